What follows belongs to an exercise in optimizing a design on an open flow for small area, a short achievable clock period and few clock cycles; a production flow would make more cautious choices. RTL that was checked went through simulation tests only; none was proved equivalent to the original. Runs are listed by start time; runs that overlapped did not see each other's results, and the first one shown may already differ from the original design. Not every run is shown, and edits may drop behaviour that the tests do not exercise. The RTL of runs 2 to 10, 24, 26 and 29 was laid out without a check of its function. Power figures rest on the tool's default switching activity, not on a simulated workload.

==> config.mk <==
export PLATFORM = sky130hd
export DESIGN_NAME = slab_alloc_top
export DESIGN_NICKNAME = slab_alloc_top
export VERILOG_FILES = /design/flow/design.v
export SDC_FILE = /design/flow/constraint.sdc
export NUM_CORES = 4
export LEC_CHECK = 0
export CAP_MARGIN = 20
export CORE_MARGIN = 2
export CORE_UTILIZATION = 40
export SLEW_MARGIN = 20
==> constraint.sdc <==
create_clock -name core_clock -period 6.0 [get_ports {clk}]
set_input_delay 1.2000 -clock core_clock [delete_from_list [all_inputs] [get_ports {clk}]]
set_output_delay 1.2000 -clock core_clock [all_outputs]
set_load 0.01 [all_outputs]
==> design.v <==
`timescale 1ns/1ps
module slab_alloc_top (
    input  logic                    clk,
    input  logic                    rst,
    input  logic [15:0]             req_size,
    input  logic                    req_valid,
    output logic                    req_ready,
    output logic [32-1:0] malloc_pointer,
    output logic                    malloc_failed,
    output logic                    malloc_valid,
    input  logic                    malloc_ready,
    input  logic [32-1:0] free_pointer,
    input  logic [15:0]             free_size,
    input  logic                    free_valid,
    output logic                    free_ready,
    output logic                    error_overflow
);
    function automatic logic [4:1] size_class(input logic [15:0] s);
        logic nz;
        nz = s != 16'd0;
        size_class[1] = nz && s <= 16'd64;
        size_class[2] = s > 16'd64 && s <= 16'd128;
        size_class[3] = s > 16'd128 && s <= 16'd256;
        size_class[4] = s > 16'd256 && s <= 16'd512;
    endfunction
    logic [4:1] acls;
    logic [4:1] fcls;
    logic       acc_alloc;
    logic       acc_free;
    assign acls = size_class(req_size);
    assign fcls = size_class(free_size);
    assign acc_alloc = req_valid;
    assign acc_free = free_valid;
    assign req_ready = 1'b1;
    assign free_ready = 1'b1;
    logic [3:0] pg;
    logic       pg_avail;
    assign pg_avail = pg != 4'd10;
    logic [4:1] pend;
    logic [3:0] wr_idx;
    logic [7:0] wr_data;
    logic [8:0] effm [1:4];      
    logic [4:1] ok;              
    logic [4:1] full;
    logic [4:1] ne_vec;
    logic [3:0] tl_lo [1:4];
    logic [8:0] ptr_q;
    logic [4:1] upd;
    logic [8:0] ptr_next;
    logic [4:1] ok_sel;
    logic [3:0] idx_sel;
    logic [4:1] drop;
    always_comb begin
        ptr_next = '0;
        idx_sel = '0;
        for (int k = 1; k <= 4; k++) begin
            ptr_next = ptr_next | (acls[k] ? effm[k] : 9'd0);
            idx_sel = idx_sel | (fcls[k] ? tl_lo[k] : 4'd0);
        end
        ok_sel = acls & ok;
        drop = fcls & full;
    end
    always_ff @(posedge clk) begin
        if (rst) begin
            malloc_valid <= 1'b0;
            malloc_failed <= 1'b0;
            upd <= '0;
            pend <= '0;
            error_overflow <= 1'b0;
        end else begin
            if (acc_alloc) begin
                malloc_valid <= 1'b1;
                malloc_failed <= ok_sel == '0;
            end else if (malloc_ready) begin
                malloc_valid <= 1'b0;
            end
            upd <= acc_alloc ? ok_sel : 4'd0;
            pend <= acc_free ? (fcls & ~full) : 4'd0;
            error_overflow <= acc_free && drop != '0;
        end
    end
    always_ff @(posedge clk) begin
        if (acc_alloc)
            ptr_q <= ptr_next;
        if (acc_free) begin
            wr_idx <= idx_sel;
            wr_data <= free_pointer[13:6];
        end
    end
    assign malloc_pointer = {17'd0, ptr_q, 6'd0};
    always_ff @(posedge clk) begin
        if (rst)
            pg <= 4'd2;
        else if ((upd & ~ne_vec) != '0)
            pg <= pg + 1'b1;
    end
    for (genvar k = 1; k <= 4; k++) begin : g_cls
        localparam int W = 9 - k;
        localparam int OW = 6 - k;
        logic [W-1:0] mem [16];
        logic [4:0]   hd;
        logic [4:0]   tl;
        logic         bg_v;
        logic [3:0]   bg_pos;
        logic [W-1:0] bg_a;
        logic         empty;
        logic         isbig;
        logic         fwd;
        logic [W-1:0] head_a;
        logic [W-1:0] cand;
        logic [7:0]   a8;
        logic         hasrem;
        assign empty = hd == tl;
        assign full[k] = hd[3:0] == tl[3:0] && hd[4] != tl[4];
        assign ne_vec[k] = !empty;
        assign tl_lo[k] = tl[3:0];
        assign isbig = bg_v && bg_pos == hd[3:0];
        assign fwd = pend[k] && wr_idx == hd[3:0];
        assign head_a = fwd ? wr_data[7:k-1] : mem[hd[3:0]];
        assign cand = isbig ? bg_a : head_a;
        assign a8 = empty ? {pg[2:0], 5'd0} : 8'({cand, {(k-1){1'b0}}});
        assign ok[k] = !empty || pg_avail;
        assign effm[k] = ok[k] ? {a8[7:6] == 2'b00, a8} : 9'd0;
        assign hasrem = bg_a[OW-1:0] != {OW{1'b1}};
        always_ff @(posedge clk) begin
            if (pend[k])
                mem[wr_idx] <= wr_data[7:k-1];
        end
        always_ff @(posedge clk) begin
            if (rst) begin
                hd <= '0;
                tl <= '0;
                bg_v <= 1'b0;
            end else if (upd[k]) begin
                if (!empty) begin
                    hd <= hd + 1'b1;
                    if (isbig) begin
                        if (hasrem) begin
                            bg_a <= bg_a + 1'b1;
                            bg_pos <= tl[3:0];
                            tl <= tl + 1'b1;
                        end else begin
                            bg_v <= 1'b0;
                        end
                    end
                end else begin
                    bg_v <= 1'b1;
                    bg_a <= W'({pg[2:0], {(OW-1){1'b0}}, 1'b1});
                    bg_pos <= tl[3:0];
                    tl <= tl + 1'b1;
                end
            end else if (acc_free && fcls[k] && !full[k]) begin
                tl <= tl + 1'b1;
            end
        end
    end
endmodule
==> run.sh <==
#!/bin/bash
# synth_recipe.tcl (not shown) runs the flow's synth.tcl, then flattens the netlist and writes it again
# the make line also repeats each setting of config.mk as NAME=value (left out here)
make -C /OpenROAD-flow-scripts/flow DESIGN_CONFIG=/design/flow/config.mk WORK_HOME=/design/flow/orfs CLKGATE_MAP_FILE= SYNTH_SCRIPT=/design/flow/synth_recipe.tcl finish
==> reports/qor.tcl, run 1 <==
set qor(chipWidth_um) 247
set qor(worst-path-max-fanout) 5
set qor(ir_drop_uv) 230
set qor(total_power_mw) 7.95
set qor(cts.reportedPaths.clkPinSlew_ns) 0.06
set qor(post_drt_wl_per_cell_um) 22.9
set qor(place_ws_ns) 1.74
set qor(cts_sinks) 554
set qor(num_antenna_cells) 0
set qor(clock_tree.buffer_depth) 3
set qor(drt-total-wl_um) 54500
set qor(final_slew_viol_count) 0
set qor(path_delay_family) {simple AND/OR/NAND/NOR gates}
set qor(tns_ns) 0
set qor(yosysUniqueCellTypes) 69
set qor(max_cap_viol_count) 0
set qor(setup_slack_ns) 2.35
set qor(place_area_um2) 24900
set qor(worstPathRequired_ns) 6.44
set qor(synth.avg_cell_area_um2) 15.6
set qor(max_stage_delay_ns) 0.66
set qor(track_usage_pct) 18.1
set qor(post-route-cell-area_um2) 26800
set qor(placed_cells_incl_taps) 2275
set qor(die_area_um2) 60900
set qor(finalHoldViolations) 0
set qor(first_pass_iters) 5
set qor(timing.reg2reg.worst_path_depth) 6
set qor(critical_path.n_buffers_inverters) 1
set qor(wire_length_of_the_first_global_routing_pass_um) 81900
set qor(slew_headroom_pct) 23.2
set qor(fin_skew_ns) 0.0189
set qor(maxClockFrequency_mhz) 274
set qor(globalplace.congestion) 0.842
set qor(setup_violations) 0
set qor(dominantRegCellSynth) {edfxtp_1}
set qor(cpMostUsedCell) {nor4_1}
set qor(die_y_um) 247
set qor(yosysWarningCount) 3
set qor(cts_inserted_buffers) 56
set qor(critical_path.cell_chain) {clkdlybuf4s50_1, nor4_1, nand4b_1, a211oi_1, nand2_1, nor4_1, a2111oi_0, o2111ai_1}
set qor(initial_drc_count) 1069
set qor(hold_path.class) {register to register}
set qor(path_class) {input pin to register}
set qor(placeableCoreArea_um2) 58700
set qor(tritoncts) {built}
set qor(synth-seq-area-share_pct) 67.3
set qor(ys_ff_latch) 554
set qor(area.growth.synth_to_final_pct) 13.4
set qor(initial_core_util_pct) 40.2
set qor(dpl.hpwl_um) 35900
set qor(outcome) {timing/DRC/antenna clean}
set qor(unrepaired_setup_endpoints_after_global_routing) {no}
set qor(first_global_vias) 12900
set qor(period_minus_slack_ns) 3.65
set qor(holdBufCountCts) 0
set qor(grt_max_degree) 69
set qor(synth_enable_flop_cells) 479
set qor(fp-row-count) 89
set qor(asyncSetResetFlopFracSynth_pct) 0
set qor(clock_root_buffer) {clkbuf_16}
set qor(cp_slowest_cell) {a211oi_1}
set qor(layout.nets) 1645
set qor(total_leakage_power_nw) 8.58
set qor(clk-insertion-delay-late_ns) 0.62
set qor(cts_setup_buffers) 0
set qor(critical_path_arrival_ns) 4.09
set qor(h-tree-depth) 2
set qor(post_drt_via_cell_ratio) 5.51
set qor(cts_resized) 0
set qor(worst_pin_slew_ns) 1.14
set qor(synth.cell_area_um2) 23600
set qor(postSynthCellCount) 1513
set qor(share_of_final_layout_standard_cells_stronger_than_drive_strength_1_pct) 14.7
set qor(power-per-cell-area_nw_per_um2) 297
set qor(buffer_ports.inserted) 56
set qor(critical_path_cell_count) 8
set qor(num_vias) 13100
set qor(boundaryPins) 106
set qor(grt_remaining_overflow) 0
set qor(antenna_violations_before_repair) 0
set qor(layoutNonFillerInstCount) 2381
set qor(post-route-period-util_pct) 60.9
set qor(drt.antenna.violating_nets) 0
set qor(worstSetupEndpointType) {register}
set qor(critPathLaunchType) {input pin}
set qor(post-route-drc-count) 0
set qor(min_delay_path_depth) 2
==> metrics by stage <==
step           utilization [%]  hold slack (ns)
2_1_floorplan                -            0.446
3_3_place_gp              42.3            0.458
3_5_place_dp              42.3            0.460
4_1_cts                   45.6            0.470
5_1_grt                   45.6            0.489
6_report                  45.6            0.466
==> tightest hold or removal path: cells and delay by family, from the launching register on <==
kind | cells | cell delay [ns]
flip-flops | 1 | 0.30
AND/OR/NAND/NOR | 1 | 0.06
AO/OA/AOI/OAI | 1 | 0.05
==> cell usage in the layout, fill, tap and decap left out, types with 5 or more instances in the layout <==
master / n
clkinv_1: 8
ha_1: 16
nor3_1: 18
nor4_1: 9
xor2_1: 63
nand3_1: 31
nor2_1: 94
clkinvlp_4: 7
clkinv_2: 9
bufinv_16: 6
o21ai_0: 16
and3_1: 13
mux4_2: 111
inv_1: 19
nand4_1: 16
a21oi_1: 41
and2_1: 79
nand2b_1: 12
clkdlybuf4s50_1: 55
edfxtp_1: 479
nand2_1: 80
a211o_1: 8
clkbuf_16: 59
nor2b_1: 16
dfxtp_1: 73
a311oi_1: 5
o211ai_1: 9
conb_1: 25
o21ai_1: 18
or3_1: 8
buf_4: 19
xnor2_1: 35
a211oi_1: 20
clkbuf_1: 10
mux2i_1: 29
o22ai_1: 7
==> registers in the layout, indices dropped and copies added, names as in the netlist, named ones only <==
register        cells
g_cls.mem         416
wr_idx              4
g_cls.bg_v          4
malloc_valid        1
pend                4
g_cls.hd           20
upd                 4
g_cls.bg_pos       16
g_cls.bg_a         26
g_cls.tl           20
ptr_q               9
wr_data             8
pg                  4
error_overflow      1
malloc_failed       1
==> logic make-up (layout without fill, tap and decap cells) <==
logic type / after synthesis / count (layout) / share of synthesized area (%)
compound gates: 167 / 167 / 4.77
mux: 145 / 145 / 12.1
fa+ha+maj: 16 / 16 / 0.848
xor+xnor: 98 / 98 / 3.64
buf+inv: 129 / 201 / 2.53
flops: 554 / 554 / 67.3
other cells: 2 / 25 / 0.0318
simple gates: 402 / 402 / 8.78
==> routing by layer <==
layer  wire [um]  track usage (%)  up-vias
li1            -                -     5879
met1       24300             25.7     6671
met2       24900             27.7      453
met3        3420             3.31      109
met4        1910             6.72        0
met5           0                0        -
==> path summary, 6_finish.rpt <==
| check | startpoint | to | slack, ns |
|---|---|---|---|
| max | req_size[1] | ptr_q[5] | 2.35 |
| min | malloc_failed | malloc_failed | 0.47 |
| max reg2reg | g_cls[1].hd[2] | ptr_q[3] | 2.62 |
| min reg2reg | malloc_failed | malloc_failed | 0.47 |
==> cell type report <==
type / instances / area, um^2
Clock buffer: 73 / 1570
Sequential cell: 554 / 15900
Inverter: 20 / 75.1
Clock inverter: 33 / 342
Multi-Input combinational cell: 853 / 7220
Tap cell: 773 / 967
Timing Repair Buffer: 75 / 698
Fill cell: 4977 / 31900
==> where the power goes <==
part / internal, mW / leakage, nW / total, mW / switching (mW)
combinational: 0.0449 / 2.74 / 0.162 / 0.117
clock: 2.10 / 0.916 / 3.56 / 1.46
sequential: 4.21 / 4.92 / 4.22 / 0.0165
total: 6.36 / 8.58 / 7.95 / 1.60
==> Yosys cell counts (all sizes together) (34+ instances only) <==
library cell / instances / share of area, %
nor2: 94 / 1.5
clkbuf: 71 / 1.1
xor2: 63 / 2.3
mux4: 111 / 11
buf: 38 / 1.1
nand2: 80 / 1.3
dfxtp: 75 / 6.4
o21ai: 34 / 0.72
a21oi: 41 / 0.87
edfxtp: 479 / 61
and2: 79 / 2.1
xnor2: 35 / 1.3
Testbench counts, summed over its fixed seeds: cycles 7,452.
==> inputs of run 2 (changes only) <==
--- a/design.v
+++ b/design.v
@@ -82,10 +82,8 @@
     always_ff @(posedge clk) begin
         if (acc_alloc)
             ptr_q <= ptr_next;
-        if (acc_free) begin
-            wr_idx <= idx_sel;
-            wr_data <= free_pointer[13:6];
-        end
+        wr_idx <= idx_sel;
+        wr_data <= free_pointer[13:6];
     end
     assign malloc_pointer = {17'd0, ptr_q, 6'd0};
     always_ff @(posedge clk) begin
--- a/config.mk
+++ b/config.mk
@@ -5,7 +5,9 @@
 export SDC_FILE = /design/flow/constraint.sdc
 export NUM_CORES = 4
 export LEC_CHECK = 0
+export ABC_CLOCK_PERIOD_IN_PS = 2500
 export CAP_MARGIN = 20
 export CORE_MARGIN = 2
 export CORE_UTILIZATION = 40
+export SETUP_SLACK_MARGIN = 2.5
 export SLEW_MARGIN = 20
==> run 2 against run 1 <==
Compared with the run above: synthesized cell count did not move; critical path depth did not move; utilization rose by 0.71 points; global-route usage rose by 0.32 points; sequential share of layout area fell by 0.43 points; worst setup slack improved by 0.17 ns; sequential power fell by 0.9%; die area fell by 0.54%; count of clock-buffer cells in the layout rose by 3; critical endpoint unchanged.
==> reports/qor.tcl, run 2 <==
set qor(grt_remaining_overflow) 0 ;# unchanged
set qor(chipWidth_um) 246 ;# was 247 um
set qor(post-route-drc-count) 0 ;# unchanged
set qor(num_vias) 13200 ;# was 13100
set qor(first_global_vias) 12800 ;# was 12900
set qor(initial_drc_count) 1227 ;# was 1069
set qor(slew_headroom_pct) 22.8 ;# was 23.2%
set qor(finalHoldViolations) 0 ;# unchanged
set qor(grt_max_degree) 69 ;# unchanged
set qor(multi_input_gate_area_um2) 7270 ;# was 7220 um^2
set qor(worst-path-max-fanout) 5 ;# unchanged
set qor(maxClockFrequency_mhz) 287 ;# was 274 MHz
set qor(most_common_library_cell_in_the_layout_ignoring_fill_and_taps) {edfxtp_1} ;# unchanged
set qor(top_area_cell_type_share_of_the_netlist_area_pct) 59.8 ;# was 61.0%
set qor(wire_length_of_the_first_global_routing_pass_um) 82200 ;# was 81900 um
set qor(antenna_violations_before_repair) 1 ;# was 0
set qor(fillCellCount) 5024 ;# was 4977
set qor(cts_inserted_buffers) 57 ;# was 56
set qor(asyncSetResetFlopFracSynth_pct) 0 ;# unchanged
set qor(final_core_utilization_pct) 46.3 ;# was 45.6%
set qor(placeableCoreArea_um2) 57800 ;# was 58700 um^2
set qor(synth-seq-area-share_pct) 67.2 ;# was 67.3%
set qor(first_pass_iters) 8 ;# was 5
set qor(tritoncts) {built} ;# unchanged
set qor(clock_tree.buffer_depth) 3 ;# unchanged
set qor(cts_sinks) 554 ;# unchanged
set qor(yosysUniqueCellTypes) 69 ;# unchanged
set qor(share_of_final_layout_standard_cells_stronger_than_drive_strength_1_pct) 16.0 ;# was 14.7%
set qor(dominantRegCellSynth) {edfxtp_1} ;# unchanged
set qor(fin_skew_ns) 0.0155 ;# was 0.0189 ns
set qor(yosysWarningCount) 3 ;# unchanged
set qor(path_class) {input pin to register} ;# unchanged
set qor(clk-insertion-delay-late_ns) 0.62 ;# about the same
set qor(drt-total-wl_um) 55400 ;# was 54500 um
set qor(cts.reportedPaths.clkPinSlew_ns) 0.06 ;# about the same
set qor(synth_enable_flop_cells) 467 ;# was 479
set qor(worstPathRequired_ns) 6.30 ;# was 6.44 ns
set qor(cp_slowest_cell) {or4_1} ;# was a211oi_1
set qor(crit-reg2reg-launch) {wr_idx[3]} ;# was g_cls[1].hd[2]
set qor(setup_violations) 0 ;# unchanged
set qor(largest_register_ffs) 416 ;# unchanged
set qor(post_drt_via_cell_ratio) 5.51 ;# about the same
set qor(timing.reg2reg.worst_path_depth) 7 ;# was 6
set qor(dpl.hpwl_um) 35100 ;# was 35900 um
set qor(boundaryPins) 106 ;# unchanged
set qor(synth.cell_area_um2) 23500 ;# was 23600 um^2
set qor(unrepaired_setup_endpoints_after_global_routing) {yes} ;# was no
set qor(holdBufCountCts) 0 ;# unchanged
set qor(mostFrequentLayoutCells) {467 x edfxtp_1, 111 x mux4_2, 90 x nor2_1} ;# was 479 x edfxtp_1, 111 x mux4_2, 94 x nor2_1
set qor(h-tree-depth) 2 ;# unchanged
set qor(tns_ns) 0 ;# unchanged
set qor(area.growth.synth_to_final_pct) 14.1 ;# was 13.4%
set qor(fp-row-count) 88 ;# was 89
set qor(r2r-end) {ptr_q[5]} ;# was ptr_q[3]
set qor(ir_drop_uv) 221 ;# was 230 uV
set qor(postSynthCellCount) 1513 ;# unchanged
set qor(initial_core_util_pct) 40.6 ;# was 40.2%
set qor(die_y_um) 246 ;# was 247 um
set qor(fin_hold_ws_ns) 0.472 ;# was 0.466 ns
set qor(worst_pin_slew_ns) 1.15 ;# was 1.14 ns
set qor(synth.avg_cell_area_um2) 15.5 ;# was 15.6 um^2
set qor(critical_path.cell_chain) {clkdlybuf4s50_1, or4_1, o311ai_1, a211oi_2, nand2_1, nor4_1, a2111oi_1, o2111ai_1} ;# was clkdlybuf4s50_1, nor4_1, nand4b_1, a211oi_1, nand2_1, nor4_1, a2111oi_0, o2111ai_1
set qor(worstHoldEndpoint) {malloc_failed} ;# unchanged
set qor(drt.antenna.violating_nets) 0 ;# unchanged
set qor(globalplace.congestion) 0.877 ;# was 0.842
set qor(ff2ff_setup_slack_ns) 2.69 ;# was 2.62 ns
set qor(min_from) {malloc_failed} ;# unchanged
set qor(final_slew_viol_count) 0 ;# unchanged
set qor(min_delay_path_depth) 2 ;# unchanged
set qor(critPathLaunchType) {input pin} ;# unchanged
set qor(clock_root_buffer) {clkbuf_16} ;# unchanged
set qor(post-route-period-util_pct) 58.1 ;# was 60.9%
set qor(track_usage_pct) 18.4 ;# was 18.1%
set qor(layout.nets) 1660 ;# was 1645
set qor(hold_path.class) {register to register} ;# unchanged
set qor(post_drt_wl_per_cell_um) 23.2 ;# was 22.9 um
set qor(total_power_mw) 7.83 ;# was 7.95 mW
set qor(ys_ff_latch) 554 ;# unchanged
set qor(power-per-cell-area_nw_per_um2) 293 ;# was 297 nW/um^2
set qor(critical_path_arrival_ns) 3.79 ;# was 4.09 ns
set qor(max_cap_viol_count) 0 ;# unchanged
set qor(post_synth_main_area_contributors) {edfxtp_1 60%, mux4_2 11%, dfxtp_1 7.4%, xor2_1 2.1%, and2_1 2.1%} ;# was edfxtp_1 61%, mux4_2 11%, dfxtp_1 6.4%, xor2_1 2.3%, and2_1 2.1%
set qor(total_leakage_power_nw) 8.70 ;# was 8.58 nW
set qor(ys_top_cells_by_count) {467 x edfxtp_1, 111 x mux4_2, 90 x nor2_1} ;# was 479 x edfxtp_1, 111 x mux4_2, 94 x nor2_1
set qor(seq_area_um2) 15800 ;# was 15900 um^2
set qor(outcome) {timing/DRC/antenna clean} ;# unchanged
set qor(yosysMostFrequentCell) {edfxtp_1} ;# unchanged
set qor(die_area_um2) 60600 ;# was 60900 um^2
set qor(max_stage_delay_ns) 0.60 ;# was 0.66 ns
set qor(biggest_area_consumer_among_synthesized_cells) {edfxtp_1} ;# unchanged
set qor(period_minus_slack_ns) 3.49 ;# was 3.65 ns
set qor(worstSetupEndpointType) {register} ;# unchanged
set qor(buffer_ports.inserted) 56 ;# unchanged
-- run 2: power breakdown --
group | switching (mW) | internal (mW) | total, mW
Combinational | 0.0750 | 0.0396 | 0.115
Clock | 1.46 | 2.07 | 3.53
Sequential | 0.0177 | 4.17 | 4.18
Total | 1.56 | 6.28 | 7.83
-- run 2: timing repair --
item | in CTS | in global routing
gates resized for setup | 2 | 9
cloned | 0 | 0
endpoints found under the hold margin | 0 | 0
pin swaps | 0 | 7
setup buffers | 0 | 8
setup endpoints to repair | 3 | 15
-- run 2: logic make-up (layout without fill, tap and decap cells) --
group | after synthesis | count (layout) | synth area share, %
simple gates | 396 | 396 | 8.68
buf+inv | 132 | 217 | 2.54
other cells | 2 | 28 | 0.0320
fa+ha+maj | 16 | 16 | 0.853
mux | 149 | 149 | 12.3
compound gates | 172 | 172 | 4.95
flops | 554 | 554 | 67.2
xor+xnor | 92 | 92 | 3.43
-- run 2: critical path: cells and delay by family --
| kind | cells | cell delay [ns] |
|---|---|---|
| buffers and inverters | 1 | 0.43 |
| AO/OA/AOI/OAI | 4 | 1.23 |
| AND/OR/NAND/NOR | 3 | 0.93 |
-- run 2: final cells by class --
type                            count  share of cell area [%]
Sequential cell                   554                    58.9
Inverter                           24                   0.336
Clock buffer                       76                    5.94
Antenna cell                        3                  0.0280
Timing Repair Buffer               88                    3.00
Multi-Input combinational cell    850                    27.2
Tap cell                          765                    3.58
Clock inverter                     29                    1.02
-- run 2: worst max path at each step --
stage,from,to,slack [ns],cells past startpoint
2_1_floorplan,free_size[3],g_cls[3].tl[4],2.39,8
3_3_place_gp,req_size[1],ptr_q[5],1.77,8
3_5_place_dp,req_size[1],ptr_q[5],1.63,8
4_1_cts,g_cls[2].tl[0],ptr_q[5],2.44,7
5_1_grt,req_size[1],ptr_q[5],2.37,8
6_report,req_size[1],ptr_q[5],2.51,8
-- run 2: layer usage --
metal | up-vias | GRT usage (%) | share of wire [%]
li1 | 5910 | - | -
met4 | 0 | 6.70 | 2.9
met2 | 485 | 27.4 | 45
met5 | - | 0 | 0
met1 | 6674 | 27.3 | 45
met3 | 88 | 2.77 | 6.8
-- run 2: through the flow --
stage	worst slack [ns]	area [um^2]	std cells
4_1_cts	2.44	26700	2378
3_3_place_gp	1.77	24800	2273
6_report	2.51	26800	2389
3_5_place_dp	1.63	24800	2273
5_1_grt	2.37	26800	2386
2_1_floorplan	2.39	23600	1536
==> inputs of run 3 (changes only) <==
--- a/config.mk
+++ b/config.mk
@@ -5,9 +5,9 @@
 export SDC_FILE = /design/flow/constraint.sdc
 export NUM_CORES = 4
 export LEC_CHECK = 0
-export ABC_CLOCK_PERIOD_IN_PS = 2500
+export ABC_CLOCK_PERIOD_IN_PS = 2000
 export CAP_MARGIN = 20
 export CORE_MARGIN = 2
 export CORE_UTILIZATION = 40
-export SETUP_SLACK_MARGIN = 2.5
+export SETUP_SLACK_MARGIN = 3.5
 export SLEW_MARGIN = 20
==> run 3 against run 2 <==
Compared with the run above: critical path type unchanged; register-to-register slack better by 0.64 ns; flip-flop and latch count unchanged; final cell count is 3.0% higher.
==> reports/qor.tcl, run 3 <==
set qor(dominantRegCellSynth) {edfxtp_1} ;# unchanged
set qor(drt.antenna.violating_nets) 0 ;# unchanged
set qor(total_power_mw) 7.78 ;# was 7.83 mW
set qor(post_drt_via_cell_ratio) 5.47 ;# was 5.51
set qor(critical_path_cell_count) 9 ;# was 8
set qor(grt_max_degree) 69 ;# unchanged
set qor(clock_root_buffer) {clkbuf_16} ;# unchanged
set qor(final_core_utilization_pct) 48.6 ;# was 46.3%
set qor(hold_path.class) {register to register} ;# unchanged
set qor(track_usage_pct) 18.9 ;# was 18.4%
set qor(ir_drop_uv) 203 ;# was 221 uV
set qor(layout.nets) 1735 ;# was 1660
set qor(post_drt_wl_per_cell_um) 23.3 ;# was 23.2 um
set qor(yosysWarningCount) 3 ;# unchanged
set qor(area.growth.synth_to_final_pct) 19.7 ;# was 14.1%
set qor(timing.reg2reg.worst_path_depth) 8 ;# was 7
set qor(share_of_final_layout_standard_cells_stronger_than_drive_strength_1_pct) 26.9 ;# was 16.0%
set qor(synth_enable_flop_cells) 467 ;# unchanged
set qor(num_vias) 13500 ;# was 13200
set qor(critical_path.n_buffers_inverters) 2 ;# was 1
set qor(period_minus_slack_ns) 3.02 ;# was 3.49 ns
set qor(first_pass_iters) 5 ;# was 8
set qor(boundaryPins) 106 ;# unchanged
set qor(synth-seq-area-share_pct) 67.2 ;# unchanged
set qor(fin_skew_ns) 0.0190 ;# was 0.0155 ns
set qor(critPathLaunchType) {input pin} ;# unchanged
set qor(initial_drc_count) 1317 ;# was 1227
set qor(total_leakage_power_nw) 9.31 ;# was 8.70 nW
set qor(setup_violations) 0 ;# unchanged
set qor(largest_register_ffs) 416 ;# unchanged
set qor(num_antenna_cells) 0 ;# was 3
set qor(finalHoldViolations) 0 ;# unchanged
set qor(maxClockFrequency_mhz) 331 ;# was 287 MHz
set qor(cts_sinks) 554 ;# unchanged
set qor(mostFrequentLayoutCells) {467 x edfxtp_1, 111 x mux4_2, 85 x nor2_1} ;# was 467 x edfxtp_1, 111 x mux4_2, 90 x nor2_1
set qor(critPathLaunch) {free_size[4]} ;# was req_size[1]
set qor(synth.cell_area_um2) 23500 ;# unchanged
set qor(clk-insertion-delay-late_ns) 0.62 ;# about the same
set qor(tritoncts) {built} ;# unchanged
set qor(postSynthCellCount) 1513 ;# unchanged
set qor(dpl.hpwl_um) 36300 ;# was 35100 um
set qor(grt_remaining_overflow) 0 ;# unchanged
set qor(path_delay_family) {simple AND/OR/NAND/NOR gates} ;# was compound AO/OA/AOI/OAI gates
set qor(synth.avg_cell_area_um2) 15.5 ;# unchanged
set qor(initial_core_util_pct) 40.6 ;# unchanged
set qor(fin_hold_ws_ns) 0.482 ;# was 0.472 ns
set qor(post-route-period-util_pct) 50.3 ;# was 58.1%
set qor(max_stage_delay_ns) 0.54 ;# was 0.60 ns
set qor(first_global_vias) 13500 ;# was 12800
set qor(h-tree-depth) 2 ;# unchanged
set qor(unrepaired_setup_endpoints_after_global_routing) {yes} ;# unchanged
set qor(worst-path-max-fanout) 6 ;# was 5
set qor(top_area_cell_type_share_of_the_netlist_area_pct) 59.8 ;# unchanged
set qor(fp-row-count) 88 ;# unchanged
set qor(endpoint) {g_cls[3].tl[3]} ;# was ptr_q[5]
set qor(cp_slowest_cell) {or4_4} ;# was or4_1
set qor(asyncSetResetFlopFracSynth_pct) 0 ;# unchanged
set qor(yosysMostFrequentCell) {edfxtp_1} ;# unchanged
set qor(most_common_library_cell_in_the_layout_ignoring_fill_and_taps) {edfxtp_1} ;# unchanged
set qor(max_cap_viol_count) 0 ;# unchanged
set qor(wire_length_of_the_first_global_routing_pass_um) 85200 ;# was 82200 um
set qor(final_slew_viol_count) 0 ;# unchanged
set qor(die_area_um2) 60600 ;# unchanged
set qor(chipWidth_um) 246 ;# unchanged
set qor(power-per-cell-area_nw_per_um2) 277 ;# was 293 nW/um^2
set qor(placeableCoreArea_um2) 57800 ;# unchanged
set qor(post_synth_main_area_contributors) {edfxtp_1 60%, mux4_2 11%, dfxtp_1 7.4%, xor2_1 2.1%, and2_1 2.1%} ;# unchanged
set qor(worstPathRequired_ns) 6.53 ;# was 6.30 ns
set qor(cts_inserted_buffers) 56 ;# was 57
set qor(ys_top_cells_by_count) {467 x edfxtp_1, 111 x mux4_2, 90 x nor2_1} ;# unchanged
set qor(ff2ff_setup_slack_ns) 3.33 ;# was 2.69 ns
set qor(worstSetupEndpointType) {register} ;# unchanged
set qor(critical_path_arrival_ns) 3.55 ;# was 3.79 ns
set qor(worst_pin_slew_ns) 1.06 ;# was 1.15 ns
set qor(multi_input_gate_area_um2) 7830 ;# was 7270 um^2
set qor(path_class) {input pin to register} ;# unchanged
set qor(r2r-end) {ptr_q[4]} ;# was ptr_q[5]
set qor(post-route-drc-count) 0 ;# unchanged
set qor(critical_path.cell_chain) {buf_6, or4_4, or4_4, a211oi_4, nand3_2, mux2_4, buf_6, or3_4, a21oi_2} ;# was clkdlybuf4s50_1, or4_1, o311ai_1, a211oi_2, nand2_1, nor4_1, a2111oi_1, o2111ai_1
set qor(slew_headroom_pct) 28.9 ;# was 22.8%
set qor(drt-total-wl_um) 57300 ;# was 55400 um
set qor(antenna_violations_before_repair) 0 ;# was 1
set qor(biggest_area_consumer_among_synthesized_cells) {edfxtp_1} ;# unchanged
set qor(cts.reportedPaths.clkPinSlew_ns) 0.06 ;# about the same
set qor(die_y_um) 246 ;# unchanged
set qor(globalplace.congestion) 0.871 ;# was 0.877
set qor(clock_tree.buffer_depth) 3 ;# unchanged
set qor(yosysUniqueCellTypes) 69 ;# unchanged
set qor(outcome) {timing/DRC/antenna clean} ;# unchanged
set qor(ys_ff_latch) 554 ;# unchanged
set qor(tns_ns) 0 ;# unchanged
set qor(buffer_ports.inserted) 56 ;# unchanged
set qor(seq_area_um2) 15800 ;# about the same
set qor(fillCellCount) 4864 ;# was 5024
[run 3: kinds of logic after synthesis]
group | Yosys count | synth area share [%]
muxes | 149 | 12.3
other | 2 | 0.0320
xor gates and xnor gates | 92 | 3.43
AOI/OAI and AO/OA | 172 | 4.95
adders and majority gates | 16 | 0.853
and+or+nand+nor | 396 | 8.68
DFF | 554 | 67.2
buffers and inverters | 132 | 2.54
[run 3: metrics by stage]
stage          setup WS, ns  area (um^2)  instances
6_report               2.98        28100       2461
5_1_grt                2.94        28100       2461
4_1_cts                2.96        27700       2440
3_5_place_dp           1.85        24900       2278
3_3_place_gp           1.90        24900       2278
2_1_floorplan          2.39        23600       1536
[run 3: routing by layer]
layer  global-route usage (%)  share of wire [%]
met1                     27.0                 45
met2                     29.6                 46
met3                     2.43                5.7
met4                     6.90                3.2
met5                        0                  0
[run 3: final cells by class]
class / count / share of cell area, %
flip-flops and latches: 554 / 56.3
clock inverters: 35 / 1.18
clock buffers: 69 / 5.35
inverters: 24 / 0.325
multi-input cells: 850 / 27.9
repair buffers: 164 / 5.56
well taps: 765 / 3.41
[run 3: tightest hold or removal path: cells and delay by family, from the launching register on]
family           cells  cell delay, ns
flip-flops           1            0.32
AND/OR/NAND/NOR      1            0.07
AO/OA/AOI/OAI        1            0.06
[run 3: how the worst min path moves through the flow]
stage                         startpoint            endpoint  depth (start not counted)
after floorplan           g_cls[4].tl[2]  g_cls[4].bg_pos[2]                          0
after global placement     malloc_failed       malloc_failed                          2
after detailed placement   g_cls[1].bg_v       g_cls[1].bg_v                          2
after CTS                   malloc_valid        malloc_valid                          2
after global routing        malloc_valid        malloc_valid                          2
final                       malloc_valid        malloc_valid                          2
[run 3: where the power goes]
part | leakage [nW] | switching, mW | total [mW] | internal, mW
Sequential | 4.94 | 0.0185 | 4.18 | 4.16
Clock | 0.908 | 1.47 | 3.47 | 2.00
Combinational | 3.47 | 0.0852 | 0.129 | 0.0443
Total | 9.31 | 1.57 | 7.78 | 6.21
[run 3: timing repair]
action | 4_1_cts | 5_1_grt
gates resized for setup | 213 | 50
gates cloned | 5 | 0
hold buffers | 0 | 0
setup buffers | 53 | 21
pin swaps | 54 | 36
endpoints found under the setup margin | 341 | 77
==> inputs of run 4 (changes only) <==
==> design.v (replaced) <==
`timescale 1ns/1ps
module slab_alloc_top (
    input  logic                    clk,
    input  logic                    rst,
    input  logic [15:0]             req_size,
    input  logic                    req_valid,
    output logic                    req_ready,
    output logic [32-1:0] malloc_pointer,
    output logic                    malloc_failed,
    output logic                    malloc_valid,
    input  logic                    malloc_ready,
    input  logic [32-1:0] free_pointer,
    input  logic [15:0]             free_size,
    input  logic                    free_valid,
    output logic                    free_ready,
    output logic                    error_overflow
);
    function automatic logic [4:1] size_class(input logic [15:0] s);
        logic nz;
        nz = s != 16'd0;
        size_class[1] = nz && s <= 16'd64;
        size_class[2] = s > 16'd64 && s <= 16'd128;
        size_class[3] = s > 16'd128 && s <= 16'd256;
        size_class[4] = s > 16'd256 && s <= 16'd512;
    endfunction
    logic [4:1] acls;
    logic [4:1] fcls;
    logic       acc_alloc;
    logic       acc_free;
    assign acls = size_class(req_size);
    assign fcls = size_class(free_size);
    assign acc_alloc = req_valid;
    assign acc_free = free_valid;
    assign req_ready = 1'b1;
    assign free_ready = 1'b1;
    logic [3:0] pg;
    logic       pg_avail;
    assign pg_avail = pg != 4'd10;
    logic [4:1] pend;
    logic [7:0] wr_data;
    logic [8:0] effm [1:4];      
    logic [4:1] ok;              
    logic [4:1] full;            
    logic [4:1] empty;           
    logic [8:0] ptr_q;
    logic [4:1] upd;
    logic [8:0] ptr_next;
    logic [4:1] ok_sel;
    always_comb begin
        ptr_next = '0;
        for (int k = 1; k <= 4; k++)
            ptr_next = ptr_next | (acls[k] ? effm[k] : 9'd0);
        ok_sel = acls & ok;
    end
    always_ff @(posedge clk) begin
        if (rst) begin
            malloc_valid <= 1'b0;
            malloc_failed <= 1'b0;
            upd <= '0;
            pend <= '0;
            error_overflow <= 1'b0;
        end else begin
            if (acc_alloc) begin
                malloc_valid <= 1'b1;
                malloc_failed <= ok_sel == '0;
            end else if (malloc_ready) begin
                malloc_valid <= 1'b0;
            end
            upd <= acc_alloc ? ok_sel : 4'd0;
            pend <= acc_free ? (fcls & ~full) : 4'd0;
            error_overflow <= acc_free && (fcls & full) != '0;
        end
    end
    always_ff @(posedge clk) begin
        if (acc_alloc)
            ptr_q <= ptr_next;
        wr_data <= free_pointer[13:6];
    end
    assign malloc_pointer = {17'd0, ptr_q, 6'd0};
    always_ff @(posedge clk) begin
        if (rst)
            pg <= 4'd2;
        else if ((upd & empty) != '0)
            pg <= pg + 1'b1;
    end
    for (genvar k = 1; k <= 4; k++) begin : g_cls
        localparam int W = 9 - k;
        localparam int OW = 6 - k;
        logic [W-1:0] mem [16];
        logic [4:0]   hd;
        logic [4:0]   tl;
        logic [4:0]   tl1;
        logic         bg_v;
        logic [3:0]   bg_pos;
        logic         isbig;
        logic [W-1:0] head_a;
        logic [W-1:0] cand;
        logic [7:0]   a8;
        logic         hasrem;
        logic         we;
        logic [W-1:0] wd;
        assign tl1 = tl + 1'b1;
        assign empty[k] = hd == tl;
        assign full[k] = pend[k] ? (hd[3:0] == tl1[3:0] && hd[4] != tl1[4])
                                 : (hd[3:0] == tl[3:0] && hd[4] != tl[4]);
        assign head_a = mem[hd[3:0]];
        assign cand = (pend[k] && empty[k]) ? wr_data[7:k-1] : head_a;
        assign a8 = (empty[k] && !pend[k]) ? {pg[2:0], 5'd0} : 8'({cand, {(k-1){1'b0}}});
        assign ok[k] = !empty[k] || pend[k] || pg_avail;
        assign effm[k] = ok[k] ? {a8[7:6] == 2'b00, a8} : 9'd0;
        assign isbig = bg_v && bg_pos == hd[3:0];
        assign hasrem = head_a[OW-1:0] != {OW{1'b1}};
        assign we = pend[k] || (upd[k] && (empty[k] || (isbig && hasrem)));
        always_comb begin
            if (pend[k])
                wd = wr_data[7:k-1];
            else if (empty[k])
                wd = W'({pg[2:0], {(OW-1){1'b0}}, 1'b1});
            else
                wd = head_a + 1'b1;
        end
        always_ff @(posedge clk) begin
            if (we)
                mem[tl[3:0]] <= wd;
        end
        always_ff @(posedge clk) begin
            if (rst) begin
                hd <= '0;
                tl <= '0;
                bg_v <= 1'b0;
            end else begin
                if (we)
                    tl <= tl1;
                if (upd[k] && !empty[k])
                    hd <= hd + 1'b1;
                if (upd[k] && we) begin
                    bg_v <= 1'b1;
                    bg_pos <= tl[3:0];
                end else if (upd[k] && isbig) begin
                    bg_v <= 1'b0;
                end
            end
        end
    end
endmodule
==> run 4 against run 3 <==
Compared with the run above: global-route usage rose by 0.88 points; count of clock-buffer cells in the layout is 3 higher; hold slack worse by 0.0020 ns; clock skew shrank 0.0044 ns; maximum frequency decreased by 7.6%; die area down 3.5%; critical path depth up 7; synthesized area is 3.6% lower; register-to-register slack lost 0.60 ns; first-iteration DRC count is 2.7% lower; synthesized cell count fell by 2.7%.
==> reports/qor.tcl, run 4 <==
set qor(antenna_violations_before_repair) 1 ;# was 0
set qor(largest_register_ffs) 416 ;# unchanged
set qor(multi_input_gate_area_um2) 9450 ;# was 7830 um^2
set qor(ys_top_cells_by_count) {441 x edfxtp_1, 112 x mux4_2, 105 x nand2_1} ;# was 467 x edfxtp_1, 111 x mux4_2, 90 x nor2_1
set qor(min_delay_path_depth) 1 ;# was 2
set qor(fillCellCount) 4397 ;# was 4864
set qor(cpMostUsedCell) {buf_12}
set qor(postSynthCellCount) 1472 ;# was 1513
set qor(first_pass_iters) 6 ;# was 5
set qor(drt-total-wl_um) 59400 ;# was 57300 um
set qor(min_from) {g_cls[4].bg_v} ;# was malloc_valid
set qor(post_drt_wl_per_cell_um) 23.2 ;# was 23.3 um
set qor(area.growth.synth_to_final_pct) 35.1 ;# was 19.7%
set qor(fin_skew_ns) 0.0146 ;# was 0.0190 ns
set qor(post-route-drc-count) 0 ;# unchanged
set qor(max_cap_viol_count) 0 ;# unchanged
set qor(worstSetupEndpointType) {register} ;# unchanged
set qor(clk-insertion-delay-late_ns) 0.59 ;# was 0.62 ns
set qor(yosysWarningCount) 2 ;# was 3
set qor(dpl.hpwl_um) 34700 ;# was 36300 um
set qor(ff2ff_setup_slack_ns) 2.73 ;# was 3.33 ns
set qor(tns_ns) 0 ;# unchanged
set qor(post_synth_main_area_contributors) {edfxtp_1 59%, mux4_2 11%, dfxtp_1 7.3%, nand2_1 1.7%, xnor2_1 1.7%} ;# was edfxtp_1 60%, mux4_2 11%, dfxtp_1 7.4%, xor2_1 2.1%, and2_1 2.1%
set qor(finalHoldViolations) 0 ;# unchanged
set qor(max_stage_delay_ns) 0.49 ;# was 0.54 ns
set qor(maxClockFrequency_mhz) 306 ;# was 331 MHz
set qor(post_drt_via_cell_ratio) 5.53 ;# was 5.47
set qor(worst_pin_slew_ns) 0.964 ;# was 1.06 ns
set qor(num_vias) 14200 ;# was 13500
set qor(most_common_library_cell_in_the_layout_ignoring_fill_and_taps) {edfxtp_1} ;# unchanged
set qor(critical_path_arrival_ns) 3.72 ;# was 3.55 ns
set qor(tritoncts) {built} ;# unchanged
set qor(initial_core_util_pct) 40.3 ;# was 40.6%
set qor(final_slew_viol_count) 0 ;# unchanged
set qor(slew_headroom_pct) 35.3 ;# was 28.9%
set qor(yosysMostFrequentCell) {edfxtp_1} ;# unchanged
set qor(fp-row-count) 87 ;# was 88
set qor(hold_path.class) {register to register} ;# unchanged
set qor(top_area_cell_type_share_of_the_netlist_area_pct) 58.5 ;# was 59.8%
set qor(h-tree-depth) 2 ;# unchanged
set qor(initial_drc_count) 1282 ;# was 1317
set qor(r2r-end) {g_cls[1].tl[4]} ;# was ptr_q[4]
set qor(worst-path-max-fanout) 9 ;# was 6
set qor(share_of_final_layout_standard_cells_stronger_than_drive_strength_1_pct) 40.6 ;# was 26.9%
set qor(mostFrequentLayoutCells) {441 x edfxtp_1, 112 x mux4_2, 92 x buf_6} ;# was 467 x edfxtp_1, 111 x mux4_2, 85 x nor2_1
set qor(path_class) {register to register} ;# was input pin to register
set qor(cp_slowest_cell) {mux4_2} ;# was or4_4
set qor(unrepaired_setup_endpoints_after_global_routing) {yes} ;# unchanged
set qor(chipWidth_um) 242 ;# was 246 um
set qor(boundaryPins) 106 ;# unchanged
set qor(final_core_utilization_pct) 54.4 ;# was 48.6%
set qor(asyncSetResetFlopFracSynth_pct) 0 ;# unchanged
set qor(critical_path.cell_chain) {buf_12, buf_12, mux4_2, a22oi_2, nand2_2, ha_4, a21boi_4, and2_4, ha_4, inv_4, a31oi_4, buf_6, a211oi_4, buf_12, xnor2_1, nor2_1} ;# was buf_6, or4_4, or4_4, a211oi_4, nand3_2, mux2_4, buf_6, or3_4, a21oi_2
set qor(die_area_um2) 58500 ;# was 60600 um^2
set qor(synth_enable_flop_cells) 441 ;# was 467
set qor(period_minus_slack_ns) 3.27 ;# was 3.02 ns
set qor(dominantRegCellSynth) {edfxtp_1} ;# unchanged
set qor(cts.reportedPaths.clkPinSlew_ns) 0.06 ;# about the same
set qor(wire_length_of_the_first_global_routing_pass_um) 88000 ;# was 85200 um
set qor(critPathLaunchType) {register} ;# was input pin
set qor(post-route-period-util_pct) 54.5 ;# was 50.3%
set qor(placeableCoreArea_um2) 56200 ;# was 57800 um^2
set qor(yosysUniqueCellTypes) 81 ;# was 69
set qor(clock_root_buffer) {clkbuf_16} ;# unchanged
set qor(synth-seq-area-share_pct) 65.9 ;# was 67.2%
set qor(worstPathRequired_ns) 6.45 ;# was 6.53 ns
set qor(track_usage_pct) 19.7 ;# was 18.9%
set qor(ys_ff_latch) 524 ;# was 554
set qor(biggest_area_consumer_among_synthesized_cells) {edfxtp_1} ;# unchanged
set qor(cts_sinks) 524 ;# was 554
set qor(die_y_um) 242 ;# was 246 um
set qor(buffer_ports.inserted) 56 ;# unchanged
set qor(first_global_vias) 14200 ;# was 13500
set qor(setup_violations) 0 ;# unchanged
set qor(synth.cell_area_um2) 22600 ;# was 23500 um^2
set qor(grt_max_degree) 55 ;# was 69
set qor(path_delay_family) {compound AO/OA/AOI/OAI gates} ;# was simple AND/OR/NAND/NOR gates
set qor(outcome) {timing/DRC/antenna clean} ;# unchanged
set qor(critical_path.n_buffers_inverters) 5 ;# was 2
set qor(globalplace.congestion) 0.837 ;# was 0.871
set qor(clock_tree.buffer_depth) 3 ;# unchanged
set qor(seq_area_um2) 14900 ;# was 15800 um^2
set qor(num_antenna_cells) 0 ;# unchanged
set qor(layout.nets) 1862 ;# was 1735
set qor(cts_inserted_buffers) 53 ;# was 56
set qor(worstHoldEndpoint) {g_cls[4].bg_v} ;# was malloc_valid
set qor(grt_remaining_overflow) 0 ;# unchanged
set qor(drt.antenna.violating_nets) 0 ;# unchanged
set qor(synth.avg_cell_area_um2) 15.4 ;# was 15.5 um^2
set qor(timing.reg2reg.worst_path_depth) 16 ;# was 8
## run 4: cell types whose count changed in the layout (fill, tap and decap cells not counted), sizes merged, moves of 17 or more
| cell | change |
|---|---|
| mux2i | -17 |
| and3 | +19 |
| and2 | -65 |
| edfxtp | -26 |
| nand3 | +24 |
| buf | +125 |
| a22oi | +30 |
| nand2 | +31 |
## run 4: what timing repair did
| item | 4_1_cts | 5_1_grt |
|---|---|---|
| gates cloned | 15 | 5 |
| resized for setup | 330 | 118 |
| pin swaps | 109 | 88 |
| hold buffers | 0 | 0 |
| setup endpoints to repair | 904 | 829 |
| setup buffers | 154 | 65 |
## run 4: cell families after synthesis
group,after synthesis,share of synthesized area (%)
DFF,524,65.9
and+or+nand+nor,422,9.39
AOI/OAI and AO/OA,162,5.15
muxes,131,12.1
buffers and inverters,119,2.68
xor gates and xnor gates,84,3.25
adders and majority gates,28,1.55
other,2,0.0332
## run 4: worst max path at each step
| stage | startpoint | end | slack [ns] | cells after the start |
|---|---|---|---|---|
| floorplan | register | g_cls[3].mem[0][0] | 2.80 | 10 |
| global placement | register | g_cls[1].mem[1][5] | 1.88 | 12 |
| detailed placement | register | g_cls[1].mem[14][0] | 1.82 | 12 |
| CTS | register | g_cls[3].mem[0][1] | 2.80 | 10 |
| global route | register | g_cls[1].tl[4] | 2.67 | 16 |
| finish | register | g_cls[1].tl[4] | 2.73 | 16 |
## run 4: area by class of cell
type,instances,share of cell area [%]
sequential,524,48.9
multi-input combinational,866,30.9
timing repair buffer,293,11.0
clock buffer,72,4.94
tap,756,3.09
clock inverter,23,0.851
inverter,27,0.348
## run 4: per-stage QoR
stage / setup WS [ns] / instance area [um^2] / hold WS, ns / std cells
final: 2.73 / 30600 / 0.479 / 2561
after global routing: 2.67 / 30600 / 0.503 / 2561
after CTS: 2.80 / 29500 / 0.481 / 2491
after detailed placement: 1.82 / 24700 / 0.461 / 2227
after global placement: 1.88 / 24600 / 0.450 / 2226
after floorplan: 2.80 / 23700 / 0.403 / 1495
## run 4: routing by layer
| layer | GRT usage [%] | routed length, um |
|---|---|---|
| met5 | 0 | 0 |
| met4 | 6.30 | 1500 |
| met3 | 3.36 | 3730 |
| met2 | 32.0 | 28900 |
| met1 | 27.2 | 25300 |
Power of run 4 is not shown: the default activity estimate is doubtful for this run.
==> inputs of run 5 (changes only) <==
--- a/config.mk
+++ b/config.mk
@@ -5,9 +5,9 @@
 export SDC_FILE = /design/flow/constraint.sdc
 export NUM_CORES = 4
 export LEC_CHECK = 0
-export ABC_CLOCK_PERIOD_IN_PS = 2000
+export ABC_CLOCK_PERIOD_IN_PS = 1500
 export CAP_MARGIN = 20
 export CORE_MARGIN = 2
 export CORE_UTILIZATION = 40
-export SETUP_SLACK_MARGIN = 3.5
+export SETUP_SLACK_MARGIN = 4.0
 export SLEW_MARGIN = 20
==> run 5 against run 4 <==
Compared with the run above: highest routed layer unchanged; hold slack got worse by 0.0050 ns; maximum frequency fell by 0.20%; synthesized cell count is the same; still clean on timing, DRC and antenna.
==> reports/qor.tcl, run 5 <==
set qor(post_drt_via_cell_ratio) 5.52 ;# was 5.53
set qor(num_vias) 14000 ;# was 14200
set qor(worst-path-max-fanout) 8 ;# was 9
set qor(synth.avg_cell_area_um2) 15.4 ;# unchanged
set qor(boundaryPins) 106 ;# unchanged
set qor(largest_register_ffs) 416 ;# unchanged
set qor(min_delay_path_depth) 1 ;# unchanged
set qor(critical_path_arrival_ns) 3.60 ;# was 3.72 ns
set qor(clock_root_buffer) {clkbuf_16} ;# unchanged
set qor(dpl.hpwl_um) 34100 ;# was 34700 um
set qor(post-route-period-util_pct) 54.6 ;# was 54.5%
set qor(post-route-drc-count) 0 ;# unchanged
set qor(final_slew_viol_count) 0 ;# unchanged
set qor(drt-total-wl_um) 59400 ;# about the same
set qor(setup_violations) 0 ;# unchanged
set qor(cts_sinks) 524 ;# unchanged
set qor(track_usage_pct) 19.6 ;# was 19.7%
set qor(globalplace.congestion) 0.823 ;# was 0.837
set qor(share_of_final_layout_standard_cells_stronger_than_drive_strength_1_pct) 43.1 ;# was 40.6%
set qor(unrepaired_setup_endpoints_after_global_routing) {yes} ;# unchanged
set qor(grt_remaining_overflow) 0 ;# unchanged
set qor(first_pass_iters) 5 ;# was 6
set qor(yosysUniqueCellTypes) 81 ;# unchanged
set qor(chipWidth_um) 242 ;# unchanged
set qor(dominantRegCellSynth) {edfxtp_1} ;# unchanged
set qor(fp-row-count) 87 ;# unchanged
set qor(num_antenna_cells) 0 ;# unchanged
set qor(critPathLaunchType) {register} ;# unchanged
set qor(outcome) {timing/DRC/antenna clean} ;# unchanged
set qor(placeableCoreArea_um2) 56200 ;# unchanged
set qor(initial_core_util_pct) 40.3 ;# unchanged
set qor(tritoncts) {built} ;# unchanged
set qor(antenna_violations_before_repair) 0 ;# was 1
set qor(die_y_um) 242 ;# unchanged
set qor(mostFrequentLayoutCells) {441 x edfxtp_1, 112 x mux4_2, 85 x buf_6} ;# was 441 x edfxtp_1, 112 x mux4_2, 92 x buf_6
set qor(biggest_area_consumer_among_synthesized_cells) {edfxtp_1} ;# unchanged
set qor(clock_tree.buffer_depth) 3 ;# unchanged
set qor(die_area_um2) 58500 ;# unchanged
set qor(fillCellCount) 4474 ;# was 4397
set qor(post_synth_main_area_contributors) {edfxtp_1 59%, mux4_2 11%, dfxtp_1 7.3%, nand2_1 1.7%, xnor2_1 1.7%} ;# unchanged
set qor(finalHoldViolations) 0 ;# unchanged
set qor(most_common_library_cell_in_the_layout_ignoring_fill_and_taps) {edfxtp_1} ;# unchanged
set qor(area.growth.synth_to_final_pct) 35.3 ;# was 35.1%
set qor(timing.reg2reg.worst_path_depth) 14 ;# was 16
set qor(synth_enable_flop_cells) 441 ;# unchanged
set qor(layout.nets) 1836 ;# was 1862
set qor(grt_max_degree) 54 ;# was 55
set qor(fin_skew_ns) 0.0142 ;# was 0.0146 ns
set qor(ys_ff_latch) 524 ;# unchanged
set qor(seq_area_um2) 15000 ;# was 14900 um^2
set qor(synth.cell_area_um2) 22600 ;# unchanged
set qor(asyncSetResetFlopFracSynth_pct) 0 ;# unchanged
set qor(max_cap_viol_count) 0 ;# unchanged
set qor(tns_ns) 0 ;# unchanged
set qor(period_minus_slack_ns) 3.28 ;# was 3.27 ns
set qor(clk-insertion-delay-late_ns) 0.61 ;# was 0.59 ns
set qor(top_area_cell_type_share_of_the_netlist_area_pct) 58.5 ;# unchanged
set qor(synth-seq-area-share_pct) 65.9 ;# unchanged
set qor(slew_headroom_pct) 34.0 ;# was 35.3%
set qor(maxClockFrequency_mhz) 305 ;# was 306 MHz
set qor(worst_pin_slew_ns) 0.988 ;# was 0.964 ns
set qor(cts.reportedPaths.clkPinSlew_ns) 0.06 ;# about the same
set qor(yosysMostFrequentCell) {edfxtp_1} ;# unchanged
set qor(drt.antenna.violating_nets) 0 ;# unchanged
set qor(first_global_vias) 13900 ;# was 14200
set qor(worstPathRequired_ns) 6.32 ;# was 6.45 ns
set qor(yosysWarningCount) 2 ;# unchanged
set qor(path_class) {register to register} ;# unchanged
set qor(initial_drc_count) 1058 ;# was 1282
set qor(ys_top_cells_by_count) {441 x edfxtp_1, 112 x mux4_2, 105 x nand2_1} ;# unchanged
set qor(cts_inserted_buffers) 54 ;# was 53
set qor(worstSetupEndpointType) {register} ;# unchanged
set qor(post_drt_wl_per_cell_um) 23.4 ;# was 23.2 um
set qor(hold_path.class) {register to register} ;# unchanged
set qor(multi_input_gate_area_um2) 9760 ;# was 9450 um^2
set qor(holdBufCountCts) 0 ;# unchanged
set qor(wire_length_of_the_first_global_routing_pass_um) 87300 ;# was 88000 um
set qor(h-tree-depth) 2 ;# unchanged
set qor(buffer_ports.inserted) 56 ;# unchanged
set qor(postSynthCellCount) 1472 ;# unchanged
==> run 5: critical path, cell delays in order (launching register included) <==
cell	delay [ns]
dfxtp_4	0.43
buf_6	0.12
mux4_2	0.51
a22oi_2	0.29
nand2_2	0.13
ha_4	0.19
a21boi_4	0.13
and2_4	0.15
ha_4	0.15
inv_4	0.05
a31oi_4	0.13
nand2_8	0.21
nand2_8	0.10
nor3_4	0.20
buf_12	0.17
==> run 5: per-layer routing <==
layer / part of all wire [%] / up-vias / track usage [%]
li1: - / 6270 / -
met1: 43 / 7189 / 27.7
met2: 48 / 456 / 31.3
met3: 5.9 / 105 / 3.33
met4: 2.7 / 0 / 5.61
met5: 0 / - / 0
==> run 5: final timing paths <==
kind                               startpoint                  to  slack [ns]
worst max-delay path                 register  g_cls[1].mem[0][6]        2.72
worst min-delay path            g_cls[4].bg_v       g_cls[4].bg_v        0.47
worst max register to register       register  g_cls[1].mem[0][6]        2.72
worst min register to register  g_cls[4].bg_v       g_cls[4].bg_v        0.47
==> run 5: layout make-up <==
cell class                 count  share of cell area [%]
clock inverter                39                    1.63
sequential                   524                    48.9
multi-input combinational    868                    31.9
inverter                      27                   0.347
clock buffer                  63                    4.56
tap                          756                    3.09
timing repair buffer         264                    9.61
==> run 5: per-stage QoR <==
step	util (%)	hold WS (ns)	std cells	worst slack [ns]	instance area, um^2
6_report	54.5	0.474	2541	2.72	30600
5_1_grt	54.5	0.503	2541	2.67	30600
4_1_cts	52.4	0.468	2475	2.78	29400
3_5_place_dp	44.3	0.455	2225	1.80	24900
3_3_place_gp	44.3	0.450	2225	1.82	24900
2_1_floorplan	-	0.403	1495	2.80	23900
==> run 5: what timing repair did <==
action / CTS / global route
resized for setup: 356 / 120
setup buffers: 133 / 60
setup endpoints to repair: 943 / 935
pin swaps: 107 / 77
cloned: 15 / 6
==> run 5: logic make-up (layout without fill, tap and decap cells) <==
| family | Yosys count | in the layout | synth area share (%) |
|---|---|---|---|
| buffers and inverters | 119 | 393 | 2.68 |
| adder cells (fa/ha/maj) | 28 | 28 | 1.55 |
| other | 2 | 25 | 0.0332 |
| multiplexers | 131 | 134 | 12.1 |
| AO/OA/AOI/OAI | 162 | 167 | 5.15 |
| XOR/XNOR | 84 | 84 | 3.25 |
| flip-flops | 524 | 524 | 65.9 |
| AND/OR/NAND/NOR | 422 | 430 | 9.39 |
Power of run 5 is not shown: the default activity estimate is doubtful for this run.
==> inputs of run 6 (changes only) <==
==> design.v (replaced) <==
`timescale 1ns/1ps
module slab_alloc_top (
    input  logic                    clk,
    input  logic                    rst,
    input  logic [15:0]             req_size,
    input  logic                    req_valid,
    output logic                    req_ready,
    output logic [32-1:0] malloc_pointer,
    output logic                    malloc_failed,
    output logic                    malloc_valid,
    input  logic                    malloc_ready,
    input  logic [32-1:0] free_pointer,
    input  logic [15:0]             free_size,
    input  logic                    free_valid,
    output logic                    free_ready,
    output logic                    error_overflow
);
    function automatic logic [4:1] size_class(input logic [15:0] s);
        logic nz;
        nz = s != 16'd0;
        size_class[1] = nz && s <= 16'd64;
        size_class[2] = s > 16'd64 && s <= 16'd128;
        size_class[3] = s > 16'd128 && s <= 16'd256;
        size_class[4] = s > 16'd256 && s <= 16'd512;
    endfunction
    logic [4:1] acls;
    logic [4:1] fcls;
    logic       acc_alloc;
    logic       acc_free;
    assign acls = size_class(req_size);
    assign fcls = size_class(free_size);
    assign acc_alloc = req_valid;
    assign acc_free = free_valid;
    assign req_ready = 1'b1;
    assign free_ready = 1'b1;
    logic [3:0] pg;
    logic       pg_avail;
    assign pg_avail = pg != 4'd10;
    logic [4:1] wr;
    logic [4:1] pop;
    logic [4:1] bg_set;
    logic [4:1] bg_clr;
    logic       pg_take;
    logic [7:0] wr_data;
    logic [8:0] effm [1:4];      
    logic [7:0] remd [1:4];      
    logic [4:1] ok;              
    logic [4:1] full;            
    logic [4:1] ne;              
    logic [4:1] a_push;          
    logic [4:1] a_clr;           
    logic [4:1] a_page;          
    logic [8:0] ptr_q;
    logic [8:0] ptr_next;
    logic [7:0] rem_next;
    always_comb begin
        ptr_next = '0;
        rem_next = '0;
        for (int k = 1; k <= 4; k++) begin
            ptr_next = ptr_next | (acls[k] ? effm[k] : 9'd0);
            rem_next = rem_next | (acls[k] ? remd[k] : 8'd0);
        end
    end
    always_ff @(posedge clk) begin
        if (rst) begin
            malloc_valid <= 1'b0;
            malloc_failed <= 1'b0;
            wr <= '0;
            pop <= '0;
            bg_set <= '0;
            bg_clr <= '0;
            pg_take <= 1'b0;
            error_overflow <= 1'b0;
        end else begin
            if (acc_alloc) begin
                malloc_valid <= 1'b1;
                malloc_failed <= (acls & ok) == '0;
            end else if (malloc_ready) begin
                malloc_valid <= 1'b0;
            end
            if (acc_alloc) begin
                wr <= acls & a_push;
                pop <= acls & ne;
                bg_set <= acls & a_push;
                bg_clr <= acls & a_clr;
                pg_take <= (acls & a_page) != '0;
            end else begin
                wr <= acc_free ? (fcls & ~full) : 4'd0;
                pop <= '0;
                bg_set <= '0;
                bg_clr <= '0;
                pg_take <= 1'b0;
            end
            error_overflow <= acc_free && (fcls & full) != '0;
        end
    end
    always_ff @(posedge clk) begin
        if (acc_alloc)
            ptr_q <= ptr_next;
        wr_data <= acc_free ? free_pointer[13:6] : rem_next;
    end
    assign malloc_pointer = {17'd0, ptr_q, 6'd0};
    always_ff @(posedge clk) begin
        if (rst)
            pg <= 4'd2;
        else if (pg_take)
            pg <= pg + 1'b1;
    end
    for (genvar k = 1; k <= 4; k++) begin : g_cls
        localparam int W = 9 - k;
        localparam int OW = 6 - k;
        logic [W-1:0] mem [16];
        logic [4:0]   hd;
        logic [4:0]   tl;
        logic [4:0]   tl1;
        logic         bg_v;
        logic [3:0]   bg_pos;
        logic         empty;
        logic         fwd;
        logic         isbig;
        logic [W-1:0] head_a;
        logic [W-1:0] cand;
        logic [W-1:0] rest;
        logic [7:0]   a8;
        assign tl1 = tl + 1'b1;
        assign empty = hd == tl;
        assign fwd = wr[k] && empty;
        assign ne[k] = !empty || wr[k];
        assign full[k] = wr[k] ? (hd[3:0] == tl1[3:0] && hd[4] != tl1[4])
                               : (hd[3:0] == tl[3:0] && hd[4] != tl[4]);
        assign head_a = mem[hd[3:0]];
        assign cand = fwd ? wr_data[7:k-1] : head_a;
        assign a8 = ne[k] ? 8'({cand, {(k-1){1'b0}}}) : {pg[2:0], 5'd0};
        assign ok[k] = ne[k] || pg_avail;
        assign effm[k] = ok[k] ? {a8[7:6] == 2'b00, a8} : 9'd0;
        assign rest = {a8[7:5], a8[4:k-1] + 1'b1};
        assign remd[k] = 8'({rest, {(k-1){1'b0}}});
        assign isbig = bg_v && bg_pos == hd[3:0] && !fwd;
        assign a_push[k] = ne[k] ? (isbig && cand[OW-1:0] != {OW{1'b1}}) : pg_avail;
        assign a_clr[k] = ne[k] && isbig && cand[OW-1:0] == {OW{1'b1}};
        assign a_page[k] = !ne[k] && pg_avail;
        always_ff @(posedge clk) begin
            if (wr[k])
                mem[tl[3:0]] <= wr_data[7:k-1];
        end
        always_ff @(posedge clk) begin
            if (rst) begin
                hd <= '0;
                tl <= '0;
                bg_v <= 1'b0;
            end else begin
                if (wr[k])
                    tl <= tl1;
                if (pop[k])
                    hd <= hd + 1'b1;
                if (bg_set[k]) begin
                    bg_v <= 1'b1;
                    bg_pos <= tl[3:0];
                end else if (bg_clr[k]) begin
                    bg_v <= 1'b0;
                end
            end
        end
    end
endmodule
--- a/config.mk
+++ b/config.mk
@@ -5,9 +5,9 @@
 export SDC_FILE = /design/flow/constraint.sdc
 export NUM_CORES = 4
 export LEC_CHECK = 0
-export ABC_CLOCK_PERIOD_IN_PS = 1500
+export ABC_CLOCK_PERIOD_IN_PS = 2000
 export CAP_MARGIN = 20
 export CORE_MARGIN = 2
 export CORE_UTILIZATION = 40
-export SETUP_SLACK_MARGIN = 4.0
+export SETUP_SLACK_MARGIN = 3.5
 export SLEW_MARGIN = 20
==> run 6 against run 5 <==
Compared with the run above: flip-flop and latch count increased by 9; critical path depth is 5 lower; via count shrank 11%; largest cell class unchanged.
==> reports/qor.tcl, run 6 <==
set qor(max_stage_delay_ns) 0.56 ;# was 0.51 ns
set qor(clk-insertion-delay-late_ns) 0.61 ;# about the same
set qor(max_cap_viol_count) 0 ;# unchanged
set qor(postSynthCellCount) 1395 ;# was 1472
set qor(clock_tree.buffer_depth) 3 ;# unchanged
set qor(global_route.usage.met2_pct) 28.7 ;# was 31.3%
set qor(cp_slowest_cell) {or4b_1} ;# was mux4_2
set qor(area.growth.synth_to_final_pct) 18.7 ;# was 35.3%
set qor(critPathLaunchType) {input pin} ;# was register
set qor(power-per-cell-area_nw_per_um2) 284
set qor(mostFrequentLayoutCells) {441 x edfxtp_1, 124 x mux4_2, 95 x nor2_1} ;# was 441 x edfxtp_1, 112 x mux4_2, 85 x buf_6
set qor(post_drt_wl_per_cell_um) 22.4 ;# was 23.4 um
set qor(fillCellCount) 4740 ;# was 4474
set qor(setup_slack_ns) 2.85 ;# was 2.72 ns
set qor(hold_path.class) {register to register} ;# unchanged
set qor(finalHoldViolations) 0 ;# unchanged
set qor(boundaryPins) 106 ;# unchanged
set qor(outcome) {timing/DRC/antenna clean} ;# unchanged
set qor(maxClockFrequency_mhz) 317 ;# was 305 MHz
set qor(initial_drc_count) 850 ;# was 1058
set qor(setup_violations) 0 ;# unchanged
set qor(share_of_final_layout_standard_cells_stronger_than_drive_strength_1_pct) 26.9 ;# was 43.1%
set qor(asyncSetResetFlopFracSynth_pct) 0 ;# unchanged
set qor(largest_register_ffs) 416 ;# unchanged
set qor(synth.cell_area_um2) 22500 ;# was 22600 um^2
set qor(path_delay_family) {simple AND/OR/NAND/NOR gates} ;# unchanged
set qor(layoutNonFillerInstCount) 2312 ;# was 2541
set qor(globalplace.congestion) 0.869 ;# was 0.823
set qor(path_class) {input pin to register} ;# was register to register
set qor(slew_headroom_pct) 44.5 ;# was 34.0%
set qor(holdBufCountCts) 0 ;# unchanged
set qor(min_from) {bg_set[4]} ;# was g_cls[4].bg_v
set qor(r2r-end) {wr_data[4]} ;# was g_cls[1].mem[0][6]
set qor(worst_pin_slew_ns) 0.833 ;# was 0.988 ns
set qor(multi_input_gate_area_um2) 7380 ;# was 9760 um^2
set qor(critical_path_cell_count) 9 ;# was 14
set qor(ir_drop_uv) 248
set qor(ys_top_cells_by_count) {441 x edfxtp_1, 124 x mux4_2, 103 x nor2_1} ;# was 441 x edfxtp_1, 112 x mux4_2, 105 x nand2_1
set qor(clock_root_buffer) {clkbuf_16} ;# unchanged
set qor(synth_enable_flop_cells) 441 ;# unchanged
set qor(ys_ff_latch) 533 ;# was 524
set qor(grt_remaining_overflow) 0 ;# unchanged
set qor(drt-total-wl_um) 51700 ;# was 59400 um
set qor(worstSetupEndpointType) {register} ;# unchanged
set qor(critical_path.cell_chain) {buf_6, or4_4, or4_4, or4b_1, a21o_1, a21oi_4, nand2_1, o211ai_2, mux2_4} ;# was buf_6, mux4_2, a22oi_2, nand2_2, ha_4, a21boi_4, and2_4, ha_4, inv_4, a31oi_4, nand2_8, nand2_8, nor3_4, buf_12
set qor(critical_path_arrival_ns) 3.69 ;# was 3.60 ns
set qor(synth.avg_cell_area_um2) 16.1 ;# was 15.4 um^2
set qor(cts_inserted_buffers) 53 ;# was 54
set qor(worst-path-max-fanout) 5 ;# was 8
set qor(total_leakage_power_nw) 8.96
set qor(num_vias) 12500 ;# was 14000
set qor(grt_max_degree) 69 ;# was 54
set qor(layout.nets) 1613 ;# was 1836
set qor(yosysUniqueCellTypes) 66 ;# was 81
set qor(met1_usage_pct) 26.2 ;# was 27.7%
set qor(synth-seq-area-share_pct) 67.2 ;# was 65.9%
set qor(final_slew_viol_count) 0 ;# unchanged
set qor(wire_length_of_the_first_global_routing_pass_um) 77400 ;# was 87300 um
set qor(fp-row-count) 86 ;# was 87
set qor(yosysMostFrequentCell) {edfxtp_1} ;# unchanged
set qor(first_global_vias) 12500 ;# was 13900
set qor(post-route-period-util_pct) 52.5 ;# was 54.6%
set qor(critical_path.n_buffers_inverters) 1 ;# was 3
set qor(buffer_ports.inserted) 56 ;# unchanged
set qor(track_usage_pct) 18.0 ;# was 19.6%
set qor(worstHoldEndpoint) {g_cls[4].bg_v} ;# unchanged
set qor(biggest_area_consumer_among_synthesized_cells) {edfxtp_1} ;# unchanged
set qor(worstPathRequired_ns) 6.54 ;# was 6.32 ns
set qor(most_common_library_cell_in_the_layout_ignoring_fill_and_taps) {edfxtp_1} ;# unchanged
set qor(period_minus_slack_ns) 3.15 ;# was 3.28 ns
set qor(tns_ns) 0 ;# unchanged
set qor(num_antenna_cells) 0 ;# unchanged
set qor(cts_sinks) 533 ;# was 524
set qor(cts.reportedPaths.clkPinSlew_ns) 0.06 ;# about the same
set qor(cpMostUsedCell) {or4_4}
set qor(post_drt_via_cell_ratio) 5.39 ;# was 5.52
set qor(h-tree-depth) 2 ;# unchanged
set qor(antenna_violations_before_repair) 0 ;# unchanged
set qor(placed_cells_incl_taps) 2149 ;# was 2225
set qor(chipWidth_um) 241 ;# was 242 um
set qor(timing.reg2reg.worst_path_depth) 11 ;# was 14
set qor(die_area_um2) 58100 ;# was 58500 um^2
set qor(place_ws_ns) 1.73 ;# was 1.80 ns
set qor(top_area_cell_type_share_of_the_netlist_area_pct) 59.0 ;# was 58.5%
set qor(dominantRegCellSynth) {edfxtp_1} ;# unchanged
set qor(globalRoute.busiestLayer) {met2} ;# unchanged
set qor(dpl.hpwl_um) 32900 ;# was 34100 um
set qor(min_delay_path_depth) 2 ;# was 1
set qor(grtUsageMet3_pct) 3.02 ;# was 3.33%
set qor(yosysWarningCount) 3 ;# was 2
set qor(initial_core_util_pct) 40.6 ;# was 40.3%
set qor(tritoncts) {built} ;# unchanged
set qor(post_synth_main_area_contributors) {edfxtp_1 59%, mux4_2 12%, dfxtp_1 8.2%, xor2_1 2.3%, and2_1 1.7%} ;# was edfxtp_1 59%, mux4_2 11%, dfxtp_1 7.3%, nand2_1 1.7%, xnor2_1 1.7%
set qor(seq_area_um2) 15200 ;# was 15000 um^2
set qor(fin_skew_ns) 0.0192 ;# was 0.0142 ns
set qor(drt.antenna.violating_nets) 0 ;# unchanged
set qor(die_y_um) 241 ;# was 242 um
set qor(placeableCoreArea_um2) 55300 ;# was 56200 um^2
set qor(first_pass_iters) 5 ;# unchanged
set qor(ff2ff_setup_slack_ns) 2.96 ;# was 2.72 ns
set qor(post-route-drc-count) 0 ;# unchanged
set qor(unrepaired_setup_endpoints_after_global_routing) {yes} ;# unchanged
## run 6: changes by cell type after synthesis, sizes merged, moves of 9 or more
cell	change
nand2b	-11
mux2i	+16
xor2	+18
nand3	-31
a22oi	-19
mux4	+12
and2	+48
xnor2	-12
and3	-25
nand2	-36
dfxtp	+9
## run 6: area by class of cell
class / instances / share of cell area [%]
Sequential cell: 533 / 56.9
Multi-Input combinational cell: 767 / 27.7
Clock buffer: 70 / 5.71
Timing Repair Buffer: 134 / 4.75
Tap cell: 748 / 3.51
Clock inverter: 30 / 1.05
Inverter: 30 / 0.422
## run 6: what timing repair did
item	in CTS	in global routing
setup buffers	36	25
pin swaps	24	25
gates cloned	1	1
endpoints found under the setup margin	48	38
hold endpoints to repair	0	0
resized for setup	150	66
## run 6: metrics by stage
stage	area, um^2	utilization, %	total power, mW	hold WS, ns
after CTS	26200	47.4	7.61	0.469
after global placement	23800	43.0	4.23	0.449
after detailed placement	23800	43.0	4.24	0.452
after global routing	26700	48.2	7.75	0.508
final	26700	48.2	7.56	0.464
after floorplan	22600	-	4.16	0.406
## run 6: kinds of logic after synthesis
group                      Yosys count  share of synthesized area [%]
AOI/OAI and AO/OA                  112                           3.39
xor gates and xnor gates            90                           3.51
and+or+nand+nor                    355                           7.97
adders and majority gates           25                           1.39
buffers and inverters              118                           2.46
muxes                              160                           14.1
other                                2                         0.0334
DFF                                533                           67.2
## run 6: worst max path at each step
| stage | end | slack [ns] | from |
|---|---|---|---|
| after floorplan | ptr_q[8] | 2.43 | req_size[5] |
| after global placement | ptr_q[8] | 1.77 | req_size[5] |
| after detailed placement | ptr_q[8] | 1.73 | req_size[5] |
| after CTS | wr_data[7] | 2.81 | req_size[2] |
| after global routing | ptr_q[5] | 2.81 | req_size[2] |
| final | wr_data[7] | 2.85 | req_size[2] |
## run 6: worst register-to-register path, stage by stage (launching register included)
cell and delay (ns):
dfxtp_4 0.39, buf_12 0.13, buf_4 0.11, mux4_2 0.49, mux4_2 0.54, mux2i_2 0.22, nor2_1 0.07, ha_1 0.24
xor2_1 0.18, a21oi_2 0.14, o21ai_1 0.08, o32a_1 0.34
## run 6: per-layer routing
layer | routed length [um] | part of all wire (%)
met4 | 771 | 1.5
met2 | 24600 | 48
met5 | 0 | 0
met3 | 2740 | 5.3
met1 | 23700 | 46
## run 6: power by group
group | internal (mW) | total (mW) | switching [mW]
Combinational | 0.0415 | 0.125 | 0.0832
Clock | 2.00 | 3.40 | 1.41
Sequential | 4.00 | 4.03 | 0.0270
==> inputs of run 7 (changes only) <==
--- a/config.mk
+++ b/config.mk
@@ -5,9 +5,8 @@
 export SDC_FILE = /design/flow/constraint.sdc
 export NUM_CORES = 4
 export LEC_CHECK = 0
-export ABC_CLOCK_PERIOD_IN_PS = 2000
 export CAP_MARGIN = 20
 export CORE_MARGIN = 2
 export CORE_UTILIZATION = 40
-export SETUP_SLACK_MARGIN = 3.5
+export SETUP_SLACK_MARGIN = 3.0
 export SLEW_MARGIN = 20
==> run 7 against run 6 <==
Compared with the run above: highest routed layer is now met5; flip-flop and latch count unchanged; worst setup slack better by 0.0031 ns; maximum frequency about the same; via count shrank 1.8%; final area fell by 2.4%; die area unchanged; synthesized cell count unchanged; clock power down 7.1%; count of clock-buffer cells in the layout is 1 lower; hold slack better by 0.0043 ns; non-clock buffer count shrank 30; critical endpoint unchanged.
==> reports/qor.tcl, run 7 <==
set qor(postSynthCellCount) 1395 ;# unchanged
set qor(chipWidth_um) 241 ;# unchanged
set qor(cts_sinks) 533 ;# unchanged
set qor(setup_violations) 0 ;# unchanged
set qor(post-route-drc-count) 0 ;# unchanged
set qor(die_y_um) 241 ;# unchanged
set qor(final_core_utilization_pct) 47.0 ;# was 48.2%
set qor(die_area_um2) 58100 ;# unchanged
set qor(dominantRegCellSynth) {edfxtp_1} ;# unchanged
set qor(initial_core_util_pct) 40.6 ;# unchanged
set qor(post_drt_wl_per_cell_um) 22.3 ;# was 22.4 um
set qor(h-tree-depth) 2 ;# unchanged
set qor(worstSetupEndpointType) {register} ;# unchanged
set qor(outcome) {timing/DRC/antenna clean} ;# unchanged
set qor(routed-wl-met3_um) 2870 ;# was 2740 um
set qor(boundaryPins) 106 ;# unchanged
set qor(p_seq_share_pct) 55.0 ;# was 53.3%
set qor(placeableCoreArea_um2) 55300 ;# unchanged
set qor(top_area_cell_type_share_of_the_netlist_area_pct) 59.0 ;# unchanged
set qor(cts.reportedPaths.clkPinSlew_ns) 0.06 ;# about the same
set qor(topRoutingLayerUsed) {met5} ;# was met4
set qor(initial_drc_count) 1004 ;# was 850
set qor(post_drt_via_cell_ratio) 5.37 ;# was 5.39
set qor(asyncSetResetFlopFracSynth_pct) 0 ;# unchanged
set qor(worst_pin_slew_ns) 0.790 ;# was 0.833 ns
set qor(worstPathRequired_ns) 6.53 ;# was 6.54 ns
set qor(cts_inserted_buffers) 52 ;# was 53
set qor(tritoncts) {built} ;# unchanged
set qor(place_area_um2) 23700 ;# was 23800 um^2
set qor(yosysMostFrequentCell) {edfxtp_1} ;# unchanged
set qor(grt_remaining_overflow) 0 ;# unchanged
set qor(wirelength_met1_um) 23100 ;# was 23700 um
set qor(critical_path_arrival_ns) 3.68 ;# was 3.69 ns
set qor(wl_met2_um) 23500 ;# was 24600 um
set qor(clock_tree.buffer_depth) 3 ;# unchanged
set qor(post_synth_main_area_contributors) {edfxtp_1 59%, mux4_2 12%, dfxtp_1 8.2%, xor2_1 2.3%, and2_1 1.7%} ;# unchanged
set qor(clk-insertion-delay-late_ns) 0.59 ;# was 0.61 ns
set qor(ys_ff_latch) 533 ;# unchanged
set qor(mostFrequentLayoutCells) {441 x edfxtp_1, 124 x mux4_2, 98 x nor2_1} ;# was 441 x edfxtp_1, 124 x mux4_2, 95 x nor2_1
set qor(drt-total-wl_um) 50800 ;# was 51700 um
set qor(final_slew_viol_count) 0 ;# unchanged
set qor(first_global_vias) 12300 ;# was 12500
set qor(synth_enable_flop_cells) 441 ;# unchanged
set qor(power.switching_fraction_pct) 19.8 ;# was 20.1%
set qor(largest_register_ffs) 416 ;# unchanged
set qor(ys_top_cells_by_count) {441 x edfxtp_1, 124 x mux4_2, 103 x nor2_1} ;# unchanged
set qor(dpl.hpwl_um) 32800 ;# was 32900 um
set qor(path_class) {input pin to register} ;# unchanged
set qor(period_minus_slack_ns) 3.15 ;# about the same
set qor(slew_headroom_pct) 46.9 ;# was 44.5%
set qor(power-per-cell-area_nw_per_um2) 281 ;# was 284 nW/um^2
set qor(yosysWarningCount) 3 ;# unchanged
set qor(pwr-share-clk_pct) 43.2 ;# was 45.0%
set qor(worst-path-max-fanout) 5 ;# unchanged
set qor(place_ws_ns) 1.73 ;# about the same
set qor(layout.nets) 1582 ;# was 1613
set qor(finalHoldViolations) 0 ;# unchanged
set qor(ff2ff_setup_slack_ns) 2.93 ;# was 2.96 ns
set qor(power_frac_comb_pct) 1.8 ;# was 1.6%
set qor(post-route-cell-area_um2) 26000 ;# was 26700 um^2
set qor(maxClockFrequency_mhz) 318 ;# was 317 MHz
set qor(antenna_violations_before_repair) 2 ;# was 0
set qor(post-route-period-util_pct) 52.5 ;# about the same
set qor(critPathLaunchType) {input pin} ;# unchanged
set qor(biggest_area_consumer_among_synthesized_cells) {edfxtp_1} ;# unchanged
set qor(track_usage_pct) 17.9 ;# was 18.0%
set qor(drt.antenna.violating_nets) 0 ;# unchanged
set qor(synth.cell_area_um2) 22500 ;# unchanged
set qor(most_common_library_cell_in_the_layout_ignoring_fill_and_taps) {edfxtp_1} ;# unchanged
set qor(num_vias) 12200 ;# was 12500
set qor(share_of_final_layout_standard_cells_stronger_than_drive_strength_1_pct) 21.5 ;# was 26.9%
set qor(first_pass_iters) 5 ;# unchanged
set qor(yosysUniqueCellTypes) 66 ;# unchanged
set qor(buffer_ports.inserted) 56 ;# unchanged
set qor(clock_root_buffer) {clkbuf_16} ;# unchanged
set qor(synth.avg_cell_area_um2) 16.1 ;# unchanged
set qor(globalplace.congestion) 0.872 ;# was 0.869
set qor(fin_skew_ns) 0.0146 ;# was 0.0192 ns
set qor(power_report.internal_total_mw) 5.86 ;# was 6.04 mW
set qor(setup_slack_ns) 2.85 ;# about the same
set qor(ir_drop_uv) 222 ;# was 248 uV
set qor(tns_ns) 0 ;# unchanged
set qor(synth-seq-area-share_pct) 67.2 ;# unchanged
set qor(wire_length_of_the_first_global_routing_pass_um) 76700 ;# was 77400 um
set qor(max_cap_viol_count) 0 ;# unchanged
set qor(hold_path.class) {register to register} ;# unchanged
set qor(unrepaired_setup_endpoints_after_global_routing) {yes} ;# unchanged
set qor(total_leakage_power_nw) 8.61 ;# was 8.96 nW
set qor(fp-row-count) 86 ;# unchanged
set qor(power.switching_mw) 1.45 ;# was 1.52 mW
set qor(area.growth.synth_to_final_pct) 15.9 ;# was 18.7%
set qor(grt_max_degree) 72 ;# was 69
[run 7: critical path, cell delays in order]
cell and delay, ns:
buf_6 0.09, or4_4 0.52, or4_4 0.47, or3b_4 0.40
a211oi_4 0.29, a21boi_4 0.32, a22oi_2 0.09, o211ai_2 0.11
mux2_4 0.18
[run 7: metrics by stage]
stage          total power, mW  hold slack, ns  std cells
6_report                  7.31           0.468       2277
5_1_grt                   7.53           0.513       2276
4_1_cts                   7.37           0.466       2265
3_5_place_dp              4.23           0.453       2150
3_3_place_gp              4.23           0.448       2150
2_1_floorplan             4.16           0.406       1418
[run 7: power by group through the flow]
stage | sequential, mW | clock [mW] | combinational (mW)
floorplan | 4.12 | 0 | 0.0411
global placement | 4.10 | 0 | 0.126
detailed placement | 4.10 | 0 | 0.130
CTS | 4.02 | 3.22 | 0.130
global route | 4.02 | 3.36 | 0.143
finish | 4.02 | 3.16 | 0.130
[run 7: layer usage]
metal / track usage, % / vias to the layer above
li1: - / 5509
met1: 26.0 / 6282
met2: 27.7 / 352
met3: 2.93 / 86
met4: 5.56 / 4
met5: 0 / -
[run 7: logic make-up after synthesis]
family                   count (synthesis)  synth area share (%)
multiplexers                           160                  14.1
flip-flops                             533                  67.2
other                                    2                0.0334
buffers and inverters                  118                  2.46
adder cells (fa/ha/maj)                 25                  1.39
AND/OR/NAND/NOR                        355                  7.97
AO/OA/AOI/OAI                          112                  3.39
XOR/XNOR                                90                  3.51
[run 7: area by class of cell]
| cell class | instances | area [um^2] |
|---|---|---|
| Antenna cell | 1 | 2.50 |
| Clock buffer | 69 | 1410 |
| Clock inverter | 25 | 233 |
| Fill cell | 4794 | 29300 |
| Inverter | 30 | 113 |
| Multi-Input combinational cell | 767 | 7180 |
| Sequential cell | 533 | 15100 |
| Tap cell | 748 | 936 |
| Timing Repair Buffer | 104 | 1010 |
[run 7: repair_timing]
| action | 4_1_cts | 5_1_grt |
|---|---|---|
| resized for setup | 74 | 26 |
| hold buffers | 0 | 0 |
| cloned | 2 | 0 |
| setup buffers | 19 | 11 |
| endpoints found under the setup margin | 33 | 29 |
| pin swaps | 20 | 9 |
[run 7: path summary, 6_finish.rpt]
path                from             to  cells after the start
min            bg_set[4]  g_cls[4].bg_v                      2
max reg2reg     register     wr_data[6]                      9
min reg2reg    bg_set[4]  g_cls[4].bg_v                      2
max          req_size[2]     wr_data[7]                      9
==> inputs of run 8 (changes only) <==
--- a/design.v
+++ b/design.v
@@ -17,11 +17,16 @@
 );
     function automatic logic [4:1] size_class(input logic [15:0] s);
         logic nz;
+        logic [4:1] le;      
         nz = s != 16'd0;
-        size_class[1] = nz && s <= 16'd64;
-        size_class[2] = s > 16'd64 && s <= 16'd128;
-        size_class[3] = s > 16'd128 && s <= 16'd256;
-        size_class[4] = s > 16'd256 && s <= 16'd512;
+        le[1] = s[15:7] == 9'd0 && !(s[6] && s[5:0] != 6'd0);
+        le[2] = s[15:8] == 8'd0 && !(s[7] && s[6:0] != 7'd0);
+        le[3] = s[15:9] == 7'd0 && !(s[8] && s[7:0] != 8'd0);
+        le[4] = s[15:10] == 6'd0 && !(s[9] && s[8:0] != 9'd0);
+        size_class[1] = nz && le[1];
+        size_class[2] = le[2] && !le[1];
+        size_class[3] = le[3] && !le[2];
+        size_class[4] = le[4] && !le[3];
     endfunction
     logic [4:1] acls;
     logic [4:1] fcls;
@@ -110,52 +115,73 @@
         localparam int W = 9 - k;
         localparam int OW = 6 - k;
         logic [W-1:0] mem [16];
-        logic [4:0]   hd;
-        logic [4:0]   tl;
-        logic [4:0]   tl1;
+        logic [W-1:0] head_q;    
+        logic [3:0]   hn;        
+        logic [3:0]   tl;        
+        logic [4:0]   cnt;       
         logic         bg_v;
-        logic [3:0]   bg_pos;
-        logic         empty;
-        logic         fwd;
+        logic [3:0]   bgn;
+        logic         empty;     
         logic         isbig;
-        logic [W-1:0] head_a;
-        logic [W-1:0] cand;
-        logic [W-1:0] rest;
+        logic         hasrem;
         logic [7:0]   a8;
-        assign tl1 = tl + 1'b1;
-        assign empty = hd == tl;
-        assign fwd = wr[k] && empty;
+        logic [7:0]   r8;
+        logic [W-1:0] wr_k;
+        logic [7:0]   h_a8;
+        logic [7:0]   h_r8;
+        logic [7:0]   w_a8;
+        logic [7:0]   w_r8;
+        logic [7:0]   p_a8;
+        logic [7:0]   p_r8;
+        assign wr_k = wr_data[7:k-1];
+        assign h_a8 = 8'({head_q, {(k-1){1'b0}}});
+        assign h_r8 = 8'({head_q[W-1:OW], head_q[OW-1:0] + 1'b1, {(k-1){1'b0}}});
+        assign w_a8 = 8'({wr_k, {(k-1){1'b0}}});
+        assign w_r8 = 8'({wr_k[W-1:OW], wr_k[OW-1:0] + 1'b1, {(k-1){1'b0}}});
+        assign p_a8 = {pg[2:0], 5'd0};
+        assign p_r8 = 8'({pg[2:0], {(OW-1){1'b0}}, 1'b1, {(k-1){1'b0}}});
         assign ne[k] = !empty || wr[k];
-        assign full[k] = wr[k] ? (hd[3:0] == tl1[3:0] && hd[4] != tl1[4])
-                               : (hd[3:0] == tl[3:0] && hd[4] != tl[4]);
-        assign head_a = mem[hd[3:0]];
-        assign cand = fwd ? wr_data[7:k-1] : head_a;
-        assign a8 = ne[k] ? 8'({cand, {(k-1){1'b0}}}) : {pg[2:0], 5'd0};
+        assign full[k] = wr[k] ? cnt == 5'd15 : cnt[4];
+        assign a8 = !empty ? h_a8 : wr[k] ? w_a8 : p_a8;
+        assign r8 = !empty ? h_r8 : wr[k] ? w_r8 : p_r8;
         assign ok[k] = ne[k] || pg_avail;
         assign effm[k] = ok[k] ? {a8[7:6] == 2'b00, a8} : 9'd0;
-        assign rest = {a8[7:5], a8[4:k-1] + 1'b1};
-        assign remd[k] = 8'({rest, {(k-1){1'b0}}});
-        assign isbig = bg_v && bg_pos == hd[3:0] && !fwd;
-        assign a_push[k] = ne[k] ? (isbig && cand[OW-1:0] != {OW{1'b1}}) : pg_avail;
-        assign a_clr[k] = ne[k] && isbig && cand[OW-1:0] == {OW{1'b1}};
+        assign remd[k] = r8;
+        assign isbig = bg_v && bgn == hn;
+        assign hasrem = head_q[OW-1:0] != {OW{1'b1}};
+        assign a_push[k] = ne[k] ? (isbig && hasrem) : pg_avail;
+        assign a_clr[k] = ne[k] && isbig && !hasrem;
         assign a_page[k] = !ne[k] && pg_avail;
         always_ff @(posedge clk) begin
             if (wr[k])
-                mem[tl[3:0]] <= wr_data[7:k-1];
+                mem[tl] <= wr_k;
+        end
+        always_ff @(posedge clk) begin
+            if (pop[k] || (wr[k] && empty))
+                head_q <= cnt[4:1] == 4'd0 ? wr_k : mem[hn];
         end
         always_ff @(posedge clk) begin
             if (rst) begin
-                hd <= '0;
+                hn <= 4'd1;
                 tl <= '0;
+                cnt <= '0;
+                empty <= 1'b1;
                 bg_v <= 1'b0;
             end else begin
                 if (wr[k])
-                    tl <= tl1;
+                    tl <= tl + 1'b1;
                 if (pop[k])
-                    hd <= hd + 1'b1;
+                    hn <= hn + 1'b1;
+                if (wr[k] && !pop[k]) begin
+                    cnt <= cnt + 1'b1;
+                    empty <= 1'b0;
+                end else if (pop[k] && !wr[k]) begin
+                    cnt <= cnt - 1'b1;
+                    empty <= cnt == 5'd1;
+                end
                 if (bg_set[k]) begin
                     bg_v <= 1'b1;
-                    bg_pos <= tl[3:0];
+                    bgn <= tl + 1'b1;
                 end else if (bg_clr[k]) begin
                     bg_v <= 1'b0;
                 end
--- a/config.mk
+++ b/config.mk
@@ -8,5 +8,5 @@
 export CAP_MARGIN = 20
 export CORE_MARGIN = 2
 export CORE_UTILIZATION = 40
-export SETUP_SLACK_MARGIN = 3.0
+export SETUP_SLACK_MARGIN = 3.5
 export SLEW_MARGIN = 20
==> run 8 against run 7 <==
Compared with the run above: synthesized area increased by 9.4%; non-clock buffer count increased by 2; synthesized cell count increased by 11%; hold slack improved by 0.0080 ns; total power increased by 11%; global-route usage decreased by 1.3 points; first-iteration DRC count increased by 11%; register-to-register slack improved by 0.64 ns; critical path depth decreased by 1; critical endpoint is now ptr_q[7]; largest power group unchanged.
==> reports/qor.tcl, run 8 <==
set qor(critical_path_arrival_ns) 2.98 ;# was 3.68 ns
set qor(path_class) {input pin to register} ;# unchanged
set qor(power.switching_fraction_pct) 20.1 ;# was 19.8%
set qor(num_antenna_cells) 0 ;# was 1
set qor(pwr-share-clk_pct) 44.6 ;# was 43.2%
set qor(power_report.internal_total_mw) 6.51 ;# was 5.86 mW
set qor(post-route-cell-area_um2) 28200 ;# was 26000 um^2
set qor(dpl.hpwl_um) 31600 ;# was 32800 um
set qor(synth-seq-area-share_pct) 65.9 ;# was 67.2%
set qor(power_frac_comb_pct) 2.3 ;# was 1.8%
set qor(max_cap_viol_count) 0 ;# unchanged
set qor(h-tree-depth) 2 ;# unchanged
set qor(clock_root_buffer) {clkbuf_16} ;# unchanged
set qor(top_area_cell_type_share_of_the_netlist_area_pct) 57.1 ;# was 59.0%
set qor(ir_drop_uv) 213 ;# was 222 uV
set qor(post_drt_via_cell_ratio) 5.33 ;# was 5.37
set qor(boundaryPins) 106 ;# unchanged
set qor(post-route-period-util_pct) 43.3 ;# was 52.5%
set qor(track_usage_pct) 16.6 ;# was 17.9%
set qor(critPathLaunchType) {input pin} ;# unchanged
set qor(drt-total-wl_um) 52200 ;# was 50800 um
set qor(period_minus_slack_ns) 2.60 ;# was 3.15 ns
set qor(first_global_vias) 13200 ;# was 12300
set qor(clk-insertion-delay-late_ns) 0.62 ;# was 0.59 ns
set qor(buffer_ports.inserted) 56 ;# unchanged
set qor(final_slew_viol_count) 0 ;# unchanged
set qor(ys_ff_latch) 575 ;# was 533
set qor(setup_violations) 0 ;# unchanged
set qor(initial_drc_count) 1117 ;# was 1004
set qor(clock_tree.buffer_depth) 3 ;# unchanged
set qor(cts.reportedPaths.clkPinSlew_ns) 0.06 ;# about the same
set qor(die_y_um) 252 ;# was 241 um
set qor(worstSetupEndpointType) {register} ;# unchanged
set qor(asyncSetResetFlopFracSynth_pct) 0 ;# unchanged
set qor(num_vias) 13200 ;# was 12200
set qor(worst-path-max-fanout) 3 ;# was 5
set qor(post-route-drc-count) 0 ;# unchanged
set qor(place_ws_ns) 2.14 ;# was 1.73 ns
set qor(tritoncts) {built} ;# unchanged
set qor(post_synth_main_area_contributors) {edfxtp_1 57%, mux4_2 12%, dfxtp_1 8.8%, ha_1 2.6%, and2_1 1.7%} ;# was edfxtp_1 59%, mux4_2 12%, dfxtp_1 8.2%, xor2_1 2.3%, and2_1 1.7%
set qor(unrepaired_setup_endpoints_after_global_routing) {yes} ;# unchanged
set qor(synth.avg_cell_area_um2) 15.8 ;# was 16.1 um^2
set qor(worst_pin_slew_ns) 0.975 ;# was 0.790 ns
set qor(cts_inserted_buffers) 57 ;# was 52
set qor(largest_register_ffs) 416 ;# unchanged
set qor(synth_enable_flop_cells) 467 ;# was 441
set qor(outcome) {timing/DRC/antenna clean} ;# unchanged
set qor(biggest_area_consumer_among_synthesized_cells) {edfxtp_1} ;# unchanged
set qor(dominantRegCellSynth) {edfxtp_1} ;# unchanged
set qor(yosysMostFrequentCell) {edfxtp_1} ;# unchanged
set qor(final_core_utilization_pct) 46.6 ;# was 47.0%
set qor(fin_skew_ns) 0.0253 ;# was 0.0146 ns
set qor(area.growth.synth_to_final_pct) 15.0 ;# was 15.9%
set qor(drt.antenna.violating_nets) 0 ;# unchanged
set qor(finalHoldViolations) 0 ;# unchanged
set qor(chipWidth_um) 252 ;# was 241 um
set qor(layoutNonFillerInstCount) 2467 ;# was 2277
set qor(power.switching_mw) 1.64 ;# was 1.45 mW
set qor(wire_length_of_the_first_global_routing_pass_um) 80300 ;# was 76700 um
set qor(synth.cell_area_um2) 24600 ;# was 22500 um^2
set qor(hold_path.class) {register to register} ;# unchanged
set qor(post_drt_wl_per_cell_um) 21.2 ;# was 22.3 um
set qor(antenna_violations_before_repair) 0 ;# was 2
set qor(place_area_um2) 25900 ;# was 23700 um^2
set qor(ff2ff_setup_slack_ns) 3.57 ;# was 2.93 ns
set qor(tns_ns) 0 ;# unchanged
set qor(worstPathRequired_ns) 6.38 ;# was 6.53 ns
set qor(most_common_library_cell_in_the_layout_ignoring_fill_and_taps) {edfxtp_1} ;# unchanged
set qor(mostFrequentLayoutCells) {467 x edfxtp_1, 130 x mux4_2, 99 x nor2_1} ;# was 441 x edfxtp_1, 124 x mux4_2, 98 x nor2_1
set qor(p_seq_share_pct) 53.2 ;# was 55.0%
set qor(yosysWarningCount) 3 ;# unchanged
set qor(grt_max_degree) 77 ;# was 72
set qor(total_power_mw) 8.14 ;# was 7.31 mW
set qor(placed_cells_incl_taps) 2326 ;# was 2150
set qor(ys_top_cells_by_count) {467 x edfxtp_1, 130 x mux4_2, 108 x dfxtp_1} ;# was 441 x edfxtp_1, 124 x mux4_2, 103 x nor2_1
set qor(power-per-cell-area_nw_per_um2) 288 ;# was 281 nW/um^2
set qor(yosysUniqueCellTypes) 65 ;# was 66
set qor(globalplace.congestion) 0.834 ;# was 0.872
set qor(maxClockFrequency_mhz) 385 ;# was 318 MHz
set qor(die_area_um2) 63400 ;# was 58100 um^2
set qor(slew_headroom_pct) 34.5 ;# was 46.9%
set qor(share_of_final_layout_standard_cells_stronger_than_drive_strength_1_pct) 21.6 ;# was 21.5%
set qor(total_leakage_power_nw) 9.47 ;# was 8.61 nW
set qor(placeableCoreArea_um2) 60600 ;# was 55300 um^2
set qor(layout.nets) 1756 ;# was 1582
set qor(grt_remaining_overflow) 0 ;# unchanged
set qor(first_pass_iters) 5 ;# unchanged
set qor(fin_hold_ws_ns) 0.476 ;# was 0.468 ns
set qor(cts_sinks) 575 ;# was 533
set qor(postSynthCellCount) 1553 ;# was 1395
set qor(fp-row-count) 90 ;# was 86
set qor(setup_slack_ns) 3.40 ;# was 2.85 ns
set qor(initial_core_util_pct) 40.5 ;# was 40.6%
set qor(fillCellCount) 5187 ;# was 4794
run 8: cell count changes after synthesis, sizes merged, moves of 8 or more:
| cell | before | now |
|---|---|---|
| a21oi | 30 | 45 |
| and3 | 4 | 12 |
| edfxtp | 441 | 467 |
| dfxtp | 92 | 108 |
| buf | 43 | 53 |
| ha | 25 | 51 |
| nor3 | 18 | 9 |
| inv | 30 | 53 |
| mux2 | 7 | 28 |
| xor2 | 59 | 38 |
run 8: worst max-delay path, stage by stage:
cell	delay [ns]
buf_8	0.09
or4_4	0.53
buf_6	0.14
o311ai_4	0.35
a21oi_4	0.11
a222oi_1	0.32
buf_4	0.18
nand2_2	0.05
run 8: path summary, 6_finish.rpt:
path	startpoint	to	depth (start not counted)
hold reg to reg	bg_set[4]	g_cls[4].bg_v	2
setup / recovery	req_size[0]	ptr_q[7]	8
setup reg to reg	register	g_cls[1].head_q[2]	4
hold / removal	bg_set[4]	g_cls[4].bg_v	2
run 8: cell families after synthesis:
group           synth area share [%]
mux                             14.2
other cells                   0.0306
xor+xnor                        2.64
buf+inv                         2.88
flops                           65.9
fa+ha+maj                       2.60
compound gates                  3.80
simple gates                    7.93
run 8: layout make-up:
class	count	area [um^2]	share of cell area, %
sequential	575	16200	57.4
clock buffer	74	1550	5.50
multi-input combinational	843	8000	28.3
inverter	53	199	0.705
timing repair buffer	106	950	3.36
clock inverter	34	354	1.25
tap	782	978	3.47
run 8: repair_timing:
| action | in CTS | in global routing |
|---|---|---|
| gates resized for setup | 80 | 38 |
| setup buffers | 14 | 15 |
| cloned | 3 | 1 |
| pin swaps | 17 | 24 |
| hold buffers | 0 | 0 |
| setup endpoints to repair | 65 | 48 |
run 8: power by group through the flow:
stage	sequential, mW	combinational (mW)	clock [mW]
2_1_floorplan	4.44	0.0669	0
4_1_cts	4.33	0.188	3.72
6_report	4.33	0.187	3.63
3_5_place_dp	4.41	0.185	0
3_3_place_gp	4.41	0.178	0
5_1_grt	4.33	0.204	3.85
run 8: metal layers:
layer	GRT usage [%]	wire length, um	vias to the layer above
li1	-	-	6051
met1	23.9	24000	6671
met2	25.9	24100	363
met3	2.94	2850	75
met4	5.11	1190	0
met5	0	0	-
==> inputs of run 9 (changes only) <==
--- a/config.mk
+++ b/config.mk
@@ -8,5 +8,5 @@
 export CAP_MARGIN = 20
 export CORE_MARGIN = 2
 export CORE_UTILIZATION = 40
-export SETUP_SLACK_MARGIN = 3.5
+export SETUP_SLACK_MARGIN = 4.0
 export SLEW_MARGIN = 20
==> run 9 against run 8 <==
Compared with the run above: clock power rose by 4%; combinational power barely moved; largest power group unchanged; non-clock buffer count rose by 26; worst setup slack improved by 0.11 ns; largest cell class unchanged; final cell count rose by 1.1%; critical path depth fell by 1.
==> reports/qor.tcl, run 9 <==
set qor(outcome) {timing/DRC/antenna clean} ;# unchanged
set qor(drt.antenna.violating_nets) 0 ;# unchanged
set qor(synth_simple_gate_area_share_pct) 7.93 ;# unchanged
set qor(max_cap_viol_count) 0 ;# unchanged
set qor(max_stage_delay_ns) 0.55 ;# was 0.53 ns
set qor(power.switching_mw) 1.69 ;# was 1.64 mW
set qor(post_synth_fa_ha_maj_area_fraction_pct) 2.60 ;# unchanged
set qor(power-per-cell-area_nw_per_um2) 286 ;# was 288 nW/um^2
set qor(pwr-share-clk_pct) 45.6 ;# was 44.6%
set qor(power.switching_fraction_pct) 20.3 ;# was 20.1%
set qor(power_frac_comb_pct) 2.3 ;# about the same
set qor(boundaryPins) 106 ;# unchanged
set qor(setup_violations) 0 ;# unchanged
set qor(layoutNonFillerInstCount) 2494 ;# was 2467
set qor(fin_skew_ns) 0.0317 ;# was 0.0253 ns
set qor(globalplace.congestion) 0.819 ;# was 0.834
set qor(biggest_area_consumer_among_synthesized_cells) {edfxtp_1} ;# unchanged
set qor(cp_slowest_cell) {or4_4} ;# unchanged
set qor(num_vias) 13400 ;# was 13200
set qor(die_y_um) 252 ;# unchanged
set qor(post-route-period-util_pct) 41.4 ;# was 43.3%
set qor(synth-seq-area-share_pct) 65.9 ;# unchanged
set qor(setup_slack_ns) 3.52 ;# was 3.40 ns
set qor(synth.cell_area_um2) 24600 ;# unchanged
set qor(yosysWarningCount) 3 ;# unchanged
set qor(track_usage_pct) 16.9 ;# was 16.6%
set qor(maxClockFrequency_mhz) 403 ;# was 385 MHz
set qor(largest_register_ffs) 416 ;# unchanged
set qor(power_report.internal_total_mw) 6.62 ;# was 6.51 mW
set qor(buffer_ports.inserted) 56 ;# unchanged
set qor(drt-total-wl_um) 53200 ;# was 52200 um
set qor(area.growth.synth_to_final_pct) 18.3 ;# was 15.0%
set qor(dominantRegCellSynth) {edfxtp_1} ;# unchanged
set qor(first_global_vias) 13600 ;# was 13200
set qor(cts.reportedPaths.clkPinSlew_ns) 0.06 ;# about the same
set qor(num_antenna_cells) 0 ;# unchanged
set qor(die_area_um2) 63400 ;# unchanged
set qor(place_ws_ns) 1.95 ;# was 2.14 ns
set qor(path_class) {input pin to register} ;# unchanged
set qor(critPathLaunchType) {input pin} ;# unchanged
set qor(muxShareOfSynthArea_pct) 14.2 ;# unchanged
set qor(placed_cells_incl_taps) 2325 ;# was 2326
set qor(share_of_final_layout_standard_cells_stronger_than_drive_strength_1_pct) 25.2 ;# was 21.6%
set qor(synth_enable_flop_cells) 467 ;# unchanged
set qor(wire_length_of_the_first_global_routing_pass_um) 81500 ;# was 80300 um
set qor(min_delay_path_depth) 2 ;# unchanged
set qor(dpl.hpwl_um) 31800 ;# was 31600 um
set qor(total_leakage_power_nw) 9.88 ;# was 9.47 nW
set qor(antenna_violations_before_repair) 0 ;# unchanged
set qor(yosysMostFrequentCell) {edfxtp_1} ;# unchanged
set qor(unrepaired_setup_endpoints_after_global_routing) {yes} ;# unchanged
set qor(synth.avg_cell_area_um2) 15.8 ;# unchanged
set qor(post-route-drc-count) 0 ;# unchanged
set qor(placeableCoreArea_um2) 60600 ;# unchanged
set qor(synth_comb_area_leader) {multiplexers} ;# unchanged
set qor(p_seq_share_pct) 52.2 ;# was 53.2%
set qor(finalHoldViolations) 0 ;# unchanged
set qor(yosys.area_share.xor_xnor_pct) 2.64 ;# unchanged
set qor(top_area_cell_type_share_of_the_netlist_area_pct) 57.1 ;# unchanged
set qor(place_area_um2) 25900 ;# about the same
set qor(mostFrequentLayoutCells) {467 x edfxtp_1, 130 x mux4_2, 93 x nor2_1} ;# was 467 x edfxtp_1, 130 x mux4_2, 99 x nor2_1
set qor(chipWidth_um) 252 ;# unchanged
set qor(grt_remaining_overflow) 0 ;# unchanged
set qor(post_synth_main_area_contributors) {edfxtp_1 57%, mux4_2 12%, dfxtp_1 8.8%, ha_1 2.6%, and2_1 1.7%} ;# unchanged
set qor(critical_path_arrival_ns) 2.85 ;# was 2.98 ns
set qor(worst-path-max-fanout) 5 ;# was 3
set qor(asyncSetResetFlopFracSynth_pct) 0 ;# unchanged
set qor(synth_compound_gate_area_share_pct) 3.80 ;# unchanged
set qor(final_slew_viol_count) 0 ;# unchanged
set qor(post-route-cell-area_um2) 29100 ;# was 28200 um^2
set qor(tritoncts) {built} ;# unchanged
set qor(slew_headroom_pct) 23.4 ;# was 34.5%
set qor(tns_ns) 0 ;# unchanged
set qor(initial_core_util_pct) 40.5 ;# unchanged
set qor(worstPathRequired_ns) 6.37 ;# was 6.38 ns
set qor(yosysUniqueCellTypes) 65 ;# unchanged
set qor(clock_root_buffer) {clkbuf_16} ;# unchanged
set qor(cts_sinks) 575 ;# unchanged
set qor(first_pass_iters) 7 ;# was 5
set qor(period_minus_slack_ns) 2.48 ;# was 2.60 ns
set qor(postSynthCellCount) 1553 ;# unchanged
set qor(ys_ff_latch) 575 ;# unchanged
set qor(worst_pin_slew_ns) 1.14 ;# was 0.975 ns
set qor(layout.nets) 1784 ;# was 1756
set qor(grt_max_degree) 77 ;# unchanged
set qor(ir_drop_uv) 193 ;# was 213 uV
set qor(post_drt_via_cell_ratio) 5.37 ;# was 5.33
set qor(h-tree-depth) 2 ;# unchanged
set qor(initial_drc_count) 878 ;# was 1117
set qor(critical_path.cell_chain) {buf_8, or4_4, o311ai_4, a21oi_4, buf_4, buf_6, a221o_1} ;# was buf_8, or4_4, buf_6, o311ai_4, a21oi_4, a222oi_1, buf_4, nand2_2
set qor(hold_path.class) {register to register} ;# unchanged
set qor(post_drt_wl_per_cell_um) 21.3 ;# was 21.2 um
set qor(cts_inserted_buffers) 58 ;# was 57
set qor(clk-insertion-delay-late_ns) 0.62 ;# about the same
set qor(clock_tree.buffer_depth) 3 ;# unchanged
set qor(most_common_library_cell_in_the_layout_ignoring_fill_and_taps) {edfxtp_1} ;# unchanged
set qor(timing.reg2reg.worst_path_depth) 4 ;# unchanged
set qor(fp-row-count) 90 ;# unchanged
set qor(ys_top_cells_by_count) {467 x edfxtp_1, 130 x mux4_2, 108 x dfxtp_1} ;# unchanged
set qor(worstSetupEndpointType) {register} ;# unchanged
run 9: cell counts after synthesis:
No cell type changed its count.
run 9: through the flow:
stage	utilization, %	hold slack (ns)	power [mW]
floorplan	-	0.429	4.51
detailed placement	42.7	0.462	4.60
global route	48.0	0.509	8.55
CTS	47.4	0.479	8.39
finish	48.0	0.468	8.31
global placement	42.7	0.448	4.59
run 9: area by class of cell:
type,instances,area [um^2]
Clock buffer,64,1500
Inverter,53,199
Multi-Input combinational cell,844,8160
Fill cell,5102,31500
Sequential cell,575,16200
Timing Repair Buffer,132,1470
Clock inverter,44,523
Tap cell,782,978
run 9: repair_timing:
item / in CTS / in global routing
gates cloned: 10 / 2
setup buffers: 39 / 10
endpoints found under the setup margin: 202 / 156
hold buffers: 0 / 0
resized for setup: 181 / 67
pin swaps: 28 / 20
run 9: power by group through the flow:
stage | Clock [mW] | Sequential (mW) | Combinational, mW
4_1_cts | 3.87 | 4.33 | 0.185
5_1_grt | 4.01 | 4.33 | 0.204
2_1_floorplan | 0 | 4.44 | 0.0673
3_3_place_gp | 0 | 4.42 | 0.173
3_5_place_dp | 0 | 4.42 | 0.177
6_report | 3.79 | 4.33 | 0.189
run 9: worst max-delay path, delay by kind of cell:
family          cells  cell delay, ns
buf+inv             3            0.36
simple gates        1            0.55
compound gates      3            0.74
run 9: path summary, 6_finish.rpt:
path	startpoint	to	slack (ns)
max	req_size[1]	ptr_q[2]	3.52
min	bg_set[3]	g_cls[3].bg_v	0.47
min reg2reg	bg_set[3]	g_cls[3].bg_v	0.47
max reg2reg	register	g_cls[1].head_q[4]	3.74
run 9: cell families after synthesis:
kind of cell,Yosys count
xor+xnor,74
compound gates,136
simple gates,374
mux,183
flops,575
fa+ha+maj,51
buf+inv,158
other cells,2
run 9: per-layer routing:
metal | up-vias | global-route usage (%) | share of wire, %
li1 | 6133 | - | -
met1 | 6794 | 24.0 | 46
met2 | 386 | 26.9 | 46
met3 | 85 | 3.05 | 6.0
met4 | 0 | 4.43 | 2.0
met5 | - | 0 | 0
==> inputs of run 10 (changes only) <==
--- a/design.v
+++ b/design.v
@@ -130,20 +130,18 @@
         logic [7:0]   h_a8;
         logic [7:0]   h_r8;
         logic [7:0]   w_a8;
-        logic [7:0]   w_r8;
         logic [7:0]   p_a8;
         logic [7:0]   p_r8;
         assign wr_k = wr_data[7:k-1];
         assign h_a8 = 8'({head_q, {(k-1){1'b0}}});
         assign h_r8 = 8'({head_q[W-1:OW], head_q[OW-1:0] + 1'b1, {(k-1){1'b0}}});
         assign w_a8 = 8'({wr_k, {(k-1){1'b0}}});
-        assign w_r8 = 8'({wr_k[W-1:OW], wr_k[OW-1:0] + 1'b1, {(k-1){1'b0}}});
         assign p_a8 = {pg[2:0], 5'd0};
         assign p_r8 = 8'({pg[2:0], {(OW-1){1'b0}}, 1'b1, {(k-1){1'b0}}});
         assign ne[k] = !empty || wr[k];
         assign full[k] = wr[k] ? cnt == 5'd15 : cnt[4];
         assign a8 = !empty ? h_a8 : wr[k] ? w_a8 : p_a8;
-        assign r8 = !empty ? h_r8 : wr[k] ? w_r8 : p_r8;
+        assign r8 = !empty ? h_r8 : p_r8;
         assign ok[k] = ne[k] || pg_avail;
         assign effm[k] = ok[k] ? {a8[7:6] == 2'b00, a8} : 9'd0;
         assign remd[k] = r8;
==> run 10 against run 9 <==
Compared with the run above: register-to-register slack worse by 0.02 ns; clock skew is 0.011 ns lower; via count is 0.29% higher; critical path type unchanged; largest cell class unchanged.
==> reports/qor.tcl, run 10 <==
set qor(yosysMostFrequentCell) {edfxtp_1} ;# unchanged
set qor(synth_enable_flop_cells) 467 ;# unchanged
set qor(h-tree-depth) 2 ;# unchanged
set qor(die_area_um2) 63200 ;# was 63400 um^2
set qor(cts_inserted_buffers) 58 ;# unchanged
set qor(yosysWarningCount) 3 ;# unchanged
set qor(final_slew_viol_count) 0 ;# unchanged
set qor(max_cap_viol_count) 0 ;# unchanged
set qor(clk-insertion-delay-late_ns) 0.61 ;# was 0.62 ns
set qor(ir_drop_uv) 203 ;# was 193 uV
set qor(grt_remaining_overflow) 0 ;# unchanged
set qor(share_of_final_layout_standard_cells_stronger_than_drive_strength_1_pct) 25.4 ;# was 25.2%
set qor(chipWidth_um) 251 ;# was 252 um
set qor(antenna_violations_before_repair) 0 ;# unchanged
set qor(fp-row-count) 90 ;# unchanged
set qor(clock_tree.buffer_depth) 3 ;# unchanged
set qor(largest_register_ffs) 416 ;# unchanged
set qor(post-route-cell-area_um2) 28800 ;# was 29100 um^2
set qor(initial_core_util_pct) 40.5 ;# about the same
set qor(num_antenna_cells) 0 ;# unchanged
set qor(finalHoldViolations) 0 ;# unchanged
set qor(mostFrequentLayoutCells) {467 x edfxtp_1, 130 x mux4_2, 89 x dfxtp_1} ;# was 467 x edfxtp_1, 130 x mux4_2, 93 x nor2_1
set qor(synth.avg_cell_area_um2) 16.0 ;# was 15.8 um^2
set qor(holdBufCountCts) 0 ;# unchanged
set qor(asyncSetResetFlopFracSynth_pct) 0 ;# unchanged
set qor(biggest_area_consumer_among_synthesized_cells) {edfxtp_1} ;# unchanged
set qor(slew_headroom_pct) 25.8 ;# was 23.4%
set qor(worstSetupEndpointType) {register} ;# unchanged
set qor(setup_violations) 0 ;# unchanged
set qor(power-per-cell-area_nw_per_um2) 282 ;# was 286 nW/um^2
set qor(layoutNonFillerInstCount) 2471 ;# was 2494
set qor(ys_ff_latch) 575 ;# unchanged
set qor(path_class) {input pin to register} ;# unchanged
set qor(post_drt_via_cell_ratio) 5.44 ;# was 5.37
set qor(most_common_library_cell_in_the_layout_ignoring_fill_and_taps) {edfxtp_1} ;# unchanged
set qor(buffer_ports.inserted) 56 ;# unchanged
set qor(post_drt_wl_per_cell_um) 22.1 ;# was 21.3 um
set qor(worstPathRequired_ns) 6.36 ;# was 6.37 ns
set qor(layout.nets) 1756 ;# was 1784
set qor(ff2ff_setup_slack_ns) 3.72 ;# was 3.74 ns
set qor(placeableCoreArea_um2) 60500 ;# was 60600 um^2
set qor(initial_drc_count) 1055 ;# was 878
set qor(ys_top_cells_by_count) {467 x edfxtp_1, 130 x mux4_2, 108 x dfxtp_1} ;# unchanged
set qor(outcome) {timing/DRC/antenna clean} ;# unchanged
set qor(hold_path.class) {register to register} ;# unchanged
set qor(critPathLaunchType) {input pin} ;# unchanged
set qor(globalplace.congestion) 0.828 ;# was 0.819
set qor(boundaryPins) 106 ;# unchanged
set qor(total_power_mw) 8.14 ;# was 8.31 mW
set qor(top_area_cell_type_share_of_the_netlist_area_pct) 57.3 ;# was 57.1%
set qor(fin_skew_ns) 0.0208 ;# was 0.0317 ns
set qor(routed-wl-met3_um) 2740 ;# was 3210 um
set qor(tritoncts) {built} ;# unchanged
set qor(post_synth_main_area_contributors) {edfxtp_1 57%, mux4_2 12%, dfxtp_1 8.8%, ha_1 2.5%, mux2_2 1.8%} ;# was edfxtp_1 57%, mux4_2 12%, dfxtp_1 8.8%, ha_1 2.6%, and2_1 1.7%
set qor(drt-total-wl_um) 54600 ;# was 53200 um
set qor(dpl.hpwl_um) 33500 ;# was 31800 um
set qor(postSynthCellCount) 1530 ;# was 1553
set qor(area.growth.synth_to_final_pct) 17.8 ;# was 18.3%
set qor(critical_path_arrival_ns) 2.91 ;# was 2.85 ns
set qor(drt.antenna.violating_nets) 0 ;# unchanged
set qor(num_vias) 13400 ;# about the same
set qor(synth.cell_area_um2) 24500 ;# was 24600 um^2
set qor(wl_met2_um) 25600 ;# was 24600 um
set qor(placed_cells_incl_taps) 2306 ;# was 2325
set qor(grt_max_degree) 69 ;# was 77
set qor(wirelength_met1_um) 25200 ;# was 24300 um
set qor(wire_length_of_the_first_global_routing_pass_um) 83900 ;# was 81500 um
set qor(worst_pin_slew_ns) 1.10 ;# was 1.14 ns
set qor(yosysUniqueCellTypes) 66 ;# was 65
set qor(topRoutingLayerUsed) {met4} ;# unchanged
set qor(fillCellCount) 5091 ;# was 5102
set qor(cts.reportedPaths.clkPinSlew_ns) 0.06 ;# about the same
set qor(fin_hold_ws_ns) 0.481 ;# was 0.468 ns
set qor(period_minus_slack_ns) 2.55 ;# was 2.48 ns
set qor(post-route-drc-count) 0 ;# unchanged
set qor(maxClockFrequency_mhz) 393 ;# was 403 MHz
set qor(total_leakage_power_nw) 9.79 ;# was 9.88 nW
set qor(place_area_um2) 25800 ;# was 25900 um^2
set qor(track_usage_pct) 17.5 ;# was 16.9%
set qor(unrepaired_setup_endpoints_after_global_routing) {yes} ;# unchanged
set qor(post-route-period-util_pct) 42.4 ;# was 41.4%
set qor(first_pass_iters) 7 ;# unchanged
set qor(dominantRegCellSynth) {edfxtp_1} ;# unchanged
set qor(worst-path-max-fanout) 4 ;# was 5
set qor(tns_ns) 0 ;# unchanged
set qor(die_y_um) 251 ;# was 252 um
set qor(synth-seq-area-share_pct) 66.1 ;# was 65.9%
set qor(clock_root_buffer) {clkbuf_16} ;# unchanged
set qor(first_global_vias) 13600 ;# about the same
set qor(cts_sinks) 575 ;# unchanged
## run 10: cell count changes after synthesis, moves of 4 or more
cell	before	now
mux2i_1	25	21
o22ai_1	9	2
a22oi_1	11	6
or3_1	4	8
nand2b_1	14	6
inv_1	53	43
xnor2_1	36	28
buf_1	14	10
mux2_2	28	40
nor2b_1	17	23
or2_2	0	7
nor4_1	7	11
nor2_1	99	88
## run 10: routing by layer
metal / vias to the layer above / track usage, %
met4: 0 / 4.25
met1: 6908 / 25.3
li1: 6074 / -
met3: 75 / 2.92
met5: - / 0
met2: 380 / 27.9
## run 10: cells by family (layout without fill, tap and decap cells)
kind of cell / after synthesis / count (layout) / synth area share, %
buffers and inverters: 143 / 278 / 2.67
adders and majority gates: 48 / 48 / 2.45
xor gates and xnor gates: 67 / 67 / 2.40
muxes: 191 / 191 / 14.7
and+or+nand+nor: 381 / 382 / 8.25
DFF: 575 / 575 / 66.1
AOI/OAI and AO/OA: 123 / 123 / 3.42
other: 2 / 25 / 0.0307
## run 10: worst max-delay path, stage by stage
cell and delay (ns):
buf_8 0.10, or4_4 0.59, o311ai_4 0.35, a21oi_4 0.12
a222oi_1 0.45, nand2_1 0.09
## run 10: final timing paths
path,from,endpoint,depth (start not counted)
max,req_size[0],ptr_q[4],6
min,bg_set[2],g_cls[2].bg_v,2
max reg2reg,register,g_cls[1].head_q[3],4
min reg2reg,bg_set[2],g_cls[2].bg_v,2
## run 10: layout make-up
cell class	count	area, um^2	area share (%)
multi-input combinational	836	8160	28.3
inverter	43	161	0.560
clock inverter	34	344	1.19
tap	782	978	3.39
timing repair buffer	125	1400	4.84
clock buffer	76	1570	5.45
sequential	575	16200	56.3
## run 10: timing repair
action,CTS,global route
setup buffers,32,12
hold endpoints to repair,0,0
pin swaps,43,33
cloned,10,1
resized for setup,212,41
endpoints found under the setup margin,186,96
## run 10: report_power, final
group / switching (mW) / leakage [nW] / internal [mW]
Combinational: 0.103 / 3.73 / 0.0567
Sequential: 0.0323 / 5.12 / 4.32
Clock: 1.52 / 0.936 / 2.11
## run 10: per-stage QoR
step | setup WS [ns] | util [%]
floorplan | 3.13 | -
global placement | 1.91 | 42.7
detailed placement | 1.89 | 42.7
CTS | 3.46 | 47.3
global route | 3.44 | 47.7
finish | 3.45 | 47.7
==> inputs of run 11 (changes only) <==
--- a/design.v
+++ b/design.v
@@ -44,7 +44,6 @@
     logic [4:1] wr;
     logic [4:1] pop;
     logic [4:1] bg_set;
-    logic [4:1] bg_clr;
     logic       pg_take;
     logic [7:0] wr_data;
     logic [8:0] effm [1:4];      
@@ -53,7 +52,6 @@
     logic [4:1] full;            
     logic [4:1] ne;              
     logic [4:1] a_push;          
-    logic [4:1] a_clr;           
     logic [4:1] a_page;          
     logic [8:0] ptr_q;
     logic [8:0] ptr_next;
@@ -73,7 +71,6 @@
             wr <= '0;
             pop <= '0;
             bg_set <= '0;
-            bg_clr <= '0;
             pg_take <= 1'b0;
             error_overflow <= 1'b0;
         end else begin
@@ -87,13 +84,11 @@
                 wr <= acls & a_push;
                 pop <= acls & ne;
                 bg_set <= acls & a_push;
-                bg_clr <= acls & a_clr;
                 pg_take <= (acls & a_page) != '0;
             end else begin
                 wr <= acc_free ? (fcls & ~full) : 4'd0;
                 pop <= '0;
                 bg_set <= '0;
-                bg_clr <= '0;
                 pg_take <= 1'b0;
             end
             error_overflow <= acc_free && (fcls & full) != '0;
@@ -111,22 +106,29 @@
         else if (pg_take)
             pg <= pg + 1'b1;
     end
+    function automatic logic [3:0] inc15(input logic [3:0] x);
+        inc15 = x == 4'd14 ? 4'd0 : x + 1'b1;
+    endfunction
     for (genvar k = 1; k <= 4; k++) begin : g_cls
         localparam int W = 9 - k;
         localparam int OW = 6 - k;
-        logic [W-1:0] mem [16];
-        logic [W-1:0] head_q;    
-        logic [3:0]   hn;        
-        logic [3:0]   tl;        
+        logic [W-1:0] mem [15];
+        logic [W-1:0] head_q;
+        logic [3:0]   rd;
+        logic [3:0]   wt;
         logic [4:0]   cnt;       
-        logic         bg_v;
-        logic [3:0]   bgn;
         logic         empty;     
-        logic         isbig;
+        logic         one;       
+        logic         bg_h;
+        logic         bg_m;
+        logic [3:0]   bg_s;
         logic         hasrem;
         logic [7:0]   a8;
         logic [7:0]   r8;
         logic [W-1:0] wr_k;
+        logic         to_ring;
+        logic         head_ld;
+        logic         head_wr;
         logic [7:0]   h_a8;
         logic [7:0]   h_r8;
         logic [7:0]   w_a8;
@@ -145,43 +147,50 @@
         assign ok[k] = ne[k] || pg_avail;
         assign effm[k] = ok[k] ? {a8[7:6] == 2'b00, a8} : 9'd0;
         assign remd[k] = r8;
-        assign isbig = bg_v && bgn == hn;
         assign hasrem = head_q[OW-1:0] != {OW{1'b1}};
-        assign a_push[k] = ne[k] ? (isbig && hasrem) : pg_avail;
-        assign a_clr[k] = ne[k] && isbig && !hasrem;
+        assign a_push[k] = ne[k] ? (bg_h && hasrem) : pg_avail;
         assign a_page[k] = !ne[k] && pg_avail;
+        assign head_wr = empty || one;
+        assign to_ring = wr[k] && !empty && !(one && pop[k]);
+        assign head_ld = pop[k] || (wr[k] && empty);
         always_ff @(posedge clk) begin
-            if (wr[k])
-                mem[tl] <= wr_k;
+            if (to_ring)
+                mem[wt] <= wr_k;
         end
         always_ff @(posedge clk) begin
-            if (pop[k] || (wr[k] && empty))
-                head_q <= cnt[4:1] == 4'd0 ? wr_k : mem[hn];
+            if (head_ld)
+                head_q <= head_wr ? wr_k : mem[rd];
         end
         always_ff @(posedge clk) begin
             if (rst) begin
-                hn <= 4'd1;
-                tl <= '0;
+                rd <= '0;
+                wt <= '0;
                 cnt <= '0;
                 empty <= 1'b1;
-                bg_v <= 1'b0;
+                one <= 1'b0;
+                bg_h <= 1'b0;
+                bg_m <= 1'b0;
             end else begin
-                if (wr[k])
-                    tl <= tl + 1'b1;
-                if (pop[k])
-                    hn <= hn + 1'b1;
+                if (to_ring)
+                    wt <= inc15(wt);
+                if (pop[k] && !head_wr)
+                    rd <= inc15(rd);
                 if (wr[k] && !pop[k]) begin
                     cnt <= cnt + 1'b1;
                     empty <= 1'b0;
+                    one <= empty;
                 end else if (pop[k] && !wr[k]) begin
                     cnt <= cnt - 1'b1;
-                    empty <= cnt == 5'd1;
+                    empty <= one;
+                    one <= cnt == 5'd2;
                 end
-                if (bg_set[k]) begin
-                    bg_v <= 1'b1;
-                    bgn <= tl + 1'b1;
-                end else if (bg_clr[k]) begin
-                    bg_v <= 1'b0;
+                if (head_ld)
+                    bg_h <= head_wr ? bg_set[k] : (bg_m && bg_s == rd);
+                if (to_ring && bg_set[k]) begin
+                    bg_m <= 1'b1;
+                    bg_s <= wt;
+                end else if (head_ld && !head_wr && bg_s == rd) begin
+                    bg_m <= 1'b0;
                 end
             end
         end
==> run 11 against run 10 <==
Compared with the run above: still clean on timing, DRC and antenna; utilization rose by 2.6 points; register-to-register slack improved by 0.03 ns; total power fell by 4.9%; sequential share of layout area fell by 2.7 points; final cell count rose by 3.4%; critical endpoint is now wr_data[4]; routed wire length rose by 1.2%; synthesized area fell by 4.2%; via count rose by 4.6%; flip-flop and latch count fell by 22; first-iteration DRC count fell by 10%.
==> reports/qor.tcl, run 11 <==
set qor(cts_sinks) 553 ;# was 575
set qor(wire_length_of_the_first_global_routing_pass_um) 83000 ;# was 83900 um
set qor(boundaryPins) 106 ;# unchanged
set qor(hold_path.class) {register to register} ;# unchanged
set qor(setup_violations) 0 ;# unchanged
set qor(synth_enable_flop_cells) 441 ;# was 467
set qor(post-route-drc-count) 0 ;# unchanged
set qor(ys_ff_latch) 553 ;# was 575
set qor(fillCellCount) 4814 ;# was 5091
set qor(critical_path_arrival_ns) 3.14 ;# was 2.91 ns
set qor(top_area_cell_type_share_of_the_netlist_area_pct) 56.5 ;# was 57.3%
set qor(place_area_um2) 24900 ;# was 25800 um^2
set qor(dominantRegCellSynth) {edfxtp_1} ;# unchanged
set qor(outcome) {timing/DRC/antenna clean} ;# unchanged
set qor(path_class) {input pin to register} ;# unchanged
set qor(finalHoldViolations) 0 ;# unchanged
set qor(die_area_um2) 60600 ;# was 63200 um^2
set qor(area.growth.synth_to_final_pct) 23.8 ;# was 17.8%
set qor(yosysMostFrequentCell) {edfxtp_1} ;# unchanged
set qor(placed_cells_incl_taps) 2342 ;# was 2306
set qor(synth-seq-area-share_pct) 66.0 ;# was 66.1%
set qor(drt-total-wl_um) 55300 ;# was 54600 um
set qor(critPathLaunchType) {input pin} ;# unchanged
set qor(postSynthCellCount) 1586 ;# was 1530
set qor(holdBufCountCts) 0 ;# unchanged
set qor(track_usage_pct) 18.0 ;# was 17.5%
set qor(grt_remaining_overflow) 0 ;# unchanged
set qor(asyncSetResetFlopFracSynth_pct) 0 ;# unchanged
set qor(tns_ns) 0 ;# unchanged
set qor(worstSetupEndpointType) {register} ;# unchanged
set qor(chipWidth_um) 246 ;# was 251 um
set qor(clock_root_buffer) {clkbuf_16} ;# unchanged
set qor(worstPathRequired_ns) 6.50 ;# was 6.36 ns
set qor(clock_tree.buffer_depth) 3 ;# unchanged
set qor(antenna_violations_before_repair) 0 ;# unchanged
set qor(first_pass_iters) 5 ;# was 7
set qor(total_power_mw) 7.75 ;# was 8.14 mW
set qor(ys_top_cells_by_count) {441 x edfxtp_1, 134 x nor2_1, 112 x dfxtp_1} ;# was 467 x edfxtp_1, 130 x mux4_2, 108 x dfxtp_1
set qor(yosysUniqueCellTypes) 63 ;# was 66
set qor(post_drt_wl_per_cell_um) 21.7 ;# was 22.1 um
set qor(fp-row-count) 88 ;# was 90
set qor(layout.nets) 1837 ;# was 1756
set qor(worst-path-max-fanout) 6 ;# was 4
set qor(yosysWarningCount) 3 ;# unchanged
set qor(post_drt_via_cell_ratio) 5.50 ;# was 5.44
set qor(most_common_library_cell_in_the_layout_ignoring_fill_and_taps) {edfxtp_1} ;# unchanged
set qor(final_slew_viol_count) 0 ;# unchanged
set qor(fin_skew_ns) 0.0243 ;# was 0.0208 ns
set qor(post_synth_main_area_contributors) {edfxtp_1 56%, mux4_2 10%, dfxtp_1 9.6%, mux2i_1 2.2%, nor2_1 2.1%} ;# was edfxtp_1 57%, mux4_2 12%, dfxtp_1 8.8%, ha_1 2.5%, mux2_2 1.8%
set qor(largest_register_ffs) 390 ;# was 416
set qor(initial_core_util_pct) 40.6 ;# was 40.5%
set qor(unrepaired_setup_endpoints_after_global_routing) {yes} ;# unchanged
set qor(setup_slack_ns) 3.36 ;# was 3.45 ns
set qor(share_of_final_layout_standard_cells_stronger_than_drive_strength_1_pct) 32.4 ;# was 25.4%
set qor(power-per-cell-area_nw_per_um2) 267 ;# was 282 nW/um^2
set qor(first_global_vias) 13600 ;# about the same
set qor(slew_headroom_pct) 24.2 ;# was 25.8%
set qor(max_cap_viol_count) 0 ;# unchanged
set qor(synth.avg_cell_area_um2) 14.8 ;# was 16.0 um^2
set qor(placeableCoreArea_um2) 57800 ;# was 60500 um^2
set qor(num_antenna_cells) 0 ;# unchanged
set qor(initial_drc_count) 947 ;# was 1055
set qor(dpl.hpwl_um) 33000 ;# was 33500 um
set qor(biggest_area_consumer_among_synthesized_cells) {edfxtp_1} ;# unchanged
set qor(tritoncts) {built} ;# unchanged
set qor(post-route-period-util_pct) 43.9 ;# was 42.4%
set qor(globalplace.congestion) 0.816 ;# was 0.828
set qor(worst_pin_slew_ns) 1.14 ;# was 1.10 ns
set qor(cts.reportedPaths.clkPinSlew_ns) 0.06 ;# about the same
set qor(synth.cell_area_um2) 23400 ;# was 24500 um^2
set qor(post-route-cell-area_um2) 29000 ;# was 28800 um^2
set qor(maxClockFrequency_mhz) 379 ;# was 393 MHz
set qor(place_ws_ns) 1.95 ;# was 1.89 ns
set qor(ff2ff_setup_slack_ns) 3.75 ;# was 3.72 ns
set qor(mostFrequentLayoutCells) {441 x edfxtp_1, 104 x mux4_2, 90 x nand2_1} ;# was 467 x edfxtp_1, 130 x mux4_2, 89 x dfxtp_1
set qor(period_minus_slack_ns) 2.64 ;# was 2.55 ns
set qor(buffer_ports.inserted) 56 ;# unchanged
set qor(drt.antenna.violating_nets) 0 ;# unchanged
set qor(h-tree-depth) 2 ;# unchanged
set qor(ir_drop_uv) 219 ;# was 203 uV
set qor(total_leakage_power_nw) 9.40 ;# was 9.79 nW
set qor(num_vias) 14100 ;# was 13400
set qor(cts_inserted_buffers) 57 ;# was 58
set qor(clk-insertion-delay-late_ns) 0.62 ;# was 0.61 ns
set qor(grt_max_degree) 74 ;# was 69
set qor(die_y_um) 246 ;# was 251 um
set qor(layoutNonFillerInstCount) 2554 ;# was 2471
-- run 11: area by class of cell --
class	instances	area [um^2]	share of cell area, %
clock buffers	75	1580	5.42
clock inverters	33	236	0.814
inverters	26	115	0.396
multi-input cells	925	8650	29.8
flip-flops and latches	553	15500	53.5
well taps	765	957	3.30
repair buffers	177	1950	6.73
-- run 11: repair_timing --
action,CTS,global route
setup buffers,58,38
resized for setup,334,96
setup endpoints to repair,488,269
pin swaps,46,45
cloned,7,1
-- run 11: path summary, 6_finish.rpt --
path	startpoint	endpoint	cells after the start
setup / recovery	req_size[2]	wr_data[4]	8
hold / removal	g_cls[1].bg_m	g_cls[1].bg_m	1
hold reg to reg	g_cls[1].bg_m	g_cls[1].bg_m	1
setup reg to reg	g_cls[4].empty	malloc_failed	4
-- run 11: where the power goes --
group,switching (mW),internal (mW)
logic,0.108,0.0587
registers,0.0220,4.15
clock network,1.47,1.94
total,1.60,6.14
-- run 11: logic make-up (layout without fill, tap and decap cells) --
| kind of cell | Yosys count | after routing | synth area share, % |
|---|---|---|---|
| XOR/XNOR | 38 | 38 | 1.42 |
| AO/OA/AOI/OAI | 244 | 244 | 6.46 |
| other | 2 | 25 | 0.0320 |
| buffers and inverters | 131 | 311 | 2.57 |
| AND/OR/NAND/NOR | 408 | 408 | 8.39 |
| flip-flops | 553 | 553 | 66.0 |
| adder cells (fa/ha/maj) | 28 | 28 | 1.62 |
| multiplexers | 182 | 182 | 13.5 |
-- run 11: worst max-delay path: stages --
cell and delay, ns:
buf_6 0.09, or4_4 0.53, o311a_4 0.34, o21ai_4 0.14, buf_12 0.14, nor2_4 0.03, a221o_1 0.37, o32a_1 0.29
-- run 11: layer usage --
| metal | part of all wire [%] | global-route usage [%] |
|---|---|---|
| met5 | 0 | 0 |
| met2 | 48 | 28.5 |
| met3 | 6.1 | 2.88 |
| met1 | 44 | 25.7 |
| met4 | 2.4 | 5.51 |
-- run 11: stage by stage --
step	util [%]	hold WS [ns]
floorplan	-	0.406
global placement	43.1	0.466
detailed placement	43.1	0.477
CTS	49.0	0.485
global route	50.2	0.500
finish	50.2	0.487
Testbench counts for the RTL of run 11, summed over its fixed seeds: cycles 7,452.
==> inputs of run 12 (changes only) <==
--- a/config.mk
+++ b/config.mk
@@ -8,5 +8,8 @@
 export CAP_MARGIN = 20
 export CORE_MARGIN = 2
 export CORE_UTILIZATION = 40
+export CTS_BUF_LIST = sky130_fd_sc_hd__clkbuf_8
+export CTS_CLUSTER_DIAMETER = 50
+export CTS_CLUSTER_SIZE = 20
 export SETUP_SLACK_MARGIN = 4.0
 export SLEW_MARGIN = 20
==> run 12 against run 11 <==
Compared with the run above: die area stayed put; non-clock buffer count down 8; final area fell by 2.9%; combinational power hardly changed; largest cell class unchanged; utilization fell by 1.4 points; register-to-register slack improved by 0.02 ns; hold slack better by 0.0056 ns.
==> reports/qor.tcl, run 12 <==
set qor(cts.reportedPaths.clkPinSlew_ns) 0.08 ;# was 0.06 ns
set qor(fp-row-count) 88 ;# unchanged
set qor(die_y_um) 246 ;# unchanged
set qor(p_seq_share_pct) 61.7 ;# was 53.8%
set qor(wire_length_of_the_first_global_routing_pass_um) 82700 ;# was 83000 um
set qor(crit-reg2reg-launch) {pg[1]} ;# was g_cls[4].empty
set qor(setup_violations) 0 ;# unchanged
set qor(ys_ff_latch) 553 ;# unchanged
set qor(tns_ns) 0 ;# unchanged
set qor(die_area_um2) 60600 ;# unchanged
set qor(power_frac_comb_pct) 2.5 ;# was 2.2%
set qor(asyncSetResetFlopFracSynth_pct) 0 ;# unchanged
set qor(dpl.hpwl_um) 33000 ;# unchanged
set qor(largest_register_ffs) 390 ;# unchanged
set qor(hold_path.class) {register to register} ;# unchanged
set qor(power.switching_mw) 1.56 ;# was 1.60 mW
set qor(place_ws_ns) 1.95 ;# unchanged
set qor(ys_top_cells_by_count) {441 x edfxtp_1, 134 x nor2_1, 112 x dfxtp_1} ;# unchanged
set qor(chipWidth_um) 246 ;# unchanged
set qor(worstSetupEndpointType) {register} ;# unchanged
set qor(ir_drop_uv) 150 ;# was 219 uV
set qor(path_class) {input pin to register} ;# unchanged
set qor(boundaryPins) 106 ;# unchanged
set qor(share_of_final_layout_standard_cells_stronger_than_drive_strength_1_pct) 32.0 ;# was 32.4%
set qor(antenna_violations_before_repair) 0 ;# unchanged
set qor(post-route-drc-count) 0 ;# unchanged
set qor(dominantRegCellSynth) {edfxtp_1} ;# unchanged
set qor(r2r-end) {malloc_failed} ;# unchanged
set qor(track_usage_pct) 18.0 ;# about the same
set qor(power-per-cell-area_nw_per_um2) 239 ;# was 267 nW/um^2
set qor(drt-total-wl_um) 54900 ;# was 55300 um
set qor(muxShareOfSynthArea_pct) 13.5 ;# unchanged
set qor(grt_max_degree) 74 ;# unchanged
set qor(post_synth_main_area_contributors) {edfxtp_1 56%, mux4_2 10%, dfxtp_1 9.6%, mux2i_1 2.2%, nor2_1 2.1%} ;# unchanged
set qor(setup_slack_ns) 3.39 ;# was 3.36 ns
set qor(final_slew_viol_count) 0 ;# unchanged
set qor(layout.nets) 1821 ;# was 1837
set qor(most_common_library_cell_in_the_layout_ignoring_fill_and_taps) {edfxtp_1} ;# unchanged
set qor(num_vias) 14000 ;# was 14100
set qor(outcome) {timing/DRC/antenna clean} ;# unchanged
set qor(fin_hold_ws_ns) 0.492 ;# was 0.487 ns
set qor(critical_path_arrival_ns) 3.15 ;# was 3.14 ns
set qor(cp_slowest_cell) {or4_4} ;# unchanged
set qor(critical_path.cell_chain) {buf_6, or4_4, o311a_4, o21ai_4, buf_12, nor2_4, a221o_1, o32a_1} ;# unchanged
set qor(first_global_vias) 13500 ;# was 13600
set qor(biggest_area_consumer_among_synthesized_cells) {edfxtp_1} ;# unchanged
set qor(post-route-period-util_pct) 43.4 ;# was 43.9%
set qor(power.switching_fraction_pct) 23.2 ;# was 20.7%
set qor(synth_comb_area_leader) {multiplexers} ;# unchanged
set qor(post_drt_wl_per_cell_um) 21.7 ;# about the same
set qor(synth-seq-area-share_pct) 66.0 ;# unchanged
set qor(path_delay_family) {compound AO/OA/AOI/OAI gates} ;# unchanged
set qor(mostFrequentLayoutCells) {441 x edfxtp_1, 104 x mux4_2, 92 x nand2_1} ;# was 441 x edfxtp_1, 104 x mux4_2, 90 x nand2_1
set qor(post_synth_fa_ha_maj_area_fraction_pct) 1.62 ;# unchanged
set qor(max_stage_delay_ns) 0.53 ;# about the same
set qor(worstPathRequired_ns) 6.55 ;# was 6.50 ns
set qor(maxClockFrequency_mhz) 384 ;# was 379 MHz
set qor(clock_tree.buffer_depth) 3 ;# unchanged
set qor(yosys.area_share.xor_xnor_pct) 1.42 ;# unchanged
set qor(buffer_ports.inserted) 56 ;# unchanged
set qor(cts_inserted_buffers) 49 ;# was 57
set qor(clk-insertion-delay-late_ns) 0.69 ;# was 0.62 ns
set qor(yosysWarningCount) 3 ;# unchanged
set qor(globalplace.congestion) 0.816 ;# unchanged
set qor(first_pass_iters) 5 ;# unchanged
set qor(total_leakage_power_nw) 9.04 ;# was 9.40 nW
set qor(h-tree-depth) 2 ;# unchanged
set qor(holdBufCountCts) 0 ;# unchanged
set qor(period_minus_slack_ns) 2.61 ;# was 2.64 ns
set qor(initial_drc_count) 1192 ;# was 947
set qor(cts_sinks) 553 ;# unchanged
set qor(placeableCoreArea_um2) 57800 ;# unchanged
set qor(yosysMostFrequentCell) {edfxtp_1} ;# unchanged
set qor(min_from) {malloc_failed} ;# was g_cls[1].bg_m
set qor(critical_path.n_buffers_inverters) 2 ;# unchanged
set qor(synth.avg_cell_area_um2) 14.8 ;# unchanged
set qor(pwr-share-clk_pct) 35.8 ;# was 44.0%
set qor(synth.cell_area_um2) 23400 ;# unchanged
set qor(top_area_cell_type_share_of_the_netlist_area_pct) 56.5 ;# unchanged
set qor(grt_remaining_overflow) 0 ;# unchanged
set qor(fin_skew_ns) 0.0474 ;# was 0.0243 ns
set qor(worst-path-max-fanout) 5 ;# was 6
set qor(critPathLaunch) {req_size[2]} ;# unchanged
set qor(synth_enable_flop_cells) 441 ;# unchanged
set qor(initial_core_util_pct) 40.6 ;# unchanged
set qor(critPathLaunchType) {input pin} ;# unchanged
set qor(max_cap_viol_count) 0 ;# unchanged
set qor(yosysUniqueCellTypes) 63 ;# unchanged
set qor(critical_path_cell_count) 8 ;# unchanged
set qor(timing.reg2reg.worst_path_depth) 6 ;# was 4
set qor(synth_simple_gate_area_share_pct) 8.39 ;# unchanged
set qor(drt.antenna.violating_nets) 0 ;# unchanged
set qor(ff2ff_setup_slack_ns) 3.77 ;# was 3.75 ns
set qor(postSynthCellCount) 1586 ;# unchanged
set qor(tritoncts) {built} ;# unchanged
set qor(slew_headroom_pct) 27.2 ;# was 24.2%
set qor(unrepaired_setup_endpoints_after_global_routing) {yes} ;# unchanged
set qor(area.growth.synth_to_final_pct) 20.3 ;# was 23.8%
set qor(post_drt_via_cell_ratio) 5.54 ;# was 5.50
set qor(clock_root_buffer) {clkbuf_8} ;# was clkbuf_16
set qor(worst_pin_slew_ns) 1.09 ;# was 1.14 ns
set qor(endpoint) {wr_data[4]} ;# unchanged
set qor(power_report.internal_total_mw) 5.18 ;# was 6.14 mW
set qor(finalHoldViolations) 0 ;# unchanged
set qor(synth_compound_gate_area_share_pct) 6.46 ;# unchanged
-- run 12: cell counts after synthesis --
No cell type changed its count.
-- run 12: worst min-delay path by stage --
| stage | to | cells past startpoint |
|---|---|---|
| floorplan | g_cls[1].bg_s[0] | 0 |
| global placement | g_cls[3].bg_m | 1 |
| detailed placement | g_cls[2].bg_m | 1 |
| CTS | malloc_failed | 2 |
| global route | g_cls[2].bg_m | 1 |
| finish | malloc_failed | 2 |
-- run 12: layer usage --
layer | track usage (%) | wire length (um) | vias to the layer above
met5 | 0 | 0 | -
met4 | 5.10 | 1400 | 0
met3 | 2.75 | 3400 | 84
met2 | 28.7 | 26100 | 445
met1 | 25.6 | 24000 | 7107
li1 | - | - | 6376
-- run 12: layout make-up --
cell class	count	area [um^2]
antenna	1	2.50
clock inverter	42	414
multi-input combinational	925	8570
clock buffer	49	674
tap	765	957
sequential	553	15600
fill	4893	29600
timing repair buffer	169	1920
inverter	26	111
-- run 12: worst register-to-register path, cell delays in order, from the launching register on --
cell and delay (ns):
dfxtp_1 0.60, ha_1 0.25, and3b_1 0.37, nand2_1 0.12, and3_4 0.23, or4_1 0.47, o21ai_1 0.13
-- run 12: metrics by stage --
| step | power [mW] | util, % | instances | area [um^2] |
|---|---|---|---|---|
| after global placement | 4.40 | 43.1 | 2342 | 24900 |
| after global routing | 6.95 | 48.8 | 2529 | 28200 |
| after CTS | 6.80 | 47.9 | 2504 | 27700 |
| final | 6.74 | 48.8 | 2530 | 28200 |
| after floorplan | 4.32 | - | 1609 | 24000 |
| after detailed placement | 4.40 | 43.1 | 2342 | 24900 |
-- run 12: what timing repair did --
action                     CTS  global route
hold endpoints to repair     0             0
setup endpoints to repair  488           310
gates cloned                 9             1
resized for setup          346            85
setup buffers               62            24
pin swaps                   45            48
-- run 12: kinds of logic after synthesis --
kind of cell               Yosys count
and+or+nand+nor                    408
xor gates and xnor gates            38
buffers and inverters              131
AOI/OAI and AO/OA                  244
muxes                              182
other                                2
DFF                                553
adders and majority gates           28
-- run 12: power groups by stage --
stage / clock [mW] / combinational [mW] / sequential (mW)
floorplan: 0 / 0.0582 / 4.26
global placement: 0 / 0.147 / 4.25
detailed placement: 0 / 0.152 / 4.25
CTS: 2.48 / 0.160 / 4.16
global route: 2.61 / 0.178 / 4.16
finish: 2.42 / 0.166 / 4.16
==> inputs of run 13 (changes only) <==
--- a/config.mk
+++ b/config.mk
@@ -13,3 +13,4 @@
 export CTS_CLUSTER_SIZE = 20
 export SETUP_SLACK_MARGIN = 4.0
 export SLEW_MARGIN = 20
+export TNS_END_PERCENT = 20
==> run 13 against run 12 <==
Compared with the run above: maximum frequency shrank 0.90%; synthesized cell count unchanged; die area unchanged; clock power is 3% higher; sequential power about the same; via count down 2.5%; utilization down 1.5 points; combinational power shrank 8%; critical path type unchanged; largest cell class unchanged; largest power group unchanged.
==> reports/qor.tcl, run 13 <==
set qor(outcome) {timing/DRC/antenna clean} ;# unchanged
set qor(path_class) {input pin to register} ;# unchanged
set qor(cts.reportedPaths.clkPinSlew_ns) 0.11 ;# was 0.08 ns
set qor(yosysUniqueCellTypes) 63 ;# unchanged
set qor(yosysWarningCount) 3 ;# unchanged
set qor(ys_ff_latch) 553 ;# unchanged
set qor(worst-path-max-fanout) 6 ;# was 5
set qor(cts_sinks) 553 ;# unchanged
set qor(share_of_final_layout_standard_cells_stronger_than_drive_strength_1_pct) 26.3 ;# was 32.0%
set qor(synth.avg_cell_area_um2) 14.8 ;# unchanged
set qor(synth.cell_area_um2) 23400 ;# unchanged
set qor(clk-insertion-delay-late_ns) 0.68 ;# was 0.69 ns
set qor(min_from) {malloc_failed} ;# unchanged
set qor(slew_headroom_pct) 29.2 ;# was 27.2%
set qor(chipWidth_um) 246 ;# unchanged
set qor(power_frac_comb_pct) 2.2 ;# was 2.5%
set qor(hold_path.class) {register to register} ;# unchanged
set qor(power.switching_mw) 1.57 ;# was 1.56 mW
set qor(post_drt_via_cell_ratio) 5.48 ;# was 5.54
set qor(dominantRegCellSynth) {edfxtp_1} ;# unchanged
set qor(critical_path.cell_chain) {buf_8, or4_4, o311a_4, o21ai_4, nor2_2, a221o_1, o32a_1} ;# was buf_6, or4_4, o311a_4, o21ai_4, buf_12, nor2_4, a221o_1, o32a_1
set qor(critical_path.n_buffers_inverters) 1 ;# was 2
set qor(synth_simple_gate_area_share_pct) 8.39 ;# unchanged
set qor(synth_compound_gate_area_share_pct) 6.46 ;# unchanged
set qor(ff2ff_setup_slack_ns) 3.66 ;# was 3.77 ns
set qor(num_vias) 13700 ;# was 14000
set qor(asyncSetResetFlopFracSynth_pct) 0 ;# unchanged
set qor(globalplace.congestion) 0.827 ;# was 0.816
set qor(synth_comb_area_leader) {multiplexers} ;# unchanged
set qor(post_drt_wl_per_cell_um) 21.6 ;# was 21.7 um
set qor(die_area_um2) 60600 ;# unchanged
set qor(most_common_library_cell_in_the_layout_ignoring_fill_and_taps) {edfxtp_1} ;# unchanged
set qor(post-route-period-util_pct) 43.8 ;# was 43.4%
set qor(path_delay_family) {compound AO/OA/AOI/OAI gates} ;# unchanged
set qor(power_report.internal_total_mw) 5.26 ;# was 5.18 mW
set qor(timing.reg2reg.worst_path_depth) 3 ;# was 6
set qor(post_synth_main_area_contributors) {edfxtp_1 56%, mux4_2 10%, dfxtp_1 9.6%, mux2i_1 2.2%, nor2_1 2.1%} ;# unchanged
set qor(placeableCoreArea_um2) 57800 ;# unchanged
set qor(fin_skew_ns) 0.0555 ;# was 0.0474 ns
set qor(critical_path_arrival_ns) 3.19 ;# was 3.15 ns
set qor(period_minus_slack_ns) 2.63 ;# was 2.61 ns
set qor(synth-seq-area-share_pct) 66.0 ;# unchanged
set qor(fin_hold_ws_ns) 0.472 ;# was 0.492 ns
set qor(post-route-drc-count) 0 ;# unchanged
set qor(min_delay_path_depth) 2 ;# unchanged
set qor(worstHoldEndpoint) {malloc_failed} ;# unchanged
set qor(yosys.area_share.xor_xnor_pct) 1.42 ;# unchanged
set qor(total_leakage_power_nw) 8.73 ;# was 9.04 nW
set qor(grt_max_degree) 73 ;# was 74
set qor(unrepaired_setup_endpoints_after_global_routing) {yes} ;# unchanged
set qor(synth_enable_flop_cells) 441 ;# unchanged
set qor(critPathLaunchType) {input pin} ;# unchanged
set qor(muxShareOfSynthArea_pct) 13.5 ;# unchanged
set qor(ir_drop_uv) 121 ;# was 150 uV
set qor(fillCellCount) 4968 ;# was 4893
set qor(max_stage_delay_ns) 0.53 ;# about the same
set qor(initial_core_util_pct) 40.6 ;# unchanged
set qor(finalHoldViolations) 0 ;# unchanged
set qor(worstSetupEndpointType) {register} ;# unchanged
set qor(tritoncts) {built} ;# unchanged
set qor(initial_drc_count) 1138 ;# was 1192
set qor(postSynthCellCount) 1586 ;# unchanged
set qor(buffer_ports.inserted) 56 ;# unchanged
set qor(drt.antenna.violating_nets) 0 ;# unchanged
set qor(maxClockFrequency_mhz) 380 ;# was 384 MHz
set qor(final_slew_viol_count) 0 ;# unchanged
set qor(dpl.hpwl_um) 33000 ;# about the same
set qor(track_usage_pct) 17.3 ;# was 18.0%
set qor(wire_length_of_the_first_global_routing_pass_um) 80000 ;# was 82700 um
set qor(first_pass_iters) 6 ;# was 5
set qor(ys_top_cells_by_count) {441 x edfxtp_1, 134 x nor2_1, 112 x dfxtp_1} ;# unchanged
set qor(boundaryPins) 106 ;# unchanged
set qor(setup_violations) 0 ;# unchanged
set qor(pwr-share-clk_pct) 36.7 ;# was 35.8%
set qor(mostFrequentLayoutCells) {441 x edfxtp_1, 104 x mux4_2, 104 x nor2_1} ;# was 441 x edfxtp_1, 104 x mux4_2, 92 x nand2_1
set qor(cp_slowest_cell) {or4_4} ;# unchanged
set qor(antenna_violations_before_repair) 1 ;# was 0
set qor(grt_remaining_overflow) 0 ;# unchanged
set qor(fp-row-count) 88 ;# unchanged
set qor(power-per-cell-area_nw_per_um2) 250 ;# was 239 nW/um^2
set qor(post_synth_fa_ha_maj_area_fraction_pct) 1.62 ;# unchanged
set qor(biggest_area_consumer_among_synthesized_cells) {edfxtp_1} ;# unchanged
set qor(p_seq_share_pct) 61.1 ;# was 61.7%
set qor(largest_register_ffs) 390 ;# unchanged
set qor(h-tree-depth) 2 ;# unchanged
set qor(clock_tree.buffer_depth) 3 ;# unchanged
set qor(cts_inserted_buffers) 47 ;# was 49
set qor(worstPathRequired_ns) 6.56 ;# was 6.55 ns
set qor(layout.nets) 1786 ;# was 1821
set qor(holdBufCountCts) 0 ;# unchanged
set qor(yosysMostFrequentCell) {edfxtp_1} ;# unchanged
set qor(critical_path_cell_count) 7 ;# was 8
set qor(first_global_vias) 13200 ;# was 13500
set qor(worst_pin_slew_ns) 1.06 ;# was 1.09 ns
set qor(final_core_utilization_pct) 47.3 ;# was 48.8%
set qor(top_area_cell_type_share_of_the_netlist_area_pct) 56.5 ;# unchanged
set qor(power.switching_fraction_pct) 23.0 ;# was 23.2%
set qor(r2r-end) {g_cls[4].head_q[0]} ;# was malloc_failed
set qor(drt-total-wl_um) 53900 ;# was 54900 um
set qor(tns_ns) 0 ;# unchanged
set qor(die_y_um) 246 ;# unchanged
set qor(area.growth.synth_to_final_pct) 16.7 ;# was 20.3%
set qor(clock_root_buffer) {clkbuf_8} ;# unchanged
set qor(max_cap_viol_count) 0 ;# unchanged
## run 13: cell count changes in the layout (fill, tap and decap cells not counted), moves of 9 or more
cell | previous run | this run
nor2_1 | 80 | 104
buf_16 | 10 | 1
buf_4 | 62 | 43
dfxtp_1 | 82 | 91
nor2_4 | 42 | 16
buf_12 | 22 | 13
## run 13: how the worst max path moves through the flow
stage / start / endpoint / slack (ns)
floorplan: req_size[1] / wr_data[4] / 3.05
detailed placement: req_size[1] / wr_data[4] / 1.98
finish: req_size[1] / wr_data[4] / 3.37
global placement: req_size[1] / wr_data[4] / 2.03
CTS: ptr_q[3] / malloc_pointer[9] / 3.36
global route: ptr_q[0] / malloc_pointer[6] / 3.37
## run 13: cell families after synthesis
family                     count (synthesis)
and+or+nand+nor                          408
xor gates and xnor gates                  38
DFF                                      553
buffers and inverters                    131
adders and majority gates                 28
other                                      2
AOI/OAI and AO/OA                        244
muxes                                    182
## run 13: what timing repair did
item / CTS / global route
pin swaps: 38 / 19
endpoints found under the hold margin: 0 / 0
gates cloned: 1 / 7
setup buffers: 33 / 18
gates resized for setup: 149 / 146
setup endpoints to repair: 470 / 454
## run 13: metrics by stage
stage	worst slack, ns	instance area (um^2)	instances	power [mW]
after floorplan	3.05	23700	1609	4.32
after global placement	2.03	24800	2345	4.40
after detailed placement	1.98	24800	2345	4.41
after CTS	3.36	26700	2466	6.89
after global routing	3.37	27400	2494	7.05
final	3.37	27400	2494	6.83
## run 13: power groups by stage
stage | Combinational, mW | Clock (mW) | Sequential (mW)
global route | 0.164 | 2.71 | 4.18
floorplan | 0.0570 | 0 | 4.26
global placement | 0.139 | 0 | 4.26
CTS | 0.144 | 2.57 | 4.18
finish | 0.152 | 2.50 | 4.17
detailed placement | 0.142 | 0 | 4.27
## run 13: area by class of cell
type	count	area [um^2]	share of cell area [%]
clock inverters	39	490	1.79
inverters	26	108	0.393
well taps	765	957	3.50
clock buffers	48	661	2.42
repair buffers	136	1440	5.28
flip-flops and latches	553	15500	56.8
diodes	2	5.00	0.0183
multi-input cells	925	8150	29.8
## run 13: tightest hold or removal path, delay by kind of cell (launching register included)
family	cells	cell delay [ns]
and+or+nand+nor	1	0.05
AOI/OAI and AO/OA	1	0.05
DFF	1	0.35
## run 13: routing by layer
layer	part of all wire [%]	GRT usage, %	routed length (um)
met1	46	25.2	24700
met3	5.5	2.79	2990
met5	0	0	0
met4	2.1	4.81	1120
met2	47	27.0	25100
==> inputs of run 14 (changes only) <==
--- a/config.mk
+++ b/config.mk
@@ -11,6 +11,6 @@
 export CTS_BUF_LIST = sky130_fd_sc_hd__clkbuf_8
 export CTS_CLUSTER_DIAMETER = 50
 export CTS_CLUSTER_SIZE = 20
-export SETUP_SLACK_MARGIN = 4.0
+export SETUP_SLACK_MARGIN = 3.5
 export SLEW_MARGIN = 20
 export TNS_END_PERCENT = 20
==> run 14 against run 13 <==
Compared with the run above: still clean on timing, DRC and antenna; clock skew increased by 0.0015 ns; worst setup slack got worse by 0.037 ns; maximum frequency decreased by 1.4%; combinational power down 5%; final area is 4.3% lower; largest power group unchanged; highest routed layer unchanged.
==> reports/qor.tcl, run 14 <==
set qor(outcome) {timing/DRC/antenna clean} ;# unchanged
set qor(post-route-drc-count) 0 ;# unchanged
set qor(final_slew_viol_count) 0 ;# unchanged
set qor(grt_max_degree) 73 ;# unchanged
set qor(drt.antenna.violating_nets) 0 ;# unchanged
set qor(place_area_um2) 24700 ;# was 24800 um^2
set qor(synth_enable_flop_cells) 441 ;# unchanged
set qor(placeableCoreArea_um2) 57800 ;# unchanged
set qor(yosysMostFrequentCell) {edfxtp_1} ;# unchanged
set qor(worst-path-max-fanout) 5 ;# was 6
set qor(tns_ns) 0 ;# unchanged
set qor(path_class) {input pin to register} ;# unchanged
set qor(wire_length_of_the_first_global_routing_pass_um) 77800 ;# was 80000 um
set qor(mostFrequentLayoutCells) {441 x edfxtp_1, 118 x nor2_1, 104 x mux4_2} ;# was 441 x edfxtp_1, 104 x mux4_2, 104 x nor2_1
set qor(die_y_um) 246 ;# unchanged
set qor(asyncSetResetFlopFracSynth_pct) 0 ;# unchanged
set qor(most_common_library_cell_in_the_layout_ignoring_fill_and_taps) {edfxtp_1} ;# unchanged
set qor(critical_path_arrival_ns) 3.24 ;# was 3.19 ns
set qor(clock_root_buffer) {clkbuf_8} ;# unchanged
set qor(h-tree-depth) 2 ;# unchanged
set qor(multi_input_gate_area_um2) 7740 ;# was 8150 um^2
set qor(initial_drc_count) 1259 ;# was 1138
set qor(tritoncts) {built} ;# unchanged
set qor(die_area_um2) 60600 ;# unchanged
set qor(yosysUniqueCellTypes) 63 ;# unchanged
set qor(post_synth_main_area_contributors) {edfxtp_1 56%, mux4_2 10%, dfxtp_1 9.6%, mux2i_1 2.2%, nor2_1 2.1%} ;# unchanged
set qor(cts_inserted_buffers) 45 ;# was 47
set qor(maxClockFrequency_mhz) 375 ;# was 380 MHz
set qor(period_minus_slack_ns) 2.67 ;# was 2.63 ns
set qor(seq_area_um2) 15500 ;# about the same
set qor(max_cap_viol_count) 0 ;# unchanged
set qor(top_area_cell_type_share_of_the_netlist_area_pct) 56.5 ;# unchanged
set qor(setup_violations) 0 ;# unchanged
set qor(ir_drop_uv) 151 ;# was 121 uV
set qor(antenna_violations_before_repair) 1 ;# unchanged
set qor(critPathLaunchType) {input pin} ;# unchanged
set qor(first_global_vias) 12900 ;# was 13200
set qor(boundaryPins) 106 ;# unchanged
set qor(clk-insertion-delay-late_ns) 0.68 ;# about the same
set qor(worstPathRequired_ns) 6.58 ;# was 6.56 ns
set qor(finalHoldViolations) 0 ;# unchanged
set qor(postSynthCellCount) 1586 ;# unchanged
set qor(globalplace.congestion) 0.822 ;# was 0.827
set qor(synth-seq-area-share_pct) 66.0 ;# unchanged
set qor(hold_path.class) {register to register} ;# unchanged
set qor(cts.reportedPaths.clkPinSlew_ns) 0.12 ;# was 0.11 ns
set qor(track_usage_pct) 16.8 ;# was 17.3%
set qor(fp-row-count) 88 ;# unchanged
set qor(post_drt_wl_per_cell_um) 21.0 ;# was 21.6 um
set qor(yosysWarningCount) 3 ;# unchanged
set qor(dominantRegCellSynth) {edfxtp_1} ;# unchanged
set qor(max_stage_delay_ns) 0.53 ;# about the same
set qor(grt_remaining_overflow) 0 ;# unchanged
set qor(fin_skew_ns) 0.0570 ;# was 0.0555 ns
set qor(biggest_area_consumer_among_synthesized_cells) {edfxtp_1} ;# unchanged
set qor(first_pass_iters) 5 ;# was 6
set qor(area.growth.synth_to_final_pct) 11.7 ;# was 16.7%
set qor(fillCellCount) 5095 ;# was 4968
set qor(worstSetupEndpointType) {register} ;# unchanged
set qor(post-route-period-util_pct) 44.4 ;# was 43.8%
set qor(cp_slowest_cell) {clkdlybuf4s50_1} ;# was or4_4
set qor(buffer_ports.inserted) 56 ;# unchanged
set qor(ys_top_cells_by_count) {441 x edfxtp_1, 134 x nor2_1, 112 x dfxtp_1} ;# unchanged
set qor(power-per-cell-area_nw_per_um2) 258 ;# was 250 nW/um^2
set qor(ys_ff_latch) 553 ;# unchanged
set qor(worst_pin_slew_ns) 1.03 ;# was 1.06 ns
set qor(holdBufCountCts) 0 ;# unchanged
set qor(layout.nets) 1738 ;# was 1786
set qor(num_vias) 13400 ;# was 13700
set qor(post-route-cell-area_um2) 26200 ;# was 27400 um^2
set qor(post_drt_via_cell_ratio) 5.48 ;# about the same
set qor(slew_headroom_pct) 31.3 ;# was 29.2%
set qor(drt-total-wl_um) 51200 ;# was 53900 um
set qor(largest_register_ffs) 390 ;# unchanged
set qor(dpl.hpwl_um) 32100 ;# was 33000 um
set qor(clock_tree.buffer_depth) 3 ;# unchanged
set qor(initial_core_util_pct) 40.6 ;# unchanged
set qor(chipWidth_um) 246 ;# unchanged
set qor(ff2ff_setup_slack_ns) 3.42 ;# was 3.66 ns
set qor(unrepaired_setup_endpoints_after_global_routing) {yes} ;# unchanged
set qor(critical_path.cell_chain) {clkdlybuf4s50_1, nor3_2, nand2_1, nand4_1, buf_4, nor2_1, a221o_1, o32a_1} ;# was buf_8, or4_4, o311a_4, o21ai_4, nor2_2, a221o_1, o32a_1
set qor(synth.cell_area_um2) 23400 ;# unchanged
set qor(total_leakage_power_nw) 8.29 ;# was 8.73 nW
set qor(cts_sinks) 553 ;# unchanged
set qor(total_power_mw) 6.75 ;# was 6.83 mW
set qor(synth.avg_cell_area_um2) 14.8 ;# unchanged
set qor(share_of_final_layout_standard_cells_stronger_than_drive_strength_1_pct) 19.7 ;# was 26.3%
run 14: cell counts after synthesis:
No cell type changed its count.
run 14: what timing repair did:
| action | 4_1_cts | 5_1_grt |
|---|---|---|
| setup endpoints to repair | 284 | 259 |
| setup buffers | 12 | 4 |
| pin swaps | 16 | 4 |
| resized for setup | 96 | 26 |
run 14: layer usage:
layer	routed length, um	up-vias	track usage (%)
li1	-	6186	-
met1	23500	6774	24.3
met2	23700	372	26.4
met3	3040	62	2.86
met4	1010	0	4.30
met5	0	-	0
run 14: final cells by class:
class                   count  area share [%]
flip-flops and latches    553            59.2
multi-input cells         925            29.6
well taps                 765            3.66
repair buffers             90            3.00
clock buffers              50            2.63
clock inverters            33            1.54
inverters                  26           0.373
diodes                      1         0.00956
run 14: worst max-delay path: cells and delay by family:
kind	cells	cell delay (ns)
simple gates	4	0.66
compound gates	2	0.70
buf+inv	2	0.69
run 14: path summary, 6_finish.rpt:
check                      from                  to  cells after the start
setup / recovery    req_size[5]          wr_data[4]                      8
hold / removal    g_cls[3].bg_m       g_cls[3].bg_h                      2
setup reg to reg          wr[1]  g_cls[1].mem[4][7]                      4
hold reg to reg   g_cls[3].bg_m       g_cls[3].bg_h                      2
run 14: stage by stage:
| step | hold WS (ns) | utilization [%] | std cells | setup slack, ns |
|---|---|---|---|---|
| after CTS | 0.468 | 45.1 | 2438 | 3.26 |
| after detailed placement | 0.467 | 42.7 | 2343 | 1.81 |
| after global routing | 0.499 | 45.3 | 2443 | 3.30 |
| after floorplan | 0.406 | - | 1609 | 3.05 |
| after global placement | 0.464 | 42.7 | 2342 | 1.82 |
| final | 0.461 | 45.3 | 2443 | 3.33 |
run 14: where the power goes:
| part | leakage, nW | switching (mW) | internal (mW) |
|---|---|---|---|
| Sequential | 4.92 | 0.0294 | 4.14 |
| Combinational | 2.82 | 0.0948 | 0.0491 |
| Clock | 0.554 | 1.41 | 1.03 |
| Total | 8.29 | 1.54 | 5.22 |
run 14: kinds of logic (layout without fill, tap and decap cells):
| kind of cell | Yosys count | after routing | synth area share, % |
|---|---|---|---|
| other | 2 | 26 | 0.0320 |
| buffers and inverters | 131 | 199 | 2.57 |
| multiplexers | 182 | 182 | 13.5 |
| XOR/XNOR | 38 | 38 | 1.42 |
| flip-flops | 553 | 553 | 66.0 |
| AO/OA/AOI/OAI | 244 | 244 | 6.46 |
| AND/OR/NAND/NOR | 408 | 408 | 8.39 |
| adder cells (fa/ha/maj) | 28 | 28 | 1.62 |
==> inputs of run 15 (changes only) <==
--- a/config.mk
+++ b/config.mk
@@ -11,6 +11,5 @@
 export CTS_BUF_LIST = sky130_fd_sc_hd__clkbuf_8
 export CTS_CLUSTER_DIAMETER = 50
 export CTS_CLUSTER_SIZE = 20
-export SETUP_SLACK_MARGIN = 3.5
+export SETUP_SLACK_MARGIN = 3.2
 export SLEW_MARGIN = 20
-export TNS_END_PERCENT = 20
==> run 15 against run 14 <==
Compared with the run above: still clean; final area up 0.11%; total power up 2.6%; die area unchanged; register-to-register slack worse by 0.08 ns; final cell count up 0.70%; flip-flop and latch count unchanged; sequential share of layout area down 0.076 points; critical endpoint unchanged; largest power group unchanged.
==> reports/qor.tcl, run 15 <==
set qor(outcome) {timing/DRC/antenna clean} ;# unchanged
set qor(tritoncts) {built} ;# unchanged
set qor(critical_path_arrival_ns) 3.33 ;# was 3.24 ns
set qor(wire_length_of_the_first_global_routing_pass_um) 80900 ;# was 77800 um
set qor(most_common_library_cell_in_the_layout_ignoring_fill_and_taps) {edfxtp_1} ;# unchanged
set qor(fillCellCount) 5048 ;# was 5095
set qor(critPathLaunch) {req_size[0]} ;# was req_size[5]
set qor(power.switching_mw) 1.64 ;# was 1.54 mW
set qor(post_synth_main_area_contributors) {edfxtp_1 56%, mux4_2 10%, dfxtp_1 9.6%, mux2i_1 2.2%, nor2_1 2.1%} ;# unchanged
set qor(synth_enable_flop_cells) 441 ;# unchanged
set qor(yosysWarningCount) 3 ;# unchanged
set qor(place_ws_ns) 1.69 ;# was 1.81 ns
set qor(maxClockFrequency_mhz) 360 ;# was 375 MHz
set qor(post-route-period-util_pct) 46.2 ;# was 44.4%
set qor(power-per-cell-area_nw_per_um2) 264 ;# was 258 nW/um^2
set qor(hold_path.class) {register to register} ;# unchanged
set qor(dominantRegCellSynth) {edfxtp_1} ;# unchanged
set qor(top_area_cell_type_share_of_the_netlist_area_pct) 56.5 ;# unchanged
set qor(worstPathRequired_ns) 6.56 ;# was 6.58 ns
set qor(finalHoldViolations) 0 ;# unchanged
set qor(ir_drop_uv) 150 ;# was 151 uV
set qor(drt.antenna.violating_nets) 0 ;# unchanged
set qor(buffer_ports.inserted) 56 ;# unchanged
set qor(die_area_um2) 60600 ;# unchanged
set qor(power_report.internal_total_mw) 5.29 ;# was 5.22 mW
set qor(grt_max_degree) 69 ;# was 73
set qor(critPathLaunchType) {input pin} ;# unchanged
set qor(synth.cell_area_um2) 23400 ;# unchanged
set qor(r2r-end) {g_cls[1].mem[14][0]} ;# was g_cls[1].mem[4][7]
set qor(dpl.hpwl_um) 33800 ;# was 32100 um
set qor(fp-row-count) 88 ;# unchanged
set qor(h-tree-depth) 2 ;# unchanged
set qor(path_class) {input pin to register} ;# unchanged
set qor(clock_tree.buffer_depth) 3 ;# unchanged
set qor(setup_violations) 0 ;# unchanged
set qor(mostFrequentLayoutCells) {441 x edfxtp_1, 126 x nor2_1, 104 x mux4_2} ;# was 441 x edfxtp_1, 118 x nor2_1, 104 x mux4_2
set qor(layout.nets) 1746 ;# was 1738
set qor(timing.reg2reg.worst_path_depth) 4 ;# unchanged
set qor(ys_ff_latch) 553 ;# unchanged
set qor(critical_path.cell_chain) {dlygate4sd2_1, or4_4, o311a_4, o21ai_4, nor2_2, a221o_1, o32a_1} ;# was clkdlybuf4s50_1, nor3_2, nand2_1, nand4_1, buf_4, nor2_1, a221o_1, o32a_1
set qor(drt-total-wl_um) 52800 ;# was 51200 um
set qor(setup_slack_ns) 3.23 ;# was 3.33 ns
set qor(cts.reportedPaths.clkPinSlew_ns) 0.10 ;# was 0.12 ns
set qor(postSynthCellCount) 1586 ;# unchanged
set qor(num_vias) 13500 ;# was 13400
set qor(track_usage_pct) 17.5 ;# was 16.8%
set qor(final_slew_viol_count) 0 ;# unchanged
set qor(antenna_violations_before_repair) 1 ;# unchanged
set qor(multi_input_gate_area_um2) 7600 ;# was 7740 um^2
set qor(worst_pin_slew_ns) 1.02 ;# was 1.03 ns
set qor(initial_drc_count) 1298 ;# was 1259
set qor(clock_root_buffer) {clkbuf_8} ;# unchanged
set qor(boundaryPins) 106 ;# unchanged
set qor(first_pass_iters) 5 ;# unchanged
set qor(die_y_um) 246 ;# unchanged
set qor(share_of_final_layout_standard_cells_stronger_than_drive_strength_1_pct) 18.8 ;# was 19.7%
set qor(globalplace.congestion) 0.823 ;# was 0.822
set qor(grt_remaining_overflow) 0 ;# unchanged
set qor(seq_area_um2) 15500 ;# about the same
set qor(power_frac_comb_pct) 2.2 ;# was 2.1%
set qor(first_global_vias) 13300 ;# was 12900
set qor(post_drt_via_cell_ratio) 5.50 ;# was 5.48
set qor(worstSetupEndpointType) {register} ;# unchanged
set qor(min_delay_path_depth) 2 ;# unchanged
set qor(slew_headroom_pct) 31.5 ;# was 31.3%
set qor(min_from) {malloc_valid} ;# was g_cls[3].bg_m
set qor(power.switching_fraction_pct) 23.6 ;# was 22.7%
set qor(asyncSetResetFlopFracSynth_pct) 0 ;# unchanged
set qor(placeableCoreArea_um2) 57800 ;# unchanged
set qor(final_core_utilization_pct) 45.3 ;# about the same
set qor(synth.avg_cell_area_um2) 14.8 ;# unchanged
set qor(initial_core_util_pct) 40.6 ;# unchanged
set qor(crit-reg2reg-launch) {wr[1]} ;# unchanged
set qor(tns_ns) 0 ;# unchanged
set qor(max_stage_delay_ns) 0.54 ;# was 0.53 ns
set qor(cts_sinks) 553 ;# unchanged
set qor(p_seq_share_pct) 60.2 ;# was 61.8%
set qor(synth-seq-area-share_pct) 66.0 ;# unchanged
set qor(fin_skew_ns) 0.0426 ;# was 0.0570 ns
set qor(worst-path-max-fanout) 4 ;# was 5
set qor(yosysMostFrequentCell) {edfxtp_1} ;# unchanged
set qor(ff2ff_setup_slack_ns) 3.34 ;# was 3.42 ns
set qor(area.growth.synth_to_final_pct) 11.8 ;# was 11.7%
set qor(worstHoldEndpoint) {malloc_valid} ;# was g_cls[3].bg_h
set qor(unrepaired_setup_endpoints_after_global_routing) {yes} ;# unchanged
set qor(post_drt_wl_per_cell_um) 21.4 ;# was 21.0 um
set qor(chipWidth_um) 246 ;# unchanged
set qor(largest_register_ffs) 390 ;# unchanged
set qor(cts_inserted_buffers) 53 ;# was 45
set qor(cp_slowest_cell) {or4_4} ;# was clkdlybuf4s50_1
set qor(pwr-share-clk_pct) 37.7 ;# was 36.1%
set qor(biggest_area_consumer_among_synthesized_cells) {edfxtp_1} ;# unchanged
set qor(clk-insertion-delay-late_ns) 0.68 ;# about the same
set qor(yosysUniqueCellTypes) 63 ;# unchanged
set qor(total_leakage_power_nw) 8.33 ;# was 8.29 nW
set qor(post-route-drc-count) 0 ;# unchanged
set qor(max_cap_viol_count) 0 ;# unchanged
set qor(period_minus_slack_ns) 2.77 ;# was 2.67 ns
set qor(ys_top_cells_by_count) {441 x edfxtp_1, 134 x nor2_1, 112 x dfxtp_1} ;# unchanged
run 15: cell count changes in the layout (fill, tap and decap cells not counted), sizes merged:
cell / delta
buf: -6
clkbuf: +5
dlygate4sd2: +2
clkdlybuf4s50: +4
clkinvlp: +4
bufinv: -1
inv: +4
clkinv: +5
run 15: cell families (layout without fill, tap and decap cells):
| kind of cell | Yosys count | after routing | share of synthesized area, % |
|---|---|---|---|
| AOI/OAI and AO/OA | 244 | 244 | 6.46 |
| xor gates and xnor gates | 38 | 38 | 1.42 |
| adders and majority gates | 28 | 28 | 1.62 |
| buffers and inverters | 131 | 216 | 2.57 |
| DFF | 553 | 553 | 66.0 |
| muxes | 182 | 182 | 13.5 |
| other | 2 | 26 | 0.0320 |
| and+or+nand+nor | 408 | 408 | 8.39 |
run 15: layout make-up:
class | instances | share of cell area, %
Sequential cell | 553 | 59.2
Multi-Input combinational cell | 925 | 29.0
Tap cell | 765 | 3.65
Timing Repair Buffer | 90 | 3.05
Clock buffer | 55 | 2.89
Clock inverter | 45 | 1.88
Inverter | 26 | 0.372
Antenna cell | 1 | 0.00955
run 15: worst max-delay path: cells and delay by family:
kind	cells	cell delay (ns)
simple gates	2	0.62
buf+inv	1	0.27
compound gates	4	1.23
run 15: how the worst max path moves through the flow:
stage                    endpoint  slack, ns  cells past startpoint
6_report               wr_data[4]       3.23                      7
5_1_grt        g_cls[1].mem[6][0]       3.18                      4
4_1_cts                  ptr_q[5]       3.19                      8
3_5_place_dp           wr_data[4]       1.69                      7
3_3_place_gp             ptr_q[5]       1.64                      7
2_1_floorplan          wr_data[4]       3.05                      6
run 15: metrics by stage:
step / cell area [um^2] / total power [mW] / std cells / hold WS [ns]
final: 26200 / 6.93 / 2460 / 0.494
after CTS: 26100 / 7.00 / 2454 / 0.495
after detailed placement: 24700 / 4.41 / 2346 / 0.476
after global routing: 26200 / 7.15 / 2460 / 0.501
after global placement: 24700 / 4.40 / 2346 / 0.467
after floorplan: 23500 / 4.32 / 1609 / 0.406
run 15: repair_timing:
item                       CTS  global route
gates cloned                 0             1
hold buffers                 0             0
gates resized for setup     38            21
pin swaps                    8             6
setup endpoints to repair  148           106
setup buffers                8             4
run 15: power groups by stage:
| stage | logic [mW] | clock network (mW) | registers (mW) |
|---|---|---|---|
| after CTS | 0.150 | 2.68 | 4.17 |
| after global routing | 0.163 | 2.82 | 4.17 |
| after global placement | 0.146 | 0 | 4.26 |
| after detailed placement | 0.151 | 0 | 4.26 |
| after floorplan | 0.0554 | 0 | 4.26 |
| final | 0.150 | 2.61 | 4.17 |
run 15: layer usage:
layer  part of all wire [%]  global-route usage (%)
met5                      0                       0
met4                    1.9                    5.04
met3                    4.8                    2.36
met2                     46                    26.9
met1                     47                    26.1
==> inputs of run 16 (changes only) <==
--- a/config.mk
+++ b/config.mk
@@ -7,9 +7,9 @@
 export LEC_CHECK = 0
 export CAP_MARGIN = 20
 export CORE_MARGIN = 2
-export CORE_UTILIZATION = 40
+export CORE_UTILIZATION = 60
 export CTS_BUF_LIST = sky130_fd_sc_hd__clkbuf_8
 export CTS_CLUSTER_DIAMETER = 50
 export CTS_CLUSTER_SIZE = 20
-export SETUP_SLACK_MARGIN = 3.2
+export SETUP_SLACK_MARGIN = 3.5
 export SLEW_MARGIN = 20
==> run 16 against run 15 <==
Compared with the run above: final area decreased by 0.56%; synthesized area unchanged; flip-flop and latch count stayed put; global-route usage increased by 7.4 points; utilization rose by 22 points; synthesized cell count unchanged; critical path depth is 2 higher; non-clock buffer count grew 5; total power fell by 2.0%; clock power fell by 5%; routed wire length is 5.9% lower.
==> reports/qor.tcl, run 16 <==
set qor(buffer_ports.inserted) 56 ;# unchanged
set qor(boundaryPins) 106 ;# unchanged
set qor(final_core_utilization_pct) 67.4 ;# was 45.3%
set qor(clk-insertion-delay-late_ns) 0.68 ;# about the same
set qor(unrepaired_setup_endpoints_after_global_routing) {yes} ;# unchanged
set qor(slew_headroom_pct) 31.0 ;# was 31.5%
set qor(holdBufCountCts) 0 ;# unchanged
set qor(postSynthCellCount) 1586 ;# unchanged
set qor(final_slew_viol_count) 0 ;# unchanged
set qor(die_y_um) 202 ;# was 246 um
set qor(critical_path.cell_chain) {buf_6, or4_4, o311a_4, o21ai_4, buf_6, buf_6, nor2_4, or4_1, o21ai_1} ;# was dlygate4sd2_1, or4_4, o311a_4, o21ai_4, nor2_2, a221o_1, o32a_1
set qor(cts.reportedPaths.clkPinSlew_ns) 0.08 ;# was 0.10 ns
set qor(tns_ns) 0 ;# unchanged
set qor(critPathLaunchType) {input pin} ;# unchanged
set qor(period_minus_slack_ns) 2.68 ;# was 2.77 ns
set qor(drt.antenna.violating_nets) 0 ;# unchanged
set qor(yosysWarningCount) 3 ;# unchanged
set qor(most_common_library_cell_in_the_layout_ignoring_fill_and_taps) {edfxtp_1} ;# unchanged
set qor(maxClockFrequency_mhz) 373 ;# was 360 MHz
set qor(worst-path-max-fanout) 5 ;# was 4
set qor(h-tree-depth) 2 ;# unchanged
set qor(synth-seq-area-share_pct) 66.0 ;# unchanged
set qor(initial_drc_count) 1170 ;# was 1298
set qor(fin_hold_ws_ns) 0.491 ;# was 0.494 ns
set qor(clock_tree.buffer_depth) 3 ;# unchanged
set qor(post-route-drc-count) 0 ;# unchanged
set qor(cp_slowest_cell) {or4_4} ;# unchanged
set qor(total_leakage_power_nw) 8.35 ;# was 8.33 nW
set qor(grt_remaining_overflow) 0 ;# unchanged
set qor(asyncSetResetFlopFracSynth_pct) 0 ;# unchanged
set qor(grt_max_degree) 73 ;# was 69
set qor(drt-total-wl_um) 49700 ;# was 52800 um
set qor(track_usage_pct) 25.0 ;# was 17.5%
set qor(max_cap_viol_count) 0 ;# unchanged
set qor(placeableCoreArea_um2) 38600 ;# was 57800 um^2
set qor(max_stage_delay_ns) 0.53 ;# was 0.54 ns
set qor(total_power_mw) 6.79 ;# was 6.93 mW
set qor(dpl.hpwl_um) 31700 ;# was 33800 um
set qor(ff2ff_setup_slack_ns) 3.60 ;# was 3.34 ns
set qor(ir_drop_uv) 272 ;# was 150 uV
set qor(tritoncts) {built} ;# unchanged
set qor(num_antenna_cells) 0 ;# was 1
set qor(fillCellCount) 2664 ;# was 5048
set qor(chipWidth_um) 202 ;# was 246 um
set qor(initial_core_util_pct) 60.7 ;# was 40.6%
set qor(worstPathRequired_ns) 6.57 ;# was 6.56 ns
set qor(globalplace.congestion) 0.839 ;# was 0.823
set qor(power-per-cell-area_nw_per_um2) 260 ;# was 264 nW/um^2
set qor(first_pass_iters) 5 ;# unchanged
set qor(largest_register_ffs) 390 ;# unchanged
set qor(synth.avg_cell_area_um2) 14.8 ;# unchanged
set qor(yosysUniqueCellTypes) 63 ;# unchanged
set qor(finalHoldViolations) 0 ;# unchanged
set qor(post-route-period-util_pct) 44.6 ;# was 46.2%
set qor(yosysMostFrequentCell) {edfxtp_1} ;# unchanged
set qor(mostFrequentLayoutCells) {441 x edfxtp_1, 110 x nor2_1, 104 x mux4_2} ;# was 441 x edfxtp_1, 126 x nor2_1, 104 x mux4_2
set qor(fin_skew_ns) 0.0431 ;# was 0.0426 ns
set qor(num_vias) 13400 ;# was 13500
set qor(share_of_final_layout_standard_cells_stronger_than_drive_strength_1_pct) 22.2 ;# was 18.8%
set qor(worst_pin_slew_ns) 1.03 ;# was 1.02 ns
set qor(post_drt_wl_per_cell_um) 22.5 ;# was 21.4 um
set qor(ys_ff_latch) 553 ;# unchanged
set qor(post_synth_main_area_contributors) {edfxtp_1 56%, mux4_2 10%, dfxtp_1 9.6%, mux2i_1 2.2%, nor2_1 2.1%} ;# unchanged
set qor(path_delay_family) {simple AND/OR/NAND/NOR gates} ;# was compound AO/OA/AOI/OAI gates
set qor(cts_sinks) 553 ;# unchanged
set qor(top_area_cell_type_share_of_the_netlist_area_pct) 56.5 ;# unchanged
set qor(post_drt_via_cell_ratio) 6.05 ;# was 5.50
set qor(antenna_violations_before_repair) 0 ;# was 1
set qor(worstSetupEndpointType) {register} ;# unchanged
set qor(synth_enable_flop_cells) 441 ;# unchanged
set qor(outcome) {timing/DRC/antenna clean} ;# unchanged
set qor(dominantRegCellSynth) {edfxtp_1} ;# unchanged
set qor(synth.cell_area_um2) 23400 ;# unchanged
set qor(hold_path.class) {register to register} ;# unchanged
set qor(path_class) {input pin to register} ;# unchanged
set qor(critical_path_arrival_ns) 3.25 ;# was 3.33 ns
set qor(area.growth.synth_to_final_pct) 11.2 ;# was 11.8%
set qor(cpMostUsedCell) {buf_6}
set qor(cts_inserted_buffers) 49 ;# was 53
set qor(ys_top_cells_by_count) {441 x edfxtp_1, 134 x nor2_1, 112 x dfxtp_1} ;# unchanged
set qor(setup_violations) 0 ;# unchanged
set qor(critical_path.n_buffers_inverters) 3 ;# was 1
set qor(clock_root_buffer) {clkbuf_8} ;# unchanged
set qor(fp-row-count) 72 ;# was 88
set qor(die_area_um2) 40700 ;# was 60600 um^2
set qor(wire_length_of_the_first_global_routing_pass_um) 76700 ;# was 80900 um
set qor(biggest_area_consumer_among_synthesized_cells) {edfxtp_1} ;# unchanged
set qor(layout.nets) 1747 ;# was 1746
set qor(first_global_vias) 13000 ;# was 13300
-- run 16: cell counts after synthesis --
Identical to the previous run, type by type.
-- run 16: layout make-up --
class,instances,area (um^2),area share (%)
clock inverter,39,415,1.59
sequential,553,15500,59.5
tap,518,648,2.49
timing repair buffer,95,832,3.19
multi-input combinational,925,7820,30.0
clock buffer,53,729,2.80
inverter,26,97.6,0.374
-- run 16: worst paths after layout --
check             cells after the start                 end         start
hold reg to reg                       2        malloc_valid  malloc_valid
setup reg to reg                      4  g_cls[1].head_q[5]      register
hold / removal                        2        malloc_valid  malloc_valid
setup / recovery                      9       malloc_failed   req_size[2]
-- run 16: cells by family (layout without fill, tap and decap cells) --
kind of cell             after synthesis  after routing  synth area share, %
multiplexers                         182            182                 13.5
flip-flops                           553            553                 66.0
other                                  2             25               0.0320
XOR/XNOR                              38             38                 1.42
adder cells (fa/ha/maj)               28             28                 1.62
buffers and inverters                131            213                 2.57
AND/OR/NAND/NOR                      408            408                 8.39
AO/OA/AOI/OAI                        244            244                 6.46
-- run 16: power breakdown --
group	internal, mW	leakage, nW	switching, mW
Clock	1.10	0.576	1.37
Combinational	0.0494	2.86	0.0974
Sequential	4.14	4.92	0.0271
Total	5.29	8.35	1.49
-- run 16: repair_timing --
| action | 4_1_cts | 5_1_grt |
|---|---|---|
| setup endpoints to repair | 257 | 162 |
| endpoints found under the hold margin | 0 | 0 |
| pin swaps | 27 | 25 |
| cloned | 1 | 0 |
| gates resized for setup | 129 | 41 |
| setup buffers | 18 | 5 |
-- run 16: worst reg2reg max path, stage by stage, from the launching register on --
cell	delay, ns
dfxtp_2	0.34
buf_6	0.38
mux4_2	0.62
mux4_2	0.52
mux2_2	0.30
-- run 16: layer usage --
layer / share of wire [%] / GRT usage [%] / wire length, um
met5: 0 / 0 / 0
met2: 48 / 39.8 / 23800
met1: 44 / 36.6 / 21700
met4: 2.3 / 6.88 / 1120
met3: 6.1 / 3.60 / 3020
-- run 16: stage by stage --
stage	setup slack, ns	cells	area, um^2
after floorplan	3.05	1609	23600
final	3.32	2209	26100
after global routing	3.31	2209	26100
after global placement	1.95	2093	24400
after CTS	3.27	2204	25900
after detailed placement	1.96	2093	24400
==> inputs of run 17 (changes only) <==
--- a/config.mk
+++ b/config.mk
@@ -7,9 +7,9 @@
 export LEC_CHECK = 0
 export CAP_MARGIN = 20
 export CORE_MARGIN = 2
-export CORE_UTILIZATION = 60
+export CORE_UTILIZATION = 40
 export CTS_BUF_LIST = sky130_fd_sc_hd__clkbuf_8
 export CTS_CLUSTER_DIAMETER = 50
 export CTS_CLUSTER_SIZE = 20
-export SETUP_SLACK_MARGIN = 3.5
+export SETUP_SLACK_MARGIN = 3.8
 export SLEW_MARGIN = 20
==> run 17 against run 16 <==
Compared with the run above: hold slack worse by 0.0057 ns; still clean; final cell count up 13%; utilization down 20 points; count of clock-buffer cells in the layout unchanged; die area up 49%; register-to-register slack better by 0.13 ns; via count up 3.1%; flip-flop and latch count unchanged; non-clock buffer count up 44; worst setup slack better by 0.11 ns; critical path type unchanged; clock skew up 0.0012 ns; synthesized area unchanged.
==> reports/qor.tcl, run 17 <==
set qor(outcome) {timing/DRC/antenna clean} ;# unchanged
set qor(first_pass_iters) 6 ;# was 5
set qor(max_cap_viol_count) 0 ;# unchanged
set qor(yosysUniqueCellTypes) 63 ;# unchanged
set qor(post_drt_via_cell_ratio) 5.51 ;# was 6.05
set qor(cts_sinks) 553 ;# unchanged
set qor(finalHoldViolations) 0 ;# unchanged
set qor(yosysWarningCount) 3 ;# unchanged
set qor(post_synth_main_area_contributors) {edfxtp_1 56%, mux4_2 10%, dfxtp_1 9.6%, mux2i_1 2.2%, nor2_1 2.1%} ;# unchanged
set qor(biggest_area_consumer_among_synthesized_cells) {edfxtp_1} ;# unchanged
set qor(critPathLaunchType) {input pin} ;# unchanged
set qor(cp_slowest_cell) {or4_4} ;# unchanged
set qor(synth.avg_cell_area_um2) 14.8 ;# unchanged
set qor(chipWidth_um) 246 ;# was 202 um
set qor(ys_ff_latch) 553 ;# unchanged
set qor(ir_drop_uv) 160 ;# was 272 uV
set qor(area.growth.synth_to_final_pct) 17.5 ;# was 11.2%
set qor(initial_core_util_pct) 40.6 ;# was 60.7%
set qor(yosysMostFrequentCell) {edfxtp_1} ;# unchanged
set qor(antenna_violations_before_repair) 2 ;# was 0
set qor(synth_enable_flop_cells) 441 ;# unchanged
set qor(post_drt_wl_per_cell_um) 21.0 ;# was 22.5 um
set qor(track_usage_pct) 17.3 ;# was 25.0%
set qor(setup_violations) 0 ;# unchanged
set qor(cts.reportedPaths.clkPinSlew_ns) 0.10 ;# was 0.08 ns
set qor(worst-path-max-fanout) 6 ;# was 5
set qor(multi_input_gate_area_um2) 8240 ;# was 7820 um^2
set qor(cts_inserted_buffers) 49 ;# unchanged
set qor(clock_root_buffer) {clkbuf_8} ;# unchanged
set qor(share_of_final_layout_standard_cells_stronger_than_drive_strength_1_pct) 28.3 ;# was 22.2%
set qor(placed_cells_incl_taps) 2344 ;# was 2093
set qor(largest_register_ffs) 390 ;# unchanged
set qor(total_leakage_power_nw) 8.79 ;# was 8.35 nW
set qor(fin_skew_ns) 0.0442 ;# was 0.0431 ns
set qor(dpl.hpwl_um) 32100 ;# was 31700 um
set qor(layout.nets) 1791 ;# was 1747
set qor(layoutNonFillerInstCount) 2501 ;# was 2209
set qor(first_global_vias) 13400 ;# was 13000
set qor(die_y_um) 246 ;# was 202 um
set qor(most_common_library_cell_in_the_layout_ignoring_fill_and_taps) {edfxtp_1} ;# unchanged
set qor(clock_tree.buffer_depth) 3 ;# unchanged
set qor(post-route-period-util_pct) 42.8 ;# was 44.6%
set qor(clk-insertion-delay-late_ns) 0.68 ;# about the same
set qor(path_delay_family) {compound AO/OA/AOI/OAI gates} ;# was simple AND/OR/NAND/NOR gates
set qor(h-tree-depth) 2 ;# unchanged
set qor(num_vias) 13800 ;# was 13400
set qor(boundaryPins) 106 ;# unchanged
set qor(grt_max_degree) 73 ;# unchanged
set qor(maxClockFrequency_mhz) 389 ;# was 373 MHz
set qor(critical_path.cell_chain) {buf_6, or4_4, o311a_4, o21ai_4, buf_12, nor2_4, a221o_1, o32a_1} ;# was buf_6, or4_4, o311a_4, o21ai_4, buf_6, buf_6, nor2_4, or4_1, o21ai_1
set qor(die_area_um2) 60600 ;# was 40700 um^2
set qor(hold_path.class) {register to register} ;# unchanged
set qor(path_class) {input pin to register} ;# unchanged
set qor(ys_top_cells_by_count) {441 x edfxtp_1, 134 x nor2_1, 112 x dfxtp_1} ;# unchanged
set qor(top_area_cell_type_share_of_the_netlist_area_pct) 56.5 ;# unchanged
set qor(slew_headroom_pct) 27.6 ;# was 31.0%
set qor(placeableCoreArea_um2) 57800 ;# was 38600 um^2
set qor(synth-seq-area-share_pct) 66.0 ;# unchanged
set qor(tns_ns) 0 ;# unchanged
set qor(worstSetupEndpointType) {register} ;# unchanged
set qor(power-per-cell-area_nw_per_um2) 253 ;# was 260 nW/um^2
set qor(post-route-drc-count) 0 ;# unchanged
set qor(dominantRegCellSynth) {edfxtp_1} ;# unchanged
set qor(asyncSetResetFlopFracSynth_pct) 0 ;# unchanged
set qor(initial_drc_count) 1163 ;# was 1170
set qor(mostFrequentLayoutCells) {441 x edfxtp_1, 104 x mux4_2, 95 x nand2_1} ;# was 441 x edfxtp_1, 110 x nor2_1, 104 x mux4_2
set qor(critical_path.n_buffers_inverters) 2 ;# was 3
set qor(final_slew_viol_count) 0 ;# unchanged
set qor(critical_path_arrival_ns) 3.13 ;# was 3.25 ns
set qor(worst_pin_slew_ns) 1.09 ;# was 1.03 ns
set qor(seq_area_um2) 15500 ;# about the same
set qor(drt-total-wl_um) 52600 ;# was 49700 um
set qor(buffer_ports.inserted) 56 ;# unchanged
set qor(grt_remaining_overflow) 0 ;# unchanged
set qor(fp-row-count) 88 ;# was 72
set qor(unrepaired_setup_endpoints_after_global_routing) {yes} ;# unchanged
set qor(tritoncts) {built} ;# unchanged
set qor(worstPathRequired_ns) 6.56 ;# was 6.57 ns
set qor(fillCellCount) 4952 ;# was 2664
set qor(period_minus_slack_ns) 2.57 ;# was 2.68 ns
set qor(globalplace.congestion) 0.839 ;# about the same
set qor(max_stage_delay_ns) 0.53 ;# about the same
set qor(drt.antenna.violating_nets) 0 ;# unchanged
set qor(synth.cell_area_um2) 23400 ;# unchanged
set qor(wire_length_of_the_first_global_routing_pass_um) 79900 ;# was 76700 um
set qor(postSynthCellCount) 1586 ;# unchanged
## run 17: per-stage QoR
| stage | cell area, um^2 | utilization (%) | power (mW) | hold slack, ns | setup slack (ns) |
|---|---|---|---|---|---|
| finish | 27600 | 47.7 | 6.97 | 0.485 | 3.43 |
| global route | 27600 | 47.7 | 7.20 | 0.499 | 3.44 |
| CTS | 27200 | 47.0 | 7.04 | 0.480 | 3.38 |
| detailed placement | 24800 | 42.9 | 4.40 | 0.472 | 1.86 |
| global placement | 24800 | 42.9 | 4.40 | 0.466 | 1.91 |
| floorplan | 23700 | - | 4.32 | 0.406 | 3.05 |
## run 17: cells by family (layout without fill, tap and decap cells)
logic type	count (synthesis)	in the layout	share of synthesized area (%)
xor gates and xnor gates	38	38	1.42
muxes	182	182	13.5
adders and majority gates	28	28	1.62
DFF	553	553	66.0
buffers and inverters	131	257	2.57
and+or+nand+nor	408	408	8.39
AOI/OAI and AO/OA	244	244	6.46
other	2	26	0.0320
## run 17: cell type report
type | count | area share (%)
diodes | 1 | 0.00908
clock buffers | 53 | 2.65
clock inverters | 39 | 1.89
inverters | 26 | 0.368
multi-input cells | 925 | 29.9
flip-flops and latches | 553 | 56.4
well taps | 765 | 3.47
repair buffers | 139 | 5.31
## run 17: repair_timing
action	CTS	global route
setup endpoints to repair	404	287
hold buffers	0	0
gates resized for setup	255	95
gates cloned	4	1
setup buffers	51	8
pin swaps	37	35
## run 17: worst paths after layout
check,start,endpoint,slack [ns],cells after the start
setup reg to reg,register,g_cls[1].head_q[0],3.73,6
hold / removal,malloc_failed,malloc_failed,0.49,2
setup / recovery,req_size[1],wr_data[4],3.43,8
hold reg to reg,malloc_failed,malloc_failed,0.49,2
## run 17: layer usage
metal / track usage, % / up-vias / share of wire, %
met3: 2.79 / 75 / 5.8
met1: 24.9 / 6967 / 45
li1: - / 6319 / -
met2: 27.4 / 409 / 47
met4: 4.53 / 0 / 2.1
met5: 0 / - / 0
## run 17: where the power goes
part           switching, mW  internal (mW)  total [mW]
registers             0.0217           4.14        4.16
clock network           1.44           1.21        2.65
logic                  0.106         0.0539       0.160
## run 17: worst register-to-register path: stages, from the launching register on
cell and delay, ns:
dfxtp_4 0.41, buf_12 0.11, buf_16 0.14, buf_12 0.14, mux4_2 0.48, mux4_2 0.49
mux2_4 0.27
==> inputs of run 18 (changes only) <==
--- a/config.mk
+++ b/config.mk
@@ -11,5 +11,5 @@
 export CTS_BUF_LIST = sky130_fd_sc_hd__clkbuf_8
 export CTS_CLUSTER_DIAMETER = 50
 export CTS_CLUSTER_SIZE = 20
-export SETUP_SLACK_MARGIN = 3.8
+export SETUP_SLACK_MARGIN = 3.5
 export SLEW_MARGIN = 20
==> run 18 against run 17 <==
Compared with the run above: utilization down 2.0 points; count of clock-buffer cells in the layout down 6; largest power group unchanged; clock power down 4%; flip-flop and latch count unchanged; worst setup slack worse by 0.0014 ns; critical endpoint unchanged.
==> reports/qor.tcl, run 18 <==
set qor(fp-row-count) 88 ;# unchanged
set qor(drt.antenna.violating_nets) 0 ;# unchanged
set qor(maxClockFrequency_mhz) 389 ;# about the same
set qor(max_cap_viol_count) 0 ;# unchanged
set qor(asyncSetResetFlopFracSynth_pct) 0 ;# unchanged
set qor(post-route-cell-area_um2) 26400 ;# was 27600 um^2
set qor(fillCellCount) 5042 ;# was 4952
set qor(cts_sinks) 553 ;# unchanged
set qor(die_y_um) 246 ;# unchanged
set qor(post-route-period-util_pct) 42.8 ;# about the same
set qor(final_core_utilization_pct) 45.6 ;# was 47.7%
set qor(place_area_um2) 24800 ;# about the same
set qor(r2r-end) {g_cls[1].head_q[7]} ;# was g_cls[1].head_q[0]
set qor(critical_path.cell_chain) {buf_6, or4_4, o311a_4, o21ai_4, nor2_4, a221o_1, o32a_1} ;# was buf_6, or4_4, o311a_4, o21ai_4, buf_12, nor2_4, a221o_1, o32a_1
set qor(mostFrequentLayoutCells) {441 x edfxtp_1, 108 x nor2_1, 104 x mux4_2} ;# was 441 x edfxtp_1, 104 x mux4_2, 95 x nand2_1
set qor(unrepaired_setup_endpoints_after_global_routing) {yes} ;# unchanged
set qor(chipWidth_um) 246 ;# unchanged
set qor(synth_enable_flop_cells) 441 ;# unchanged
set qor(num_vias) 13400 ;# was 13800
set qor(layout.nets) 1747 ;# was 1791
set qor(period_minus_slack_ns) 2.57 ;# about the same
set qor(track_usage_pct) 17.1 ;# was 17.3%
set qor(setup_violations) 0 ;# unchanged
set qor(cts.reportedPaths.clkPinSlew_ns) 0.11 ;# was 0.10 ns
set qor(finalHoldViolations) 0 ;# unchanged
set qor(post_synth_main_area_contributors) {edfxtp_1 56%, mux4_2 10%, dfxtp_1 9.6%, mux2i_1 2.2%, nor2_1 2.1%} ;# unchanged
set qor(initial_drc_count) 1204 ;# was 1163
set qor(most_common_library_cell_in_the_layout_ignoring_fill_and_taps) {edfxtp_1} ;# unchanged
set qor(total_leakage_power_nw) 8.38 ;# was 8.79 nW
set qor(ys_top_cells_by_count) {441 x edfxtp_1, 134 x nor2_1, 112 x dfxtp_1} ;# unchanged
set qor(slew_headroom_pct) 29.0 ;# was 27.6%
set qor(place_ws_ns) 1.95 ;# was 1.86 ns
set qor(final_slew_viol_count) 0 ;# unchanged
set qor(setup_slack_ns) 3.43 ;# about the same
set qor(globalplace.congestion) 0.830 ;# was 0.839
set qor(cp_slowest_cell) {or4_4} ;# unchanged
set qor(outcome) {timing/DRC/antenna clean} ;# unchanged
set qor(worst_pin_slew_ns) 1.06 ;# was 1.09 ns
set qor(worst-path-max-fanout) 5 ;# was 6
set qor(h-tree-depth) 2 ;# unchanged
set qor(post_drt_via_cell_ratio) 5.48 ;# was 5.51
set qor(clock_tree.buffer_depth) 3 ;# unchanged
set qor(worstSetupEndpointType) {register} ;# unchanged
set qor(yosysMostFrequentCell) {edfxtp_1} ;# unchanged
set qor(critical_path_arrival_ns) 3.14 ;# was 3.13 ns
set qor(clock_root_buffer) {clkbuf_8} ;# unchanged
set qor(critPathLaunchType) {input pin} ;# unchanged
set qor(initial_core_util_pct) 40.6 ;# unchanged
set qor(buffer_ports.inserted) 56 ;# unchanged
set qor(synth.cell_area_um2) 23400 ;# unchanged
set qor(top_area_cell_type_share_of_the_netlist_area_pct) 56.5 ;# unchanged
set qor(post-route-drc-count) 0 ;# unchanged
set qor(grt_max_degree) 73 ;# unchanged
set qor(antenna_violations_before_repair) 1 ;# was 2
set qor(hold_path.class) {register to register} ;# unchanged
set qor(endpoint) {wr_data[4]} ;# unchanged
set qor(post_drt_wl_per_cell_um) 20.9 ;# was 21.0 um
set qor(tritoncts) {built} ;# unchanged
set qor(ys_ff_latch) 553 ;# unchanged
set qor(first_global_vias) 13100 ;# was 13400
set qor(drt-total-wl_um) 51400 ;# was 52600 um
set qor(critPathLaunch) {req_size[2]} ;# was req_size[1]
set qor(path_class) {input pin to register} ;# unchanged
set qor(total_power_mw) 6.86 ;# was 6.97 mW
set qor(postSynthCellCount) 1586 ;# unchanged
set qor(biggest_area_consumer_among_synthesized_cells) {edfxtp_1} ;# unchanged
set qor(tns_ns) 0 ;# unchanged
set qor(timing.reg2reg.worst_path_depth) 4 ;# was 6
set qor(area.growth.synth_to_final_pct) 12.5 ;# was 17.5%
set qor(first_pass_iters) 5 ;# was 6
set qor(grt_remaining_overflow) 0 ;# unchanged
set qor(yosysWarningCount) 3 ;# unchanged
set qor(dpl.hpwl_um) 31900 ;# was 32100 um
set qor(boundaryPins) 106 ;# unchanged
set qor(fin_skew_ns) 0.0409 ;# was 0.0442 ns
set qor(cts_inserted_buffers) 46 ;# was 49
set qor(ff2ff_setup_slack_ns) 3.58 ;# was 3.73 ns
set qor(yosysUniqueCellTypes) 63 ;# unchanged
set qor(power-per-cell-area_nw_per_um2) 260 ;# was 253 nW/um^2
set qor(share_of_final_layout_standard_cells_stronger_than_drive_strength_1_pct) 21.9 ;# was 28.3%
set qor(clk-insertion-delay-late_ns) 0.69 ;# was 0.68 ns
set qor(largest_register_ffs) 390 ;# unchanged
set qor(wire_length_of_the_first_global_routing_pass_um) 79000 ;# was 79900 um
set qor(max_stage_delay_ns) 0.54 ;# was 0.53 ns
set qor(dominantRegCellSynth) {edfxtp_1} ;# unchanged
set qor(placeableCoreArea_um2) 57800 ;# unchanged
set qor(die_area_um2) 60600 ;# unchanged
set qor(synth-seq-area-share_pct) 66.0 ;# unchanged
set qor(ir_drop_uv) 139 ;# was 160 uV
set qor(worstPathRequired_ns) 6.57 ;# was 6.56 ns
set qor(synth.avg_cell_area_um2) 14.8 ;# unchanged
==> run 18: kinds of logic (layout without fill, tap and decap cells) <==
group / Yosys count / count (layout) / share of synthesized area, %
adders and majority gates: 28 / 28 / 1.62
muxes: 182 / 182 / 13.5
xor gates and xnor gates: 38 / 38 / 1.42
and+or+nand+nor: 408 / 408 / 8.39
buffers and inverters: 131 / 208 / 2.57
DFF: 553 / 553 / 66.0
AOI/OAI and AO/OA: 244 / 244 / 6.46
other: 2 / 26 / 0.0320
==> run 18: worst min-delay path by stage <==
stage	from	to	slack, ns	cells past startpoint
after detailed placement	malloc_failed	malloc_failed	0.46	2
after global routing	malloc_failed	malloc_failed	0.49	2
after global placement	malloc_failed	malloc_failed	0.47	2
final	malloc_failed	malloc_failed	0.48	2
after floorplan	g_cls[1].wt[0]	g_cls[1].bg_s[0]	0.41	0
after CTS	malloc_failed	malloc_failed	0.47	2
==> run 18: metal layers <==
| layer | share of wire (%) | up-vias | global-route usage (%) |
|---|---|---|---|
| li1 | - | 6200 | - |
| met1 | 46 | 6851 | 24.5 |
| met2 | 47 | 325 | 27.0 |
| met4 | 2.0 | 0 | 5.01 |
| met5 | 0 | - | 0 |
| met3 | 4.7 | 70 | 2.36 |
==> run 18: stage by stage <==
stage / cells / hold WS (ns)
floorplan: 1609 / 0.406
global placement: 2345 / 0.466
detailed placement: 2345 / 0.463
CTS: 2445 / 0.469
global route: 2452 / 0.485
finish: 2452 / 0.477
==> run 18: power breakdown <==
| part | leakage, nW | switching [mW] | internal [mW] |
|---|---|---|---|
| clock network | 0.578 | 1.42 | 1.12 |
| registers | 4.92 | 0.0194 | 4.14 |
| logic | 2.88 | 0.105 | 0.0496 |
==> run 18: critical path: cells and delay by family <==
kind | cells | cell delay [ns]
buffers and inverters | 1 | 0.10
AND/OR/NAND/NOR | 2 | 0.61
AO/OA/AOI/OAI | 4 | 1.23
==> run 18: area by class of cell <==
cell class	instances	area, um^2	area share (%)
sequential	553	15500	58.8
multi-input combinational	925	7800	29.6
tap	765	957	3.63
timing repair buffer	98	860	3.26
clock buffer	47	647	2.45
clock inverter	37	512	1.94
inverter	26	97.6	0.370
antenna	1	2.50	0.00948
==> run 18: timing repair <==
item                       CTS  global route
setup buffers               15             6
setup endpoints to repair  261           154
pin swaps                   15            17
gates resized for setup    122            46
gates cloned                 1             0
hold buffers                 0             0
==> inputs of run 19 (changes only) <==
--- a/config.mk
+++ b/config.mk
@@ -9,7 +9,7 @@
 export CORE_MARGIN = 2
 export CORE_UTILIZATION = 40
 export CTS_BUF_LIST = sky130_fd_sc_hd__clkbuf_8
-export CTS_CLUSTER_DIAMETER = 50
-export CTS_CLUSTER_SIZE = 20
-export SETUP_SLACK_MARGIN = 3.5
+export CTS_CLUSTER_DIAMETER = 40
+export CTS_CLUSTER_SIZE = 16
+export SETUP_SLACK_MARGIN = 3.6
 export SLEW_MARGIN = 20
==> run 19 against run 18 <==
Compared with the run above: utilization rose by 1.6 points; routed wire length rose by 1.7%; register-to-register slack improved by 0.11 ns; sequential share of layout area fell by 2.0 points; synthesized area did not move; combinational power rose by 3%; total power rose by 8.4%; critical path depth did not move; first-iteration DRC count fell by 13%; clock skew rose by 0.0055 ns; largest cell class unchanged; largest power group unchanged.
==> reports/qor.tcl, run 19 <==
set qor(layout.nets) 1794 ;# was 1747
set qor(area.growth.synth_to_final_pct) 16.6 ;# was 12.5%
set qor(dpl.hpwl_um) 31900 ;# unchanged
set qor(clock_root_buffer) {clkbuf_8} ;# unchanged
set qor(crit-reg2reg-launch) {wr[3]}
set qor(slew_headroom_pct) 31.2 ;# was 29.0%
set qor(track_usage_pct) 17.4 ;# was 17.1%
set qor(h-tree-depth) 3 ;# was 2
set qor(antenna_violations_before_repair) 1 ;# unchanged
set qor(power.switching_fraction_pct) 22.5 ;# about the same
set qor(postSynthCellCount) 1586 ;# unchanged
set qor(period_minus_slack_ns) 2.61 ;# was 2.57 ns
set qor(boundaryPins) 106 ;# unchanged
set qor(final_slew_viol_count) 0 ;# unchanged
set qor(p_seq_share_pct) 56.0 ;# was 60.7%
set qor(cts_inserted_buffers) 69 ;# was 46
set qor(tns_ns) 0 ;# unchanged
set qor(setup_violations) 0 ;# unchanged
set qor(post-route-drc-count) 0 ;# unchanged
set qor(ir_drop_uv) 133 ;# was 139 uV
set qor(synth-seq-area-share_pct) 66.0 ;# unchanged
set qor(largest_register_ffs) 390 ;# unchanged
set qor(grt_remaining_overflow) 0 ;# unchanged
set qor(top_area_cell_type_share_of_the_netlist_area_pct) 56.5 ;# unchanged
set qor(synth.cell_area_um2) 23400 ;# unchanged
set qor(power.switching_mw) 1.67 ;# was 1.54 mW
set qor(num_vias) 13600 ;# was 13400
set qor(post-route-period-util_pct) 43.5 ;# was 42.8%
set qor(grt_max_degree) 73 ;# unchanged
set qor(die_y_um) 246 ;# unchanged
set qor(power-per-cell-area_nw_per_um2) 272 ;# was 260 nW/um^2
set qor(worst_pin_slew_ns) 1.03 ;# was 1.06 ns
set qor(yosysUniqueCellTypes) 63 ;# unchanged
set qor(post_drt_wl_per_cell_um) 20.7 ;# was 20.9 um
set qor(biggest_area_consumer_among_synthesized_cells) {edfxtp_1} ;# unchanged
set qor(maxClockFrequency_mhz) 383 ;# was 389 MHz
set qor(wire_length_of_the_first_global_routing_pass_um) 79800 ;# was 79000 um
set qor(buffer_ports.inserted) 56 ;# unchanged
set qor(drt-total-wl_um) 52200 ;# was 51400 um
set qor(path_class) {input pin to register} ;# unchanged
set qor(ff2ff_setup_slack_ns) 3.69 ;# was 3.58 ns
set qor(worst-path-max-fanout) 5 ;# unchanged
set qor(initial_core_util_pct) 40.6 ;# unchanged
set qor(power_frac_comb_pct) 2.1 ;# was 2.3%
set qor(min_from) {malloc_failed} ;# unchanged
set qor(clock_tree.buffer_depth) 3 ;# unchanged
set qor(timing.reg2reg.worst_path_depth) 8 ;# was 4
set qor(fin_hold_ws_ns) 0.464 ;# was 0.477 ns
set qor(cts_sinks) 553 ;# unchanged
set qor(finalHoldViolations) 0 ;# unchanged
set qor(post_synth_main_area_contributors) {edfxtp_1 56%, mux4_2 10%, dfxtp_1 9.6%, mux2i_1 2.2%, nor2_1 2.1%} ;# unchanged
set qor(hold_path.class) {register to register} ;# unchanged
set qor(yosysMostFrequentCell) {edfxtp_1} ;# unchanged
set qor(ys_top_cells_by_count) {441 x edfxtp_1, 134 x nor2_1, 112 x dfxtp_1} ;# unchanged
set qor(die_area_um2) 60600 ;# unchanged
set qor(clk-insertion-delay-late_ns) 0.66 ;# was 0.69 ns
set qor(holdBufCountCts) 0 ;# unchanged
set qor(synth_enable_flop_cells) 441 ;# unchanged
set qor(chipWidth_um) 246 ;# unchanged
set qor(most_common_library_cell_in_the_layout_ignoring_fill_and_taps) {edfxtp_1} ;# unchanged
set qor(initial_drc_count) 1051 ;# was 1204
set qor(fin_skew_ns) 0.0464 ;# was 0.0409 ns
set qor(first_pass_iters) 5 ;# unchanged
set qor(asyncSetResetFlopFracSynth_pct) 0 ;# unchanged
set qor(cts.reportedPaths.clkPinSlew_ns) 0.08 ;# was 0.11 ns
set qor(first_global_vias) 13300 ;# was 13100
set qor(mostFrequentLayoutCells) {441 x edfxtp_1, 104 x mux4_2, 103 x nor2_1} ;# was 441 x edfxtp_1, 108 x nor2_1, 104 x mux4_2
set qor(outcome) {timing/DRC/antenna clean} ;# unchanged
set qor(tritoncts) {built} ;# unchanged
set qor(worstHoldEndpoint) {malloc_failed} ;# unchanged
set qor(r2r-end) {g_cls[3].cnt[4]} ;# was g_cls[1].head_q[7]
set qor(total_leakage_power_nw) 8.85 ;# was 8.38 nW
set qor(post_drt_via_cell_ratio) 5.40 ;# was 5.48
set qor(worstPathRequired_ns) 6.53 ;# was 6.57 ns
set qor(worstSetupEndpointType) {register} ;# unchanged
set qor(critPathLaunchType) {input pin} ;# unchanged
set qor(fp-row-count) 88 ;# unchanged
set qor(globalplace.congestion) 0.830 ;# unchanged
set qor(min_delay_path_depth) 2 ;# unchanged
set qor(dominantRegCellSynth) {edfxtp_1} ;# unchanged
set qor(share_of_final_layout_standard_cells_stronger_than_drive_strength_1_pct) 26.1 ;# was 21.9%
set qor(power_report.internal_total_mw) 5.76 ;# was 5.31 mW
set qor(unrepaired_setup_endpoints_after_global_routing) {yes} ;# unchanged
set qor(critical_path_arrival_ns) 3.14 ;# about the same
set qor(yosysWarningCount) 3 ;# unchanged
set qor(synth.avg_cell_area_um2) 14.8 ;# unchanged
set qor(pwr-share-clk_pct) 41.9 ;# was 37.1%
set qor(ys_ff_latch) 553 ;# unchanged
set qor(max_cap_viol_count) 0 ;# unchanged
set qor(drt.antenna.violating_nets) 0 ;# unchanged
set qor(placeableCoreArea_um2) 57800 ;# unchanged
run 19: changes by cell type in the layout (fill, tap and decap cells not counted), moves of 6 or more:
cell and change:
buf_6 +14, inv_6 +9, inv_1 +6, buf_12 +6, clkbuf_8 +25, nor2_4 +6
run 19: how the worst max path moves through the flow:
stage	startpoint	endpoint	slack, ns	cells after the start
2_1_floorplan	req_size[1]	wr_data[4]	3.05	6
3_3_place_gp	req_size[9]	ptr_q[5]	1.98	7
3_5_place_dp	req_size[9]	ptr_q[5]	1.95	7
4_1_cts	req_size[2]	wr_data[4]	3.36	7
5_1_grt	req_size[1]	wr_data[4]	3.37	7
6_report	req_size[1]	wr_data[4]	3.39	7
run 19: worst max-delay path: stages:
cell	delay (ns)
buf_8	0.09
or4_4	0.53
o311a_4	0.33
o21ai_4	0.25
nor2_2	0.07
a221o_1	0.36
o32a_1	0.28
run 19: power groups by stage:
stage | logic (mW) | registers, mW | clock network (mW)
2_1_floorplan | 0.0570 | 4.26 | 0
3_3_place_gp | 0.151 | 4.25 | 0
3_5_place_dp | 0.154 | 4.25 | 0
4_1_cts | 0.155 | 4.16 | 3.20
5_1_grt | 0.173 | 4.16 | 3.34
6_report | 0.159 | 4.16 | 3.11
run 19: cell families after synthesis:
kind of cell,after synthesis,synth area share (%)
other,2,0.0320
multiplexers,182,13.5
AND/OR/NAND/NOR,408,8.39
buffers and inverters,131,2.57
AO/OA/AOI/OAI,244,6.46
adder cells (fa/ha/maj),28,1.62
flip-flops,553,66.0
XOR/XNOR,38,1.42
run 19: area by class of cell:
cell class              instances  area (um^2)
diodes                          1         2.50
clock buffers                  73         1000
flip-flops and latches        553        15500
repair buffers                121         1150
well taps                     765          957
fillers                      4967        30500
clock inverters                54          604
multi-input cells             926         8000
inverters                      26         97.6
run 19: layer usage:
metal,wire [um],share of wire [%],track usage (%),up-vias
met5,0,0,0,-
met4,1130,2.2,5.72,0
met3,3500,6.7,3.21,79
met2,24500,47,27.1,424
met1,23100,44,24.5,6784
li1,-,-,-,6326
run 19: metrics by stage:
| step | util, % | total power, mW | std cells | cell area [um^2] | setup WS (ns) |
|---|---|---|---|---|---|
| 3_3_place_gp | 42.9 | 4.40 | 2345 | 24800 | 1.98 |
| 5_1_grt | 47.3 | 7.68 | 2519 | 27300 | 3.37 |
| 6_report | 47.3 | 7.43 | 2519 | 27300 | 3.39 |
| 4_1_cts | 46.6 | 7.51 | 2500 | 27000 | 3.36 |
| 2_1_floorplan | - | 4.32 | 1609 | 23600 | 3.05 |
| 3_5_place_dp | 42.9 | 4.41 | 2345 | 24800 | 1.95 |
run 19: what timing repair did:
action,4_1_cts,5_1_grt
pin swaps,30,31
gates resized for setup,178,61
setup endpoints to repair,289,174
cloned,1,1
setup buffers,27,17
==> inputs of run 20 (changes only) <==
--- a/config.mk
+++ b/config.mk
@@ -9,7 +9,8 @@
 export CORE_MARGIN = 2
 export CORE_UTILIZATION = 40
 export CTS_BUF_LIST = sky130_fd_sc_hd__clkbuf_8
-export CTS_CLUSTER_DIAMETER = 40
-export CTS_CLUSTER_SIZE = 16
-export SETUP_SLACK_MARGIN = 3.6
+export CTS_CLUSTER_DIAMETER = 50
+export CTS_CLUSTER_SIZE = 20
+export PLACE_DENSITY = 0.8
+export SETUP_SLACK_MARGIN = 3.5
 export SLEW_MARGIN = 20
==> run 20 against run 19 <==
Compared with the run above: sequential power is essentially flat; non-clock buffer count shrank 21; flip-flop and latch count is the same; global-route usage shrank 0.85 points; via count grew 1.7%; final area shrank 4.0%; first-iteration DRC count grew 42%; maximum frequency shrank 1.7%; synthesized cell count is the same; register-to-register slack lost 0.10 ns; utilization shrank 1.9 points; synthesized area is the same; critical endpoint is now malloc_failed.
==> reports/qor.tcl, run 20 <==
set qor(fin_hold_ws_ns) 0.458 ;# was 0.464 ns
set qor(slew_headroom_pct) 41.5 ;# was 31.2%
set qor(worstPathRequired_ns) 6.57 ;# was 6.53 ns
set qor(outcome) {timing/DRC/antenna clean} ;# unchanged
set qor(topRoutingLayerUsed) {met4} ;# unchanged
set qor(first_pass_iters) 5 ;# unchanged
set qor(track_usage_pct) 16.5 ;# was 17.4%
set qor(post-route-period-util_pct) 44.3 ;# was 43.5%
set qor(power.switching_fraction_pct) 21.9 ;# was 22.5%
set qor(yosysUniqueCellTypes) 63 ;# unchanged
set qor(buffer_ports.inserted) 56 ;# unchanged
set qor(total_leakage_power_nw) 8.31 ;# was 8.85 nW
set qor(yosysMostFrequentCell) {edfxtp_1} ;# unchanged
set qor(power_frac_comb_pct) 2.4 ;# was 2.1%
set qor(dpl.hpwl_um) 33000 ;# was 31900 um
set qor(placeableCoreArea_um2) 57800 ;# unchanged
set qor(post-route-drc-count) 0 ;# unchanged
set qor(max_cap_viol_count) 0 ;# unchanged
set qor(asyncSetResetFlopFracSynth_pct) 0 ;# unchanged
set qor(share_of_final_layout_standard_cells_stronger_than_drive_strength_1_pct) 21.2 ;# was 26.1%
set qor(tns_ns) 0 ;# unchanged
set qor(worst-path-max-fanout) 4 ;# was 5
set qor(most_common_library_cell_in_the_layout_ignoring_fill_and_taps) {edfxtp_1} ;# unchanged
set qor(h-tree-depth) 2 ;# was 3
set qor(ys_top_cells_by_count) {441 x edfxtp_1, 134 x nor2_1, 112 x dfxtp_1} ;# unchanged
set qor(post_drt_wl_per_cell_um) 20.8 ;# was 20.7 um
set qor(wirelength_met1_um) 20900 ;# was 23100 um
set qor(dominantRegCellSynth) {edfxtp_1} ;# unchanged
set qor(worst_pin_slew_ns) 0.877 ;# was 1.03 ns
set qor(first_global_vias) 13400 ;# was 13300
set qor(num_vias) 13900 ;# was 13600
set qor(die_y_um) 246 ;# unchanged
set qor(finalHoldViolations) 0 ;# unchanged
set qor(post_drt_via_cell_ratio) 5.67 ;# was 5.40
set qor(layout.nets) 1744 ;# was 1794
set qor(critical_path_arrival_ns) 3.23 ;# was 3.14 ns
set qor(clk-insertion-delay-late_ns) 0.66 ;# about the same
set qor(ys_ff_latch) 553 ;# unchanged
set qor(clock_tree.buffer_depth) 3 ;# unchanged
set qor(grt_remaining_overflow) 0 ;# unchanged
set qor(synth_enable_flop_cells) 441 ;# unchanged
set qor(period_minus_slack_ns) 2.66 ;# was 2.61 ns
set qor(synth.cell_area_um2) 23400 ;# unchanged
set qor(r2r-end) {g_cls[1].head_q[4]} ;# was g_cls[3].cnt[4]
set qor(synth-seq-area-share_pct) 66.0 ;# unchanged
set qor(area.growth.synth_to_final_pct) 11.9 ;# was 16.6%
set qor(power-per-cell-area_nw_per_um2) 246 ;# was 272 nW/um^2
set qor(timing.reg2reg.worst_path_depth) 4 ;# was 8
set qor(unrepaired_setup_endpoints_after_global_routing) {yes} ;# unchanged
set qor(tritoncts) {built} ;# unchanged
set qor(worstSetupEndpointType) {register} ;# unchanged
set qor(pwr-share-clk_pct) 33.1 ;# was 41.9%
set qor(top_area_cell_type_share_of_the_netlist_area_pct) 56.5 ;# unchanged
set qor(synth.avg_cell_area_um2) 14.8 ;# unchanged
set qor(maxClockFrequency_mhz) 377 ;# was 383 MHz
set qor(critPathLaunch) {req_size[0]} ;# was req_size[1]
set qor(power_report.internal_total_mw) 5.04 ;# was 5.76 mW
set qor(antenna_violations_before_repair) 4 ;# was 1
set qor(die_area_um2) 60600 ;# unchanged
set qor(routed-wl-met3_um) 4590 ;# was 3500 um
set qor(drt-total-wl_um) 50700 ;# was 52200 um
set qor(power.switching_mw) 1.42 ;# was 1.67 mW
set qor(boundaryPins) 106 ;# unchanged
set qor(p_seq_share_pct) 64.5 ;# was 56.0%
set qor(cts.reportedPaths.clkPinSlew_ns) 0.10 ;# was 0.08 ns
set qor(globalplace.congestion) 0.869 ;# was 0.830
set qor(postSynthCellCount) 1586 ;# unchanged
set qor(endpoint) {malloc_failed} ;# was wr_data[4]
set qor(cts_sinks) 553 ;# unchanged
set qor(ir_drop_uv) 132 ;# was 133 uV
set qor(critPathLaunchType) {input pin} ;# unchanged
set qor(cts_inserted_buffers) 41 ;# was 69
set qor(setup_violations) 0 ;# unchanged
set qor(ff2ff_setup_slack_ns) 3.59 ;# was 3.69 ns
set qor(hold_path.class) {register to register} ;# unchanged
set qor(chipWidth_um) 246 ;# unchanged
set qor(fp-row-count) 88 ;# unchanged
set qor(path_class) {input pin to register} ;# unchanged
set qor(final_slew_viol_count) 0 ;# unchanged
set qor(wire_length_of_the_first_global_routing_pass_um) 77300 ;# was 79800 um
set qor(initial_core_util_pct) 40.6 ;# unchanged
set qor(biggest_area_consumer_among_synthesized_cells) {edfxtp_1} ;# unchanged
set qor(drt.antenna.violating_nets) 0 ;# unchanged
set qor(yosysWarningCount) 3 ;# unchanged
set qor(clock_root_buffer) {clkbuf_8} ;# unchanged
set qor(wl_met2_um) 24200 ;# was 24500 um
set qor(mostFrequentLayoutCells) {441 x edfxtp_1, 110 x nor2_1, 104 x mux4_2} ;# was 441 x edfxtp_1, 104 x mux4_2, 103 x nor2_1
set qor(grt_max_degree) 69 ;# was 73
set qor(largest_register_ffs) 390 ;# unchanged
set qor(initial_drc_count) 1495 ;# was 1051
set qor(post_synth_main_area_contributors) {edfxtp_1 56%, mux4_2 10%, dfxtp_1 9.6%, mux2i_1 2.2%, nor2_1 2.1%} ;# unchanged
set qor(fin_skew_ns) 0.0423 ;# was 0.0464 ns
==> run 20: cell type report <==
| type | instances | area (um^2) |
|---|---|---|
| fill | 4876 | 31600 |
| multi-input combinational | 925 | 7840 |
| inverter | 26 | 101 |
| clock inverter | 32 | 335 |
| antenna | 1 | 2.50 |
| clock buffer | 42 | 578 |
| timing repair buffer | 100 | 900 |
| sequential | 553 | 15500 |
| tap | 765 | 957 |
==> run 20: worst min path at each step <==
stage / from / to / slack [ns] / depth (start not counted)
after floorplan: g_cls[1].wt[0] / g_cls[1].bg_s[0] / 0.41 / 0
after global placement: malloc_failed / malloc_failed / 0.45 / 2
after detailed placement: malloc_failed / malloc_failed / 0.45 / 2
after CTS: malloc_failed / malloc_failed / 0.46 / 2
after global routing: malloc_failed / malloc_failed / 0.46 / 2
final: malloc_failed / malloc_failed / 0.46 / 2
==> run 20: power groups by stage <==
stage	registers, mW	logic, mW	clock network (mW)
3_3_place_gp	4.26	0.141	0
4_1_cts	4.17	0.147	2.18
5_1_grt	4.17	0.163	2.32
6_report	4.17	0.152	2.14
2_1_floorplan	4.26	0.0570	0
3_5_place_dp	4.26	0.147	0
==> run 20: timing repair <==
item / in CTS / in global routing
endpoints found under the setup margin: 253 / 149
hold buffers: 0 / 0
pin swaps: 25 / 18
gates resized for setup: 128 / 50
setup buffers: 18 / 10
==> run 20: per-layer routing <==
metal,vias to the layer above,global-route usage (%)
met1,6960,23.0
li1,6188,-
met4,0,4.31
met3,72,3.16
met5,-,0
met2,630,26.6
==> run 20: cells by family after synthesis <==
family | synth area share [%]
DFF | 66.0
and+or+nand+nor | 8.39
AOI/OAI and AO/OA | 6.46
muxes | 13.5
buffers and inverters | 2.57
xor gates and xnor gates | 1.42
adders and majority gates | 1.62
other | 0.0320
==> run 20: metrics by stage <==
step	total power [mW]	instances	instance area, um^2	setup WS [ns]	util (%)
global route	6.66	2444	26200	3.35	45.4
detailed placement	4.40	2341	24800	1.71	42.8
finish	6.46	2444	26200	3.34	45.4
global placement	4.40	2341	24800	1.88	42.8
floorplan	4.32	1609	23600	3.05	-
CTS	6.49	2433	26000	3.32	45.0
==> run 20: critical path: stages <==
cell	delay [ns]
buf_8	0.09
or4_4	0.57
o311a_4	0.34
o21ai_4	0.23
buf_6	0.15
nor2_4	0.04
or4_4	0.48
o21ai_1	0.12
==> inputs of run 21 (changes only) <==
--- a/config.mk
+++ b/config.mk
@@ -7,10 +7,10 @@
 export LEC_CHECK = 0
 export CAP_MARGIN = 20
 export CORE_MARGIN = 2
-export CORE_UTILIZATION = 40
+export CORE_UTILIZATION = 55
 export CTS_BUF_LIST = sky130_fd_sc_hd__clkbuf_8
-export CTS_CLUSTER_DIAMETER = 50
-export CTS_CLUSTER_SIZE = 20
-export PLACE_DENSITY = 0.8
+export CTS_CLUSTER_DIAMETER = 45
+export CTS_CLUSTER_SIZE = 18
+export PLACE_DENSITY = 0.7
 export SETUP_SLACK_MARGIN = 3.5
 export SLEW_MARGIN = 20
==> run 21 against run 20 <==
Compared with the run above: critical path depth fell by 1; count of clock-buffer cells in the layout rose by 13; sequential power hardly changed; non-clock buffer count fell by 2; largest cell class unchanged; highest routed layer unchanged.
==> reports/qor.tcl, run 21 <==
set qor(outcome) {timing/DRC/antenna clean} ;# unchanged
set qor(yosysUniqueCellTypes) 63 ;# unchanged
set qor(wire_length_of_the_first_global_routing_pass_um) 75800 ;# was 77300 um
set qor(maxClockFrequency_mhz) 381 ;# was 377 MHz
set qor(drt-total-wl_um) 49600 ;# was 50700 um
set qor(cts_inserted_buffers) 53 ;# was 41
set qor(postSynthCellCount) 1586 ;# unchanged
set qor(clock_root_buffer) {clkbuf_8} ;# unchanged
set qor(first_pass_iters) 7 ;# was 5
set qor(share_of_final_layout_standard_cells_stronger_than_drive_strength_1_pct) 21.9 ;# was 21.2%
set qor(initial_core_util_pct) 55.8 ;# was 40.6%
set qor(p_seq_share_pct) 60.7 ;# was 64.5%
set qor(area.growth.synth_to_final_pct) 11.8 ;# was 11.9%
set qor(globalplace.congestion) 0.870 ;# was 0.869
set qor(slew_headroom_pct) 29.6 ;# was 41.5%
set qor(largest_register_ffs) 390 ;# unchanged
set qor(multi_input_gate_area_um2) 7830 ;# was 7840 um^2
set qor(setup_violations) 0 ;# unchanged
set qor(path_class) {input pin to register} ;# unchanged
set qor(tritoncts) {built} ;# unchanged
set qor(power_frac_comb_pct) 2.1 ;# was 2.4%
set qor(initial_drc_count) 1494 ;# was 1495
set qor(total_leakage_power_nw) 8.43 ;# was 8.31 nW
set qor(tns_ns) 0 ;# unchanged
set qor(grt_remaining_overflow) 0 ;# unchanged
set qor(finalHoldViolations) 0 ;# unchanged
set qor(layout.nets) 1755 ;# was 1744
set qor(clock_tree.buffer_depth) 3 ;# unchanged
set qor(die_y_um) 210 ;# was 246 um
set qor(worst_pin_slew_ns) 1.06 ;# was 0.877 ns
set qor(power.switching_mw) 1.56 ;# was 1.42 mW
set qor(fillCellCount) 3094 ;# was 4876
set qor(num_vias) 13700 ;# was 13900
set qor(boundaryPins) 106 ;# unchanged
set qor(ys_top_cells_by_count) {441 x edfxtp_1, 134 x nor2_1, 112 x dfxtp_1} ;# unchanged
set qor(final_slew_viol_count) 0 ;# unchanged
set qor(power.switching_fraction_pct) 22.7 ;# was 21.9%
set qor(power-per-cell-area_nw_per_um2) 262 ;# was 246 nW/um^2
set qor(final_core_utilization_pct) 62.3 ;# was 45.4%
set qor(hold_path.class) {register to register} ;# unchanged
set qor(power_report.internal_total_mw) 5.31 ;# was 5.04 mW
set qor(unrepaired_setup_endpoints_after_global_routing) {yes} ;# unchanged
set qor(post-route-drc-count) 0 ;# unchanged
set qor(cts.reportedPaths.clkPinSlew_ns) 0.09 ;# was 0.10 ns
set qor(synth.avg_cell_area_um2) 14.8 ;# unchanged
set qor(max_cap_viol_count) 0 ;# unchanged
set qor(grt_max_degree) 67 ;# was 69
set qor(period_minus_slack_ns) 2.63 ;# was 2.66 ns
set qor(synth_enable_flop_cells) 441 ;# unchanged
set qor(h-tree-depth) 2 ;# unchanged
set qor(ff2ff_setup_slack_ns) 3.53 ;# was 3.59 ns
set qor(die_area_um2) 44300 ;# was 60600 um^2
set qor(worstPathRequired_ns) 6.55 ;# was 6.57 ns
set qor(worstSetupEndpointType) {register} ;# unchanged
set qor(drt.antenna.violating_nets) 0 ;# unchanged
set qor(buffer_ports.inserted) 56 ;# unchanged
set qor(mostFrequentLayoutCells) {441 x edfxtp_1, 110 x nor2_1, 104 x mux4_2} ;# unchanged
set qor(worst-path-max-fanout) 3 ;# was 4
set qor(post_drt_via_cell_ratio) 6.08 ;# was 5.67
set qor(ys_ff_latch) 553 ;# unchanged
set qor(post_drt_wl_per_cell_um) 22.1 ;# was 20.8 um
set qor(asyncSetResetFlopFracSynth_pct) 0 ;# unchanged
set qor(placeableCoreArea_um2) 42000 ;# was 57800 um^2
set qor(yosysWarningCount) 3 ;# unchanged
set qor(post_synth_main_area_contributors) {edfxtp_1 56%, mux4_2 10%, dfxtp_1 9.6%, mux2i_1 2.2%, nor2_1 2.1%} ;# unchanged
set qor(seq_area_um2) 15500 ;# about the same
set qor(dominantRegCellSynth) {edfxtp_1} ;# unchanged
set qor(biggest_area_consumer_among_synthesized_cells) {edfxtp_1} ;# unchanged
set qor(critPathLaunchType) {input pin} ;# unchanged
set qor(fin_skew_ns) 0.0397 ;# was 0.0423 ns
set qor(clk-insertion-delay-late_ns) 0.67 ;# was 0.66 ns
set qor(post-route-period-util_pct) 43.8 ;# was 44.3%
set qor(synth-seq-area-share_pct) 66.0 ;# unchanged
set qor(cts_sinks) 553 ;# unchanged
set qor(top_area_cell_type_share_of_the_netlist_area_pct) 56.5 ;# unchanged
set qor(antenna_violations_before_repair) 4 ;# unchanged
set qor(most_common_library_cell_in_the_layout_ignoring_fill_and_taps) {edfxtp_1} ;# unchanged
set qor(dpl.hpwl_um) 31300 ;# was 33000 um
set qor(first_global_vias) 13100 ;# was 13400
set qor(chipWidth_um) 210 ;# was 246 um
set qor(yosysMostFrequentCell) {edfxtp_1} ;# unchanged
set qor(critical_path_arrival_ns) 3.18 ;# was 3.23 ns
set qor(ir_drop_uv) 148 ;# was 132 uV
set qor(track_usage_pct) 22.6 ;# was 16.5%
set qor(synth.cell_area_um2) 23400 ;# unchanged
set qor(pwr-share-clk_pct) 37.2 ;# was 33.1%
set qor(fp-row-count) 75 ;# was 88
[run 21: worst max-delay path, stage by stage]
cell     delay (ns)
buf_8          0.09
or4_4          0.53
o311a_4        0.33
o21ai_4        0.24
nor2_4         0.06
a221o_1        0.38
o32a_1         0.33
[run 21: power groups by stage]
stage          clock network [mW]  registers (mW)  logic, mW
2_1_floorplan                   0            4.26     0.0570
3_3_place_gp                    0            4.26      0.139
3_5_place_dp                    0            4.26      0.143
4_1_cts                      2.60            4.17      0.144
5_1_grt                      2.76            4.17      0.159
6_report                     2.55            4.17      0.147
[run 21: through the flow]
step	setup WS [ns]	hold WS [ns]	area (um^2)	power [mW]	cells
2_1_floorplan	3.05	0.406	23600	4.32	1609
3_3_place_gp	2.02	0.468	24500	4.40	2117
3_5_place_dp	1.97	0.473	24500	4.40	2117
4_1_cts	3.39	0.475	26000	6.91	2234
5_1_grt	3.37	0.496	26200	7.09	2245
6_report	3.37	0.474	26200	6.87	2245
[run 21: final cells by class]
class                      count  area share (%)
sequential                   553            59.2
clock inverter                44            1.76
tap                          539            2.57
clock buffer                  55            2.89
timing repair buffer          98            3.30
antenna                        4          0.0382
multi-input combinational    926            29.9
inverter                      26           0.372
[run 21: routing by layer]
metal | wire length (um) | vias up | track usage [%]
met5 | 0 | - | 0
met4 | 1320 | 0 | 7.58
met3 | 3960 | 85 | 4.23
met2 | 22900 | 544 | 34.6
met1 | 21400 | 6793 | 33.2
li1 | - | 6235 | -
[run 21: cell families (layout without fill, tap and decap cells)]
group / count (synthesis) / in the layout / share of synthesized area [%]
flip-flops: 553 / 553 / 66.0
multiplexers: 182 / 182 / 13.5
XOR/XNOR: 38 / 38 / 1.42
adder cells (fa/ha/maj): 28 / 28 / 1.62
AO/OA/AOI/OAI: 244 / 245 / 6.46
other: 2 / 29 / 0.0320
AND/OR/NAND/NOR: 408 / 408 / 8.39
buffers and inverters: 131 / 223 / 2.57
[run 21: timing repair]
| item | in CTS | in global routing |
|---|---|---|
| setup endpoints to repair | 263 | 149 |
| pin swaps | 18 | 19 |
| gates cloned | 1 | 0 |
| gates resized for setup | 114 | 43 |
| setup buffers | 17 | 7 |
| hold buffers | 0 | 0 |
[run 21: worst paths after layout]
kind	from	end	cells after the start
max	req_size[2]	wr_data[4]	7
min	malloc_failed	malloc_failed	2
max reg2reg	wr[2]	g_cls[2].mem[2][3]	4
min reg2reg	malloc_failed	malloc_failed	2
==> inputs of run 22 (changes only) <==
--- a/config.mk
+++ b/config.mk
@@ -9,8 +9,8 @@
 export CORE_MARGIN = 2
 export CORE_UTILIZATION = 55
 export CTS_BUF_LIST = sky130_fd_sc_hd__clkbuf_8
-export CTS_CLUSTER_DIAMETER = 45
-export CTS_CLUSTER_SIZE = 18
+export CTS_CLUSTER_DIAMETER = 50
+export CTS_CLUSTER_SIZE = 20
 export PLACE_DENSITY = 0.7
-export SETUP_SLACK_MARGIN = 3.5
+export SETUP_SLACK_MARGIN = 3.4
 export SLEW_MARGIN = 20
==> run 22 against run 21 <==
Compared with the run above: still clean on timing, DRC and antenna; critical endpoint is now malloc_failed; first-iteration DRC count down 25%; hold slack improved by 0.018 ns; critical path depth increased by 1.
==> reports/qor.tcl, run 22 <==
set qor(yosysUniqueCellTypes) 63 ;# unchanged
set qor(total_leakage_power_nw) 8.25 ;# was 8.43 nW
set qor(boundaryPins) 106 ;# unchanged
set qor(placeableCoreArea_um2) 42000 ;# unchanged
set qor(final_slew_viol_count) 0 ;# unchanged
set qor(grt_remaining_overflow) 0 ;# unchanged
set qor(fin_skew_ns) 0.0291 ;# was 0.0397 ns
set qor(hold_path.class) {register to register} ;# unchanged
set qor(min_delay_path_depth) 2 ;# unchanged
set qor(mostFrequentLayoutCells) {441 x edfxtp_1, 116 x nor2_1, 104 x mux4_2} ;# was 441 x edfxtp_1, 110 x nor2_1, 104 x mux4_2
set qor(dpl.hpwl_um) 31000 ;# was 31300 um
set qor(timing.reg2reg.worst_path_depth) 4 ;# unchanged
set qor(fillCellCount) 3154 ;# was 3094
set qor(track_usage_pct) 22.5 ;# was 22.6%
set qor(cts.reportedPaths.clkPinSlew_ns) 0.11 ;# was 0.09 ns
set qor(globalplace.congestion) 0.876 ;# was 0.870
set qor(num_antenna_cells) 0 ;# was 4
set qor(min_from) {g_cls[2].bg_m} ;# was malloc_failed
set qor(critPathLaunchType) {input pin} ;# unchanged
set qor(h-tree-depth) 2 ;# unchanged
set qor(tritoncts) {built} ;# unchanged
set qor(die_y_um) 210 ;# unchanged
set qor(drt.antenna.violating_nets) 0 ;# unchanged
set qor(clk-insertion-delay-late_ns) 0.65 ;# was 0.67 ns
set qor(worst-path-max-fanout) 5 ;# was 3
set qor(place_ws_ns) 2.00 ;# was 1.97 ns
set qor(fp-row-count) 75 ;# unchanged
set qor(worstPathRequired_ns) 6.58 ;# was 6.55 ns
set qor(tns_ns) 0 ;# unchanged
set qor(synth.avg_cell_area_um2) 14.8 ;# unchanged
set qor(synth-seq-area-share_pct) 66.0 ;# unchanged
set qor(first_pass_iters) 5 ;# was 7
set qor(worstSetupEndpointType) {register} ;# unchanged
set qor(asyncSetResetFlopFracSynth_pct) 0 ;# unchanged
set qor(ir_drop_uv) 172 ;# was 148 uV
set qor(worstHoldEndpoint) {g_cls[2].bg_h} ;# was malloc_failed
set qor(initial_core_util_pct) 55.8 ;# unchanged
set qor(layout.nets) 1737 ;# was 1755
set qor(postSynthCellCount) 1586 ;# unchanged
set qor(post-route-drc-count) 0 ;# unchanged
set qor(post_synth_main_area_contributors) {edfxtp_1 56%, mux4_2 10%, dfxtp_1 9.6%, mux2i_1 2.2%, nor2_1 2.1%} ;# unchanged
set qor(holdBufCountCts) 0 ;# unchanged
set qor(clock_root_buffer) {clkbuf_8} ;# unchanged
set qor(buffer_ports.inserted) 56 ;# unchanged
set qor(initial_drc_count) 1117 ;# was 1494
set qor(critical_path_arrival_ns) 3.28 ;# was 3.18 ns
set qor(outcome) {timing/DRC/antenna clean} ;# unchanged
set qor(r2r-end) {g_cls[1].mem[14][4]} ;# was g_cls[2].mem[2][3]
set qor(post-route-period-util_pct) 45.0 ;# was 43.8%
set qor(max_cap_viol_count) 0 ;# unchanged
set qor(antenna_violations_before_repair) 0 ;# was 4
set qor(period_minus_slack_ns) 2.70 ;# was 2.63 ns
set qor(biggest_area_consumer_among_synthesized_cells) {edfxtp_1} ;# unchanged
set qor(routed-wl-met3_um) 3220 ;# was 3960 um
set qor(critical_path.cell_chain) {buf_6, or4_4, o311a_4, o21ai_4, buf_6, nor2_4, or4_1, o21ai_1} ;# was buf_8, or4_4, o311a_4, o21ai_4, nor2_4, a221o_1, o32a_1
set qor(yosysMostFrequentCell) {edfxtp_1} ;# unchanged
set qor(wire_length_of_the_first_global_routing_pass_um) 75200 ;# was 75800 um
set qor(wirelength_met1_um) 21100 ;# was 21400 um
set qor(post_drt_wl_per_cell_um) 22.1 ;# about the same
set qor(path_class) {input pin to register} ;# unchanged
set qor(top_area_cell_type_share_of_the_netlist_area_pct) 56.5 ;# unchanged
set qor(cpMostUsedCell) {buf_6}
set qor(yosysWarningCount) 3 ;# unchanged
set qor(total_power_mw) 6.60 ;# was 6.87 mW
set qor(clock_tree.buffer_depth) 3 ;# unchanged
set qor(drt-total-wl_um) 48800 ;# was 49600 um
set qor(finalHoldViolations) 0 ;# unchanged
set qor(synth.cell_area_um2) 23400 ;# unchanged
set qor(unrepaired_setup_endpoints_after_global_routing) {yes} ;# unchanged
set qor(area.growth.synth_to_final_pct) 10.1 ;# was 11.8%
set qor(ff2ff_setup_slack_ns) 3.50 ;# was 3.53 ns
set qor(cts_inserted_buffers) 46 ;# was 53
set qor(slew_headroom_pct) 30.6 ;# was 29.6%
set qor(post_drt_via_cell_ratio) 6.05 ;# was 6.08
set qor(num_vias) 13400 ;# was 13700
set qor(first_global_vias) 13000 ;# was 13100
set qor(setup_violations) 0 ;# unchanged
set qor(share_of_final_layout_standard_cells_stronger_than_drive_strength_1_pct) 19.9 ;# was 21.9%
set qor(worst_pin_slew_ns) 1.03 ;# was 1.06 ns
set qor(maxClockFrequency_mhz) 371 ;# was 381 MHz
set qor(die_area_um2) 44300 ;# unchanged
set qor(crit-reg2reg-launch) {wr[1]} ;# was wr[2]
set qor(cts_sinks) 553 ;# unchanged
set qor(ys_ff_latch) 553 ;# unchanged
set qor(most_common_library_cell_in_the_layout_ignoring_fill_and_taps) {edfxtp_1} ;# unchanged
set qor(topRoutingLayerUsed) {met4} ;# unchanged
set qor(max_stage_delay_ns) 0.54 ;# was 0.53 ns
set qor(grt_max_degree) 69 ;# was 67
set qor(synth_enable_flop_cells) 441 ;# unchanged
set qor(power-per-cell-area_nw_per_um2) 256 ;# was 262 nW/um^2
set qor(ys_top_cells_by_count) {441 x edfxtp_1, 134 x nor2_1, 112 x dfxtp_1} ;# unchanged
set qor(setup_slack_ns) 3.30 ;# was 3.37 ns
set qor(cp_slowest_cell) {or4_4} ;# unchanged
set qor(wl_met2_um) 23300 ;# was 22900 um
set qor(chipWidth_um) 210 ;# unchanged
set qor(dominantRegCellSynth) {edfxtp_1} ;# unchanged
set qor(largest_register_ffs) 390 ;# unchanged
-- run 22: changes by cell type in the layout (fill, tap and decap cells not counted), sizes merged, moves of 2 or more --
cell | previous run | this run
dlygate4sd2 | 9 | 12
clkinvlp | 5 | 3
clkbuf | 55 | 49
inv | 50 | 45
clkdlybuf4s15 | 2 | 4
buf | 56 | 39
diode | 4 | 0
clkdlybuf4s50 | 25 | 30
bufinv | 4 | 2
dlymetal6s2s | 6 | 2
-- run 22: report_power, final --
part / internal [mW] / switching (mW)
Clock: 0.917 / 1.37
Combinational: 0.0496 / 0.102
Sequential: 4.14 / 0.0205
-- run 22: worst max-delay path: cells and delay by family --
family,cells,cell delay (ns)
AO/OA/AOI/OAI,3,0.75
AND/OR/NAND/NOR,3,1.06
buffers and inverters,2,0.26
-- run 22: area by class of cell --
| type | count | area (um^2) | share of cell area [%] |
|---|---|---|---|
| clock buffers | 48 | 661 | 2.56 |
| clock inverters | 36 | 354 | 1.37 |
| inverters | 26 | 97.6 | 0.378 |
| multi-input cells | 925 | 7720 | 29.9 |
| flip-flops and latches | 553 | 15500 | 60.1 |
| well taps | 539 | 674 | 2.61 |
| repair buffers | 88 | 798 | 3.09 |
-- run 22: through the flow --
stage | hold WS (ns) | cell area (um^2) | util (%) | instances
after floorplan | 0.406 | 23600 | - | 1609
after global placement | 0.466 | 24500 | 58.2 | 2115
after detailed placement | 0.475 | 24500 | 58.2 | 2115
after CTS | 0.497 | 25700 | 61.1 | 2210
after global routing | 0.520 | 25800 | 61.4 | 2215
final | 0.493 | 25800 | 61.4 | 2215
-- run 22: worst max path at each step --
stage | from | depth (start not counted) | slack, ns | to
6_report | req_size[2] | 8 | 3.30 | malloc_failed
5_1_grt | req_size[2] | 8 | 3.27 | malloc_failed
4_1_cts | req_size[3] | 7 | 3.28 | wr_data[4]
3_5_place_dp | req_size[1] | 7 | 2.00 | wr_data[4]
3_3_place_gp | req_size[8] | 7 | 2.05 | ptr_q[5]
2_1_floorplan | req_size[1] | 6 | 3.05 | wr_data[4]
-- run 22: cell families after synthesis --
family	Yosys count	share of synthesized area, %
DFF	553	66.0
xor gates and xnor gates	38	1.42
adders and majority gates	28	1.62
buffers and inverters	131	2.57
other	2	0.0320
AOI/OAI and AO/OA	244	6.46
muxes	182	13.5
and+or+nand+nor	408	8.39
-- run 22: what timing repair did --
item,CTS,global route
endpoints found under the setup margin,203,164
setup buffers,11,5
pin swaps,18,17
gates resized for setup,81,30
-- run 22: layer usage --
metal  track usage (%)  vias to the layer above
li1                  -                     6168
met1              32.0                     6716
met2              35.6                      426
met3              4.71                       81
met4              6.07                        0
met5                 0                        -
==> inputs of run 23 (changes only) <==
--- a/config.mk
+++ b/config.mk
@@ -12,5 +12,5 @@
 export CTS_CLUSTER_DIAMETER = 50
 export CTS_CLUSTER_SIZE = 20
 export PLACE_DENSITY = 0.7
-export SETUP_SLACK_MARGIN = 3.4
+export SETUP_SLACK_MARGIN = 3.5
 export SLEW_MARGIN = 20
==> run 23 against run 22 <==
Compared with the run above: die area stayed put; maximum frequency increased by 4.7%; critical path depth is 1 lower; clock skew grew 0.014 ns; first-iteration DRC count grew 25%; flip-flop and latch count stayed put.
==> reports/qor.tcl, run 23 <==
set qor(outcome) {timing/DRC/antenna clean} ;# unchanged
set qor(cts_inserted_buffers) 45 ;# was 46
set qor(dominantRegCellSynth) {edfxtp_1} ;# unchanged
set qor(placeableCoreArea_um2) 42000 ;# unchanged
set qor(antenna_violations_before_repair) 3 ;# was 0
set qor(post_drt_via_cell_ratio) 6.11 ;# was 6.05
set qor(most_common_library_cell_in_the_layout_ignoring_fill_and_taps) {edfxtp_1} ;# unchanged
set qor(initial_core_util_pct) 55.8 ;# unchanged
set qor(power_report.internal_total_mw) 5.23 ;# was 5.11 mW
set qor(setup_slack_ns) 3.42 ;# was 3.30 ns
set qor(layout.nets) 1744 ;# was 1737
set qor(post-route-period-util_pct) 42.9 ;# was 45.0%
set qor(holdBufCountCts) 0 ;# unchanged
set qor(critPathLaunchType) {input pin} ;# unchanged
set qor(maxClockFrequency_mhz) 388 ;# was 371 MHz
set qor(buffer_ports.inserted) 56 ;# unchanged
set qor(h-tree-depth) 2 ;# unchanged
set qor(yosysUniqueCellTypes) 63 ;# unchanged
set qor(synth-seq-area-share_pct) 66.0 ;# unchanged
set qor(first_pass_iters) 5 ;# unchanged
set qor(chipWidth_um) 210 ;# unchanged
set qor(final_slew_viol_count) 0 ;# unchanged
set qor(asyncSetResetFlopFracSynth_pct) 0 ;# unchanged
set qor(critPathLaunch) {req_size[1]} ;# was req_size[2]
set qor(min_from) {malloc_failed} ;# was g_cls[2].bg_m
set qor(clk-insertion-delay-late_ns) 0.67 ;# was 0.65 ns
set qor(power.switching_fraction_pct) 22.4 ;# was 22.6%
set qor(drt.antenna.violating_nets) 0 ;# unchanged
set qor(drt-total-wl_um) 49400 ;# was 48800 um
set qor(setup_violations) 0 ;# unchanged
set qor(largest_register_ffs) 390 ;# unchanged
set qor(synth.avg_cell_area_um2) 14.8 ;# unchanged
set qor(clock_root_buffer) {clkbuf_8} ;# unchanged
set qor(ys_top_cells_by_count) {441 x edfxtp_1, 134 x nor2_1, 112 x dfxtp_1} ;# unchanged
set qor(ir_drop_uv) 186 ;# was 172 uV
set qor(total_power_mw) 6.74 ;# was 6.60 mW
set qor(unrepaired_setup_endpoints_after_global_routing) {yes} ;# unchanged
set qor(area.growth.synth_to_final_pct) 11.2 ;# was 10.1%
set qor(tns_ns) 0 ;# unchanged
set qor(cts.reportedPaths.clkPinSlew_ns) 0.11 ;# about the same
set qor(place_ws_ns) 1.97 ;# was 2.00 ns
set qor(path_class) {input pin to register} ;# unchanged
set qor(worst-path-max-fanout) 3 ;# was 5
set qor(power-per-cell-area_nw_per_um2) 259 ;# was 256 nW/um^2
set qor(tritoncts) {built} ;# unchanged
set qor(pwr-share-clk_pct) 36.0 ;# was 34.7%
set qor(dpl.hpwl_um) 31300 ;# was 31000 um
set qor(postSynthCellCount) 1586 ;# unchanged
set qor(mostFrequentLayoutCells) {441 x edfxtp_1, 109 x nor2_1, 104 x mux4_2} ;# was 441 x edfxtp_1, 116 x nor2_1, 104 x mux4_2
set qor(period_minus_slack_ns) 2.58 ;# was 2.70 ns
set qor(total_leakage_power_nw) 8.38 ;# was 8.25 nW
set qor(top_area_cell_type_share_of_the_netlist_area_pct) 56.5 ;# unchanged
set qor(globalplace.congestion) 0.870 ;# was 0.876
set qor(worst_pin_slew_ns) 1.03 ;# about the same
set qor(finalHoldViolations) 0 ;# unchanged
set qor(critical_path_arrival_ns) 3.13 ;# was 3.28 ns
set qor(max_cap_viol_count) 0 ;# unchanged
set qor(final_core_utilization_pct) 62.0 ;# was 61.4%
set qor(fin_skew_ns) 0.0429 ;# was 0.0291 ns
set qor(post_drt_wl_per_cell_um) 22.2 ;# was 22.1 um
set qor(hold_path.class) {register to register} ;# unchanged
set qor(clock_tree.buffer_depth) 3 ;# unchanged
set qor(fin_hold_ws_ns) 0.476 ;# was 0.493 ns
set qor(yosysWarningCount) 3 ;# unchanged
set qor(initial_drc_count) 1394 ;# was 1117
set qor(wire_length_of_the_first_global_routing_pass_um) 75200 ;# about the same
set qor(worstSetupEndpointType) {register} ;# unchanged
set qor(grt_remaining_overflow) 0 ;# unchanged
set qor(worstPathRequired_ns) 6.55 ;# was 6.58 ns
set qor(share_of_final_layout_standard_cells_stronger_than_drive_strength_1_pct) 21.3 ;# was 19.9%
set qor(crit-reg2reg-launch) {wr[1]} ;# unchanged
set qor(post-route-drc-count) 0 ;# unchanged
set qor(fillCellCount) 3097 ;# was 3154
set qor(synth.cell_area_um2) 23400 ;# unchanged
set qor(cts_sinks) 553 ;# unchanged
set qor(biggest_area_consumer_among_synthesized_cells) {edfxtp_1} ;# unchanged
set qor(first_global_vias) 13000 ;# about the same
set qor(post_synth_main_area_contributors) {edfxtp_1 56%, mux4_2 10%, dfxtp_1 9.6%, mux2i_1 2.2%, nor2_1 2.1%} ;# unchanged
set qor(boundaryPins) 106 ;# unchanged
set qor(die_area_um2) 44300 ;# unchanged
set qor(power.switching_mw) 1.51 ;# was 1.49 mW
set qor(ys_ff_latch) 553 ;# unchanged
set qor(track_usage_pct) 22.5 ;# about the same
set qor(synth_enable_flop_cells) 441 ;# unchanged
set qor(grt_max_degree) 67 ;# was 69
set qor(p_seq_share_pct) 61.8 ;# was 63.1%
set qor(die_y_um) 210 ;# unchanged
set qor(power_frac_comb_pct) 2.1 ;# was 2.3%
set qor(num_vias) 13600 ;# was 13400
set qor(yosysMostFrequentCell) {edfxtp_1} ;# unchanged
set qor(fp-row-count) 75 ;# unchanged
set qor(slew_headroom_pct) 31.1 ;# was 30.6%
## run 23: layer usage
metal / vias up / wire length, um / GRT usage (%)
met4: 0 / 1360 / 7.50
met5: - / 0 / 0
met3: 84 / 3610 / 3.96
li1: 6193 / - / -
met1: 6804 / 21600 / 33.2
met2: 520 / 22800 / 34.3
## run 23: path summary, 6_finish.rpt
kind	to	slack (ns)	depth (start not counted)
setup reg to reg	g_cls[1].mem[11][5]	3.55	6
setup / recovery	wr_data[4]	3.42	7
hold reg to reg	malloc_failed	0.48	2
hold / removal	malloc_failed	0.48	2
## run 23: timing repair
item	4_1_cts	5_1_grt
setup buffers	13	9
endpoints found under the hold margin	0	0
setup endpoints to repair	267	154
gates resized for setup	112	41
pin swaps	16	18
## run 23: final cells by class
class	instances	area (um^2)	area share, %
Tap cell	539	674	2.59
Clock buffer	47	647	2.48
Inverter	26	97.6	0.374
Antenna cell	3	7.51	0.0288
Sequential cell	553	15500	59.5
Timing Repair Buffer	96	873	3.35
Multi-Input combinational cell	925	7800	29.9
Clock inverter	37	457	1.75
## run 23: critical path: stages
cell     delay (ns)
buf_8          0.09
or4_4          0.53
o311a_4        0.34
o21ai_4        0.24
nor2_4         0.06
a221o_1        0.37
o32a_1         0.29
## run 23: power groups by stage
| stage | Sequential, mW | Clock, mW | Combinational, mW |
|---|---|---|---|
| 2_1_floorplan | 4.26 | 0 | 0.0570 |
| 3_3_place_gp | 4.26 | 0 | 0.139 |
| 3_5_place_dp | 4.26 | 0 | 0.143 |
| 4_1_cts | 4.17 | 2.50 | 0.142 |
| 5_1_grt | 4.17 | 2.64 | 0.156 |
| 6_report | 4.17 | 2.43 | 0.144 |
## run 23: kinds of logic (layout without fill, tap and decap cells)
group | count (synthesis) | count (layout) | share of synthesized area, %
AO/OA/AOI/OAI | 244 | 244 | 6.46
XOR/XNOR | 38 | 38 | 1.42
adder cells (fa/ha/maj) | 28 | 28 | 1.62
buffers and inverters | 131 | 206 | 2.57
flip-flops | 553 | 553 | 66.0
multiplexers | 182 | 182 | 13.5
other | 2 | 28 | 0.0320
AND/OR/NAND/NOR | 408 | 408 | 8.39
## run 23: metrics by stage
step	cells	cell area, um^2
3_5_place_dp	2117	24500
4_1_cts	2214	25800
3_3_place_gp	2117	24500
2_1_floorplan	1609	23600
5_1_grt	2226	26100
6_report	2226	26100
==> inputs of run 24 (changes only) <==
--- a/design.v
+++ b/design.v
@@ -15,25 +15,28 @@
     output logic                    free_ready,
     output logic                    error_overflow
 );
-    function automatic logic [4:1] size_class(input logic [15:0] s);
+    function automatic logic [4:1] size_class(input logic [9:0] s);
         logic nz;
         logic [4:1] le;      
-        nz = s != 16'd0;
-        le[1] = s[15:7] == 9'd0 && !(s[6] && s[5:0] != 6'd0);
-        le[2] = s[15:8] == 8'd0 && !(s[7] && s[6:0] != 7'd0);
-        le[3] = s[15:9] == 7'd0 && !(s[8] && s[7:0] != 8'd0);
-        le[4] = s[15:10] == 6'd0 && !(s[9] && s[8:0] != 9'd0);
+        nz = s != 10'd0;
+        le[1] = s[9:7] == 3'd0 && !(s[6] && s[5:0] != 6'd0);
+        le[2] = s[9:8] == 2'd0 && !(s[7] && s[6:0] != 7'd0);
+        le[3] = !s[9] && !(s[8] && s[7:0] != 8'd0);
+        le[4] = !(s[9] && s[8:0] != 9'd0);
         size_class[1] = nz && le[1];
         size_class[2] = le[2] && !le[1];
         size_class[3] = le[3] && !le[2];
         size_class[4] = le[4] && !le[3];
     endfunction
+    function automatic logic size_hz(input logic [15:0] s);
+        size_hz = s[15:10] == 6'd0;
+    endfunction
     logic [4:1] acls;
     logic [4:1] fcls;
     logic       acc_alloc;
     logic       acc_free;
-    assign acls = size_class(req_size);
-    assign fcls = size_class(free_size);
+    assign acls = size_class(req_size[9:0]);
+    assign fcls = size_class(free_size[9:0]);
     assign acc_alloc = req_valid;
     assign acc_free = free_valid;
     assign req_ready = 1'b1;
@@ -44,10 +47,15 @@
     logic [4:1] wr;
     logic [4:1] pop;
     logic [4:1] bg_set;
+    logic [4:1] wr_v;            
+    logic       hz_q;
+    logic       ahz_q;       
+    logic       mf_q;
+    logic       ovf_q;
+    logic       fhz_q;       
     logic       pg_take;
     logic [7:0] wr_data;
     logic [8:0] effm [1:4];      
-    logic [7:0] remd [1:4];      
     logic [4:1] ok;              
     logic [4:1] full;            
     logic [4:1] ne;              
@@ -55,28 +63,24 @@
     logic [4:1] a_page;          
     logic [8:0] ptr_q;
     logic [8:0] ptr_next;
-    logic [7:0] rem_next;
     always_comb begin
         ptr_next = '0;
-        rem_next = '0;
-        for (int k = 1; k <= 4; k++) begin
+        for (int k = 1; k <= 4; k++)
             ptr_next = ptr_next | (acls[k] ? effm[k] : 9'd0);
-            rem_next = rem_next | (acls[k] ? remd[k] : 8'd0);
-        end
     end
     always_ff @(posedge clk) begin
         if (rst) begin
             malloc_valid <= 1'b0;
-            malloc_failed <= 1'b0;
+            mf_q <= 1'b0;
             wr <= '0;
             pop <= '0;
             bg_set <= '0;
             pg_take <= 1'b0;
-            error_overflow <= 1'b0;
+            ovf_q <= 1'b0;
         end else begin
             if (acc_alloc) begin
                 malloc_valid <= 1'b1;
-                malloc_failed <= (acls & ok) == '0;
+                mf_q <= (acls & ok) == '0;
             end else if (malloc_ready) begin
                 malloc_valid <= 1'b0;
             end
@@ -91,19 +95,26 @@
                 bg_set <= '0;
                 pg_take <= 1'b0;
             end
-            error_overflow <= acc_free && (fcls & full) != '0;
+            ovf_q <= acc_free && (fcls & full) != '0;
         end
     end
     always_ff @(posedge clk) begin
-        if (acc_alloc)
+        if (acc_alloc) begin
             ptr_q <= ptr_next;
-        wr_data <= acc_free ? free_pointer[13:6] : rem_next;
-    end
-    assign malloc_pointer = {17'd0, ptr_q, 6'd0};
+            ahz_q <= size_hz(req_size);
+        end
+        hz_q <= acc_alloc ? size_hz(req_size) : size_hz(free_size);
+        fhz_q <= size_hz(free_size);
+        wr_data <= free_pointer[13:6];
+    end
+    assign wr_v = wr & {4{hz_q}};
+    assign malloc_pointer = {17'd0, ptr_q & {9{ahz_q}}, 6'd0};
+    assign malloc_failed = mf_q || !ahz_q;
+    assign error_overflow = ovf_q && fhz_q;
     always_ff @(posedge clk) begin
         if (rst)
             pg <= 4'd2;
-        else if (pg_take)
+        else if (pg_take && hz_q)
             pg <= pg + 1'b1;
     end
     function automatic logic [3:0] inc15(input logic [3:0] x);
@@ -124,29 +135,26 @@
         logic [3:0]   bg_s;
         logic         hasrem;
         logic [7:0]   a8;
-        logic [7:0]   r8;
         logic [W-1:0] wr_k;
         logic         to_ring;
         logic         head_ld;
         logic         head_wr;
         logic [7:0]   h_a8;
-        logic [7:0]   h_r8;
         logic [7:0]   w_a8;
         logic [7:0]   p_a8;
-        logic [7:0]   p_r8;
+        logic [W-1:0] rest;      
+        logic [W-1:0] wd;
         assign wr_k = wr_data[7:k-1];
+        assign rest = {ptr_q[7:5], ptr_q[4:k-1] + 1'b1};
+        assign wd = bg_set[k] ? rest : wr_k;
         assign h_a8 = 8'({head_q, {(k-1){1'b0}}});
-        assign h_r8 = 8'({head_q[W-1:OW], head_q[OW-1:0] + 1'b1, {(k-1){1'b0}}});
         assign w_a8 = 8'({wr_k, {(k-1){1'b0}}});
         assign p_a8 = {pg[2:0], 5'd0};
-        assign p_r8 = 8'({pg[2:0], {(OW-1){1'b0}}, 1'b1, {(k-1){1'b0}}});
-        assign ne[k] = !empty || wr[k];
-        assign full[k] = wr[k] ? cnt == 5'd15 : cnt[4];
-        assign a8 = !empty ? h_a8 : wr[k] ? w_a8 : p_a8;
-        assign r8 = !empty ? h_r8 : p_r8;
+        assign ne[k] = !empty || wr_v[k];
+        assign full[k] = wr_v[k] ? cnt == 5'd15 : cnt[4];
+        assign a8 = !empty ? h_a8 : wr_v[k] ? w_a8 : p_a8;
         assign ok[k] = ne[k] || pg_avail;
         assign effm[k] = ok[k] ? {a8[7:6] == 2'b00, a8} : 9'd0;
-        assign remd[k] = r8;
         assign hasrem = head_q[OW-1:0] != {OW{1'b1}};
         assign a_push[k] = ne[k] ? (bg_h && hasrem) : pg_avail;
         assign a_page[k] = !ne[k] && pg_avail;
@@ -154,12 +162,12 @@
         assign to_ring = wr[k] && !empty && !(one && pop[k]);
         assign head_ld = pop[k] || (wr[k] && empty);
         always_ff @(posedge clk) begin
-            if (to_ring)
-                mem[wt] <= wr_k;
+            if (to_ring && hz_q)
+                mem[wt] <= wd;
         end
         always_ff @(posedge clk) begin
-            if (head_ld)
-                head_q <= head_wr ? wr_k : mem[rd];
+            if (head_ld && hz_q)
+                head_q <= head_wr ? wd : mem[rd];
         end
         always_ff @(posedge clk) begin
             if (rst) begin
@@ -170,7 +178,7 @@
                 one <= 1'b0;
                 bg_h <= 1'b0;
                 bg_m <= 1'b0;
-            end else begin
+            end else if (hz_q) begin
                 if (to_ring)
                     wt <= inc15(wt);
                 if (pop[k] && !head_wr)
--- a/config.mk
+++ b/config.mk
@@ -7,10 +7,9 @@
 export LEC_CHECK = 0
 export CAP_MARGIN = 20
 export CORE_MARGIN = 2
-export CORE_UTILIZATION = 55
+export CORE_UTILIZATION = 40
 export CTS_BUF_LIST = sky130_fd_sc_hd__clkbuf_8
 export CTS_CLUSTER_DIAMETER = 50
 export CTS_CLUSTER_SIZE = 20
-export PLACE_DENSITY = 0.7
 export SETUP_SLACK_MARGIN = 3.5
 export SLEW_MARGIN = 20
==> run 24 against run 23 <==
Compared with the run above: still clean on timing, DRC and antenna; critical path depth stayed put; maximum frequency is 11% lower; utilization is 16 points lower; flip-flop and latch count is 3 higher; non-clock buffer count is 13 higher; final area is 3.4% higher; first-iteration DRC count is 14% lower; routed wire length is 9.0% higher; sequential power hardly changed; hold slack better by 0.016 ns; count of clock-buffer cells in the layout is 8 higher; worst setup slack worse by 0.33 ns; largest cell class unchanged.
==> reports/qor.tcl, run 24 <==
set qor(outcome) {timing/DRC/antenna clean} ;# unchanged
set qor(period_minus_slack_ns) 2.91 ;# was 2.58 ns
set qor(top_area_cell_type_share_of_the_netlist_area_pct) 56.3 ;# was 56.5%
set qor(cp_slowest_cell) {or4_4} ;# unchanged
set qor(ff2ff_setup_slack_ns) 3.46 ;# was 3.55 ns
set qor(grt_remaining_overflow) 0 ;# unchanged
set qor(synth.avg_cell_area_um2) 14.6 ;# was 14.8 um^2
set qor(area.growth.synth_to_final_pct) 14.4 ;# was 11.2%
set qor(initial_drc_count) 1202 ;# was 1394
set qor(ys_ff_latch) 556 ;# was 553
set qor(first_global_vias) 13500 ;# was 13000
set qor(placed_cells_incl_taps) 2381 ;# was 2117
set qor(placeableCoreArea_um2) 58000 ;# was 42000 um^2
set qor(tritoncts) {built} ;# unchanged
set qor(track_usage_pct) 17.6 ;# was 22.5%
set qor(unrepaired_setup_endpoints_after_global_routing) {yes} ;# unchanged
set qor(antenna_violations_before_repair) 2 ;# was 3
set qor(critical_path.cell_chain) {buf_6, or4_4, or4_4, mux2i_4, or3_4, nor3_2, or4_1} ;# was buf_8, or4_4, o311a_4, o21ai_4, nor2_4, a221o_1, o32a_1
set qor(initial_core_util_pct) 40.6 ;# was 55.8%
set qor(post-route-drc-count) 0 ;# unchanged
set qor(buffer_ports.inserted) 56 ;# unchanged
set qor(path_delay_family) {simple AND/OR/NAND/NOR gates} ;# was compound AO/OA/AOI/OAI gates
set qor(post_drt_wl_per_cell_um) 21.4 ;# was 22.2 um
set qor(biggest_area_consumer_among_synthesized_cells) {edfxtp_1} ;# unchanged
set qor(ys_top_cells_by_count) {442 x edfxtp_1, 145 x nor2_1, 114 x dfxtp_1} ;# was 441 x edfxtp_1, 134 x nor2_1, 112 x dfxtp_1
set qor(min_from) {malloc_valid} ;# was malloc_failed
set qor(h-tree-depth) 2 ;# unchanged
set qor(worstSetupEndpointType) {register} ;# unchanged
set qor(fillCellCount) 4958 ;# was 3097
set qor(total_leakage_power_nw) 8.45 ;# was 8.38 nW
set qor(layoutNonFillerInstCount) 2510 ;# was 2226
set qor(cts_inserted_buffers) 52 ;# was 45
set qor(postSynthCellCount) 1616 ;# was 1586
set qor(first_pass_iters) 6 ;# was 5
set qor(chipWidth_um) 247 ;# was 210 um
set qor(max_cap_viol_count) 0 ;# unchanged
set qor(grt_max_degree) 52 ;# was 67
set qor(post-route-period-util_pct) 48.5 ;# was 42.9%
set qor(worst-path-max-fanout) 4 ;# was 3
set qor(cts_sinks) 556 ;# was 553
set qor(r2r-end) {ptr_q[8]} ;# was g_cls[1].mem[11][5]
set qor(most_common_library_cell_in_the_layout_ignoring_fill_and_taps) {edfxtp_1} ;# unchanged
set qor(yosysWarningCount) 2 ;# was 3
set qor(setup_violations) 0 ;# unchanged
set qor(post-route-cell-area_um2) 27000 ;# was 26100 um^2
set qor(fin_hold_ws_ns) 0.492 ;# was 0.476 ns
set qor(path_class) {input pin to register} ;# unchanged
set qor(tns_ns) 0 ;# unchanged
set qor(worstHoldEndpoint) {malloc_valid} ;# was malloc_failed
set qor(clock_tree.buffer_depth) 3 ;# unchanged
set qor(asyncSetResetFlopFracSynth_pct) 0 ;# unchanged
set qor(clk-insertion-delay-late_ns) 0.69 ;# was 0.67 ns
set qor(power-per-cell-area_nw_per_um2) 258 ;# was 259 nW/um^2
set qor(layout.nets) 1794 ;# was 1744
set qor(mostFrequentLayoutCells) {442 x edfxtp_1, 114 x nor2_1, 112 x nand2_1} ;# was 441 x edfxtp_1, 109 x nor2_1, 104 x mux4_2
set qor(num_vias) 13800 ;# was 13600
set qor(fp-row-count) 88 ;# was 75
set qor(maxClockFrequency_mhz) 344 ;# was 388 MHz
set qor(dominantRegCellSynth) {edfxtp_1} ;# unchanged
set qor(total_power_mw) 6.96 ;# was 6.74 mW
set qor(synth-seq-area-share_pct) 66.0 ;# about the same
set qor(setup_slack_ns) 3.09 ;# was 3.42 ns
set qor(cpMostUsedCell) {or4_4}
set qor(share_of_final_layout_standard_cells_stronger_than_drive_strength_1_pct) 24.1 ;# was 21.3%
set qor(globalplace.congestion) 0.830 ;# was 0.870
set qor(synth_enable_flop_cells) 442 ;# was 441
set qor(die_y_um) 247 ;# was 210 um
set qor(place_area_um2) 24900 ;# was 24500 um^2
set qor(worstPathRequired_ns) 6.38 ;# was 6.55 ns
set qor(yosysMostFrequentCell) {edfxtp_1} ;# unchanged
set qor(hold_path.class) {register to register} ;# unchanged
set qor(post_drt_via_cell_ratio) 5.50 ;# was 6.11
set qor(critical_path.n_buffers_inverters) 1 ;# unchanged
set qor(ir_drop_uv) 187 ;# was 186 uV
set qor(finalHoldViolations) 0 ;# unchanged
set qor(cts.reportedPaths.clkPinSlew_ns) 0.10 ;# was 0.11 ns
set qor(critPathLaunchType) {input pin} ;# unchanged
set qor(clock_root_buffer) {clkbuf_8} ;# unchanged
set qor(max_stage_delay_ns) 0.56 ;# was 0.53 ns
set qor(synth.cell_area_um2) 23600 ;# was 23400 um^2
set qor(worst_pin_slew_ns) 1.05 ;# was 1.03 ns
set qor(drt-total-wl_um) 53800 ;# was 49400 um
set qor(slew_headroom_pct) 28.4 ;# was 31.1%
set qor(timing.reg2reg.worst_path_depth) 8 ;# was 6
set qor(boundaryPins) 106 ;# unchanged
set qor(final_core_utilization_pct) 46.5 ;# was 62.0%
set qor(crit-reg2reg-launch) {hz_q} ;# was wr[1]
set qor(critical_path_arrival_ns) 3.29 ;# was 3.13 ns
set qor(wire_length_of_the_first_global_routing_pass_um) 81600 ;# was 75200 um
set qor(drt.antenna.violating_nets) 0 ;# unchanged
set qor(die_area_um2) 60900 ;# was 44300 um^2
set qor(yosysUniqueCellTypes) 65 ;# was 63
set qor(min_delay_path_depth) 2 ;# unchanged
set qor(largest_register_ffs) 390 ;# unchanged
set qor(fin_skew_ns) 0.0548 ;# was 0.0429 ns
set qor(dpl.hpwl_um) 34800 ;# was 31300 um
set qor(post_synth_main_area_contributors) {edfxtp_1 56%, mux4_2 9.9%, dfxtp_1 9.7%, nor2_1 2.3%, mux2_2 1.9%} ;# was edfxtp_1 56%, mux4_2 10%, dfxtp_1 9.6%, mux2i_1 2.2%, nor2_1 2.1%
set qor(final_slew_viol_count) 0 ;# unchanged
set qor(place_ws_ns) 1.88 ;# was 1.97 ns
-- run 24: changes by cell type after synthesis, sizes merged, moves of 10 or more --
cell / before / now
nor3b: 13 / 3
xnor2: 10 / 20
mux2i: 52 / 40
nand2: 99 / 113
buf: 48 / 38
mux2: 26 / 39
nor2: 135 / 145
nand2b: 13 / 23
and2: 3 / 13
a211oi: 0 / 15
-- run 24: logic make-up (layout without fill, tap and decap cells) --
logic type / count (synthesis) / in the layout / share of synthesized area (%)
AOI/OAI and AO/OA: 230 / 230 / 5.92
xor gates and xnor gates: 41 / 41 / 1.52
adders and majority gates: 25 / 25 / 1.45
buffers and inverters: 136 / 241 / 2.63
DFF: 556 / 556 / 66.0
muxes: 183 / 183 / 13.5
other: 2 / 26 / 0.0319
and+or+nand+nor: 443 / 443 / 8.96
-- run 24: area by class of cell --
cell class / instances / area [um^2] / area share [%]
Antenna cell: 1 / 2.50 / 0.00928
Clock inverter: 43 / 467 / 1.73
Multi-Input combinational cell: 947 / 8020 / 29.7
Sequential cell: 556 / 15600 / 57.7
Inverter: 34 / 128 / 0.473
Timing Repair Buffer: 109 / 1060 / 3.95
Tap cell: 765 / 957 / 3.55
Clock buffer: 55 / 757 / 2.81
-- run 24: routing by layer --
layer  share of wire (%)  wire, um  track usage [%]  vias to the layer above
met3                 5.5      2970             2.57                       95
met4                 2.7      1460             5.83                        0
met5                   0         0                0                        -
met1                  45     24100             24.9                     7016
met2                  47     25300             28.1                      396
li1                    -         -                -                     6288
-- run 24: power breakdown --
group / switching (mW) / total, mW / internal (mW)
Clock: 1.52 / 2.57 / 1.05
Sequential: 0.0173 / 4.18 / 4.16
Combinational: 0.131 / 0.214 / 0.0826
Total: 1.67 / 6.96 / 5.29
-- run 24: how the worst max path moves through the flow --
stage	from	to	slack, ns	cells after the start
5_1_grt	ahz_q	malloc_pointer[6]	3.08	4
3_3_place_gp	req_size[2]	ptr_q[5]	1.88	7
4_1_cts	ahz_q	malloc_pointer[6]	3.08	4
2_1_floorplan	req_size[2]	ptr_q[5]	2.60	7
6_report	req_size[1]	ptr_q[8]	3.09	7
3_5_place_dp	req_size[2]	ptr_q[5]	1.88	7
-- run 24: tightest hold or removal path: cells and delay by family (launching register included) --
family	cells	cell delay (ns)
flops	1	0.34
simple gates	1	0.07
compound gates	1	0.06
-- run 24: repair_timing --
item,4_1_cts,5_1_grt
endpoints found under the setup margin,276,259
hold buffers,0,0
setup buffers,25,4
pin swaps,10,4
cloned,1,0
gates resized for setup,150,52
hold endpoints to repair,0,0
==> inputs of run 25 (changes only) <==
--- a/design.v
+++ b/design.v
@@ -15,28 +15,25 @@
     output logic                    free_ready,
     output logic                    error_overflow
 );
-    function automatic logic [4:1] size_class(input logic [9:0] s);
+    function automatic logic [4:1] size_class(input logic [15:0] s);
         logic nz;
         logic [4:1] le;      
-        nz = s != 10'd0;
-        le[1] = s[9:7] == 3'd0 && !(s[6] && s[5:0] != 6'd0);
-        le[2] = s[9:8] == 2'd0 && !(s[7] && s[6:0] != 7'd0);
-        le[3] = !s[9] && !(s[8] && s[7:0] != 8'd0);
-        le[4] = !(s[9] && s[8:0] != 9'd0);
+        nz = s != 16'd0;
+        le[1] = s[15:7] == 9'd0 && !(s[6] && s[5:0] != 6'd0);
+        le[2] = s[15:8] == 8'd0 && !(s[7] && s[6:0] != 7'd0);
+        le[3] = s[15:9] == 7'd0 && !(s[8] && s[7:0] != 8'd0);
+        le[4] = s[15:10] == 6'd0 && !(s[9] && s[8:0] != 9'd0);
         size_class[1] = nz && le[1];
         size_class[2] = le[2] && !le[1];
         size_class[3] = le[3] && !le[2];
         size_class[4] = le[4] && !le[3];
     endfunction
-    function automatic logic size_hz(input logic [15:0] s);
-        size_hz = s[15:10] == 6'd0;
-    endfunction
     logic [4:1] acls;
     logic [4:1] fcls;
     logic       acc_alloc;
     logic       acc_free;
-    assign acls = size_class(req_size[9:0]);
-    assign fcls = size_class(free_size[9:0]);
+    assign acls = size_class(req_size);
+    assign fcls = size_class(free_size);
     assign acc_alloc = req_valid;
     assign acc_free = free_valid;
     assign req_ready = 1'b1;
@@ -47,12 +44,6 @@
     logic [4:1] wr;
     logic [4:1] pop;
     logic [4:1] bg_set;
-    logic [4:1] wr_v;            
-    logic       hz_q;
-    logic       ahz_q;       
-    logic       mf_q;
-    logic       ovf_q;
-    logic       fhz_q;       
     logic       pg_take;
     logic [7:0] wr_data;
     logic [8:0] effm [1:4];      
@@ -71,16 +62,16 @@
     always_ff @(posedge clk) begin
         if (rst) begin
             malloc_valid <= 1'b0;
-            mf_q <= 1'b0;
+            malloc_failed <= 1'b0;
             wr <= '0;
             pop <= '0;
             bg_set <= '0;
             pg_take <= 1'b0;
-            ovf_q <= 1'b0;
+            error_overflow <= 1'b0;
         end else begin
             if (acc_alloc) begin
                 malloc_valid <= 1'b1;
-                mf_q <= (acls & ok) == '0;
+                malloc_failed <= (acls & ok) == '0;
             end else if (malloc_ready) begin
                 malloc_valid <= 1'b0;
             end
@@ -95,26 +86,19 @@
                 bg_set <= '0;
                 pg_take <= 1'b0;
             end
-            ovf_q <= acc_free && (fcls & full) != '0;
+            error_overflow <= acc_free && (fcls & full) != '0;
         end
     end
     always_ff @(posedge clk) begin
-        if (acc_alloc) begin
+        if (acc_alloc)
             ptr_q <= ptr_next;
-            ahz_q <= size_hz(req_size);
-        end
-        hz_q <= acc_alloc ? size_hz(req_size) : size_hz(free_size);
-        fhz_q <= size_hz(free_size);
         wr_data <= free_pointer[13:6];
     end
-    assign wr_v = wr & {4{hz_q}};
-    assign malloc_pointer = {17'd0, ptr_q & {9{ahz_q}}, 6'd0};
-    assign malloc_failed = mf_q || !ahz_q;
-    assign error_overflow = ovf_q && fhz_q;
+    assign malloc_pointer = {17'd0, ptr_q, 6'd0};
     always_ff @(posedge clk) begin
         if (rst)
             pg <= 4'd2;
-        else if (pg_take && hz_q)
+        else if (pg_take)
             pg <= pg + 1'b1;
     end
     function automatic logic [3:0] inc15(input logic [3:0] x);
@@ -150,9 +134,9 @@
         assign h_a8 = 8'({head_q, {(k-1){1'b0}}});
         assign w_a8 = 8'({wr_k, {(k-1){1'b0}}});
         assign p_a8 = {pg[2:0], 5'd0};
-        assign ne[k] = !empty || wr_v[k];
-        assign full[k] = wr_v[k] ? cnt == 5'd15 : cnt[4];
-        assign a8 = !empty ? h_a8 : wr_v[k] ? w_a8 : p_a8;
+        assign ne[k] = !empty || wr[k];
+        assign full[k] = wr[k] ? cnt == 5'd15 : cnt[4];
+        assign a8 = !empty ? h_a8 : wr[k] ? w_a8 : p_a8;
         assign ok[k] = ne[k] || pg_avail;
         assign effm[k] = ok[k] ? {a8[7:6] == 2'b00, a8} : 9'd0;
         assign hasrem = head_q[OW-1:0] != {OW{1'b1}};
@@ -162,11 +146,11 @@
         assign to_ring = wr[k] && !empty && !(one && pop[k]);
         assign head_ld = pop[k] || (wr[k] && empty);
         always_ff @(posedge clk) begin
-            if (to_ring && hz_q)
+            if (to_ring)
                 mem[wt] <= wd;
         end
         always_ff @(posedge clk) begin
-            if (head_ld && hz_q)
+            if (head_ld)
                 head_q <= head_wr ? wd : mem[rd];
         end
         always_ff @(posedge clk) begin
@@ -178,7 +162,7 @@
                 one <= 1'b0;
                 bg_h <= 1'b0;
                 bg_m <= 1'b0;
-            end else if (hz_q) begin
+            end else begin
                 if (to_ring)
                     wt <= inc15(wt);
                 if (pop[k] && !head_wr)
--- a/config.mk
+++ b/config.mk
@@ -7,9 +7,10 @@
 export LEC_CHECK = 0
 export CAP_MARGIN = 20
 export CORE_MARGIN = 2
-export CORE_UTILIZATION = 40
+export CORE_UTILIZATION = 55
 export CTS_BUF_LIST = sky130_fd_sc_hd__clkbuf_8
 export CTS_CLUSTER_DIAMETER = 50
 export CTS_CLUSTER_SIZE = 20
+export PLACE_DENSITY = 0.7
 export SETUP_SLACK_MARGIN = 3.5
 export SLEW_MARGIN = 20
==> run 25 against run 24 <==
Compared with the run above: still clean on timing, DRC and antenna; clock skew is 0.017 ns lower; non-clock buffer count is 9 lower; die area is 27% lower; register-to-register slack better by 0.15 ns; synthesized cell count is 0.62% lower; clock power is 8.2% lower; count of clock-buffer cells in the layout is 7 lower; critical path type unchanged; critical endpoint is now ptr_q[6].
==> reports/qor.tcl, run 25 <==
set qor(postSynthCellCount) 1606 ;# was 1616
set qor(drt-total-wl_um) 49700 ;# was 53800 um
set qor(die_area_um2) 44400 ;# was 60900 um^2
set qor(tns_ns) 0 ;# unchanged
set qor(die_y_um) 211 ;# was 247 um
set qor(first_global_vias) 13500 ;# about the same
set qor(num_vias) 13600 ;# was 13800
set qor(post_synth_main_area_contributors) {edfxtp_1 56%, dfxtp_1 9.5%, mux4_2 9.2%, mux2i_1 2.5%, nor2_1 2.0%} ;# was edfxtp_1 56%, mux4_2 9.9%, dfxtp_1 9.7%, nor2_1 2.3%, mux2_2 1.9%
set qor(critical_path_arrival_ns) 3.16 ;# was 3.29 ns
set qor(unrepaired_setup_endpoints_after_global_routing) {yes} ;# unchanged
set qor(min_delay_path_depth) 1 ;# was 2
set qor(total_leakage_power_nw) 8.19 ;# was 8.45 nW
set qor(clk-insertion-delay-late_ns) 0.67 ;# was 0.69 ns
set qor(top_area_cell_type_share_of_the_netlist_area_pct) 56.4 ;# was 56.3%
set qor(critPathLaunchType) {input pin} ;# unchanged
set qor(timing.reg2reg.worst_path_depth) 4 ;# was 8
set qor(grt_remaining_overflow) 0 ;# unchanged
set qor(finalHoldViolations) 0 ;# unchanged
set qor(yosysWarningCount) 2 ;# unchanged
set qor(setup_violations) 0 ;# unchanged
set qor(layoutNonFillerInstCount) 2240 ;# was 2510
set qor(post-route-drc-count) 0 ;# unchanged
set qor(largest_register_ffs) 390 ;# unchanged
set qor(placed_cells_incl_taps) 2138 ;# was 2381
set qor(ys_top_cells_by_count) {441 x edfxtp_1, 128 x nor2_1, 112 x dfxtp_1} ;# was 442 x edfxtp_1, 145 x nor2_1, 114 x dfxtp_1
set qor(placeableCoreArea_um2) 42000 ;# was 58000 um^2
set qor(num_antenna_cells) 0 ;# was 1
set qor(worst-path-max-fanout) 4 ;# unchanged
set qor(chipWidth_um) 211 ;# was 247 um
set qor(outcome) {timing/DRC/antenna clean} ;# unchanged
set qor(ir_drop_uv) 215 ;# was 187 uV
set qor(ys_ff_latch) 553 ;# was 556
set qor(yosysMostFrequentCell) {edfxtp_1} ;# unchanged
set qor(fin_skew_ns) 0.0379 ;# was 0.0548 ns
set qor(post_drt_wl_per_cell_um) 22.2 ;# was 21.4 um
set qor(fillCellCount) 3145 ;# was 4958
set qor(synth.avg_cell_area_um2) 14.6 ;# about the same
set qor(hold_path.class) {register to register} ;# unchanged
set qor(maxClockFrequency_mhz) 375 ;# was 344 MHz
set qor(post-route-period-util_pct) 44.5 ;# was 48.5%
set qor(initial_core_util_pct) 55.9 ;# was 40.6%
set qor(dominantRegCellSynth) {edfxtp_1} ;# unchanged
set qor(first_pass_iters) 5 ;# was 6
set qor(synth-seq-area-share_pct) 65.9 ;# was 66.0%
set qor(biggest_area_consumer_among_synthesized_cells) {edfxtp_1} ;# unchanged
set qor(max_cap_viol_count) 0 ;# unchanged
set qor(fin_hold_ws_ns) 0.498 ;# was 0.492 ns
set qor(period_minus_slack_ns) 2.67 ;# was 2.91 ns
set qor(boundaryPins) 106 ;# unchanged
set qor(initial_drc_count) 1188 ;# was 1202
set qor(power-per-cell-area_nw_per_um2) 255 ;# was 258 nW/um^2
set qor(path_class) {input pin to register} ;# unchanged
set qor(synth_enable_flop_cells) 441 ;# was 442
set qor(track_usage_pct) 23.1 ;# was 17.6%
set qor(wire_length_of_the_first_global_routing_pass_um) 77600 ;# was 81600 um
set qor(r2r-end) {g_cls[1].head_q[3]} ;# was ptr_q[8]
set qor(cts_inserted_buffers) 45 ;# was 52
set qor(h-tree-depth) 2 ;# unchanged
set qor(antenna_violations_before_repair) 0 ;# was 2
set qor(synth.cell_area_um2) 23500 ;# was 23600 um^2
set qor(worstHoldEndpoint) {g_cls[4].bg_m} ;# was malloc_valid
set qor(worst_pin_slew_ns) 1.06 ;# was 1.05 ns
set qor(cts.reportedPaths.clkPinSlew_ns) 0.10 ;# about the same
set qor(critPathLaunch) {req_size[2]} ;# was req_size[1]
set qor(min_from) {g_cls[4].bg_m} ;# was malloc_valid
set qor(drt.antenna.violating_nets) 0 ;# unchanged
set qor(post_drt_via_cell_ratio) 6.09 ;# was 5.50
set qor(multi_input_gate_area_um2) 7810 ;# was 8020 um^2
set qor(asyncSetResetFlopFracSynth_pct) 0 ;# unchanged
set qor(slew_headroom_pct) 28.9 ;# was 28.4%
set qor(final_slew_viol_count) 0 ;# unchanged
set qor(worstSetupEndpointType) {register} ;# unchanged
set qor(grt_max_degree) 41 ;# was 52
set qor(area.growth.synth_to_final_pct) 11.1 ;# was 14.4%
set qor(clock_tree.buffer_depth) 3 ;# unchanged
set qor(share_of_final_layout_standard_cells_stronger_than_drive_strength_1_pct) 21.7 ;# was 24.1%
set qor(layout.nets) 1758 ;# was 1794
set qor(most_common_library_cell_in_the_layout_ignoring_fill_and_taps) {edfxtp_1} ;# unchanged
set qor(clock_root_buffer) {clkbuf_8} ;# unchanged
set qor(mostFrequentLayoutCells) {441 x edfxtp_1, 104 x nor2_1, 101 x dfxtp_1} ;# was 442 x edfxtp_1, 114 x nor2_1, 112 x nand2_1
set qor(cts_sinks) 553 ;# was 556
set qor(tritoncts) {built} ;# unchanged
set qor(buffer_ports.inserted) 56 ;# unchanged
set qor(fp-row-count) 75 ;# was 88
set qor(seq_area_um2) 15500 ;# was 15600 um^2
set qor(globalplace.congestion) 0.873 ;# was 0.830
set qor(worstPathRequired_ns) 6.50 ;# was 6.38 ns
set qor(holdBufCountCts) 0 ;# unchanged
set qor(ff2ff_setup_slack_ns) 3.61 ;# was 3.46 ns
set qor(dpl.hpwl_um) 32500 ;# was 34800 um
set qor(yosysUniqueCellTypes) 67 ;# was 65
-- run 25: cell count changes in the layout (fill, tap and decap cells not counted), sizes merged, moves of 9 or more --
cell	previous run	this run
nand3	28	16
xor2	21	8
mux2i	40	58
nand2	113	99
o211ai	3	23
and2	13	2
buf	68	58
nor2	145	128
xnor2	20	34
a311oi	16	7
nand2b	23	12
-- run 25: final cells by class --
type                            count  share of cell area (%)
Clock buffer                       48                    2.53
Tap cell                          539                    2.58
Clock inverter                     36                    1.58
Multi-Input combinational cell    934                    29.9
Timing Repair Buffer              100                    3.53
Inverter                           30                   0.431
Sequential cell                   553                    59.4
-- run 25: how the worst max path moves through the flow --
stage	end	cells after the start
2_1_floorplan	ptr_q[6]	6
3_3_place_gp	ptr_q[3]	6
3_5_place_dp	ptr_q[3]	6
4_1_cts	malloc_pointer[10]	1
5_1_grt	ptr_q[6]	6
6_report	ptr_q[6]	6
-- run 25: what timing repair did --
item,CTS,global route
setup endpoints to repair,220,207
gates cloned,1,0
resized for setup,131,35
setup buffers,15,2
pin swaps,11,5
-- run 25: report_power, final --
| part | switching, mW | leakage (nW) | total [mW] | internal [mW] |
|---|---|---|---|---|
| Clock | 1.39 | 0.536 | 2.36 | 0.965 |
| Sequential | 0.0138 | 4.88 | 4.14 | 4.13 |
| Combinational | 0.106 | 2.77 | 0.163 | 0.0565 |
| Total | 1.51 | 8.19 | 6.66 | 5.15 |
-- run 25: metrics by stage --
step                      instance area [um^2]  power, mW  utilization (%)  worst slack, ns
after floorplan                          23700       4.30                -             2.91
after global placement                   24500       4.38             58.4             2.25
after detailed placement                 24600       4.39             58.4             2.20
after CTS                                26000       6.71             61.7             3.25
after global routing                     26100       6.87             62.1             3.35
final                                    26100       6.66             62.1             3.33
-- run 25: layer usage --
layer	vias to the layer above	track usage, %	part of all wire, %
met5	-	0	0
met4	0	5.90	2.0
met3	73	3.85	6.8
met2	472	37.5	49
met1	6819	33.0	43
li1	6269	-	-
-- run 25: cell families after synthesis --
family / Yosys count / share of synthesized area, %
DFF: 553 / 65.9
and+or+nand+nor: 396 / 8.15
AOI/OAI and AO/OA: 261 / 6.97
muxes: 185 / 13.2
buffers and inverters: 142 / 2.75
xor gates and xnor gates: 42 / 1.57
adders and majority gates: 25 / 1.46
other: 2 / 0.0320
-- run 25: worst max-delay path, cell delays in order --
cell	delay, ns
buf_8	0.09
or4_4	0.53
o31a_1	0.31
or4_4	0.55
or3_1	0.38
o211ai_1	0.10
Testbench counts for the RTL of run 25, summed over its fixed seeds: cycles 7,452.
==> inputs of run 26 (changes only) <==
--- a/design.v
+++ b/design.v
@@ -129,7 +129,8 @@
         logic [W-1:0] rest;      
         logic [W-1:0] wd;
         assign wr_k = wr_data[7:k-1];
-        assign rest = {ptr_q[7:5], ptr_q[4:k-1] + 1'b1};
+        assign rest = empty ? W'({pg[2:0], {(OW-1){1'b0}}, 1'b1})
+                            : {head_q[W-1:OW], head_q[OW-1:0] + 1'b1};
         assign wd = bg_set[k] ? rest : wr_k;
         assign h_a8 = 8'({head_q, {(k-1){1'b0}}});
         assign w_a8 = 8'({wr_k, {(k-1){1'b0}}});
--- a/config.mk
+++ b/config.mk
@@ -7,10 +7,9 @@
 export LEC_CHECK = 0
 export CAP_MARGIN = 20
 export CORE_MARGIN = 2
-export CORE_UTILIZATION = 55
+export CORE_UTILIZATION = 40
 export CTS_BUF_LIST = sky130_fd_sc_hd__clkbuf_8
 export CTS_CLUSTER_DIAMETER = 50
 export CTS_CLUSTER_SIZE = 20
-export PLACE_DENSITY = 0.7
 export SETUP_SLACK_MARGIN = 3.5
 export SLEW_MARGIN = 20
==> run 26 against run 25 <==
Compared with the run above: clock skew is 0.030 ns higher; non-clock buffer count up 13; flip-flop and latch count unchanged; final area is 3.1% higher; final cell count rose by 12%; first-iteration DRC count is 9.8% higher; hold slack got worse by 0.034 ns; routed wire length is 4.0% higher; synthesized area is 0.81% higher; utilization is 16 points lower; global-route usage down 6.0 points.
==> reports/qor.tcl, run 26 <==
set qor(boundaryPins) 106 ;# unchanged
set qor(layout.nets) 1791 ;# was 1758
set qor(fin_skew_ns) 0.0675 ;# was 0.0379 ns
set qor(cts_sinks) 553 ;# unchanged
set qor(drt.antenna.violating_nets) 0 ;# unchanged
set qor(setup_violations) 0 ;# unchanged
set qor(grt_remaining_overflow) 0 ;# unchanged
set qor(grt_max_degree) 52 ;# was 41
set qor(clk-insertion-delay-late_ns) 0.68 ;# was 0.67 ns
set qor(maxClockFrequency_mhz) 369 ;# was 375 MHz
set qor(setup_slack_ns) 3.29 ;# was 3.33 ns
set qor(synth-seq-area-share_pct) 65.4 ;# was 65.9%
set qor(wl_met2_um) 23700 ;# was 24200 um
set qor(fillCellCount) 5179 ;# was 3145
set qor(first_global_vias) 13300 ;# was 13500
set qor(ys_top_cells_by_count) {441 x edfxtp_1, 126 x nor2_1, 112 x dfxtp_1} ;# was 441 x edfxtp_1, 128 x nor2_1, 112 x dfxtp_1
set qor(wirelength_met1_um) 23400 ;# was 21200 um
set qor(final_slew_viol_count) 0 ;# unchanged
set qor(synth_enable_flop_cells) 441 ;# unchanged
set qor(largest_register_ffs) 390 ;# unchanged
set qor(p_seq_share_pct) 60.4 ;# was 62.2%
set qor(track_usage_pct) 17.1 ;# was 23.1%
set qor(postSynthCellCount) 1623 ;# was 1606
set qor(hold_path.class) {register to register} ;# unchanged
set qor(power_report.internal_total_mw) 5.32 ;# was 5.15 mW
set qor(biggest_area_consumer_among_synthesized_cells) {edfxtp_1} ;# unchanged
set qor(top_area_cell_type_share_of_the_netlist_area_pct) 55.9 ;# was 56.4%
set qor(post_drt_via_cell_ratio) 5.47 ;# was 6.09
set qor(antenna_violations_before_repair) 2 ;# was 0
set qor(cts_inserted_buffers) 49 ;# was 45
set qor(yosysWarningCount) 2 ;# unchanged
set qor(dpl.hpwl_um) 34700 ;# was 32500 um
set qor(power.switching_mw) 1.54 ;# was 1.51 mW
set qor(globalplace.congestion) 0.846 ;# was 0.873
set qor(chipWidth_um) 247 ;# was 211 um
set qor(critical_path_arrival_ns) 3.17 ;# was 3.16 ns
set qor(wire_length_of_the_first_global_routing_pass_um) 79500 ;# was 77600 um
set qor(die_area_um2) 61200 ;# was 44400 um^2
set qor(num_vias) 13700 ;# was 13600
set qor(share_of_final_layout_standard_cells_stronger_than_drive_strength_1_pct) 24.7 ;# was 21.7%
set qor(placed_cells_incl_taps) 2390 ;# was 2138
set qor(cts.reportedPaths.clkPinSlew_ns) 0.10 ;# about the same
set qor(worst-path-max-fanout) 3 ;# was 4
set qor(total_leakage_power_nw) 8.56 ;# was 8.19 nW
set qor(initial_core_util_pct) 40.3 ;# was 55.9%
set qor(ys_ff_latch) 553 ;# unchanged
set qor(layoutNonFillerInstCount) 2508 ;# was 2240
set qor(power-per-cell-area_nw_per_um2) 255 ;# about the same
set qor(post_drt_wl_per_cell_um) 20.6 ;# was 22.2 um
set qor(post-route-drc-count) 0 ;# unchanged
set qor(slew_headroom_pct) 25.7 ;# was 28.9%
set qor(post-route-period-util_pct) 45.2 ;# was 44.5%
set qor(tns_ns) 0 ;# unchanged
set qor(clock_root_buffer) {clkbuf_8} ;# unchanged
set qor(dominantRegCellSynth) {edfxtp_1} ;# unchanged
set qor(path_class) {input pin to register} ;# unchanged
set qor(outcome) {timing/DRC/antenna clean} ;# unchanged
set qor(h-tree-depth) 2 ;# unchanged
set qor(most_common_library_cell_in_the_layout_ignoring_fill_and_taps) {edfxtp_1} ;# unchanged
set qor(pwr-share-clk_pct) 37.3 ;# was 35.4%
set qor(mostFrequentLayoutCells) {441 x edfxtp_1, 104 x nor2_1, 104 x mux4_2} ;# was 441 x edfxtp_1, 104 x nor2_1, 101 x dfxtp_1
set qor(die_y_um) 247 ;# was 211 um
set qor(critPathLaunchType) {input pin} ;# unchanged
set qor(period_minus_slack_ns) 2.71 ;# was 2.67 ns
set qor(yosysUniqueCellTypes) 72 ;# was 67
set qor(place_ws_ns) 2.13 ;# was 2.20 ns
set qor(power.switching_fraction_pct) 22.4 ;# was 22.7%
set qor(worst_pin_slew_ns) 1.11 ;# was 1.06 ns
set qor(synth.cell_area_um2) 23700 ;# was 23500 um^2
set qor(initial_drc_count) 1305 ;# was 1188
set qor(ir_drop_uv) 168 ;# was 215 uV
set qor(tritoncts) {built} ;# unchanged
set qor(asyncSetResetFlopFracSynth_pct) 0 ;# unchanged
set qor(topRoutingLayerUsed) {met4} ;# unchanged
set qor(clock_tree.buffer_depth) 3 ;# unchanged
set qor(post_synth_main_area_contributors) {edfxtp_1 56%, mux4_2 9.9%, dfxtp_1 9.5%, mux2i_1 2.2%, nor2_1 2.0%} ;# was edfxtp_1 56%, dfxtp_1 9.5%, mux4_2 9.2%, mux2i_1 2.5%, nor2_1 2.0%
set qor(routed-wl-met3_um) 3450 ;# was 3380 um
set qor(first_pass_iters) 5 ;# unchanged
set qor(drt-total-wl_um) 51800 ;# was 49700 um
set qor(yosysMostFrequentCell) {edfxtp_1} ;# unchanged
set qor(fp-row-count) 89 ;# was 75
set qor(placeableCoreArea_um2) 58800 ;# was 42000 um^2
set qor(finalHoldViolations) 0 ;# unchanged
set qor(synth.avg_cell_area_um2) 14.6 ;# about the same
set qor(max_cap_viol_count) 0 ;# unchanged
set qor(buffer_ports.inserted) 56 ;# unchanged
set qor(worstSetupEndpointType) {register} ;# unchanged
set qor(area.growth.synth_to_final_pct) 13.6 ;# was 11.1%
set qor(power_frac_comb_pct) 2.3 ;# was 2.4%
set qor(unrepaired_setup_endpoints_after_global_routing) {yes} ;# unchanged
set qor(final_core_utilization_pct) 45.8 ;# was 62.1%
set qor(worstPathRequired_ns) 6.46 ;# was 6.50 ns
-- run 26: final timing paths --
check                 from            end  slack, ns  depth (start not counted)
max            req_size[2]       ptr_q[8]       3.29                          6
min          malloc_failed  malloc_failed       0.46                          2
min reg2reg  malloc_failed  malloc_failed       0.46                          2
max reg2reg          pg[0]       ptr_q[5]       3.53                          7
-- run 26: final cells by class --
class / instances / area [um^2] / share of cell area [%]
clock buffer: 51 / 702 / 2.61
multi-input combinational: 936 / 8100 / 30.1
timing repair buffer: 113 / 972 / 3.61
antenna: 1 / 2.50 / 0.00930
tap: 773 / 967 / 3.59
inverter: 41 / 154 / 0.572
clock inverter: 40 / 505 / 1.88
sequential: 553 / 15500 / 57.6
-- run 26: cells by family (layout without fill, tap and decap cells) --
| family | after synthesis | in the layout | share of synthesized area, % |
|---|---|---|---|
| xor gates and xnor gates | 39 | 39 | 1.44 |
| and+or+nand+nor | 394 | 394 | 8.10 |
| adders and majority gates | 28 | 28 | 1.61 |
| DFF | 553 | 553 | 65.4 |
| muxes | 185 | 185 | 13.5 |
| other | 2 | 26 | 0.0317 |
| AOI/OAI and AO/OA | 265 | 265 | 6.95 |
| buffers and inverters | 157 | 245 | 3.02 |
-- run 26: routing by layer --
metal / track usage, % / vias up
li1: - / 6335
met1: 24.7 / 6907
met2: 26.2 / 397
met3: 3.59 / 70
met4: 4.95 / 0
met5: 0 / -
-- run 26: repair_timing --
action                                  CTS  global route
gates resized for setup                 157            66
endpoints found under the setup margin  253           195
pin swaps                                30            20
hold buffers                              0             0
setup buffers                            21             5
-- run 26: critical path: stages --
cell,delay [ns]
buf_6,0.10
or4_4,0.59
or4_4,0.52
a221o_1,0.40
buf_6,0.15
o221ai_4,0.20
-- run 26: power by group through the flow --
stage	combinational [mW]	sequential, mW	clock (mW)
floorplan	0.0781	4.22	0
global placement	0.149	4.23	0
detailed placement	0.156	4.23	0
CTS	0.158	4.14	2.65
global route	0.176	4.14	2.79
finish	0.161	4.14	2.56
-- run 26: per-stage QoR --
step | instance area, um^2 | hold WS (ns) | power [mW]
2_1_floorplan | 23800 | 0.406 | 4.30
3_3_place_gp | 25000 | 0.469 | 4.38
3_5_place_dp | 25100 | 0.466 | 4.39
4_1_cts | 26600 | 0.481 | 6.95
5_1_grt | 26900 | 0.489 | 7.11
6_report | 26900 | 0.464 | 6.86
==> inputs of run 27 (changes only) <==
--- a/design.v
+++ b/design.v
@@ -129,8 +129,7 @@
         logic [W-1:0] rest;      
         logic [W-1:0] wd;
         assign wr_k = wr_data[7:k-1];
-        assign rest = empty ? W'({pg[2:0], {(OW-1){1'b0}}, 1'b1})
-                            : {head_q[W-1:OW], head_q[OW-1:0] + 1'b1};
+        assign rest = {ptr_q[7:5], ptr_q[4:k-1] + 1'b1};
         assign wd = bg_set[k] ? rest : wr_k;
         assign h_a8 = 8'({head_q, {(k-1){1'b0}}});
         assign w_a8 = 8'({wr_k, {(k-1){1'b0}}});
==> run 27 against run 26 <==
Compared with the run above: flip-flop and latch count stayed put; synthesized area is 0.81% lower; critical endpoint is now malloc_pointer[12]; final cell count is 1.2% lower; clock skew is 0.039 ns lower.
==> reports/qor.tcl, run 27 <==
set qor(multi_input_gate_area_um2) 7830 ;# was 8100 um^2
set qor(placed_cells_incl_taps) 2364 ;# was 2390
set qor(wire_length_of_the_first_global_routing_pass_um) 80900 ;# was 79500 um
set qor(total_leakage_power_nw) 8.28 ;# was 8.56 nW
set qor(first_global_vias) 13500 ;# was 13300
set qor(power_report.internal_total_mw) 5.16 ;# was 5.32 mW
set qor(dpl.hpwl_um) 34100 ;# was 34700 um
set qor(critPathLaunchType) {register} ;# was input pin
set qor(critical_path.n_buffers_inverters) 1 ;# was 2
set qor(worst-path-max-fanout) 2 ;# was 3
set qor(most_common_library_cell_in_the_layout_ignoring_fill_and_taps) {edfxtp_1} ;# unchanged
set qor(die_area_um2) 60700 ;# was 61200 um^2
set qor(total_power_mw) 6.73 ;# was 6.86 mW
set qor(biggest_area_consumer_among_synthesized_cells) {edfxtp_1} ;# unchanged
set qor(met1_usage_pct) 24.8 ;# was 24.7%
set qor(cp_slowest_cell) {edfxtp_1} ;# was or4_4
set qor(cts_sinks) 553 ;# unchanged
set qor(post_drt_via_cell_ratio) 5.49 ;# was 5.47
set qor(ir_drop_uv) 192 ;# was 168 uV
set qor(path_class) {register to output pin} ;# was input pin to register
set qor(clk-insertion-delay-late_ns) 0.68 ;# about the same
set qor(setup_violations) 0 ;# unchanged
set qor(placeableCoreArea_um2) 57900 ;# was 58800 um^2
set qor(largest_register_ffs) 390 ;# unchanged
set qor(layout.nets) 1767 ;# was 1791
set qor(mostFrequentLayoutCells) {441 x edfxtp_1, 102 x nor2_1, 101 x dfxtp_1} ;# was 441 x edfxtp_1, 104 x nor2_1, 104 x mux4_2
set qor(path_delay_family) {flip-flops} ;# was simple AND/OR/NAND/NOR gates
set qor(synth_enable_flop_cells) 441 ;# unchanged
set qor(boundaryPins) 106 ;# unchanged
set qor(clock_tree.buffer_depth) 3 ;# unchanged
set qor(tritoncts) {built} ;# unchanged
set qor(synth-seq-area-share_pct) 65.9 ;# was 65.4%
set qor(p_seq_share_pct) 61.6 ;# was 60.4%
set qor(drt-total-wl_um) 52400 ;# was 51800 um
set qor(dominantRegCellSynth) {edfxtp_1} ;# unchanged
set qor(post-route-drc-count) 0 ;# unchanged
set qor(max_stage_delay_ns) 0.54 ;# was 0.59 ns
set qor(asyncSetResetFlopFracSynth_pct) 0 ;# unchanged
set qor(fillCellCount) 5094 ;# was 5179
set qor(worst_pin_slew_ns) 1.04 ;# was 1.11 ns
set qor(fp-row-count) 88 ;# was 89
set qor(max_cap_viol_count) 0 ;# unchanged
set qor(initial_core_util_pct) 40.6 ;# was 40.3%
set qor(top_area_cell_type_share_of_the_netlist_area_pct) 56.4 ;# was 55.9%
set qor(initial_drc_count) 1060 ;# was 1305
set qor(grt_remaining_overflow) 0 ;# unchanged
set qor(chipWidth_um) 246 ;# was 247 um
set qor(cts_inserted_buffers) 49 ;# unchanged
set qor(grt_max_degree) 41 ;# was 52
set qor(layoutNonFillerInstCount) 2478 ;# was 2508
set qor(cts.reportedPaths.clkPinSlew_ns) 0.11 ;# was 0.10 ns
set qor(worstSetupEndpointType) {output pin} ;# was register
set qor(holdBufCountCts) 0 ;# unchanged
set qor(critical_path.cell_chain) {buf_2} ;# was buf_6, or4_4, or4_4, a221o_1, buf_6, o221ai_4
set qor(drt.antenna.violating_nets) 0 ;# unchanged
set qor(post-route-cell-area_um2) 26500 ;# was 26900 um^2
set qor(die_y_um) 246 ;# was 247 um
set qor(globalplace.congestion) 0.812 ;# was 0.846
set qor(postSynthCellCount) 1606 ;# was 1623
set qor(power_frac_comb_pct) 2.5 ;# was 2.3%
set qor(period_minus_slack_ns) 2.61 ;# was 2.71 ns
set qor(slew_headroom_pct) 29.3 ;# was 25.7%
set qor(globalRoute.busiestLayer) {met2} ;# unchanged
set qor(yosysWarningCount) 2 ;# unchanged
set qor(global_route.usage.met2_pct) 27.5 ;# was 26.2%
set qor(power.switching_fraction_pct) 23.3 ;# was 22.4%
set qor(num_vias) 13600 ;# was 13700
set qor(first_pass_iters) 5 ;# unchanged
set qor(h-tree-depth) 2 ;# unchanged
set qor(clock_root_buffer) {clkbuf_8} ;# unchanged
set qor(synth.avg_cell_area_um2) 14.6 ;# about the same
set qor(pwr-share-clk_pct) 35.9 ;# was 37.3%
set qor(post-route-period-util_pct) 43.5 ;# was 45.2%
set qor(ys_top_cells_by_count) {441 x edfxtp_1, 128 x nor2_1, 112 x dfxtp_1} ;# was 441 x edfxtp_1, 126 x nor2_1, 112 x dfxtp_1
set qor(maxClockFrequency_mhz) 383 ;# was 369 MHz
set qor(tns_ns) 0 ;# unchanged
set qor(outcome) {timing/DRC/antenna clean} ;# unchanged
set qor(grtUsageMet3_pct) 3.36 ;# was 3.59%
set qor(critPathLaunch) {ptr_q[6]} ;# was req_size[2]
set qor(yosysMostFrequentCell) {edfxtp_1} ;# unchanged
set qor(buffer_ports.inserted) 56 ;# unchanged
set qor(antenna_violations_before_repair) 4 ;# was 2
set qor(power.switching_mw) 1.57 ;# was 1.54 mW
set qor(place_area_um2) 24900 ;# was 25100 um^2
set qor(ys_ff_latch) 553 ;# unchanged
set qor(yosysUniqueCellTypes) 67 ;# was 72
set qor(area.growth.synth_to_final_pct) 12.7 ;# was 13.6%
set qor(unrepaired_setup_endpoints_after_global_routing) {yes} ;# unchanged
set qor(hold_path.class) {register to register} ;# unchanged
set qor(power-per-cell-area_nw_per_um2) 254 ;# was 255 nW/um^2
set qor(final_slew_viol_count) 0 ;# unchanged
set qor(seq_area_um2) 15500 ;# about the same
set qor(critical_path_arrival_ns) 1.41 ;# was 3.17 ns
set qor(synth.cell_area_um2) 23500 ;# was 23700 um^2
set qor(post_drt_wl_per_cell_um) 21.2 ;# was 20.6 um
set qor(min_from) {g_cls[4].bg_m} ;# was malloc_failed
set qor(fin_skew_ns) 0.0289 ;# was 0.0675 ns
set qor(share_of_final_layout_standard_cells_stronger_than_drive_strength_1_pct) 22.4 ;# was 24.7%
set qor(track_usage_pct) 17.5 ;# was 17.1%
set qor(finalHoldViolations) 0 ;# unchanged
set qor(worstPathRequired_ns) 4.80 ;# was 6.46 ns
set qor(post_synth_main_area_contributors) {edfxtp_1 56%, dfxtp_1 9.5%, mux4_2 9.2%, mux2i_1 2.5%, nor2_1 2.0%} ;# was edfxtp_1 56%, mux4_2 9.9%, dfxtp_1 9.5%, mux2i_1 2.2%, nor2_1 2.0%
==> run 27: logic make-up (layout without fill, tap and decap cells) <==
kind of cell             count (synthesis)  after routing  share of synthesized area [%]
AND/OR/NAND/NOR                        396            396                           8.15
adder cells (fa/ha/maj)                 25             25                           1.46
buffers and inverters                  142            225                           2.75
other                                    2             26                         0.0320
flip-flops                             553            553                           65.9
multiplexers                           185            185                           13.2
XOR/XNOR                                42             42                           1.57
AO/OA/AOI/OAI                          261            261                           6.97
==> run 27: worst paths after layout <==
kind	endpoint	slack, ns	cells past startpoint
setup / recovery	malloc_pointer[12]	3.39	1
hold / removal	g_cls[4].bg_m	0.51	1
setup reg to reg	g_cls[1].head_q[3]	3.60	4
hold reg to reg	g_cls[4].bg_m	0.51	1
==> run 27: stage by stage <==
step | hold WS [ns] | setup slack [ns] | util (%)
2_1_floorplan | 0.406 | 2.91 | -
3_3_place_gp | 0.472 | 2.17 | 42.9
3_5_place_dp | 0.489 | 2.16 | 42.9
4_1_cts | 0.507 | 3.23 | 45.5
5_1_grt | 0.522 | 3.29 | 45.7
6_report | 0.506 | 3.39 | 45.7
==> run 27: power groups by stage <==
stage               Combinational [mW]  Sequential, mW  Clock (mW)
floorplan                       0.0800            4.22           0
global placement                 0.154            4.23           0
detailed placement               0.158            4.23           0
CTS                              0.167            4.14        2.48
global route                     0.181            4.14        2.63
finish                           0.166            4.14        2.42
==> run 27: layout make-up <==
type,count,share of cell area (%)
clock inverters,39,1.51
flip-flops and latches,553,58.6
multi-input cells,934,29.6
clock buffers,51,2.65
inverters,30,0.440
well taps,765,3.62
diodes,1,0.00945
repair buffers,105,3.63
==> run 27: timing repair <==
action	CTS	global route
gates resized for setup	134	42
setup endpoints to repair	219	193
gates cloned	1	0
pin swaps	15	15
setup buffers	18	3
==> run 27: metal layers <==
layer | routed length [um] | up-vias
li1 | - | 6288
met1 | 23600 | 6884
met2 | 24500 | 362
met3 | 3060 | 76
met4 | 1270 | 4
met5 | 21 | -
Testbench counts for the RTL of run 27, summed over its fixed seeds: cycles 7,452.
==> inputs of run 28 (changes only) <==
--- a/config.mk
+++ b/config.mk
@@ -8,8 +8,8 @@
 export CAP_MARGIN = 20
 export CORE_MARGIN = 2
 export CORE_UTILIZATION = 40
-export CTS_BUF_LIST = sky130_fd_sc_hd__clkbuf_8
-export CTS_CLUSTER_DIAMETER = 50
-export CTS_CLUSTER_SIZE = 20
+export CTS_BUF_LIST = sky130_fd_sc_hd__clkbuf_4 sky130_fd_sc_hd__clkbuf_8
+export CTS_CLUSTER_DIAMETER = 40
+export CTS_CLUSTER_SIZE = 14
 export SETUP_SLACK_MARGIN = 3.5
 export SLEW_MARGIN = 20
==> run 28 against run 27 <==
Compared with the run above: critical path type unchanged; routed wire length grew 1.1%; synthesized cell count unchanged; hold slack worse by 0.0077 ns; highest routed layer unchanged.
==> reports/qor.tcl, run 28 <==
set qor(max_cap_viol_count) 0 ;# unchanged
set qor(antenna_violations_before_repair) 3 ;# was 4
set qor(yosysWarningCount) 2 ;# unchanged
set qor(grt_max_degree) 41 ;# unchanged
set qor(initial_drc_count) 1077 ;# was 1060
set qor(pwr-share-clk_pct) 43.7 ;# was 35.9%
set qor(buffer_ports.inserted) 56 ;# unchanged
set qor(critical_path.n_buffers_inverters) 1 ;# unchanged
set qor(cp_slowest_cell) {edfxtp_1} ;# unchanged
set qor(num_vias) 13800 ;# was 13600
set qor(post-route-drc-count) 0 ;# unchanged
set qor(globalplace.congestion) 0.812 ;# unchanged
set qor(min_delay_path_depth) 1 ;# unchanged
set qor(track_usage_pct) 17.8 ;# was 17.5%
set qor(ys_ff_latch) 553 ;# unchanged
set qor(min_from) {malloc_failed} ;# was g_cls[4].bg_m
set qor(h-tree-depth) 3 ;# was 2
set qor(hold_path.class) {register to register} ;# unchanged
set qor(worstHoldEndpoint) {malloc_failed} ;# was g_cls[4].bg_m
set qor(setup_slack_ns) 3.36 ;# was 3.39 ns
set qor(dominantRegCellSynth) {edfxtp_1} ;# unchanged
set qor(timing.reg2reg.worst_path_depth) 4 ;# unchanged
set qor(ir_drop_uv) 197 ;# was 192 uV
set qor(synth_simple_gate_area_share_pct) 8.15 ;# unchanged
set qor(power.switching_fraction_pct) 21.5 ;# was 23.3%
set qor(fin_skew_ns) 0.0309 ;# was 0.0289 ns
set qor(total_leakage_power_nw) 8.61 ;# was 8.28 nW
set qor(power-per-cell-area_nw_per_um2) 283 ;# was 254 nW/um^2
set qor(area.growth.synth_to_final_pct) 15.4 ;# was 12.7%
set qor(yosys.area_share.xor_xnor_pct) 1.57 ;# unchanged
set qor(clock_root_buffer) {clkbuf_8} ;# unchanged
set qor(drt.antenna.violating_nets) 0 ;# unchanged
set qor(fillCellCount) 5051 ;# was 5094
set qor(chipWidth_um) 246 ;# unchanged
set qor(outcome) {timing/DRC/antenna clean} ;# unchanged
set qor(die_y_um) 246 ;# unchanged
set qor(fin_hold_ws_ns) 0.498 ;# was 0.506 ns
set qor(synth.avg_cell_area_um2) 14.6 ;# unchanged
set qor(dpl.hpwl_um) 34100 ;# unchanged
set qor(r2r-end) {g_cls[2].head_q[3]} ;# was g_cls[1].head_q[3]
set qor(first_global_vias) 13800 ;# was 13500
set qor(p_seq_share_pct) 54.1 ;# was 61.6%
set qor(critical_path.cell_chain) {clkdlybuf4s15_1} ;# was buf_2
set qor(boundaryPins) 106 ;# unchanged
set qor(grt_remaining_overflow) 0 ;# unchanged
set qor(tns_ns) 0 ;# unchanged
set qor(total_power_mw) 7.67 ;# was 6.73 mW
set qor(fp-row-count) 88 ;# unchanged
set qor(ys_top_cells_by_count) {441 x edfxtp_1, 128 x nor2_1, 112 x dfxtp_1} ;# unchanged
set qor(synth.cell_area_um2) 23500 ;# unchanged
set qor(cts.reportedPaths.clkPinSlew_ns) 0.08 ;# was 0.11 ns
set qor(finalHoldViolations) 0 ;# unchanged
set qor(ff2ff_setup_slack_ns) 3.59 ;# was 3.60 ns
set qor(cts_sinks) 553 ;# unchanged
set qor(top_area_cell_type_share_of_the_netlist_area_pct) 56.4 ;# unchanged
set qor(mostFrequentLayoutCells) {441 x edfxtp_1, 101 x dfxtp_1, 99 x nor2_1} ;# was 441 x edfxtp_1, 102 x nor2_1, 101 x dfxtp_1
set qor(post_drt_wl_per_cell_um) 21.0 ;# was 21.2 um
set qor(setup_violations) 0 ;# unchanged
set qor(worst_pin_slew_ns) 1.04 ;# about the same
set qor(critPathLaunchType) {register} ;# unchanged
set qor(wire_length_of_the_first_global_routing_pass_um) 81800 ;# was 80900 um
set qor(synth-seq-area-share_pct) 65.9 ;# unchanged
set qor(path_class) {register to output pin} ;# unchanged
set qor(post-route-cell-area_um2) 27100 ;# was 26500 um^2
set qor(asyncSetResetFlopFracSynth_pct) 0 ;# unchanged
set qor(biggest_area_consumer_among_synthesized_cells) {edfxtp_1} ;# unchanged
set qor(place_ws_ns) 2.16 ;# unchanged
set qor(critPathLaunch) {ptr_q[3]} ;# was ptr_q[6]
set qor(max_stage_delay_ns) 0.51 ;# was 0.54 ns
set qor(post_synth_main_area_contributors) {edfxtp_1 56%, dfxtp_1 9.5%, mux4_2 9.2%, mux2i_1 2.5%, nor2_1 2.0%} ;# unchanged
set qor(initial_core_util_pct) 40.6 ;# unchanged
set qor(place_area_um2) 24900 ;# unchanged
set qor(tritoncts) {built} ;# unchanged
set qor(power_frac_comb_pct) 2.2 ;# was 2.5%
set qor(period_minus_slack_ns) 2.64 ;# was 2.61 ns
set qor(die_area_um2) 60700 ;# unchanged
set qor(post_synth_fa_ha_maj_area_fraction_pct) 1.46 ;# unchanged
set qor(post_drt_via_cell_ratio) 5.48 ;# was 5.49
set qor(share_of_final_layout_standard_cells_stronger_than_drive_strength_1_pct) 24.2 ;# was 22.4%
set qor(layout.nets) 1791 ;# was 1767
set qor(postSynthCellCount) 1606 ;# unchanged
set qor(synth_compound_gate_area_share_pct) 6.97 ;# unchanged
set qor(placeableCoreArea_um2) 57900 ;# unchanged
set qor(synth_enable_flop_cells) 441 ;# unchanged
set qor(post-route-period-util_pct) 44.0 ;# was 43.5%
set qor(holdBufCountCts) 0 ;# unchanged
set qor(first_pass_iters) 5 ;# unchanged
set qor(worst-path-max-fanout) 2 ;# unchanged
set qor(path_delay_family) {flip-flops} ;# unchanged
set qor(worstSetupEndpointType) {output pin} ;# unchanged
set qor(slew_headroom_pct) 29.4 ;# was 29.3%
set qor(critical_path_arrival_ns) 1.44 ;# was 1.41 ns
set qor(yosysUniqueCellTypes) 67 ;# unchanged
set qor(worstPathRequired_ns) 4.80 ;# about the same
set qor(drt-total-wl_um) 53000 ;# was 52400 um
set qor(power.switching_mw) 1.65 ;# was 1.57 mW
set qor(maxClockFrequency_mhz) 379 ;# was 383 MHz
set qor(clock_tree.buffer_depth) 3 ;# unchanged
set qor(largest_register_ffs) 390 ;# unchanged
set qor(final_slew_viol_count) 0 ;# unchanged
set qor(muxShareOfSynthArea_pct) 13.2 ;# unchanged
set qor(clk-insertion-delay-late_ns) 0.65 ;# was 0.68 ns
set qor(unrepaired_setup_endpoints_after_global_routing) {yes} ;# unchanged
set qor(power_report.internal_total_mw) 6.02 ;# was 5.16 mW
set qor(yosysMostFrequentCell) {edfxtp_1} ;# unchanged
set qor(most_common_library_cell_in_the_layout_ignoring_fill_and_taps) {edfxtp_1} ;# unchanged
set qor(cts_inserted_buffers) 75 ;# was 49
set qor(synth_comb_area_leader) {multiplexers} ;# unchanged
[run 28: what timing repair did]
item / in CTS / in global routing
endpoints found under the setup margin: 240 / 187
pin swaps: 14 / 15
resized for setup: 136 / 31
cloned: 1 / 0
setup buffers: 18 / 1
[run 28: metrics by stage]
stage          instances  utilization [%]
2_1_floorplan       1629                -
4_1_cts             2521             46.6
5_1_grt             2524             46.8
6_report            2524             46.8
3_5_place_dp        2364             42.9
3_3_place_gp        2364             42.9
[run 28: cells by family (layout without fill, tap and decap cells)]
kind of cell    after synthesis  in the layout
other cells                   2             26
buf+inv                     142            271
xor+xnor                     42             42
compound gates              261            261
flops                       553            553
fa+ha+maj                    25             25
mux                         185            185
simple gates                396            396
[run 28: worst max-delay path by stage]
stage | cells past startpoint | to | slack (ns)
final | 1 | malloc_pointer[9] | 3.36
after global routing | 1 | malloc_pointer[9] | 3.30
after CTS | 1 | malloc_pointer[9] | 3.26
after detailed placement | 6 | ptr_q[3] | 2.16
after global placement | 6 | ptr_q[3] | 2.17
after floorplan | 6 | ptr_q[6] | 2.91
[run 28: layout make-up]
class / instances / area, um^2 / share of cell area (%)
Clock buffer: 94 / 1220 / 4.52
Timing Repair Buffer: 103 / 962 / 3.55
Clock inverter: 44 / 558 / 2.06
Multi-Input combinational cell: 934 / 7800 / 28.8
Inverter: 30 / 113 / 0.415
Sequential cell: 553 / 15500 / 57.2
Tap cell: 765 / 957 / 3.53
Antenna cell: 1 / 2.50 / 0.00923
[run 28: power groups by stage]
stage                     Combinational (mW)  Clock (mW)  Sequential, mW
final                                  0.167        3.35            4.15
after global routing                   0.181        3.60            4.14
after CTS                              0.167        3.44            4.14
after detailed placement               0.158           0            4.23
after global placement                 0.154           0            4.23
after floorplan                       0.0800           0            4.22
[run 28: layer usage]
layer | GRT usage, % | wire [um] | vias to the layer above
met2 | 27.5 | 24300 | 392
li1 | - | - | 6355
met3 | 3.66 | 2920 | 95
met5 | 0 | 7 | -
met4 | 5.95 | 1450 | 2
met1 | 25.0 | 24300 | 6992
==> inputs of run 29 (changes only) <==
--- a/design.v
+++ b/design.v
@@ -129,7 +129,8 @@
         logic [W-1:0] rest;      
         logic [W-1:0] wd;
         assign wr_k = wr_data[7:k-1];
-        assign rest = {ptr_q[7:5], ptr_q[4:k-1] + 1'b1};
+        assign rest = empty ? W'({pg[2:0], {(OW-1){1'b0}}, 1'b1})
+                            : {head_q[W-1:OW], head_q[OW-1:0] + 1'b1};
         assign wd = bg_set[k] ? rest : wr_k;
         assign h_a8 = 8'({head_q, {(k-1){1'b0}}});
         assign w_a8 = 8'({wr_k, {(k-1){1'b0}}});
==> config.mk (replaced) <==
export PLATFORM = sky130hd
export DESIGN_NAME = slab_alloc_top
export DESIGN_NICKNAME = slab_alloc_top
export VERILOG_FILES = /design/flow/design.v
export SDC_FILE = /design/flow/constraint.sdc
export NUM_CORES = 4
export LEC_CHECK = 0
export CAP_MARGIN = 20
export CORE_MARGIN = 2
export CORE_UTILIZATION = 55
export CTS_BUF_LIST = sky130_fd_sc_hd__clkbuf_8
export CTS_CLUSTER_DIAMETER = 50
export CTS_CLUSTER_SIZE = 20
export PLACE_DENSITY = 0.7
export SETUP_SLACK_MARGIN = 3.5
export SLEW_MARGIN = 20
==> run 29 against run 28 <==
Compared with the run above: first-iteration DRC count grew 16%; clock power shrank 26%; largest cell class unchanged; count of clock-buffer cells in the layout down 43; clock skew is 0.0051 ns higher; hold slack lost 0.027 ns; sequential power about the same; die area fell by 26%; flip-flop and latch count unchanged.
==> reports/qor.tcl, run 29 <==
set qor(outcome) {timing/DRC/antenna clean} ;# unchanged
set qor(worstPathRequired_ns) 6.50 ;# was 4.80 ns
set qor(critical_path_arrival_ns) 3.14 ;# was 1.44 ns
set qor(critPathLaunchType) {input pin} ;# was register
set qor(power_report.internal_total_mw) 5.30 ;# was 6.02 mW
set qor(wire_length_of_the_first_global_routing_pass_um) 77500 ;# was 81800 um
set qor(ys_ff_latch) 553 ;# unchanged
set qor(post_synth_main_area_contributors) {edfxtp_1 56%, mux4_2 9.9%, dfxtp_1 9.5%, mux2i_1 2.2%, nor2_1 2.0%} ;# was edfxtp_1 56%, dfxtp_1 9.5%, mux4_2 9.2%, mux2i_1 2.5%, nor2_1 2.0%
set qor(yosysMostFrequentCell) {edfxtp_1} ;# unchanged
set qor(path_class) {input pin to register} ;# was register to output pin
set qor(power.switching_mw) 1.48 ;# was 1.65 mW
set qor(postSynthCellCount) 1623 ;# was 1606
set qor(most_common_library_cell_in_the_layout_ignoring_fill_and_taps) {edfxtp_1} ;# unchanged
set qor(asyncSetResetFlopFracSynth_pct) 0 ;# unchanged
set qor(worst_pin_slew_ns) 1.04 ;# about the same
set qor(tns_ns) 0 ;# unchanged
set qor(yosysWarningCount) 2 ;# unchanged
set qor(unrepaired_setup_endpoints_after_global_routing) {yes} ;# unchanged
set qor(synth.cell_area_um2) 23700 ;# was 23500 um^2
set qor(setup_violations) 0 ;# unchanged
set qor(post-route-period-util_pct) 44.1 ;# was 44.0%
set qor(top_area_cell_type_share_of_the_netlist_area_pct) 55.9 ;# was 56.4%
set qor(power-per-cell-area_nw_per_um2) 258 ;# was 283 nW/um^2
set qor(finalHoldViolations) 0 ;# unchanged
set qor(multi_input_gate_area_um2) 7980 ;# was 7800 um^2
set qor(power_frac_comb_pct) 2.3 ;# was 2.2%
set qor(ys_top_cells_by_count) {441 x edfxtp_1, 126 x nor2_1, 112 x dfxtp_1} ;# was 441 x edfxtp_1, 128 x nor2_1, 112 x dfxtp_1
set qor(cts_inserted_buffers) 46 ;# was 75
set qor(layoutNonFillerInstCount) 2256 ;# was 2524
set qor(final_core_utilization_pct) 61.4 ;# was 46.8%
set qor(clock_tree.buffer_depth) 3 ;# unchanged
set qor(period_minus_slack_ns) 2.65 ;# was 2.64 ns
set qor(seq_area_um2) 15500 ;# about the same
set qor(placed_cells_incl_taps) 2155 ;# was 2364
set qor(max_cap_viol_count) 0 ;# unchanged
set qor(final_slew_viol_count) 0 ;# unchanged
set qor(cts.reportedPaths.clkPinSlew_ns) 0.10 ;# was 0.08 ns
set qor(place_area_um2) 24700 ;# was 24900 um^2
set qor(drt-total-wl_um) 50500 ;# was 53000 um
set qor(dominantRegCellSynth) {edfxtp_1} ;# unchanged
set qor(first_global_vias) 13300 ;# was 13800
set qor(ir_drop_uv) 233 ;# was 197 uV
set qor(initial_drc_count) 1253 ;# was 1077
set qor(share_of_final_layout_standard_cells_stronger_than_drive_strength_1_pct) 22.9 ;# was 24.2%
set qor(grt_max_degree) 66 ;# was 41
set qor(globalplace.congestion) 0.838 ;# was 0.812
set qor(layout.nets) 1769 ;# was 1791
set qor(grt_remaining_overflow) 0 ;# unchanged
set qor(cp_slowest_cell) {or4_4} ;# was edfxtp_1
set qor(buffer_ports.inserted) 56 ;# unchanged
set qor(fp-row-count) 76 ;# was 88
set qor(antenna_violations_before_repair) 3 ;# unchanged
set qor(post-route-drc-count) 0 ;# unchanged
set qor(critical_path.cell_chain) {buf_6, or4_4, buf_6, or4_4, a221o_1, o22a_2, o221ai_2} ;# was clkdlybuf4s15_1
set qor(track_usage_pct) 22.9 ;# was 17.8%
set qor(yosysUniqueCellTypes) 72 ;# was 67
set qor(largest_register_ffs) 390 ;# unchanged
set qor(boundaryPins) 106 ;# unchanged
set qor(h-tree-depth) 2 ;# was 3
set qor(p_seq_share_pct) 61.1 ;# was 54.1%
set qor(hold_path.class) {register to register} ;# unchanged
set qor(tritoncts) {built} ;# unchanged
set qor(total_leakage_power_nw) 8.34 ;# was 8.61 nW
set qor(area.growth.synth_to_final_pct) 10.9 ;# was 15.4%
set qor(min_from) {malloc_failed} ;# unchanged
set qor(slew_headroom_pct) 30.3 ;# was 29.4%
set qor(post-route-cell-area_um2) 26300 ;# was 27100 um^2
set qor(critPathLaunch) {req_size[13]} ;# was ptr_q[3]
set qor(placeableCoreArea_um2) 42800 ;# was 57900 um^2
set qor(fin_hold_ws_ns) 0.471 ;# was 0.498 ns
set qor(num_vias) 13800 ;# about the same
set qor(power.switching_fraction_pct) 21.8 ;# was 21.5%
set qor(worstSetupEndpointType) {register} ;# was output pin
set qor(initial_core_util_pct) 55.4 ;# was 40.6%
set qor(fillCellCount) 3220 ;# was 5051
set qor(worst-path-max-fanout) 4 ;# was 2
set qor(synth.avg_cell_area_um2) 14.6 ;# about the same
set qor(synth-seq-area-share_pct) 65.4 ;# was 65.9%
set qor(clock_root_buffer) {clkbuf_8} ;# unchanged
set qor(max_stage_delay_ns) 0.56 ;# was 0.51 ns
set qor(first_pass_iters) 6 ;# was 5
set qor(biggest_area_consumer_among_synthesized_cells) {edfxtp_1} ;# unchanged
set qor(die_y_um) 212 ;# was 246 um
set qor(post_drt_via_cell_ratio) 6.11 ;# was 5.48
set qor(clk-insertion-delay-late_ns) 0.67 ;# was 0.65 ns
set qor(die_area_um2) 44700 ;# was 60700 um^2
set qor(cts_sinks) 553 ;# unchanged
set qor(dpl.hpwl_um) 33600 ;# was 34100 um
set qor(synth_enable_flop_cells) 441 ;# unchanged
set qor(drt.antenna.violating_nets) 0 ;# unchanged
set qor(num_antenna_cells) 0 ;# was 1
set qor(maxClockFrequency_mhz) 378 ;# was 379 MHz
set qor(post_drt_wl_per_cell_um) 22.4 ;# was 21.0 um
set qor(fin_skew_ns) 0.0360 ;# was 0.0309 ns
set qor(mostFrequentLayoutCells) {441 x edfxtp_1, 105 x nor2_1, 104 x mux4_2} ;# was 441 x edfxtp_1, 101 x dfxtp_1, 99 x nor2_1
set qor(pwr-share-clk_pct) 36.7 ;# was 43.7%
set qor(chipWidth_um) 212 ;# was 246 um
==> run 29: cell types whose count changed in the layout (fill, tap and decap cells not counted), sizes merged, moves of 5 or more <==
cell          before  now
clkbuf            96   55
inv               40   54
mux4              96  104
a21oi             79   86
dlymetal6s2s       7    0
mux2i             58   51
o211ai            23   16
buf               61   55
clkinvlp           8    2
nor2b             19   25
nor3              32   27
==> run 29: worst max-delay path: cells and delay by family <==
kind                   cells  cell delay [ns]
buffers and inverters      2             0.23
AOI/OAI and AO/OA          3             0.60
and+or+nand+nor            2             1.11
==> run 29: stage by stage <==
step / power [mW] / setup slack [ns]
after detailed placement: 4.38 / 2.33
after global routing: 6.99 / 3.34
after CTS: 6.84 / 3.40
final: 6.78 / 3.35
after floorplan: 4.30 / 2.91
after global placement: 4.38 / 2.35
==> run 29: final cells by class <==
class / count / share of cell area [%]
clock buffer: 51 / 2.67
clock inverter: 35 / 1.71
multi-input combinational: 936 / 30.4
inverter: 41 / 0.586
timing repair buffer: 94 / 3.01
sequential: 553 / 59.0
tap: 546 / 2.60
==> run 29: final timing paths <==
| check | slack (ns) | to | cells past startpoint |
|---|---|---|---|
| worst min-delay path | 0.47 | malloc_failed | 2 |
| worst max register to register | 3.59 | g_cls[1].head_q[7] | 4 |
| worst max-delay path | 3.35 | ptr_q[7] | 7 |
| worst min register to register | 0.47 | malloc_failed | 2 |
==> run 29: power groups by stage <==
stage / sequential, mW / combinational, mW / clock, mW
global placement: 4.23 / 0.146 / 0
floorplan: 4.22 / 0.0781 / 0
finish: 4.14 / 0.155 / 2.49
CTS: 4.14 / 0.152 / 2.55
global route: 4.14 / 0.168 / 2.68
detailed placement: 4.23 / 0.153 / 0
==> run 29: routing by layer <==
layer  vias to the layer above  track usage (%)  wire length [um]
met3                        95             3.26              2930
met2                       412             36.7             24000
met4                         4             7.19              1360
met1                      6975             32.8             22200
li1                       6301                -                 -
met5                         -                0                25
==> run 29: kinds of logic after synthesis <==
kind of cell	count (synthesis)	share of synthesized area, %
buffers and inverters	157	3.02
AND/OR/NAND/NOR	394	8.10
flip-flops	553	65.4
XOR/XNOR	39	1.44
AO/OA/AOI/OAI	265	6.95
other	2	0.0317
multiplexers	185	13.5
adder cells (fa/ha/maj)	28	1.61
==> run 29: what timing repair did <==
action                                  4_1_cts  5_1_grt
setup buffers                                11        4
hold endpoints to repair                      0        0
hold buffers                                  0        0
endpoints found under the setup margin      275      294
resized for setup                           141       39
pin swaps                                    19       14

-- port drivers added, routing unchanged --
Ports are ideal in the flow. The routed layouts listed here were re-timed in OpenROAD. Step 1 sets driving cells, clkbuf_16 on the clock port and buf_2 on the other inputs (assumed; they add their load-dependent delay and slew). Step 2 adds t to the input delays and takes it off the output delays; t is the mean of the earliest and latest rising clock arrival at the registers after step 1. Input paths then give back, and output paths get back, about the clock's delay inside the block. Slacks: no drivers / after step 1 / after step 2; pairs: no drivers / after step 1.
run	shift t [ns]	setup slack, ns	worst register clock-pin slew, ns
run 1	0.665	2.345 / 2.380 / 1.715	0.07 / 0.07
run 2	0.663	2.511 / 2.536 / 1.874	0.07 / 0.07
run 3	0.663	2.980 / 3.005 / 2.342	0.07 / 0.07
run 4	0.641	2.730 / 2.730 / 2.468	0.07 / 0.07
run 5	0.665	2.724 / 2.724 / 2.530	0.07 / 0.07
run 6	0.653	2.848 / 2.870 / 2.217	0.07 / 0.07
run 7	0.647	2.851 / 2.880 / 2.233	0.07 / 0.07
run 8	0.670	3.404 / 3.425 / 2.755	0.07 / 0.07
run 9	0.667	3.517 / 3.537 / 2.869	0.07 / 0.07
run 10	0.659	3.453 / 3.456 / 2.798	0.06 / 0.06
run 11	0.661	3.364 / 3.388 / 2.726	0.06 / 0.06
run 12	0.719	3.395 / 3.417 / 2.698	0.12 / 0.12
run 13	0.708	3.371 / 3.381 / 2.674	0.11 / 0.11
run 14	0.708	3.335 / 3.337 / 2.655	0.12 / 0.12
run 15	0.720	3.225 / 3.212 / 2.542	0.11 / 0.11
run 16	0.711	3.322 / 3.337 / 2.627	0.11 / 0.11
run 17	0.713	3.432 / 3.456 / 2.743	0.11 / 0.11
run 18	0.729	3.430 / 3.453 / 2.724	0.12 / 0.12
run 19	0.702	3.391 / 3.406 / 2.704	0.09 / 0.09
run 20	0.685	3.344 / 3.352 / 2.672	0.12 / 0.12
run 21	0.697	3.373 / 3.383 / 2.686	0.11 / 0.11
run 22	0.685	3.303 / 3.318 / 2.633	0.11 / 0.11
run 23	0.698	3.423 / 3.430 / 2.732	0.12 / 0.12
run 24	0.724	3.092 / 3.073 / 2.395	0.12 / 0.12
run 25	0.699	3.332 / 3.334 / 2.635	0.12 / 0.12
run 26	0.704	3.287 / 3.313 / 2.609	0.12 / 0.12
run 27	0.718	3.389 / 3.333 / 2.765	0.12 / 0.12
run 28	0.687	3.360 / 3.308 / 2.772	0.09 / 0.09
run 29	0.696	3.352 / 3.367 / 2.672	0.12 / 0.12
After both steps every run listed still meets setup and hold. For run 18, which loses most, drivers alone change the setup slack by +0.023 ns; drivers and shift together by -0.706 ns.
